Background: an optimization exercise with open tools, aiming at small area, a short achievable clock period and few clock cycles per item. Do not read the settings as production practice. At most, simulation tests tie the RTL to the original design; equivalence was not proved. The runs stand in the order in which they began. Some may have run side by side, so a run need not build on the results above it, and the first need not be the original design. Not every run is shown, and edits may drop behaviour that the tests do not exercise. Only the layout flow was run in runs 1 to 11, 14, 15, 19 and 25; the RTL was not checked for function there. Power figures rest on the tool's default switching activity, not on a simulated workload.

[flow/config.mk]
export PLATFORM = sky130hd
export DESIGN_NAME = fp_mul_pipe
export DESIGN_NICKNAME = fp_mul_pipe
export VERILOG_FILES = /design/flow/design.v
export SDC_FILE = /design/flow/constraint.sdc
export NUM_CORES = 4
export LEC_CHECK = 0
export CAP_MARGIN = 20
export CORE_MARGIN = 2
export CORE_UTILIZATION = 40
export SETUP_SLACK_MARGIN = 2.5
export SLEW_MARGIN = 20
[flow/constraint.sdc]
create_clock -name core_clock -period 7.5 [get_ports {clk}]
set_input_delay 1.5000 -clock core_clock [delete_from_list [all_inputs] [get_ports {clk}]]
set_output_delay 1.5000 -clock core_clock [all_outputs]
set_load 0.01 [all_outputs]
[flow/design.v]
package fp_pkg;
  localparam logic [1:0] KIND_NORM = 2'd0;
  localparam logic [1:0] KIND_ZERO = 2'd1;
  localparam logic [1:0] KIND_INF  = 2'd2;
  localparam logic [1:0] KIND_NAN  = 2'd3;
  localparam int FLAG_W         = 4;
  localparam int FLAG_INVALID   = 3;
  localparam int FLAG_OVERFLOW  = 2;
  localparam int FLAG_UNDERFLOW = 1;
  localparam int FLAG_INEXACT   = 0;
endpackage
import fp_pkg::*;
module fp_mul_round
#(
  parameter int LOW = 12
) (
  input  logic          sign,
  input  logic [9:0]    exp,      
  input  logic [1:0]    kind,
  input  logic [47:LOW] px,
  input  logic [47:LOW] py,
  input  logic          low_c,    
  input  logic          low_z,    
  output logic [31:0]   result,
  output logic [3:0]    flags
);
  localparam logic [31:0] QNAN = 32'h7FC00000;
  logic [47:LOW] prod;
  logic          msb, sticky, guard, lsb, rnd_up, carry, ovf, unf, inexact;
  logic [23:0]   sig;
  logic [22:0]   frac_r;
  logic [9:0]    exp_r;
  assign prod   = px + py + {{(47-LOW){1'b0}}, low_c};
  assign msb    = prod[47];
  assign sticky = !(low_z && prod[21:LOW] == '0) || (msb && prod[22]);
  assign sig    = msb ? prod[47:24] : prod[46:23];
  assign guard  = msb ? prod[23] : prod[22];
  assign lsb    = sig[0];
  assign rnd_up = guard & (sticky | lsb);
  assign carry  = rnd_up & (&sig);
  assign frac_r = sig[22:0] + {22'd0, rnd_up};
  assign exp_r  = exp + {8'd0, 2'(msb) + 2'(carry)};
  assign ovf    = !exp_r[9] && (exp_r[8:0] >= 9'd255);
  assign unf    = exp_r[9] || (exp_r == '0);
  assign inexact = guard | sticky;
  always_comb begin
    result = '0;
    flags  = '0;
    case (kind)
      KIND_NAN: begin
        result              = QNAN;
        flags[FLAG_INVALID] = 1'b1;
      end
      KIND_INF:  result = {sign, 8'hFF, 23'd0};
      KIND_ZERO: result = {sign, 31'd0};
      default: begin
        if (ovf) begin
          result               = {sign, 8'hFF, 23'd0};
          flags[FLAG_OVERFLOW] = 1'b1;
          flags[FLAG_INEXACT]  = 1'b1;
        end else if (unf) begin
          result                = {sign, 31'd0};
          flags[FLAG_UNDERFLOW] = 1'b1;
          flags[FLAG_INEXACT]   = 1'b1;
        end else begin
          result              = {sign, exp_r[7:0], frac_r};
          flags[FLAG_INEXACT] = inexact;
        end
      end
    endcase
  end
endmodule
import fp_pkg::*;
module fp_mul_pipe
#(
  parameter int EXP_W = 8,
  parameter int MAN_W = 23
) (
  input  logic                 clk,
  input  logic                 reset,
  input  logic                 in_valid,
  output logic                 in_ready,
  input  logic [EXP_W+MAN_W:0] a,
  input  logic [EXP_W+MAN_W:0] b,
  output logic                 out_valid,
  input  logic                 out_ready,
  output logic [EXP_W+MAN_W:0] result,
  output logic [fp_pkg::FLAG_W-1:0]    flags
);
  localparam int LOW = 12;    
  logic en;
  assign en       = out_ready || !out_valid;
  assign in_ready = en;
  logic [7:0]  ea, eb;
  logic [22:0] fa, fb;
  logic [1:0]  ka, kb, kab;
  assign ea = a[30:23];
  assign eb = b[30:23];
  assign fa = a[22:0];
  assign fb = b[22:0];
  function automatic logic [1:0] classify(input logic exp_ones, input logic exp_zero, input logic frac_nz);
    if (exp_ones)      classify = frac_nz ? KIND_NAN : KIND_INF;
    else if (exp_zero) classify = KIND_ZERO;
    else               classify = KIND_NORM;
  endfunction
  function automatic logic [1:0] combine_kind(input logic [1:0] x, input logic [1:0] y);
    if (x == KIND_NAN || y == KIND_NAN)                                             combine_kind = KIND_NAN;
    else if ((x == KIND_INF && y == KIND_ZERO) || (x == KIND_ZERO && y == KIND_INF)) combine_kind = KIND_NAN;
    else if (x == KIND_INF || y == KIND_INF)                                        combine_kind = KIND_INF;
    else if (x == KIND_ZERO || y == KIND_ZERO)                                      combine_kind = KIND_ZERO;
    else                                                                            combine_kind = KIND_NORM;
  endfunction
  assign ka  = classify(&ea, ~|ea, |fa);
  assign kb  = classify(&eb, ~|eb, |fb);
  assign kab = combine_kind(ka, kb);
  logic [24:0] bx;
  logic [11:0] b_one, b_two, b_neg;
  assign bx = {1'b1, fb, 1'b0};
  always_comb begin
    for (int i = 0; i < 12; i++) begin
      b_one[i] = bx[2*i+1] ^ bx[2*i];
      b_two[i] = (bx[2*i+2] & ~bx[2*i+1] & ~bx[2*i]) | (~bx[2*i+2] & bx[2*i+1] & bx[2*i]);
      b_neg[i] = bx[2*i+2];
    end
  end
  logic        s1_valid, s1_sign;
  logic [9:0]  s1_exp;
  logic [1:0]  s1_kind;
  logic [22:0] s1_fa;
  logic [11:0] s1_one, s1_two, s1_neg;
  logic        s2_valid, s2_sign;
  logic [9:0]  s2_exp;
  logic [1:0]  s2_kind;
  logic [47:LOW] s2_px, s2_py;
  logic        s2_lc, s2_lz;
  logic [47:LOW] px, py;
  logic        low_c, low_z;
  logic [31:0] rnd_result;
  logic [3:0]  rnd_flags;
  always_ff @(posedge clk) begin
    if (reset) begin
      s1_valid  <= 1'b0;
      s2_valid  <= 1'b0;
      out_valid <= 1'b0;
    end else if (en) begin
      s1_valid  <= in_valid;
      s2_valid  <= s1_valid;
      out_valid <= s2_valid;
    end
  end
  always_ff @(posedge clk) begin
    if (en) begin
      s1_sign <= a[31] ^ b[31];
      s1_exp  <= {2'b00, ea} + {2'b00, eb} - 10'd127;
      s1_kind <= kab;
      s1_fa   <= fa;
      s1_one  <= b_one;
      s1_two  <= b_two;
      s1_neg  <= b_neg;
      s2_sign <= s1_sign;
      s2_exp  <= s1_exp;
      s2_kind <= s1_kind;
      s2_px   <= px;
      s2_py   <= py;
      s2_lc   <= low_c;
      s2_lz   <= low_z;
      result  <= rnd_result;
      flags   <= rnd_flags;
    end
  end
  fp_mul_tree u_tree (
    .fa    (s1_fa),
    .one   (s1_one),
    .two   (s1_two),
    .neg   (s1_neg),
    .px    (px),
    .py    (py),
    .low_c (low_c),
    .low_z (low_z)
  );
  fp_mul_round #(.LOW(LOW)) u_round (
    .sign   (s2_sign),
    .exp    (s2_exp),
    .kind   (s2_kind),
    .px     (s2_px),
    .py     (s2_py),
    .low_c  (s2_lc),
    .low_z  (s2_lz),
    .result (rnd_result),
    .flags  (rnd_flags)
  );
endmodule
module fp_mul_tree (
  input  logic [22:0]    fa,
  input  logic [11:0]    one,
  input  logic [11:0]    two,
  input  logic [11:0]    neg,
  output logic [47:12] px,
  output logic [47:12] py,
  output logic           low_c,
  output logic           low_z
);
  wire pp0_0 = ((one[0] & fa[0]) | (two[0] & 1'b0)) ^ neg[0];
  wire pp0_1 = ((one[0] & fa[1]) | (two[0] & fa[0])) ^ neg[0];
  wire pp0_2 = ((one[0] & fa[2]) | (two[0] & fa[1])) ^ neg[0];
  wire pp0_3 = ((one[0] & fa[3]) | (two[0] & fa[2])) ^ neg[0];
  wire pp0_4 = ((one[0] & fa[4]) | (two[0] & fa[3])) ^ neg[0];
  wire pp0_5 = ((one[0] & fa[5]) | (two[0] & fa[4])) ^ neg[0];
  wire pp0_6 = ((one[0] & fa[6]) | (two[0] & fa[5])) ^ neg[0];
  wire pp0_7 = ((one[0] & fa[7]) | (two[0] & fa[6])) ^ neg[0];
  wire pp0_8 = ((one[0] & fa[8]) | (two[0] & fa[7])) ^ neg[0];
  wire pp0_9 = ((one[0] & fa[9]) | (two[0] & fa[8])) ^ neg[0];
  wire pp0_10 = ((one[0] & fa[10]) | (two[0] & fa[9])) ^ neg[0];
  wire pp0_11 = ((one[0] & fa[11]) | (two[0] & fa[10])) ^ neg[0];
  wire pp0_12 = ((one[0] & fa[12]) | (two[0] & fa[11])) ^ neg[0];
  wire pp0_13 = ((one[0] & fa[13]) | (two[0] & fa[12])) ^ neg[0];
  wire pp0_14 = ((one[0] & fa[14]) | (two[0] & fa[13])) ^ neg[0];
  wire pp0_15 = ((one[0] & fa[15]) | (two[0] & fa[14])) ^ neg[0];
  wire pp0_16 = ((one[0] & fa[16]) | (two[0] & fa[15])) ^ neg[0];
  wire pp0_17 = ((one[0] & fa[17]) | (two[0] & fa[16])) ^ neg[0];
  wire pp0_18 = ((one[0] & fa[18]) | (two[0] & fa[17])) ^ neg[0];
  wire pp0_19 = ((one[0] & fa[19]) | (two[0] & fa[18])) ^ neg[0];
  wire pp0_20 = ((one[0] & fa[20]) | (two[0] & fa[19])) ^ neg[0];
  wire pp0_21 = ((one[0] & fa[21]) | (two[0] & fa[20])) ^ neg[0];
  wire pp0_22 = ((one[0] & fa[22]) | (two[0] & fa[21])) ^ neg[0];
  wire pp0_23 = ((one[0] & 1'b1) | (two[0] & fa[22])) ^ neg[0];
  wire pp0_24 = ((one[0] & 1'b0) | (two[0] & 1'b1)) ^ neg[0];
  wire pps0 = ~neg[0];
  wire pp1_0 = ((one[1] & fa[0]) | (two[1] & 1'b0)) ^ neg[1];
  wire pp1_1 = ((one[1] & fa[1]) | (two[1] & fa[0])) ^ neg[1];
  wire pp1_2 = ((one[1] & fa[2]) | (two[1] & fa[1])) ^ neg[1];
  wire pp1_3 = ((one[1] & fa[3]) | (two[1] & fa[2])) ^ neg[1];
  wire pp1_4 = ((one[1] & fa[4]) | (two[1] & fa[3])) ^ neg[1];
  wire pp1_5 = ((one[1] & fa[5]) | (two[1] & fa[4])) ^ neg[1];
  wire pp1_6 = ((one[1] & fa[6]) | (two[1] & fa[5])) ^ neg[1];
  wire pp1_7 = ((one[1] & fa[7]) | (two[1] & fa[6])) ^ neg[1];
  wire pp1_8 = ((one[1] & fa[8]) | (two[1] & fa[7])) ^ neg[1];
  wire pp1_9 = ((one[1] & fa[9]) | (two[1] & fa[8])) ^ neg[1];
  wire pp1_10 = ((one[1] & fa[10]) | (two[1] & fa[9])) ^ neg[1];
  wire pp1_11 = ((one[1] & fa[11]) | (two[1] & fa[10])) ^ neg[1];
  wire pp1_12 = ((one[1] & fa[12]) | (two[1] & fa[11])) ^ neg[1];
  wire pp1_13 = ((one[1] & fa[13]) | (two[1] & fa[12])) ^ neg[1];
  wire pp1_14 = ((one[1] & fa[14]) | (two[1] & fa[13])) ^ neg[1];
  wire pp1_15 = ((one[1] & fa[15]) | (two[1] & fa[14])) ^ neg[1];
  wire pp1_16 = ((one[1] & fa[16]) | (two[1] & fa[15])) ^ neg[1];
  wire pp1_17 = ((one[1] & fa[17]) | (two[1] & fa[16])) ^ neg[1];
  wire pp1_18 = ((one[1] & fa[18]) | (two[1] & fa[17])) ^ neg[1];
  wire pp1_19 = ((one[1] & fa[19]) | (two[1] & fa[18])) ^ neg[1];
  wire pp1_20 = ((one[1] & fa[20]) | (two[1] & fa[19])) ^ neg[1];
  wire pp1_21 = ((one[1] & fa[21]) | (two[1] & fa[20])) ^ neg[1];
  wire pp1_22 = ((one[1] & fa[22]) | (two[1] & fa[21])) ^ neg[1];
  wire pp1_23 = ((one[1] & 1'b1) | (two[1] & fa[22])) ^ neg[1];
  wire pp1_24 = ((one[1] & 1'b0) | (two[1] & 1'b1)) ^ neg[1];
  wire pps1 = ~neg[1];
  wire pp2_0 = ((one[2] & fa[0]) | (two[2] & 1'b0)) ^ neg[2];
  wire pp2_1 = ((one[2] & fa[1]) | (two[2] & fa[0])) ^ neg[2];
  wire pp2_2 = ((one[2] & fa[2]) | (two[2] & fa[1])) ^ neg[2];
  wire pp2_3 = ((one[2] & fa[3]) | (two[2] & fa[2])) ^ neg[2];
  wire pp2_4 = ((one[2] & fa[4]) | (two[2] & fa[3])) ^ neg[2];
  wire pp2_5 = ((one[2] & fa[5]) | (two[2] & fa[4])) ^ neg[2];
  wire pp2_6 = ((one[2] & fa[6]) | (two[2] & fa[5])) ^ neg[2];
  wire pp2_7 = ((one[2] & fa[7]) | (two[2] & fa[6])) ^ neg[2];
  wire pp2_8 = ((one[2] & fa[8]) | (two[2] & fa[7])) ^ neg[2];
  wire pp2_9 = ((one[2] & fa[9]) | (two[2] & fa[8])) ^ neg[2];
  wire pp2_10 = ((one[2] & fa[10]) | (two[2] & fa[9])) ^ neg[2];
  wire pp2_11 = ((one[2] & fa[11]) | (two[2] & fa[10])) ^ neg[2];
  wire pp2_12 = ((one[2] & fa[12]) | (two[2] & fa[11])) ^ neg[2];
  wire pp2_13 = ((one[2] & fa[13]) | (two[2] & fa[12])) ^ neg[2];
  wire pp2_14 = ((one[2] & fa[14]) | (two[2] & fa[13])) ^ neg[2];
  wire pp2_15 = ((one[2] & fa[15]) | (two[2] & fa[14])) ^ neg[2];
  wire pp2_16 = ((one[2] & fa[16]) | (two[2] & fa[15])) ^ neg[2];
  wire pp2_17 = ((one[2] & fa[17]) | (two[2] & fa[16])) ^ neg[2];
  wire pp2_18 = ((one[2] & fa[18]) | (two[2] & fa[17])) ^ neg[2];
  wire pp2_19 = ((one[2] & fa[19]) | (two[2] & fa[18])) ^ neg[2];
  wire pp2_20 = ((one[2] & fa[20]) | (two[2] & fa[19])) ^ neg[2];
  wire pp2_21 = ((one[2] & fa[21]) | (two[2] & fa[20])) ^ neg[2];
  wire pp2_22 = ((one[2] & fa[22]) | (two[2] & fa[21])) ^ neg[2];
  wire pp2_23 = ((one[2] & 1'b1) | (two[2] & fa[22])) ^ neg[2];
  wire pp2_24 = ((one[2] & 1'b0) | (two[2] & 1'b1)) ^ neg[2];
  wire pps2 = ~neg[2];
  wire pp3_0 = ((one[3] & fa[0]) | (two[3] & 1'b0)) ^ neg[3];
  wire pp3_1 = ((one[3] & fa[1]) | (two[3] & fa[0])) ^ neg[3];
  wire pp3_2 = ((one[3] & fa[2]) | (two[3] & fa[1])) ^ neg[3];
  wire pp3_3 = ((one[3] & fa[3]) | (two[3] & fa[2])) ^ neg[3];
  wire pp3_4 = ((one[3] & fa[4]) | (two[3] & fa[3])) ^ neg[3];
  wire pp3_5 = ((one[3] & fa[5]) | (two[3] & fa[4])) ^ neg[3];
  wire pp3_6 = ((one[3] & fa[6]) | (two[3] & fa[5])) ^ neg[3];
  wire pp3_7 = ((one[3] & fa[7]) | (two[3] & fa[6])) ^ neg[3];
  wire pp3_8 = ((one[3] & fa[8]) | (two[3] & fa[7])) ^ neg[3];
  wire pp3_9 = ((one[3] & fa[9]) | (two[3] & fa[8])) ^ neg[3];
  wire pp3_10 = ((one[3] & fa[10]) | (two[3] & fa[9])) ^ neg[3];
  wire pp3_11 = ((one[3] & fa[11]) | (two[3] & fa[10])) ^ neg[3];
  wire pp3_12 = ((one[3] & fa[12]) | (two[3] & fa[11])) ^ neg[3];
  wire pp3_13 = ((one[3] & fa[13]) | (two[3] & fa[12])) ^ neg[3];
  wire pp3_14 = ((one[3] & fa[14]) | (two[3] & fa[13])) ^ neg[3];
  wire pp3_15 = ((one[3] & fa[15]) | (two[3] & fa[14])) ^ neg[3];
  wire pp3_16 = ((one[3] & fa[16]) | (two[3] & fa[15])) ^ neg[3];
  wire pp3_17 = ((one[3] & fa[17]) | (two[3] & fa[16])) ^ neg[3];
  wire pp3_18 = ((one[3] & fa[18]) | (two[3] & fa[17])) ^ neg[3];
  wire pp3_19 = ((one[3] & fa[19]) | (two[3] & fa[18])) ^ neg[3];
  wire pp3_20 = ((one[3] & fa[20]) | (two[3] & fa[19])) ^ neg[3];
  wire pp3_21 = ((one[3] & fa[21]) | (two[3] & fa[20])) ^ neg[3];
  wire pp3_22 = ((one[3] & fa[22]) | (two[3] & fa[21])) ^ neg[3];
  wire pp3_23 = ((one[3] & 1'b1) | (two[3] & fa[22])) ^ neg[3];
  wire pp3_24 = ((one[3] & 1'b0) | (two[3] & 1'b1)) ^ neg[3];
  wire pps3 = ~neg[3];
  wire pp4_0 = ((one[4] & fa[0]) | (two[4] & 1'b0)) ^ neg[4];
  wire pp4_1 = ((one[4] & fa[1]) | (two[4] & fa[0])) ^ neg[4];
  wire pp4_2 = ((one[4] & fa[2]) | (two[4] & fa[1])) ^ neg[4];
  wire pp4_3 = ((one[4] & fa[3]) | (two[4] & fa[2])) ^ neg[4];
  wire pp4_4 = ((one[4] & fa[4]) | (two[4] & fa[3])) ^ neg[4];
  wire pp4_5 = ((one[4] & fa[5]) | (two[4] & fa[4])) ^ neg[4];
  wire pp4_6 = ((one[4] & fa[6]) | (two[4] & fa[5])) ^ neg[4];
  wire pp4_7 = ((one[4] & fa[7]) | (two[4] & fa[6])) ^ neg[4];
  wire pp4_8 = ((one[4] & fa[8]) | (two[4] & fa[7])) ^ neg[4];
  wire pp4_9 = ((one[4] & fa[9]) | (two[4] & fa[8])) ^ neg[4];
  wire pp4_10 = ((one[4] & fa[10]) | (two[4] & fa[9])) ^ neg[4];
  wire pp4_11 = ((one[4] & fa[11]) | (two[4] & fa[10])) ^ neg[4];
  wire pp4_12 = ((one[4] & fa[12]) | (two[4] & fa[11])) ^ neg[4];
  wire pp4_13 = ((one[4] & fa[13]) | (two[4] & fa[12])) ^ neg[4];
  wire pp4_14 = ((one[4] & fa[14]) | (two[4] & fa[13])) ^ neg[4];
  wire pp4_15 = ((one[4] & fa[15]) | (two[4] & fa[14])) ^ neg[4];
  wire pp4_16 = ((one[4] & fa[16]) | (two[4] & fa[15])) ^ neg[4];
  wire pp4_17 = ((one[4] & fa[17]) | (two[4] & fa[16])) ^ neg[4];
  wire pp4_18 = ((one[4] & fa[18]) | (two[4] & fa[17])) ^ neg[4];
  wire pp4_19 = ((one[4] & fa[19]) | (two[4] & fa[18])) ^ neg[4];
  wire pp4_20 = ((one[4] & fa[20]) | (two[4] & fa[19])) ^ neg[4];
  wire pp4_21 = ((one[4] & fa[21]) | (two[4] & fa[20])) ^ neg[4];
  wire pp4_22 = ((one[4] & fa[22]) | (two[4] & fa[21])) ^ neg[4];
  wire pp4_23 = ((one[4] & 1'b1) | (two[4] & fa[22])) ^ neg[4];
  wire pp4_24 = ((one[4] & 1'b0) | (two[4] & 1'b1)) ^ neg[4];
  wire pps4 = ~neg[4];
  wire pp5_0 = ((one[5] & fa[0]) | (two[5] & 1'b0)) ^ neg[5];
  wire pp5_1 = ((one[5] & fa[1]) | (two[5] & fa[0])) ^ neg[5];
  wire pp5_2 = ((one[5] & fa[2]) | (two[5] & fa[1])) ^ neg[5];
  wire pp5_3 = ((one[5] & fa[3]) | (two[5] & fa[2])) ^ neg[5];
  wire pp5_4 = ((one[5] & fa[4]) | (two[5] & fa[3])) ^ neg[5];
  wire pp5_5 = ((one[5] & fa[5]) | (two[5] & fa[4])) ^ neg[5];
  wire pp5_6 = ((one[5] & fa[6]) | (two[5] & fa[5])) ^ neg[5];
  wire pp5_7 = ((one[5] & fa[7]) | (two[5] & fa[6])) ^ neg[5];
  wire pp5_8 = ((one[5] & fa[8]) | (two[5] & fa[7])) ^ neg[5];
  wire pp5_9 = ((one[5] & fa[9]) | (two[5] & fa[8])) ^ neg[5];
  wire pp5_10 = ((one[5] & fa[10]) | (two[5] & fa[9])) ^ neg[5];
  wire pp5_11 = ((one[5] & fa[11]) | (two[5] & fa[10])) ^ neg[5];
  wire pp5_12 = ((one[5] & fa[12]) | (two[5] & fa[11])) ^ neg[5];
  wire pp5_13 = ((one[5] & fa[13]) | (two[5] & fa[12])) ^ neg[5];
  wire pp5_14 = ((one[5] & fa[14]) | (two[5] & fa[13])) ^ neg[5];
  wire pp5_15 = ((one[5] & fa[15]) | (two[5] & fa[14])) ^ neg[5];
  wire pp5_16 = ((one[5] & fa[16]) | (two[5] & fa[15])) ^ neg[5];
  wire pp5_17 = ((one[5] & fa[17]) | (two[5] & fa[16])) ^ neg[5];
  wire pp5_18 = ((one[5] & fa[18]) | (two[5] & fa[17])) ^ neg[5];
  wire pp5_19 = ((one[5] & fa[19]) | (two[5] & fa[18])) ^ neg[5];
  wire pp5_20 = ((one[5] & fa[20]) | (two[5] & fa[19])) ^ neg[5];
  wire pp5_21 = ((one[5] & fa[21]) | (two[5] & fa[20])) ^ neg[5];
  wire pp5_22 = ((one[5] & fa[22]) | (two[5] & fa[21])) ^ neg[5];
  wire pp5_23 = ((one[5] & 1'b1) | (two[5] & fa[22])) ^ neg[5];
  wire pp5_24 = ((one[5] & 1'b0) | (two[5] & 1'b1)) ^ neg[5];
  wire pps5 = ~neg[5];
  wire pp6_0 = ((one[6] & fa[0]) | (two[6] & 1'b0)) ^ neg[6];
  wire pp6_1 = ((one[6] & fa[1]) | (two[6] & fa[0])) ^ neg[6];
  wire pp6_2 = ((one[6] & fa[2]) | (two[6] & fa[1])) ^ neg[6];
  wire pp6_3 = ((one[6] & fa[3]) | (two[6] & fa[2])) ^ neg[6];
  wire pp6_4 = ((one[6] & fa[4]) | (two[6] & fa[3])) ^ neg[6];
  wire pp6_5 = ((one[6] & fa[5]) | (two[6] & fa[4])) ^ neg[6];
  wire pp6_6 = ((one[6] & fa[6]) | (two[6] & fa[5])) ^ neg[6];
  wire pp6_7 = ((one[6] & fa[7]) | (two[6] & fa[6])) ^ neg[6];
  wire pp6_8 = ((one[6] & fa[8]) | (two[6] & fa[7])) ^ neg[6];
  wire pp6_9 = ((one[6] & fa[9]) | (two[6] & fa[8])) ^ neg[6];
  wire pp6_10 = ((one[6] & fa[10]) | (two[6] & fa[9])) ^ neg[6];
  wire pp6_11 = ((one[6] & fa[11]) | (two[6] & fa[10])) ^ neg[6];
  wire pp6_12 = ((one[6] & fa[12]) | (two[6] & fa[11])) ^ neg[6];
  wire pp6_13 = ((one[6] & fa[13]) | (two[6] & fa[12])) ^ neg[6];
  wire pp6_14 = ((one[6] & fa[14]) | (two[6] & fa[13])) ^ neg[6];
  wire pp6_15 = ((one[6] & fa[15]) | (two[6] & fa[14])) ^ neg[6];
  wire pp6_16 = ((one[6] & fa[16]) | (two[6] & fa[15])) ^ neg[6];
  wire pp6_17 = ((one[6] & fa[17]) | (two[6] & fa[16])) ^ neg[6];
  wire pp6_18 = ((one[6] & fa[18]) | (two[6] & fa[17])) ^ neg[6];
  wire pp6_19 = ((one[6] & fa[19]) | (two[6] & fa[18])) ^ neg[6];
  wire pp6_20 = ((one[6] & fa[20]) | (two[6] & fa[19])) ^ neg[6];
  wire pp6_21 = ((one[6] & fa[21]) | (two[6] & fa[20])) ^ neg[6];
  wire pp6_22 = ((one[6] & fa[22]) | (two[6] & fa[21])) ^ neg[6];
  wire pp6_23 = ((one[6] & 1'b1) | (two[6] & fa[22])) ^ neg[6];
  wire pp6_24 = ((one[6] & 1'b0) | (two[6] & 1'b1)) ^ neg[6];
  wire pps6 = ~neg[6];
  wire pp7_0 = ((one[7] & fa[0]) | (two[7] & 1'b0)) ^ neg[7];
  wire pp7_1 = ((one[7] & fa[1]) | (two[7] & fa[0])) ^ neg[7];
  wire pp7_2 = ((one[7] & fa[2]) | (two[7] & fa[1])) ^ neg[7];
  wire pp7_3 = ((one[7] & fa[3]) | (two[7] & fa[2])) ^ neg[7];
  wire pp7_4 = ((one[7] & fa[4]) | (two[7] & fa[3])) ^ neg[7];
  wire pp7_5 = ((one[7] & fa[5]) | (two[7] & fa[4])) ^ neg[7];
  wire pp7_6 = ((one[7] & fa[6]) | (two[7] & fa[5])) ^ neg[7];
  wire pp7_7 = ((one[7] & fa[7]) | (two[7] & fa[6])) ^ neg[7];
  wire pp7_8 = ((one[7] & fa[8]) | (two[7] & fa[7])) ^ neg[7];
  wire pp7_9 = ((one[7] & fa[9]) | (two[7] & fa[8])) ^ neg[7];
  wire pp7_10 = ((one[7] & fa[10]) | (two[7] & fa[9])) ^ neg[7];
  wire pp7_11 = ((one[7] & fa[11]) | (two[7] & fa[10])) ^ neg[7];
  wire pp7_12 = ((one[7] & fa[12]) | (two[7] & fa[11])) ^ neg[7];
  wire pp7_13 = ((one[7] & fa[13]) | (two[7] & fa[12])) ^ neg[7];
  wire pp7_14 = ((one[7] & fa[14]) | (two[7] & fa[13])) ^ neg[7];
  wire pp7_15 = ((one[7] & fa[15]) | (two[7] & fa[14])) ^ neg[7];
  wire pp7_16 = ((one[7] & fa[16]) | (two[7] & fa[15])) ^ neg[7];
  wire pp7_17 = ((one[7] & fa[17]) | (two[7] & fa[16])) ^ neg[7];
  wire pp7_18 = ((one[7] & fa[18]) | (two[7] & fa[17])) ^ neg[7];
  wire pp7_19 = ((one[7] & fa[19]) | (two[7] & fa[18])) ^ neg[7];
  wire pp7_20 = ((one[7] & fa[20]) | (two[7] & fa[19])) ^ neg[7];
  wire pp7_21 = ((one[7] & fa[21]) | (two[7] & fa[20])) ^ neg[7];
  wire pp7_22 = ((one[7] & fa[22]) | (two[7] & fa[21])) ^ neg[7];
  wire pp7_23 = ((one[7] & 1'b1) | (two[7] & fa[22])) ^ neg[7];
  wire pp7_24 = ((one[7] & 1'b0) | (two[7] & 1'b1)) ^ neg[7];
  wire pps7 = ~neg[7];
  wire pp8_0 = ((one[8] & fa[0]) | (two[8] & 1'b0)) ^ neg[8];
  wire pp8_1 = ((one[8] & fa[1]) | (two[8] & fa[0])) ^ neg[8];
  wire pp8_2 = ((one[8] & fa[2]) | (two[8] & fa[1])) ^ neg[8];
  wire pp8_3 = ((one[8] & fa[3]) | (two[8] & fa[2])) ^ neg[8];
  wire pp8_4 = ((one[8] & fa[4]) | (two[8] & fa[3])) ^ neg[8];
  wire pp8_5 = ((one[8] & fa[5]) | (two[8] & fa[4])) ^ neg[8];
  wire pp8_6 = ((one[8] & fa[6]) | (two[8] & fa[5])) ^ neg[8];
  wire pp8_7 = ((one[8] & fa[7]) | (two[8] & fa[6])) ^ neg[8];
  wire pp8_8 = ((one[8] & fa[8]) | (two[8] & fa[7])) ^ neg[8];
  wire pp8_9 = ((one[8] & fa[9]) | (two[8] & fa[8])) ^ neg[8];
  wire pp8_10 = ((one[8] & fa[10]) | (two[8] & fa[9])) ^ neg[8];
  wire pp8_11 = ((one[8] & fa[11]) | (two[8] & fa[10])) ^ neg[8];
  wire pp8_12 = ((one[8] & fa[12]) | (two[8] & fa[11])) ^ neg[8];
  wire pp8_13 = ((one[8] & fa[13]) | (two[8] & fa[12])) ^ neg[8];
  wire pp8_14 = ((one[8] & fa[14]) | (two[8] & fa[13])) ^ neg[8];
  wire pp8_15 = ((one[8] & fa[15]) | (two[8] & fa[14])) ^ neg[8];
  wire pp8_16 = ((one[8] & fa[16]) | (two[8] & fa[15])) ^ neg[8];
  wire pp8_17 = ((one[8] & fa[17]) | (two[8] & fa[16])) ^ neg[8];
  wire pp8_18 = ((one[8] & fa[18]) | (two[8] & fa[17])) ^ neg[8];
  wire pp8_19 = ((one[8] & fa[19]) | (two[8] & fa[18])) ^ neg[8];
  wire pp8_20 = ((one[8] & fa[20]) | (two[8] & fa[19])) ^ neg[8];
  wire pp8_21 = ((one[8] & fa[21]) | (two[8] & fa[20])) ^ neg[8];
  wire pp8_22 = ((one[8] & fa[22]) | (two[8] & fa[21])) ^ neg[8];
  wire pp8_23 = ((one[8] & 1'b1) | (two[8] & fa[22])) ^ neg[8];
  wire pp8_24 = ((one[8] & 1'b0) | (two[8] & 1'b1)) ^ neg[8];
  wire pps8 = ~neg[8];
  wire pp9_0 = ((one[9] & fa[0]) | (two[9] & 1'b0)) ^ neg[9];
  wire pp9_1 = ((one[9] & fa[1]) | (two[9] & fa[0])) ^ neg[9];
  wire pp9_2 = ((one[9] & fa[2]) | (two[9] & fa[1])) ^ neg[9];
  wire pp9_3 = ((one[9] & fa[3]) | (two[9] & fa[2])) ^ neg[9];
  wire pp9_4 = ((one[9] & fa[4]) | (two[9] & fa[3])) ^ neg[9];
  wire pp9_5 = ((one[9] & fa[5]) | (two[9] & fa[4])) ^ neg[9];
  wire pp9_6 = ((one[9] & fa[6]) | (two[9] & fa[5])) ^ neg[9];
  wire pp9_7 = ((one[9] & fa[7]) | (two[9] & fa[6])) ^ neg[9];
  wire pp9_8 = ((one[9] & fa[8]) | (two[9] & fa[7])) ^ neg[9];
  wire pp9_9 = ((one[9] & fa[9]) | (two[9] & fa[8])) ^ neg[9];
  wire pp9_10 = ((one[9] & fa[10]) | (two[9] & fa[9])) ^ neg[9];
  wire pp9_11 = ((one[9] & fa[11]) | (two[9] & fa[10])) ^ neg[9];
  wire pp9_12 = ((one[9] & fa[12]) | (two[9] & fa[11])) ^ neg[9];
  wire pp9_13 = ((one[9] & fa[13]) | (two[9] & fa[12])) ^ neg[9];
  wire pp9_14 = ((one[9] & fa[14]) | (two[9] & fa[13])) ^ neg[9];
  wire pp9_15 = ((one[9] & fa[15]) | (two[9] & fa[14])) ^ neg[9];
  wire pp9_16 = ((one[9] & fa[16]) | (two[9] & fa[15])) ^ neg[9];
  wire pp9_17 = ((one[9] & fa[17]) | (two[9] & fa[16])) ^ neg[9];
  wire pp9_18 = ((one[9] & fa[18]) | (two[9] & fa[17])) ^ neg[9];
  wire pp9_19 = ((one[9] & fa[19]) | (two[9] & fa[18])) ^ neg[9];
  wire pp9_20 = ((one[9] & fa[20]) | (two[9] & fa[19])) ^ neg[9];
  wire pp9_21 = ((one[9] & fa[21]) | (two[9] & fa[20])) ^ neg[9];
  wire pp9_22 = ((one[9] & fa[22]) | (two[9] & fa[21])) ^ neg[9];
  wire pp9_23 = ((one[9] & 1'b1) | (two[9] & fa[22])) ^ neg[9];
  wire pp9_24 = ((one[9] & 1'b0) | (two[9] & 1'b1)) ^ neg[9];
  wire pps9 = ~neg[9];
  wire pp10_0 = ((one[10] & fa[0]) | (two[10] & 1'b0)) ^ neg[10];
  wire pp10_1 = ((one[10] & fa[1]) | (two[10] & fa[0])) ^ neg[10];
  wire pp10_2 = ((one[10] & fa[2]) | (two[10] & fa[1])) ^ neg[10];
  wire pp10_3 = ((one[10] & fa[3]) | (two[10] & fa[2])) ^ neg[10];
  wire pp10_4 = ((one[10] & fa[4]) | (two[10] & fa[3])) ^ neg[10];
  wire pp10_5 = ((one[10] & fa[5]) | (two[10] & fa[4])) ^ neg[10];
  wire pp10_6 = ((one[10] & fa[6]) | (two[10] & fa[5])) ^ neg[10];
  wire pp10_7 = ((one[10] & fa[7]) | (two[10] & fa[6])) ^ neg[10];
  wire pp10_8 = ((one[10] & fa[8]) | (two[10] & fa[7])) ^ neg[10];
  wire pp10_9 = ((one[10] & fa[9]) | (two[10] & fa[8])) ^ neg[10];
  wire pp10_10 = ((one[10] & fa[10]) | (two[10] & fa[9])) ^ neg[10];
  wire pp10_11 = ((one[10] & fa[11]) | (two[10] & fa[10])) ^ neg[10];
  wire pp10_12 = ((one[10] & fa[12]) | (two[10] & fa[11])) ^ neg[10];
  wire pp10_13 = ((one[10] & fa[13]) | (two[10] & fa[12])) ^ neg[10];
  wire pp10_14 = ((one[10] & fa[14]) | (two[10] & fa[13])) ^ neg[10];
  wire pp10_15 = ((one[10] & fa[15]) | (two[10] & fa[14])) ^ neg[10];
  wire pp10_16 = ((one[10] & fa[16]) | (two[10] & fa[15])) ^ neg[10];
  wire pp10_17 = ((one[10] & fa[17]) | (two[10] & fa[16])) ^ neg[10];
  wire pp10_18 = ((one[10] & fa[18]) | (two[10] & fa[17])) ^ neg[10];
  wire pp10_19 = ((one[10] & fa[19]) | (two[10] & fa[18])) ^ neg[10];
  wire pp10_20 = ((one[10] & fa[20]) | (two[10] & fa[19])) ^ neg[10];
  wire pp10_21 = ((one[10] & fa[21]) | (two[10] & fa[20])) ^ neg[10];
  wire pp10_22 = ((one[10] & fa[22]) | (two[10] & fa[21])) ^ neg[10];
  wire pp10_23 = ((one[10] & 1'b1) | (two[10] & fa[22])) ^ neg[10];
  wire pp10_24 = ((one[10] & 1'b0) | (two[10] & 1'b1)) ^ neg[10];
  wire pps10 = ~neg[10];
  wire pp11_0 = ((one[11] & fa[0]) | (two[11] & 1'b0)) ^ neg[11];
  wire pp11_1 = ((one[11] & fa[1]) | (two[11] & fa[0])) ^ neg[11];
  wire pp11_2 = ((one[11] & fa[2]) | (two[11] & fa[1])) ^ neg[11];
  wire pp11_3 = ((one[11] & fa[3]) | (two[11] & fa[2])) ^ neg[11];
  wire pp11_4 = ((one[11] & fa[4]) | (two[11] & fa[3])) ^ neg[11];
  wire pp11_5 = ((one[11] & fa[5]) | (two[11] & fa[4])) ^ neg[11];
  wire pp11_6 = ((one[11] & fa[6]) | (two[11] & fa[5])) ^ neg[11];
  wire pp11_7 = ((one[11] & fa[7]) | (two[11] & fa[6])) ^ neg[11];
  wire pp11_8 = ((one[11] & fa[8]) | (two[11] & fa[7])) ^ neg[11];
  wire pp11_9 = ((one[11] & fa[9]) | (two[11] & fa[8])) ^ neg[11];
  wire pp11_10 = ((one[11] & fa[10]) | (two[11] & fa[9])) ^ neg[11];
  wire pp11_11 = ((one[11] & fa[11]) | (two[11] & fa[10])) ^ neg[11];
  wire pp11_12 = ((one[11] & fa[12]) | (two[11] & fa[11])) ^ neg[11];
  wire pp11_13 = ((one[11] & fa[13]) | (two[11] & fa[12])) ^ neg[11];
  wire pp11_14 = ((one[11] & fa[14]) | (two[11] & fa[13])) ^ neg[11];
  wire pp11_15 = ((one[11] & fa[15]) | (two[11] & fa[14])) ^ neg[11];
  wire pp11_16 = ((one[11] & fa[16]) | (two[11] & fa[15])) ^ neg[11];
  wire pp11_17 = ((one[11] & fa[17]) | (two[11] & fa[16])) ^ neg[11];
  wire pp11_18 = ((one[11] & fa[18]) | (two[11] & fa[17])) ^ neg[11];
  wire pp11_19 = ((one[11] & fa[19]) | (two[11] & fa[18])) ^ neg[11];
  wire pp11_20 = ((one[11] & fa[20]) | (two[11] & fa[19])) ^ neg[11];
  wire pp11_21 = ((one[11] & fa[21]) | (two[11] & fa[20])) ^ neg[11];
  wire pp11_22 = ((one[11] & fa[22]) | (two[11] & fa[21])) ^ neg[11];
  wire pp11_23 = ((one[11] & 1'b1) | (two[11] & fa[22])) ^ neg[11];
  wire pp11_24 = ((one[11] & 1'b0) | (two[11] & 1'b1)) ^ neg[11];
  wire pps11 = ~neg[11];
  wire hs0 = neg[1] ^ pp0_2;
  wire hc0 = neg[1] & pp0_2;
  wire hs1 = pp0_3 ^ pp1_1;
  wire hc1 = pp0_3 & pp1_1;
  wire fs0 = neg[2] ^ pp0_4 ^ pp1_2;
  wire fc0 = (neg[2] & pp0_4) | (neg[2] & pp1_2) | (pp0_4 & pp1_2);
  wire hs2 = pp2_0 ^ hc1;
  wire hc2 = pp2_0 & hc1;
  wire fs1 = pp0_5 ^ pp1_3 ^ pp2_1;
  wire fc1 = (pp0_5 & pp1_3) | (pp0_5 & pp2_1) | (pp1_3 & pp2_1);
  wire hs3 = fc0 ^ hc2;
  wire hc3 = fc0 & hc2;
  wire fs2 = neg[3] ^ pp0_6 ^ pp1_4;
  wire fc2 = (neg[3] & pp0_6) | (neg[3] & pp1_4) | (pp0_6 & pp1_4);
  wire fs3 = pp2_2 ^ pp3_0 ^ fc1;
  wire fc3 = (pp2_2 & pp3_0) | (pp2_2 & fc1) | (pp3_0 & fc1);
  wire hs4 = fs2 ^ hc3;
  wire hc4 = fs2 & hc3;
  wire fs4 = pp0_7 ^ pp1_5 ^ pp2_3;
  wire fc4 = (pp0_7 & pp1_5) | (pp0_7 & pp2_3) | (pp1_5 & pp2_3);
  wire fs5 = pp3_1 ^ fc2 ^ fs4;
  wire fc5 = (pp3_1 & fc2) | (pp3_1 & fs4) | (fc2 & fs4);
  wire hs5 = fc3 ^ fs5;
  wire hc5 = fc3 & fs5;
  wire fs6 = neg[4] ^ pp0_8 ^ pp1_6;
  wire fc6 = (neg[4] & pp0_8) | (neg[4] & pp1_6) | (pp0_8 & pp1_6);
  wire fs7 = pp2_4 ^ pp3_2 ^ pp4_0;
  wire fc7 = (pp2_4 & pp3_2) | (pp2_4 & pp4_0) | (pp3_2 & pp4_0);
  wire fs8 = fc4 ^ fs6 ^ fs7;
  wire fc8 = (fc4 & fs6) | (fc4 & fs7) | (fs6 & fs7);
  wire hs6 = fc5 ^ fs8;
  wire hc6 = fc5 & fs8;
  wire fs9 = pp0_9 ^ pp1_7 ^ pp2_5;
  wire fc9 = (pp0_9 & pp1_7) | (pp0_9 & pp2_5) | (pp1_7 & pp2_5);
  wire fs10 = pp3_3 ^ pp4_1 ^ fc6;
  wire fc10 = (pp3_3 & pp4_1) | (pp3_3 & fc6) | (pp4_1 & fc6);
  wire fs11 = fc7 ^ fs9 ^ fs10;
  wire fc11 = (fc7 & fs9) | (fc7 & fs10) | (fs9 & fs10);
  wire hs7 = fc8 ^ hc6;
  wire hc7 = fc8 & hc6;
  wire fs12 = neg[5] ^ pp0_10 ^ pp1_8;
  wire fc12 = (neg[5] & pp0_10) | (neg[5] & pp1_8) | (pp0_10 & pp1_8);
  wire fs13 = pp2_6 ^ pp3_4 ^ pp4_2;
  wire fc13 = (pp2_6 & pp3_4) | (pp2_6 & pp4_2) | (pp3_4 & pp4_2);
  wire fs14 = pp5_0 ^ fc9 ^ fs12;
  wire fc14 = (pp5_0 & fc9) | (pp5_0 & fs12) | (fc9 & fs12);
  wire fs15 = fs13 ^ fc10 ^ fs14;
  wire fc15 = (fs13 & fc10) | (fs13 & fs14) | (fc10 & fs14);
  wire hs8 = fc11 ^ fs15;
  wire hc8 = fc11 & fs15;
  wire fs16 = pp0_11 ^ pp1_9 ^ pp2_7;
  wire fc16 = (pp0_11 & pp1_9) | (pp0_11 & pp2_7) | (pp1_9 & pp2_7);
  wire fs17 = pp3_5 ^ pp4_3 ^ pp5_1;
  wire fc17 = (pp3_5 & pp4_3) | (pp3_5 & pp5_1) | (pp4_3 & pp5_1);
  wire fs18 = fc12 ^ fc13 ^ fs16;
  wire fc18 = (fc12 & fc13) | (fc12 & fs16) | (fc13 & fs16);
  wire fs19 = fs17 ^ fc14 ^ fs18;
  wire fc19 = (fs17 & fc14) | (fs17 & fs18) | (fc14 & fs18);
  wire hs9 = fc15 ^ fs19;
  wire hc9 = fc15 & fs19;
  wire fs20 = neg[6] ^ pp0_12 ^ pp1_10;
  wire fc20 = (neg[6] & pp0_12) | (neg[6] & pp1_10) | (pp0_12 & pp1_10);
  wire fs21 = pp2_8 ^ pp3_6 ^ pp4_4;
  wire fc21 = (pp2_8 & pp3_6) | (pp2_8 & pp4_4) | (pp3_6 & pp4_4);
  wire fs22 = pp5_2 ^ pp6_0 ^ fc16;
  wire fc22 = (pp5_2 & pp6_0) | (pp5_2 & fc16) | (pp6_0 & fc16);
  wire fs23 = fc17 ^ fs20 ^ fs21;
  wire fc23 = (fc17 & fs20) | (fc17 & fs21) | (fs20 & fs21);
  wire fs24 = fs22 ^ fc18 ^ fs23;
  wire fc24 = (fs22 & fc18) | (fs22 & fs23) | (fc18 & fs23);
  wire hs10 = fc19 ^ fs24;
  wire hc10 = fc19 & fs24;
  wire fs25 = pp0_13 ^ pp1_11 ^ pp2_9;
  wire fc25 = (pp0_13 & pp1_11) | (pp0_13 & pp2_9) | (pp1_11 & pp2_9);
  wire fs26 = pp3_7 ^ pp4_5 ^ pp5_3;
  wire fc26 = (pp3_7 & pp4_5) | (pp3_7 & pp5_3) | (pp4_5 & pp5_3);
  wire fs27 = pp6_1 ^ fc20 ^ fc21;
  wire fc27 = (pp6_1 & fc20) | (pp6_1 & fc21) | (fc20 & fc21);
  wire fs28 = fs25 ^ fs26 ^ fc22;
  wire fc28 = (fs25 & fs26) | (fs25 & fc22) | (fs26 & fc22);
  wire fs29 = fc23 ^ fs27 ^ fs28;
  wire fc29 = (fc23 & fs27) | (fc23 & fs28) | (fs27 & fs28);
  wire hs11 = fc24 ^ fs29;
  wire hc11 = fc24 & fs29;
  wire fs30 = neg[7] ^ pp0_14 ^ pp1_12;
  wire fc30 = (neg[7] & pp0_14) | (neg[7] & pp1_12) | (pp0_14 & pp1_12);
  wire fs31 = pp2_10 ^ pp3_8 ^ pp4_6;
  wire fc31 = (pp2_10 & pp3_8) | (pp2_10 & pp4_6) | (pp3_8 & pp4_6);
  wire fs32 = pp5_4 ^ pp6_2 ^ pp7_0;
  wire fc32 = (pp5_4 & pp6_2) | (pp5_4 & pp7_0) | (pp6_2 & pp7_0);
  wire fs33 = fc25 ^ fc26 ^ fs30;
  wire fc33 = (fc25 & fc26) | (fc25 & fs30) | (fc26 & fs30);
  wire fs34 = fs31 ^ fs32 ^ fc27;
  wire fc34 = (fs31 & fs32) | (fs31 & fc27) | (fs32 & fc27);
  wire fs35 = fs33 ^ fc28 ^ fs34;
  wire fc35 = (fs33 & fc28) | (fs33 & fs34) | (fc28 & fs34);
  wire hs12 = fc29 ^ fs35;
  wire hc12 = fc29 & fs35;
  wire fs36 = pp0_15 ^ pp1_13 ^ pp2_11;
  wire fc36 = (pp0_15 & pp1_13) | (pp0_15 & pp2_11) | (pp1_13 & pp2_11);
  wire fs37 = pp3_9 ^ pp4_7 ^ pp5_5;
  wire fc37 = (pp3_9 & pp4_7) | (pp3_9 & pp5_5) | (pp4_7 & pp5_5);
  wire fs38 = pp6_3 ^ pp7_1 ^ fc30;
  wire fc38 = (pp6_3 & pp7_1) | (pp6_3 & fc30) | (pp7_1 & fc30);
  wire fs39 = fc31 ^ fc32 ^ fs36;
  wire fc39 = (fc31 & fc32) | (fc31 & fs36) | (fc32 & fs36);
  wire fs40 = fs37 ^ fs38 ^ fc33;
  wire fc40 = (fs37 & fs38) | (fs37 & fc33) | (fs38 & fc33);
  wire fs41 = fs39 ^ fc34 ^ fs40;
  wire fc41 = (fs39 & fc34) | (fs39 & fs40) | (fc34 & fs40);
  wire hs13 = fc35 ^ fs41;
  wire hc13 = fc35 & fs41;
  wire fs42 = neg[8] ^ pp0_16 ^ pp1_14;
  wire fc42 = (neg[8] & pp0_16) | (neg[8] & pp1_14) | (pp0_16 & pp1_14);
  wire fs43 = pp2_12 ^ pp3_10 ^ pp4_8;
  wire fc43 = (pp2_12 & pp3_10) | (pp2_12 & pp4_8) | (pp3_10 & pp4_8);
  wire fs44 = pp5_6 ^ pp6_4 ^ pp7_2;
  wire fc44 = (pp5_6 & pp6_4) | (pp5_6 & pp7_2) | (pp6_4 & pp7_2);
  wire fs45 = pp8_0 ^ fc36 ^ fc37;
  wire fc45 = (pp8_0 & fc36) | (pp8_0 & fc37) | (fc36 & fc37);
  wire fs46 = fs42 ^ fs43 ^ fs44;
  wire fc46 = (fs42 & fs43) | (fs42 & fs44) | (fs43 & fs44);
  wire fs47 = fc38 ^ fc39 ^ fs45;
  wire fc47 = (fc38 & fc39) | (fc38 & fs45) | (fc39 & fs45);
  wire fs48 = fs46 ^ fc40 ^ fs47;
  wire fc48 = (fs46 & fc40) | (fs46 & fs47) | (fc40 & fs47);
  wire hs14 = fc41 ^ fs48;
  wire hc14 = fc41 & fs48;
  wire fs49 = pp0_17 ^ pp1_15 ^ pp2_13;
  wire fc49 = (pp0_17 & pp1_15) | (pp0_17 & pp2_13) | (pp1_15 & pp2_13);
  wire fs50 = pp3_11 ^ pp4_9 ^ pp5_7;
  wire fc50 = (pp3_11 & pp4_9) | (pp3_11 & pp5_7) | (pp4_9 & pp5_7);
  wire fs51 = pp6_5 ^ pp7_3 ^ pp8_1;
  wire fc51 = (pp6_5 & pp7_3) | (pp6_5 & pp8_1) | (pp7_3 & pp8_1);
  wire fs52 = fc42 ^ fc43 ^ fc44;
  wire fc52 = (fc42 & fc43) | (fc42 & fc44) | (fc43 & fc44);
  wire fs53 = fs49 ^ fs50 ^ fs51;
  wire fc53 = (fs49 & fs50) | (fs49 & fs51) | (fs50 & fs51);
  wire fs54 = fc45 ^ fc46 ^ fs52;
  wire fc54 = (fc45 & fc46) | (fc45 & fs52) | (fc46 & fs52);
  wire fs55 = fs53 ^ fc47 ^ fs54;
  wire fc55 = (fs53 & fc47) | (fs53 & fs54) | (fc47 & fs54);
  wire hs15 = fc48 ^ fs55;
  wire hc15 = fc48 & fs55;
  wire fs56 = neg[9] ^ pp0_18 ^ pp1_16;
  wire fc56 = (neg[9] & pp0_18) | (neg[9] & pp1_16) | (pp0_18 & pp1_16);
  wire fs57 = pp2_14 ^ pp3_12 ^ pp4_10;
  wire fc57 = (pp2_14 & pp3_12) | (pp2_14 & pp4_10) | (pp3_12 & pp4_10);
  wire fs58 = pp5_8 ^ pp6_6 ^ pp7_4;
  wire fc58 = (pp5_8 & pp6_6) | (pp5_8 & pp7_4) | (pp6_6 & pp7_4);
  wire fs59 = pp8_2 ^ pp9_0 ^ fc49;
  wire fc59 = (pp8_2 & pp9_0) | (pp8_2 & fc49) | (pp9_0 & fc49);
  wire fs60 = fc50 ^ fc51 ^ fs56;
  wire fc60 = (fc50 & fc51) | (fc50 & fs56) | (fc51 & fs56);
  wire fs61 = fs57 ^ fs58 ^ fs59;
  wire fc61 = (fs57 & fs58) | (fs57 & fs59) | (fs58 & fs59);
  wire fs62 = fc52 ^ fc53 ^ fs60;
  wire fc62 = (fc52 & fc53) | (fc52 & fs60) | (fc53 & fs60);
  wire fs63 = fs61 ^ fc54 ^ fs62;
  wire fc63 = (fs61 & fc54) | (fs61 & fs62) | (fc54 & fs62);
  wire hs16 = fc55 ^ fs63;
  wire hc16 = fc55 & fs63;
  wire fs64 = pp0_19 ^ pp1_17 ^ pp2_15;
  wire fc64 = (pp0_19 & pp1_17) | (pp0_19 & pp2_15) | (pp1_17 & pp2_15);
  wire fs65 = pp3_13 ^ pp4_11 ^ pp5_9;
  wire fc65 = (pp3_13 & pp4_11) | (pp3_13 & pp5_9) | (pp4_11 & pp5_9);
  wire fs66 = pp6_7 ^ pp7_5 ^ pp8_3;
  wire fc66 = (pp6_7 & pp7_5) | (pp6_7 & pp8_3) | (pp7_5 & pp8_3);
  wire fs67 = pp9_1 ^ fc56 ^ fc57;
  wire fc67 = (pp9_1 & fc56) | (pp9_1 & fc57) | (fc56 & fc57);
  wire fs68 = fc58 ^ fs64 ^ fs65;
  wire fc68 = (fc58 & fs64) | (fc58 & fs65) | (fs64 & fs65);
  wire fs69 = fs66 ^ fc59 ^ fc60;
  wire fc69 = (fs66 & fc59) | (fs66 & fc60) | (fc59 & fc60);
  wire fs70 = fs67 ^ fs68 ^ fc61;
  wire fc70 = (fs67 & fs68) | (fs67 & fc61) | (fs68 & fc61);
  wire fs71 = fs69 ^ fc62 ^ fs70;
  wire fc71 = (fs69 & fc62) | (fs69 & fs70) | (fc62 & fs70);
  wire hs17 = fc63 ^ fs71;
  wire hc17 = fc63 & fs71;
  wire fs72 = neg[10] ^ pp0_20 ^ pp1_18;
  wire fc72 = (neg[10] & pp0_20) | (neg[10] & pp1_18) | (pp0_20 & pp1_18);
  wire fs73 = pp2_16 ^ pp3_14 ^ pp4_12;
  wire fc73 = (pp2_16 & pp3_14) | (pp2_16 & pp4_12) | (pp3_14 & pp4_12);
  wire fs74 = pp5_10 ^ pp6_8 ^ pp7_6;
  wire fc74 = (pp5_10 & pp6_8) | (pp5_10 & pp7_6) | (pp6_8 & pp7_6);
  wire fs75 = pp8_4 ^ pp9_2 ^ pp10_0;
  wire fc75 = (pp8_4 & pp9_2) | (pp8_4 & pp10_0) | (pp9_2 & pp10_0);
  wire fs76 = fc64 ^ fc65 ^ fc66;
  wire fc76 = (fc64 & fc65) | (fc64 & fc66) | (fc65 & fc66);
  wire fs77 = fs72 ^ fs73 ^ fs74;
  wire fc77 = (fs72 & fs73) | (fs72 & fs74) | (fs73 & fs74);
  wire fs78 = fs75 ^ fc67 ^ fc68;
  wire fc78 = (fs75 & fc67) | (fs75 & fc68) | (fc67 & fc68);
  wire fs79 = fs76 ^ fs77 ^ fc69;
  wire fc79 = (fs76 & fs77) | (fs76 & fc69) | (fs77 & fc69);
  wire fs80 = fs78 ^ fc70 ^ fs79;
  wire fc80 = (fs78 & fc70) | (fs78 & fs79) | (fc70 & fs79);
  wire hs18 = fc71 ^ fs80;
  wire hc18 = fc71 & fs80;
  wire fs81 = pp0_21 ^ pp1_19 ^ pp2_17;
  wire fc81 = (pp0_21 & pp1_19) | (pp0_21 & pp2_17) | (pp1_19 & pp2_17);
  wire fs82 = pp3_15 ^ pp4_13 ^ pp5_11;
  wire fc82 = (pp3_15 & pp4_13) | (pp3_15 & pp5_11) | (pp4_13 & pp5_11);
  wire fs83 = pp6_9 ^ pp7_7 ^ pp8_5;
  wire fc83 = (pp6_9 & pp7_7) | (pp6_9 & pp8_5) | (pp7_7 & pp8_5);
  wire fs84 = pp9_3 ^ pp10_1 ^ fc72;
  wire fc84 = (pp9_3 & pp10_1) | (pp9_3 & fc72) | (pp10_1 & fc72);
  wire fs85 = fc73 ^ fc74 ^ fc75;
  wire fc85 = (fc73 & fc74) | (fc73 & fc75) | (fc74 & fc75);
  wire fs86 = fs81 ^ fs82 ^ fs83;
  wire fc86 = (fs81 & fs82) | (fs81 & fs83) | (fs82 & fs83);
  wire fs87 = fs84 ^ fc76 ^ fc77;
  wire fc87 = (fs84 & fc76) | (fs84 & fc77) | (fc76 & fc77);
  wire fs88 = fs85 ^ fs86 ^ fc78;
  wire fc88 = (fs85 & fs86) | (fs85 & fc78) | (fs86 & fc78);
  wire fs89 = fs87 ^ fc79 ^ fs88;
  wire fc89 = (fs87 & fc79) | (fs87 & fs88) | (fc79 & fs88);
  wire hs19 = fc80 ^ fs89;
  wire hc19 = fc80 & fs89;
  wire fs90 = neg[11] ^ pp0_22 ^ pp1_20;
  wire fc90 = (neg[11] & pp0_22) | (neg[11] & pp1_20) | (pp0_22 & pp1_20);
  wire fs91 = pp2_18 ^ pp3_16 ^ pp4_14;
  wire fc91 = (pp2_18 & pp3_16) | (pp2_18 & pp4_14) | (pp3_16 & pp4_14);
  wire fs92 = pp5_12 ^ pp6_10 ^ pp7_8;
  wire fc92 = (pp5_12 & pp6_10) | (pp5_12 & pp7_8) | (pp6_10 & pp7_8);
  wire fs93 = pp8_6 ^ pp9_4 ^ pp10_2;
  wire fc93 = (pp8_6 & pp9_4) | (pp8_6 & pp10_2) | (pp9_4 & pp10_2);
  wire fs94 = pp11_0 ^ fc81 ^ fc82;
  wire fc94 = (pp11_0 & fc81) | (pp11_0 & fc82) | (fc81 & fc82);
  wire fs95 = fc83 ^ fs90 ^ fs91;
  wire fc95 = (fc83 & fs90) | (fc83 & fs91) | (fs90 & fs91);
  wire fs96 = fs92 ^ fs93 ^ fc84;
  wire fc96 = (fs92 & fs93) | (fs92 & fc84) | (fs93 & fc84);
  wire fs97 = fc85 ^ fc86 ^ fs94;
  wire fc97 = (fc85 & fc86) | (fc85 & fs94) | (fc86 & fs94);
  wire fs98 = fs95 ^ fs96 ^ fc87;
  wire fc98 = (fs95 & fs96) | (fs95 & fc87) | (fs96 & fc87);
  wire fs99 = fs97 ^ fc88 ^ fs98;
  wire fc99 = (fs97 & fc88) | (fs97 & fs98) | (fc88 & fs98);
  wire hs20 = fc89 ^ fs99;
  wire hc20 = fc89 & fs99;
  wire fs100 = pp0_23 ^ pp1_21 ^ pp2_19;
  wire fc100 = (pp0_23 & pp1_21) | (pp0_23 & pp2_19) | (pp1_21 & pp2_19);
  wire fs101 = pp3_17 ^ pp4_15 ^ pp5_13;
  wire fc101 = (pp3_17 & pp4_15) | (pp3_17 & pp5_13) | (pp4_15 & pp5_13);
  wire fs102 = pp6_11 ^ pp7_9 ^ pp8_7;
  wire fc102 = (pp6_11 & pp7_9) | (pp6_11 & pp8_7) | (pp7_9 & pp8_7);
  wire fs103 = pp9_5 ^ pp10_3 ^ pp11_1;
  wire fc103 = (pp9_5 & pp10_3) | (pp9_5 & pp11_1) | (pp10_3 & pp11_1);
  wire fs104 = fc90 ^ fc91 ^ fc92;
  wire fc104 = (fc90 & fc91) | (fc90 & fc92) | (fc91 & fc92);
  wire fs105 = fc93 ^ fs100 ^ fs101;
  wire fc105 = (fc93 & fs100) | (fc93 & fs101) | (fs100 & fs101);
  wire fs106 = fs102 ^ fs103 ^ fc94;
  wire fc106 = (fs102 & fs103) | (fs102 & fc94) | (fs103 & fc94);
  wire fs107 = fc95 ^ fs104 ^ fs105;
  wire fc107 = (fc95 & fs104) | (fc95 & fs105) | (fs104 & fs105);
  wire fs108 = fc96 ^ fs106 ^ fc97;
  wire fc108 = (fc96 & fs106) | (fc96 & fc97) | (fs106 & fc97);
  wire fs109 = fs107 ^ fc98 ^ fs108;
  wire fc109 = (fs107 & fc98) | (fs107 & fs108) | (fc98 & fs108);
  wire hs21 = fc99 ^ fs109;
  wire hc21 = fc99 & fs109;
  wire fs110 = fa[0] ^ pp0_24 ^ pp1_22;
  wire fc110 = (fa[0] & pp0_24) | (fa[0] & pp1_22) | (pp0_24 & pp1_22);
  wire fs111 = pp2_20 ^ pp3_18 ^ pp4_16;
  wire fc111 = (pp2_20 & pp3_18) | (pp2_20 & pp4_16) | (pp3_18 & pp4_16);
  wire fs112 = pp5_14 ^ pp6_12 ^ pp7_10;
  wire fc112 = (pp5_14 & pp6_12) | (pp5_14 & pp7_10) | (pp6_12 & pp7_10);
  wire fs113 = pp8_8 ^ pp9_6 ^ pp10_4;
  wire fc113 = (pp8_8 & pp9_6) | (pp8_8 & pp10_4) | (pp9_6 & pp10_4);
  wire fs114 = pp11_2 ^ fc100 ^ fc101;
  wire fc114 = (pp11_2 & fc100) | (pp11_2 & fc101) | (fc100 & fc101);
  wire fs115 = fc102 ^ fc103 ^ fs110;
  wire fc115 = (fc102 & fc103) | (fc102 & fs110) | (fc103 & fs110);
  wire fs116 = fs111 ^ fs112 ^ fs113;
  wire fc116 = (fs111 & fs112) | (fs111 & fs113) | (fs112 & fs113);
  wire fs117 = fc104 ^ fc105 ^ fs114;
  wire fc117 = (fc104 & fc105) | (fc104 & fs114) | (fc105 & fs114);
  wire fs118 = fs115 ^ fs116 ^ fc106;
  wire fc118 = (fs115 & fs116) | (fs115 & fc106) | (fs116 & fc106);
  wire fs119 = fc107 ^ fs117 ^ fs118;
  wire fc119 = (fc107 & fs117) | (fc107 & fs118) | (fs117 & fs118);
  wire fs120 = fc108 ^ fs119 ^ fc109;
  wire fc120 = (fc108 & fs119) | (fc108 & fc109) | (fs119 & fc109);
  wire fs121 = 1'b1 ^ fa[1] ^ pps0;
  wire fc121 = (1'b1 & fa[1]) | (1'b1 & pps0) | (fa[1] & pps0);
  wire fs122 = pp1_23 ^ pp2_21 ^ pp3_19;
  wire fc122 = (pp1_23 & pp2_21) | (pp1_23 & pp3_19) | (pp2_21 & pp3_19);
  wire fs123 = pp4_17 ^ pp5_15 ^ pp6_13;
  wire fc123 = (pp4_17 & pp5_15) | (pp4_17 & pp6_13) | (pp5_15 & pp6_13);
  wire fs124 = pp7_11 ^ pp8_9 ^ pp9_7;
  wire fc124 = (pp7_11 & pp8_9) | (pp7_11 & pp9_7) | (pp8_9 & pp9_7);
  wire fs125 = pp10_5 ^ pp11_3 ^ fs121;
  wire fc125 = (pp10_5 & pp11_3) | (pp10_5 & fs121) | (pp11_3 & fs121);
  wire fs126 = fc110 ^ fc111 ^ fc112;
  wire fc126 = (fc110 & fc111) | (fc110 & fc112) | (fc111 & fc112);
  wire fs127 = fc113 ^ fs122 ^ fs123;
  wire fc127 = (fc113 & fs122) | (fc113 & fs123) | (fs122 & fs123);
  wire fs128 = fs124 ^ fs125 ^ fc114;
  wire fc128 = (fs124 & fs125) | (fs124 & fc114) | (fs125 & fc114);
  wire fs129 = fc115 ^ fc116 ^ fs126;
  wire fc129 = (fc115 & fc116) | (fc115 & fs126) | (fc116 & fs126);
  wire fs130 = fs127 ^ fs128 ^ fc117;
  wire fc130 = (fs127 & fs128) | (fs127 & fc117) | (fs128 & fc117);
  wire fs131 = fs129 ^ fc118 ^ fs130;
  wire fc131 = (fs129 & fc118) | (fs129 & fs130) | (fc118 & fs130);
  wire hs22 = fc119 ^ fs131;
  wire hc22 = fc119 & fs131;
  wire fs132 = 1'b1 ^ fa[2] ^ pp1_24;
  wire fc132 = (1'b1 & fa[2]) | (1'b1 & pp1_24) | (fa[2] & pp1_24);
  wire fs133 = pp2_22 ^ pp3_20 ^ pp4_18;
  wire fc133 = (pp2_22 & pp3_20) | (pp2_22 & pp4_18) | (pp3_20 & pp4_18);
  wire fs134 = pp5_16 ^ pp6_14 ^ pp7_12;
  wire fc134 = (pp5_16 & pp6_14) | (pp5_16 & pp7_12) | (pp6_14 & pp7_12);
  wire fs135 = pp8_10 ^ pp9_8 ^ pp10_6;
  wire fc135 = (pp8_10 & pp9_8) | (pp8_10 & pp10_6) | (pp9_8 & pp10_6);
  wire fs136 = pp11_4 ^ fc121 ^ fs132;
  wire fc136 = (pp11_4 & fc121) | (pp11_4 & fs132) | (fc121 & fs132);
  wire fs137 = fc122 ^ fc123 ^ fc124;
  wire fc137 = (fc122 & fc123) | (fc122 & fc124) | (fc123 & fc124);
  wire fs138 = fc125 ^ fs133 ^ fs134;
  wire fc138 = (fc125 & fs133) | (fc125 & fs134) | (fs133 & fs134);
  wire fs139 = fs135 ^ fs136 ^ fc126;
  wire fc139 = (fs135 & fs136) | (fs135 & fc126) | (fs136 & fc126);
  wire fs140 = fc127 ^ fs137 ^ fs138;
  wire fc140 = (fc127 & fs137) | (fc127 & fs138) | (fs137 & fs138);
  wire fs141 = fc128 ^ fs139 ^ fc129;
  wire fc141 = (fc128 & fs139) | (fc128 & fc129) | (fs139 & fc129);
  wire fs142 = fs140 ^ fc130 ^ fs141;
  wire fc142 = (fs140 & fc130) | (fs140 & fs141) | (fc130 & fs141);
  wire hs23 = fc131 ^ fs142;
  wire hc23 = fc131 & fs142;
  wire fs143 = fa[3] ^ pps1 ^ pp2_23;
  wire fc143 = (fa[3] & pps1) | (fa[3] & pp2_23) | (pps1 & pp2_23);
  wire fs144 = pp3_21 ^ pp4_19 ^ pp5_17;
  wire fc144 = (pp3_21 & pp4_19) | (pp3_21 & pp5_17) | (pp4_19 & pp5_17);
  wire fs145 = pp6_15 ^ pp7_13 ^ pp8_11;
  wire fc145 = (pp6_15 & pp7_13) | (pp6_15 & pp8_11) | (pp7_13 & pp8_11);
  wire fs146 = pp9_9 ^ pp10_7 ^ pp11_5;
  wire fc146 = (pp9_9 & pp10_7) | (pp9_9 & pp11_5) | (pp10_7 & pp11_5);
  wire fs147 = fc132 ^ fs143 ^ fc133;
  wire fc147 = (fc132 & fs143) | (fc132 & fc133) | (fs143 & fc133);
  wire fs148 = fc134 ^ fc135 ^ fs144;
  wire fc148 = (fc134 & fc135) | (fc134 & fs144) | (fc135 & fs144);
  wire fs149 = fs145 ^ fs146 ^ fc136;
  wire fc149 = (fs145 & fs146) | (fs145 & fc136) | (fs146 & fc136);
  wire fs150 = fc137 ^ fs147 ^ fc138;
  wire fc150 = (fc137 & fs147) | (fc137 & fc138) | (fs147 & fc138);
  wire fs151 = fs148 ^ fs149 ^ fc139;
  wire fc151 = (fs148 & fs149) | (fs148 & fc139) | (fs149 & fc139);
  wire fs152 = fc140 ^ fs150 ^ fs151;
  wire fc152 = (fc140 & fs150) | (fc140 & fs151) | (fs150 & fs151);
  wire fs153 = fc141 ^ fs152 ^ fc142;
  wire fc153 = (fc141 & fs152) | (fc141 & fc142) | (fs152 & fc142);
  wire fs154 = 1'b1 ^ fa[4] ^ pp2_24;
  wire fc154 = (1'b1 & fa[4]) | (1'b1 & pp2_24) | (fa[4] & pp2_24);
  wire fs155 = pp3_22 ^ pp4_20 ^ pp5_18;
  wire fc155 = (pp3_22 & pp4_20) | (pp3_22 & pp5_18) | (pp4_20 & pp5_18);
  wire fs156 = pp6_16 ^ pp7_14 ^ pp8_12;
  wire fc156 = (pp6_16 & pp7_14) | (pp6_16 & pp8_12) | (pp7_14 & pp8_12);
  wire fs157 = pp9_10 ^ pp10_8 ^ pp11_6;
  wire fc157 = (pp9_10 & pp10_8) | (pp9_10 & pp11_6) | (pp10_8 & pp11_6);
  wire fs158 = fc143 ^ fs154 ^ fc144;
  wire fc158 = (fc143 & fs154) | (fc143 & fc144) | (fs154 & fc144);
  wire fs159 = fc145 ^ fc146 ^ fs155;
  wire fc159 = (fc145 & fc146) | (fc145 & fs155) | (fc146 & fs155);
  wire fs160 = fs156 ^ fs157 ^ fc147;
  wire fc160 = (fs156 & fs157) | (fs156 & fc147) | (fs157 & fc147);
  wire fs161 = fc148 ^ fs158 ^ fs159;
  wire fc161 = (fc148 & fs158) | (fc148 & fs159) | (fs158 & fs159);
  wire fs162 = fc149 ^ fs160 ^ fc150;
  wire fc162 = (fc149 & fs160) | (fc149 & fc150) | (fs160 & fc150);
  wire fs163 = fs161 ^ fc151 ^ fs162;
  wire fc163 = (fs161 & fc151) | (fs161 & fs162) | (fc151 & fs162);
  wire hs24 = fc152 ^ fs163;
  wire hc24 = fc152 & fs163;
  wire fs164 = fa[5] ^ pps2 ^ pp3_23;
  wire fc164 = (fa[5] & pps2) | (fa[5] & pp3_23) | (pps2 & pp3_23);
  wire fs165 = pp4_21 ^ pp5_19 ^ pp6_17;
  wire fc165 = (pp4_21 & pp5_19) | (pp4_21 & pp6_17) | (pp5_19 & pp6_17);
  wire fs166 = pp7_15 ^ pp8_13 ^ pp9_11;
  wire fc166 = (pp7_15 & pp8_13) | (pp7_15 & pp9_11) | (pp8_13 & pp9_11);
  wire fs167 = pp10_9 ^ pp11_7 ^ fc154;
  wire fc167 = (pp10_9 & pp11_7) | (pp10_9 & fc154) | (pp11_7 & fc154);
  wire fs168 = fs164 ^ fc155 ^ fc156;
  wire fc168 = (fs164 & fc155) | (fs164 & fc156) | (fc155 & fc156);
  wire fs169 = fc157 ^ fs165 ^ fs166;
  wire fc169 = (fc157 & fs165) | (fc157 & fs166) | (fs165 & fs166);
  wire fs170 = fs167 ^ fc158 ^ fc159;
  wire fc170 = (fs167 & fc158) | (fs167 & fc159) | (fc158 & fc159);
  wire fs171 = fs168 ^ fs169 ^ fc160;
  wire fc171 = (fs168 & fs169) | (fs168 & fc160) | (fs169 & fc160);
  wire fs172 = fc161 ^ fs170 ^ fs171;
  wire fc172 = (fc161 & fs170) | (fc161 & fs171) | (fs170 & fs171);
  wire fs173 = fc162 ^ fs172 ^ fc163;
  wire fc173 = (fc162 & fs172) | (fc162 & fc163) | (fs172 & fc163);
  wire fs174 = 1'b1 ^ fa[6] ^ pp3_24;
  wire fc174 = (1'b1 & fa[6]) | (1'b1 & pp3_24) | (fa[6] & pp3_24);
  wire fs175 = pp4_22 ^ pp5_20 ^ pp6_18;
  wire fc175 = (pp4_22 & pp5_20) | (pp4_22 & pp6_18) | (pp5_20 & pp6_18);
  wire fs176 = pp7_16 ^ pp8_14 ^ pp9_12;
  wire fc176 = (pp7_16 & pp8_14) | (pp7_16 & pp9_12) | (pp8_14 & pp9_12);
  wire fs177 = pp10_10 ^ pp11_8 ^ fc164;
  wire fc177 = (pp10_10 & pp11_8) | (pp10_10 & fc164) | (pp11_8 & fc164);
  wire fs178 = fs174 ^ fc165 ^ fc166;
  wire fc178 = (fs174 & fc165) | (fs174 & fc166) | (fc165 & fc166);
  wire fs179 = fs175 ^ fs176 ^ fc167;
  wire fc179 = (fs175 & fs176) | (fs175 & fc167) | (fs176 & fc167);
  wire fs180 = fs177 ^ fc168 ^ fc169;
  wire fc180 = (fs177 & fc168) | (fs177 & fc169) | (fc168 & fc169);
  wire fs181 = fs178 ^ fs179 ^ fc170;
  wire fc181 = (fs178 & fs179) | (fs178 & fc170) | (fs179 & fc170);
  wire fs182 = fs180 ^ fc171 ^ fs181;
  wire fc182 = (fs180 & fc171) | (fs180 & fs181) | (fc171 & fs181);
  wire hs25 = fc172 ^ fs182;
  wire hc25 = fc172 & fs182;
  wire fs183 = fa[7] ^ pps3 ^ pp4_23;
  wire fc183 = (fa[7] & pps3) | (fa[7] & pp4_23) | (pps3 & pp4_23);
  wire fs184 = pp5_21 ^ pp6_19 ^ pp7_17;
  wire fc184 = (pp5_21 & pp6_19) | (pp5_21 & pp7_17) | (pp6_19 & pp7_17);
  wire fs185 = pp8_15 ^ pp9_13 ^ pp10_11;
  wire fc185 = (pp8_15 & pp9_13) | (pp8_15 & pp10_11) | (pp9_13 & pp10_11);
  wire fs186 = pp11_9 ^ fc174 ^ fs183;
  wire fc186 = (pp11_9 & fc174) | (pp11_9 & fs183) | (fc174 & fs183);
  wire fs187 = fc175 ^ fc176 ^ fs184;
  wire fc187 = (fc175 & fc176) | (fc175 & fs184) | (fc176 & fs184);
  wire fs188 = fs185 ^ fc177 ^ fs186;
  wire fc188 = (fs185 & fc177) | (fs185 & fs186) | (fc177 & fs186);
  wire fs189 = fc178 ^ fs187 ^ fc179;
  wire fc189 = (fc178 & fs187) | (fc178 & fc179) | (fs187 & fc179);
  wire fs190 = fs188 ^ fc180 ^ fs189;
  wire fc190 = (fs188 & fc180) | (fs188 & fs189) | (fc180 & fs189);
  wire fs191 = fc181 ^ fs190 ^ fc182;
  wire fc191 = (fc181 & fs190) | (fc181 & fc182) | (fs190 & fc182);
  wire fs192 = 1'b1 ^ fa[8] ^ pp4_24;
  wire fc192 = (1'b1 & fa[8]) | (1'b1 & pp4_24) | (fa[8] & pp4_24);
  wire fs193 = pp5_22 ^ pp6_20 ^ pp7_18;
  wire fc193 = (pp5_22 & pp6_20) | (pp5_22 & pp7_18) | (pp6_20 & pp7_18);
  wire fs194 = pp8_16 ^ pp9_14 ^ pp10_12;
  wire fc194 = (pp8_16 & pp9_14) | (pp8_16 & pp10_12) | (pp9_14 & pp10_12);
  wire fs195 = pp11_10 ^ fc183 ^ fs192;
  wire fc195 = (pp11_10 & fc183) | (pp11_10 & fs192) | (fc183 & fs192);
  wire fs196 = fc184 ^ fc185 ^ fs193;
  wire fc196 = (fc184 & fc185) | (fc184 & fs193) | (fc185 & fs193);
  wire fs197 = fs194 ^ fc186 ^ fs195;
  wire fc197 = (fs194 & fc186) | (fs194 & fs195) | (fc186 & fs195);
  wire fs198 = fc187 ^ fs196 ^ fc188;
  wire fc198 = (fc187 & fs196) | (fc187 & fc188) | (fs196 & fc188);
  wire fs199 = fs197 ^ fc189 ^ fs198;
  wire fc199 = (fs197 & fc189) | (fs197 & fs198) | (fc189 & fs198);
  wire hs26 = fc190 ^ fs199;
  wire hc26 = fc190 & fs199;
  wire fs200 = fa[9] ^ pps4 ^ pp5_23;
  wire fc200 = (fa[9] & pps4) | (fa[9] & pp5_23) | (pps4 & pp5_23);
  wire fs201 = pp6_21 ^ pp7_19 ^ pp8_17;
  wire fc201 = (pp6_21 & pp7_19) | (pp6_21 & pp8_17) | (pp7_19 & pp8_17);
  wire fs202 = pp9_15 ^ pp10_13 ^ pp11_11;
  wire fc202 = (pp9_15 & pp10_13) | (pp9_15 & pp11_11) | (pp10_13 & pp11_11);
  wire fs203 = fc192 ^ fs200 ^ fc193;
  wire fc203 = (fc192 & fs200) | (fc192 & fc193) | (fs200 & fc193);
  wire fs204 = fc194 ^ fs201 ^ fs202;
  wire fc204 = (fc194 & fs201) | (fc194 & fs202) | (fs201 & fs202);
  wire fs205 = fc195 ^ fc196 ^ fs203;
  wire fc205 = (fc195 & fc196) | (fc195 & fs203) | (fc196 & fs203);
  wire fs206 = fs204 ^ fc197 ^ fs205;
  wire fc206 = (fs204 & fc197) | (fs204 & fs205) | (fc197 & fs205);
  wire fs207 = fc198 ^ fs206 ^ fc199;
  wire fc207 = (fc198 & fs206) | (fc198 & fc199) | (fs206 & fc199);
  wire fs208 = 1'b1 ^ fa[10] ^ pp5_24;
  wire fc208 = (1'b1 & fa[10]) | (1'b1 & pp5_24) | (fa[10] & pp5_24);
  wire fs209 = pp6_22 ^ pp7_20 ^ pp8_18;
  wire fc209 = (pp6_22 & pp7_20) | (pp6_22 & pp8_18) | (pp7_20 & pp8_18);
  wire fs210 = pp9_16 ^ pp10_14 ^ pp11_12;
  wire fc210 = (pp9_16 & pp10_14) | (pp9_16 & pp11_12) | (pp10_14 & pp11_12);
  wire fs211 = fc200 ^ fs208 ^ fc201;
  wire fc211 = (fc200 & fs208) | (fc200 & fc201) | (fs208 & fc201);
  wire fs212 = fc202 ^ fs209 ^ fs210;
  wire fc212 = (fc202 & fs209) | (fc202 & fs210) | (fs209 & fs210);
  wire fs213 = fc203 ^ fs211 ^ fc204;
  wire fc213 = (fc203 & fs211) | (fc203 & fc204) | (fs211 & fc204);
  wire fs214 = fs212 ^ fc205 ^ fs213;
  wire fc214 = (fs212 & fc205) | (fs212 & fs213) | (fc205 & fs213);
  wire hs27 = fc206 ^ fs214;
  wire hc27 = fc206 & fs214;
  wire fs215 = fa[11] ^ pps5 ^ pp6_23;
  wire fc215 = (fa[11] & pps5) | (fa[11] & pp6_23) | (pps5 & pp6_23);
  wire fs216 = pp7_21 ^ pp8_19 ^ pp9_17;
  wire fc216 = (pp7_21 & pp8_19) | (pp7_21 & pp9_17) | (pp8_19 & pp9_17);
  wire fs217 = pp10_15 ^ pp11_13 ^ fc208;
  wire fc217 = (pp10_15 & pp11_13) | (pp10_15 & fc208) | (pp11_13 & fc208);
  wire fs218 = fs215 ^ fc209 ^ fc210;
  wire fc218 = (fs215 & fc209) | (fs215 & fc210) | (fc209 & fc210);
  wire fs219 = fs216 ^ fs217 ^ fc211;
  wire fc219 = (fs216 & fs217) | (fs216 & fc211) | (fs217 & fc211);
  wire fs220 = fc212 ^ fs218 ^ fs219;
  wire fc220 = (fc212 & fs218) | (fc212 & fs219) | (fs218 & fs219);
  wire fs221 = fc213 ^ fs220 ^ fc214;
  wire fc221 = (fc213 & fs220) | (fc213 & fc214) | (fs220 & fc214);
  wire fs222 = 1'b1 ^ fa[12] ^ pp6_24;
  wire fc222 = (1'b1 & fa[12]) | (1'b1 & pp6_24) | (fa[12] & pp6_24);
  wire fs223 = pp7_22 ^ pp8_20 ^ pp9_18;
  wire fc223 = (pp7_22 & pp8_20) | (pp7_22 & pp9_18) | (pp8_20 & pp9_18);
  wire fs224 = pp10_16 ^ pp11_14 ^ fc215;
  wire fc224 = (pp10_16 & pp11_14) | (pp10_16 & fc215) | (pp11_14 & fc215);
  wire fs225 = fs222 ^ fc216 ^ fs223;
  wire fc225 = (fs222 & fc216) | (fs222 & fs223) | (fc216 & fs223);
  wire fs226 = fc217 ^ fs224 ^ fc218;
  wire fc226 = (fc217 & fs224) | (fc217 & fc218) | (fs224 & fc218);
  wire fs227 = fs225 ^ fc219 ^ fs226;
  wire fc227 = (fs225 & fc219) | (fs225 & fs226) | (fc219 & fs226);
  wire hs28 = fc220 ^ fs227;
  wire hc28 = fc220 & fs227;
  wire fs228 = fa[13] ^ pps6 ^ pp7_23;
  wire fc228 = (fa[13] & pps6) | (fa[13] & pp7_23) | (pps6 & pp7_23);
  wire fs229 = pp8_21 ^ pp9_19 ^ pp10_17;
  wire fc229 = (pp8_21 & pp9_19) | (pp8_21 & pp10_17) | (pp9_19 & pp10_17);
  wire fs230 = pp11_15 ^ fc222 ^ fs228;
  wire fc230 = (pp11_15 & fc222) | (pp11_15 & fs228) | (fc222 & fs228);
  wire fs231 = fc223 ^ fs229 ^ fc224;
  wire fc231 = (fc223 & fs229) | (fc223 & fc224) | (fs229 & fc224);
  wire fs232 = fs230 ^ fc225 ^ fs231;
  wire fc232 = (fs230 & fc225) | (fs230 & fs231) | (fc225 & fs231);
  wire fs233 = fc226 ^ fs232 ^ fc227;
  wire fc233 = (fc226 & fs232) | (fc226 & fc227) | (fs232 & fc227);
  wire fs234 = 1'b1 ^ fa[14] ^ pp7_24;
  wire fc234 = (1'b1 & fa[14]) | (1'b1 & pp7_24) | (fa[14] & pp7_24);
  wire fs235 = pp8_22 ^ pp9_20 ^ pp10_18;
  wire fc235 = (pp8_22 & pp9_20) | (pp8_22 & pp10_18) | (pp9_20 & pp10_18);
  wire fs236 = pp11_16 ^ fc228 ^ fs234;
  wire fc236 = (pp11_16 & fc228) | (pp11_16 & fs234) | (fc228 & fs234);
  wire fs237 = fc229 ^ fs235 ^ fc230;
  wire fc237 = (fc229 & fs235) | (fc229 & fc230) | (fs235 & fc230);
  wire fs238 = fs236 ^ fc231 ^ fs237;
  wire fc238 = (fs236 & fc231) | (fs236 & fs237) | (fc231 & fs237);
  wire hs29 = fc232 ^ fs238;
  wire hc29 = fc232 & fs238;
  wire fs239 = fa[15] ^ pps7 ^ pp8_23;
  wire fc239 = (fa[15] & pps7) | (fa[15] & pp8_23) | (pps7 & pp8_23);
  wire fs240 = pp9_21 ^ pp10_19 ^ pp11_17;
  wire fc240 = (pp9_21 & pp10_19) | (pp9_21 & pp11_17) | (pp10_19 & pp11_17);
  wire fs241 = fc234 ^ fs239 ^ fc235;
  wire fc241 = (fc234 & fs239) | (fc234 & fc235) | (fs239 & fc235);
  wire fs242 = fs240 ^ fc236 ^ fs241;
  wire fc242 = (fs240 & fc236) | (fs240 & fs241) | (fc236 & fs241);
  wire fs243 = fc237 ^ fs242 ^ fc238;
  wire fc243 = (fc237 & fs242) | (fc237 & fc238) | (fs242 & fc238);
  wire fs244 = 1'b1 ^ fa[16] ^ pp8_24;
  wire fc244 = (1'b1 & fa[16]) | (1'b1 & pp8_24) | (fa[16] & pp8_24);
  wire fs245 = pp9_22 ^ pp10_20 ^ pp11_18;
  wire fc245 = (pp9_22 & pp10_20) | (pp9_22 & pp11_18) | (pp10_20 & pp11_18);
  wire fs246 = fc239 ^ fs244 ^ fc240;
  wire fc246 = (fc239 & fs244) | (fc239 & fc240) | (fs244 & fc240);
  wire fs247 = fs245 ^ fc241 ^ fs246;
  wire fc247 = (fs245 & fc241) | (fs245 & fs246) | (fc241 & fs246);
  wire hs30 = fc242 ^ fs247;
  wire hc30 = fc242 & fs247;
  wire fs248 = fa[17] ^ pps8 ^ pp9_23;
  wire fc248 = (fa[17] & pps8) | (fa[17] & pp9_23) | (pps8 & pp9_23);
  wire fs249 = pp10_21 ^ pp11_19 ^ fc244;
  wire fc249 = (pp10_21 & pp11_19) | (pp10_21 & fc244) | (pp11_19 & fc244);
  wire fs250 = fs248 ^ fc245 ^ fs249;
  wire fc250 = (fs248 & fc245) | (fs248 & fs249) | (fc245 & fs249);
  wire fs251 = fc246 ^ fs250 ^ fc247;
  wire fc251 = (fc246 & fs250) | (fc246 & fc247) | (fs250 & fc247);
  wire fs252 = 1'b1 ^ fa[18] ^ pp9_24;
  wire fc252 = (1'b1 & fa[18]) | (1'b1 & pp9_24) | (fa[18] & pp9_24);
  wire fs253 = pp10_22 ^ pp11_20 ^ fc248;
  wire fc253 = (pp10_22 & pp11_20) | (pp10_22 & fc248) | (pp11_20 & fc248);
  wire fs254 = fs252 ^ fc249 ^ fs253;
  wire fc254 = (fs252 & fc249) | (fs252 & fs253) | (fc249 & fs253);
  wire hs31 = fc250 ^ fs254;
  wire hc31 = fc250 & fs254;
  wire fs255 = fa[19] ^ pps9 ^ pp10_23;
  wire fc255 = (fa[19] & pps9) | (fa[19] & pp10_23) | (pps9 & pp10_23);
  wire fs256 = pp11_21 ^ fc252 ^ fs255;
  wire fc256 = (pp11_21 & fc252) | (pp11_21 & fs255) | (fc252 & fs255);
  wire fs257 = fc253 ^ fs256 ^ fc254;
  wire fc257 = (fc253 & fs256) | (fc253 & fc254) | (fs256 & fc254);
  wire fs258 = 1'b1 ^ fa[20] ^ pp10_24;
  wire fc258 = (1'b1 & fa[20]) | (1'b1 & pp10_24) | (fa[20] & pp10_24);
  wire fs259 = pp11_22 ^ fc255 ^ fs258;
  wire fc259 = (pp11_22 & fc255) | (pp11_22 & fs258) | (fc255 & fs258);
  wire hs32 = fc256 ^ fs259;
  wire hc32 = fc256 & fs259;
  wire fs260 = fa[21] ^ pps10 ^ pp11_23;
  wire fc260 = (fa[21] & pps10) | (fa[21] & pp11_23) | (pps10 & pp11_23);
  wire fs261 = fc258 ^ fs260 ^ fc259;
  wire fc261 = (fc258 & fs260) | (fc258 & fc259) | (fs260 & fc259);
  wire fs262 = 1'b1 ^ fa[22] ^ pp11_24;
  wire fc262 = (1'b1 & fa[22]) | (1'b1 & pp11_24) | (fa[22] & pp11_24);
  wire hs33 = fc260 ^ fs262;
  wire hc33 = fc260 & fs262;
  wire fs263 = 1'b1 ^ pps11 ^ fc262;
  wire fc263 = (1'b1 & pps11) | (1'b1 & fc262) | (pps11 & fc262);
  wire [11:0] lowx = {hc8, hc7, fs11, hc5, hc4, fs3, fs1, fs0, hc0, pp1_0, pp0_1, neg[0]};
  wire [11:0] lowy = {hs9, hs8, hs7, hs6, hs5, hs4, hs3, hs2, hs1, hs0, 1'b0, pp0_0};
  wire [12:0] lows = {1'b0, lowx} + {1'b0, lowy};
  assign low_c = lows[12];
  assign low_z = ((lowx ^ lowy) == {(lowx[10:0] | lowy[10:0]), 1'b0});
  assign px = {hc33, hs33, hc32, hs32, hc31, hs31, hc30, hs30, hc29, hs29, hc28, hs28, hc27, hs27, hc26, hs26, hc25, hs25, hc24, hs24, hc23, hc22, hs22, hc21, hc20, hc19, hc18, hc17, hc16, hc15, hc14, hc13, hc12, hc11, hc10, hc9};
  assign py = {fs263, fc261, fs261, fc257, fs257, fc251, fs251, fc243, fs243, fc233, fs233, fc221, fs221, fc207, fs207, fc191, fs191, fc173, fs173, fc153, fs153, hs23, fc120, fs120, hs21, hs20, hs19, hs18, hs17, hs16, hs15, hs14, hs13, hs12, hs11, hs10};
endmodule
[flow/run.sh]
#!/bin/bash
# synth_recipe.tcl (not shown) runs the flow's synth.tcl, then flattens the netlist and writes it again
# the make line also repeats each setting of config.mk as NAME=value (left out here)
make -C /OpenROAD-flow-scripts/flow DESIGN_CONFIG=/design/flow/config.mk WORK_HOME=/design/flow/orfs CLKGATE_MAP_FILE= SYNTH_SCRIPT=/design/flow/synth_recipe.tcl finish
==> results of run 1 <==
## worst register-to-register path, delay by kind of cell (launching register included)
family | cells | cell delay [ns]
simple gates | 11 | 2.21
compound gates | 5 | 1.22
fa+ha+maj | 3 | 1.04
flops | 1 | 0.41
buf+inv | 3 | 0.35
xor+xnor | 2 | 0.27
mux | 1 | 0.26
## path summary, 6_finish.rpt
kind             start          to  depth (start not counted)  slack [ns]
max          s2_px[12]  result[19]                         25        1.48
min          s1_exp[1]   s2_exp[1]                          0        0.42
max reg2reg  s2_px[12]  result[19]                         25        1.48
min reg2reg  s1_exp[1]   s2_exp[1]                          0        0.42
## layer usage
metal	global-route usage [%]	vias up
met1	30.8	8776
met2	38.1	965
li1	-	7939
met3	6.76	208
met5	0	-
met4	9.69	0
## sequential cells by signal (all words and copies together), names as in the netlist, 2 cells and up
signal	cells
s1_two	12
flags	4
s2_kind	2
s1_one	12
result	32
s2_py	36
s1_fa	23
s1_kind	2
s1_neg	11
s2_px	36
s2_exp	10
s1_exp	10
## logic make-up (layout without fill, tap and decap cells)
| group | Yosys count | in the layout | share of synthesized area [%] |
|---|---|---|---|
| AOI/OAI and AO/OA | 518 | 518 | 15.9 |
| xor gates and xnor gates | 349 | 349 | 13.4 |
| and+or+nand+nor | 351 | 353 | 7.99 |
| buffers and inverters | 458 | 543 | 7.56 |
| adders and majority gates | 376 | 376 | 28.9 |
| muxes | 12 | 12 | 0.547 |
| DFF | 197 | 197 | 25.7 |
## metrics by stage
stage,utilization [%],instances,worst slack (ns),power (mW)
global placement,44.0,3023,0.900,11.8
CTS,46.1,3090,1.43,13.4
finish,46.6,3104,1.48,13.7
global route,46.6,3104,1.28,15.2
detailed placement,44.0,3023,0.760,11.9
floorplan,-,2261,1.83,8.99
## cell usage in the layout, fill, tap and decap left out, types with 6 or more instances in the layout
cell type / instances
inv_1: 290
xnor2_1: 263
a22oi_1: 262
fa_1: 251
edfxtp_1: 194
ha_1: 110
clkdlybuf4s50_1: 105
buf_4: 97
xor2_1: 80
nand2_1: 78
a21oi_1: 70
nor2_1: 62
o21ai_0: 41
nand3_1: 32
nand4_1: 23
nor4_1: 22
o21ai_1: 19
clkbuf_16: 17
nand3b_1: 14
nand2b_1: 14
nor3_1: 14
and2_1: 14
a21o_1: 14
o21bai_1: 10
or3_1: 10
ha_2: 10
buf_6: 10
and3_1: 8
nor2_2: 8
o21a_1: 8
mux2i_1: 8
o21ai_2: 7
inv_6: 7
nor3_4: 6
a22o_1: 6
nor2b_1: 6
## layout make-up
type	count	area (sq um)	share of cell area [%]
multi-input combinational	1608	15800	60.2
sequential	197	5890	22.4
timing repair buffer	214	1930	7.34
clock inverter	14	165	0.627
tap	756	946	3.59
clock buffer	18	429	1.63
inverter	297	1120	4.26
## power breakdown
part / internal, mW / switching [mW] / total [mW]
clock: 0.474 / 0.485 / 0.960
sequential: 2.12 / 0.163 / 2.28
combinational: 4.38 / 6.06 / 10.4
## timing repair
action	in CTS	in global routing
setup buffers	33	14
setup endpoints to repair	35	35
pin swaps	22	18
resized for setup	66	53
gates cloned	2	0
==> results.ini, run 1 <==
[critical_path]
startpoint_type=flop
cp_slowest_cell=or4b_4
critPathKind=flop to flop
cp_num_buf_inv=3
end_kind=flop
arrival_ns=6.28
path_max_fanout=6
slowest_delay_ns=0.49
required_ns=7.75
cp_top_family=simple AND/OR/NAND/NOR gates
crit_path_frequent_cell=fa_2

[detailed_routing]
drt_iter0_drc=1744
wl_met2_um=31800
routed.top_layer=met4
wl_um=69900
vias_per_cell=5.76
antenna_left=0
drcViolationCount=0
drt_first_pass_iters=5
wl_met3_um=6860
wl_per_cell_um=22.5
vias=17900
wl_met1_um=28700

[clocking]
path_clk_slew_ns=0.08
cts_sinks=197
clock_path_buffers=2
cts_made_buffers=17
clockRootBuffer=clkbuf_16
insertion_delay_ns=0.52
hold_buffers=0
cts_tree=done
htree_levels=4

[timing]
post-route-min-period_ns=6.02
rsz0062_at_grt=true
worst_clock_skew_ns=0.0224
slew_headroom_pct=16.0
setup_violations=0
drv_slew=0
hold_violations=0
fmax_mhz=166
tightest_slew_ns=1.26
final.setup.tns_ns=0
min_period_over_period_pct=80.3
hold_ws_ns=0.418

[power_and_ir_drop]
power_density_nw_per_um2=520
leakage_nw=10.5
ir_worst_vdd_v=0.000291

[floorplanning]
die_w_um=243
pin_count=106
core_sq_um=56500
die_area_sq_um=59100
rows=87
initial_core_util_pct=40.5
die_h_um=243

[synth]
ys.flop_type=edfxtp_1
synth_cell_types=78
ys_top_cells_by_count=inv_1 (293), xnor2_1 (267), a22oi_1 (263), fa_1 (254), edfxtp_1 (194)
synth.area.top_cells=edfxtp_1 (25%), fa_1 (22%), xnor2_1 (10%)
netlist_area_sq_um=22900
synth_top_area_share_pct=25.5
synth_fp_nets=2705
synth_seq_area_share_pct=25.7
syn_area_per_cell_sq_um=10.1
ys_seq_elements=197
yosys_warnings=2
synth_edf_count=194
yosysTopAreaCell=edfxtp_1
synth_most_common_cell=inv_1
async_reset_ff_share_pct=0
synth_cells=2261

[finish]
antenna_cells=0
syn2layout_area_growth_pct=15.1
fin_nets=2779
fin_area_sq_um=26300
layout-drive-gt1-share_pct=10.9
nFillCells=5189

[worst_hold_path]
hp-class=flop to flop

[run_status]
status=finished clean

[placement]
place_area_sq_um=24900
place_congestion=0.894
dp_hpwl_um=47700
port_buffers=105

[global_routing]
grt_pass1_wl_um=109000
grt_overflow=0
grt_use_total_pct=24.0
antenna_found_initial=0
grt_pass1_vias=19000
grt_max_degree=75

[job]
cap_violations=0

==> run 2: changes to the inputs <==
--- a/flow/config.mk
+++ b/flow/config.mk
@@ -10,3 +10,3 @@
 export CORE_UTILIZATION = 40
-export SETUP_SLACK_MARGIN = 2.5
+export SETUP_SLACK_MARGIN = 4.3
 export SLEW_MARGIN = 20
==> results.ini, run 2 <==
[global_routing]
grt_pass1_wl_um=121000
grt_pass1_vias=20000
grt_use_total_pct=27.3
antenna_found_initial=1
grt_max_degree=160
grt_overflow=0

[clocking]
hold_buffers=0
cts_sinks=197
htree_levels=4
clockRootBuffer=clkbuf_16
path_clk_slew_ns=0.08
insertion_delay_ns=0.51
cts_tree=done
cts_made_buffers=17
clock_path_buffers=2

[synth]
synth-simple-area-share_pct=7.99
yosysTopAreaCell=edfxtp_1
synth_compound_area_share_pct=15.9
ys.flop_type=edfxtp_1
synthAdderAreaFrac_pct=28.9
synth-xor-area-share_pct=13.4
synth_fp_nets=2705
synth_top_area_share_pct=25.5
ys_seq_elements=197
netlist_area_sq_um=22900
synth_most_common_cell=inv_1
ys_top_cells_by_count=inv_1 (293), xnor2_1 (267), a22oi_1 (263), fa_1 (254), edfxtp_1 (194)
synth_cells=2261
synth_edf_count=194
synth_cell_types=78
synth_seq_area_share_pct=25.7
synth_comb_area_leader=adder cells
async_reset_ff_share_pct=0
syn_area_per_cell_sq_um=10.1
synth.area.top_cells=edfxtp_1 (25%), fa_1 (22%), xnor2_1 (10%)
yosys_warnings=2
synth_mux_area_share_pct=0.547

[power_and_ir_drop]
power_density_nw_per_um2=540
leakage_nw=12.3
ir_worst_vdd_v=0.000382

[timing]
slew_headroom_pct=31.7
worst_clock_skew_ns=0.0203
tightest_slew_ns=1.02
fmax_mhz=163
min_period_over_period_pct=81.8
rsz0062_at_grt=true
hold_violations=0
post-route-min-period_ns=6.14
fin_ws_ns=1.36
drv_slew=0
final.setup.tns_ns=0
setup_violations=0

[critical_path]
required_ns=7.77
crit_path_frequent_cell=buf_4
end_kind=flop
cp_slowest_cell=a2111oi_1
r2r.worst_path.cells=33
startpoint_type=flop
path_max_fanout=8
slowest_delay_ns=0.43
arrival_ns=6.40
critPathKind=flop to flop

[detailed_routing]
vias_per_cell=5.86
drcViolationCount=0
wl_um=82400
drt_first_pass_iters=9
antenna_left=0
vias=19600
drt_iter0_drc=2057
wl_per_cell_um=24.7

[floorplanning]
die_area_sq_um=59100
die_w_um=243
core_sq_um=56500
rows=87
die_h_um=243
initial_core_util_pct=40.5
pin_count=106

[placement]
dp_hpwl_um=48700
post-place-ws_ns=0.714
place_congestion=0.884
port_buffers=105

[finish]
nFillCells=4699
layout-drive-gt1-share_pct=34.0
seq_area_sq_um=5890
syn2layout_area_growth_pct=35.8
multi_input_area_sq_um=17600
fin_nets=3013
final_cell_mix=inv_1 (225), xnor2_1 (224), buf_4 (198)
mostFrequentLayoutCell=inv_1
largestRegisters=s2_px: 36 flops, s2_py: 36 flops, result: 32 flops

[worst_hold_path]
hp-class=flop to flop
min_path_cells=0

[job]
cap_violations=0

[run_status]
status=finished clean

[run 2: changes by cell type in the layout (fill, tap and decap cells not counted), moves of 37 or more]
| cell | change |
|---|---|
| buf_4 | +101 |
| fa_2 | +111 |
| inv_1 | -65 |
| a22oi_2 | +103 |
| xnor2_2 | +37 |
| xnor2_1 | -39 |
| buf_12 | +44 |
| inv_2 | +59 |
| buf_6 | +58 |
| fa_1 | -111 |
| a22oi_1 | -103 |
[run 2: where the power goes]
| group | leakage [nW] | switching (mW) | internal [mW] |
|---|---|---|---|
| sequential | 2.14 | 0.141 | 2.13 |
| combinational | 9.86 | 7.44 | 6.16 |
| clock | 0.277 | 0.483 | 0.437 |
[run 2: cells by family (layout without fill, tap and decap cells)]
group                      count (synthesis)  in the layout
AOI/OAI and AO/OA                        518            518
buffers and inverters                    458            775
DFF                                      197            197
xor gates and xnor gates                 349            349
other                                      0              2
muxes                                     12             12
and+or+nand+nor                          351            355
adders and majority gates                376            376
[run 2: area by class of cell]
class                           instances  area share (%)
Antenna cell                            2          0.0161
Timing Repair inverter                  2          0.0564
Clock buffer                           17            1.37
Clock inverter                         15           0.463
Multi-Input combinational cell       1610            56.6
Sequential cell                       197            19.0
Inverter                              297            3.90
Tap cell                              756            3.05
Timing Repair Buffer                  444            15.6
[run 2: worst max-delay path, delay by kind of cell, from the launching register on]
family	cells	cell delay (ns)
compound gates	6	1.54
simple gates	3	0.68
buf+inv	22	2.70
flops	1	0.38
fa+ha+maj	1	0.41
xor+xnor	1	0.20
[run 2: metrics by stage]
stage                     hold slack (ns)  util [%]  cells  area, sq um  power, mW
after floorplan                     0.400         -   2261        24400       9.30
after global placement              0.402      45.1   3025        25500       12.5
after detailed placement            0.408      45.1   3025        25500       12.7
after CTS                           0.429      52.4   3278        29600       15.7
after global routing                0.441      55.0   3338        31100       18.3
final                               0.425      55.0   3340        31100       16.8
[run 2: final timing paths]
kind	from	to	slack (ns)
max reg2reg	s2_px[18]	result[20]	1.36
min reg2reg	s1_sign	s2_sign	0.43
min	s1_sign	s2_sign	0.43
max	s2_px[18]	result[20]	1.36
[run 2: routing by layer]
layer	track usage (%)	up-vias	wire length [um]
met5	0	-	116
met4	14.4	4	5160
met3	6.98	327	8390
met2	42.4	1213	36500
met1	35.0	9589	32300
li1	-	8442	-
[run 2: timing repair]
action,CTS,global route
gates cloned,18,5
setup buffers,203,55
pin swaps,155,127
gates resized for setup,368,192
setup endpoints to repair,105,102
==> run 3: changes to the inputs <==
--- a/flow/design.v
+++ b/flow/design.v
@@ -27,10 +27,17 @@
   localparam logic [31:0] QNAN = 32'h7FC00000;
-  logic [47:LOW] prod;
-  logic          msb, sticky, guard, lsb, rnd_up, carry, ovf, unf, inexact;
-  logic [23:0]   sig;
-  logic [22:0]   frac_r;
-  logic [9:0]    exp_r;
-  assign prod   = px + py + {{(47-LOW){1'b0}}, low_c};
-  assign msb    = prod[47];
-  assign sticky = !(low_z && prod[21:LOW] == '0) || (msb && prod[22]);
+  logic [48-LOW:0] sum2;
+  logic [47:LOW]   prod;
+  logic [21:LOW]   cin_z;
+  logic            mid_z;
+  logic            msb, sticky, guard, lsb, rnd_up, ones, carry, ovf, unf, inexact;
+  logic [23:0]     sig;
+  logic [22:0]     frac_inc, frac_r;
+  logic [9:0]      e0, e1, e2, exp_r;
+  logic            ovf0, ovf1, ovf2, unf0, unf1, unf2;
+  assign sum2 = {px, low_c} + {py, low_c};
+  assign prod = sum2[48-LOW:1];
+  assign msb  = prod[47];
+  assign cin_z = {px[20:LOW] | py[20:LOW], low_c};
+  assign mid_z = ((px[21:LOW] ^ py[21:LOW]) == cin_z);
+  assign sticky = !(low_z && mid_z) || (msb && prod[22]);
   assign sig    = msb ? prod[47:24] : prod[46:23];
@@ -39,8 +46,23 @@
   assign rnd_up = guard & (sticky | lsb);
-  assign carry  = rnd_up & (&sig);
-  assign frac_r = sig[22:0] + {22'd0, rnd_up};
-  assign exp_r  = exp + {8'd0, 2'(msb) + 2'(carry)};
-  assign ovf    = !exp_r[9] && (exp_r[8:0] >= 9'd255);
-  assign unf    = exp_r[9] || (exp_r == '0);
+  assign ones   = &sig;
+  assign carry  = rnd_up & ones;
+  assign frac_inc = sig[22:0] + 23'd1;
+  assign frac_r = rnd_up ? frac_inc : sig[22:0];
   assign inexact = guard | sticky;
+  assign e0   = exp;
+  assign e1   = exp + 10'd1;
+  assign e2   = exp + 10'd2;
+  assign ovf0 = !e0[9] && (e0[8:0] >= 9'd255);
+  assign ovf1 = !e1[9] && (e1[8:0] >= 9'd255);
+  assign ovf2 = !e2[9] && (e2[8:0] >= 9'd255);
+  assign unf0 = e0[9] || (e0 == '0);
+  assign unf1 = e1[9] || (e1 == '0);
+  assign unf2 = e2[9] || (e2 == '0);
+  always_comb begin
+    case ({msb, carry})
+      2'b00:          begin exp_r = e0; ovf = ovf0; unf = unf0; end
+      2'b01, 2'b10:   begin exp_r = e1; ovf = ovf1; unf = unf1; end
+      default:        begin exp_r = e2; ovf = ovf2; unf = unf2; end
+    endcase
+  end
   always_comb begin
--- a/flow/config.mk
+++ b/flow/config.mk
@@ -10,3 +10,3 @@
 export CORE_UTILIZATION = 40
-export SETUP_SLACK_MARGIN = 4.3
+export SETUP_SLACK_MARGIN = 4.0
 export SLEW_MARGIN = 20
==> results.ini, run 3 <==
[run_status]
status=finished clean

[synth]
synth_seq_area_share_pct=24.9
synth_cells=2351
synth_most_common_cell=inv_1
ys_seq_elements=197
netlist_area_sq_um=23600
synth_cell_types=85
synth_edf_count=194
syn_area_per_cell_sq_um=10.0
yosys_warnings=2
synth.area.top_cells=edfxtp_1 (25%), fa_1 (21%), xnor2_1 (10%)
yosysTopAreaCell=edfxtp_1
synth_top_area_share_pct=24.7
synth_fp_nets=2810
async_reset_ff_share_pct=0
ys.flop_type=edfxtp_1
ys_top_cells_by_count=inv_1 (314), xnor2_1 (282), a22oi_1 (261), fa_1 (252), edfxtp_1 (194)

[detailed_routing]
wl_met3_um=6830
drt_first_pass_iters=6
wl_per_cell_um=23.0
wl_met1_um=30300
wl_met2_um=35000
wl_um=76200
vias_per_cell=5.81
drt_iter0_drc=1898
drcViolationCount=0
routed.top_layer=met5
antenna_left=0
vias=19200

[clocking]
htree_levels=4
hold_buffers=0
path_clk_slew_ns=0.08
clockRootBuffer=clkbuf_16
cts_tree=done
cts_sinks=197
cts_made_buffers=17
clock_path_buffers=2
insertion_delay_ns=0.50

[global_routing]
grt_pass1_wl_um=115000
grt_pass1_vias=19600
grt_max_degree=112
antenna_found_initial=1
grt_overflow=0
grt_use_total_pct=25.1

[finish]
layout-drive-gt1-share_pct=27.2
final_cell_mix=inv_1 (257), xnor2_1 (256), edfxtp_1 (194)
nFillCells=5141
syn2layout_area_growth_pct=26.2
largestRegisters=s2_px: 36 flops, s2_py: 36 flops, result: 32 flops
seq_area_sq_um=5890
antenna_cells=0
fin_nets=2981
final_cells=3307
mostFrequentLayoutCell=inv_1
multi_input_area_sq_um=17800

[power_and_ir_drop]
leakage_nw=11.7
ir_worst_vdd_v=0.000317
power_density_nw_per_um2=516
finalPower_mw=15.4

[critical_path]
critPathKind=flop to flop
startpoint_type=flop
cp_top_family=compound AO/OA/AOI/OAI gates
end_kind=flop
cp_slowest_cell=a2111o_1
cp_num_buf_inv=2
path_cells=inv_1 -> ha_4 -> nand2_1 -> o211ai_1 -> o211ai_1 -> buf_4 -> a2111o_1 -> a21oi_2 -> o211ai_1 -> a2111oi_4 -> and3_4 -> and4_1 -> nand4b_1 -> ha_4 -> nand2_4 -> o32ai_4 -> nor2b_4 -> mux2i_4 -> or2_4 -> o31ai_2
slowest_delay_ns=0.48
path_max_fanout=6
crit_path_frequent_cell=o211ai_1
arrival_ns=5.19
required_ns=7.75

[timing]
tightest_slew_ns=0.898
drv_slew=0
fin_ws_ns=2.56
slew_headroom_pct=40.0
worst_clock_skew_ns=0.0193
hold_ws_ns=0.421
post-route-min-period_ns=4.94
hold_violations=0
setup_violations=0
min_period_over_period_pct=65.9
rsz0062_at_grt=true
fmax_mhz=202
final.setup.tns_ns=0

[floorplanning]
initial_core_util_pct=40.2
die_w_um=247
core_sq_um=58700
die_h_um=247
rows=89
die_area_sq_um=61000
pin_count=106

[placement]
place_congestion=0.924
dp_hpwl_um=49500
port_buffers=105
dp_cells=3114
post-place-ws_ns=1.21

[job]
cap_violations=0

[worst_hold_path]
hp-class=flop to flop

run 3: changes by cell type after synthesis, moves of 7 or more:
cell	delta
o21ai_0	-7
xnor2_1	+15
ha_1	+17
a21o_1	+14
inv_1	+21
clkbuf_1	+7
o211ai_1	+10
run 3: area by class of cell:
| cell class | instances | area share, % |
|---|---|---|
| clock buffers | 18 | 1.44 |
| clock inverters | 13 | 0.399 |
| inverters | 318 | 4.15 |
| multi-input cells | 1663 | 59.6 |
| flip-flops and latches | 197 | 19.8 |
| well taps | 773 | 3.25 |
| repair buffers | 324 | 11.4 |
| repair inverters | 1 | 0.0294 |
run 3: where the power goes:
group          total, mW  leakage (nW)  switching, mW  internal (mW)
clock              0.913         0.260          0.480          0.433
combinational       12.1          9.26           6.79           5.32
sequential          2.34          2.14          0.183           2.16
total               15.4          11.7           7.45           7.91
run 3: cells by family (layout without fill, tap and decap cells):
family,Yosys count,count (layout),synth area share (%)
AOI/OAI and AO/OA,541,541,16.6
buffers and inverters,494,674,7.97
adders and majority gates,391,391,28.7
xor gates and xnor gates,363,363,13.5
and+or+nand+nor,354,357,7.80
DFF,197,197,24.9
muxes,11,11,0.520
run 3: metrics by stage:
step,utilization [%],cell area [sq um]
after floorplan,-,24900
after global placement,44.2,26000
after detailed placement,44.2,26000
after CTS,49.2,28800
after global routing,50.7,29800
final,50.7,29800
run 3: layer usage:
| metal | up-vias | track usage [%] |
|---|---|---|
| met5 | - | 0 |
| met1 | 9497 | 31.4 |
| met4 | 2 | 12.6 |
| met2 | 993 | 40.6 |
| met3 | 281 | 6.12 |
| li1 | 8446 | - |
run 3: path summary, 6_finish.rpt:
path,from,endpoint,slack (ns),cells after the start
worst min register to register,s1_exp[9],s2_exp[9],0.42,0
worst min-delay path,s1_exp[9],s2_exp[9],0.42,0
worst max register to register,s2_px[19],result[22],2.56,20
worst max-delay path,s2_px[19],result[22],2.56,20
run 3: repair_timing:
item,in CTS,in global routing
gates resized for setup,314,145
gates cloned,12,0
pin swaps,124,102
endpoints found under the setup margin,100,93
setup buffers,113,37
==> run 4: changes to the inputs <==
--- a/flow/config.mk
+++ b/flow/config.mk
@@ -9,3 +9,3 @@
 export CORE_MARGIN = 2
-export CORE_UTILIZATION = 40
+export CORE_UTILIZATION = 60
 export SETUP_SLACK_MARGIN = 4.0
==> results.ini, run 4 <==
[floorplanning]
initial_core_util_pct=60.9
die_w_um=202
core_sq_um=38700
die_h_um=202
rows=72
pin_count=106
die_area_sq_um=40900

[finish]
fin_util_pct=77.8
syn2layout_area_growth_pct=27.7
fin_nets=3013
largestRegisters=s2_px: 36 flops, s2_py: 36 flops, result: 32 flops
antenna_cells=0
layout-drive-gt1-share_pct=30.2
fin_area_sq_um=30100
nFillCells=2383
mostFrequentLayoutCell=xnor2_1
final_cell_mix=xnor2_1 (247), inv_1 (245), edfxtp_1 (194)
final_cells=3085

[placement]
dp_cells=2850
post-place-ws_ns=0.963
place_area_sq_um=25600
dp_hpwl_um=46700
place_congestion=0.925
port_buffers=105

[power_and_ir_drop]
finalPower_mw=16.0
ir_worst_vdd_v=0.000402
leakage_nw=11.9
power_density_nw_per_um2=530

[critical_path]
r2r-end=result[22]
rrSetupSlack_ns=2.40
startpoint_type=flop
path_max_fanout=7
critPathKind=flop to flop
arrival_ns=5.42
required_ns=7.82
path_cells=ha_2 -> and3_1 -> a31oi_4 -> a2111o_1 -> a21oi_4 -> o211ai_1 -> a2111oi_4 -> and3_4 -> and4_1 -> nand4b_1 -> ha_4 -> nand2_4 -> nor2_4 -> a21oi_2 -> o32ai_2 -> nor2b_1 -> mux2i_2 -> buf_4 -> or2_4 -> o31ai_2
r2r_start=s2_py[22]
cp_slowest_cell=a2111o_1
end_kind=flop
r2r.worst_path.cells=20
slowest_delay_ns=0.54

[timing]
drv_slew=0
hold_violations=0
tightest_slew_ns=0.873
final.setup.tns_ns=0
slew_headroom_pct=41.4
setup_violations=0
post-route-min-period_ns=5.10
fin_ws_ns=2.40
min_period_over_period_pct=68.0
rsz0062_at_grt=true
fmax_mhz=196
worst_clock_skew_ns=0.0175
hold_ws_ns=0.420

[detailed_routing]
vias_per_cell=6.66
vias=20500
drt_iter0_drc=2700
wl_um=80200
drt_first_pass_iters=10
antenna_left=0
drcViolationCount=0
wl_per_cell_um=26.0

[clocking]
clock_path_buffers=2
cts_tree=done
cts_made_buffers=17
htree_levels=4
cts_sinks=197
clockRootBuffer=clkbuf_16
insertion_delay_ns=0.49
path_clk_slew_ns=0.09

[global_routing]
grt_use_total_pct=38.2
grt_max_degree=137
grt_overflow=0
antenna_found_initial=3
grt_pass1_vias=20900
grt_pass1_wl_um=119000

[worst_hold_path]
hp-class=flop to flop
hold_end=s2_exp[5]
min_path_cells=0
worstHoldStart=s1_exp[5]

[synth]
yosys_warnings=2
synth.area.top_cells=edfxtp_1 (25%), fa_1 (21%), xnor2_1 (10%)
yosysTopAreaCell=edfxtp_1
async_reset_ff_share_pct=0
ys_top_cells_by_count=inv_1 (314), xnor2_1 (282), a22oi_1 (261), fa_1 (252), edfxtp_1 (194)
syn_area_per_cell_sq_um=10.0
synth_edf_count=194
synth_top_area_share_pct=24.7
ys_seq_elements=197
ys.flop_type=edfxtp_1
netlist_area_sq_um=23600
synth_fp_nets=2810
synth_cell_types=85
synth_seq_area_share_pct=24.9
synth_cells=2351
synth_most_common_cell=inv_1

[run_status]
status=finished clean

[job]
cap_violations=0

[run 4: cell counts after synthesis]
No cell type changed its count.
[run 4: what timing repair did]
action	4_1_cts	5_1_grt
setup buffers	144	40
hold buffers	0	0
setup endpoints to repair	99	95
endpoints found under the hold margin	0	0
gates cloned	18	1
gates resized for setup	337	187
pin swaps	120	140
[run 4: critical path: cells and delay by family (launching register included)]
family	cells	cell delay [ns]
AND/OR/NAND/NOR	8	1.51
multiplexers	1	0.09
buffers and inverters	1	0.16
AO/OA/AOI/OAI	8	1.93
flip-flops	1	0.40
adder cells (fa/ha/maj)	2	0.83
[run 4: report_power, final]
part / total, mW / switching [mW] / internal [mW]
sequential: 2.35 / 0.191 / 2.16
combinational: 12.7 / 7.06 / 5.61
clock: 0.937 / 0.495 / 0.441
total: 16.0 / 7.74 / 8.21
[run 4: logic make-up (layout without fill, tap and decap cells)]
logic type	Yosys count	count (layout)	share of synthesized area (%)
AOI/OAI and AO/OA	541	541	16.6
buffers and inverters	494	705	7.97
adders and majority gates	391	391	28.7
xor gates and xnor gates	363	363	13.5
and+or+nand+nor	354	359	7.80
DFF	197	197	24.9
muxes	11	11	0.520
[run 4: worst max path at each step]
| stage | depth (start not counted) | slack (ns) | start | end |
|---|---|---|---|---|
| 4_1_cts | 26 | 2.55 | s2_px[18] | result[22] |
| 3_5_place_dp | 19 | 0.96 | s2_px[41] | result[22] |
| 2_1_floorplan | 28 | 2.66 | s2_lc | result[10] |
| 5_1_grt | 20 | 2.23 | s2_py[22] | result[17] |
| 6_report | 20 | 2.40 | s2_py[22] | result[22] |
| 3_3_place_gp | 21 | 1.12 | s2_px[41] | result[22] |
[run 4: cell type report]
type | count | area [sq um] | area share, %
flip-flops and latches | 197 | 5890 | 19.5
inverters | 318 | 1230 | 4.09
repair inverters | 1 | 8.76 | 0.0291
well taps | 518 | 648 | 2.15
clock buffers | 18 | 429 | 1.42
multi-input cells | 1665 | 18000 | 59.8
repair buffers | 354 | 3780 | 12.5
clock inverters | 14 | 139 | 0.461
[run 4: per-layer routing]
layer	vias up	wire, um	GRT usage [%]
met1	9832	28000	46.9
met5	-	48	0
met4	2	6320	21.1
met3	567	9930	11.6
met2	1602	35900	60.6
li1	8529	-	-
==> run 5: changes to the inputs <==
--- a/flow/design.v
+++ b/flow/design.v
@@ -12,32 +12,19 @@
 import fp_pkg::*;
-module fp_mul_round
-#(
-  parameter int LOW = 12
-) (
-  input  logic          sign,
-  input  logic [9:0]    exp,      
-  input  logic [1:0]    kind,
-  input  logic [47:LOW] px,
-  input  logic [47:LOW] py,
-  input  logic          low_c,    
-  input  logic          low_z,    
-  output logic [31:0]   result,
-  output logic [3:0]    flags
+module fp_mul_round (
+  input  logic         sign,
+  input  logic [9:0]   exp,      
+  input  logic [1:0]   kind,
+  input  logic [47:22] prod,     
+  input  logic         sticky,   
+  output logic [31:0]  result,
+  output logic [3:0]   flags
 );
   localparam logic [31:0] QNAN = 32'h7FC00000;
-  logic [48-LOW:0] sum2;
-  logic [47:LOW]   prod;
-  logic [21:LOW]   cin_z;
-  logic            mid_z;
-  logic            msb, sticky, guard, lsb, rnd_up, ones, carry, ovf, unf, inexact;
-  logic [23:0]     sig;
-  logic [22:0]     frac_inc, frac_r;
-  logic [9:0]      e0, e1, e2, exp_r;
-  logic            ovf0, ovf1, ovf2, unf0, unf1, unf2;
-  assign sum2 = {px, low_c} + {py, low_c};
-  assign prod = sum2[48-LOW:1];
-  assign msb  = prod[47];
-  assign cin_z = {px[20:LOW] | py[20:LOW], low_c};
-  assign mid_z = ((px[21:LOW] ^ py[21:LOW]) == cin_z);
-  assign sticky = !(low_z && mid_z) || (msb && prod[22]);
+  logic        msb, st, guard, lsb, rnd_up, ones, carry, ovf, unf, inexact;
+  logic [23:0] sig;
+  logic [22:0] frac_inc, frac_r;
+  logic [9:0]  e0, e1, e2, exp_r;
+  logic        ovf0, ovf1, ovf2, unf0, unf1, unf2;
+  assign msb    = prod[47];
+  assign st     = sticky || (msb && prod[22]);
   assign sig    = msb ? prod[47:24] : prod[46:23];
@@ -45,3 +32,3 @@
   assign lsb    = sig[0];
-  assign rnd_up = guard & (sticky | lsb);
+  assign rnd_up = guard & (st | lsb);
   assign ones   = &sig;
@@ -50,3 +37,3 @@
   assign frac_r = rnd_up ? frac_inc : sig[22:0];
-  assign inexact = guard | sticky;
+  assign inexact = guard | st;
   assign e0   = exp;
@@ -111,3 +98,2 @@
 );
-  localparam int LOW = 12;    
   logic en;
@@ -155,6 +141,9 @@
   logic [1:0]  s2_kind;
-  logic [47:LOW] s2_px, s2_py;
-  logic        s2_lc, s2_lz;
-  logic [47:LOW] px, py;
-  logic        low_c, low_z;
+  logic [47:0] s2_px, s2_py, s2_pz;
+  logic        s3_valid, s3_sign;
+  logic [9:0]  s3_exp;
+  logic [1:0]  s3_kind;
+  logic [47:22] s3_prod;
+  logic        s3_sticky;
+  logic [47:0] px, py, pz, prod;
   logic [31:0] rnd_result;
@@ -165,2 +154,3 @@
       s2_valid  <= 1'b0;
+      s3_valid  <= 1'b0;
       out_valid <= 1'b0;
@@ -169,3 +159,4 @@
       s2_valid  <= s1_valid;
-      out_valid <= s2_valid;
+      s3_valid  <= s2_valid;
+      out_valid <= s3_valid;
     end
@@ -186,4 +177,8 @@
       s2_py   <= py;
-      s2_lc   <= low_c;
-      s2_lz   <= low_z;
+      s2_pz   <= pz;
+      s3_sign   <= s2_sign;
+      s3_exp    <= s2_exp;
+      s3_kind   <= s2_kind;
+      s3_prod   <= prod[47:22];
+      s3_sticky <= |prod[21:0];
       result  <= rnd_result;
@@ -199,13 +194,11 @@
     .py    (py),
-    .low_c (low_c),
-    .low_z (low_z)
+    .pz    (pz)
   );
-  fp_mul_round #(.LOW(LOW)) u_round (
-    .sign   (s2_sign),
-    .exp    (s2_exp),
-    .kind   (s2_kind),
-    .px     (s2_px),
-    .py     (s2_py),
-    .low_c  (s2_lc),
-    .low_z  (s2_lz),
+  assign prod = s2_px + s2_py + s2_pz;
+  fp_mul_round u_round (
+    .sign   (s3_sign),
+    .exp    (s3_exp),
+    .kind   (s3_kind),
+    .prod   (s3_prod),
+    .sticky (s3_sticky),
     .result (rnd_result),
@@ -215,10 +208,9 @@
 module fp_mul_tree (
-  input  logic [22:0]    fa,
-  input  logic [11:0]    one,
-  input  logic [11:0]    two,
-  input  logic [11:0]    neg,
-  output logic [47:12] px,
-  output logic [47:12] py,
-  output logic           low_c,
-  output logic           low_z
+  input  logic [22:0] fa,
+  input  logic [11:0] one,
+  input  logic [11:0] two,
+  input  logic [11:0] neg,
+  output logic [47:0] px,
+  output logic [47:0] py,
+  output logic [47:0] pz
 );
@@ -618,4 +610,2 @@
   wire fc29 = (fc23 & fs27) | (fc23 & fs28) | (fs27 & fs28);
-  wire hs11 = fc24 ^ fs29;
-  wire hc11 = fc24 & fs29;
   wire fs30 = neg[7] ^ pp0_14 ^ pp1_12;
@@ -632,4 +622,2 @@
   wire fc35 = (fs33 & fc28) | (fs33 & fs34) | (fc28 & fs34);
-  wire hs12 = fc29 ^ fs35;
-  wire hc12 = fc29 & fs35;
   wire fs36 = pp0_15 ^ pp1_13 ^ pp2_11;
@@ -646,4 +634,2 @@
   wire fc41 = (fs39 & fc34) | (fs39 & fs40) | (fc34 & fs40);
-  wire hs13 = fc35 ^ fs41;
-  wire hc13 = fc35 & fs41;
   wire fs42 = neg[8] ^ pp0_16 ^ pp1_14;
@@ -660,481 +646,431 @@
   wire fc47 = (fc38 & fc39) | (fc38 & fs45) | (fc39 & fs45);
-  wire fs48 = fs46 ^ fc40 ^ fs47;
-  wire fc48 = (fs46 & fc40) | (fs46 & fs47) | (fc40 & fs47);
-  wire hs14 = fc41 ^ fs48;
-  wire hc14 = fc41 & fs48;
-  wire fs49 = pp0_17 ^ pp1_15 ^ pp2_13;
-  wire fc49 = (pp0_17 & pp1_15) | (pp0_17 & pp2_13) | (pp1_15 & pp2_13);
-  wire fs50 = pp3_11 ^ pp4_9 ^ pp5_7;
-  wire fc50 = (pp3_11 & pp4_9) | (pp3_11 & pp5_7) | (pp4_9 & pp5_7);
-  wire fs51 = pp6_5 ^ pp7_3 ^ pp8_1;
-  wire fc51 = (pp6_5 & pp7_3) | (pp6_5 & pp8_1) | (pp7_3 & pp8_1);
-  wire fs52 = fc42 ^ fc43 ^ fc44;
-  wire fc52 = (fc42 & fc43) | (fc42 & fc44) | (fc43 & fc44);
-  wire fs53 = fs49 ^ fs50 ^ fs51;
-  wire fc53 = (fs49 & fs50) | (fs49 & fs51) | (fs50 & fs51);
-  wire fs54 = fc45 ^ fc46 ^ fs52;
-  wire fc54 = (fc45 & fc46) | (fc45 & fs52) | (fc46 & fs52);
-  wire fs55 = fs53 ^ fc47 ^ fs54;
-  wire fc55 = (fs53 & fc47) | (fs53 & fs54) | (fc47 & fs54);
-  wire hs15 = fc48 ^ fs55;
-  wire hc15 = fc48 & fs55;
-  wire fs56 = neg[9] ^ pp0_18 ^ pp1_16;
-  wire fc56 = (neg[9] & pp0_18) | (neg[9] & pp1_16) | (pp0_18 & pp1_16);
-  wire fs57 = pp2_14 ^ pp3_12 ^ pp4_10;
-  wire fc57 = (pp2_14 & pp3_12) | (pp2_14 & pp4_10) | (pp3_12 & pp4_10);
-  wire fs58 = pp5_8 ^ pp6_6 ^ pp7_4;
-  wire fc58 = (pp5_8 & pp6_6) | (pp5_8 & pp7_4) | (pp6_6 & pp7_4);
-  wire fs59 = pp8_2 ^ pp9_0 ^ fc49;
-  wire fc59 = (pp8_2 & pp9_0) | (pp8_2 & fc49) | (pp9_0 & fc49);
-  wire fs60 = fc50 ^ fc51 ^ fs56;
-  wire fc60 = (fc50 & fc51) | (fc50 & fs56) | (fc51 & fs56);
-  wire fs61 = fs57 ^ fs58 ^ fs59;
-  wire fc61 = (fs57 & fs58) | (fs57 & fs59) | (fs58 & fs59);
-  wire fs62 = fc52 ^ fc53 ^ fs60;
-  wire fc62 = (fc52 & fc53) | (fc52 & fs60) | (fc53 & fs60);
-  wire fs63 = fs61 ^ fc54 ^ fs62;
-  wire fc63 = (fs61 & fc54) | (fs61 & fs62) | (fc54 & fs62);
-  wire hs16 = fc55 ^ fs63;
-  wire hc16 = fc55 & fs63;
-  wire fs64 = pp0_19 ^ pp1_17 ^ pp2_15;
-  wire fc64 = (pp0_19 & pp1_17) | (pp0_19 & pp2_15) | (pp1_17 & pp2_15);
-  wire fs65 = pp3_13 ^ pp4_11 ^ pp5_9;
-  wire fc65 = (pp3_13 & pp4_11) | (pp3_13 & pp5_9) | (pp4_11 & pp5_9);
-  wire fs66 = pp6_7 ^ pp7_5 ^ pp8_3;
-  wire fc66 = (pp6_7 & pp7_5) | (pp6_7 & pp8_3) | (pp7_5 & pp8_3);
-  wire fs67 = pp9_1 ^ fc56 ^ fc57;
-  wire fc67 = (pp9_1 & fc56) | (pp9_1 & fc57) | (fc56 & fc57);
-  wire fs68 = fc58 ^ fs64 ^ fs65;
-  wire fc68 = (fc58 & fs64) | (fc58 & fs65) | (fs64 & fs65);
-  wire fs69 = fs66 ^ fc59 ^ fc60;
-  wire fc69 = (fs66 & fc59) | (fs66 & fc60) | (fc59 & fc60);
-  wire fs70 = fs67 ^ fs68 ^ fc61;
-  wire fc70 = (fs67 & fs68) | (fs67 & fc61) | (fs68 & fc61);
-  wire fs71 = fs69 ^ fc62 ^ fs70;
-  wire fc71 = (fs69 & fc62) | (fs69 & fs70) | (fc62 & fs70);
-  wire hs17 = fc63 ^ fs71;
-  wire hc17 = fc63 & fs71;
-  wire fs72 = neg[10] ^ pp0_20 ^ pp1_18;
-  wire fc72 = (neg[10] & pp0_20) | (neg[10] & pp1_18) | (pp0_20 & pp1_18);
-  wire fs73 = pp2_16 ^ pp3_14 ^ pp4_12;
-  wire fc73 = (pp2_16 & pp3_14) | (pp2_16 & pp4_12) | (pp3_14 & pp4_12);
-  wire fs74 = pp5_10 ^ pp6_8 ^ pp7_6;
-  wire fc74 = (pp5_10 & pp6_8) | (pp5_10 & pp7_6) | (pp6_8 & pp7_6);
-  wire fs75 = pp8_4 ^ pp9_2 ^ pp10_0;
-  wire fc75 = (pp8_4 & pp9_2) | (pp8_4 & pp10_0) | (pp9_2 & pp10_0);
-  wire fs76 = fc64 ^ fc65 ^ fc66;
-  wire fc76 = (fc64 & fc65) | (fc64 & fc66) | (fc65 & fc66);
-  wire fs77 = fs72 ^ fs73 ^ fs74;
-  wire fc77 = (fs72 & fs73) | (fs72 & fs74) | (fs73 & fs74);
-  wire fs78 = fs75 ^ fc67 ^ fc68;
-  wire fc78 = (fs75 & fc67) | (fs75 & fc68) | (fc67 & fc68);
-  wire fs79 = fs76 ^ fs77 ^ fc69;
-  wire fc79 = (fs76 & fs77) | (fs76 & fc69) | (fs77 & fc69);
-  wire fs80 = fs78 ^ fc70 ^ fs79;
-  wire fc80 = (fs78 & fc70) | (fs78 & fs79) | (fc70 & fs79);
-  wire hs18 = fc71 ^ fs80;
-  wire hc18 = fc71 & fs80;
-  wire fs81 = pp0_21 ^ pp1_19 ^ pp2_17;
-  wire fc81 = (pp0_21 & pp1_19) | (pp0_21 & pp2_17) | (pp1_19 & pp2_17);
-  wire fs82 = pp3_15 ^ pp4_13 ^ pp5_11;
-  wire fc82 = (pp3_15 & pp4_13) | (pp3_15 & pp5_11) | (pp4_13 & pp5_11);
-  wire fs83 = pp6_9 ^ pp7_7 ^ pp8_5;
-  wire fc83 = (pp6_9 & pp7_7) | (pp6_9 & pp8_5) | (pp7_7 & pp8_5);
-  wire fs84 = pp9_3 ^ pp10_1 ^ fc72;
-  wire fc84 = (pp9_3 & pp10_1) | (pp9_3 & fc72) | (pp10_1 & fc72);
-  wire fs85 = fc73 ^ fc74 ^ fc75;
-  wire fc85 = (fc73 & fc74) | (fc73 & fc75) | (fc74 & fc75);
-  wire fs86 = fs81 ^ fs82 ^ fs83;
-  wire fc86 = (fs81 & fs82) | (fs81 & fs83) | (fs82 & fs83);
-  wire fs87 = fs84 ^ fc76 ^ fc77;
-  wire fc87 = (fs84 & fc76) | (fs84 & fc77) | (fc76 & fc77);
-  wire fs88 = fs85 ^ fs86 ^ fc78;
-  wire fc88 = (fs85 & fs86) | (fs85 & fc78) | (fs86 & fc78);
-  wire fs89 = fs87 ^ fc79 ^ fs88;
-  wire fc89 = (fs87 & fc79) | (fs87 & fs88) | (fc79 & fs88);
-  wire hs19 = fc80 ^ fs89;
-  wire hc19 = fc80 & fs89;
-  wire fs90 = neg[11] ^ pp0_22 ^ pp1_20;
-  wire fc90 = (neg[11] & pp0_22) | (neg[11] & pp1_20) | (pp0_22 & pp1_20);
-  wire fs91 = pp2_18 ^ pp3_16 ^ pp4_14;
-  wire fc91 = (pp2_18 & pp3_16) | (pp2_18 & pp4_14) | (pp3_16 & pp4_14);
-  wire fs92 = pp5_12 ^ pp6_10 ^ pp7_8;
-  wire fc92 = (pp5_12 & pp6_10) | (pp5_12 & pp7_8) | (pp6_10 & pp7_8);
-  wire fs93 = pp8_6 ^ pp9_4 ^ pp10_2;
-  wire fc93 = (pp8_6 & pp9_4) | (pp8_6 & pp10_2) | (pp9_4 & pp10_2);
-  wire fs94 = pp11_0 ^ fc81 ^ fc82;
-  wire fc94 = (pp11_0 & fc81) | (pp11_0 & fc82) | (fc81 & fc82);
-  wire fs95 = fc83 ^ fs90 ^ fs91;
-  wire fc95 = (fc83 & fs90) | (fc83 & fs91) | (fs90 & fs91);
-  wire fs96 = fs92 ^ fs93 ^ fc84;
-  wire fc96 = (fs92 & fs93) | (fs92 & fc84) | (fs93 & fc84);
-  wire fs97 = fc85 ^ fc86 ^ fs94;
-  wire fc97 = (fc85 & fc86) | (fc85 & fs94) | (fc86 & fs94);
-  wire fs98 = fs95 ^ fs96 ^ fc87;
-  wire fc98 = (fs95 & fs96) | (fs95 & fc87) | (fs96 & fc87);
-  wire fs99 = fs97 ^ fc88 ^ fs98;
-  wire fc99 = (fs97 & fc88) | (fs97 & fs98) | (fc88 & fs98);
-  wire hs20 = fc89 ^ fs99;
-  wire hc20 = fc89 & fs99;
-  wire fs100 = pp0_23 ^ pp1_21 ^ pp2_19;
-  wire fc100 = (pp0_23 & pp1_21) | (pp0_23 & pp2_19) | (pp1_21 & pp2_19);
-  wire fs101 = pp3_17 ^ pp4_15 ^ pp5_13;
-  wire fc101 = (pp3_17 & pp4_15) | (pp3_17 & pp5_13) | (pp4_15 & pp5_13);
-  wire fs102 = pp6_11 ^ pp7_9 ^ pp8_7;
-  wire fc102 = (pp6_11 & pp7_9) | (pp6_11 & pp8_7) | (pp7_9 & pp8_7);
-  wire fs103 = pp9_5 ^ pp10_3 ^ pp11_1;
-  wire fc103 = (pp9_5 & pp10_3) | (pp9_5 & pp11_1) | (pp10_3 & pp11_1);
-  wire fs104 = fc90 ^ fc91 ^ fc92;
-  wire fc104 = (fc90 & fc91) | (fc90 & fc92) | (fc91 & fc92);
-  wire fs105 = fc93 ^ fs100 ^ fs101;
-  wire fc105 = (fc93 & fs100) | (fc93 & fs101) | (fs100 & fs101);
-  wire fs106 = fs102 ^ fs103 ^ fc94;
-  wire fc106 = (fs102 & fs103) | (fs102 & fc94) | (fs103 & fc94);
-  wire fs107 = fc95 ^ fs104 ^ fs105;
-  wire fc107 = (fc95 & fs104) | (fc95 & fs105) | (fs104 & fs105);
-  wire fs108 = fc96 ^ fs106 ^ fc97;
-  wire fc108 = (fc96 & fs106) | (fc96 & fc97) | (fs106 & fc97);
-  wire fs109 = fs107 ^ fc98 ^ fs108;
-  wire fc109 = (fs107 & fc98) | (fs107 & fs108) | (fc98 & fs108);
-  wire hs21 = fc99 ^ fs109;
-  wire hc21 = fc99 & fs109;
-  wire fs110 = fa[0] ^ pp0_24 ^ pp1_22;
-  wire fc110 = (fa[0] & pp0_24) | (fa[0] & pp1_22) | (pp0_24 & pp1_22);
-  wire fs111 = pp2_20 ^ pp3_18 ^ pp4_16;
-  wire fc111 = (pp2_20 & pp3_18) | (pp2_20 & pp4_16) | (pp3_18 & pp4_16);
-  wire fs112 = pp5_14 ^ pp6_12 ^ pp7_10;
-  wire fc112 = (pp5_14 & pp6_12) | (pp5_14 & pp7_10) | (pp6_12 & pp7_10);
-  wire fs113 = pp8_8 ^ pp9_6 ^ pp10_4;
-  wire fc113 = (pp8_8 & pp9_6) | (pp8_8 & pp10_4) | (pp9_6 & pp10_4);
-  wire fs114 = pp11_2 ^ fc100 ^ fc101;
-  wire fc114 = (pp11_2 & fc100) | (pp11_2 & fc101) | (fc100 & fc101);
-  wire fs115 = fc102 ^ fc103 ^ fs110;
-  wire fc115 = (fc102 & fc103) | (fc102 & fs110) | (fc103 & fs110);
-  wire fs116 = fs111 ^ fs112 ^ fs113;
-  wire fc116 = (fs111 & fs112) | (fs111 & fs113) | (fs112 & fs113);
-  wire fs117 = fc104 ^ fc105 ^ fs114;
-  wire fc117 = (fc104 & fc105) | (fc104 & fs114) | (fc105 & fs114);
-  wire fs118 = fs115 ^ fs116 ^ fc106;
-  wire fc118 = (fs115 & fs116) | (fs115 & fc106) | (fs116 & fc106);
-  wire fs119 = fc107 ^ fs117 ^ fs118;
-  wire fc119 = (fc107 & fs117) | (fc107 & fs118) | (fs117 & fs118);
-  wire fs120 = fc108 ^ fs119 ^ fc109;
-  wire fc120 = (fc108 & fs119) | (fc108 & fc109) | (fs119 & fc109);
-  wire fs121 = 1'b1 ^ fa[1] ^ pps0;
-  wire fc121 = (1'b1 & fa[1]) | (1'b1 & pps0) | (fa[1] & pps0);
-  wire fs122 = pp1_23 ^ pp2_21 ^ pp3_19;
-  wire fc122 = (pp1_23 & pp2_21) | (pp1_23 & pp3_19) | (pp2_21 & pp3_19);
-  wire fs123 = pp4_17 ^ pp5_15 ^ pp6_13;
-  wire fc123 = (pp4_17 & pp5_15) | (pp4_17 & pp6_13) | (pp5_15 & pp6_13);
-  wire fs124 = pp7_11 ^ pp8_9 ^ pp9_7;
-  wire fc124 = (pp7_11 & pp8_9) | (pp7_11 & pp9_7) | (pp8_9 & pp9_7);
-  wire fs125 = pp10_5 ^ pp11_3 ^ fs121;
-  wire fc125 = (pp10_5 & pp11_3) | (pp10_5 & fs121) | (pp11_3 & fs121);
-  wire fs126 = fc110 ^ fc111 ^ fc112;
-  wire fc126 = (fc110 & fc111) | (fc110 & fc112) | (fc111 & fc112);
-  wire fs127 = fc113 ^ fs122 ^ fs123;
-  wire fc127 = (fc113 & fs122) | (fc113 & fs123) | (fs122 & fs123);
-  wire fs128 = fs124 ^ fs125 ^ fc114;
-  wire fc128 = (fs124 & fs125) | (fs124 & fc114) | (fs125 & fc114);
-  wire fs129 = fc115 ^ fc116 ^ fs126;
-  wire fc129 = (fc115 & fc116) | (fc115 & fs126) | (fc116 & fs126);
-  wire fs130 = fs127 ^ fs128 ^ fc117;
-  wire fc130 = (fs127 & fs128) | (fs127 & fc117) | (fs128 & fc117);
-  wire fs131 = fs129 ^ fc118 ^ fs130;
-  wire fc131 = (fs129 & fc118) | (fs129 & fs130) | (fc118 & fs130);
-  wire hs22 = fc119 ^ fs131;
-  wire hc22 = fc119 & fs131;
-  wire fs132 = 1'b1 ^ fa[2] ^ pp1_24;
-  wire fc132 = (1'b1 & fa[2]) | (1'b1 & pp1_24) | (fa[2] & pp1_24);
-  wire fs133 = pp2_22 ^ pp3_20 ^ pp4_18;
-  wire fc133 = (pp2_22 & pp3_20) | (pp2_22 & pp4_18) | (pp3_20 & pp4_18);
-  wire fs134 = pp5_16 ^ pp6_14 ^ pp7_12;
-  wire fc134 = (pp5_16 & pp6_14) | (pp5_16 & pp7_12) | (pp6_14 & pp7_12);
-  wire fs135 = pp8_10 ^ pp9_8 ^ pp10_6;
-  wire fc135 = (pp8_10 & pp9_8) | (pp8_10 & pp10_6) | (pp9_8 & pp10_6);
-  wire fs136 = pp11_4 ^ fc121 ^ fs132;
-  wire fc136 = (pp11_4 & fc121) | (pp11_4 & fs132) | (fc121 & fs132);
-  wire fs137 = fc122 ^ fc123 ^ fc124;
-  wire fc137 = (fc122 & fc123) | (fc122 & fc124) | (fc123 & fc124);
-  wire fs138 = fc125 ^ fs133 ^ fs134;
-  wire fc138 = (fc125 & fs133) | (fc125 & fs134) | (fs133 & fs134);
-  wire fs139 = fs135 ^ fs136 ^ fc126;
-  wire fc139 = (fs135 & fs136) | (fs135 & fc126) | (fs136 & fc126);
-  wire fs140 = fc127 ^ fs137 ^ fs138;
-  wire fc140 = (fc127 & fs137) | (fc127 & fs138) | (fs137 & fs138);
-  wire fs141 = fc128 ^ fs139 ^ fc129;
-  wire fc141 = (fc128 & fs139) | (fc128 & fc129) | (fs139 & fc129);
-  wire fs142 = fs140 ^ fc130 ^ fs141;
-  wire fc142 = (fs140 & fc130) | (fs140 & fs141) | (fc130 & fs141);
-  wire hs23 = fc131 ^ fs142;
-  wire hc23 = fc131 & fs142;
-  wire fs143 = fa[3] ^ pps1 ^ pp2_23;
-  wire fc143 = (fa[3] & pps1) | (fa[3] & pp2_23) | (pps1 & pp2_23);
-  wire fs144 = pp3_21 ^ pp4_19 ^ pp5_17;
-  wire fc144 = (pp3_21 & pp4_19) | (pp3_21 & pp5_17) | (pp4_19 & pp5_17);
-  wire fs145 = pp6_15 ^ pp7_13 ^ pp8_11;
-  wire fc145 = (pp6_15 & pp7_13) | (pp6_15 & pp8_11) | (pp7_13 & pp8_11);
-  wire fs146 = pp9_9 ^ pp10_7 ^ pp11_5;
-  wire fc146 = (pp9_9 & pp10_7) | (pp9_9 & pp11_5) | (pp10_7 & pp11_5);
-  wire fs147 = fc132 ^ fs143 ^ fc133;
-  wire fc147 = (fc132 & fs143) | (fc132 & fc133) | (fs143 & fc133);
-  wire fs148 = fc134 ^ fc135 ^ fs144;
-  wire fc148 = (fc134 & fc135) | (fc134 & fs144) | (fc135 & fs144);
-  wire fs149 = fs145 ^ fs146 ^ fc136;
-  wire fc149 = (fs145 & fs146) | (fs145 & fc136) | (fs146 & fc136);
-  wire fs150 = fc137 ^ fs147 ^ fc138;
-  wire fc150 = (fc137 & fs147) | (fc137 & fc138) | (fs147 & fc138);
-  wire fs151 = fs148 ^ fs149 ^ fc139;
-  wire fc151 = (fs148 & fs149) | (fs148 & fc139) | (fs149 & fc139);
-  wire fs152 = fc140 ^ fs150 ^ fs151;
-  wire fc152 = (fc140 & fs150) | (fc140 & fs151) | (fs150 & fs151);
-  wire fs153 = fc141 ^ fs152 ^ fc142;
-  wire fc153 = (fc141 & fs152) | (fc141 & fc142) | (fs152 & fc142);
-  wire fs154 = 1'b1 ^ fa[4] ^ pp2_24;
-  wire fc154 = (1'b1 & fa[4]) | (1'b1 & pp2_24) | (fa[4] & pp2_24);
-  wire fs155 = pp3_22 ^ pp4_20 ^ pp5_18;
-  wire fc155 = (pp3_22 & pp4_20) | (pp3_22 & pp5_18) | (pp4_20 & pp5_18);
-  wire fs156 = pp6_16 ^ pp7_14 ^ pp8_12;
-  wire fc156 = (pp6_16 & pp7_14) | (pp6_16 & pp8_12) | (pp7_14 & pp8_12);
-  wire fs157 = pp9_10 ^ pp10_8 ^ pp11_6;
-  wire fc157 = (pp9_10 & pp10_8) | (pp9_10 & pp11_6) | (pp10_8 & pp11_6);
-  wire fs158 = fc143 ^ fs154 ^ fc144;
-  wire fc158 = (fc143 & fs154) | (fc143 & fc144) | (fs154 & fc144);
-  wire fs159 = fc145 ^ fc146 ^ fs155;
-  wire fc159 = (fc145 & fc146) | (fc145 & fs155) | (fc146 & fs155);
-  wire fs160 = fs156 ^ fs157 ^ fc147;
-  wire fc160 = (fs156 & fs157) | (fs156 & fc147) | (fs157 & fc147);
-  wire fs161 = fc148 ^ fs158 ^ fs159;
-  wire fc161 = (fc148 & fs158) | (fc148 & fs159) | (fs158 & fs159);
-  wire fs162 = fc149 ^ fs160 ^ fc150;
-  wire fc162 = (fc149 & fs160) | (fc149 & fc150) | (fs160 & fc150);
-  wire fs163 = fs161 ^ fc151 ^ fs162;
-  wire fc163 = (fs161 & fc151) | (fs161 & fs162) | (fc151 & fs162);
-  wire hs24 = fc152 ^ fs163;
-  wire hc24 = fc152 & fs163;
-  wire fs164 = fa[5] ^ pps2 ^ pp3_23;
-  wire fc164 = (fa[5] & pps2) | (fa[5] & pp3_23) | (pps2 & pp3_23);
-  wire fs165 = pp4_21 ^ pp5_19 ^ pp6_17;
-  wire fc165 = (pp4_21 & pp5_19) | (pp4_21 & pp6_17) | (pp5_19 & pp6_17);
-  wire fs166 = pp7_15 ^ pp8_13 ^ pp9_11;
-  wire fc166 = (pp7_15 & pp8_13) | (pp7_15 & pp9_11) | (pp8_13 & pp9_11);
-  wire fs167 = pp10_9 ^ pp11_7 ^ fc154;
-  wire fc167 = (pp10_9 & pp11_7) | (pp10_9 & fc154) | (pp11_7 & fc154);
-  wire fs168 = fs164 ^ fc155 ^ fc156;
-  wire fc168 = (fs164 & fc155) | (fs164 & fc156) | (fc155 & fc156);
-  wire fs169 = fc157 ^ fs165 ^ fs166;
-  wire fc169 = (fc157 & fs165) | (fc157 & fs166) | (fs165 & fs166);
-  wire fs170 = fs167 ^ fc158 ^ fc159;
-  wire fc170 = (fs167 & fc158) | (fs167 & fc159) | (fc158 & fc159);
-  wire fs171 = fs168 ^ fs169 ^ fc160;
-  wire fc171 = (fs168 & fs169) | (fs168 & fc160) | (fs169 & fc160);
-  wire fs172 = fc161 ^ fs170 ^ fs171;
-  wire fc172 = (fc161 & fs170) | (fc161 & fs171) | (fs170 & fs171);
-  wire fs173 = fc162 ^ fs172 ^ fc163;
-  wire fc173 = (fc162 & fs172) | (fc162 & fc163) | (fs172 & fc163);
-  wire fs174 = 1'b1 ^ fa[6] ^ pp3_24;
-  wire fc174 = (1'b1 & fa[6]) | (1'b1 & pp3_24) | (fa[6] & pp3_24);
-  wire fs175 = pp4_22 ^ pp5_20 ^ pp6_18;
-  wire fc175 = (pp4_22 & pp5_20) | (pp4_22 & pp6_18) | (pp5_20 & pp6_18);
-  wire fs176 = pp7_16 ^ pp8_14 ^ pp9_12;
-  wire fc176 = (pp7_16 & pp8_14) | (pp7_16 & pp9_12) | (pp8_14 & pp9_12);
-  wire fs177 = pp10_10 ^ pp11_8 ^ fc164;
-  wire fc177 = (pp10_10 & pp11_8) | (pp10_10 & fc164) | (pp11_8 & fc164);
-  wire fs178 = fs174 ^ fc165 ^ fc166;
-  wire fc178 = (fs174 & fc165) | (fs174 & fc166) | (fc165 & fc166);
-  wire fs179 = fs175 ^ fs176 ^ fc167;
-  wire fc179 = (fs175 & fs176) | (fs175 & fc167) | (fs176 & fc167);
-  wire fs180 = fs177 ^ fc168 ^ fc169;
-  wire fc180 = (fs177 & fc168) | (fs177 & fc169) | (fc168 & fc169);
-  wire fs181 = fs178 ^ fs179 ^ fc170;
-  wire fc181 = (fs178 & fs179) | (fs178 & fc170) | (fs179 & fc170);
-  wire fs182 = fs180 ^ fc171 ^ fs181;
-  wire fc182 = (fs180 & fc171) | (fs180 & fs181) | (fc171 & fs181);
-  wire hs25 = fc172 ^ fs182;
-  wire hc25 = fc172 & fs182;
-  wire fs183 = fa[7] ^ pps3 ^ pp4_23;
-  wire fc183 = (fa[7] & pps3) | (fa[7] & pp4_23) | (pps3 & pp4_23);
-  wire fs184 = pp5_21 ^ pp6_19 ^ pp7_17;
-  wire fc184 = (pp5_21 & pp6_19) | (pp5_21 & pp7_17) | (pp6_19 & pp7_17);
-  wire fs185 = pp8_15 ^ pp9_13 ^ pp10_11;
-  wire fc185 = (pp8_15 & pp9_13) | (pp8_15 & pp10_11) | (pp9_13 & pp10_11);
-  wire fs186 = pp11_9 ^ fc174 ^ fs183;
-  wire fc186 = (pp11_9 & fc174) | (pp11_9 & fs183) | (fc174 & fs183);
-  wire fs187 = fc175 ^ fc176 ^ fs184;
-  wire fc187 = (fc175 & fc176) | (fc175 & fs184) | (fc176 & fs184);
-  wire fs188 = fs185 ^ fc177 ^ fs186;
-  wire fc188 = (fs185 & fc177) | (fs185 & fs186) | (fc177 & fs186);
-  wire fs189 = fc178 ^ fs187 ^ fc179;
-  wire fc189 = (fc178 & fs187) | (fc178 & fc179) | (fs187 & fc179);
-  wire fs190 = fs188 ^ fc180 ^ fs189;
-  wire fc190 = (fs188 & fc180) | (fs188 & fs189) | (fc180 & fs189);
-  wire fs191 = fc181 ^ fs190 ^ fc182;
-  wire fc191 = (fc181 & fs190) | (fc181 & fc182) | (fs190 & fc182);
-  wire fs192 = 1'b1 ^ fa[8] ^ pp4_24;
-  wire fc192 = (1'b1 & fa[8]) | (1'b1 & pp4_24) | (fa[8] & pp4_24);
-  wire fs193 = pp5_22 ^ pp6_20 ^ pp7_18;
-  wire fc193 = (pp5_22 & pp6_20) | (pp5_22 & pp7_18) | (pp6_20 & pp7_18);
-  wire fs194 = pp8_16 ^ pp9_14 ^ pp10_12;
-  wire fc194 = (pp8_16 & pp9_14) | (pp8_16 & pp10_12) | (pp9_14 & pp10_12);
-  wire fs195 = pp11_10 ^ fc183 ^ fs192;
-  wire fc195 = (pp11_10 & fc183) | (pp11_10 & fs192) | (fc183 & fs192);
-  wire fs196 = fc184 ^ fc185 ^ fs193;
-  wire fc196 = (fc184 & fc185) | (fc184 & fs193) | (fc185 & fs193);
-  wire fs197 = fs194 ^ fc186 ^ fs195;
-  wire fc197 = (fs194 & fc186) | (fs194 & fs195) | (fc186 & fs195);
-  wire fs198 = fc187 ^ fs196 ^ fc188;
-  wire fc198 = (fc187 & fs196) | (fc187 & fc188) | (fs196 & fc188);
-  wire fs199 = fs197 ^ fc189 ^ fs198;
-  wire fc199 = (fs197 & fc189) | (fs197 & fs198) | (fc189 & fs198);
-  wire hs26 = fc190 ^ fs199;
-  wire hc26 = fc190 & fs199;
-  wire fs200 = fa[9] ^ pps4 ^ pp5_23;
-  wire fc200 = (fa[9] & pps4) | (fa[9] & pp5_23) | (pps4 & pp5_23);
-  wire fs201 = pp6_21 ^ pp7_19 ^ pp8_17;
-  wire fc201 = (pp6_21 & pp7_19) | (pp6_21 & pp8_17) | (pp7_19 & pp8_17);
-  wire fs202 = pp9_15 ^ pp10_13 ^ pp11_11;
-  wire fc202 = (pp9_15 & pp10_13) | (pp9_15 & pp11_11) | (pp10_13 & pp11_11);
-  wire fs203 = fc192 ^ fs200 ^ fc193;
-  wire fc203 = (fc192 & fs200) | (fc192 & fc193) | (fs200 & fc193);
-  wire fs204 = fc194 ^ fs201 ^ fs202;
-  wire fc204 = (fc194 & fs201) | (fc194 & fs202) | (fs201 & fs202);
-  wire fs205 = fc195 ^ fc196 ^ fs203;
-  wire fc205 = (fc195 & fc196) | (fc195 & fs203) | (fc196 & fs203);
-  wire fs206 = fs204 ^ fc197 ^ fs205;
-  wire fc206 = (fs204 & fc197) | (fs204 & fs205) | (fc197 & fs205);
-  wire fs207 = fc198 ^ fs206 ^ fc199;
-  wire fc207 = (fc198 & fs206) | (fc198 & fc199) | (fs206 & fc199);
-  wire fs208 = 1'b1 ^ fa[10] ^ pp5_24;
-  wire fc208 = (1'b1 & fa[10]) | (1'b1 & pp5_24) | (fa[10] & pp5_24);
-  wire fs209 = pp6_22 ^ pp7_20 ^ pp8_18;
-  wire fc209 = (pp6_22 & pp7_20) | (pp6_22 & pp8_18) | (pp7_20 & pp8_18);
-  wire fs210 = pp9_16 ^ pp10_14 ^ pp11_12;
-  wire fc210 = (pp9_16 & pp10_14) | (pp9_16 & pp11_12) | (pp10_14 & pp11_12);
-  wire fs211 = fc200 ^ fs208 ^ fc201;
-  wire fc211 = (fc200 & fs208) | (fc200 & fc201) | (fs208 & fc201);
-  wire fs212 = fc202 ^ fs209 ^ fs210;
-  wire fc212 = (fc202 & fs209) | (fc202 & fs210) | (fs209 & fs210);
-  wire fs213 = fc203 ^ fs211 ^ fc204;
-  wire fc213 = (fc203 & fs211) | (fc203 & fc204) | (fs211 & fc204);
-  wire fs214 = fs212 ^ fc205 ^ fs213;
-  wire fc214 = (fs212 & fc205) | (fs212 & fs213) | (fc205 & fs213);
-  wire hs27 = fc206 ^ fs214;
-  wire hc27 = fc206 & fs214;
-  wire fs215 = fa[11] ^ pps5 ^ pp6_23;
-  wire fc215 = (fa[11] & pps5) | (fa[11] & pp6_23) | (pps5 & pp6_23);
-  wire fs216 = pp7_21 ^ pp8_19 ^ pp9_17;
-  wire fc216 = (pp7_21 & pp8_19) | (pp7_21 & pp9_17) | (pp8_19 & pp9_17);
-  wire fs217 = pp10_15 ^ pp11_13 ^ fc208;
-  wire fc217 = (pp10_15 & pp11_13) | (pp10_15 & fc208) | (pp11_13 & fc208);
-  wire fs218 = fs215 ^ fc209 ^ fc210;
-  wire fc218 = (fs215 & fc209) | (fs215 & fc210) | (fc209 & fc210);
-  wire fs219 = fs216 ^ fs217 ^ fc211;
-  wire fc219 = (fs216 & fs217) | (fs216 & fc211) | (fs217 & fc211);
-  wire fs220 = fc212 ^ fs218 ^ fs219;
-  wire fc220 = (fc212 & fs218) | (fc212 & fs219) | (fs218 & fs219);
-  wire fs221 = fc213 ^ fs220 ^ fc214;
-  wire fc221 = (fc213 & fs220) | (fc213 & fc214) | (fs220 & fc214);
-  wire fs222 = 1'b1 ^ fa[12] ^ pp6_24;
-  wire fc222 = (1'b1 & fa[12]) | (1'b1 & pp6_24) | (fa[12] & pp6_24);
-  wire fs223 = pp7_22 ^ pp8_20 ^ pp9_18;
-  wire fc223 = (pp7_22 & pp8_20) | (pp7_22 & pp9_18) | (pp8_20 & pp9_18);
-  wire fs224 = pp10_16 ^ pp11_14 ^ fc215;
-  wire fc224 = (pp10_16 & pp11_14) | (pp10_16 & fc215) | (pp11_14 & fc215);
-  wire fs225 = fs222 ^ fc216 ^ fs223;
-  wire fc225 = (fs222 & fc216) | (fs222 & fs223) | (fc216 & fs223);
-  wire fs226 = fc217 ^ fs224 ^ fc218;
-  wire fc226 = (fc217 & fs224) | (fc217 & fc218) | (fs224 & fc218);
-  wire fs227 = fs225 ^ fc219 ^ fs226;
-  wire fc227 = (fs225 & fc219) | (fs225 & fs226) | (fc219 & fs226);
-  wire hs28 = fc220 ^ fs227;
-  wire hc28 = fc220 & fs227;
-  wire fs228 = fa[13] ^ pps6 ^ pp7_23;
-  wire fc228 = (fa[13] & pps6) | (fa[13] & pp7_23) | (pps6 & pp7_23);
-  wire fs229 = pp8_21 ^ pp9_19 ^ pp10_17;
-  wire fc229 = (pp8_21 & pp9_19) | (pp8_21 & pp10_17) | (pp9_19 & pp10_17);
-  wire fs230 = pp11_15 ^ fc222 ^ fs228;
-  wire fc230 = (pp11_15 & fc222) | (pp11_15 & fs228) | (fc222 & fs228);
-  wire fs231 = fc223 ^ fs229 ^ fc224;
-  wire fc231 = (fc223 & fs229) | (fc223 & fc224) | (fs229 & fc224);
-  wire fs232 = fs230 ^ fc225 ^ fs231;
-  wire fc232 = (fs230 & fc225) | (fs230 & fs231) | (fc225 & fs231);
-  wire fs233 = fc226 ^ fs232 ^ fc227;
-  wire fc233 = (fc226 & fs232) | (fc226 & fc227) | (fs232 & fc227);
-  wire fs234 = 1'b1 ^ fa[14] ^ pp7_24;
-  wire fc234 = (1'b1 & fa[14]) | (1'b1 & pp7_24) | (fa[14] & pp7_24);
-  wire fs235 = pp8_22 ^ pp9_20 ^ pp10_18;
-  wire fc235 = (pp8_22 & pp9_20) | (pp8_22 & pp10_18) | (pp9_20 & pp10_18);
-  wire fs236 = pp11_16 ^ fc228 ^ fs234;
-  wire fc236 = (pp11_16 & fc228) | (pp11_16 & fs234) | (fc228 & fs234);
-  wire fs237 = fc229 ^ fs235 ^ fc230;
-  wire fc237 = (fc229 & fs235) | (fc229 & fc230) | (fs235 & fc230);
-  wire fs238 = fs236 ^ fc231 ^ fs237;
-  wire fc238 = (fs236 & fc231) | (fs236 & fs237) | (fc231 & fs237);
-  wire hs29 = fc232 ^ fs238;
-  wire hc29 = fc232 & fs238;
-  wire fs239 = fa[15] ^ pps7 ^ pp8_23;
-  wire fc239 = (fa[15] & pps7) | (fa[15] & pp8_23) | (pps7 & pp8_23);
-  wire fs240 = pp9_21 ^ pp10_19 ^ pp11_17;
-  wire fc240 = (pp9_21 & pp10_19) | (pp9_21 & pp11_17) | (pp10_19 & pp11_17);
-  wire fs241 = fc234 ^ fs239 ^ fc235;
-  wire fc241 = (fc234 & fs239) | (fc234 & fc235) | (fs239 & fc235);
-  wire fs242 = fs240 ^ fc236 ^ fs241;
-  wire fc242 = (fs240 & fc236) | (fs240 & fs241) | (fc236 & fs241);
-  wire fs243 = fc237 ^ fs242 ^ fc238;
-  wire fc243 = (fc237 & fs242) | (fc237 & fc238) | (fs242 & fc238);
-  wire fs244 = 1'b1 ^ fa[16] ^ pp8_24;
-  wire fc244 = (1'b1 & fa[16]) | (1'b1 & pp8_24) | (fa[16] & pp8_24);
-  wire fs245 = pp9_22 ^ pp10_20 ^ pp11_18;
-  wire fc245 = (pp9_22 & pp10_20) | (pp9_22 & pp11_18) | (pp10_20 & pp11_18);
-  wire fs246 = fc239 ^ fs244 ^ fc240;
-  wire fc246 = (fc239 & fs244) | (fc239 & fc240) | (fs244 & fc240);
-  wire fs247 = fs245 ^ fc241 ^ fs246;
-  wire fc247 = (fs245 & fc241) | (fs245 & fs246) | (fc241 & fs246);
-  wire hs30 = fc242 ^ fs247;
-  wire hc30 = fc242 & fs247;
-  wire fs248 = fa[17] ^ pps8 ^ pp9_23;
-  wire fc248 = (fa[17] & pps8) | (fa[17] & pp9_23) | (pps8 & pp9_23);
-  wire fs249 = pp10_21 ^ pp11_19 ^ fc244;
-  wire fc249 = (pp10_21 & pp11_19) | (pp10_21 & fc244) | (pp11_19 & fc244);
-  wire fs250 = fs248 ^ fc245 ^ fs249;
-  wire fc250 = (fs248 & fc245) | (fs248 & fs249) | (fc245 & fs249);
-  wire fs251 = fc246 ^ fs250 ^ fc247;
-  wire fc251 = (fc246 & fs250) | (fc246 & fc247) | (fs250 & fc247);
-  wire fs252 = 1'b1 ^ fa[18] ^ pp9_24;
-  wire fc252 = (1'b1 & fa[18]) | (1'b1 & pp9_24) | (fa[18] & pp9_24);
-  wire fs253 = pp10_22 ^ pp11_20 ^ fc248;
-  wire fc253 = (pp10_22 & pp11_20) | (pp10_22 & fc248) | (pp11_20 & fc248);
-  wire fs254 = fs252 ^ fc249 ^ fs253;
-  wire fc254 = (fs252 & fc249) | (fs252 & fs253) | (fc249 & fs253);
-  wire hs31 = fc250 ^ fs254;
-  wire hc31 = fc250 & fs254;
-  wire fs255 = fa[19] ^ pps9 ^ pp10_23;
-  wire fc255 = (fa[19] & pps9) | (fa[19] & pp10_23) | (pps9 & pp10_23);
-  wire fs256 = pp11_21 ^ fc252 ^ fs255;
-  wire fc256 = (pp11_21 & fc252) | (pp11_21 & fs255) | (fc252 & fs255);
-  wire fs257 = fc253 ^ fs256 ^ fc254;
-  wire fc257 = (fc253 & fs256) | (fc253 & fc254) | (fs256 & fc254);
-  wire fs258 = 1'b1 ^ fa[20] ^ pp10_24;
-  wire fc258 = (1'b1 & fa[20]) | (1'b1 & pp10_24) | (fa[20] & pp10_24);
-  wire fs259 = pp11_22 ^ fc255 ^ fs258;
-  wire fc259 = (pp11_22 & fc255) | (pp11_22 & fs258) | (fc255 & fs258);
-  wire hs32 = fc256 ^ fs259;
-  wire hc32 = fc256 & fs259;
-  wire fs260 = fa[21] ^ pps10 ^ pp11_23;
-  wire fc260 = (fa[21] & pps10) | (fa[21] & pp11_23) | (pps10 & pp11_23);
-  wire fs261 = fc258 ^ fs260 ^ fc259;
-  wire fc261 = (fc258 & fs260) | (fc258 & fc259) | (fs260 & fc259);
-  wire fs262 = 1'b1 ^ fa[22] ^ pp11_24;
-  wire fc262 = (1'b1 & fa[22]) | (1'b1 & pp11_24) | (fa[22] & pp11_24);
-  wire hs33 = fc260 ^ fs262;
-  wire hc33 = fc260 & fs262;
-  wire fs263 = 1'b1 ^ pps11 ^ fc262;
-  wire fc263 = (1'b1 & pps11) | (1'b1 & fc262) | (pps11 & fc262);
-  wire [11:0] lowx = {hc8, hc7, fs11, hc5, hc4, fs3, fs1, fs0, hc0, pp1_0, pp0_1, neg[0]};
-  wire [11:0] lowy = {hs9, hs8, hs7, hs6, hs5, hs4, hs3, hs2, hs1, hs0, 1'b0, pp0_0};
-  wire [12:0] lows = {1'b0, lowx} + {1'b0, lowy};
-  assign low_c = lows[12];
-  assign low_z = ((lowx ^ lowy) == {(lowx[10:0] | lowy[10:0]), 1'b0});
-  assign px = {hc33, hs33, hc32, hs32, hc31, hs31, hc30, hs30, hc29, hs29, hc28, hs28, hc27, hs27, hc26, hs26, hc25, hs25, hc24, hs24, hc23, hc22, hs22, hc21, hc20, hc19, hc18, hc17, hc16, hc15, hc14, hc13, hc12, hc11, hc10, hc9};
-  assign py = {fs263, fc261, fs261, fc257, fs257, fc251, fs251, fc243, fs243, fc233, fs233, fc221, fs221, fc207, fs207, fc191, fs191, fc173, fs173, fc153, fs153, hs23, fc120, fs120, hs21, hs20, hs19, hs18, hs17, hs16, hs15, hs14, hs13, hs12, hs11, hs10};
+  wire hs11 = fs46 ^ fc40;
+  wire hc11 = fs46 & fc40;
+  wire fs48 = pp0_17 ^ pp1_15 ^ pp2_13;
+  wire fc48 = (pp0_17 & pp1_15) | (pp0_17 & pp2_13) | (pp1_15 & pp2_13);
+  wire fs49 = pp3_11 ^ pp4_9 ^ pp5_7;
+  wire fc49 = (pp3_11 & pp4_9) | (pp3_11 & pp5_7) | (pp4_9 & pp5_7);
+  wire fs50 = pp6_5 ^ pp7_3 ^ pp8_1;
+  wire fc50 = (pp6_5 & pp7_3) | (pp6_5 & pp8_1) | (pp7_3 & pp8_1);
+  wire fs51 = fc42 ^ fc43 ^ fc44;
+  wire fc51 = (fc42 & fc43) | (fc42 & fc44) | (fc43 & fc44);
+  wire fs52 = fs48 ^ fs49 ^ fs50;
+  wire fc52 = (fs48 & fs49) | (fs48 & fs50) | (fs49 & fs50);
+  wire fs53 = fc45 ^ fc46 ^ fs51;
+  wire fc53 = (fc45 & fc46) | (fc45 & fs51) | (fc46 & fs51);
+  wire hs12 = fs52 ^ fc47;
+  wire hc12 = fs52 & fc47;
+  wire fs54 = neg[9] ^ pp0_18 ^ pp1_16;
+  wire fc54 = (neg[9] & pp0_18) | (neg[9] & pp1_16) | (pp0_18 & pp1_16);
+  wire fs55 = pp2_14 ^ pp3_12 ^ pp4_10;
+  wire fc55 = (pp2_14 & pp3_12) | (pp2_14 & pp4_10) | (pp3_12 & pp4_10);
+  wire fs56 = pp5_8 ^ pp6_6 ^ pp7_4;
+  wire fc56 = (pp5_8 & pp6_6) | (pp5_8 & pp7_4) | (pp6_6 & pp7_4);
+  wire fs57 = pp8_2 ^ pp9_0 ^ fc48;
+  wire fc57 = (pp8_2 & pp9_0) | (pp8_2 & fc48) | (pp9_0 & fc48);
+  wire fs58 = fc49 ^ fc50 ^ fs54;
+  wire fc58 = (fc49 & fc50) | (fc49 & fs54) | (fc50 & fs54);
+  wire fs59 = fs55 ^ fs56 ^ fs57;
+  wire fc59 = (fs55 & fs56) | (fs55 & fs57) | (fs56 & fs57);
+  wire fs60 = fc51 ^ fc52 ^ fs58;
+  wire fc60 = (fc51 & fc52) | (fc51 & fs58) | (fc52 & fs58);
+  wire hs13 = fs59 ^ fc53;
+  wire hc13 = fs59 & fc53;
+  wire fs61 = pp0_19 ^ pp1_17 ^ pp2_15;
+  wire fc61 = (pp0_19 & pp1_17) | (pp0_19 & pp2_15) | (pp1_17 & pp2_15);
+  wire fs62 = pp3_13 ^ pp4_11 ^ pp5_9;
+  wire fc62 = (pp3_13 & pp4_11) | (pp3_13 & pp5_9) | (pp4_11 & pp5_9);
+  wire fs63 = pp6_7 ^ pp7_5 ^ pp8_3;
+  wire fc63 = (pp6_7 & pp7_5) | (pp6_7 & pp8_3) | (pp7_5 & pp8_3);
+  wire fs64 = pp9_1 ^ fc54 ^ fc55;
+  wire fc64 = (pp9_1 & fc54) | (pp9_1 & fc55) | (fc54 & fc55);
+  wire fs65 = fc56 ^ fs61 ^ fs62;
+  wire fc65 = (fc56 & fs61) | (fc56 & fs62) | (fs61 & fs62);
+  wire fs66 = fs63 ^ fc57 ^ fc58;
+  wire fc66 = (fs63 & fc57) | (fs63 & fc58) | (fc57 & fc58);
+  wire fs67 = fs64 ^ fs65 ^ fc59;
+  wire fc67 = (fs64 & fs65) | (fs64 & fc59) | (fs65 & fc59);
+  wire hs14 = fs66 ^ fc60;
+  wire hc14 = fs66 & fc60;
+  wire fs68 = neg[10] ^ pp0_20 ^ pp1_18;
+  wire fc68 = (neg[10] & pp0_20) | (neg[10] & pp1_18) | (pp0_20 & pp1_18);
+  wire fs69 = pp2_16 ^ pp3_14 ^ pp4_12;
+  wire fc69 = (pp2_16 & pp3_14) | (pp2_16 & pp4_12) | (pp3_14 & pp4_12);
+  wire fs70 = pp5_10 ^ pp6_8 ^ pp7_6;
+  wire fc70 = (pp5_10 & pp6_8) | (pp5_10 & pp7_6) | (pp6_8 & pp7_6);
+  wire fs71 = pp8_4 ^ pp9_2 ^ pp10_0;
+  wire fc71 = (pp8_4 & pp9_2) | (pp8_4 & pp10_0) | (pp9_2 & pp10_0);
+  wire fs72 = fc61 ^ fc62 ^ fc63;
+  wire fc72 = (fc61 & fc62) | (fc61 & fc63) | (fc62 & fc63);
+  wire fs73 = fs68 ^ fs69 ^ fs70;
+  wire fc73 = (fs68 & fs69) | (fs68 & fs70) | (fs69 & fs70);
+  wire fs74 = fs71 ^ fc64 ^ fc65;
+  wire fc74 = (fs71 & fc64) | (fs71 & fc65) | (fc64 & fc65);
+  wire fs75 = fs72 ^ fs73 ^ fc66;
+  wire fc75 = (fs72 & fs73) | (fs72 & fc66) | (fs73 & fc66);
+  wire hs15 = fs74 ^ fc67;
+  wire hc15 = fs74 & fc67;
+  wire fs76 = pp0_21 ^ pp1_19 ^ pp2_17;
+  wire fc76 = (pp0_21 & pp1_19) | (pp0_21 & pp2_17) | (pp1_19 & pp2_17);
+  wire fs77 = pp3_15 ^ pp4_13 ^ pp5_11;
+  wire fc77 = (pp3_15 & pp4_13) | (pp3_15 & pp5_11) | (pp4_13 & pp5_11);
+  wire fs78 = pp6_9 ^ pp7_7 ^ pp8_5;
+  wire fc78 = (pp6_9 & pp7_7) | (pp6_9 & pp8_5) | (pp7_7 & pp8_5);
+  wire fs79 = pp9_3 ^ pp10_1 ^ fc68;
+  wire fc79 = (pp9_3 & pp10_1) | (pp9_3 & fc68) | (pp10_1 & fc68);
+  wire fs80 = fc69 ^ fc70 ^ fc71;
+  wire fc80 = (fc69 & fc70) | (fc69 & fc71) | (fc70 & fc71);
+  wire fs81 = fs76 ^ fs77 ^ fs78;
+  wire fc81 = (fs76 & fs77) | (fs76 & fs78) | (fs77 & fs78);
+  wire fs82 = fs79 ^ fc72 ^ fc73;
+  wire fc82 = (fs79 & fc72) | (fs79 & fc73) | (fc72 & fc73);
+  wire fs83 = fs80 ^ fs81 ^ fc74;
+  wire fc83 = (fs80 & fs81) | (fs80 & fc74) | (fs81 & fc74);
+  wire hs16 = fs82 ^ fc75;
+  wire hc16 = fs82 & fc75;
+  wire fs84 = neg[11] ^ pp0_22 ^ pp1_20;
+  wire fc84 = (neg[11] & pp0_22) | (neg[11] & pp1_20) | (pp0_22 & pp1_20);
+  wire fs85 = pp2_18 ^ pp3_16 ^ pp4_14;
+  wire fc85 = (pp2_18 & pp3_16) | (pp2_18 & pp4_14) | (pp3_16 & pp4_14);
+  wire fs86 = pp5_12 ^ pp6_10 ^ pp7_8;
+  wire fc86 = (pp5_12 & pp6_10) | (pp5_12 & pp7_8) | (pp6_10 & pp7_8);
+  wire fs87 = pp8_6 ^ pp9_4 ^ pp10_2;
+  wire fc87 = (pp8_6 & pp9_4) | (pp8_6 & pp10_2) | (pp9_4 & pp10_2);
+  wire fs88 = pp11_0 ^ fc76 ^ fc77;
+  wire fc88 = (pp11_0 & fc76) | (pp11_0 & fc77) | (fc76 & fc77);
+  wire fs89 = fc78 ^ fs84 ^ fs85;
+  wire fc89 = (fc78 & fs84) | (fc78 & fs85) | (fs84 & fs85);
+  wire fs90 = fs86 ^ fs87 ^ fc79;
+  wire fc90 = (fs86 & fs87) | (fs86 & fc79) | (fs87 & fc79);
+  wire fs91 = fc80 ^ fc81 ^ fs88;
+  wire fc91 = (fc80 & fc81) | (fc80 & fs88) | (fc81 & fs88);
+  wire fs92 = fs89 ^ fs90 ^ fc82;
+  wire fc92 = (fs89 & fs90) | (fs89 & fc82) | (fs90 & fc82);
+  wire hs17 = fs91 ^ fc83;
+  wire hc17 = fs91 & fc83;
+  wire fs93 = pp0_23 ^ pp1_21 ^ pp2_19;
+  wire fc93 = (pp0_23 & pp1_21) | (pp0_23 & pp2_19) | (pp1_21 & pp2_19);
+  wire fs94 = pp3_17 ^ pp4_15 ^ pp5_13;
+  wire fc94 = (pp3_17 & pp4_15) | (pp3_17 & pp5_13) | (pp4_15 & pp5_13);
+  wire fs95 = pp6_11 ^ pp7_9 ^ pp8_7;
+  wire fc95 = (pp6_11 & pp7_9) | (pp6_11 & pp8_7) | (pp7_9 & pp8_7);
+  wire fs96 = pp9_5 ^ pp10_3 ^ pp11_1;
+  wire fc96 = (pp9_5 & pp10_3) | (pp9_5 & pp11_1) | (pp10_3 & pp11_1);
+  wire fs97 = fc84 ^ fc85 ^ fc86;
+  wire fc97 = (fc84 & fc85) | (fc84 & fc86) | (fc85 & fc86);
+  wire fs98 = fc87 ^ fs93 ^ fs94;
+  wire fc98 = (fc87 & fs93) | (fc87 & fs94) | (fs93 & fs94);
+  wire fs99 = fs95 ^ fs96 ^ fc88;
+  wire fc99 = (fs95 & fs96) | (fs95 & fc88) | (fs96 & fc88);
+  wire fs100 = fc89 ^ fs97 ^ fs98;
+  wire fc100 = (fc89 & fs97) | (fc89 & fs98) | (fs97 & fs98);
+  wire fs101 = fc90 ^ fs99 ^ fc91;
+  wire fc101 = (fc90 & fs99) | (fc90 & fc91) | (fs99 & fc91);
+  wire hs18 = fs100 ^ fc92;
+  wire hc18 = fs100 & fc92;
+  wire fs102 = fa[0] ^ pp0_24 ^ pp1_22;
+  wire fc102 = (fa[0] & pp0_24) | (fa[0] & pp1_22) | (pp0_24 & pp1_22);
+  wire fs103 = pp2_20 ^ pp3_18 ^ pp4_16;
+  wire fc103 = (pp2_20 & pp3_18) | (pp2_20 & pp4_16) | (pp3_18 & pp4_16);
+  wire fs104 = pp5_14 ^ pp6_12 ^ pp7_10;
+  wire fc104 = (pp5_14 & pp6_12) | (pp5_14 & pp7_10) | (pp6_12 & pp7_10);
+  wire fs105 = pp8_8 ^ pp9_6 ^ pp10_4;
+  wire fc105 = (pp8_8 & pp9_6) | (pp8_8 & pp10_4) | (pp9_6 & pp10_4);
+  wire fs106 = pp11_2 ^ fc93 ^ fc94;
+  wire fc106 = (pp11_2 & fc93) | (pp11_2 & fc94) | (fc93 & fc94);
+  wire fs107 = fc95 ^ fc96 ^ fs102;
+  wire fc107 = (fc95 & fc96) | (fc95 & fs102) | (fc96 & fs102);
+  wire fs108 = fs103 ^ fs104 ^ fs105;
+  wire fc108 = (fs103 & fs104) | (fs103 & fs105) | (fs104 & fs105);
+  wire fs109 = fc97 ^ fc98 ^ fs106;
+  wire fc109 = (fc97 & fc98) | (fc97 & fs106) | (fc98 & fs106);
+  wire fs110 = fs107 ^ fs108 ^ fc99;
+  wire fc110 = (fs107 & fs108) | (fs107 & fc99) | (fs108 & fc99);
+  wire fs111 = fc100 ^ fs109 ^ fs110;
+  wire fc111 = (fc100 & fs109) | (fc100 & fs110) | (fs109 & fs110);
+  wire fs112 = 1'b1 ^ fa[1] ^ pps0;
+  wire fc112 = (1'b1 & fa[1]) | (1'b1 & pps0) | (fa[1] & pps0);
+  wire fs113 = pp1_23 ^ pp2_21 ^ pp3_19;
+  wire fc113 = (pp1_23 & pp2_21) | (pp1_23 & pp3_19) | (pp2_21 & pp3_19);
+  wire fs114 = pp4_17 ^ pp5_15 ^ pp6_13;
+  wire fc114 = (pp4_17 & pp5_15) | (pp4_17 & pp6_13) | (pp5_15 & pp6_13);
+  wire fs115 = pp7_11 ^ pp8_9 ^ pp9_7;
+  wire fc115 = (pp7_11 & pp8_9) | (pp7_11 & pp9_7) | (pp8_9 & pp9_7);
+  wire fs116 = pp10_5 ^ pp11_3 ^ fs112;
+  wire fc116 = (pp10_5 & pp11_3) | (pp10_5 & fs112) | (pp11_3 & fs112);
+  wire fs117 = fc102 ^ fc103 ^ fc104;
+  wire fc117 = (fc102 & fc103) | (fc102 & fc104) | (fc103 & fc104);
+  wire fs118 = fc105 ^ fs113 ^ fs114;
+  wire fc118 = (fc105 & fs113) | (fc105 & fs114) | (fs113 & fs114);
+  wire fs119 = fs115 ^ fs116 ^ fc106;
+  wire fc119 = (fs115 & fs116) | (fs115 & fc106) | (fs116 & fc106);
+  wire fs120 = fc107 ^ fc108 ^ fs117;
+  wire fc120 = (fc107 & fc108) | (fc107 & fs117) | (fc108 & fs117);
+  wire fs121 = fs118 ^ fs119 ^ fc109;
+  wire fc121 = (fs118 & fs119) | (fs118 & fc109) | (fs119 & fc109);
+  wire hs19 = fs120 ^ fc110;
+  wire hc19 = fs120 & fc110;
+  wire fs122 = 1'b1 ^ fa[2] ^ pp1_24;
+  wire fc122 = (1'b1 & fa[2]) | (1'b1 & pp1_24) | (fa[2] & pp1_24);
+  wire fs123 = pp2_22 ^ pp3_20 ^ pp4_18;
+  wire fc123 = (pp2_22 & pp3_20) | (pp2_22 & pp4_18) | (pp3_20 & pp4_18);
+  wire fs124 = pp5_16 ^ pp6_14 ^ pp7_12;
+  wire fc124 = (pp5_16 & pp6_14) | (pp5_16 & pp7_12) | (pp6_14 & pp7_12);
+  wire fs125 = pp8_10 ^ pp9_8 ^ pp10_6;
+  wire fc125 = (pp8_10 & pp9_8) | (pp8_10 & pp10_6) | (pp9_8 & pp10_6);
+  wire fs126 = pp11_4 ^ fc112 ^ fs122;
+  wire fc126 = (pp11_4 & fc112) | (pp11_4 & fs122) | (fc112 & fs122);
+  wire fs127 = fc113 ^ fc114 ^ fc115;
+  wire fc127 = (fc113 & fc114) | (fc113 & fc115) | (fc114 & fc115);
+  wire fs128 = fc116 ^ fs123 ^ fs124;
+  wire fc128 = (fc116 & fs123) | (fc116 & fs124) | (fs123 & fs124);
+  wire fs129 = fs125 ^ fs126 ^ fc117;
+  wire fc129 = (fs125 & fs126) | (fs125 & fc117) | (fs126 & fc117);
+  wire fs130 = fc118 ^ fs127 ^ fs128;
+  wire fc130 = (fc118 & fs127) | (fc118 & fs128) | (fs127 & fs128);
+  wire fs131 = fc119 ^ fs129 ^ fc120;
+  wire fc131 = (fc119 & fs129) | (fc119 & fc120) | (fs129 & fc120);
+  wire hs20 = fs130 ^ fc121;
+  wire hc20 = fs130 & fc121;
+  wire fs132 = fa[3] ^ pps1 ^ pp2_23;
+  wire fc132 = (fa[3] & pps1) | (fa[3] & pp2_23) | (pps1 & pp2_23);
+  wire fs133 = pp3_21 ^ pp4_19 ^ pp5_17;
+  wire fc133 = (pp3_21 & pp4_19) | (pp3_21 & pp5_17) | (pp4_19 & pp5_17);
+  wire fs134 = pp6_15 ^ pp7_13 ^ pp8_11;
+  wire fc134 = (pp6_15 & pp7_13) | (pp6_15 & pp8_11) | (pp7_13 & pp8_11);
+  wire fs135 = pp9_9 ^ pp10_7 ^ pp11_5;
+  wire fc135 = (pp9_9 & pp10_7) | (pp9_9 & pp11_5) | (pp10_7 & pp11_5);
+  wire fs136 = fc122 ^ fs132 ^ fc123;
+  wire fc136 = (fc122 & fs132) | (fc122 & fc123) | (fs132 & fc123);
+  wire fs137 = fc124 ^ fc125 ^ fs133;
+  wire fc137 = (fc124 & fc125) | (fc124 & fs133) | (fc125 & fs133);
+  wire fs138 = fs134 ^ fs135 ^ fc126;
+  wire fc138 = (fs134 & fs135) | (fs134 & fc126) | (fs135 & fc126);
+  wire fs139 = fc127 ^ fs136 ^ fc128;
+  wire fc139 = (fc127 & fs136) | (fc127 & fc128) | (fs136 & fc128);
+  wire fs140 = fs137 ^ fs138 ^ fc129;
+  wire fc140 = (fs137 & fs138) | (fs137 & fc129) | (fs138 & fc129);
+  wire fs141 = fc130 ^ fs139 ^ fs140;
+  wire fc141 = (fc130 & fs139) | (fc130 & fs140) | (fs139 & fs140);
+  wire fs142 = 1'b1 ^ fa[4] ^ pp2_24;
+  wire fc142 = (1'b1 & fa[4]) | (1'b1 & pp2_24) | (fa[4] & pp2_24);
+  wire fs143 = pp3_22 ^ pp4_20 ^ pp5_18;
+  wire fc143 = (pp3_22 & pp4_20) | (pp3_22 & pp5_18) | (pp4_20 & pp5_18);
+  wire fs144 = pp6_16 ^ pp7_14 ^ pp8_12;
+  wire fc144 = (pp6_16 & pp7_14) | (pp6_16 & pp8_12) | (pp7_14 & pp8_12);
+  wire fs145 = pp9_10 ^ pp10_8 ^ pp11_6;
+  wire fc145 = (pp9_10 & pp10_8) | (pp9_10 & pp11_6) | (pp10_8 & pp11_6);
+  wire fs146 = fc132 ^ fs142 ^ fc133;
+  wire fc146 = (fc132 & fs142) | (fc132 & fc133) | (fs142 & fc133);
+  wire fs147 = fc134 ^ fc135 ^ fs143;
+  wire fc147 = (fc134 & fc135) | (fc134 & fs143) | (fc135 & fs143);
+  wire fs148 = fs144 ^ fs145 ^ fc136;
+  wire fc148 = (fs144 & fs145) | (fs144 & fc136) | (fs145 & fc136);
+  wire fs149 = fc137 ^ fs146 ^ fs147;
+  wire fc149 = (fc137 & fs146) | (fc137 & fs147) | (fs146 & fs147);
+  wire fs150 = fc138 ^ fs148 ^ fc139;
+  wire fc150 = (fc138 & fs148) | (fc138 & fc139) | (fs148 & fc139);
+  wire hs21 = fs149 ^ fc140;
+  wire hc21 = fs149 & fc140;
+  wire fs151 = fa[5] ^ pps2 ^ pp3_23;
+  wire fc151 = (fa[5] & pps2) | (fa[5] & pp3_23) | (pps2 & pp3_23);
+  wire fs152 = pp4_21 ^ pp5_19 ^ pp6_17;
+  wire fc152 = (pp4_21 & pp5_19) | (pp4_21 & pp6_17) | (pp5_19 & pp6_17);
+  wire fs153 = pp7_15 ^ pp8_13 ^ pp9_11;
+  wire fc153 = (pp7_15 & pp8_13) | (pp7_15 & pp9_11) | (pp8_13 & pp9_11);
+  wire fs154 = pp10_9 ^ pp11_7 ^ fc142;
+  wire fc154 = (pp10_9 & pp11_7) | (pp10_9 & fc142) | (pp11_7 & fc142);
+  wire fs155 = fs151 ^ fc143 ^ fc144;
+  wire fc155 = (fs151 & fc143) | (fs151 & fc144) | (fc143 & fc144);
+  wire fs156 = fc145 ^ fs152 ^ fs153;
+  wire fc156 = (fc145 & fs152) | (fc145 & fs153) | (fs152 & fs153);
+  wire fs157 = fs154 ^ fc146 ^ fc147;
+  wire fc157 = (fs154 & fc146) | (fs154 & fc147) | (fc146 & fc147);
+  wire fs158 = fs155 ^ fs156 ^ fc148;
+  wire fc158 = (fs155 & fs156) | (fs155 & fc148) | (fs156 & fc148);
+  wire fs159 = fc149 ^ fs157 ^ fs158;
+  wire fc159 = (fc149 & fs157) | (fc149 & fs158) | (fs157 & fs158);
+  wire fs160 = 1'b1 ^ fa[6] ^ pp3_24;
+  wire fc160 = (1'b1 & fa[6]) | (1'b1 & pp3_24) | (fa[6] & pp3_24);
+  wire fs161 = pp4_22 ^ pp5_20 ^ pp6_18;
+  wire fc161 = (pp4_22 & pp5_20) | (pp4_22 & pp6_18) | (pp5_20 & pp6_18);
+  wire fs162 = pp7_16 ^ pp8_14 ^ pp9_12;
+  wire fc162 = (pp7_16 & pp8_14) | (pp7_16 & pp9_12) | (pp8_14 & pp9_12);
+  wire fs163 = pp10_10 ^ pp11_8 ^ fc151;
+  wire fc163 = (pp10_10 & pp11_8) | (pp10_10 & fc151) | (pp11_8 & fc151);
+  wire fs164 = fs160 ^ fc152 ^ fc153;
+  wire fc164 = (fs160 & fc152) | (fs160 & fc153) | (fc152 & fc153);
+  wire fs165 = fs161 ^ fs162 ^ fc154;
+  wire fc165 = (fs161 & fs162) | (fs161 & fc154) | (fs162 & fc154);
+  wire fs166 = fs163 ^ fc155 ^ fc156;
+  wire fc166 = (fs163 & fc155) | (fs163 & fc156) | (fc155 & fc156);
+  wire fs167 = fs164 ^ fs165 ^ fc157;
+  wire fc167 = (fs164 & fs165) | (fs164 & fc157) | (fs165 & fc157);
+  wire hs22 = fs166 ^ fc158;
+  wire hc22 = fs166 & fc158;
+  wire fs168 = fa[7] ^ pps3 ^ pp4_23;
+  wire fc168 = (fa[7] & pps3) | (fa[7] & pp4_23) | (pps3 & pp4_23);
+  wire fs169 = pp5_21 ^ pp6_19 ^ pp7_17;
+  wire fc169 = (pp5_21 & pp6_19) | (pp5_21 & pp7_17) | (pp6_19 & pp7_17);
+  wire fs170 = pp8_15 ^ pp9_13 ^ pp10_11;
+  wire fc170 = (pp8_15 & pp9_13) | (pp8_15 & pp10_11) | (pp9_13 & pp10_11);
+  wire fs171 = pp11_9 ^ fc160 ^ fs168;
+  wire fc171 = (pp11_9 & fc160) | (pp11_9 & fs168) | (fc160 & fs168);
+  wire fs172 = fc161 ^ fc162 ^ fs169;
+  wire fc172 = (fc161 & fc162) | (fc161 & fs169) | (fc162 & fs169);
+  wire fs173 = fs170 ^ fc163 ^ fs171;
+  wire fc173 = (fs170 & fc163) | (fs170 & fs171) | (fc163 & fs171);
+  wire fs174 = fc164 ^ fs172 ^ fc165;
+  wire fc174 = (fc164 & fs172) | (fc164 & fc165) | (fs172 & fc165);
+  wire fs175 = fs173 ^ fc166 ^ fs174;
+  wire fc175 = (fs173 & fc166) | (fs173 & fs174) | (fc166 & fs174);
+  wire fs176 = 1'b1 ^ fa[8] ^ pp4_24;
+  wire fc176 = (1'b1 & fa[8]) | (1'b1 & pp4_24) | (fa[8] & pp4_24);
+  wire fs177 = pp5_22 ^ pp6_20 ^ pp7_18;
+  wire fc177 = (pp5_22 & pp6_20) | (pp5_22 & pp7_18) | (pp6_20 & pp7_18);
+  wire fs178 = pp8_16 ^ pp9_14 ^ pp10_12;
+  wire fc178 = (pp8_16 & pp9_14) | (pp8_16 & pp10_12) | (pp9_14 & pp10_12);
+  wire fs179 = pp11_10 ^ fc168 ^ fs176;
+  wire fc179 = (pp11_10 & fc168) | (pp11_10 & fs176) | (fc168 & fs176);
+  wire fs180 = fc169 ^ fc170 ^ fs177;
+  wire fc180 = (fc169 & fc170) | (fc169 & fs177) | (fc170 & fs177);
+  wire fs181 = fs178 ^ fc171 ^ fs179;
+  wire fc181 = (fs178 & fc171) | (fs178 & fs179) | (fc171 & fs179);
+  wire fs182 = fc172 ^ fs180 ^ fc173;
+  wire fc182 = (fc172 & fs180) | (fc172 & fc173) | (fs180 & fc173);
+  wire hs23 = fs181 ^ fc174;
+  wire hc23 = fs181 & fc174;
+  wire fs183 = fa[9] ^ pps4 ^ pp5_23;
+  wire fc183 = (fa[9] & pps4) | (fa[9] & pp5_23) | (pps4 & pp5_23);
+  wire fs184 = pp6_21 ^ pp7_19 ^ pp8_17;
+  wire fc184 = (pp6_21 & pp7_19) | (pp6_21 & pp8_17) | (pp7_19 & pp8_17);
+  wire fs185 = pp9_15 ^ pp10_13 ^ pp11_11;
+  wire fc185 = (pp9_15 & pp10_13) | (pp9_15 & pp11_11) | (pp10_13 & pp11_11);
+  wire fs186 = fc176 ^ fs183 ^ fc177;
+  wire fc186 = (fc176 & fs183) | (fc176 & fc177) | (fs183 & fc177);
+  wire fs187 = fc178 ^ fs184 ^ fs185;
+  wire fc187 = (fc178 & fs184) | (fc178 & fs185) | (fs184 & fs185);
+  wire fs188 = fc179 ^ fc180 ^ fs186;
+  wire fc188 = (fc179 & fc180) | (fc179 & fs186) | (fc180 & fs186);
+  wire fs189 = fs187 ^ fc181 ^ fs188;
+  wire fc189 = (fs187 & fc181) | (fs187 & fs188) | (fc181 & fs188);
+  wire fs190 = 1'b1 ^ fa[10] ^ pp5_24;
+  wire fc190 = (1'b1 & fa[10]) | (1'b1 & pp5_24) | (fa[10] & pp5_24);
+  wire fs191 = pp6_22 ^ pp7_20 ^ pp8_18;
+  wire fc191 = (pp6_22 & pp7_20) | (pp6_22 & pp8_18) | (pp7_20 & pp8_18);
+  wire fs192 = pp9_16 ^ pp10_14 ^ pp11_12;
+  wire fc192 = (pp9_16 & pp10_14) | (pp9_16 & pp11_12) | (pp10_14 & pp11_12);
+  wire fs193 = fc183 ^ fs190 ^ fc184;
+  wire fc193 = (fc183 & fs190) | (fc183 & fc184) | (fs190 & fc184);
+  wire fs194 = fc185 ^ fs191 ^ fs192;
+  wire fc194 = (fc185 & fs191) | (fc185 & fs192) | (fs191 & fs192);
+  wire fs195 = fc186 ^ fs193 ^ fc187;
+  wire fc195 = (fc186 & fs193) | (fc186 & fc187) | (fs193 & fc187);
+  wire hs24 = fs194 ^ fc188;
+  wire hc24 = fs194 & fc188;
+  wire fs196 = fa[11] ^ pps5 ^ pp6_23;
+  wire fc196 = (fa[11] & pps5) | (fa[11] & pp6_23) | (pps5 & pp6_23);
+  wire fs197 = pp7_21 ^ pp8_19 ^ pp9_17;
+  wire fc197 = (pp7_21 & pp8_19) | (pp7_21 & pp9_17) | (pp8_19 & pp9_17);
+  wire fs198 = pp10_15 ^ pp11_13 ^ fc190;
+  wire fc198 = (pp10_15 & pp11_13) | (pp10_15 & fc190) | (pp11_13 & fc190);
+  wire fs199 = fs196 ^ fc191 ^ fc192;
+  wire fc199 = (fs196 & fc191) | (fs196 & fc192) | (fc191 & fc192);
+  wire fs200 = fs197 ^ fs198 ^ fc193;
+  wire fc200 = (fs197 & fs198) | (fs197 & fc193) | (fs198 & fc193);
+  wire fs201 = fc194 ^ fs199 ^ fs200;
+  wire fc201 = (fc194 & fs199) | (fc194 & fs200) | (fs199 & fs200);
+  wire fs202 = 1'b1 ^ fa[12] ^ pp6_24;
+  wire fc202 = (1'b1 & fa[12]) | (1'b1 & pp6_24) | (fa[12] & pp6_24);
+  wire fs203 = pp7_22 ^ pp8_20 ^ pp9_18;
+  wire fc203 = (pp7_22 & pp8_20) | (pp7_22 & pp9_18) | (pp8_20 & pp9_18);
+  wire fs204 = pp10_16 ^ pp11_14 ^ fc196;
+  wire fc204 = (pp10_16 & pp11_14) | (pp10_16 & fc196) | (pp11_14 & fc196);
+  wire fs205 = fs202 ^ fc197 ^ fs203;
+  wire fc205 = (fs202 & fc197) | (fs202 & fs203) | (fc197 & fs203);
+  wire fs206 = fc198 ^ fs204 ^ fc199;
+  wire fc206 = (fc198 & fs204) | (fc198 & fc199) | (fs204 & fc199);
+  wire fs207 = fs205 ^ fc200 ^ fs206;
+  wire fc207 = (fs205 & fc200) | (fs205 & fs206) | (fc200 & fs206);
+  wire fs208 = fa[13] ^ pps6 ^ pp7_23;
+  wire fc208 = (fa[13] & pps6) | (fa[13] & pp7_23) | (pps6 & pp7_23);
+  wire fs209 = pp8_21 ^ pp9_19 ^ pp10_17;
+  wire fc209 = (pp8_21 & pp9_19) | (pp8_21 & pp10_17) | (pp9_19 & pp10_17);
+  wire fs210 = pp11_15 ^ fc202 ^ fs208;
+  wire fc210 = (pp11_15 & fc202) | (pp11_15 & fs208) | (fc202 & fs208);
+  wire fs211 = fc203 ^ fs209 ^ fc204;
+  wire fc211 = (fc203 & fs209) | (fc203 & fc204) | (fs209 & fc204);
+  wire fs212 = fs210 ^ fc205 ^ fs211;
+  wire fc212 = (fs210 & fc205) | (fs210 & fs211) | (fc205 & fs211);
+  wire fs213 = 1'b1 ^ fa[14] ^ pp7_24;
+  wire fc213 = (1'b1 & fa[14]) | (1'b1 & pp7_24) | (fa[14] & pp7_24);
+  wire fs214 = pp8_22 ^ pp9_20 ^ pp10_18;
+  wire fc214 = (pp8_22 & pp9_20) | (pp8_22 & pp10_18) | (pp9_20 & pp10_18);
+  wire fs215 = pp11_16 ^ fc208 ^ fs213;
+  wire fc215 = (pp11_16 & fc208) | (pp11_16 & fs213) | (fc208 & fs213);
+  wire fs216 = fc209 ^ fs214 ^ fc210;
+  wire fc216 = (fc209 & fs214) | (fc209 & fc210) | (fs214 & fc210);
+  wire fs217 = fs215 ^ fc211 ^ fs216;
+  wire fc217 = (fs215 & fc211) | (fs215 & fs216) | (fc211 & fs216);
+  wire fs218 = fa[15] ^ pps7 ^ pp8_23;
+  wire fc218 = (fa[15] & pps7) | (fa[15] & pp8_23) | (pps7 & pp8_23);
+  wire fs219 = pp9_21 ^ pp10_19 ^ pp11_17;
+  wire fc219 = (pp9_21 & pp10_19) | (pp9_21 & pp11_17) | (pp10_19 & pp11_17);
+  wire fs220 = fc213 ^ fs218 ^ fc214;
+  wire fc220 = (fc213 & fs218) | (fc213 & fc214) | (fs218 & fc214);
+  wire fs221 = fs219 ^ fc215 ^ fs220;
+  wire fc221 = (fs219 & fc215) | (fs219 & fs220) | (fc215 & fs220);
+  wire hs25 = fc216 ^ fs221;
+  wire hc25 = fc216 & fs221;
+  wire fs222 = 1'b1 ^ fa[16] ^ pp8_24;
+  wire fc222 = (1'b1 & fa[16]) | (1'b1 & pp8_24) | (fa[16] & pp8_24);
+  wire fs223 = pp9_22 ^ pp10_20 ^ pp11_18;
+  wire fc223 = (pp9_22 & pp10_20) | (pp9_22 & pp11_18) | (pp10_20 & pp11_18);
+  wire fs224 = fc218 ^ fs222 ^ fc219;
+  wire fc224 = (fc218 & fs222) | (fc218 & fc219) | (fs222 & fc219);
+  wire fs225 = fs223 ^ fc220 ^ fs224;
+  wire fc225 = (fs223 & fc220) | (fs223 & fs224) | (fc220 & fs224);
+  wire hs26 = fc221 ^ fs225;
+  wire hc26 = fc221 & fs225;
+  wire fs226 = fa[17] ^ pps8 ^ pp9_23;
+  wire fc226 = (fa[17] & pps8) | (fa[17] & pp9_23) | (pps8 & pp9_23);
+  wire fs227 = pp10_21 ^ pp11_19 ^ fc222;
+  wire fc227 = (pp10_21 & pp11_19) | (pp10_21 & fc222) | (pp11_19 & fc222);
+  wire fs228 = fs226 ^ fc223 ^ fs227;
+  wire fc228 = (fs226 & fc223) | (fs226 & fs227) | (fc223 & fs227);
+  wire fs229 = fc224 ^ fs228 ^ fc225;
+  wire fc229 = (fc224 & fs228) | (fc224 & fc225) | (fs228 & fc225);
+  wire fs230 = 1'b1 ^ fa[18] ^ pp9_24;
+  wire fc230 = (1'b1 & fa[18]) | (1'b1 & pp9_24) | (fa[18] & pp9_24);
+  wire fs231 = pp10_22 ^ pp11_20 ^ fc226;
+  wire fc231 = (pp10_22 & pp11_20) | (pp10_22 & fc226) | (pp11_20 & fc226);
+  wire fs232 = fs230 ^ fc227 ^ fs231;
+  wire fc232 = (fs230 & fc227) | (fs230 & fs231) | (fc227 & fs231);
+  wire hs27 = fc228 ^ fs232;
+  wire hc27 = fc228 & fs232;
+  wire fs233 = fa[19] ^ pps9 ^ pp10_23;
+  wire fc233 = (fa[19] & pps9) | (fa[19] & pp10_23) | (pps9 & pp10_23);
+  wire fs234 = pp11_21 ^ fc230 ^ fs233;
+  wire fc234 = (pp11_21 & fc230) | (pp11_21 & fs233) | (fc230 & fs233);
+  wire fs235 = fc231 ^ fs234 ^ fc232;
+  wire fc235 = (fc231 & fs234) | (fc231 & fc232) | (fs234 & fc232);
+  wire fs236 = 1'b1 ^ fa[20] ^ pp10_24;
+  wire fc236 = (1'b1 & fa[20]) | (1'b1 & pp10_24) | (fa[20] & pp10_24);
+  wire fs237 = pp11_22 ^ fc233 ^ fs236;
+  wire fc237 = (pp11_22 & fc233) | (pp11_22 & fs236) | (fc233 & fs236);
+  wire hs28 = fc234 ^ fs237;
+  wire hc28 = fc234 & fs237;
+  wire fs238 = fa[21] ^ pps10 ^ pp11_23;
+  wire fc238 = (fa[21] & pps10) | (fa[21] & pp11_23) | (pps10 & pp11_23);
+  wire fs239 = fc236 ^ fs238 ^ fc237;
+  wire fc239 = (fc236 & fs238) | (fc236 & fc237) | (fs238 & fc237);
+  wire fs240 = 1'b1 ^ fa[22] ^ pp11_24;
+  wire fc240 = (1'b1 & fa[22]) | (1'b1 & pp11_24) | (fa[22] & pp11_24);
+  wire hs29 = fc238 ^ fs240;
+  wire hc29 = fc238 & fs240;
+  wire fs241 = 1'b1 ^ pps11 ^ fc240;
+  wire fc241 = (1'b1 & pps11) | (1'b1 & fc240) | (pps11 & fc240);
+  assign px = {hc29, hs29, hc28, hs28, hc27, hs27, hc26, hc25, fc217, fc212, fc206, fc201, fc195, fs195, fc182, fs182, fc167, fs167, fc150, fs150, fc131, fs131, fs121, fc101, fs101, fs92, fs83, hc14, fs67, fs60, fs53, fs47, fc35, fc29, fc24, hc9, hc8, hc7, fs11, hc5, hc4, fs3, fs1, fs0, hc0, pp1_0, pp0_1, neg[0]};
+  assign py = {fs241, fc239, fs239, fc235, fs235, fc229, fs229, hs26, hs25, fs217, fs212, fs207, hc24, hs24, hc23, hs23, hc22, hs22, hc21, hs21, hc20, hc19, hs19, hc18, hc17, hc16, hc15, fs75, hc13, hc12, hc11, hs11, fs41, fs35, fs29, hs10, hs9, hs8, hs7, hs6, hs5, hs4, hs3, hs2, hs1, hs0, 1'b0, pp0_0};
+  assign pz = {1'b0, 1'b0, 1'b0, 1'b0, 1'b0, 1'b0, 1'b0, 1'b0, 1'b0, 1'b0, fc207, 1'b0, fs201, fc189, fs189, fc175, fs175, fc159, fs159, fc141, fs141, hs20, fc111, fs111, hs18, hs17, hs16, hs15, hs14, hs13, hs12, fc41, 1'b0, 1'b0, hc10, 1'b0, 1'b0, 1'b0, 1'b0, 1'b0, 1'b0, 1'b0, 1'b0, 1'b0, 1'b0, 1'b0, 1'b0, 1'b0};
 endmodule
--- a/flow/config.mk
+++ b/flow/config.mk
@@ -9,4 +9,4 @@
 export CORE_MARGIN = 2
-export CORE_UTILIZATION = 60
-export SETUP_SLACK_MARGIN = 4.0
+export CORE_UTILIZATION = 40
+export SETUP_SLACK_MARGIN = 4.2
 export SLEW_MARGIN = 20
==> results.ini, run 5 <==
[power_and_ir_drop]
leakage_nw=13.3
ir_worst_vdd_v=0.000248
power_density_nw_per_um2=451

[synth]
netlist_area_sq_um=25900
yosysTopAreaCell=edfxtp_1
synth.area.top_cells=edfxtp_1 (32%), fa_1 (19%), xnor2_1 (8.9%)
synth_cells=2425
synth_top_area_share_pct=32.2
yosys_warnings=2
synth_most_common_cell=inv_1
ys_seq_elements=281
synth_edf_count=277
syn_area_per_cell_sq_um=10.7
async_reset_ff_share_pct=0
synth_cell_types=74
ys_top_cells_by_count=inv_1 (305), edfxtp_1 (277), xnor2_1 (263), a22oi_1 (260), fa_1 (251)
synth_fp_nets=2885
ys.flop_type=edfxtp_1
synth_seq_area_share_pct=32.5

[timing]
final.setup.tns_ns=0
min_period_over_period_pct=51.1
fin_ws_ns=3.67
post-route-min-period_ns=3.83
rsz0062_at_grt=true
tightest_slew_ns=0.863
setup_violations=0
worst_clock_skew_ns=0.0242
slew_headroom_pct=42.5
fmax_mhz=261
drv_slew=0
hold_violations=0

[global_routing]
grt_overflow=0
grt_pass1_vias=20300
antenna_found_initial=2
grt_use_total_pct=23.5
grt_pass1_wl_um=122000
grt_max_degree=155

[floorplanning]
rows=93
die_h_um=258
core_sq_um=64200
pin_count=106
die_w_um=258
initial_core_util_pct=40.3
die_area_sq_um=66700

[detailed_routing]
vias=20100
drt_iter0_drc=2294
wl_met1_um=32900
drcViolationCount=0
routed.top_layer=met5
antenna_left=0
wl_met3_um=8970
wl_met2_um=34800
vias_per_cell=5.72
wl_per_cell_um=23.2
drt_first_pass_iters=6
wl_um=81500

[critical_path]
end_kind=flop
critPathKind=flop to flop
arrival_ns=4.18
startpoint_type=flop
path_max_fanout=7
required_ns=7.85

[finish]
fin_nets=3096
largest-register=s2_px
antenna_cells=0
largest_reg_flops=48
layout-drive-gt1-share_pct=25.1
syn2layout_area_growth_pct=27.6
final_cell_mix=edfxtp_1 (277), inv_1 (265), xnor2_1 (236)
mostFrequentLayoutCell=edfxtp_1
largestRegisters=s2_px: 48 flops, s2_py: 47 flops, result: 32 flops

[clocking]
cts_tree=done
hold_buffers=0
htree_levels=1
insertion_delay_ns=0.61
cts_made_buffers=31
clockRootBuffer=clkbuf_16
clock_path_buffers=3
cts_sinks=281
path_clk_slew_ns=0.07

[placement]
port_buffers=105
dp_hpwl_um=48100
place_congestion=0.880
post-place-ws_ns=2.68

[worst_hold_path]
hp-class=flop to flop

[job]
cap_violations=0

[run_status]
status=finished clean

[run 5: changes by cell type in the layout (fill, tap and decap cells not counted), moves of 23 or more]
cell	before	now
xor2_1	74	99
ha_1	82	114
edfxtp_1	194	277
fa_1	154	177
inv_2	67	39
fa_2	98	74
a21oi_1	49	72
[run 5: report_power, final]
group	internal (mW)	switching, mW
sequential	2.83	0.335
clock	0.799	0.648
combinational	4.55	5.74
total	8.18	6.72
[run 5: final timing paths]
kind	start	endpoint	slack, ns	depth (start not counted)
max	s3_prod[47]	result[28]	3.67	19
min	s2_exp[3]	s3_exp[3]	0.41	0
max reg2reg	s3_prod[47]	result[28]	3.67	19
min reg2reg	s2_exp[3]	s3_exp[3]	0.41	0
[run 5: kinds of logic (layout without fill, tap and decap cells)]
logic type,after synthesis,in the layout,share of synthesized area [%]
simple gates,333,336,6.68
fa+ha+maj,392,392,26.2
buf+inv,488,721,7.14
compound gates,547,547,14.4
xor+xnor,367,367,12.4
mux,17,17,0.672
flops,281,281,32.5
[run 5: per-stage QoR]
stage | hold WS (ns) | total power [mW] | instances | utilization [%] | area [sq um]
final | 0.413 | 14.9 | 3516 | 51.4 | 33000
after global placement | 0.402 | 11.5 | 3247 | 43.2 | 27700
after CTS | 0.415 | 13.9 | 3473 | 49.1 | 31500
after floorplan | 0.400 | 9.13 | 2425 | - | 26100
after global routing | 0.417 | 16.2 | 3516 | 51.4 | 33000
after detailed placement | 0.405 | 11.7 | 3248 | 43.2 | 27800
[run 5: layout make-up]
type	instances	area [sq um]
fillers	5503	31200
inverters	310	1190
multi-input cells	1659	17300
flip-flops and latches	281	8400
clock inverters	22	164
repair buffers	353	4130
clock buffers	36	795
well taps	855	1070
[run 5: timing repair]
action | 4_1_cts | 5_1_grt
resized for setup | 228 | 274
endpoints found under the setup margin | 304 | 222
setup buffers | 149 | 39
pin swaps | 86 | 142
cloned | 18 | 4
[run 5: routing by layer]
metal / GRT usage [%] / vias to the layer above
met3: 6.94 / 358
met4: 11.1 / 4
met5: 0 / -
met2: 34.8 / 1213
li1: - / 8813
met1: 31.7 / 9725
[run 5: critical path, cell delays in order, from the launching register on]
cell	delay, ns
edfxtp_1	0.43
buf_12	0.17
mux2_4	0.21
ha_4	0.14
o221ai_4	0.09
or4_4	0.52
nor4_4	0.34
nand2_2	0.12
nor3_4	0.13
o211ai_1	0.12
buf_4	0.16
ha_4	0.17
inv_2	0.06
nor3_2	0.04
a311o_1	0.32
nand2_4	0.11
buf_6	0.11
nor2_4	0.03
nor2_4	0.21
o21ai_1	0.10
==> run 6: changes to the inputs <==
--- a/flow/design.v
+++ b/flow/design.v
@@ -22,17 +22,20 @@
   localparam logic [31:0] QNAN = 32'h7FC00000;
-  logic        msb, st, guard, lsb, rnd_up, ones, carry, ovf, unf, inexact;
-  logic [23:0] sig;
-  logic [22:0] frac_inc, frac_r;
+  logic        msb, st, guard, carry, ovf, unf, inexact;
+  logic [22:0] frac_r;
   logic [9:0]  e0, e1, e2, exp_r;
   logic        ovf0, ovf1, ovf2, unf0, unf1, unf2;
-  assign msb    = prod[47];
-  assign st     = sticky || (msb && prod[22]);
-  assign sig    = msb ? prod[47:24] : prod[46:23];
-  assign guard  = msb ? prod[23] : prod[22];
-  assign lsb    = sig[0];
-  assign rnd_up = guard & (st | lsb);
-  assign ones   = &sig;
-  assign carry  = rnd_up & ones;
-  assign frac_inc = sig[22:0] + 23'd1;
-  assign frac_r = rnd_up ? frac_inc : sig[22:0];
+  logic        rnd_h, rnd_l, carry_h, carry_l;
+  logic [22:0] inc_h, inc_l;
+  assign msb     = prod[47];
+  assign rnd_h   = prod[23] & (prod[22] | sticky | prod[24]);
+  assign rnd_l   = prod[22] & (sticky | prod[23]);
+  assign inc_h   = prod[46:24] + 23'd1;
+  assign inc_l   = prod[45:23] + 23'd1;
+  assign carry_h = rnd_h & (&prod[46:24]);
+  assign carry_l = rnd_l & (&prod[45:23]);
+  assign rnd_up  = msb ? rnd_h : rnd_l;
+  assign carry   = msb ? carry_h : carry_l;
+  assign guard   = msb ? prod[23] : prod[22];
+  assign st      = sticky | (msb & prod[22]);
+  assign frac_r  = msb ? (rnd_h ? inc_h : prod[46:24]) : (rnd_l ? inc_l : prod[45:23]);
   assign inexact = guard | st;
==> results.ini, run 6 <==
[run_status]
status=finished clean

[critical_path]
slowest_delay_ns=0.59
path_cells=buf_12 -> a22oi_2 -> xnor2_2 -> fa_1 -> inv_2 -> fa_2 -> inv_2 -> fa_2 -> fa_2
required_ns=7.81
critPathKind=flop to flop
path_max_fanout=8
cp_slowest_cell=fa_2
startpoint_type=flop
crit_path_frequent_cell=fa_2
end_kind=flop
arrival_ns=3.82

[power_and_ir_drop]
finalPower_mw=15.1
power_density_nw_per_um2=462
p_sw_share_pct=44.5
internal_power_mw=8.39
leakage_nw=13.0
clockPowerShare_pct=9.4
ir_worst_vdd_v=0.000272
p_switching_mw=6.72
p_seq_share_pct=21.1
comb_power_share_pct=69.5

[floorplanning]
die_area_sq_um=67100
rows=93
die_h_um=259
die_w_um=259
core_sq_um=64300
initial_core_util_pct=40.4
pin_count=106

[timing]
min_period_over_period_pct=46.7
rsz0062_at_grt=true
drv_slew=0
setup_violations=0
final.setup.tns_ns=0
tightest_slew_ns=0.839
post-route-min-period_ns=3.50
slew_headroom_pct=44.1
fmax_mhz=285
fin_ws_ns=4.00
hold_violations=0
hold_ws_ns=0.418
worst_clock_skew_ns=0.0528

[synth]
synth_top_area_share_pct=32.0
synth_fp_nets=2877
synth_most_common_cell=inv_1
synth_cells=2417
yosys_warnings=3
syn_area_per_cell_sq_um=10.8
synth_edf_count=277
synth.area.top_cells=edfxtp_1 (32%), fa_1 (19%), xnor2_1 (8.9%)
synth_seq_area_share_pct=32.3
ys_top_cells_by_count=inv_1 (304), edfxtp_1 (277), xnor2_1 (264), a22oi_1 (257), fa_1 (251)
synth_cell_types=77
netlist_area_sq_um=26000
yosysTopAreaCell=edfxtp_1
ys.flop_type=edfxtp_1
async_reset_ff_share_pct=0
ys_seq_elements=281

[detailed_routing]
drt_first_pass_iters=5
antenna_left=0
wl_um=78600
wl_per_cell_um=22.6
drt_iter0_drc=2140
vias_per_cell=5.69
vias=19800
drcViolationCount=0

[clocking]
cts_sinks=281
path_clk_slew_ns=0.06
htree_levels=1
hold_buffers=0
clockRootBuffer=clkbuf_16
cts_made_buffers=30
clock_path_buffers=3
cts_tree=done
insertion_delay_ns=0.61

[worst_hold_path]
hp-class=flop to flop

[finish]
fin_nets=3067
fin_area_sq_um=32700
mostFrequentLayoutCell=edfxtp_1
antenna_cells=0
largest-register=s2_px
largestRegisters=s2_px: 48 flops, s2_py: 47 flops, result: 32 flops
final_cells=3482
syn2layout_area_growth_pct=25.7
fin_util_pct=50.8
layout-drive-gt1-share_pct=24.2
nFillCells=5466
seq_area_sq_um=8400
final_cell_mix=edfxtp_1 (277), inv_1 (269), xnor2_1 (244)
multi_input_area_sq_um=17400
largest_reg_flops=48

[global_routing]
antenna_found_initial=3
grt_overflow=0
grt_use_total_pct=22.4
grt_pass1_wl_um=117000
grt_pass1_vias=20000
grt_max_degree=77

[placement]
dp_cells=3242
place_area_sq_um=27900
place_congestion=0.911
port_buffers=105
post-place-ws_ns=2.55
dp_hpwl_um=48000

[job]
cap_violations=0

==> run 6: cell types whose count changed after synthesis, sizes merged, moves of 5 or more <==
cell	before	now
a211oi	12	25
a21oi	100	76
and2	12	7
and4	1	6
clkbuf	157	163
mux2i	14	9
nand3	28	36
nand4	18	23
nor2	84	93
o21ai	73	48
xor2	104	118
==> run 6: path summary, 6_finish.rpt <==
kind,start,end,slack (ns),depth (start not counted)
worst max-delay path,s1_two[7],s2_pz[24],4.00,9
worst min-delay path,s1_exp[8],s2_exp[8],0.42,0
worst max register to register,s1_two[7],s2_pz[24],4.00,9
worst min register to register,s1_exp[8],s2_exp[8],0.42,0
==> run 6: power by group through the flow <==
| stage | registers (mW) | logic, mW | clock network, mW |
|---|---|---|---|
| final | 3.19 | 10.5 | 1.42 |
| after global routing | 3.26 | 11.6 | 1.51 |
| after CTS | 3.19 | 9.58 | 1.46 |
| after detailed placement | 3.29 | 8.31 | 0 |
| after global placement | 3.29 | 8.14 | 0 |
| after floorplan | 3.13 | 6.00 | 0 |
==> run 6: layer usage <==
layer / up-vias / GRT usage (%) / share of wire (%)
met3: 297 / 5.51 / 11
met1: 9600 / 30.4 / 41
li1: 8733 / - / -
met2: 1163 / 34.0 / 43
met5: - / 0 / 0.045
met4: 6 / 9.94 / 4.8
==> run 6: layout make-up <==
type | count | area share [%]
tap | 855 | 3.27
clock buffer | 34 | 2.34
timing repair buffer | 338 | 11.3
clock inverter | 18 | 0.547
sequential | 281 | 25.7
inverter | 309 | 3.64
multi-input combinational | 1647 | 53.2
==> run 6: worst max-delay path: cells and delay by family (launching register included) <==
kind / cells / cell delay, ns
adders and majority gates: 4 / 2.14
DFF: 1 / 0.45
AOI/OAI and AO/OA: 1 / 0.22
xor gates and xnor gates: 1 / 0.11
buffers and inverters: 3 / 0.27
==> run 6: kinds of logic (layout without fill, tap and decap cells) <==
family | Yosys count | in the layout | synth area share (%)
AO/OA/AOI/OAI | 517 | 517 | 14.4
XOR/XNOR | 382 | 382 | 12.9
adder cells (fa/ha/maj) | 392 | 392 | 26.1
buffers and inverters | 494 | 699 | 7.26
flip-flops | 281 | 281 | 32.3
multiplexers | 11 | 11 | 0.433
AND/OR/NAND/NOR | 340 | 345 | 6.66
==> run 6: timing repair <==
item | in CTS | in global routing
resized for setup | 237 | 217
endpoints found under the setup margin | 355 | 170
gates cloned | 11 | 5
setup buffers | 124 | 48
pin swaps | 87 | 123
==> run 7: changes to the inputs <==
--- a/flow/config.mk
+++ b/flow/config.mk
@@ -10,3 +10,3 @@
 export CORE_UTILIZATION = 40
-export SETUP_SLACK_MARGIN = 4.2
+export SETUP_SLACK_MARGIN = 3.8
 export SLEW_MARGIN = 20
==> results.ini, run 7 <==
[run_status]
status=finished clean

[synth]
ys_seq_elements=281
async_reset_ff_share_pct=0
syn_area_per_cell_sq_um=10.8
synth_cell_types=77
synth_most_common_cell=inv_1
synth.area.top_cells=edfxtp_1 (32%), fa_1 (19%), xnor2_1 (8.9%)
yosys_warnings=3
yosysTopAreaCell=edfxtp_1
ys.flop_type=edfxtp_1
synth_cells=2417
synth_edf_count=277
synth_seq_area_share_pct=32.3
synth_top_area_share_pct=32.0
synth_fp_nets=2877
netlist_area_sq_um=26000
ys_top_cells_by_count=inv_1 (304), edfxtp_1 (277), xnor2_1 (264), a22oi_1 (257), fa_1 (251)

[timing]
slew_headroom_pct=38.0
rsz0062_at_grt=true
setup_violations=0
tightest_slew_ns=0.922
drv_slew=0
final.setup.tns_ns=0
fmax_mhz=275
post-route-min-period_ns=3.63
worst_clock_skew_ns=0.0197
hold_violations=0
min_period_over_period_pct=48.5

[critical_path]
startpoint_type=input pin
arrival_ns=2.13
path_cells=dlygate4sd2_1 -> nand2b_4 -> clkdlybuf4s15_2
cp_top_family=buffers and inverters
required_ns=6.00
slowest_delay_ns=0.26
cp_num_buf_inv=2
path_max_fanout=2
end_kind=primary output
cp_slowest_cell=dlygate4sd2_1
critPathKind=input pin to primary output

[detailed_routing]
antenna_left=0
drt_first_pass_iters=8
wl_um=73400
vias_per_cell=5.60
vias=19000
wl_per_cell_um=21.6
drcViolationCount=0
drt_iter0_drc=1951

[power_and_ir_drop]
finalPower_mw=14.0
power_density_nw_per_um2=464
leakage_nw=12.3
ir_worst_vdd_v=0.000255

[finish]
antenna_cells=0
final_cells=3389
final_cell_mix=inv_1 (303), edfxtp_1 (277), xnor2_1 (264)
syn2layout_area_growth_pct=15.6
largest-register=s2_px
mostFrequentLayoutCell=inv_1
largestRegisters=s2_px: 48 flops, s2_py: 47 flops, result: 32 flops
nFillCells=5819
largest_reg_flops=48
layout-drive-gt1-share_pct=10.9
fin_nets=2971
fin_util_pct=46.8

[clocking]
cts_tree=done
path_clk_slew_ns=0.06
cts_made_buffers=31
clockRootBuffer=clkbuf_16
insertion_delay_ns=0.60
cts_sinks=281
clock_path_buffers=3
htree_levels=1
hold_buffers=0

[placement]
dp_hpwl_um=48200
port_buffers=105
dp_cells=3238
place_congestion=0.887

[floorplanning]
initial_core_util_pct=40.4
die_w_um=259
die_h_um=259
pin_count=106
core_sq_um=64300
die_area_sq_um=67100
rows=93

[global_routing]
grt_pass1_wl_um=113000
grt_use_total_pct=21.5
grt_pass1_vias=19300
antenna_found_initial=2
grt_max_degree=77
grt_overflow=0

[job]
cap_violations=0

[worst_hold_path]
hp-class=flop to flop

==> run 7: changes by cell type in the layout (fill, tap and decap cells not counted), moves of 20 or more <==
cell     delta
buf_12     -28
a22oi_1    +76
ha_1       +28
buf_4      -22
fa_1       +65
inv_2      -31
xnor2_2    -20
ha_4       -26
a22oi_2    -76
buf_6      -27
inv_1      +34
xnor2_1    +20
fa_2       -65
==> run 7: routing by layer <==
metal | share of wire, % | GRT usage [%] | routed length, um
met1 | 43 | 30.4 | 31700
met2 | 43 | 31.9 | 31500
met3 | 10 | 4.91 | 7340
met4 | 3.9 | 8.24 | 2840
met5 | 0.033 | 0 | 24
==> run 7: cell type report <==
class	instances	area, sq um	area share, %
multi-input combinational	1646	16100	53.5
sequential	281	8400	27.9
timing repair buffer	242	2260	7.52
inverter	309	1180	3.91
tap	855	1070	3.56
clock buffer	34	787	2.62
clock inverter	22	304	1.01
==> run 7: cell families (layout without fill, tap and decap cells) <==
logic type / Yosys count / in the layout / synth area share (%)
and+or+nand+nor: 340 / 344 / 6.66
adders and majority gates: 392 / 392 / 26.1
DFF: 281 / 281 / 32.3
muxes: 11 / 11 / 0.433
buffers and inverters: 494 / 607 / 7.26
AOI/OAI and AO/OA: 517 / 517 / 14.4
xor gates and xnor gates: 382 / 382 / 12.9
==> run 7: path summary, 6_finish.rpt <==
kind | startpoint | endpoint | slack (ns) | cells past startpoint
hold reg to reg | s1_exp[2] | s2_exp[2] | 0.42 | 0
setup / recovery | out_ready | in_ready | 3.87 | 3
setup reg to reg | s1_one[7] | s2_pz[24] | 3.87 | 8
hold / removal | s1_exp[2] | s2_exp[2] | 0.42 | 0
==> run 7: where the power goes <==
| part | internal (mW) | leakage, nW | switching (mW) |
|---|---|---|---|
| clock | 0.973 | 0.532 | 0.637 |
| combinational | 3.93 | 8.72 | 5.25 |
| sequential | 2.84 | 3.03 | 0.347 |
| total | 7.74 | 12.3 | 6.23 |
==> run 7: worst reg2reg max path: cells and delay by family, from the launching register on <==
kind,cells,cell delay [ns]
xor+xnor,1,0.19
buf+inv,2,0.11
fa+ha+maj,4,2.09
compound gates,1,0.18
flops,1,0.81
==> run 7: per-stage QoR <==
stage | worst slack [ns] | area (sq um) | hold slack [ns]
after floorplan | 3.62 | 26100 | 0.400
after global placement | 2.78 | 27800 | 0.403
after detailed placement | 2.64 | 27800 | 0.405
after CTS | 3.80 | 29300 | 0.415
after global routing | 3.73 | 30100 | 0.418
final | 3.87 | 30100 | 0.415
==> run 7: timing repair <==
item,4_1_cts,5_1_grt
pin swaps,5,24
resized for setup,27,40
gates cloned,3,1
hold endpoints to repair,0,0
endpoints found under the setup margin,140,48
setup buffers,30,61
==> run 8: changes to the inputs <==
--- a/flow/config.mk
+++ b/flow/config.mk
@@ -10,3 +10,3 @@
 export CORE_UTILIZATION = 40
-export SETUP_SLACK_MARGIN = 3.8
+export SETUP_SLACK_MARGIN = 3.4
 export SLEW_MARGIN = 20
==> results.ini, run 8 <==
[run_status]
status=finished clean

[power_and_ir_drop]
leakage_nw=11.8
power_density_nw_per_um2=454
ir_worst_vdd_v=0.000237

[floorplanning]
initial_core_util_pct=40.4
die_w_um=259
die_h_um=259
pin_count=106
die_area_sq_um=67100
core_sq_um=64300
rows=93

[critical_path]
crit_path_frequent_cell=fa_1
r2r-end=s2_pz[24]
critPathKind=flop to flop
end_kind=flop
cp_slowest_cell=edfxtp_1
rrSetupSlack_ns=3.47
required_ns=7.84
path_cells=a22oi_1 -> xnor2_1 -> fa_1 -> inv_1 -> fa_1 -> inv_1 -> fa_1 -> fa_1
arrival_ns=4.37
endpoint=s2_pz[24]
slowest_delay_ns=1.12
startpoint_type=flop
r2r.worst_path.cells=8
crit_start=s1_one[6]
r2r_start=s1_one[6]
path_max_fanout=24

[timing]
slew_headroom_pct=18.5
setup_violations=0
rsz0062_at_grt=true
fin_ws_ns=3.47
final.setup.tns_ns=0
hold_ws_ns=0.417
hold_violations=0
drv_slew=0
tightest_slew_ns=1.22
fmax_mhz=248
worst_clock_skew_ns=0.0104
post-route-min-period_ns=4.03
min_period_over_period_pct=53.7

[placement]
port_buffers=105
place_area_sq_um=27800
post-place-ws_ns=2.47
place_congestion=0.873
dp_hpwl_um=47600

[synth]
ys.flop_type=edfxtp_1
synth_edf_count=277
synth_fp_nets=2877
synth_top_area_share_pct=32.0
synth.area.top_cells=edfxtp_1 (32%), fa_1 (19%), xnor2_1 (8.9%)
synth_cell_types=77
yosys_warnings=3
synth_cells=2417
synth_seq_area_share_pct=32.3
ys_top_cells_by_count=inv_1 (304), edfxtp_1 (277), xnor2_1 (264), a22oi_1 (257), fa_1 (251)
async_reset_ff_share_pct=0
synth_most_common_cell=inv_1
netlist_area_sq_um=26000
yosysTopAreaCell=edfxtp_1
ys_seq_elements=281
syn_area_per_cell_sq_um=10.8

[global_routing]
grt_use_total_pct=20.7
grt_pass1_vias=19000
antenna_found_initial=1
grt_max_degree=145
grt_pass1_wl_um=109000
grt_overflow=0

[worst_hold_path]
worstHoldStart=s1_exp[4]
hp-class=flop to flop

[clocking]
cts_made_buffers=31
clockRootBuffer=clkbuf_16
insertion_delay_ns=0.60
clock_path_buffers=3
path_clk_slew_ns=0.06
cts_sinks=281
hold_buffers=0
cts_tree=done
htree_levels=1

[detailed_routing]
drt_iter0_drc=1937
vias_per_cell=5.56
wl_per_cell_um=21.3
vias=18500
antenna_left=0
drt_first_pass_iters=7
drcViolationCount=0
wl_um=70500

[finish]
fin_area_sq_um=29200
fin_util_pct=45.3
largest-register=s2_px
syn2layout_area_growth_pct=12.1
antenna_cells=0
largestRegisters=s2_px: 48 flops, s2_py: 47 flops, result: 32 flops
fin_nets=2900
largest_reg_flops=48
mostFrequentLayoutCell=inv_1
final_cell_mix=inv_1 (304), edfxtp_1 (277), xnor2_1 (264)
layout-drive-gt1-share_pct=7.06

[job]
cap_violations=0

run 8: cell counts after synthesis:
No cell type changed its count.
run 8: area by class of cell:
cell class                 instances  area [sq um]
inverter                         309          1160
tap                              855          1070
clock buffer                      36           795
timing repair buffer             171          1690
sequential                       281          8400
clock inverter                    20           201
fill                            5877         35200
multi-input combinational       1646         15900
run 8: worst min path at each step:
stage	depth (start not counted)	slack, ns	endpoint
after floorplan	0	0.40	s2_exp[0]
after global placement	0	0.40	s2_exp[3]
after detailed placement	0	0.40	s2_exp[1]
after CTS	0	0.42	s2_exp[1]
after global routing	0	0.42	s2_exp[4]
final	0	0.42	s2_exp[4]
run 8: kinds of logic (layout without fill, tap and decap cells):
kind of cell | after synthesis | count (layout) | share of synthesized area, %
DFF | 281 | 281 | 32.3
and+or+nand+nor | 340 | 344 | 6.66
AOI/OAI and AO/OA | 517 | 517 | 14.4
buffers and inverters | 494 | 536 | 7.26
adders and majority gates | 392 | 392 | 26.1
muxes | 11 | 11 | 0.433
xor gates and xnor gates | 382 | 382 | 12.9
run 8: repair_timing:
action	CTS	global route
setup buffers	5	12
cloned	4	0
endpoints found under the setup margin	45	41
pin swaps	1	0
resized for setup	13	8
run 8: per-stage QoR:
stage                     total power [mW]  cells
after floorplan                       9.04   2417
after global placement                11.3   3232
after detailed placement              11.5   3234
after CTS                             13.1   3299
after global routing                  14.4   3318
final                                 13.2   3318
run 8: critical path, delay by kind of cell, from the launching register on:
| kind | cells | cell delay (ns) |
|---|---|---|
| compound gates | 1 | 0.20 |
| xor+xnor | 1 | 0.22 |
| fa+ha+maj | 4 | 2.08 |
| buf+inv | 2 | 0.12 |
| flops | 1 | 1.12 |
run 8: layer usage:
layer / vias up / track usage [%] / routed length, um
met5: - / 0 / 18
met4: 2 / 7.48 / 2380
met3: 173 / 4.71 / 7250
met2: 931 / 31.1 / 30300
met1: 8953 / 29.1 / 30600
li1: 8397 / - / -
run 8: report_power, final:
part	total, mW	internal, mW	switching, mW
sequential	3.23	2.84	0.389
combinational	8.53	3.63	4.90
clock	1.47	0.839	0.634
total	13.2	7.31	5.93
==> run 9: changes to the inputs <==
--- a/flow/design.v
+++ b/flow/design.v
@@ -101,4 +101,7 @@
 );
-  logic en;
-  assign en       = out_ready || !out_valid;
+  logic en, take, sk_valid;
+  logic [31:0] sk_result;
+  logic [3:0]  sk_flags;
+  assign en       = !sk_valid;                  
+  assign take     = out_ready || !out_valid;    
   assign in_ready = en;
@@ -159,7 +162,21 @@
       out_valid <= 1'b0;
-    end else if (en) begin
-      s1_valid  <= in_valid;
-      s2_valid  <= s1_valid;
-      s3_valid  <= s2_valid;
-      out_valid <= s3_valid;
+      sk_valid  <= 1'b0;
+    end else begin
+      if (en) begin
+        s1_valid <= in_valid;
+        s2_valid <= s1_valid;
+        s3_valid <= s2_valid;
+      end
+      if (take) out_valid <= sk_valid || s3_valid;
+      sk_valid <= sk_valid ? !take : (s3_valid && !take);
+    end
+  end
+  always_ff @(posedge clk) begin
+    if (take) begin
+      result <= sk_valid ? sk_result : rnd_result;
+      flags  <= sk_valid ? sk_flags  : rnd_flags;
+    end
+    if (en) begin
+      sk_result <= rnd_result;
+      sk_flags  <= rnd_flags;
     end
@@ -186,4 +203,2 @@
       s3_sticky <= |prod[21:0];
-      result  <= rnd_result;
-      flags   <= rnd_flags;
     end
--- a/flow/config.mk
+++ b/flow/config.mk
@@ -10,3 +10,3 @@
 export CORE_UTILIZATION = 40
-export SETUP_SLACK_MARGIN = 3.4
+export SETUP_SLACK_MARGIN = 3.8
 export SLEW_MARGIN = 20
==> results.ini, run 9 <==
[run_status]
status=finished clean

[clocking]
cts_made_buffers=38
htree_levels=2
path_clk_slew_ns=0.06
cts_tree=done
clock_path_buffers=3
insertion_delay_ns=0.57
clockRootBuffer=clkbuf_16
cts_sinks=318
hold_buffers=0

[timing]
worst_clock_skew_ns=0.0190
final.setup.tns_ns=0
slew_headroom_pct=20.4
setup_violations=0
rsz0062_at_grt=true
fmax_mhz=275
hold_violations=0
fin_ws_ns=3.86
hold_ws_ns=0.415
min_period_over_period_pct=48.5
post-route-min-period_ns=3.64
drv_slew=0
tightest_slew_ns=1.19

[floorplanning]
core_sq_um=66000
initial_core_util_pct=40.6
die_area_sq_um=69000
pin_count=106
rows=94
die_h_um=263
die_w_um=263

[finish]
layout-drive-gt1-share_pct=10.1
largest_reg_flops=48
syn2layout_area_growth_pct=15.4
fin_util_pct=46.8
antenna_cells=0
final_cell_mix=inv_1 (304), edfxtp_1 (277), a22oi_1 (257)
mostFrequentLayoutCell=inv_1
fin_area_sq_um=30900
final_cells=3479
fin_nets=3047
largestRegisters=s2_px: 48 flops, s2_py: 47 flops
largest-register=s2_px

[detailed_routing]
wl_per_cell_um=21.9
drt_first_pass_iters=7
drt_iter0_drc=2051
antenna_left=0
wl_um=76300
vias_per_cell=5.68
vias=19800
drcViolationCount=0

[critical_path]
r2r.worst_path.cells=8
critPathKind=flop to flop
rrSetupSlack_ns=3.86
path_max_fanout=13
arrival_ns=3.95
required_ns=7.81
startpoint_type=flop
end_kind=flop

[synth]
async_reset_ff_share_pct=0
synth_cell_types=78
synth_most_common_cell=inv_1
netlist_area_sq_um=26800
ys_top_cells_by_count=inv_1 (307), edfxtp_1 (277), a22oi_1 (257), xnor2_1 (254), fa_1 (251)
synth.area.top_cells=edfxtp_1 (31%), fa_1 (19%), xnor2_1 (8.3%)
yosysTopAreaCell=edfxtp_1
synth_top_area_share_pct=31.1
ys.flop_type=edfxtp_1
synth_edf_count=277
synth_seq_area_share_pct=34.1
synth_cells=2497
ys_seq_elements=318
synth_fp_nets=2957
syn_area_per_cell_sq_um=10.7
yosys_warnings=3

[placement]
port_buffers=105
post-place-ws_ns=2.75
place_area_sq_um=28500
dp_hpwl_um=49400
place_congestion=0.911
dp_cells=3327

[global_routing]
grt_pass1_vias=20000
grt_max_degree=162
grt_pass1_wl_um=118000
antenna_found_initial=2
grt_use_total_pct=21.7
grt_overflow=0

[power_and_ir_drop]
ir_worst_vdd_v=0.000252
leakage_nw=12.5
power_density_nw_per_um2=435
finalPower_mw=13.5

[worst_hold_path]
hp-class=flop to flop
min_path_cells=0

[job]
cap_violations=0

-- run 9: changes by cell type after synthesis, moves of 7 or more --
cell      delta
nor3_1       +8
a211oi_1     +8
a21oi_1     +28
nand2_1     +29
a31oi_1      +8
o21ai_0     +34
xnor2_1     -10
dfxtp_1     +37
nand3_1      -7
nor2_1      -18
a211oi_2    -19
xor2_1      -12
-- run 9: report_power, final --
group,internal [mW],switching [mW]
Clock,1.03,0.762
Sequential,3.08,0.370
Combinational,3.52,4.70
-- run 9: worst paths after layout --
kind / startpoint / endpoint
hold / removal: s2_exp[3] / s3_exp[3]
hold reg to reg: s2_exp[3] / s3_exp[3]
setup reg to reg: s1_one[6] / s2_pz[24]
setup / recovery: s1_one[6] / s2_pz[24]
-- run 9: layout make-up --
cell class	count	area (sq um)
clock buffer	46	991
clock inverter	22	226
fill	5937	35100
inverter	312	1190
multi-input combinational	1684	16100
sequential	318	9140
tap	864	1080
timing repair buffer	233	2180
-- run 9: worst max-delay path, cell delays in order (launching register included) --
cell and delay [ns]:
edfxtp_1 0.81, a22oi_1 0.18, xnor2_1 0.20, fa_1 0.53
inv_1 0.08, fa_1 0.57, inv_1 0.09, fa_1 0.53
fa_1 0.40
-- run 9: metal layers --
layer,GRT usage [%],share of wire (%)
met1,30.9,44
met2,32.0,43
met3,4.69,9.4
met4,8.88,4.1
met5,0,0.030
-- run 9: cells by family after synthesis --
kind of cell | count (synthesis) | share of synthesized area (%)
XOR/XNOR | 360 | 11.8
flip-flops | 318 | 34.1
buffers and inverters | 497 | 7.12
AO/OA/AOI/OAI | 570 | 14.6
multiplexers | 9 | 0.393
adder cells (fa/ha/maj) | 392 | 25.4
AND/OR/NAND/NOR | 351 | 6.56
-- run 9: timing repair --
item,in CTS,in global routing
gates resized for setup,41,45
endpoints found under the setup margin,151,78
setup buffers,39,43
hold endpoints to repair,0,0
pin swaps,5,15
gates cloned,2,0
==> run 10: changes to the inputs <==
--- a/flow/design.v
+++ b/flow/design.v
@@ -101,7 +101,4 @@
 );
-  logic en, take, sk_valid;
-  logic [31:0] sk_result;
-  logic [3:0]  sk_flags;
-  assign en       = !sk_valid;                  
-  assign take     = out_ready || !out_valid;    
+  logic en;
+  assign en       = out_ready || !out_valid;
   assign in_ready = en;
@@ -162,21 +159,7 @@
       out_valid <= 1'b0;
-      sk_valid  <= 1'b0;
-    end else begin
-      if (en) begin
-        s1_valid <= in_valid;
-        s2_valid <= s1_valid;
-        s3_valid <= s2_valid;
-      end
-      if (take) out_valid <= sk_valid || s3_valid;
-      sk_valid <= sk_valid ? !take : (s3_valid && !take);
-    end
-  end
-  always_ff @(posedge clk) begin
-    if (take) begin
-      result <= sk_valid ? sk_result : rnd_result;
-      flags  <= sk_valid ? sk_flags  : rnd_flags;
-    end
-    if (en) begin
-      sk_result <= rnd_result;
-      sk_flags  <= rnd_flags;
+    end else if (en) begin
+      s1_valid  <= in_valid;
+      s2_valid  <= s1_valid;
+      s3_valid  <= s2_valid;
+      out_valid <= s3_valid;
     end
@@ -203,2 +186,4 @@
       s3_sticky <= |prod[21:0];
+      result  <= rnd_result;
+      flags   <= rnd_flags;
     end
--- a/flow/config.mk
+++ b/flow/config.mk
@@ -12 +12,2 @@
 export SLEW_MARGIN = 20
+export TNS_END_PERCENT = 0
==> results.ini, run 10 <==
[worst_hold_path]
hp-class=flop to flop

[global_routing]
grt_pass1_vias=19300
grt_pass1_wl_um=112000
antenna_found_initial=0
grt_max_degree=149
grt_overflow=0
grt_use_total_pct=21.6

[timing]
tightest_slew_ns=0.887
hold_ws_ns=0.413
post-route-min-period_ns=3.78
setup_violations=0
fin_ws_ns=3.72
hold_violations=0
min_period_over_period_pct=50.4
drv_slew=0
slew_headroom_pct=40.8
rsz0062_at_grt=true
fmax_mhz=265
final.setup.tns_ns=0
worst_clock_skew_ns=0.0350

[synth]
synth_seq_area_share_pct=32.3
yosys_warnings=3
ys_top_cells_by_count=inv_1 (304), edfxtp_1 (277), xnor2_1 (264), a22oi_1 (257), fa_1 (251)
syn_area_per_cell_sq_um=10.8
ys.flop_type=edfxtp_1
synth_cell_types=77
synth_most_common_cell=inv_1
synth.area.top_cells=edfxtp_1 (32%), fa_1 (19%), xnor2_1 (8.9%)
async_reset_ff_share_pct=0
synth_cells=2417
synth_fp_nets=2877
synth_top_area_share_pct=32.0
synth_edf_count=277
ys_seq_elements=281
yosysTopAreaCell=edfxtp_1
netlist_area_sq_um=26000

[power_and_ir_drop]
p_sw_share_pct=44.6
p_seq_share_pct=23.0
p_switching_mw=6.19
leakage_nw=12.1
power_density_nw_per_um2=465
comb_power_share_pct=64.8
internal_power_mw=7.69
ir_worst_vdd_v=0.000262
finalPower_mw=13.9
clockPowerShare_pct=12.2

[critical_path]
cp_num_buf_inv=2
startpoint_type=flop
slowest_delay_ns=0.89
path_max_fanout=13
cp_top_family=adder cells
critPathKind=flop to flop
path_cells=a22oi_1 -> xnor2_1 -> fa_1 -> inv_1 -> fa_1 -> inv_1 -> fa_1 -> fa_1
required_ns=7.80
cp_slowest_cell=edfxtp_1
arrival_ns=4.08
crit_path_frequent_cell=fa_1
end_kind=flop

[finish]
multi_input_area_sq_um=16000
nFillCells=5841
antenna_cells=0
final_cells=3367
mostFrequentLayoutCell=inv_1
syn2layout_area_growth_pct=14.6
fin_nets=2949
layout-drive-gt1-share_pct=9.67
largestRegisters=s2_px: 48 flops, s2_py: 47 flops, result: 32 flops
seq_area_sq_um=8400
final_cell_mix=inv_1 (302), edfxtp_1 (277), xnor2_1 (264)
largest_reg_flops=48
largest-register=s2_px

[clocking]
cts_sinks=281
cts_tree=done
insertion_delay_ns=0.56
clockRootBuffer=clkbuf_16
hold_buffers=0
cts_made_buffers=34
clock_path_buffers=3
htree_levels=2
path_clk_slew_ns=0.06

[detailed_routing]
wl_um=73600
drcViolationCount=0
vias_per_cell=5.58
drt_iter0_drc=1809
vias=18800
drt_first_pass_iters=8
antenna_left=0
wl_per_cell_um=21.8

[placement]
post-place-ws_ns=2.49
place_congestion=0.874
dp_cells=3237
dp_hpwl_um=47800
port_buffers=105

[floorplanning]
rows=93
core_sq_um=64300
initial_core_util_pct=40.4
pin_count=106
die_w_um=259
die_h_um=259
die_area_sq_um=67100

[job]
cap_violations=0

[run_status]
status=finished clean

[run 10: logic make-up (layout without fill, tap and decap cells)]
group / Yosys count / after routing / synth area share (%)
AOI/OAI and AO/OA: 517 / 517 / 14.4
buffers and inverters: 494 / 585 / 7.26
adders and majority gates: 392 / 392 / 26.1
xor gates and xnor gates: 382 / 382 / 12.9
and+or+nand+nor: 340 / 344 / 6.66
DFF: 281 / 281 / 32.3
muxes: 11 / 11 / 0.433
[run 10: stage by stage]
| step | area (sq um) | utilization, % |
|---|---|---|
| 3_5_place_dp | 27800 | 43.2 |
| 3_3_place_gp | 27700 | 43.1 |
| 2_1_floorplan | 26100 | - |
| 4_1_cts | 29300 | 45.5 |
| 6_report | 29800 | 46.3 |
| 5_1_grt | 29800 | 46.3 |
[run 10: final timing paths]
check | slack [ns] | start | cells after the start | to
setup / recovery | 3.72 | s1_one[1] | 8 | s2_pz[24]
setup reg to reg | 3.72 | s1_one[1] | 8 | s2_pz[24]
hold reg to reg | 0.41 | s1_exp[2] | 0 | s2_exp[2]
hold / removal | 0.41 | s1_exp[2] | 0 | s2_exp[2]
[run 10: per-layer routing]
metal | vias to the layer above | GRT usage (%) | share of wire (%)
li1 | 8487 | - | -
met1 | 9133 | 29.7 | 43
met5 | - | 0 | 0
met4 | 0 | 8.38 | 3.8
met3 | 223 | 5.37 | 9.8
met2 | 958 | 32.8 | 43
[run 10: area by class of cell]
cell class / count / share of cell area, %
clock buffer: 36 / 2.88
clock inverter: 23 / 0.973
inverter: 309 / 3.93
multi-input combinational: 1646 / 53.6
sequential: 281 / 28.2
tap: 855 / 3.59
timing repair buffer: 217 / 6.89
[run 10: power groups by stage]
stage                     clock (mW)  sequential (mW)  combinational (mW)
after floorplan                    0             3.12                5.92
after global placement             0             3.28                8.10
after detailed placement           0             3.29                8.26
after CTS                       1.74             3.21                8.54
after global routing            1.80             3.26                10.0
final                           1.69             3.19                8.99
[run 10: what timing repair did]
action / 4_1_cts / 5_1_grt
cloned: 4 / 0
setup buffers: 24 / 43
endpoints found under the setup margin: 175 / 142
gates resized for setup: 23 / 28
pin swaps: 2 / 11
endpoints found under the hold margin: 0 / 0
[run 10: worst reg2reg max path, delay by kind of cell, from the launching register on]
kind	cells	cell delay (ns)
AO/OA/AOI/OAI	1	0.22
XOR/XNOR	1	0.19
flip-flops	1	0.89
buffers and inverters	2	0.12
adder cells (fa/ha/maj)	4	2.10
==> run 11: changes to the inputs <==
--- a/flow/config.mk
+++ b/flow/config.mk
@@ -10,3 +10,3 @@
 export CORE_UTILIZATION = 40
-export SETUP_SLACK_MARGIN = 3.8
+export SETUP_SLACK_MARGIN = 4.2
 export SLEW_MARGIN = 20
==> results.ini, run 11 <==
[synth]
synth_top_area_share_pct=32.0
ys_top_cells_by_count=inv_1 (304), edfxtp_1 (277), xnor2_1 (264), a22oi_1 (257), fa_1 (251)
synth_seq_area_share_pct=32.3
synth_cells=2417
synth_fp_nets=2877
synth_cell_types=77
netlist_area_sq_um=26000
ys.flop_type=edfxtp_1
synth.area.top_cells=edfxtp_1 (32%), fa_1 (19%), xnor2_1 (8.9%)
synth_most_common_cell=inv_1
syn_area_per_cell_sq_um=10.8
yosys_warnings=3
yosysTopAreaCell=edfxtp_1
ys_seq_elements=281
async_reset_ff_share_pct=0
synth_edf_count=277

[timing]
final.setup.tns_ns=0
post-route-min-period_ns=3.49
rsz0062_at_grt=true
setup_violations=0
slew_headroom_pct=42.3
fmax_mhz=286
min_period_over_period_pct=46.6
worst_clock_skew_ns=0.0354
hold_violations=0
fin_ws_ns=4.01
tightest_slew_ns=0.858
drv_slew=0

[clocking]
clockRootBuffer=clkbuf_16
hold_buffers=0
clock_path_buffers=3
insertion_delay_ns=0.56
htree_levels=2
cts_tree=done
cts_made_buffers=34
cts_sinks=281
path_clk_slew_ns=0.06

[critical_path]
r2r.worst_path.cells=13
rrSetupSlack_ns=4.01
end_kind=flop
r2r-end=s3_prod[46]
path_max_fanout=5
arrival_ns=3.78
startpoint_type=flop
r2r_start=s2_pz[17]
critPathKind=flop to flop
required_ns=7.78

[power_and_ir_drop]
ir_worst_vdd_v=0.000267
leakage_nw=12.5
clockPowerShare_pct=11.7
p_sw_share_pct=44.1
internal_power_mw=8.11
power_density_nw_per_um2=471
p_seq_share_pct=21.9
comb_power_share_pct=66.5
p_switching_mw=6.40

[finish]
final_cell_mix=inv_1 (299), edfxtp_1 (277), xnor2_1 (264)
mostFrequentLayoutCell=inv_1
antenna_cells=0
layout-drive-gt1-share_pct=13.0
seq_area_sq_um=8400
largest-register=s2_px
fin_nets=3004
nFillCells=5734
largest_reg_flops=48
multi_input_area_sq_um=16300
fin_util_pct=47.8
syn2layout_area_growth_pct=18.3
largestRegisters=s2_px: 48 flops, s2_py: 47 flops, result: 32 flops

[global_routing]
grt_use_total_pct=22.3
antenna_found_initial=1
grt_pass1_vias=20000
grt_overflow=0
grt_pass1_wl_um=116000
grt_max_degree=149

[detailed_routing]
wl_um=75100
wl_per_cell_um=21.9
drt_iter0_drc=1801
antenna_left=0
drt_first_pass_iters=8
vias=19200
drcViolationCount=0
vias_per_cell=5.60

[run_status]
status=finished clean

[placement]
port_buffers=105
post-place-ws_ns=2.49
place_congestion=0.874
dp_hpwl_um=47800

[job]
cap_violations=0

[floorplanning]
pin_count=106
die_area_sq_um=67100
die_h_um=259
die_w_um=259
core_sq_um=64300
rows=93
initial_core_util_pct=40.4

[worst_hold_path]
worstHoldStart=s1_exp[2]
hp-class=flop to flop
min_path_cells=0
hold_end=s2_exp[2]

[run 11: cell count changes in the layout (fill, tap and decap cells not counted), sizes merged]
cell           delta
clkdlybuf4s18     -1
bufbuf            +1
dlygate4sd2       -1
buf              +56
inv               -2
clkinv            +2
[run 11: power groups by stage]
stage                     registers, mW  logic [mW]  clock network [mW]
after floorplan                    3.12        5.92                   0
after global placement             3.28        8.10                   0
after detailed placement           3.29        8.26                   0
after CTS                          3.18        9.44                1.74
after global routing               3.23        10.7                1.80
final                              3.17        9.65                1.69
[run 11: critical path, stage by stage (launching register included)]
cell and delay, ns:
edfxtp_1 0.39, fa_1 0.59, ha_4 0.22, buf_4 0.14
a21o_1 0.14, a21o_1 0.17, a21oi_1 0.19, o21ai_0 0.14
a31oi_2 0.15, buf_4 0.18, o21a_1 0.21, o21ai_2 0.13
nor4b_1 0.16, or3_1 0.42
[run 11: area by class of cell]
cell class                      instances  area share (%)
Multi-Input combinational cell       1646            52.9
Sequential cell                       281            27.3
Inverter                              309            3.90
Tap cell                              855            3.48
Timing Repair Buffer                  272            8.74
Clock inverter                         23           0.943
Clock buffer                           36            2.79
[run 11: worst max path at each step]
stage / startpoint / to / slack (ns) / cells after the start
after floorplan: out_ready / in_ready / 3.62 / 2
after global placement: s3_prod[24] / result[1] / 2.62 / 16
after detailed placement: s3_prod[24] / result[0] / 2.49 / 16
after CTS: s1_fa[20] / s2_pz[24] / 4.06 / 9
after global routing: s2_px[22] / s3_prod[43] / 3.92 / 12
final: s2_pz[17] / s3_prod[46] / 4.01 / 13
[run 11: logic make-up after synthesis]
logic type | count (synthesis) | synth area share [%]
flip-flops | 281 | 32.3
adder cells (fa/ha/maj) | 392 | 26.1
buffers and inverters | 494 | 7.26
AO/OA/AOI/OAI | 517 | 14.4
multiplexers | 11 | 0.433
AND/OR/NAND/NOR | 340 | 6.66
XOR/XNOR | 382 | 12.9
[run 11: what timing repair did]
action                                  CTS  global route
endpoints found under the setup margin  225           170
cloned                                    5             0
pin swaps                                33            12
setup buffers                           112             9
gates resized for setup                 118             8
[run 11: routing by layer]
metal	track usage, %	vias to the layer above	part of all wire (%)	wire length [um]
li1	-	8589	-	-
met1	30.1	9331	42	31700
met2	34.2	1018	44	32900
met3	5.61	238	10	7530
met4	8.90	2	3.9	2940
met5	0	-	0.015	11
[run 11: metrics by stage]
step	total power [mW]	hold WS, ns	cells	area (sq um)
4_1_cts	14.4	0.416	3413	30700
6_report	14.5	0.414	3422	30800
5_1_grt	15.8	0.422	3422	30800
3_5_place_dp	11.6	0.405	3237	27800
3_3_place_gp	11.4	0.401	3233	27700
2_1_floorplan	9.04	0.400	2417	26100
==> run 12: changes to the inputs <==
--- a/flow/design.v
+++ b/flow/design.v
@@ -14,3 +14,5 @@
   input  logic         sign,
-  input  logic [9:0]   exp,      
+  input  logic [7:0]   exp,      
+  input  logic [2:0]   ovf_k,    
+  input  logic [2:0]   unf_k,    
   input  logic [1:0]   kind,
@@ -24,4 +26,3 @@
   logic [22:0] frac_r;
-  logic [9:0]  e0, e1, e2, exp_r;
-  logic        ovf0, ovf1, ovf2, unf0, unf1, unf2;
+  logic [7:0]  exp_r;
   logic        rnd_h, rnd_l, carry_h, carry_l;
@@ -35,3 +36,2 @@
   assign carry_l = rnd_l & (&prod[45:23]);
-  assign rnd_up  = msb ? rnd_h : rnd_l;
   assign carry   = msb ? carry_h : carry_l;
@@ -41,16 +41,7 @@
   assign inexact = guard | st;
-  assign e0   = exp;
-  assign e1   = exp + 10'd1;
-  assign e2   = exp + 10'd2;
-  assign ovf0 = !e0[9] && (e0[8:0] >= 9'd255);
-  assign ovf1 = !e1[9] && (e1[8:0] >= 9'd255);
-  assign ovf2 = !e2[9] && (e2[8:0] >= 9'd255);
-  assign unf0 = e0[9] || (e0 == '0);
-  assign unf1 = e1[9] || (e1 == '0);
-  assign unf2 = e2[9] || (e2 == '0);
   always_comb begin
     case ({msb, carry})
-      2'b00:          begin exp_r = e0; ovf = ovf0; unf = unf0; end
-      2'b01, 2'b10:   begin exp_r = e1; ovf = ovf1; unf = unf1; end
-      default:        begin exp_r = e2; ovf = ovf2; unf = unf2; end
+      2'b00:        begin exp_r = exp;         ovf = ovf_k[0]; unf = unf_k[0]; end
+      2'b01, 2'b10: begin exp_r = exp + 8'd1;  ovf = ovf_k[1]; unf = unf_k[1]; end
+      default:      begin exp_r = exp + 8'd2;  ovf = ovf_k[2]; unf = unf_k[2]; end
     endcase
@@ -144,5 +135,8 @@
   logic [1:0]  s2_kind;
-  logic [47:0] s2_px, s2_py, s2_pz;
+  localparam int LOW = 10;    
+  logic [47:LOW] s2_px, s2_py, s2_pz;
+  logic        s2_lz;
   logic        s3_valid, s3_sign;
-  logic [9:0]  s3_exp;
+  logic [7:0]  s3_exp;
+  logic [2:0]  s3_ovf, s3_unf;    
   logic [1:0]  s3_kind;
@@ -150,3 +144,5 @@
   logic        s3_sticky;
-  logic [47:0] px, py, pz, prod;
+  logic [47:LOW] px, py, pz, prod;
+  logic [2:0]  ovf_k, unf_k;
+  logic        low_z;
   logic [31:0] rnd_result;
@@ -181,7 +177,10 @@
       s2_pz   <= pz;
+      s2_lz   <= low_z;
       s3_sign   <= s2_sign;
-      s3_exp    <= s2_exp;
+      s3_exp    <= s2_exp[7:0];
+      s3_ovf    <= ovf_k;
+      s3_unf    <= unf_k;
       s3_kind   <= s2_kind;
       s3_prod   <= prod[47:22];
-      s3_sticky <= |prod[21:0];
+      s3_sticky <= !(s2_lz && prod[21:LOW] == '0);
       result  <= rnd_result;
@@ -197,4 +196,13 @@
     .py    (py),
-    .pz    (pz)
+    .pz    (pz),
+    .low_z (low_z)
   );
+  always_comb begin
+    for (int k = 0; k < 3; k++) begin
+      logic [9:0] e;
+      e = s2_exp + 10'(k);
+      ovf_k[k] = !e[9] && (e[8:0] >= 9'd255);
+      unf_k[k] = e[9] || (e == '0);
+    end
+  end
   assign prod = s2_px + s2_py + s2_pz;
@@ -203,2 +211,4 @@
     .exp    (s3_exp),
+    .ovf_k  (s3_ovf),
+    .unf_k  (s3_unf),
     .kind   (s3_kind),
@@ -215,5 +225,6 @@
   input  logic [11:0] neg,
-  output logic [47:0] px,
-  output logic [47:0] py,
-  output logic [47:0] pz
+  output logic [47:10] px,
+  output logic [47:10] py,
+  output logic [47:10] pz,
+  output logic        low_z
 );
@@ -1075,5 +1086,9 @@
   wire fc241 = (1'b1 & pps11) | (1'b1 & fc240) | (pps11 & fc240);
-  assign px = {hc29, hs29, hc28, hs28, hc27, hs27, hc26, hc25, fc217, fc212, fc206, fc201, fc195, fs195, fc182, fs182, fc167, fs167, fc150, fs150, fc131, fs131, fs121, fc101, fs101, fs92, fs83, hc14, fs67, fs60, fs53, fs47, fc35, fc29, fc24, hc9, hc8, hc7, fs11, hc5, hc4, fs3, fs1, fs0, hc0, pp1_0, pp0_1, neg[0]};
-  assign py = {fs241, fc239, fs239, fc235, fs235, fc229, fs229, hs26, hs25, fs217, fs212, fs207, hc24, hs24, hc23, hs23, hc22, hs22, hc21, hs21, hc20, hc19, hs19, hc18, hc17, hc16, hc15, fs75, hc13, hc12, hc11, hs11, fs41, fs35, fs29, hs10, hs9, hs8, hs7, hs6, hs5, hs4, hs3, hs2, hs1, hs0, 1'b0, pp0_0};
-  assign pz = {1'b0, 1'b0, 1'b0, 1'b0, 1'b0, 1'b0, 1'b0, 1'b0, 1'b0, 1'b0, fc207, 1'b0, fs201, fc189, fs189, fc175, fs175, fc159, fs159, fc141, fs141, hs20, fc111, fs111, hs18, hs17, hs16, hs15, hs14, hs13, hs12, fc41, 1'b0, 1'b0, hc10, 1'b0, 1'b0, 1'b0, 1'b0, 1'b0, 1'b0, 1'b0, 1'b0, 1'b0, 1'b0, 1'b0, 1'b0, 1'b0};
+  wire [9:0] lowx = {fs11, hc5, hc4, fs3, fs1, fs0, hc0, pp1_0, pp0_1, neg[0]};
+  wire [9:0] lowy = {hs7, hs6, hs5, hs4, hs3, hs2, hs1, hs0, 1'b0, pp0_0};
+  wire [10:0] lows = {1'b0, lowx} + {1'b0, lowy};
+  assign low_z = ((lowx ^ lowy) == {(lowx[8:0] | lowy[8:0]), 1'b0});
+  assign px = {hc29, hs29, hc28, hs28, hc27, hs27, hc26, hc25, fc217, fc212, fc206, fc201, fc195, fs195, fc182, fs182, fc167, fs167, fc150, fs150, fc131, fs131, fs121, fc101, fs101, fs92, fs83, hc14, fs67, fs60, fs53, fs47, fc35, fc29, fc24, hc9, hc8, lows[10]};
+  assign py = {fs241, fc239, fs239, fc235, fs235, fc229, fs229, hs26, hs25, fs217, fs212, fs207, hc24, hs24, hc23, hs23, hc22, hs22, hc21, hs21, hc20, hc19, hs19, hc18, hc17, hc16, hc15, fs75, hc13, hc12, hc11, hs11, fs41, fs35, fs29, hs10, hs9, hc7};
+  assign pz = {1'b0, 1'b0, 1'b0, 1'b0, 1'b0, 1'b0, 1'b0, 1'b0, 1'b0, 1'b0, fc207, 1'b0, fs201, fc189, fs189, fc175, fs175, fc159, fs159, fc141, fs141, hs20, fc111, fs111, hs18, hs17, hs16, hs15, hs14, hs13, hs12, fc41, 1'b0, 1'b0, hc10, 1'b0, 1'b0, hs8};
 endmodule
--- a/flow/config.mk
+++ b/flow/config.mk
@@ -10,3 +10,3 @@
 export CORE_UTILIZATION = 40
-export SETUP_SLACK_MARGIN = 4.2
+export SETUP_SLACK_MARGIN = 4.5
 export SLEW_MARGIN = 20
==> results.ini, run 12 <==
[power_and_ir_drop]
p_sw_share_pct=44.6
leakage_nw=11.8
internal_power_mw=7.06
finalPower_mw=12.7
comb_power_share_pct=64.4
clockPowerShare_pct=11.5
p_seq_share_pct=24.1
ir_worst_vdd_v=0.000225
p_switching_mw=5.67
power_density_nw_per_um2=439

[critical_path]
cp_num_buf_inv=4
crit_path_frequent_cell=fa_1
slowest_delay_ns=0.47
startpoint_type=flop
path_cells=buf_4 -> a22oi_1 -> xor2_1 -> fa_1 -> fa_1 -> inv_1 -> fa_1 -> inv_1 -> fa_1 -> inv_1 -> fa_1
critPathKind=flop to flop
cp_slowest_cell=fa_1
path_max_fanout=25
required_ns=7.82
cp_top_family=adder cells
end_kind=flop
rrSetupSlack_ns=4.04
arrival_ns=3.78

[global_routing]
grt_pass1_vias=19000
grt_use_total_pct=21.0
grt_max_degree=86
antenna_found_initial=1
grt_overflow=0
grt_pass1_wl_um=109000

[synth]
netlist_area_sq_um=25300
synth_fp_nets=2846
synth_cell_types=78
synth_seq_area_share_pct=31.6
synth_edf_count=264
synth_most_common_cell=inv_1
ys.flop_type=edfxtp_1
yosys_warnings=2
ys_top_cells_by_count=inv_1 (311), edfxtp_1 (264), a22oi_1 (259), fa_1 (253), xnor2_1 (250)
ys_seq_elements=268
yosysTopAreaCell=edfxtp_1
synth.area.top_cells=edfxtp_1 (31%), fa_1 (20%), xnor2_1 (8.6%)
synth_cells=2385
async_reset_ff_share_pct=0
syn_area_per_cell_sq_um=10.6
synth_top_area_share_pct=31.3

[detailed_routing]
wl_um=70000
vias=18400
vias_per_cell=5.57
drcViolationCount=0
drt_iter0_drc=1859
antenna_left=0
wl_per_cell_um=21.1
drt_first_pass_iters=6

[clocking]
cts_made_buffers=29
clockRootBuffer=clkbuf_16
cts_sinks=268
insertion_delay_ns=0.58
clock_path_buffers=3
htree_levels=1
cts_tree=done
hold_buffers=0
path_clk_slew_ns=0.07

[timing]
tightest_slew_ns=0.861
final.setup.tns_ns=0
rsz0062_at_grt=true
min_period_over_period_pct=46.1
fmax_mhz=289
hold_ws_ns=0.414
post-route-min-period_ns=3.46
setup_violations=0
hold_violations=0
drv_slew=0
worst_clock_skew_ns=0.0157
slew_headroom_pct=42.6
fin_ws_ns=4.04

[floorplanning]
die_w_um=256
initial_core_util_pct=40.3
pin_count=106
die_h_um=256
rows=92
die_area_sq_um=65400
core_sq_um=62900

[finish]
nFillCells=5783
mostFrequentLayoutCell=inv_1
final_cell_mix=inv_1 (309), edfxtp_1 (264), a22oi_1 (254)
antenna_cells=0
syn2layout_area_growth_pct=14.5
layout-drive-gt1-share_pct=8.43
fin_util_pct=46.2
fin_nets=2905
largestRegisters=s2_px: 38 flops, s2_py: 38 flops, result: 32 flops

[placement]
place_congestion=0.903
port_buffers=105
dp_hpwl_um=46600
post-place-ws_ns=2.89

[worst_hold_path]
hp-class=flop to flop

[run_status]
status=finished clean

[job]
cap_violations=0

-- run 12: cell count changes after synthesis, moves of 8 or more --
| cell | change |
|---|---|
| o21ai_0 | +13 |
| xnor2_1 | -14 |
| nor2_1 | +8 |
| edfxtp_1 | -13 |
| a21o_1 | -10 |
| clkbuf_1 | -9 |
| nand4_1 | +8 |
| nor3_1 | -11 |
| a211oi_1 | +20 |
| nand3_1 | -13 |
| a211oi_2 | -19 |
-- run 12: final timing paths --
| check | startpoint | to | depth (start not counted) |
|---|---|---|---|
| worst max register to register | s1_fa[18] | s2_pz[19] | 11 |
| worst min register to register | s1_exp[3] | s2_exp[3] | 0 |
| worst max-delay path | s1_fa[18] | s2_pz[19] | 11 |
| worst min-delay path | s1_exp[3] | s2_exp[3] | 0 |
-- run 12: metrics by stage --
| step | area, sq um | std cells |
|---|---|---|
| 3_5_place_dp | 27200 | 3216 |
| 5_1_grt | 29000 | 3312 |
| 3_3_place_gp | 27200 | 3216 |
| 2_1_floorplan | 25400 | 2385 |
| 4_1_cts | 28900 | 3303 |
| 6_report | 29000 | 3312 |
-- run 12: power groups by stage --
stage | clock network (mW) | logic [mW] | registers [mW]
floorplan | 0 | 5.61 | 3.02
global placement | 0 | 7.59 | 3.11
detailed placement | 0 | 7.79 | 3.12
CTS | 1.50 | 8.12 | 3.07
global route | 1.55 | 9.27 | 3.14
finish | 1.46 | 8.20 | 3.07
-- run 12: layer usage --
metal	part of all wire, %	wire [um]	GRT usage [%]	vias up
met5	0.019	13	0	-
met4	4.0	2810	8.11	2
met3	10	7190	5.21	221
met2	43	30300	31.9	955
met1	42	29700	29.1	8957
li1	-	-	-	8311
-- run 12: cells by family (layout without fill, tap and decap cells) --
group	after synthesis	after routing	synth area share (%)
buffers and inverters	492	572	7.39
muxes	8	8	0.321
adders and majority gates	393	393	26.9
xor gates and xnor gates	375	375	13.0
AOI/OAI and AO/OA	530	530	14.6
DFF	268	268	31.6
and+or+nand+nor	319	320	6.21
-- run 12: final cells by class --
cell class | count | area [sq um] | area share (%)
repair buffers | 204 | 2100 | 7.25
well taps | 846 | 1060 | 3.65
clock buffers | 31 | 733 | 2.53
flip-flops and latches | 268 | 8010 | 27.6
clock inverters | 22 | 241 | 0.832
inverters | 315 | 1200 | 4.13
multi-input cells | 1626 | 15700 | 54.0
-- run 12: timing repair --
| item | 4_1_cts | 5_1_grt |
|---|---|---|
| gates resized for setup | 78 | 15 |
| setup buffers | 32 | 7 |
| pin swaps | 9 | 8 |
| gates cloned | 2 | 2 |
| hold endpoints to repair | 0 | 0 |
| endpoints found under the setup margin | 316 | 308 |
Testbench counts for the RTL of run 12, summed over its fixed seeds: cycles 2,432, items 2,400.
==> run 13: changes to the inputs <==
--- a/flow/config.mk
+++ b/flow/config.mk
@@ -10,3 +10,3 @@
 export CORE_UTILIZATION = 40
-export SETUP_SLACK_MARGIN = 4.5
+export SETUP_SLACK_MARGIN = 4.2
 export SLEW_MARGIN = 20
==> results.ini, run 13 <==
[synth]
ys.flop_type=edfxtp_1
yosys_warnings=2
synth_most_common_cell=inv_1
synth.area.top_cells=edfxtp_1 (31%), fa_1 (20%), xnor2_1 (8.6%)
synth-simple-area-share_pct=6.21
async_reset_ff_share_pct=0
synth_edf_count=264
synth_compound_area_share_pct=14.6
synth_mux_area_share_pct=0.321
synth_top_area_share_pct=31.3
ys_seq_elements=268
yosysTopAreaCell=edfxtp_1
synthAdderAreaFrac_pct=26.9
synth_cells=2385
synth_cell_types=78
netlist_area_sq_um=25300
synth_comb_area_leader=adder cells
synth_seq_area_share_pct=31.6
synth_fp_nets=2846
ys_top_cells_by_count=inv_1 (311), edfxtp_1 (264), a22oi_1 (259), fa_1 (253), xnor2_1 (250)
synth-xor-area-share_pct=13.0
syn_area_per_cell_sq_um=10.6

[job]
cap_violations=0

[finish]
fin_nets=2905
multi_input_area_sq_um=15700
largestRegisters=s2_px: 38 flops, s2_py: 38 flops, result: 32 flops
final_cells=3312
nFillCells=5783
mostFrequentLayoutCell=inv_1
syn2layout_area_growth_pct=14.5
seq_area_sq_um=8010
layout-drive-gt1-share_pct=8.43
final_cell_mix=inv_1 (309), edfxtp_1 (264), a22oi_1 (254)
antenna_cells=0

[timing]
setup_violations=0
fmax_mhz=289
tightest_slew_ns=0.861
fin_ws_ns=4.04
post-route-min-period_ns=3.46
final.setup.tns_ns=0
rsz0062_at_grt=true
hold_violations=0
drv_slew=0
worst_clock_skew_ns=0.0157
min_period_over_period_pct=46.1
slew_headroom_pct=42.6

[clocking]
hold_buffers=0
htree_levels=1
cts_tree=done
cts_made_buffers=29
cts_sinks=268
path_clk_slew_ns=0.07
insertion_delay_ns=0.58
clock_path_buffers=3
clockRootBuffer=clkbuf_16

[detailed_routing]
wl_per_cell_um=21.1
drt_first_pass_iters=6
drt_iter0_drc=1859
antenna_left=0
wl_um=70000
drcViolationCount=0
vias_per_cell=5.57
vias=18400

[critical_path]
path_max_fanout=25
cp_top_family=adder cells
cp_num_buf_inv=4
cp_slowest_cell=fa_1
critPathKind=flop to flop
slowest_delay_ns=0.47
crit_path_frequent_cell=fa_1
cp.depth=11
startpoint_type=flop
arrival_ns=3.78
required_ns=7.82
path_cells=buf_4 -> a22oi_1 -> xor2_1 -> fa_1 -> fa_1 -> inv_1 -> fa_1 -> inv_1 -> fa_1 -> inv_1 -> fa_1
r2r.worst_path.cells=11
end_kind=flop

[global_routing]
grt_overflow=0
grt_pass1_vias=19000
grt_max_degree=86
antenna_found_initial=1
grt_pass1_wl_um=109000
grt_use_total_pct=21.0

[run_status]
status=finished clean

[floorplanning]
pin_count=106
die_w_um=256
rows=92
core_sq_um=62900
initial_core_util_pct=40.3
die_area_sq_um=65400
die_h_um=256

[power_and_ir_drop]
leakage_nw=11.8
ir_worst_vdd_v=0.000225
power_density_nw_per_um2=439
finalPower_mw=12.7

[worst_hold_path]
hp-class=flop to flop
min_path_cells=0

[placement]
post-place-ws_ns=2.89
place_congestion=0.903
port_buffers=105
dp_cells=3216
dp_hpwl_um=46600

-- run 13: cell counts in the layout (fill, tap and decap cells not counted) --
Identical to the previous run, type by type.
-- run 13: logic make-up after synthesis --
kind of cell | Yosys count
buffers and inverters | 492
xor gates and xnor gates | 375
AOI/OAI and AO/OA | 530
adders and majority gates | 393
DFF | 268
and+or+nand+nor | 319
muxes | 8
-- run 13: power breakdown --
group          internal (mW)  switching (mW)  total (mW)
sequential              2.72           0.349        3.07
combinational           3.49            4.71        8.20
clock                  0.851           0.612        1.46
total                   7.06            5.67        12.7
-- run 13: final timing paths --
path | end | slack, ns | start
worst max-delay path | s2_pz[19] | 4.04 | s1_fa[18]
worst min-delay path | s2_exp[3] | 0.41 | s1_exp[3]
worst max register to register | s2_pz[19] | 4.04 | s1_fa[18]
worst min register to register | s2_exp[3] | 0.41 | s1_exp[3]
-- run 13: timing repair --
action,in CTS,in global routing
endpoints found under the setup margin,288,175
resized for setup,78,15
setup buffers,32,7
cloned,2,2
pin swaps,9,8
-- run 13: worst reg2reg max path, stage by stage, from the launching register on --
cell and delay [ns]:
edfxtp_1 0.33, buf_4 0.35, a22oi_1 0.19, xor2_1 0.18, fa_1 0.42, fa_1 0.41, inv_1 0.14, fa_1 0.18
inv_1 0.05, fa_1 0.47, inv_1 0.05, fa_1 0.43
-- run 13: area by class of cell --
cell class,instances,share of cell area [%]
Sequential cell,268,27.6
Timing Repair Buffer,204,7.25
Inverter,315,4.13
Clock inverter,22,0.832
Multi-Input combinational cell,1626,54.0
Tap cell,846,3.65
Clock buffer,31,2.53
-- run 13: metal layers --
layer  share of wire [%]  global-route usage, %  vias up
met3                  10                   5.21      221
met4                 4.0                   8.11        2
met5               0.019                      0        -
met2                  43                   31.9      955
met1                  42                   29.1     8957
li1                    -                      -     8311
-- run 13: through the flow --
| stage | instance area (sq um) | hold slack, ns | util, % |
|---|---|---|---|
| 2_1_floorplan | 25400 | 0.400 | - |
| 3_5_place_dp | 27200 | 0.405 | 43.3 |
| 5_1_grt | 29000 | 0.425 | 46.2 |
| 4_1_cts | 28900 | 0.409 | 45.9 |
| 6_report | 29000 | 0.414 | 46.2 |
| 3_3_place_gp | 27200 | 0.404 | 43.3 |
==> run 14: changes to the inputs <==
--- a/flow/design.v
+++ b/flow/design.v
@@ -92,4 +92,7 @@
 );
-  logic en;
-  assign en       = out_ready || !out_valid;
+  logic en, take, sk_valid;
+  logic [31:0] sk_result;
+  logic [3:0]  sk_flags;
+  assign en       = !sk_valid;                  
+  assign take     = out_ready || !out_valid;    
   assign in_ready = en;
@@ -114,2 +117,4 @@
   endfunction
+  logic [9:0]  esum;
+  assign esum = {1'b0, ea, 1'b1} + {1'b0, eb, 1'b1};
   assign ka  = classify(&ea, ~|ea, |fa);
@@ -128,3 +133,3 @@
   logic        s1_valid, s1_sign;
-  logic [9:0]  s1_exp;
+  logic [8:0]  s1_exp;           
   logic [1:0]  s1_kind;
@@ -133,3 +138,3 @@
   logic        s2_valid, s2_sign;
-  logic [9:0]  s2_exp;
+  logic [8:0]  s2_exp;
   logic [1:0]  s2_kind;
@@ -155,7 +160,21 @@
       out_valid <= 1'b0;
-    end else if (en) begin
-      s1_valid  <= in_valid;
-      s2_valid  <= s1_valid;
-      s3_valid  <= s2_valid;
-      out_valid <= s3_valid;
+      sk_valid  <= 1'b0;
+    end else begin
+      if (en) begin
+        s1_valid <= in_valid;
+        s2_valid <= s1_valid;
+        s3_valid <= s2_valid;
+      end
+      if (take) out_valid <= sk_valid || s3_valid;
+      sk_valid <= sk_valid ? !take : (s3_valid && !take);
+    end
+  end
+  always_ff @(posedge clk) begin
+    if (take) begin
+      result <= sk_valid ? sk_result : rnd_result;
+      flags  <= sk_valid ? sk_flags  : rnd_flags;
+    end
+    if (en) begin
+      sk_result <= rnd_result;
+      sk_flags  <= rnd_flags;
     end
@@ -165,3 +184,3 @@
       s1_sign <= a[31] ^ b[31];
-      s1_exp  <= {2'b00, ea} + {2'b00, eb} - 10'd127;
+      s1_exp  <= esum[9:1];
       s1_kind <= kab;
@@ -179,3 +198,3 @@
       s3_sign   <= s2_sign;
-      s3_exp    <= s2_exp[7:0];
+      s3_exp    <= s2_exp[7:0] ^ 8'h80;    
       s3_ovf    <= ovf_k;
@@ -185,4 +204,2 @@
       s3_sticky <= !(s2_lz && prod[21:LOW] == '0);
-      result  <= rnd_result;
-      flags   <= rnd_flags;
     end
@@ -202,8 +219,11 @@
       logic [9:0] e;
-      e = s2_exp + 10'(k);
-      ovf_k[k] = !e[9] && (e[8:0] >= 9'd255);
-      unf_k[k] = e[9] || (e == '0);
+      e = {1'b0, s2_exp} + 10'(k);        
+      ovf_k[k] = e >= 10'd383;
+      unf_k[k] = e <= 10'd128;
     end
   end
-  assign prod = s2_px + s2_py + s2_pz;
+  logic [47:LOW] cx, cy;
+  assign cx   = s2_px ^ s2_py ^ s2_pz;
+  assign cy   = (s2_px & s2_py) | (s2_px & s2_pz) | (s2_py & s2_pz);
+  assign prod = cx + {cy[46:LOW], 1'b0};
   fp_mul_round u_round (
--- a/flow/config.mk
+++ b/flow/config.mk
@@ -10,3 +10,3 @@
 export CORE_UTILIZATION = 40
-export SETUP_SLACK_MARGIN = 4.2
+export SETUP_SLACK_MARGIN = 4.5
 export SLEW_MARGIN = 20
==> results.ini, run 14 <==
[run_status]
status=finished clean

[finish]
seq_area_sq_um=8690
fin_nets=2958
fin_area_sq_um=30500
multi_input_area_sq_um=15900
mostFrequentLayoutCell=inv_1
fin_util_pct=47.6
antenna_cells=0
layout-drive-gt1-share_pct=11.8
final_cells=3394
nFillCells=5888
final_cell_mix=inv_1 (279), edfxtp_1 (262), fa_1 (246)
syn2layout_area_growth_pct=18.1
largestRegisters=s2_px: 38 flops, s2_py: 38 flops

[power_and_ir_drop]
comb_power_share_pct=62.8
ir_worst_vdd_v=0.000260
p_sw_share_pct=42.9
leakage_nw=12.3
internal_power_mw=7.64
p_seq_share_pct=24.4
clockPowerShare_pct=12.8
p_switching_mw=5.73
finalPower_mw=13.4
power_density_nw_per_um2=438

[synth]
ys.flop_type=edfxtp_1
synth_edf_count=262
yosysTopAreaCell=edfxtp_1
synth_fp_nets=2837
netlist_area_sq_um=25800
ys_top_cells_by_count=inv_1 (283), edfxtp_1 (262), a22oi_1 (258), fa_1 (253), xnor2_1 (241)
synth_cells=2390
async_reset_ff_share_pct=0
synth_cell_types=84
syn_area_per_cell_sq_um=10.8
synth.area.top_cells=edfxtp_1 (30%), fa_1 (20%), xnor2_1 (8.2%)
synth_seq_area_share_pct=33.6
synth_top_area_share_pct=30.4
yosys_warnings=2
ys_seq_elements=303
synth_most_common_cell=inv_1

[global_routing]
grt_max_degree=72
grt_use_total_pct=21.8
grt_pass1_vias=19700
grt_pass1_wl_um=114000
grt_overflow=0
antenna_found_initial=1

[placement]
dp_hpwl_um=47500
place_area_sq_um=27800
post-place-ws_ns=3.23
dp_cells=3223
place_congestion=0.891
port_buffers=105

[detailed_routing]
drcViolationCount=0
vias=19000
vias_per_cell=5.61
wl_um=73200
drt_iter0_drc=1931
antenna_left=0
wl_per_cell_um=21.6
drt_first_pass_iters=6

[floorplanning]
die_area_sq_um=66700
die_h_um=258
pin_count=106
rows=93
die_w_um=258
initial_core_util_pct=40.3
core_sq_um=64100

[critical_path]
startpoint_type=flop
rrSetupSlack_ns=4.02
crit_start=s1_neg[3]
r2r_start=s1_neg[3]
slowest_delay_ns=0.57
arrival_ns=3.78
r2r-end=s2_pz[14]
crit_path_frequent_cell=fa_1
required_ns=7.80
r2r.worst_path.cells=8
cp_num_buf_inv=3
critPathKind=flop to flop
cp_top_family=adder cells
cp_slowest_cell=fa_2
cp.depth=8
path_cells=buf_4 -> xnor2_1 -> fa_1 -> inv_1 -> fa_1 -> inv_1 -> fa_2 -> fa_1
end_kind=flop
endpoint=s2_pz[14]
path_max_fanout=9

[clocking]
cts_sinks=303
hold_buffers=0
clock_path_buffers=3
path_clk_slew_ns=0.05
insertion_delay_ns=0.57
cts_made_buffers=37
htree_levels=2
cts_tree=done
clockRootBuffer=clkbuf_16

[timing]
setup_violations=0
post-route-min-period_ns=3.48
fin_ws_ns=4.02
hold_violations=0
fmax_mhz=287
drv_slew=0
slew_headroom_pct=39.4
worst_clock_skew_ns=0.0328
min_period_over_period_pct=46.4
hold_ws_ns=0.419
rsz0062_at_grt=true
tightest_slew_ns=0.909
final.setup.tns_ns=0

[job]
cap_violations=0

[worst_hold_path]
min_path_cells=0
hp-class=flop to flop

[run 14: how the worst min path moves through the flow]
stage                     end  startpoint  slack (ns)
floorplan           s2_exp[0]   s1_exp[0]        0.40
global placement    s2_exp[0]   s1_exp[0]        0.40
detailed placement  s2_exp[3]   s1_exp[3]        0.40
CTS                 s2_exp[3]   s1_exp[3]        0.42
global route        s2_exp[3]   s1_exp[3]        0.43
finish              s2_exp[3]   s1_exp[3]        0.42
[run 14: power groups by stage]
stage | clock network [mW] | logic, mW | registers [mW]
floorplan | 0 | 5.46 | 3.24
global placement | 0 | 7.29 | 3.36
detailed placement | 0 | 7.53 | 3.37
CTS | 1.76 | 8.10 | 3.28
global route | 1.82 | 9.43 | 3.33
finish | 1.71 | 8.40 | 3.26
[run 14: logic make-up (layout without fill, tap and decap cells)]
family / Yosys count / after routing / share of synthesized area [%]
multiplexers: 10 / 10 / 0.402
buffers and inverters: 461 / 610 / 6.75
adder cells (fa/ha/maj): 380 / 380 / 25.7
AND/OR/NAND/NOR: 337 / 337 / 6.53
XOR/XNOR: 370 / 370 / 12.5
AO/OA/AOI/OAI: 529 / 529 / 14.4
flip-flops: 303 / 303 / 33.6
[run 14: timing repair]
action,4_1_cts,5_1_grt
setup buffers,75,27
endpoints found under the hold margin,0,0
gates resized for setup,35,71
setup endpoints to repair,197,188
cloned,1,1
pin swaps,17,26
[run 14: cell type report]
type	count	area share, %
multi-input combinational	1626	52.0
sequential	303	28.5
timing repair buffer	254	8.57
inverter	288	3.67
tap	855	3.51
clock buffer	48	3.24
clock inverter	19	0.562
timing repair inverter	1	0.0287
[run 14: metal layers]
metal  global-route usage [%]  routed length [um]  vias to the layer above
met3                     5.16                6740                      239
met1                     29.0               30600                     9346
li1                         -                   -                     8493
met4                     9.07                3280                        0
met2                     34.1               32600                      959
met5                        0                   0                        -
==> run 15: changes to the inputs <==
==> flow/flow/run.sh (new file) <==
#!/bin/bash
# The standard layout, except that the port buffers are sky130_fd_sc_hd__buf_2 cells (which the
# resizer may later size like any buffer) instead of the resizer's default choice.
# Each tool's full output goes to a log file in this folder; ORFS keeps its own logs in orfs/logs.
set -euo pipefail
bash standard.sh synth > synth.log 2>&1
bash standard.sh "BUFFER_PORTS_ARGS=-buffer_cell sky130_fd_sc_hd__buf_2" finish > layout.log 2>&1
==> flow/standard.sh (new file) <==
#!/bin/bash
# synth_recipe.tcl (not shown) runs the flow's synth.tcl, then flattens the netlist and writes it again
# the make line also repeats each setting of config.mk as NAME=value (left out here)
make -C /OpenROAD-flow-scripts/flow DESIGN_CONFIG=/design/flow/config.mk WORK_HOME=/design/flow/orfs CLKGATE_MAP_FILE= SYNTH_SCRIPT=/design/flow/synth_recipe.tcl "${@:-finish}"
removed: flow/run.sh
==> results.ini, run 15 <==
[run_status]
status=finished clean

[synth]
ys_seq_elements=303
yosys_warnings=2
async_reset_ff_share_pct=0
synth_top_area_share_pct=30.4
synth_most_common_cell=inv_1
yosysTopAreaCell=edfxtp_1
ys.flop_type=edfxtp_1
synth_seq_area_share_pct=33.6
synth_edf_count=262
netlist_area_sq_um=25800
syn_area_per_cell_sq_um=10.8
synth_fp_nets=2837
synth_cell_types=84
synth_cells=2390
ys_top_cells_by_count=inv_1 (283), edfxtp_1 (262), a22oi_1 (258), fa_1 (253), xnor2_1 (241)
synth.area.top_cells=edfxtp_1 (30%), fa_1 (20%), xnor2_1 (8.2%)

[finish]
mostFrequentLayoutCell=inv_1
final_cells=3418
fin_nets=2982
final_cell_mix=inv_1 (279), edfxtp_1 (262), fa_1 (248)
syn2layout_area_growth_pct=17.5
layout-drive-gt1-share_pct=16.7
antenna_cells=0
largestRegisters=s2_px: 38 flops, s2_py: 38 flops

[detailed_routing]
drt_first_pass_iters=6
antenna_left=0
drt_iter0_drc=2184
drcViolationCount=0
wl_per_cell_um=21.6
vias=19200
wl_um=74000
vias_per_cell=5.63

[critical_path]
path_max_fanout=4
rrSetupSlack_ns=4.06
cp_num_buf_inv=5
cp_top_family=adder cells
r2r.worst_path.cells=14
end_kind=flop
cp.depth=14
required_ns=7.89
cp_slowest_cell=edfxtp_1
startpoint_type=flop
slowest_delay_ns=0.47
arrival_ns=3.83
path_cells=buf_4 -> clkbuf_16 -> buf_4 -> a22oi_2 -> xnor2_1 -> fa_1 -> inv_1 -> fa_1 -> inv_1 -> ha_2 -> ha_4 -> xor2_1 -> nand4_1 -> nor3_2
critPathKind=flop to flop

[global_routing]
grt_use_total_pct=21.3
grt_max_degree=92
grt_pass1_wl_um=111000
antenna_found_initial=3
grt_overflow=0
grt_pass1_vias=19200

[power_and_ir_drop]
power_density_nw_per_um2=438
leakage_nw=12.6
ir_worst_vdd_v=0.000312

[floorplanning]
initial_core_util_pct=40.3
rows=93
die_h_um=258
core_sq_um=64100
pin_count=106
die_w_um=258
die_area_sq_um=66700

[clocking]
cts_sinks=303
clock_path_buffers=3
clockRootBuffer=clkbuf_16
htree_levels=2
hold_buffers=0
cts_tree=done
insertion_delay_ns=0.57
cts_made_buffers=36
path_clk_slew_ns=0.06

[timing]
slew_headroom_pct=37.2
rsz0062_at_grt=true
worst_clock_skew_ns=0.0249
min_period_over_period_pct=45.8
drv_slew=0
hold_ws_ns=0.421
fin_ws_ns=4.06
hold_violations=0
setup_violations=0
final.setup.tns_ns=0
tightest_slew_ns=0.942
fmax_mhz=291
post-route-min-period_ns=3.44

[placement]
port_buffers=105
dp_cells=3219
dp_hpwl_um=47000
post-place-ws_ns=3.28
place_congestion=0.885

[job]
cap_violations=0

[worst_hold_path]
min_path_cells=0
hp-class=flop to flop

run 15: cell count changes in the layout (fill, tap and decap cells not counted), sizes merged, moves of 3 or more:
cell	delta
clkinvlp	-7
clkinv	+6
clkdlybuf4s50	-104
clkbuf	+3
buf	+126
run 15: layer usage:
layer	global-route usage (%)	routed length, um	vias up
met1	28.7	30400	9372
met2	32.6	32800	1077
met4	9.52	3610	6
met3	5.05	7190	242
met5	0	40	-
li1	-	-	8544
run 15: logic make-up (layout without fill, tap and decap cells):
kind of cell / Yosys count / count (layout) / synth area share, %
buf+inv: 461 / 634 / 6.75
simple gates: 337 / 337 / 6.53
mux: 10 / 10 / 0.402
fa+ha+maj: 380 / 380 / 25.7
compound gates: 529 / 529 / 14.4
flops: 303 / 303 / 33.6
xor+xnor: 370 / 370 / 12.5
run 15: area by class of cell:
type / count / area, sq um
Tap cell: 855 / 1070
Sequential cell: 303 / 8690
Inverter: 288 / 1110
Clock inverter: 20 / 194
Fill cell: 5676 / 33800
Timing Repair Buffer: 280 / 2460
Clock buffer: 46 / 1000
Multi-Input combinational cell: 1626 / 15800
run 15: path summary, 6_finish.rpt:
path	start	end
min reg2reg	s1_exp[6]	s2_exp[6]
min	s1_exp[6]	s2_exp[6]
max	s1_fa[6]	s2_lz
max reg2reg	s1_fa[6]	s2_lz
run 15: where the power goes:
part | total, mW | internal (mW) | switching [mW]
clock | 1.74 | 1.00 | 0.736
sequential | 3.26 | 2.93 | 0.324
combinational | 8.29 | 3.62 | 4.67
total | 13.3 | 7.56 | 5.73
run 15: repair_timing:
item,4_1_cts,5_1_grt
setup buffers,72,52
pin swaps,17,22
setup endpoints to repair,190,186
endpoints found under the hold margin,0,0
gates cloned,0,9
resized for setup,23,90
run 15: stage by stage:
step / power [mW] / instance area, sq um / util (%)
after floorplan: 8.70 / 26300 / -
after global placement: 10.6 / 27200 / 42.5
after detailed placement: 10.8 / 27200 / 42.5
after CTS: 13.0 / 29300 / 45.7
after global routing: 14.5 / 30400 / 47.4
final: 13.3 / 30400 / 47.4
==> run 16: changes to the inputs <==
--- a/flow/design.v
+++ b/flow/design.v
@@ -92,7 +92,4 @@
 );
-  logic en, take, sk_valid;
-  logic [31:0] sk_result;
-  logic [3:0]  sk_flags;
-  assign en       = !sk_valid;                  
-  assign take     = out_ready || !out_valid;    
+  logic en;
+  assign en       = out_ready || !out_valid;
   assign in_ready = en;
@@ -117,4 +114,2 @@
   endfunction
-  logic [9:0]  esum;
-  assign esum = {1'b0, ea, 1'b1} + {1'b0, eb, 1'b1};
   assign ka  = classify(&ea, ~|ea, |fa);
@@ -133,3 +128,3 @@
   logic        s1_valid, s1_sign;
-  logic [8:0]  s1_exp;           
+  logic [9:0]  s1_exp;
   logic [1:0]  s1_kind;
@@ -138,3 +133,3 @@
   logic        s2_valid, s2_sign;
-  logic [8:0]  s2_exp;
+  logic [9:0]  s2_exp;
   logic [1:0]  s2_kind;
@@ -160,21 +155,7 @@
       out_valid <= 1'b0;
-      sk_valid  <= 1'b0;
-    end else begin
-      if (en) begin
-        s1_valid <= in_valid;
-        s2_valid <= s1_valid;
-        s3_valid <= s2_valid;
-      end
-      if (take) out_valid <= sk_valid || s3_valid;
-      sk_valid <= sk_valid ? !take : (s3_valid && !take);
-    end
-  end
-  always_ff @(posedge clk) begin
-    if (take) begin
-      result <= sk_valid ? sk_result : rnd_result;
-      flags  <= sk_valid ? sk_flags  : rnd_flags;
-    end
-    if (en) begin
-      sk_result <= rnd_result;
-      sk_flags  <= rnd_flags;
+    end else if (en) begin
+      s1_valid  <= in_valid;
+      s2_valid  <= s1_valid;
+      s3_valid  <= s2_valid;
+      out_valid <= s3_valid;
     end
@@ -184,3 +165,3 @@
       s1_sign <= a[31] ^ b[31];
-      s1_exp  <= esum[9:1];
+      s1_exp  <= {2'b00, ea} + {2'b00, eb} - 10'd127;
       s1_kind <= kab;
@@ -198,3 +179,3 @@
       s3_sign   <= s2_sign;
-      s3_exp    <= s2_exp[7:0] ^ 8'h80;    
+      s3_exp    <= s2_exp[7:0];
       s3_ovf    <= ovf_k;
@@ -204,2 +185,4 @@
       s3_sticky <= !(s2_lz && prod[21:LOW] == '0);
+      result  <= rnd_result;
+      flags   <= rnd_flags;
     end
@@ -219,11 +202,8 @@
       logic [9:0] e;
-      e = {1'b0, s2_exp} + 10'(k);        
-      ovf_k[k] = e >= 10'd383;
-      unf_k[k] = e <= 10'd128;
+      e = s2_exp + 10'(k);
+      ovf_k[k] = !e[9] && (e[8:0] >= 9'd255);
+      unf_k[k] = e[9] || (e == '0);
     end
   end
-  logic [47:LOW] cx, cy;
-  assign cx   = s2_px ^ s2_py ^ s2_pz;
-  assign cy   = (s2_px & s2_py) | (s2_px & s2_pz) | (s2_py & s2_pz);
-  assign prod = cx + {cy[46:LOW], 1'b0};
+  assign prod = s2_px + s2_py + s2_pz;
   fp_mul_round u_round (
--- a/flow/config.mk
+++ b/flow/config.mk
@@ -10,3 +10,3 @@
 export CORE_UTILIZATION = 40
-export SETUP_SLACK_MARGIN = 4.5
+export SETUP_SLACK_MARGIN = 4.2
 export SLEW_MARGIN = 20
==> results.ini, run 16 <==
[run_status]
status=finished clean

[synth]
syn_area_per_cell_sq_um=10.6
ys_seq_elements=268
yosysTopAreaCell=edfxtp_1
synth_top_area_share_pct=31.3
netlist_area_sq_um=25300
async_reset_ff_share_pct=0
synth_fp_nets=2846
synth_most_common_cell=inv_1
synth_cell_types=78
synth_edf_count=264
synth_seq_area_share_pct=31.6
ys_top_cells_by_count=inv_1 (311), edfxtp_1 (264), a22oi_1 (259), fa_1 (253), xnor2_1 (250)
ys.flop_type=edfxtp_1
synth.area.top_cells=edfxtp_1 (31%), fa_1 (20%), xnor2_1 (8.6%)
synth_cells=2385
yosys_warnings=2

[global_routing]
grt_max_degree=75
grt_overflow=0
grt_pass1_wl_um=113000
antenna_found_initial=1
grt_use_total_pct=21.8
grt_pass1_vias=19300

[floorplanning]
die_w_um=256
initial_core_util_pct=40.3
die_h_um=256
pin_count=106
rows=92
die_area_sq_um=65400
core_sq_um=62900

[detailed_routing]
wl_met2_um=31400
wl_per_cell_um=21.8
vias_per_cell=5.64
drt_first_pass_iters=6
antenna_left=0
wl_met3_um=7440
drt_iter0_drc=1945
wl_um=72700
vias=18800
drcViolationCount=0
wl_met1_um=30400
routed.top_layer=met5

[finish]
final_cell_mix=inv_1 (304), edfxtp_1 (264), xnor2_1 (248)
largestRegisters=s2_px: 38 flops, s2_py: 38 flops, result: 32 flops
fin_util_pct=46.1
multi_input_area_sq_um=15800
nFillCells=5839
layout-drive-gt1-share_pct=14.4
final_cells=3336
antenna_cells=0
syn2layout_area_growth_pct=14.3
seq_area_sq_um=8010
mostFrequentLayoutCell=inv_1
fin_area_sq_um=29000
fin_nets=2929

[placement]
place_congestion=0.901
place_area_sq_um=26700
port_buffers=105
dp_cells=3216
dp_hpwl_um=47000
post-place-ws_ns=2.93

[worst_hold_path]
hold_end=s2_exp[7]
hp-class=flop to flop
worstHoldStart=s1_exp[7]
min_path_cells=0

[critical_path]
r2r_start=s1_one[2]
r2r.worst_path.cells=11
arrival_ns=3.81
end_kind=flop
required_ns=7.85
startpoint_type=flop
critPathKind=flop to flop
path_max_fanout=2
r2r-end=s2_pz[17]
rrSetupSlack_ns=4.04

[timing]
tightest_slew_ns=0.911
post-route-min-period_ns=3.46
hold_violations=0
worst_clock_skew_ns=0.0449
drv_slew=0
hold_ws_ns=0.414
slew_headroom_pct=39.2
fmax_mhz=289
fin_ws_ns=4.04
min_period_over_period_pct=46.1
rsz0062_at_grt=true
final.setup.tns_ns=0
setup_violations=0

[power_and_ir_drop]
finalPower_mw=12.6
ir_worst_vdd_v=0.000234
leakage_nw=12.0
power_density_nw_per_um2=436

[clocking]
cts_made_buffers=29
path_clk_slew_ns=0.07
clock_path_buffers=3
insertion_delay_ns=0.61
htree_levels=1
hold_buffers=0
cts_tree=done
clockRootBuffer=clkbuf_16
cts_sinks=268

[job]
cap_violations=0

## run 16: worst max path at each step
stage | startpoint | to | slack (ns) | cells past startpoint
2_1_floorplan | out_ready | in_ready | 3.65 | 2
3_3_place_gp | s1_neg[7] | s2_pz[17] | 3.02 | 7
3_5_place_dp | s1_neg[7] | s2_pz[19] | 2.93 | 7
4_1_cts | s1_one[1] | s2_lz | 4.08 | 12
5_1_grt | s1_fa[6] | s2_pz[13] | 3.93 | 11
6_report | s1_one[2] | s2_pz[17] | 4.04 | 11
## run 16: power by group
group	internal, mW	switching, mW
registers	2.72	0.356
logic	3.45	4.73
clock network	0.752	0.623
## run 16: critical path, cell delays in order, from the launching register on
cell and delay, ns:
edfxtp_1 0.44, buf_6 0.17, buf_4 0.13, a22oi_2 0.18, xnor2_1 0.17, fa_1 0.21, inv_1 0.05, fa_1 0.48
fa_1 0.43, inv_1 0.09, fa_1 0.43, fa_1 0.43
## run 16: layout make-up
type	count	area share (%)
flip-flops and latches	268	27.6
multi-input cells	1627	54.5
well taps	846	3.65
repair buffers	227	6.91
clock inverters	20	0.566
inverters	315	4.16
clock buffers	33	2.56
## run 16: repair_timing
| action | 4_1_cts | 5_1_grt |
|---|---|---|
| endpoints found under the setup margin | 279 | 246 |
| gates cloned | 8 | 2 |
| gates resized for setup | 117 | 38 |
| setup buffers | 41 | 16 |
| pin swaps | 18 | 21 |
## run 16: layer usage
metal | vias up | global-route usage [%]
met5 | - | 0
met1 | 9170 | 29.8
met2 | 1025 | 33.1
met3 | 244 | 5.05
li1 | 8371 | -
met4 | 2 | 9.49
## run 16: kinds of logic (layout without fill, tap and decap cells)
| kind of cell | after synthesis | after routing | share of synthesized area, % |
|---|---|---|---|
| multiplexers | 8 | 8 | 0.321 |
| flip-flops | 268 | 268 | 31.6 |
| adder cells (fa/ha/maj) | 393 | 393 | 26.9 |
| buffers and inverters | 492 | 595 | 7.39 |
| AND/OR/NAND/NOR | 319 | 321 | 6.21 |
| XOR/XNOR | 375 | 375 | 13.0 |
| AO/OA/AOI/OAI | 530 | 530 | 14.6 |
Testbench counts for the RTL of run 16, summed over its fixed seeds: cycles 2,432, items 2,400.
==> run 17: changes to the inputs <==
==> flow/flow/run.sh (replaced) <==
#!/bin/bash
# The standard layout, except that the port buffers are sky130_fd_sc_hd__buf_2 cells (which the
# resizer may later size like any buffer) instead of the resizer's default choice, and the
# resizer may swap a cell for any equivalent one, not only one of the same footprint.
# Each tool's full output goes to a log file in this folder; ORFS keeps its own logs in orfs/logs.
set -euo pipefail
bash standard.sh synth > synth.log 2>&1
bash standard.sh "BUFFER_PORTS_ARGS=-buffer_cell sky130_fd_sc_hd__buf_2" MATCH_CELL_FOOTPRINT=0 finish > layout.log 2>&1
==> results.ini, run 17 <==
[run_status]
status=finished clean

[worst_hold_path]
hp-class=flop to flop

[synth]
ys_top_cells_by_count=inv_1 (311), edfxtp_1 (264), a22oi_1 (259), fa_1 (253), xnor2_1 (250)
ys.flop_type=edfxtp_1
synth_fp_nets=2846
synth_top_area_share_pct=31.3
yosysTopAreaCell=edfxtp_1
syn_area_per_cell_sq_um=10.6
synth_most_common_cell=inv_1
synth_cell_types=78
yosys_warnings=2
synth_cells=2385
netlist_area_sq_um=25300
synth_edf_count=264
synth_seq_area_share_pct=31.6
async_reset_ff_share_pct=0
synth.area.top_cells=edfxtp_1 (31%), fa_1 (20%), xnor2_1 (8.6%)
ys_seq_elements=268

[timing]
worst_clock_skew_ns=0.0184
setup_violations=0
final.setup.tns_ns=0
rsz0062_at_grt=true
fmax_mhz=289
slew_headroom_pct=35.8
post-route-min-period_ns=3.46
drv_slew=0
hold_ws_ns=0.417
tightest_slew_ns=0.962
min_period_over_period_pct=46.1
hold_violations=0

[finish]
fin_area_sq_um=29100
syn2layout_area_growth_pct=14.6
mostFrequentLayoutCell=inv_1
largestRegisters=s2_px: 38 flops, s2_py: 38 flops, result: 32 flops
fin_nets=2944
antenna_cells=0
final_cell_mix=inv_1 (305), edfxtp_1 (264), a22oi_1 (249)
fin_util_pct=46.2
nFillCells=5850
layout-drive-gt1-share_pct=14.4

[power_and_ir_drop]
p_sw_share_pct=45.1
clockPowerShare_pct=11.7
p_seq_share_pct=24.1
comb_power_share_pct=64.2
internal_power_mw=6.97
p_switching_mw=5.73
power_density_nw_per_um2=437
ir_worst_vdd_v=0.000265
leakage_nw=12.0

[clocking]
cts_made_buffers=31
cts_sinks=268
clockRootBuffer=clkbuf_16
hold_buffers=0
htree_levels=1
insertion_delay_ns=0.60
cts_tree=done
clock_path_buffers=3
path_clk_slew_ns=0.06

[critical_path]
crit_path_frequent_cell=fa_1
startpoint_type=flop
r2r-end=s2_pz[14]
crit_start=s1_fa[10]
rrSetupSlack_ns=4.04
cp_num_buf_inv=3
path_max_fanout=25
cp_top_family=adder cells
required_ns=7.83
r2r.worst_path.cells=9
arrival_ns=3.79
cp_slowest_cell=fa_1
r2r_start=s1_fa[10]
critPathKind=flop to flop
endpoint=s2_pz[14]
slowest_delay_ns=0.55
cp.depth=9
path_cells=buf_4 -> a22oi_1 -> xnor2_1 -> fa_1 -> inv_1 -> fa_1 -> inv_1 -> fa_1 -> fa_1
end_kind=flop

[floorplanning]
pin_count=106
core_sq_um=62900
rows=92
die_h_um=256
die_area_sq_um=65400
die_w_um=256
initial_core_util_pct=40.3

[detailed_routing]
vias_per_cell=5.67
drt_iter0_drc=1913
wl_per_cell_um=21.8
drcViolationCount=0
wl_um=73000
antenna_left=0
drt_first_pass_iters=7
vias=19000

[placement]
port_buffers=105
place_area_sq_um=26700
place_congestion=0.891
dp_hpwl_um=47100

[global_routing]
grt_use_total_pct=22.1
grt_pass1_vias=19700
grt_max_degree=78
antenna_found_initial=2
grt_pass1_wl_um=114000
grt_overflow=0

[job]
cap_violations=0

-- run 17: cell counts after synthesis --
Identical to the previous run, type by type.
-- run 17: kinds of logic (layout without fill, tap and decap cells) --
group	Yosys count	count (layout)	share of synthesized area (%)
fa+ha+maj	393	393	26.9
compound gates	530	530	14.6
buf+inv	492	611	7.39
mux	8	8	0.321
xor+xnor	375	375	13.0
flops	268	268	31.6
simple gates	319	319	6.21
-- run 17: final cells by class --
cell class              count  area [sq um]  area share, %
multi-input cells        1625         15700           54.1
well taps                 846          1060           3.64
clock buffers              33           783           2.70
inverters                 315          1210           4.16
repair buffers            242          2080           7.15
clock inverters            21           204          0.702
flip-flops and latches    268          8010           27.6
-- run 17: worst min path at each step --
stage,cells after the start,from,end
2_1_floorplan,0,s1_exp[0],s2_exp[0]
3_3_place_gp,0,s1_kind[0],s2_kind[0]
3_5_place_dp,0,s1_exp[4],s2_exp[4]
4_1_cts,0,s1_exp[4],s2_exp[4]
5_1_grt,0,s1_kind[1],s2_kind[1]
6_report,0,s1_exp[4],s2_exp[4]
-- run 17: routing by layer --
| metal | wire [um] | GRT usage [%] |
|---|---|---|
| met5 | 13 | 0 |
| met4 | 3620 | 9.71 |
| met3 | 7600 | 5.74 |
| met2 | 31300 | 33.4 |
| met1 | 30500 | 29.8 |
-- run 17: per-stage QoR --
step	total power, mW	worst slack [ns]	cells
final	12.7	4.04	3350
after global placement	10.6	3.00	3214
after CTS	12.7	4.10	3337
after detailed placement	10.8	2.98	3215
after floorplan	8.63	3.65	2385
after global routing	14.0	3.93	3350
-- run 17: what timing repair did --
action | 4_1_cts | 5_1_grt
resized for setup | 124 | 7
gates cloned | 7 | 0
pin swaps | 26 | 5
endpoints found under the setup margin | 133 | 85
setup buffers | 61 | 13
-- run 17: power by group through the flow --
stage | sequential [mW] | combinational [mW] | clock (mW)
after floorplan | 3.02 | 5.61 | 0
after global placement | 3.12 | 7.48 | 0
after detailed placement | 3.13 | 7.66 | 0
after CTS | 3.07 | 8.07 | 1.52
after global routing | 3.14 | 9.23 | 1.59
final | 3.06 | 8.15 | 1.48
==> run 18: changes to the inputs <==
==> flow/flow/run.sh (replaced) <==
#!/bin/bash
# The standard layout with two changes after the standard synthesis:
#  - fa_polarity.py complements full adders and xor/xnor cells of the synthesized netlist where
#    that removes inverters between them (same registers, same function);
#  - the port buffers are sky130_fd_sc_hd__buf_2 cells (which the resizer may later size like any
#    buffer) instead of the resizer's default choice.
# Each tool's full output goes to a log file in this folder; ORFS keeps its own logs in orfs/logs.
set -euo pipefail
R=orfs/results/${FLOW_PLATFORM:-sky130hd}/fp_mul_pipe/base
bash standard.sh synth > synth.log 2>&1
cp $R/1_2_yosys.v synth_netlist.v
python3 flow/fa_polarity.py synth_netlist.v $R/1_2_yosys.v > polarity.log 2>&1
touch $R/1_2_yosys.v
bash standard.sh "BUFFER_PORTS_ARGS=-buffer_cell sky130_fd_sc_hd__buf_2" finish > layout.log 2>&1
==> flow/flow/fa_polarity.py (new file) <==
#!/usr/bin/env python3
"""Inverter clean-up for a mapped sky130hd netlist (Yosys write_verilog output, one module).

Synthesis maps carry-save adders to sky130_fd_sc_hd__fa cells and often leaves an inverter
between one full adder's output and the next one's input. A full adder is self-dual:
FA(~a, ~b, ~c) = (~sum, ~cout). So each full adder may instead be fed the complements of its
inputs and then drives the complements of its outputs; likewise an xor2 and an xnor2 cell
compute each other's complement. This script chooses, by local search, which full adders and
xor/xnor cells to complement so that as few inverters as possible are needed, then rewrites
the netlist: every old inverter is removed and one inverter is added for each signal that is
needed in the polarity its driver does not produce. Registers and every other cell keep their
names, types and function; only nets between combinational cells change.

usage: fa_polarity.py IN.v OUT.v
"""
import re
import sys
from collections import defaultdict

OUT_PINS = {"X", "Y", "Q", "Q_N", "SUM", "COUT", "HI", "LO"}
INV_RE = re.compile(r"sky130_fd_sc_hd__(inv|clkinv)_\d+$")
FA_RE = re.compile(r"sky130_fd_sc_hd__fa_\d+$")
XOR_RE = re.compile(r"sky130_fd_sc_hd__(x?n?or2)_(\d+)$")



def esc(n):
    """a net name as written back: an escaped identifier ends at white space."""
    return n + " " if n.startswith("\\") else n


src = open(sys.argv[1]).read()
m_end = src.rindex("endmodule")
cell_re = re.compile(r"^(\s*)(sky130_fd_sc_hd__\w+)\s+(\S+)\s*\((.*?)\);\s*$", re.S | re.M)
pin_re = re.compile(r"\.(\w+)\(([^()]*)\)")

cells = []  # dict(type, name, pins: {pin: net}, span)
for m in cell_re.finditer(src):
    pins = {p: n.strip() for p, n in pin_re.findall(m.group(4))}
    cells.append({"type": m.group(2), "name": m.group(3), "pins": pins, "span": m.span()})

# ports: input ports drive, output ports load
ports_in, ports_out = set(), set()
for kind, rng, names in re.findall(r"^\s*(input|output)\s*(\[[^\]]*\])?\s*([^;]+);", src, re.M):
    for nm in names.split(","):
        nm = nm.strip()
        if rng:
            hi, lo = map(int, rng.strip("[]").split(":"))
            bits = [f"{nm}[{i}]" for i in range(min(hi, lo), max(hi, lo) + 1)]
        else:
            bits = [nm]
        (ports_in if kind == "input" else ports_out).update(bits)

driver = {}
loads = defaultdict(list)
for ci, c in enumerate(cells):
    for p, n in c["pins"].items():
        if not n or n.startswith("1'b"):
            continue
        if p in OUT_PINS:
            driver[n] = (ci, p)
        else:
            loads[n].append((ci, p))

inv_cells = {ci for ci, c in enumerate(cells) if INV_RE.match(c["type"])}


def base(n):
    """(base net, polarity) of net n: n == base ^ polarity, looking through inverters."""
    pol = 0
    seen = 0
    while n in driver and driver[n][0] in inv_cells and seen < 100:
        n = cells[driver[n][0]]["pins"]["A"]
        pol ^= 1
        seen += 1
    return n, pol


# flippable cells: full adders and xor2/xnor2
flip_kind = {}
for ci, c in enumerate(cells):
    if FA_RE.match(c["type"]):
        flip_kind[ci] = "fa"
    elif XOR_RE.match(c["type"]) and XOR_RE.match(c["type"]).group(1) in ("xor2", "xnor2"):
        flip_kind[ci] = "xor"

fixed_out = set(ports_out)

# requirements: for every base signal, list of (consumer cell, pin, polarity wanted relative to
# the base net's original value). Consumers are non-inverter cells and output ports.
req = defaultdict(list)   # base -> [(ci or None, pin, q)]
for n, ls in loads.items():
    b, pol = base(n)
    for ci, p in ls:
        if ci in inv_cells:
            continue
        req[b].append((ci, p, pol))
for n in ports_out:
    b, pol = base(n)
    req[b].append((None, n, pol))

# drivers of base signals; an output port's net must be driven as is
drv_cell = {}
for b in req:
    if b in driver and driver[b][0] not in inv_cells:
        drv_cell[b] = driver[b][0]

flip = defaultdict(int)
for b, ci in drv_cell.items():
    if b in fixed_out or any(cc is None for cc, _, _ in req[b]):
        flip_kind.pop(ci, None)


def wanted(ci, p, q):
    """polarity the consumer wants, relative to the base net's original value."""
    if ci is not None and ci in flip_kind and flip_kind[ci] == "fa":
        return q ^ flip[ci]
    return q   # an xor2 is complemented by becoming an xnor2 (or back): inputs unchanged


def produced(b):
    ci = drv_cell.get(b)
    if ci is None or ci not in flip_kind:
        return 0
    return flip[ci]


def cost(b):
    d = produced(b)
    return 1 if any(wanted(ci, p, q) != d for ci, p, q in req[b]) else 0


# signals a flippable cell touches
touch = defaultdict(set)
for b, rs in req.items():
    for ci, p, q in rs:
        if ci is not None and ci in flip_kind:
            touch[ci].add(b)
for b, ci in drv_cell.items():
    if ci in flip_kind:
        touch[ci].add(b)

total = sum(cost(b) for b in req)
start = total
improved = True
rounds = 0
while improved and rounds < 50:
    improved = False
    rounds += 1
    for ci in list(flip_kind):
        bs = touch[ci]
        before = sum(cost(b) for b in bs)
        flip[ci] ^= 1
        after = sum(cost(b) for b in bs)
        if after < before:
            total += after - before
            improved = True
        else:
            flip[ci] ^= 1

# then a few rounds of annealing from the local optimum, keeping the best assignment found
import random
rng = random.Random(1)
best = dict(flip)
best_total = total
fl = list(flip_kind)
temp = 1.0
for it in range(400000):
    ci = fl[rng.randrange(len(fl))]
    bs = touch[ci]
    before = sum(cost(b) for b in bs)
    flip[ci] ^= 1
    after = sum(cost(b) for b in bs)
    dlt = after - before
    if dlt <= 0 or rng.random() < pow(2.718, -dlt / temp):
        total += dlt
        if total < best_total:
            best_total = total
            best = dict(flip)
    else:
        flip[ci] ^= 1
    temp = max(0.05, 1.0 - it / 300000.0)
flip.clear()
flip.update(best)
total = best_total

# rewrite
for n in ports_out:
    if n in driver and driver[n][0] in inv_cells:
        sys.exit("fa_polarity: an output port is driven by an inverter; not handled")
new_pins = {ci: dict(c["pins"]) for ci, c in enumerate(cells)}
new_type = {ci: c["type"] for ci, c in enumerate(cells)}

added = []
inv_net = {}
decls = []
k = 0
for b, rs in req.items():
    d = produced(b)
    need_inv = any(wanted(ci, p, q) != d for ci, p, q in rs)
    if need_inv:
        nn = f"_polinv_{k}_"
        k += 1
        inv_net[b] = nn
        decls.append(f"  wire {nn};")
        added.append(f"  sky130_fd_sc_hd__inv_1 _polinv_cell_{k}_ (\n    .A({esc(b)}),\n    .Y({nn})\n  );")
    for ci, p, q in rs:
        net = b if wanted(ci, p, q) == d else inv_net[b]
        if ci is None:
            continue
        new_pins[ci][p] = net

keep_inv = set()

# xor cells that were flipped: swap type, since the complement is now driven
for ci, k2 in flip_kind.items():
    if k2 == "xor" and flip[ci]:
        t = new_type[ci]
        mm = XOR_RE.match(t)
        kind, drive = mm.group(1), mm.group(2)
        other = "xnor2" if kind == "xor2" else "xor2"
        new_type[ci] = f"sky130_fd_sc_hd__{other}_{drive}"
        # xor2 drives X, xnor2 drives Y
        pins = new_pins[ci]
        old_o, new_o = ("X", "Y") if kind == "xor2" else ("Y", "X")
        new_pins[ci] = {(new_o if q == old_o else q): n for q, n in pins.items()}


out = []
pos = 0
for ci, c in enumerate(cells):
    s, e = c["span"]
    out.append(src[pos:s])
    pos = e
    if ci in inv_cells and ci not in keep_inv:
        continue
    pins = new_pins[ci]
    body = ",\n".join(f"    .{p}({esc(n)})" for p, n in pins.items())
    lead = re.match(r"\s*", src[s:e]).group(0)
    out.append(f"{lead}{new_type[ci]} {c['name']} (\n{body}\n  );")
tail = src[pos:]
ti = tail.rindex("endmodule")
text = "".join(out) + tail[:ti] + "\n".join(decls + added) + "\n" + tail[ti:]
open(sys.argv[2], "w").write(text)
sys.stderr.write(f"fa_polarity: inverters needed {start} -> {total}; old inverters {len(inv_cells)}, kept {len(keep_inv)}, added {k}\n")

==> results.ini, run 18 <==
[global_routing]
antenna_found_initial=1
grt_pass1_wl_um=109000
grt_max_degree=146
grt_use_total_pct=22.2
grt_pass1_vias=18400
grt_overflow=0

[clocking]
htree_levels=1
path_clk_slew_ns=0.06
cts_sinks=268
clock_path_buffers=3
cts_made_buffers=31
cts_tree=done
clockRootBuffer=clkbuf_16
hold_buffers=0
insertion_delay_ns=0.60

[timing]
hold_ws_ns=0.419
post-route-min-period_ns=3.48
rsz0062_at_grt=true
tightest_slew_ns=0.898
min_period_over_period_pct=46.3
slew_headroom_pct=40.1
hold_violations=0
fmax_mhz=288
setup_violations=0
final.setup.tns_ns=0
drv_slew=0
worst_clock_skew_ns=0.0119

[finish]
seq_area_sq_um=8010
syn2layout_area_growth_pct=15.2
mostFrequentLayoutCell=edfxtp_1
fin_nets=2744
nFillCells=5545
largestRegisters=s2_px: 38 flops, s2_py: 38 flops, result: 32 flops
final_cell_mix=edfxtp_1 (264), a22oi_1 (241), xnor2_1 (241)
multi_input_area_sq_um=15700
layout-drive-gt1-share_pct=16.4

[critical_path]
required_ns=7.84
end_kind=flop
path_max_fanout=12
slowest_delay_ns=0.58
crit_start=s1_one[6]
cp_slowest_cell=fa_1
path_cells=buf_4 -> buf_6 -> a22oi_1 -> xor2_1 -> fa_1 -> fa_1 -> fa_1 -> fa_1
startpoint_type=flop
r2r_start=s1_one[6]
critPathKind=flop to flop
crit_path_frequent_cell=fa_1
arrival_ns=3.82

[detailed_routing]
vias=18100
drt_first_pass_iters=6
drt_iter0_drc=1709
wl_per_cell_um=23.0
antenna_left=0
wl_um=71200
vias_per_cell=5.85
drcViolationCount=0

[synth]
syn_area_per_cell_sq_um=11.3
synth_fp_nets=2638
synth_cells=2177
yosys_warnings=2
netlist_area_sq_um=24600

[power_and_ir_drop]
ir_worst_vdd_v=0.000228
power_density_nw_per_um2=441
leakage_nw=11.0

[floorplanning]
rows=90
pin_count=106
initial_core_util_pct=40.6
core_sq_um=60600
die_area_sq_um=63400
die_w_um=252
die_h_um=252

[job]
cap_violations=0

[placement]
port_buffers=105
dp_hpwl_um=45500
place_congestion=0.902

[worst_hold_path]
hp-class=flop to flop
worstHoldStart=s1_sign

[run_status]
status=finished clean

[run 18: layer usage]
layer  wire, um  GRT usage, %  up-vias
li1           -             -     7993
met1      30000          30.9     8920
met2      31100          33.8      962
met3       7390          5.21      210
met4       2640          8.10        2
met5         50         0.618        -
[run 18: area by class of cell]
cell class / instances / share of cell area, %
Multi-Input combinational cell: 1627 / 55.6
Sequential cell: 268 / 28.3
Timing Repair Buffer: 248 / 7.62
Tap cell: 782 / 3.46
Clock buffer: 36 / 2.81
Inverter: 107 / 1.49
Clock inverter: 22 / 0.659
Antenna cell: 1 / 0.00884
[run 18: power by group]
part           leakage, nW  internal (mW)  switching (mW)
Clock                0.470          0.831           0.637
Sequential            2.89           2.72           0.369
Combinational         7.59           3.43            4.49
Total                 11.0           6.98            5.50
[run 18: path summary, 6_finish.rpt]
kind               end  slack (ns)  cells after the start
max          s2_pz[21]        4.02                      8
min            s2_sign        0.42                      0
max reg2reg  s2_pz[21]        4.02                      8
min reg2reg    s2_sign        0.42                      0
[run 18: what timing repair did]
action,in CTS,in global routing
gates resized for setup,94,32
setup buffers,81,11
pin swaps,17,25
setup endpoints to repair,136,93
gates cloned,6,1
[run 18: through the flow]
step | utilization (%) | worst slack (ns) | cells | area, sq um | power (mW)
finish | 46.7 | 4.02 | 3091 | 28300 | 12.5
global route | 46.7 | 3.99 | 3090 | 28300 | 13.6
CTS | 46.3 | 4.09 | 3078 | 28000 | 12.4
detailed placement | 42.5 | 3.29 | 2933 | 25700 | 10.6
global placement | 42.5 | 3.37 | 2932 | 25700 | 10.5
floorplan | - | 3.65 | 2177 | 24600 | 8.51
[run 18: critical path: cells and delay by family, from the launching register on]
| kind | cells | cell delay [ns] |
|---|---|---|
| adders and majority gates | 4 | 1.96 |
| buffers and inverters | 2 | 0.36 |
| AOI/OAI and AO/OA | 1 | 0.18 |
| DFF | 1 | 0.52 |
| xor gates and xnor gates | 1 | 0.21 |
==> run 19: changes to the inputs <==
--- a/flow/design.v
+++ b/flow/design.v
@@ -92,4 +92,7 @@
 );
-  logic en;
-  assign en       = out_ready || !out_valid;
+  logic en, take, sk_valid;
+  logic [31:0] sk_result;
+  logic [3:0]  sk_flags;
+  assign en       = !sk_valid;                  
+  assign take     = out_ready || !out_valid;    
   assign in_ready = en;
@@ -114,2 +117,4 @@
   endfunction
+  logic [9:0]  esum;
+  assign esum = {1'b0, ea, 1'b1} + {1'b0, eb, 1'b1};
   assign ka  = classify(&ea, ~|ea, |fa);
@@ -128,3 +133,3 @@
   logic        s1_valid, s1_sign;
-  logic [9:0]  s1_exp;
+  logic [8:0]  s1_exp;           
   logic [1:0]  s1_kind;
@@ -133,3 +138,3 @@
   logic        s2_valid, s2_sign;
-  logic [9:0]  s2_exp;
+  logic [8:0]  s2_exp;
   logic [1:0]  s2_kind;
@@ -155,7 +160,21 @@
       out_valid <= 1'b0;
-    end else if (en) begin
-      s1_valid  <= in_valid;
-      s2_valid  <= s1_valid;
-      s3_valid  <= s2_valid;
-      out_valid <= s3_valid;
+      sk_valid  <= 1'b0;
+    end else begin
+      if (en) begin
+        s1_valid <= in_valid;
+        s2_valid <= s1_valid;
+        s3_valid <= s2_valid;
+      end
+      if (take) out_valid <= sk_valid || s3_valid;
+      sk_valid <= sk_valid ? !take : (s3_valid && !take);
+    end
+  end
+  always_ff @(posedge clk) begin
+    if (take) begin
+      result <= sk_valid ? sk_result : rnd_result;
+      flags  <= sk_valid ? sk_flags  : rnd_flags;
+    end
+    if (en) begin
+      sk_result <= rnd_result;
+      sk_flags  <= rnd_flags;
     end
@@ -165,3 +184,3 @@
       s1_sign <= a[31] ^ b[31];
-      s1_exp  <= {2'b00, ea} + {2'b00, eb} - 10'd127;
+      s1_exp  <= esum[9:1];
       s1_kind <= kab;
@@ -179,3 +198,3 @@
       s3_sign   <= s2_sign;
-      s3_exp    <= s2_exp[7:0];
+      s3_exp    <= s2_exp[7:0] ^ 8'h80;    
       s3_ovf    <= ovf_k;
@@ -185,4 +204,2 @@
       s3_sticky <= !(s2_lz && prod[21:LOW] == '0);
-      result  <= rnd_result;
-      flags   <= rnd_flags;
     end
@@ -202,8 +219,11 @@
       logic [9:0] e;
-      e = s2_exp + 10'(k);
-      ovf_k[k] = !e[9] && (e[8:0] >= 9'd255);
-      unf_k[k] = e[9] || (e == '0);
+      e = {1'b0, s2_exp} + 10'(k);        
+      ovf_k[k] = e >= 10'd383;
+      unf_k[k] = e <= 10'd128;
     end
   end
-  assign prod = s2_px + s2_py + s2_pz;
+  logic [47:LOW] cx, cy;
+  assign cx   = s2_px ^ s2_py ^ s2_pz;
+  assign cy   = (s2_px & s2_py) | (s2_px & s2_pz) | (s2_py & s2_pz);
+  assign prod = cx + {cy[46:LOW], 1'b0};
   fp_mul_round u_round (
--- a/flow/flow/run.sh
+++ b/flow/flow/run.sh
@@ -11,3 +11,3 @@
 cp $R/1_2_yosys.v synth_netlist.v
-python3 flow/fa_polarity.py synth_netlist.v $R/1_2_yosys.v > polarity.log 2>&1
+python3 flow/fa_polarity.py synth_netlist.v $R/1_2_yosys.v "$FLOW_HOME/platforms/${FLOW_PLATFORM:-sky130hd}/lib/sky130_fd_sc_hd__tt_025C_1v80.lib" > polarity.log 2>&1
 touch $R/1_2_yosys.v
--- a/flow/flow/fa_polarity.py
+++ b/flow/flow/fa_polarity.py
@@ -6,4 +6,4 @@
 FA(~a, ~b, ~c) = (~sum, ~cout). So each full adder may instead be fed the complements of its
-inputs and then drives the complements of its outputs; likewise an xor2 and an xnor2 cell
-compute each other's complement. This script chooses, by local search, which full adders and
+inputs and then drives the complements of its outputs; likewise a gate and its complemented
+form (xor2/xnor2, and2/nand2, a21o/a21oi, buf/inv, ...) compute each other's complement. This script chooses, by local search, which full adders and
 xor/xnor cells to complement so that as few inverters as possible are needed, then rewrites
@@ -13,3 +13,3 @@
 
-usage: fa_polarity.py IN.v OUT.v
+usage: fa_polarity.py IN.v OUT.v LIBERTY
 """
@@ -23,2 +23,18 @@
 XOR_RE = re.compile(r"sky130_fd_sc_hd__(x?n?or2)_(\d+)$")
+# cells whose complement has the same inputs: (true-output cell, complemented cell), output pins
+PAIRS = [("xor2", "xnor2"), ("and2", "nand2"), ("or2", "nor2"), ("a21o", "a21oi"),
+         ("a22o", "a22oi"), ("o21a", "o21ai"), ("clkbuf", "clkinv"), ("buf", "inv")]
+OUT_OF = {"xor2": "X", "xnor2": "Y", "and2": "X", "nand2": "Y", "or2": "X", "nor2": "Y",
+          "a21o": "X", "a21oi": "Y", "a22o": "X", "a22oi": "Y", "o21a": "X", "o21ai": "Y",
+          "clkbuf": "X", "clkinv": "Y", "buf": "X", "inv": "Y"}
+COMP = {}
+for x, y in PAIRS:
+    COMP[x], COMP[y] = y, x
+INV_AREA = 3.7536
+LIB = sys.argv[3] if len(sys.argv) > 3 else None
+AREA = {}
+if LIB:
+    for mm in re.finditer(r'cell \("?(sky130_fd_sc_hd__\w+)"?\)\s*\{(.*?)area\s*:\s*([\d.]+)',
+                          open(LIB).read(), re.S):
+        AREA[mm.group(1)] = float(mm.group(3))
 
@@ -64,3 +80,5 @@
 
-inv_cells = {ci for ci, c in enumerate(cells) if INV_RE.match(c["type"])}
+# inverters are folded into the polarity bookkeeping, except one that drives an output port
+inv_cells = {ci for ci, c in enumerate(cells)
+             if INV_RE.match(c["type"]) and c["pins"].get("Y") not in ports_out}
 
@@ -83,4 +101,8 @@
         flip_kind[ci] = "fa"
-    elif XOR_RE.match(c["type"]) and XOR_RE.match(c["type"]).group(1) in ("xor2", "xnor2"):
-        flip_kind[ci] = "xor"
+    else:
+        mm = re.match(r"sky130_fd_sc_hd__([a-z0-9]+)_(\d+)$", c["type"])
+        if mm and mm.group(1) in COMP and ci not in inv_cells and AREA:
+            other = f"sky130_fd_sc_hd__{COMP[mm.group(1)]}_{mm.group(2)}"
+            if other in AREA:
+                flip_kind[ci] = "xor"
 
@@ -127,5 +149,15 @@
 
+def other_type(t):
+    mm = re.match(r"sky130_fd_sc_hd__([a-z0-9]+)_(\d+)$", t)
+    return f"sky130_fd_sc_hd__{COMP[mm.group(1)]}_{mm.group(2)}"
+
+
 def cost(b):
     d = produced(b)
-    return 1 if any(wanted(ci, p, q) != d for ci, p, q in req[b]) else 0
+    c = INV_AREA if any(wanted(ci, p, q) != d for ci, p, q in req[b]) else 0.0
+    ci = drv_cell.get(b)
+    if ci is not None and flip_kind.get(ci) == "xor" and flip[ci]:
+        t = cells[ci]["type"]
+        c += AREA.get(other_type(t), 0) - AREA.get(t, 0)
+    return c
 
@@ -166,3 +198,3 @@
 fl = list(flip_kind)
-temp = 1.0
+temp = INV_AREA
 for it in range(400000):
@@ -181,3 +213,3 @@
         flip[ci] ^= 1
-    temp = max(0.05, 1.0 - it / 300000.0)
+    temp = INV_AREA * max(0.05, 1.0 - it / 300000.0)
 flip.clear()
@@ -187,5 +219,2 @@
 # rewrite
-for n in ports_out:
-    if n in driver and driver[n][0] in inv_cells:
-        sys.exit("fa_polarity: an output port is driven by an inverter; not handled")
 new_pins = {ci: dict(c["pins"]) for ci, c in enumerate(cells)}
@@ -214,3 +243,3 @@
 
-# xor cells that were flipped: swap type, since the complement is now driven
+# gates that were complemented: swap type (and output pin name)
 for ci, k2 in flip_kind.items():
@@ -218,10 +247,7 @@
         t = new_type[ci]
-        mm = XOR_RE.match(t)
-        kind, drive = mm.group(1), mm.group(2)
-        other = "xnor2" if kind == "xor2" else "xor2"
-        new_type[ci] = f"sky130_fd_sc_hd__{other}_{drive}"
-        # xor2 drives X, xnor2 drives Y
-        pins = new_pins[ci]
-        old_o, new_o = ("X", "Y") if kind == "xor2" else ("Y", "X")
-        new_pins[ci] = {(new_o if q == old_o else q): n for q, n in pins.items()}
+        mm = re.match(r"sky130_fd_sc_hd__([a-z0-9]+)_(\d+)$", t)
+        kind = mm.group(1)
+        new_type[ci] = other_type(t)
+        old_o, new_o = OUT_OF[kind], OUT_OF[COMP[kind]]
+        new_pins[ci] = {(new_o if q == old_o else q): n for q, n in new_pins[ci].items()}
 
@@ -244,3 +270,3 @@
 open(sys.argv[2], "w").write(text)
-sys.stderr.write(f"fa_polarity: inverters needed {start} -> {total}; old inverters {len(inv_cells)}, kept {len(keep_inv)}, added {k}\n")
-
+sys.stderr.write(f"fa_polarity: cost {start:.1f} -> {total:.1f} um2; old inverters {len(inv_cells)}, added {k}; complemented {sum(1 for ci in flip_kind if flip[ci])} cells\n")
+
--- a/flow/config.mk
+++ b/flow/config.mk
@@ -10,3 +10,3 @@
 export CORE_UTILIZATION = 40
-export SETUP_SLACK_MARGIN = 4.2
+export SETUP_SLACK_MARGIN = 4.5
 export SLEW_MARGIN = 20
==> results.ini, run 19 <==
[run_status]
status=finished clean

[critical_path]
crit_path_frequent_cell=fa_1
cp_top_family=adder cells
cp_slowest_cell=fa_1
path_cells=buf_4 -> a21oi_2 -> xnor2_1 -> fa_1 -> fa_2 -> fa_2 -> fa_1 -> fa_1
end_kind=flop
arrival_ns=3.80
required_ns=7.79
cp_num_buf_inv=1
critPathKind=flop to flop
rrSetupSlack_ns=4.00
slowest_delay_ns=0.52
startpoint_type=flop
path_max_fanout=25

[finish]
layout-drive-gt1-share_pct=18.5
mostFrequentLayoutCell=edfxtp_1
antenna_cells=0
fin_nets=2770
seq_area_sq_um=8690
final_cell_mix=edfxtp_1 (262), a22oi_1 (255), xnor2_1 (233)
final_cells=3189
syn2layout_area_growth_pct=16.9
nFillCells=5533
multi_input_area_sq_um=15900
largestRegisters=s2_px: 38 flops, s2_py: 38 flops

[synth]
syn_area_per_cell_sq_um=11.5
netlist_area_sq_um=25100
synth_cells=2188
synth_fp_nets=2635
yosys_warnings=2

[power_and_ir_drop]
finalPower_mw=13.2
power_density_nw_per_um2=450
leakage_nw=11.3
ir_worst_vdd_v=0.000235

[detailed_routing]
drt_iter0_drc=2279
drcViolationCount=0
drt_first_pass_iters=6
vias=18600
antenna_left=0
wl_per_cell_um=23.2
wl_um=73900
vias_per_cell=5.85

[worst_hold_path]
hp-class=flop to flop

[timing]
tightest_slew_ns=0.901
drv_slew=0
worst_clock_skew_ns=0.0192
fmax_mhz=285
post-route-min-period_ns=3.50
setup_violations=0
min_period_over_period_pct=46.7
slew_headroom_pct=39.9
rsz0062_at_grt=true
hold_violations=0
final.setup.tns_ns=0

[job]
cap_violations=0

[clocking]
cts_made_buffers=38
path_clk_slew_ns=0.06
clockRootBuffer=clkbuf_16
insertion_delay_ns=0.56
cts_sinks=303
cts_tree=done
htree_levels=2
clock_path_buffers=3

[global_routing]
grt_pass1_wl_um=113000
grt_max_degree=74
grt_pass1_vias=19000
antenna_found_initial=0
grt_use_total_pct=22.9
grt_overflow=0

[placement]
dp_cells=3014
place_congestion=0.948
dp_hpwl_um=48000
port_buffers=105

[floorplanning]
core_sq_um=61800
initial_core_util_pct=40.6
die_w_um=254
rows=91
die_area_sq_um=64700
pin_count=106
die_h_um=254

## run 19: final timing paths
kind                             endpoint  cells after the start  startpoint
worst max-delay path            s2_pz[19]                      8   s1_fa[22]
worst min-delay path            s2_exp[2]                      0   s1_exp[2]
worst max register to register  s2_pz[19]                      8   s1_fa[22]
worst min register to register  s2_exp[2]                      0   s1_exp[2]
## run 19: repair_timing
item,in CTS,in global routing
hold buffers,0,0
setup buffers,93,10
cloned,1,2
pin swaps,26,15
resized for setup,52,28
endpoints found under the setup margin,187,184
## run 19: metrics by stage
stage	utilization [%]	hold slack, ns	setup slack, ns	cell area [sq um]
floorplan	-	0.400	4.29	25700
global placement	43.0	0.407	3.33	26600
detailed placement	43.1	0.405	3.29	26700
CTS	47.1	0.423	4.04	29100
global route	47.4	0.426	3.94	29300
finish	47.4	0.420	4.00	29300
## run 19: final cells by class
class / count / area share (%)
sequential: 303 / 29.6
timing repair buffer: 258 / 7.02
inverter: 96 / 1.38
clock buffer: 46 / 3.52
tap: 837 / 3.57
clock inverter: 23 / 0.721
multi-input combinational: 1626 / 54.2
## run 19: report_power, final
part           internal [mW]  switching [mW]
combinational           3.60            4.51
sequential              2.94           0.344
clock                   1.04           0.761
total                   7.57            5.61
## run 19: worst reg2reg max path: stages (launching register included)
cell and delay [ns]:
edfxtp_1 0.32, buf_4 0.35, a21oi_2 0.13, xnor2_1 0.29
fa_1 0.50, fa_2 0.37, fa_2 0.35, fa_1 0.52
fa_1 0.42
## run 19: per-layer routing
layer  GRT usage, %  vias to the layer above  routed length [um]
li1               -                     8135                   -
met1           29.8                     9171               29800
met2           35.8                     1095               32900
met3           6.70                      240                8160
met4           9.33                        0                3100
met5              0                        -                   0
==> run 20: changes to the inputs <==
--- a/flow/design.v
+++ b/flow/design.v
@@ -92,7 +92,4 @@
 );
-  logic en, take, sk_valid;
-  logic [31:0] sk_result;
-  logic [3:0]  sk_flags;
-  assign en       = !sk_valid;                  
-  assign take     = out_ready || !out_valid;    
+  logic en;
+  assign en       = out_ready || !out_valid;
   assign in_ready = en;
@@ -117,4 +114,2 @@
   endfunction
-  logic [9:0]  esum;
-  assign esum = {1'b0, ea, 1'b1} + {1'b0, eb, 1'b1};
   assign ka  = classify(&ea, ~|ea, |fa);
@@ -133,3 +128,3 @@
   logic        s1_valid, s1_sign;
-  logic [8:0]  s1_exp;           
+  logic [9:0]  s1_exp;
   logic [1:0]  s1_kind;
@@ -138,3 +133,3 @@
   logic        s2_valid, s2_sign;
-  logic [8:0]  s2_exp;
+  logic [9:0]  s2_exp;
   logic [1:0]  s2_kind;
@@ -160,21 +155,7 @@
       out_valid <= 1'b0;
-      sk_valid  <= 1'b0;
-    end else begin
-      if (en) begin
-        s1_valid <= in_valid;
-        s2_valid <= s1_valid;
-        s3_valid <= s2_valid;
-      end
-      if (take) out_valid <= sk_valid || s3_valid;
-      sk_valid <= sk_valid ? !take : (s3_valid && !take);
-    end
-  end
-  always_ff @(posedge clk) begin
-    if (take) begin
-      result <= sk_valid ? sk_result : rnd_result;
-      flags  <= sk_valid ? sk_flags  : rnd_flags;
-    end
-    if (en) begin
-      sk_result <= rnd_result;
-      sk_flags  <= rnd_flags;
+    end else if (en) begin
+      s1_valid  <= in_valid;
+      s2_valid  <= s1_valid;
+      s3_valid  <= s2_valid;
+      out_valid <= s3_valid;
     end
@@ -184,3 +165,3 @@
       s1_sign <= a[31] ^ b[31];
-      s1_exp  <= esum[9:1];
+      s1_exp  <= {2'b00, ea} + {2'b00, eb} - 10'd127;
       s1_kind <= kab;
@@ -198,3 +179,3 @@
       s3_sign   <= s2_sign;
-      s3_exp    <= s2_exp[7:0] ^ 8'h80;    
+      s3_exp    <= s2_exp[7:0];
       s3_ovf    <= ovf_k;
@@ -204,2 +185,4 @@
       s3_sticky <= !(s2_lz && prod[21:LOW] == '0);
+      result  <= rnd_result;
+      flags   <= rnd_flags;
     end
@@ -219,11 +202,8 @@
       logic [9:0] e;
-      e = {1'b0, s2_exp} + 10'(k);        
-      ovf_k[k] = e >= 10'd383;
-      unf_k[k] = e <= 10'd128;
+      e = s2_exp + 10'(k);
+      ovf_k[k] = !e[9] && (e[8:0] >= 9'd255);
+      unf_k[k] = e[9] || (e == '0);
     end
   end
-  logic [47:LOW] cx, cy;
-  assign cx   = s2_px ^ s2_py ^ s2_pz;
-  assign cy   = (s2_px & s2_py) | (s2_px & s2_pz) | (s2_py & s2_pz);
-  assign prod = cx + {cy[46:LOW], 1'b0};
+  assign prod = s2_px + s2_py + s2_pz;
   fp_mul_round u_round (
--- a/flow/config.mk
+++ b/flow/config.mk
@@ -10,3 +10,3 @@
 export CORE_UTILIZATION = 40
-export SETUP_SLACK_MARGIN = 4.5
+export SETUP_SLACK_MARGIN = 4.2
 export SLEW_MARGIN = 20
==> results.ini, run 20 <==
[global_routing]
grt-busiest-layer=met2
antenna_found_initial=1
grt_pass1_wl_um=110000
grt_overflow=0
use_met3_pct=5.43
met2_usage_pct=34.7
grt_max_degree=77
grt_pass1_vias=18600
grt_use_met1_pct=30.5
grt_use_total_pct=22.4

[finish]
syn2layout_area_growth_pct=16.1
fin_area_sq_um=28500
seq_area_sq_um=8010
antenna_cells=0
mostFrequentLayoutCell=edfxtp_1
fin_nets=2756
multi_input_area_sq_um=16000
largestRegisters=s2_px: 38 flops, s2_py: 38 flops, result: 32 flops
final_cell_mix=edfxtp_1 (264), xnor2_1 (238), a22oi_1 (235)
nFillCells=5420
layout-drive-gt1-share_pct=19.6

[clocking]
cts_made_buffers=34
hold_buffers=0
insertion_delay_ns=0.56
cts_tree=done
clockRootBuffer=clkbuf_16
htree_levels=2
cts_sinks=268
path_clk_slew_ns=0.06
clock_path_buffers=3

[detailed_routing]
vias_per_cell=5.86
antenna_left=0
drcViolationCount=0
wl_um=71400
drt_first_pass_iters=6
vias=18100
drt_iter0_drc=1774
wl_per_cell_um=23.1

[timing]
fin_ws_ns=4.05
slew_headroom_pct=36.1
rsz0062_at_grt=true
tightest_slew_ns=0.958
fmax_mhz=289
hold_violations=0
final.setup.tns_ns=0
post-route-min-period_ns=3.45
drv_slew=0
min_period_over_period_pct=46.1
worst_clock_skew_ns=0.0279
setup_violations=0

[critical_path]
path_max_fanout=4
critPathKind=flop to flop
startpoint_type=flop
end_kind=flop
path_cells=clkinv_2 -> clkinvlp_4 -> buf_4 -> a22oi_2 -> xnor2_2 -> fa_2 -> fa_2 -> fa_2 -> fa_1 -> ha_1
cp_top_family=adder cells
required_ns=7.79
arrival_ns=3.75
slowest_delay_ns=0.50
rrSetupSlack_ns=4.05
cp_num_buf_inv=3
cp_slowest_cell=fa_2
crit_path_frequent_cell=fa_2

[synth]
synth_cells=2167
yosys_warnings=2
netlist_area_sq_um=24500
syn_area_per_cell_sq_um=11.3
synth_fp_nets=2628

[power_and_ir_drop]
ir_worst_vdd_v=0.000201
p_sw_share_pct=44.0
clockPowerShare_pct=11.9
finalPower_mw=12.5
p_switching_mw=5.52
leakage_nw=10.9
p_seq_share_pct=24.7
comb_power_share_pct=63.4
power_density_nw_per_um2=440
internal_power_mw=7.02

[floorplanning]
pin_count=106
die_area_sq_um=63300
initial_core_util_pct=40.5
rows=90
core_sq_um=60500
die_h_um=252
die_w_um=252

[placement]
place_area_sq_um=25700
dp_hpwl_um=46700
port_buffers=105
post-place-ws_ns=3.13
place_congestion=0.906

[run_status]
status=finished clean

[job]
cap_violations=0

[worst_hold_path]
hp-class=flop to flop

## run 20: cell count changes in the layout (fill, tap and decap cells not counted), moves of 14 or more
cell	before	now
fa_2	25	43
inv_1	72	86
a22oi_2	11	34
a22oi_1	255	235
dfxtp_1	41	4
nor2_1	82	96
ha_1	116	131
nand2_1	87	72
fa_1	228	210
a211oi_1	3	25
buf_6	17	36
a22o_1	24	0
## run 20: power by group through the flow
| stage | registers [mW] | logic (mW) | clock network (mW) |
|---|---|---|---|
| 5_1_grt | 3.16 | 8.91 | 1.59 |
| 4_1_cts | 3.09 | 7.78 | 1.53 |
| 3_3_place_gp | 3.16 | 7.22 | 0 |
| 6_report | 3.09 | 7.95 | 1.49 |
| 2_1_floorplan | 3.03 | 5.48 | 0 |
| 3_5_place_dp | 3.17 | 7.39 | 0 |
## run 20: what timing repair did
action,4_1_cts,5_1_grt
setup endpoints to repair,203,99
pin swaps,32,45
setup buffers,93,10
cloned,4,1
resized for setup,105,86
## run 20: final timing paths
path / start / end / cells after the start
min: s1_exp[6] / s2_exp[6] / 0
max reg2reg: s1_fa[14] / s2_pz[12] / 10
min reg2reg: s1_exp[6] / s2_exp[6] / 0
max: s1_fa[14] / s2_pz[12] / 10
## run 20: stage by stage
stage	hold WS (ns)	instances	util [%]
after floorplan	0.400	2167	-
after global placement	0.401	2932	42.5
after detailed placement	0.405	2933	42.6
after CTS	0.414	3087	46.3
after global routing	0.424	3098	47.1
final	0.415	3098	47.1
## run 20: metal layers
metal,wire length (um),up-vias
li1,-,8011
met1,29800,8927
met2,31600,1005
met4,2850,0
met5,0,-
met3,7250,198
## run 20: area by class of cell
class                      instances  share of cell area, %
multi-input combinational       1627                   56.2
sequential                       268                   28.1
timing repair buffer             256                   7.13
tap                              782                   3.44
clock buffer                      38                   3.04
inverter                         108                   1.59
clock inverter                    19                  0.505
Testbench counts for the RTL of run 20, summed over its fixed seeds: cycles 2,432, items 2,400.
==> run 21: changes to the inputs <==
--- a/flow/config.mk
+++ b/flow/config.mk
@@ -10,3 +10,3 @@
 export CORE_UTILIZATION = 40
-export SETUP_SLACK_MARGIN = 4.2
+export SETUP_SLACK_MARGIN = 3.9
 export SLEW_MARGIN = 20
==> results.ini, run 21 <==
[global_routing]
antenna_found_initial=1
grt_max_degree=77
grt_pass1_vias=18200
grt_overflow=0
grt_pass1_wl_um=107000
grt_use_total_pct=21.9

[finish]
antenna_cells=0
fin_nets=2701
nFillCells=5534
layout-drive-gt1-share_pct=12.7
final_cell_mix=a22oi_1 (268), edfxtp_1 (264), fa_1 (253)
mostFrequentLayoutCell=a22oi_1
fin_area_sq_um=27300
syn2layout_area_growth_pct=11.4
largestRegisters=s2_px: 38 flops, s2_py: 38 flops, result: 32 flops

[power_and_ir_drop]
ir_worst_vdd_v=0.000203
leakage_nw=10.5
finalPower_mw=12.2
power_density_nw_per_um2=446

[clocking]
clockRootBuffer=clkbuf_16
cts_made_buffers=34
clock_path_buffers=3
htree_levels=2
insertion_delay_ns=0.57
cts_sinks=268
path_clk_slew_ns=0.06
cts_tree=done
hold_buffers=0

[critical_path]
arrival_ns=3.98
rrSetupSlack_ns=3.80
r2r_start=s1_neg[10]
required_ns=7.78
startpoint_type=flop
endpoint=s2_pz[14]
end_kind=flop
crit_start=s1_neg[10]
critPathKind=flop to flop
r2r.worst_path.cells=7
path_max_fanout=15
r2r-end=s2_pz[14]

[timing]
hold_violations=0
final.setup.tns_ns=0
drv_slew=0
fmax_mhz=270
tightest_slew_ns=0.962
post-route-min-period_ns=3.70
min_period_over_period_pct=49.4
slew_headroom_pct=35.9
worst_clock_skew_ns=0.0306
rsz0062_at_grt=true
setup_violations=0

[synth]
syn_area_per_cell_sq_um=11.3
synth_fp_nets=2628
yosys_warnings=2
netlist_area_sq_um=24500
synth_cells=2167

[detailed_routing]
drt_iter0_drc=1927
antenna_left=0
vias=17900
wl_um=69600
vias_per_cell=5.88
wl_per_cell_um=22.9
drt_first_pass_iters=6
drcViolationCount=0

[placement]
port_buffers=105
place_congestion=0.906
place_area_sq_um=25700
dp_hpwl_um=46700

[floorplanning]
die_w_um=252
pin_count=106
die_h_um=252
rows=90
core_sq_um=60500
die_area_sq_um=63300
initial_core_util_pct=40.5

[job]
cap_violations=0

[run_status]
status=finished clean

[worst_hold_path]
hp-class=flop to flop

run 21: per-stage QoR:
stage | hold slack, ns | setup slack, ns | utilization (%) | cells
detailed placement | 0.405 | 3.13 | 42.6 | 2933
global placement | 0.401 | 3.21 | 42.5 | 2932
finish | 0.413 | 3.80 | 45.2 | 3043
floorplan | 0.400 | 3.65 | - | 2167
global route | 0.424 | 3.74 | 45.2 | 3043
CTS | 0.414 | 3.78 | 44.8 | 3027
run 21: area by class of cell:
class	instances	area, sq um	share of cell area, %
clock buffer	38	866	3.17
clock inverter	19	144	0.527
timing repair buffer	201	1370	5.01
inverter	108	440	1.61
sequential	268	8010	29.3
tap	782	978	3.58
multi-input combinational	1627	15500	56.8
run 21: power breakdown:
group / leakage (nW) / internal, mW / switching (mW)
Combinational: 7.10 / 3.25 / 4.33
Sequential: 2.89 / 2.72 / 0.382
Clock: 0.493 / 0.841 / 0.650
Total: 10.5 / 6.81 / 5.37
run 21: repair_timing:
action	in CTS	in global routing
resized for setup	7	12
gates cloned	2	0
setup endpoints to repair	181	68
pin swaps	0	1
setup buffers	35	16
run 21: worst min path at each step:
stage / startpoint / end / slack [ns] / depth (start not counted)
after global routing: s1_exp[2] / s2_exp[2] / 0.42 / 0
final: s1_exp[6] / s2_exp[6] / 0.41 / 0
after CTS: s1_exp[6] / s2_exp[6] / 0.41 / 0
after floorplan: s1_exp[0] / s2_exp[0] / 0.40 / 0
after global placement: s1_exp[1] / s2_exp[1] / 0.40 / 0
after detailed placement: s1_exp[6] / s2_exp[6] / 0.40 / 0
run 21: metal layers:
metal	track usage [%]	up-vias	part of all wire, %	wire, um
met1	30.4	8823	42	29500
met5	0	-	0	0
met4	7.79	0	3.5	2430
li1	-	7896	-	-
met3	4.94	181	9.9	6880
met2	33.6	990	44	30800
run 21: worst max-delay path, stage by stage (launching register included):
cell	delay (ns)
edfxtp_1	0.37
clkinv_1	0.13
clkinvlp_4	0.53
xnor2_1	0.41
fa_1	0.47
fa_1	0.55
fa_1	0.56
fa_1	0.41
==> run 22: changes to the inputs <==
--- a/flow/config.mk
+++ b/flow/config.mk
@@ -10,3 +10,3 @@
 export CORE_UTILIZATION = 40
-export SETUP_SLACK_MARGIN = 3.9
+export SETUP_SLACK_MARGIN = 4.6
 export SLEW_MARGIN = 20
==> results.ini, run 22 <==
[synth]
syn_area_per_cell_sq_um=11.3
synth_fp_nets=2628
synth_cells=2167
netlist_area_sq_um=24500
yosys_warnings=2

[finish]
antenna_cells=0
fin_nets=2756
multi_input_area_sq_um=16000
layout-drive-gt1-share_pct=19.6
fin_util_pct=47.1
final_cell_mix=edfxtp_1 (264), xnor2_1 (238), a22oi_1 (235)
syn2layout_area_growth_pct=16.1
seq_area_sq_um=8010
mostFrequentLayoutCell=edfxtp_1
largestRegisters=s2_px: 38 flops, s2_py: 38 flops, result: 32 flops
nFillCells=5420

[clocking]
cts_tree=done
path_clk_slew_ns=0.06
clockRootBuffer=clkbuf_16
cts_sinks=268
clock_path_buffers=3
insertion_delay_ns=0.56
htree_levels=2
cts_made_buffers=34

[timing]
drv_slew=0
rsz0062_at_grt=true
worst_clock_skew_ns=0.0279
slew_headroom_pct=36.1
setup_violations=0
fmax_mhz=289
final.setup.tns_ns=0
hold_violations=0
post-route-min-period_ns=3.45
tightest_slew_ns=0.958
min_period_over_period_pct=46.1

[floorplanning]
pin_count=106
core_sq_um=60500
initial_core_util_pct=40.5
die_h_um=252
rows=90
die_w_um=252
die_area_sq_um=63300

[global_routing]
grt_use_total_pct=22.4
grt_pass1_vias=18600
grt_max_degree=77
grt_overflow=0
antenna_found_initial=1
grt_pass1_wl_um=110000

[run_status]
status=finished clean

[placement]
place_congestion=0.906
port_buffers=105
dp_hpwl_um=46700

[power_and_ir_drop]
internal_power_mw=7.02
leakage_nw=10.9
comb_power_share_pct=63.4
p_seq_share_pct=24.7
ir_worst_vdd_v=0.000201
p_sw_share_pct=44.0
power_density_nw_per_um2=440
clockPowerShare_pct=11.9
p_switching_mw=5.52

[detailed_routing]
vias=18100
antenna_left=0
wl_met3_um=7250
wl_um=71400
drt_iter0_drc=1774
routed.top_layer=met4
wl_met1_um=29800
wl_per_cell_um=23.1
wl_met2_um=31600
drt_first_pass_iters=6
drcViolationCount=0
vias_per_cell=5.86

[critical_path]
path_cells=clkinv_2 -> clkinvlp_4 -> buf_4 -> a22oi_2 -> xnor2_2 -> fa_2 -> fa_2 -> fa_2 -> fa_1 -> ha_1
path_max_fanout=4
arrival_ns=3.75
crit_path_frequent_cell=fa_2
cp_slowest_cell=fa_2
end_kind=flop
cp_top_family=adder cells
critPathKind=flop to flop
startpoint_type=flop
slowest_delay_ns=0.50
cp_num_buf_inv=3
required_ns=7.79

[job]
cap_violations=0

[worst_hold_path]
hp-class=flop to flop

==> run 22: layout make-up <==
cell class	instances	share of cell area [%]
clock buffer	38	3.04
clock inverter	19	0.505
inverter	108	1.59
multi-input combinational	1627	56.2
sequential	268	28.1
tap	782	3.44
timing repair buffer	256	7.13
==> run 22: layer usage <==
layer  global-route usage (%)  vias up
met3                     5.43      198
met2                     34.7     1005
met4                     8.16        0
li1                         -     8011
met1                     30.5     8927
met5                        0        -
==> run 22: worst paths after layout <==
check             slack [ns]         to  cells after the start      start
setup reg to reg        4.05  s2_pz[12]                     10  s1_fa[14]
setup / recovery        4.05  s2_pz[12]                     10  s1_fa[14]
hold / removal          0.42  s2_exp[6]                      0  s1_exp[6]
hold reg to reg         0.42  s2_exp[6]                      0  s1_exp[6]
==> run 22: repair_timing <==
action,4_1_cts,5_1_grt
cloned,4,1
gates resized for setup,105,86
setup endpoints to repair,362,232
hold buffers,0,0
hold endpoints to repair,0,0
setup buffers,93,10
pin swaps,32,45
==> run 22: metrics by stage <==
stage          worst slack, ns  instances  hold slack, ns  power (mW)  instance area, sq um
2_1_floorplan             3.65       2167           0.400        8.50                 24500
6_report                  4.05       3098           0.415        12.5                 28500
4_1_cts                   4.11       3087           0.414        12.4                 28000
3_3_place_gp              3.21       2932           0.401        10.4                 25700
5_1_grt                   4.02       3098           0.424        13.7                 28500
3_5_place_dp              3.13       2933           0.405        10.6                 25700
==> run 22: power by group through the flow <==
stage	combinational (mW)	clock [mW]	sequential [mW]
detailed placement	7.39	0	3.17
global placement	7.22	0	3.16
floorplan	5.48	0	3.03
CTS	7.78	1.53	3.09
global route	8.91	1.59	3.16
finish	7.95	1.49	3.09
==> run 23: changes to the inputs <==
--- a/flow/flow/run.sh
+++ b/flow/flow/run.sh
@@ -13,2 +13,2 @@
 touch $R/1_2_yosys.v
-bash standard.sh "BUFFER_PORTS_ARGS=-buffer_cell sky130_fd_sc_hd__buf_2" finish > layout.log 2>&1
+bash standard.sh "BUFFER_PORTS_ARGS=-buffer_cell sky130_fd_sc_hd__buf_2" RECOVER_POWER=100 finish > layout.log 2>&1
--- a/flow/config.mk
+++ b/flow/config.mk
@@ -10,3 +10,4 @@
 export CORE_UTILIZATION = 40
-export SETUP_SLACK_MARGIN = 4.6
+export CTS_BUF_LIST = sky130_fd_sc_hd__clkbuf_4 sky130_fd_sc_hd__clkbuf_8
+export SETUP_SLACK_MARGIN = 4.2
 export SLEW_MARGIN = 20
==> results.ini, run 23 <==
[finish]
syn2layout_area_growth_pct=13.7
fin_nets=2766
layout-drive-gt1-share_pct=14.0
mostFrequentLayoutCell=edfxtp_1
largestRegisters=s2_px: 38 flops, s2_py: 38 flops, result: 32 flops
fin_area_sq_um=27900
final_cell_mix=edfxtp_1 (264), a22oi_1 (249), xnor2_1 (241)
nFillCells=5551

[detailed_routing]
drt_first_pass_iters=5
vias_per_cell=5.84
vias=18200
wl_um=71400
wl_met2_um=31400
antenna_left=0
drt_iter0_drc=1801
routed.top_layer=met4
wl_per_cell_um=22.8
wl_met1_um=29800
wl_met3_um=7190
drcViolationCount=0

[clocking]
cts_tree=done
insertion_delay_ns=0.69
clockRootBuffer=clkbuf_8
path_clk_slew_ns=0.06
clock_path_buffers=3
htree_levels=2
cts_sinks=268
cts_made_buffers=48

[placement]
dp_hpwl_um=46700
port_buffers=105
place_congestion=0.906
place_area_sq_um=25700
post-place-ws_ns=3.13

[timing]
fmax_mhz=235
drv_slew=35
hold_violations=0
setup_violations=0
worst_clock_skew_ns=0.0622
min_period_over_period_pct=56.7
fin_ws_ns=3.25
slew_headroom_pct=-16.9
final.setup.tns_ns=0
post-route-min-period_ns=4.25
hold_ws_ns=0.415
rsz0062_at_grt=true
tightest_slew_ns=1.75

[global_routing]
grt_use_total_pct=22.5
grt_pass1_vias=18700
antenna_found_initial=2
grt_max_degree=77
grt_pass1_wl_um=110000
grt_overflow=0

[floorplanning]
pin_count=106
die_h_um=252
die_area_sq_um=63300
die_w_um=252
initial_core_util_pct=40.5
core_sq_um=60500
rows=90

[job]
cap_violations=1

[critical_path]
path_max_fanout=66
arrival_ns=4.52
critPathKind=input pin to flop
startpoint_type=input pin
cp_slowest_cell=clkbuf_1
slowest_delay_ns=0.84
path_cells=clkbuf_1 -> nand2b_1 -> clkbuf_1 -> buf_4 -> buf_4
end_kind=flop
required_ns=7.77

[worst_hold_path]
hp-class=flop to flop

[run_status]
failed_checks=max-capacitance violations, max-slew violations
status=failed layout checks

[power_and_ir_drop]
ir_worst_vdd_v=0.000195
power_density_nw_per_um2=440
leakage_nw=10.5

[synth]
syn_area_per_cell_sq_um=11.3
synth_fp_nets=2628
netlist_area_sq_um=24500
yosys_warnings=2
synth_cells=2167

==> run 23: final cells by class <==
type | instances | area (sq um) | share of cell area (%)
timing repair buffer | 252 | 1710 | 6.13
antenna | 1 | 2.50 | 0.00898
sequential | 268 | 8010 | 28.7
multi-input combinational | 1627 | 15700 | 56.3
tap | 782 | 978 | 3.51
clock inverter | 33 | 318 | 1.14
clock buffer | 55 | 713 | 2.56
inverter | 108 | 447 | 1.60
==> run 23: worst max-delay path, delay by kind of cell <==
family / cells / cell delay (ns)
buffers and inverters: 4 / 2.73
AND/OR/NAND/NOR: 1 / 0.22
==> run 23: worst paths after layout <==
path / start / to / slack, ns / cells past startpoint
min reg2reg: s1_exp[4] / s2_exp[4] / 0.42 / 0
min: s1_exp[4] / s2_exp[4] / 0.42 / 0
max reg2reg: s1_neg[3] / s2_pz[19] / 3.35 / 8
max: out_ready / s3_exp[1] / 3.25 / 5
==> run 23: metal layers <==
layer,vias up,track usage (%)
li1,8047,-
met1,9022,30.4
met2,966,34.6
met3,212,5.66
met4,0,8.91
met5,-,0
==> run 23: repair_timing <==
| action | in CTS | in global routing |
|---|---|---|
| hold buffers | 0 | 0 |
| endpoints found under the hold margin | 0 | 0 |
| setup endpoints to repair | 203 | 164 |
| cloned | 3 | 0 |
| setup buffers | 96 | 5 |
| resized for setup | 101 | 47 |
| pin swaps | 27 | 26 |
==> run 23: stage by stage <==
step | instances | utilization (%) | total power [mW]
floorplan | 2167 | - | 8.50
global placement | 2932 | 42.5 | 10.4
detailed placement | 2933 | 42.6 | 10.6
CTS | 3120 | 46.3 | 12.4
global route | 3126 | 46.1 | 13.4
finish | 3126 | 46.1 | 12.3
==> run 23: power by group <==
group	switching, mW	internal [mW]	total [mW]	leakage, nW
logic	4.38	3.30	7.69	7.10
clock network	0.671	0.823	1.49	0.532
registers	0.376	2.72	3.10	2.89
total	5.43	6.84	12.3	10.5
==> run 24: changes to the inputs <==
--- a/flow/flow/run.sh
+++ b/flow/flow/run.sh
@@ -13,2 +13,2 @@
 touch $R/1_2_yosys.v
-bash standard.sh "BUFFER_PORTS_ARGS=-buffer_cell sky130_fd_sc_hd__buf_2" RECOVER_POWER=100 finish > layout.log 2>&1
+bash standard.sh "BUFFER_PORTS_ARGS=-buffer_cell sky130_fd_sc_hd__buf_2" finish > layout.log 2>&1
--- a/flow/config.mk
+++ b/flow/config.mk
@@ -9,3 +9,3 @@
 export CORE_MARGIN = 2
-export CORE_UTILIZATION = 40
+export CORE_UTILIZATION = 50
 export CTS_BUF_LIST = sky130_fd_sc_hd__clkbuf_4 sky130_fd_sc_hd__clkbuf_8
==> results.ini, run 24 <==
[synth]
yosys_warnings=2
netlist_area_sq_um=24500
syn_area_per_cell_sq_um=11.3
synth_cells=2167
synth_fp_nets=2628

[detailed_routing]
wl_um=73000
vias_per_cell=6.22
drt_first_pass_iters=6
drt_iter0_drc=1999
wl_per_cell_um=24.4
vias=18600
antenna_left=0
drcViolationCount=0

[placement]
place_congestion=0.940
port_buffers=105
dp_hpwl_um=46400
place_area_sq_um=25500

[critical_path]
slowest_delay_ns=0.55
cp_slowest_cell=fa_1
crit_start=s1_fa[8]
critPathKind=flop to flop
r2r_start=s1_fa[8]
arrival_ns=3.88
required_ns=7.86
startpoint_type=flop
path_max_fanout=16
end_kind=flop
path_cells=buf_12 -> clkinv_1 -> clkinvlp_4 -> buf_12 -> a22oi_2 -> xor2_1 -> fa_1 -> fa_1 -> fa_1 -> fa_1
crit_path_frequent_cell=fa_1

[worst_hold_path]
hp-class=flop to flop
worstHoldStart=s1_exp[7]

[timing]
hold_violations=0
tightest_slew_ns=0.923
rsz0062_at_grt=true
slew_headroom_pct=38.5
setup_violations=0
drv_slew=0
post-route-min-period_ns=3.52
worst_clock_skew_ns=0.0454
fmax_mhz=284
min_period_over_period_pct=46.9
final.setup.tns_ns=0

[global_routing]
grt_overflow=0
grt_max_degree=74
antenna_found_initial=1
grt_pass1_wl_um=112000
grt_use_total_pct=29.1
grt_pass1_vias=19100

[finish]
fin_nets=2790
largestRegisters=s2_px: 38 flops, s2_py: 38 flops, result: 32 flops
layout-drive-gt1-share_pct=18.9
syn2layout_area_growth_pct=15.3
seq_area_sq_um=8010
antenna_cells=0
nFillCells=4025
final_cell_mix=edfxtp_1 (264), a22oi_1 (256), xnor2_1 (243)
multi_input_area_sq_um=15700
fin_area_sq_um=28300
mostFrequentLayoutCell=edfxtp_1

[floorplanning]
die_w_um=225
die_h_um=225
die_area_sq_um=50800
pin_count=106
rows=81
core_sq_um=48600
initial_core_util_pct=50.4

[clocking]
cts_tree=done
htree_levels=2
insertion_delay_ns=0.66
path_clk_slew_ns=0.06
clock_path_buffers=3
clockRootBuffer=clkbuf_8
cts_made_buffers=48
cts_sinks=268

[power_and_ir_drop]
leakage_nw=11.0
power_density_nw_per_um2=440
p_switching_mw=5.52
p_sw_share_pct=44.4
p_seq_share_pct=24.7
ir_worst_vdd_v=0.000209
clockPowerShare_pct=11.3
internal_power_mw=6.92
comb_power_share_pct=64.0

[job]
cap_violations=0

[run_status]
status=finished clean

[run 24: worst max-delay path, delay by kind of cell (launching register included)]
family                   cells  cell delay (ns)
adder cells (fa/ha/maj)      4             1.92
buffers and inverters        4             0.55
flip-flops                   1             0.41
XOR/XNOR                     1             0.22
AO/OA/AOI/OAI                1             0.13
[run 24: routing by layer]
layer	global-route usage [%]	wire, um	vias to the layer above
met3	9.93	8630	284
met2	44.1	31900	1109
met4	13.8	3810	2
li1	-	-	8112
met1	37.6	28700	9077
met5	0	14	-
[run 24: worst paths after layout]
| check | slack (ns) | depth (start not counted) | end |
|---|---|---|---|
| setup / recovery | 3.98 | 10 | s2_pz[17] |
| hold / removal | 0.41 | 0 | s2_exp[7] |
| hold reg to reg | 0.41 | 0 | s2_exp[7] |
| setup reg to reg | 3.98 | 10 | s2_pz[17] |
[run 24: power by group through the flow]
stage	Sequential [mW]	Clock (mW)	Combinational, mW
3_5_place_dp	3.19	0	7.42
6_report	3.08	1.41	7.96
4_1_cts	3.08	1.45	7.87
3_3_place_gp	3.18	0	7.24
2_1_floorplan	3.03	0	5.48
5_1_grt	3.14	1.51	8.95
[run 24: per-stage QoR]
stage | total power, mW | hold slack [ns] | utilization [%] | setup slack (ns) | cells
2_1_floorplan | 8.50 | 0.400 | - | 3.65 | 2167
3_3_place_gp | 10.4 | 0.402 | 52.3 | 3.15 | 2766
3_5_place_dp | 10.6 | 0.405 | 52.3 | 3.10 | 2766
4_1_cts | 12.4 | 0.412 | 57.9 | 4.04 | 2985
5_1_grt | 13.6 | 0.412 | 58.1 | 3.90 | 2990
6_report | 12.4 | 0.415 | 58.1 | 3.98 | 2990
[run 24: area by class of cell]
class	count	area share [%]
Timing Repair Buffer	276	8.22
Inverter	108	1.59
Sequential cell	268	28.3
Clock inverter	25	0.673
Multi-Input combinational cell	1627	55.6
Clock buffer	64	2.81
Tap cell	622	2.75
[run 24: repair_timing]
action,CTS,global route
setup buffers,127,5
pin swaps,34,12
resized for setup,110,11
gates cloned,3,0
hold buffers,0,0
setup endpoints to repair,287,194
==> run 25: changes to the inputs <==
--- a/flow/design.v
+++ b/flow/design.v
@@ -28,3 +28,4 @@
   logic        rnd_h, rnd_l, carry_h, carry_l;
-  logic [22:0] inc_h, inc_l;
+  logic [23:0] ones;    
+  logic [22:0] frac_h, frac_l;
   assign msb     = prod[47];
@@ -32,6 +33,14 @@
   assign rnd_l   = prod[22] & (sticky | prod[23]);
-  assign inc_h   = prod[46:24] + 23'd1;
-  assign inc_l   = prod[45:23] + 23'd1;
-  assign carry_h = rnd_h & (&prod[46:24]);
-  assign carry_l = rnd_l & (&prod[45:23]);
+  always_comb begin
+    ones[0] = 1'b1;
+    for (int j = 0; j < 23; j++) ones[j+1] = ones[j] & prod[24+j];
+  end
+  always_comb begin
+    for (int j = 0; j < 23; j++) begin
+      frac_h[j] = prod[24+j] ^ (rnd_h & ones[j]);
+      frac_l[j] = prod[23+j] ^ (rnd_l & (j == 0 ? 1'b1 : prod[23] & ones[j-1]));
+    end
+  end
+  assign carry_h = rnd_h & ones[23];
+  assign carry_l = rnd_l & prod[23] & ones[22];
   assign carry   = msb ? carry_h : carry_l;
@@ -39,3 +48,3 @@
   assign st      = sticky | (msb & prod[22]);
-  assign frac_r  = msb ? (rnd_h ? inc_h : prod[46:24]) : (rnd_l ? inc_l : prod[45:23]);
+  assign frac_r  = msb ? frac_h : frac_l;
   assign inexact = guard | st;
--- a/flow/config.mk
+++ b/flow/config.mk
@@ -9,3 +9,3 @@
 export CORE_MARGIN = 2
-export CORE_UTILIZATION = 50
+export CORE_UTILIZATION = 40
 export CTS_BUF_LIST = sky130_fd_sc_hd__clkbuf_4 sky130_fd_sc_hd__clkbuf_8
==> results.ini, run 25 <==
[run_status]
status=finished clean

[power_and_ir_drop]
p_seq_share_pct=24.8
leakage_nw=11.0
p_sw_share_pct=43.3
ir_worst_vdd_v=0.000214
comb_power_share_pct=64.0
internal_power_mw=7.04
p_switching_mw=5.39
clockPowerShare_pct=11.3
power_density_nw_per_um2=441

[worst_hold_path]
min_path_cells=0
worstHoldStart=s1_exp[9]
hold_end=s2_exp[9]
hp-class=flop to flop

[critical_path]
cp_slowest_cell=fa_1
path_cells=buf_4 -> a22oi_1 -> xnor2_1 -> fa_1 -> fa_1 -> fa_1 -> fa_1 -> fa_1
crit_path_frequent_cell=fa_1
required_ns=7.90
rrSetupSlack_ns=3.95
critPathKind=flop to flop
arrival_ns=3.95
slowest_delay_ns=0.51
r2r_start=s1_fa[14]
path_max_fanout=25
r2r.worst_path.cells=8
end_kind=flop
r2r-end=s2_pz[17]
startpoint_type=flop

[clocking]
clock_path_buffers=3
hold_buffers=0
cts_tree=done
cts_made_buffers=48
clockRootBuffer=clkbuf_8
insertion_delay_ns=0.66
path_clk_slew_ns=0.06
cts_sinks=268
htree_levels=2

[timing]
rsz0062_at_grt=true
post-route-min-period_ns=3.55
fin_ws_ns=3.95
min_period_over_period_pct=47.4
hold_violations=0
tightest_slew_ns=0.996
setup_violations=0
slew_headroom_pct=33.6
fmax_mhz=281
worst_clock_skew_ns=0.0550
final.setup.tns_ns=0
drv_slew=0

[floorplanning]
pin_count=106
core_sq_um=60500
rows=90
die_w_um=252
die_h_um=252
die_area_sq_um=63300
initial_core_util_pct=40.5

[global_routing]
grt_pass1_wl_um=109000
grt_max_degree=82
grt_overflow=0
grt_pass1_vias=18000
grt_use_total_pct=22.2
antenna_found_initial=1

[placement]
post-place-ws_ns=3.11
port_buffers=105
place_congestion=0.890
dp_hpwl_um=46200

[finish]
mostFrequentLayoutCell=edfxtp_1
final_cell_mix=edfxtp_1 (264), a22oi_1 (256), fa_1 (228)
layout-drive-gt1-share_pct=19.4
syn2layout_area_growth_pct=15.1
largestRegisters=s2_px: 38 flops, s2_py: 38 flops, result: 32 flops
fin_nets=2723

[detailed_routing]
drcViolationCount=0
drt_first_pass_iters=6
vias_per_cell=5.81
antenna_left=0
drt_iter0_drc=2192
vias=17900
wl_um=70500
wl_per_cell_um=22.9

[synth]
syn_area_per_cell_sq_um=11.6
netlist_area_sq_um=24500
synth_fp_nets=2575
synth_cells=2116
yosys_warnings=2

[job]
cap_violations=0

run 25: how the worst max path moves through the flow:
stage              start         to  slack (ns)
3_5_place_dp   s1_neg[0]  s2_pz[17]        3.11
2_1_floorplan  out_ready   in_ready        3.65
6_report       s1_fa[14]  s2_pz[17]        3.95
3_3_place_gp   s1_neg[0]  s2_pz[17]        3.26
5_1_grt         s1_fa[6]      s2_lz        3.89
4_1_cts        s1_fa[22]  s2_pz[21]        3.95
run 25: worst max-delay path: cells and delay by family, from the launching register on:
family	cells	cell delay, ns
adders and majority gates	5	2.25
DFF	1	0.32
buffers and inverters	1	0.37
AOI/OAI and AO/OA	1	0.18
xor gates and xnor gates	1	0.18
run 25: repair_timing:
item                                    CTS  global route
pin swaps                                21            30
cloned                                    2             0
setup buffers                            90            20
endpoints found under the setup margin  108           125
resized for setup                        62            41
run 25: routing by layer:
layer | global-route usage, % | vias to the layer above | share of wire, %
li1 | - | 7936 | -
met1 | 30.9 | 8803 | 43
met2 | 33.4 | 972 | 44
met3 | 5.32 | 211 | 9.4
met4 | 8.49 | 0 | 3.9
met5 | 0 | - | 0
run 25: power groups by stage:
stage               clock [mW]  combinational [mW]  sequential (mW)
detailed placement           0                7.35             3.17
global placement             0                7.18             3.15
finish                    1.40                7.95             3.08
floorplan                    0                5.48             2.99
CTS                       1.45                7.69             3.09
global route              1.51                8.91             3.15
run 25: metrics by stage:
stage               power, mW  util [%]  area [sq um]  std cells  hold WS (ns)
floorplan                8.47         -         24500       2116         0.400
global placement         10.3      42.5         25700       2883         0.402
detailed placement       10.5      42.5         25700       2884         0.405
CTS                      12.2      46.0         27800       3062         0.415
global route             13.6      46.7         28200       3083         0.423
finish                   12.4      46.7         28200       3083         0.414
run 25: cell type report:
type,count,area (sq um)
Fill cell,5401,32300
Multi-Input combinational cell,1582,15700
Sequential cell,268,8010
Timing Repair Buffer,260,2080
Tap cell,782,978
Clock buffer,59,743
Inverter,104,447
Clock inverter,27,230
Antenna cell,1,2.50
==> run 26: changes to the inputs <==
--- a/flow/design.v
+++ b/flow/design.v
@@ -28,4 +28,3 @@
   logic        rnd_h, rnd_l, carry_h, carry_l;
-  logic [23:0] ones;    
-  logic [22:0] frac_h, frac_l;
+  logic [22:0] inc_h, inc_l;
   assign msb     = prod[47];
@@ -33,14 +32,6 @@
   assign rnd_l   = prod[22] & (sticky | prod[23]);
-  always_comb begin
-    ones[0] = 1'b1;
-    for (int j = 0; j < 23; j++) ones[j+1] = ones[j] & prod[24+j];
-  end
-  always_comb begin
-    for (int j = 0; j < 23; j++) begin
-      frac_h[j] = prod[24+j] ^ (rnd_h & ones[j]);
-      frac_l[j] = prod[23+j] ^ (rnd_l & (j == 0 ? 1'b1 : prod[23] & ones[j-1]));
-    end
-  end
-  assign carry_h = rnd_h & ones[23];
-  assign carry_l = rnd_l & prod[23] & ones[22];
+  assign inc_h   = prod[46:24] + 23'd1;
+  assign inc_l   = prod[45:23] + 23'd1;
+  assign carry_h = rnd_h & (&prod[46:24]);
+  assign carry_l = rnd_l & (&prod[45:23]);
   assign carry   = msb ? carry_h : carry_l;
@@ -48,3 +39,3 @@
   assign st      = sticky | (msb & prod[22]);
-  assign frac_r  = msb ? frac_h : frac_l;
+  assign frac_r  = msb ? (rnd_h ? inc_h : prod[46:24]) : (rnd_l ? inc_l : prod[45:23]);
   assign inexact = guard | st;
==> results.ini, run 26 <==
[floorplanning]
initial_core_util_pct=40.5
die_area_sq_um=63300
die_h_um=252
rows=90
die_w_um=252
core_sq_um=60500
pin_count=106

[timing]
fmax_mhz=288
min_period_over_period_pct=46.2
worst_clock_skew_ns=0.0598
tightest_slew_ns=0.964
hold_violations=0
slew_headroom_pct=35.8
fin_ws_ns=4.03
post-route-min-period_ns=3.47
final.setup.tns_ns=0
setup_violations=0
drv_slew=0
rsz0062_at_grt=true

[clocking]
path_clk_slew_ns=0.08
clockRootBuffer=clkbuf_8
htree_levels=2
cts_made_buffers=48
clock_path_buffers=3
cts_tree=done
insertion_delay_ns=0.69
cts_sinks=268

[detailed_routing]
drt_first_pass_iters=6
vias_per_cell=5.84
wl_um=71300
drcViolationCount=0
wl_per_cell_um=22.8
antenna_left=0
vias=18300
drt_iter0_drc=1886

[job]
cap_violations=0

[finish]
nFillCells=5463
layout-drive-gt1-share_pct=19.3
fin_area_sq_um=28300
multi_input_area_sq_um=15900
seq_area_sq_um=8010
final_cells=3126
mostFrequentLayoutCell=edfxtp_1
largestRegisters=s2_px: 38 flops, s2_py: 38 flops, result: 32 flops
final_cell_mix=edfxtp_1 (264), a22oi_1 (246), xnor2_1 (241)
fin_util_pct=46.7
fin_nets=2766
syn2layout_area_growth_pct=15.3

[power_and_ir_drop]
power_density_nw_per_um2=443
leakage_nw=10.8
ir_worst_vdd_v=0.000197

[critical_path]
path_max_fanout=4
arrival_ns=3.84
r2r-end=s2_pz[12]
cp_top_family=adder cells
path_cells=clkinv_2 -> clkinvlp_4 -> buf_6 -> a22oi_2 -> xnor2_2 -> fa_2 -> fa_2 -> fa_2 -> fa_2 -> ha_1
cp_num_buf_inv=3
crit_start=s1_fa[14]
cp_slowest_cell=fa_2
r2r.worst_path.cells=10
required_ns=7.88
r2r_start=s1_fa[14]
rrSetupSlack_ns=4.03
critPathKind=flop to flop
end_kind=flop
slowest_delay_ns=0.50
crit_path_frequent_cell=fa_2
startpoint_type=flop

[global_routing]
antenna_found_initial=2
grt_pass1_vias=18700
grt_overflow=0
grt_max_degree=77
grt_use_total_pct=22.5
grt_pass1_wl_um=110000

[placement]
dp_hpwl_um=46700
place_congestion=0.906
port_buffers=105
dp_cells=2933
place_area_sq_um=25700
post-place-ws_ns=3.13

[synth]
synth_cells=2167
yosys_warnings=2
syn_area_per_cell_sq_um=11.3
netlist_area_sq_um=24500
synth_fp_nets=2628

[worst_hold_path]
min_path_cells=0
worstHoldStart=s1_exp[4]
hold_end=s2_exp[4]
hp-class=flop to flop

[run_status]
status=finished clean

run 26: cell count changes in the layout (fill, tap and decap cells not counted), moves of 14 or more:
cell	change
a211oi_1	+17
buf_12	-14
nor2_1	+29
xnor2_1	+47
xor2_1	-23
run 26: layer usage:
metal	global-route usage, %	wire length, um
met2	34.6	31600
met1	30.4	30000
met5	0	0
met3	5.66	6890
met4	8.91	2800
run 26: what timing repair did:
item                       CTS  global route
hold buffers                 0             0
gates resized for setup    101            47
cloned                       3             0
setup buffers               96             5
pin swaps                   27            26
setup endpoints to repair  203           164
run 26: worst max-delay path by stage:
stage	endpoint	slack, ns	cells after the start
after floorplan	in_ready	3.65	2
after global placement	result[20]	3.21	4
after detailed placement	result[16]	3.13	4
after CTS	s2_pz[14]	4.09	9
after global routing	result[25]	3.99	14
final	s2_pz[12]	4.03	10
run 26: layout make-up:
cell class / count / share of cell area [%]
multi-input combinational: 1627 / 56.1
sequential: 268 / 28.3
timing repair buffer: 252 / 6.82
tap: 782 / 3.46
clock buffer: 55 / 2.52
inverter: 108 / 1.61
clock inverter: 33 / 1.12
antenna: 1 / 0.00885
run 26: power by group:
group          switching [mW]  total (mW)  internal (mW)
Combinational            4.49        7.93           3.43
Clock                   0.669        1.49          0.823
Sequential              0.374        3.09           2.72
Total                    5.54        12.5           6.97
run 26: worst reg2reg max path, cell delays in order (launching register included):
cell and delay, ns:
edfxtp_1 0.47, clkinv_2 0.11, clkinvlp_4 0.18, buf_6 0.18
a22oi_2 0.18, xnor2_2 0.16, fa_2 0.50, fa_2 0.39
fa_2 0.38, fa_2 0.35, ha_1 0.29
run 26: stage by stage:
stage                     total power, mW  hold WS (ns)
after global placement               10.4         0.401
after floorplan                      8.50         0.400
after global routing                 13.6         0.424
final                                12.5         0.414
after detailed placement             10.6         0.405
after CTS                            12.4         0.416
Testbench counts for the RTL of run 26, summed over its fixed seeds: cycles 2,432, items 2,400.
==> run 27: changes to the inputs <==
--- a/flow/config.mk
+++ b/flow/config.mk
@@ -11,2 +11,3 @@
 export CTS_BUF_LIST = sky130_fd_sc_hd__clkbuf_4 sky130_fd_sc_hd__clkbuf_8
+export PLACE_DENSITY = 0.75
 export SETUP_SLACK_MARGIN = 4.2
==> results.ini, run 27 <==
[finish]
layout-drive-gt1-share_pct=17.9
multi_input_area_sq_um=15700
seq_area_sq_um=8010
fin_area_sq_um=28200
syn2layout_area_growth_pct=15.1
nFillCells=5276
fin_nets=2773
largestRegisters=s2_px: 38 flops, s2_py: 38 flops, result: 32 flops
mostFrequentLayoutCell=edfxtp_1
final_cell_mix=edfxtp_1 (264), a22oi_1 (255), xnor2_1 (242)
final_cells=3133

[timing]
min_period_over_period_pct=48.0
hold_ws_ns=0.417
tightest_slew_ns=1.11
drv_slew=0
hold_violations=0
post-route-min-period_ns=3.60
setup_violations=0
final.setup.tns_ns=0
worst_clock_skew_ns=0.0577
fmax_mhz=278
rsz0062_at_grt=true
slew_headroom_pct=25.6

[placement]
place_congestion=0.959
port_buffers=105
place_area_sq_um=25700
dp_cells=2928
dp_hpwl_um=46000

[detailed_routing]
vias_per_cell=5.93
wl_um=71400
wl_per_cell_um=22.8
vias=18600
drt_iter0_drc=2762
antenna_left=0
drt_first_pass_iters=8
drcViolationCount=0

[synth]
netlist_area_sq_um=24500
synth_fp_nets=2628
syn_area_per_cell_sq_um=11.3
synth_cells=2167
yosys_warnings=2

[clocking]
hold_buffers=0
insertion_delay_ns=0.65
cts_tree=done
path_clk_slew_ns=0.06
cts_made_buffers=47
clockRootBuffer=clkbuf_8
clock_path_buffers=3
htree_levels=2
cts_sinks=268

[job]
cap_violations=0

[power_and_ir_drop]
leakage_nw=10.9
finalPower_mw=12.5
ir_worst_vdd_v=0.000209
power_density_nw_per_um2=444

[worst_hold_path]
min_path_cells=0
hp-class=flop to flop

[floorplanning]
die_area_sq_um=63300
core_sq_um=60500
pin_count=106
initial_core_util_pct=40.5
die_h_um=252
rows=90
die_w_um=252

[global_routing]
grt_use_total_pct=22.2
grt_pass1_vias=19200
antenna_found_initial=1
grt_pass1_wl_um=109000
grt_max_degree=92
grt_overflow=0

[critical_path]
startpoint_type=flop
rrSetupSlack_ns=3.90
path_max_fanout=6
critPathKind=flop to flop
required_ns=7.85
r2r.worst_path.cells=9
arrival_ns=3.96
end_kind=flop

[run_status]
status=finished clean

## run 27: layout make-up
| class | count | share of cell area (%) |
|---|---|---|
| diodes | 1 | 0.00887 |
| clock buffers | 52 | 2.45 |
| clock inverters | 35 | 1.49 |
| inverters | 108 | 1.65 |
| multi-input cells | 1627 | 55.5 |
| flip-flops and latches | 268 | 28.4 |
| well taps | 782 | 3.47 |
| repair buffers | 260 | 7.11 |
## run 27: final timing paths
kind,start,end
max,s1_fa[20],s2_pz[21]
min reg2reg,s1_exp[6],s2_exp[6]
max reg2reg,s1_fa[20],s2_pz[21]
min,s1_exp[6],s2_exp[6]
## run 27: through the flow
stage | utilization [%] | setup WS [ns]
4_1_cts | 46.3 | 3.98
6_report | 46.7 | 3.90
2_1_floorplan | - | 3.65
3_3_place_gp | 42.4 | 3.27
5_1_grt | 46.7 | 3.88
3_5_place_dp | 42.5 | 3.19
## run 27: repair_timing
action,in CTS,in global routing
pin swaps,28,26
gates resized for setup,73,22
setup buffers,103,11
endpoints found under the setup margin,133,123
cloned,2,0
## run 27: routing by layer
metal | vias to the layer above | track usage (%) | part of all wire (%)
li1 | 8064 | - | -
met1 | 8849 | 28.2 | 38
met2 | 1311 | 34.2 | 44
met3 | 367 | 7.05 | 13
met4 | 0 | 11.3 | 6.0
met5 | - | 0 | 0
## run 27: power breakdown
group	internal (mW)	total [mW]	switching, mW
sequential	2.72	3.09	0.367
clock	0.941	1.60	0.658
combinational	3.38	7.84	4.46
total	7.04	12.5	5.48
## run 27: critical path, cell delays in order, from the launching register on
cell and delay [ns]:
edfxtp_1 0.42, buf_12 0.16, clkinv_2 0.06, clkinvlp_4 0.26, a22oi_2 0.32, xnor2_2 0.14
fa_1 0.45, fa_1 0.44, fa_1 0.63, fa_1 0.42

## afterwards: timing with drivers on the ports
The results above use ideal ports. As a check the final layouts listed here were re-extracted and re-timed, cells and wires unchanged. Step 1 sets driving cells, clkbuf_16 on the clock port and buf_2 on the other inputs (assumed; they add their load-dependent delay and slew). Step 2 adds t to the input delays and takes it off the output delays; t is the mean of the earliest and latest rising clock arrival at the registers after step 1. Input paths then give back, and output paths get back, about the clock's delay inside the block. a / b / c = no drivers / after step 1 / after step 2; a / b = the first two.
run	t, ns	slack for setup (ns)	worst setup path at the end
run 1	0.563	1.477 / 1.477 / 1.477	register to register
run 2	0.554	1.362 / 1.362 / 1.362	register to register
run 3	0.557	2.557 / 2.557 / 2.557	register to register
run 4	0.540	2.398 / 2.398 / 2.398	register to register
run 5	0.647	3.669 / 3.669 / 3.659	input to register
run 6	0.657	3.996 / 3.996 / 3.596	input to register
run 7	0.641	3.865 / 3.849 / 3.429	input to register
run 8	0.655	3.470 / 3.447 / 3.304	input to register
run 9	0.623	3.860 / 3.858 / 3.444	input to register
run 10	0.599	3.720 / 3.720 / 3.322	input to register
run 11	0.595	4.007 / 4.007 / 3.513	input to register
run 12	0.635	4.040 / 4.040 / 3.467	input to register
run 13	0.635	4.040 / 4.040 / 3.467	input to register
run 14	0.611	4.018 / 4.018 / 3.599	input to register
run 15	0.607	4.062 / 4.062 / 3.945	input to register
run 16	0.645	4.042 / 4.042 / 3.515	input to register
run 17	0.649	4.042 / 4.042 / 3.745	input to register
run 18	0.655	4.024 / 4.024 / 3.751	input to register
run 19	0.617	3.997 / 3.997 / 3.976	input to register
run 20	0.607	4.046 / 4.046 / 3.801	input to register
run 21	0.605	3.797 / 3.797 / 3.768	input to register
run 22	0.607	4.046 / 4.046 / 3.801	input to register
run 23	0.710	3.247 / 3.273 / 2.563	input to register
run 24	0.696	3.982 / 3.982 / 3.608	input to register
run 25	0.686	3.946 / 3.946 / 3.873	input to register
run 26	0.708	4.034 / 4.034 / 3.517	input to register
run 27	0.669	3.898 / 3.898 / 3.752	input to register
For run 23, which loses most, drivers alone change the setup slack by +0.026 ns; drivers and shift together by -0.684 ns.
